This is an optimization exercise on Yosys and OpenROAD, whose aim is small area, a short achievable clock period and few clock cycles per item, not a production implementation.
At most, simulation tests tie the RTL to the original design; equivalence was not proved.
The runs stand in the order in which they began. Some may have run side by side, so a run need not build on the results above it, and the first need not be the original design.
The series may have gaps, and a smaller design here may also do less where the tests do not look.
Function not checked in runs 2 to 8, 18, 28 and 29: the RTL went through the layout flow alone.

==> config.mk <==
export PLATFORM = sky130hd
export DESIGN_NAME = trans_chroma_pipe
export DESIGN_NICKNAME = trans_chroma_pipe
export VERILOG_FILES = /design/flow/design.v
export SDC_FILE = /design/flow/constraint.sdc
export NUM_CORES = 4
export LEC_CHECK = 0
export CAP_MARGIN = 20
export CORE_MARGIN = 2
export CORE_UTILIZATION = 40
export SLEW_MARGIN = 20
==> constraint.sdc <==
create_clock -name core_clock -period 7.0 [get_ports {clk}]
set_input_delay 1.4000 -clock core_clock [delete_from_list [all_inputs] [get_ports {clk}]]
set_output_delay 1.4000 -clock core_clock [all_outputs]
set_load 0.01 [all_outputs]
==> design.v <==
module trans_chroma_pipe #(
  parameter int NCH    = 2,
  parameter int FP_W   = 20,
  parameter int FRAC   = 8,
  parameter int K_L    = 125,
  parameter int K_H    = 188,
  parameter int CENTER = 27904
) (
  input  logic                  clk,
  input  logic                  rst_n,
  input  logic                  in_valid,
  output logic                  in_ready,
  input  logic [7:0]            y_in,
  input  logic [8*NCH-1:0]      c_in,
  output logic [7:0]            lut_y,
  output logic                  lut_rd_en,
  input  logic [FP_W*NCH-1:0]   lut_mean,
  input  logic [FP_W*NCH-1:0]   lut_width,
  output logic                  out_valid,
  input  logic                  out_ready,
  output logic [FP_W*NCH-1:0]   out_data
);
  localparam int CW = 8*NCH;
  localparam logic signed [FP_W-1:0] SMAX = FP_W'(255 << FRAC);
  logic stall;
  logic [CW-1:0] c0_q, c0_d, c1_q, c1_d, c2_q, c2_d, c3_q, c3_d, c4_q, c4_d;
  logic [7:0] lut_y_q, lut_y_d;
  logic [5:0] v_q, v_d;
  logic [4:0] p_q, p_d;
  logic [NCH-1:0][FP_W-1:0] diff_q, diff_d, w_q, w_d, prod_q, prod_d, sum_q, sum_d, out_q, out_d;
  logic signed [2*FP_W-1:0] full;
  logic signed [FP_W-1:0] sat;
  assign stall     = v_q[5] & ~out_ready;
  assign in_ready  = ~stall;
  assign lut_rd_en = ~stall;
  assign lut_y     = lut_y_q;
  assign out_valid = v_q[5];
  assign out_data  = out_q;
  always_comb begin
    c0_d = c0_q; c1_d = c1_q; c2_d = c2_q; c3_d = c3_q; c4_d = c4_q;
    lut_y_d = lut_y_q; v_d = v_q; p_d = p_q;
    diff_d = diff_q; w_d = w_q; prod_d = prod_q; sum_d = sum_q; out_d = out_q;
    full = '0;
    sat = '0;
    if (!stall) begin
      v_d = {v_q[4:0], in_valid};
      p_d = {p_q[3:0], (32'(y_in) >= K_L) && (32'(y_in) <= K_H)};
      c0_d = c_in; c1_d = c0_q; c2_d = c1_q; c3_d = c2_q; c4_d = c3_q;
      lut_y_d = y_in;
      for (int i = 0; i < NCH; i++) begin
        diff_d[i] = {{(FP_W-8-FRAC){1'b0}}, c1_q[8*i+:8], {FRAC{1'b0}}} - lut_mean[FP_W*i+:FP_W];
        w_d[i] = lut_width[FP_W*i+:FP_W];
        full = $signed(diff_q[i]) * $signed(w_q[i]);
        prod_d[i] = FP_W'(full >>> FRAC);
        sum_d[i] = prod_q[i] + FP_W'(CENTER);
        sat = $signed(sum_q[i]);
        out_d[i] = p_q[4] ? {{(FP_W-8-FRAC){1'b0}}, c4_q[8*i+:8], {FRAC{1'b0}}} : sat;
      end
    end
  end
  always_ff @(posedge clk or negedge rst_n) begin
    if (!rst_n) begin
      c0_q <= '0; c1_q <= '0; c2_q <= '0; c3_q <= '0; c4_q <= '0;
      lut_y_q <= '0; v_q <= '0; p_q <= '0;
      diff_q <= '0; w_q <= '0; prod_q <= '0; sum_q <= '0; out_q <= '0;
    end else begin
      c0_q <= c0_d; c1_q <= c1_d; c2_q <= c2_d; c3_q <= c3_d; c4_q <= c4_d;
      lut_y_q <= lut_y_d; v_q <= v_d; p_q <= p_d;
      diff_q <= diff_d; w_q <= w_d; prod_q <= prod_d; sum_q <= sum_d; out_q <= out_d;
    end
  end
endmodule
==> run.sh <==
#!/bin/bash
# synth_recipe.tcl (not shown) runs the flow's synth.tcl, then flattens the netlist and writes it again
# the make line also repeats each setting of config.mk as NAME=value (left out here)
make -C /OpenROAD-flow-scripts/flow DESIGN_CONFIG=/design/flow/config.mk WORK_HOME=/design/flow/orfs CLKGATE_MAP_FILE= SYNTH_SCRIPT=/design/flow/synth_recipe.tcl finish
==> run notes, run 1 <==
status complete, no violations; Num CTS Buffers 41; Slew headroom ~28%; Syn Nets around 4600; via/cell ratio approximately 4.7; GRT Residual Overflow 0; via count 23736; crit path max fanout 16; # nets final between 4000 and 5000; fin. max-slew vios 0; final setup margin between 300 and 400 ps; Area Overhead vs Synth 12.6%; Non-Filler Cell Area, Final about 0.038 sq mm; Max-cap violations 0; dominant cell type by area after synthesis fa_1; Yosys reg bits about 300; CP arrival between 7000 and 8000 ps; Slew @ Worst Pin roughly 1100 ps; Initial DRC Count ~1300; CTS tree built; antenna violations before repair 1; met2 WL between 30000 and 40000 um; Port-buffer cells around 160; crit share post-route 94.9%; RSZ-0062 raised after global routing no; drt pass-1 iters 7; Slowest cell on crit path dfrtp_1; Hold Path Depth 2; CP most frequent cell fa_1; CTS Hold Bufs 0; Hold Fails Final Rpt 0; r2r setup slk between 300 and 400 ps; H-tree depth 2; Hold Startpoint lut_y_q[1]$_DFFE_PN0N_; top post-synthesis cells by area fa_1 33%, dfrtp_1 22%, nand2_1 9.4%; setup violators final 0; post-synthesis sequential area ratio about 22%; Die Ht approximately 300 um; Post-DP Area 0.0367 sq mm; initial core utilization between 40% and 50%; WL/cell between 15 and 20 um; Setup crit end kind flop; met3 WL roughly 4600 um; layout cell share with drive strength beyond 1 under 10%; Worst Path Required 7420 ps; first-pass GRT wire length ~140000 um; Syn Inst Count approximately 3800; RR Endpoint prod_q[33]$_DFFE_PN0N_; crit-path cells and2_1 -> fa_1 -> inv_1 -> fa_1 -> inv_1 -> fa_1 -> ha_1 -> ha_1 -> fa_1 -> inv_1 -> fa_1 -> inv_1 -> ha_1 -> a21oi_1 -> nand2_1 -> a41oi_1 -> buf_4 -> o21ai_1 -> a31o_2 -> a2111oi_0 -> nor3b_1 -> or3_1 -> nand2_1 -> a21oi_1; Hold/Removal Path Class reg2reg; hold endpoint lut_y_q[1]$_DFFE_PN0N_; worst skew pair latency between 500 and 600 ps; Clock Skew about 14 ps; Setup WS pre-CTS ~210 ps; FILL cells slightly above 8000; Synth warnings 1; post-route ant nets 0; # IOs 159; ys async rst share 100%; pin count of the biggest net entering global routing 200; Cell Area, Synth 0.0339 sq mm; placer congestion estimate between 0.8 and 0.9; R2R Path Start diff_q[23]$_DFFE_PN0N_; via count of the first global-routing pass 25192; core area 0.0838 sq mm; Root Driver clkbuf_16; die area slightly below 0.09 sq mm; # clock sinks roughly 300; CTS clk-pin slew, worst paths about 60 ps; Top Metal Used met5; cell family with most CP delay adder cells; chip width 295 um; Longest Clk Path Bufs 3; DRC errors left 0; startpoint types flop; area fraction of the dominant cell type after synthesis 32.8%; Synth cell types 54; delay of the slowest cell on the worst path around 640 ps; synth cell count leaders 852 x nand2_1, 662 x inv_1, 556 x fa_1; Register-to-Register Path Depth 24; minimum clock period roughly 6600 ps; Row Count 106; Top FF cell, synth dfrtp_1; hpwl dp roughly 67000 um; Fmax around 150 MHz; WL met1 40500 um; Total GRT Usage between 20% and 30%; Buf+Inv Stages, Crit Path 5; Setup TNS 0 ps; syn_area_per_cell 9.02 sq um; final WL roughly 85000 um; Post-synth EDFFs 0; critical setup path kind reg2reg; count leader, synth nand2_1
==> flip-flops by register name, indices dropped and copies added, names as in the netlist <==
register and flops:
c0_q 16, c1_q 16, c2_q 16, c3_q 16, c4_q 16, diff_q 40, lut_y_q 8, out_q 40
p_q 5, prod_q 40, sum_q 40, v_q 6, w_q 40
==> layout by cell type (no fill, tap or decap), types with 15 or more instances in the layout <==
cell	n
ha_1	202
dfrtp_1	290
nand2_1	852
fa_1	556
xor2_1	56
buf_4	69
o21ai_0	65
mux2i_1	16
inv_1	661
xnor2_1	88
a21oi_1	79
nand3b_1	25
nor3_1	21
nand2b_1	15
nor2_1	99
clkbuf_16	42
clkdlybuf4s50_1	157
and2_1	399
==> layout make-up <==
| type | instances | area, sq um | area share [%] |
|---|---|---|---|
| clock inverters | 23 | 270 | 0.708 |
| repair buffers | 229 | 2140 | 5.62 |
| flip-flops and latches | 299 | 7490 | 19.6 |
| multi-input cells | 2601 | 23200 | 60.8 |
| well taps | 1134 | 1420 | 3.72 |
| clock buffers | 51 | 1120 | 2.95 |
| diodes | 1 | 2.50 | 0.00656 |
| inverters | 662 | 2490 | 6.53 |
==> cell families after synthesis <==
| family | count (synthesis) | synth area share (%) |
|---|---|---|
| AND/OR/NAND/NOR | 1464 | 20.0 |
| buffers and inverters | 856 | 9.49 |
| adder cells (fa/ha/maj) | 758 | 40.3 |
| flip-flops | 299 | 22.1 |
| AO/OA/AOI/OAI | 219 | 3.90 |
| XOR/XNOR | 144 | 3.72 |
| multiplexers | 16 | 0.473 |
==> worst min-delay path, delay by kind of cell, from the launching register on <==
family           cells  cell delay [ps]
DFF                  1              340
and+or+nand+nor      2               90
==> worst max path at each step <==
stage | start | to | slack (ps) | cells past startpoint
floorplan | w_q[29]$_DFFE_PN0N_ | prod_q[33]$_DFFE_PN0N_ | 600 | 23
global placement | diff_q[7]$_DFFE_PN0N_ | prod_q[19]$_DFFE_PN0N_ | 270 | 24
detailed placement | diff_q[7]$_DFFE_PN0N_ | prod_q[19]$_DFFE_PN0N_ | 210 | 24
CTS | diff_q[7]$_DFFE_PN0N_ | prod_q[19]$_DFFE_PN0N_ | 200 | 24
global route | diff_q[10]$_DFFE_PN0N_ | prod_q[19]$_DFFE_PN0N_ | 30 | 22
finish | diff_q[23]$_DFFE_PN0N_ | prod_q[33]$_DFFE_PN0N_ | 360 | 24
==> through the flow <==
stage / utilization (%) / hold WS, ps / instances
floorplan: - / 430 / 3756
global placement: 43.8 / 449 / 4925
detailed placement: 43.8 / 445 / 4925
CTS: 45.5 / 464 / 4999
global route: 45.5 / 476 / 4999
finish: 45.5 / 461 / 5000
==> metal layers <==
layer,vias to the layer above,track usage [%]
met2,441,32.3
met1,11946,29.6
met3,88,3.83
met5,-,0
met4,2,4.58
li1,11259,-
==> timing repair <==
item                                   4_1_cts  5_1_grt
setup endpoints to repair                    0        8
endpoints found under the hold margin        0        0
resized for setup                            0        9
setup buffers                                0        0
Testbench counts, summed over its fixed seeds: cycles 16,048, pixels 16,000.
Power of run 1 is not shown: default switching activity piles up to over one toggle a cycle in this logic, so the estimate is an artifact.
## Run 2: large edit since run 1, in outline
design.v: 72 -> 1888 lines; modules unchanged: 0
  trans_chroma_pipe: edited, 72 -> 1888 lines, shown in part
==> module trans_chroma_pipe, changes in run 2, first 52 of 1952 lines <==
@@ -1,72 +1,1888 @@
-module trans_chroma_pipe #(
-  parameter int NCH    = 2,
-  parameter int FP_W   = 20,
-  parameter int FRAC   = 8,
-  parameter int K_L    = 125,
-  parameter int K_H    = 188,
-  parameter int CENTER = 27904
-) (
-  input  logic                  clk,
-  input  logic                  rst_n,
-  input  logic                  in_valid,
-  output logic                  in_ready,
-  input  logic [7:0]            y_in,
-  input  logic [8*NCH-1:0]      c_in,
-  output logic [7:0]            lut_y,
-  output logic                  lut_rd_en,
-  input  logic [FP_W*NCH-1:0]   lut_mean,
-  input  logic [FP_W*NCH-1:0]   lut_width,
-  output logic                  out_valid,
-  input  logic                  out_ready,
-  output logic [FP_W*NCH-1:0]   out_data
+module trans_chroma_pipe (
+  input  logic        clk,
+  input  logic        rst_n,
+  input  logic        in_valid,
+  output logic        in_ready,
+  input  logic [7:0]  y_in,
+  input  logic [15:0] c_in,
+  output logic [7:0]  lut_y,
+  output logic        lut_rd_en,
+  input  logic [39:0] lut_mean,
+  input  logic [39:0] lut_width,
+  output logic        out_valid,
+  input  logic        out_ready,
+  output logic [39:0] out_data
 );
-  localparam int CW = 8*NCH;
-  localparam logic signed [FP_W-1:0] SMAX = FP_W'(255 << FRAC);
   logic stall;
-  logic [CW-1:0] c0_q, c0_d, c1_q, c1_d, c2_q, c2_d, c3_q, c3_d, c4_q, c4_d;
-  logic [7:0] lut_y_q, lut_y_d;
-  logic [5:0] v_q, v_d;
-  logic [4:0] p_q, p_d;
-  logic [NCH-1:0][FP_W-1:0] diff_q, diff_d, w_q, w_d, prod_q, prod_d, sum_q, sum_d, out_q, out_d;
-  logic signed [2*FP_W-1:0] full;
-  logic signed [FP_W-1:0] sat;
-  assign stall     = v_q[5] & ~out_ready;
+  logic [3:0] v_q;
+  logic [15:0] c0_q;
+  logic p0_q;
+  logic [39:0] out_q;
==> run 2 against run 1 <==
Maximum frequency is 46% higher. Register-to-register slack better by 2300 ps. Clock skew hardly changed. Largest cell class unchanged.
==> run notes, run 2 <==
dominant cell type by area after synthesis edfxtp_1; Setup Buffers After CTS 0; worst skew pair latency 550 ps; first-pass GRT wire length 100000 um; Setup TNS 0 ps; final WL around 64000 um; Cell Area, Synth approximately 0.025 sq mm; crit share post-route about two thirds; setup violators final 0; Hold/Removal Path Class reg2reg; # nets final 2805; RSZ-0062 raised after global routing no; Slew @ Worst Pin 1120 ps; Num CTS Buffers 35; Hold Fails Final Rpt 0; startpoint types primary input; Top reg by flops out_q; R2R Path Start negq0[4]$_DFFE_PN_; Worst Path Required 5600 ps; Root Driver clkbuf_16; count leader, synth xnor2_1; ys async rst share between 1 and 1.5%; critical setup path kind in2out; hold endpoint v_q[3]$_DFFE_PN0N_; Max-cap violations 0; status complete, no violations; core area 0.0617 sq mm; Die Ht 254 um; antenna violations before repair 4; ant diodes 0; minimum clock period 4550 ps; pin count of the biggest net entering global routing about 170; max reg flops 40; # clock sinks 271; r2r setup slk ~2600 ps; Hold Startpoint v_q[2]$_DFFE_PN0N_; Yosys reg bits about 270; Port-buffer cells 158; Slew headroom ~25%; die area between 0.06 and 0.07 sq mm; Register-to-Register Path Depth 10; CTS clk-pin slew, worst paths 50 ps; Synth warnings 1; Hold Path Depth 1; Post-synth EDFFs 267; Fmax 220 MHz; initial core utilization about two fifths; Row Count slightly above 90; CTS tree built; # IOs around 160; placer congestion estimate approximately 0.85; drt pass-1 iters 6; biggest regs out_q (40), raq0 (28), raq1 (28); H-tree depth 2; WL met1 28800 um; Synth cell types 59; met3 WL 4720 um; WL/cell between 15 and 20 um; GRT Residual Overflow 0; PostCTS Resize Cnt 0; via count of the first global-routing pass around 18000; Initial DRC Count 1363; via count between 15000 and 20000; CTS Hold Bufs 0; DRC errors left 0; commonest non-fill, non-tap cell in the layout xnor2_1; Total GRT Usage roughly a fifth; Top Metal Used met5; top post-synthesis cells by area edfxtp_1 32%, fa_1 19%, xnor2_1 12%; Setup crit end kind primary output; layout cell share with drive strength beyond 1 under 10%; Top FF cell, synth edfxtp_1; Syn Inst Count 2320; chip width 254 um; most frequent cells in the layout 331 x xnor2_1, 321 x a22oi_1, 267 x edfxtp_1, 264 x inv_1, 238 x fa_1; syn_area_per_cell 10.8 sq um; hpwl dp about 46000 um; area fraction of the dominant cell type after synthesis ~32%; Longest Clk Path Bufs 3; fin. max-slew vios 0; met2 WL 28400 um; CP arrival 3150 ps; post-route ant nets 0; RR Endpoint rbq0[21]$_DFFE_PN_; post-synthesis sequential area ratio roughly a third; crit path max fanout 54; synth cell count leaders 331 x xnor2_1, 321 x a22oi_1, 267 x edfxtp_1; via/cell ratio between 5 and 6; Clock Skew around 15 ps; Area Overhead vs Synth 13.0%; Syn Nets 2780
## run 2: cell count changes after synthesis, moves of 65 or more
cell / delta
xor2_1: +65
inv_1: -398
and2_1: -397
xnor2_1: +243
dfrtp_1: -295
edfxtp_1: +267
fa_1: -318
ha_1: -88
nand2_1: -790
a22oi_1: +320
## run 2: layer usage
layer	vias to the layer above	global-route usage, %
met5	-	0
met4	8	6.08
met3	101	3.82
met2	677	31.0
met1	8644	28.3
li1	7946	-
## run 2: per-stage QoR
stage | area [sq um] | util [%] | setup WS [ps] | instances | hold WS (ps)
6_report | 28300 | 45.8 | 2450 | 3206 | 480
3_3_place_gp | 27100 | 43.9 | 2400 | 3143 | 450
2_1_floorplan | 25000 | - | 258 | 2320 | 424
5_1_grt | 28300 | 45.8 | 2340 | 3206 | 507
3_5_place_dp | 27100 | 43.9 | 2390 | 3143 | 458
4_1_cts | 28200 | 45.8 | 2390 | 3204 | 487
## run 2: worst max path at each step
stage,depth (start not counted),from,end,slack (ps)
finish,3,out_ready,lut_rd_en,2450
global placement,3,out_ready,in_ready,2400
detailed placement,3,out_ready,in_ready,2390
global route,3,out_ready,in_ready,2340
floorplan,2,out_ready,lut_rd_en,260
CTS,3,out_ready,in_ready,2390
## run 2: kinds of logic (layout without fill, tap and decap cells)
group,Yosys count,count (layout),share of synthesized area [%]
flip-flops,271,271,32.5
buffers and inverters,468,517,7.16
adder cells (fa/ha/maj),352,352,24.8
XOR/XNOR,452,452,15.8
AO/OA/AOI/OAI,495,495,14.1
AND/OR/NAND/NOR,279,279,5.54
multiplexers,3,3,0.135
## run 2: worst max-delay path: stages
cell and delay, ps:
clkdlybuf4s50_1 450, nand2b_4 600, clkdlybuf4s50_1 670
## run 2: area by class of cell
cell class	count	area [sq um]
sequential	271	8120
tap	837	1050
fill	5840	33400
clock buffer	38	930
clock inverter	23	239
inverter	271	1020
multi-input combinational	1581	15100
timing repair buffer	185	1810
Power of run 2 is left out for the same reason.
==> run 3, diff against run 2 <==
--- a/design.v
+++ b/design.v
@@ -22,14 +22,16 @@
   logic [9:0] oneq0;
   logic [9:0] twoq0;
   logic [9:0] negq0;
-  logic [27:0] raq0;
-  logic [27:0] rbq0;
+  logic [19:0] raq0;
+  logic [19:0] rbq0;
+  logic lcq0;
   logic [19:0] dq1;
   logic [9:0] oneq1;
   logic [9:0] twoq1;
   logic [9:0] negq1;
-  logic [27:0] raq1;
-  logic [27:0] rbq1;
+  logic [19:0] raq1;
+  logic [19:0] rbq1;
+  logic lcq1;
   logic [19:0] me0;
   logic [19:0] we0;
   logic [19:0] d0;
@@ -344,7 +346,7 @@
   logic k0_296;
   logic [27:0] ra0;
   logic [27:0] rb0;
-  logic [27:0] sm0;
+  logic lc0;
   logic [19:0] res0;
   logic [19:0] me1;
   logic [19:0] we1;
@@ -660,7 +662,7 @@
   logic k1_592;
   logic [27:0] ra1;
   logic [27:0] rb1;
-  logic [27:0] sm1;
+  logic lc1;
   logic [19:0] res1;
   assign stall     = v_q[3] & ~out_ready;
   assign in_ready  = ~stall;
@@ -1263,8 +1265,8 @@
   assign rb0[26] = s0_293;
   assign ra0[27] = k0_294;
   assign rb0[27] = s0_295;
-  assign sm0 = raq0 + rbq0;
-  assign res0 = sm0[27:8];
+  assign lc0 = ({1'b0, ra0[7:0]} + {1'b0, rb0[7:0]}) >> 8;
+  assign res0 = raq0 + rbq0 + {19'b0, lcq0};
   assign me1 = p0_q ? 20'h06D00 : lut_mean[20+:20];
   assign we1 = p0_q ? 20'h00100 : lut_width[20+:20];
   assign d1 = {4'b0, c0_q[8+:8], 8'b0} - me1;
@@ -1860,8 +1862,8 @@
   assign rb1[26] = s1_589;
   assign ra1[27] = k1_590;
   assign rb1[27] = s1_591;
-  assign sm1 = raq1 + rbq1;
-  assign res1 = sm1[27:8];
+  assign lc1 = ({1'b0, ra1[7:0]} + {1'b0, rb1[7:0]}) >> 8;
+  assign res1 = raq1 + rbq1 + {19'b0, lcq1};
   always_ff @(posedge clk or negedge rst_n) begin
     if (!rst_n) v_q <= '0;
     else if (!stall) v_q <= {v_q[2:0], in_valid};
@@ -1874,14 +1876,16 @@
       oneq0 <= one0;
       twoq0 <= two0;
       negq0 <= neg0;
-      raq0 <= ra0;
-      rbq0 <= rb0;
+      raq0 <= ra0[27:8];
+      rbq0 <= rb0[27:8];
+      lcq0 <= lc0;
       dq1 <= d1;
       oneq1 <= one1;
       twoq1 <= two1;
       negq1 <= neg1;
-      raq1 <= ra1;
-      rbq1 <= rb1;
+      raq1 <= ra1[27:8];
+      rbq1 <= rb1[27:8];
+      lcq1 <= lc1;
       out_q <= {res1, res0};
     end
   end
==> run 3 against run 2 <==
First-iteration DRC count rose by 1.2%. Cell count fell by 2.5%. Synthesized cell count down 0.69%. Area after synthesis down 2.7%. Setup slack improved by 27 ps. Core utilization shrank 0.55 points. Wire length fell by 6.0%. Sequential share of layout area shrank 2.0 points. Final area down 3.6%. Maximum frequency up 0.59%. Count of clock-buffer cells in the layout fell by 1. Worst hold slack worse by 11 ps. Critical endpoint unchanged.
==> run notes, run 3 <==
Longest Clk Path Bufs 3; critical setup path kind in2out; ys async rst share under 10%; H-tree depth 1; placer congestion estimate 0.850; # nets final roughly 2800; Setup Buffers After CTS 0; initial core utilization between 40 and 50%; Num CTS Buffers 30; crit share post-route between 60% and 70%; Hold Path Depth 1; antenna violations before repair 2; CTS Hold Bufs 0; area fraction of the dominant cell type after synthesis between 20% and 30%; crit path max fanout 44; first-pass GRT wire length 97400 um; most frequent cells in the layout 318 x a22oi_1, 318 x xnor2_1, 282 x inv_1, 242 x fa_1, 239 x edfxtp_1; Max-cap violations 0; via count between 15000 and 20000; PostCTS Resize Cnt 0; Worst Path Required 5600 ps; max reg flops 40; syn_area_per_cell between 10 and 15 sq um; Slew @ Worst Pin approximately 1200 ps; Slew headroom 22.0%; Hold Fails Final Rpt 0; Setup TNS 0 ps; Top FF cell, synth edfxtp_1; CTS tree built; Total GRT Usage just under 20%; Hold/Removal Path Class reg2reg; worst skew pair latency ~600 ps; ant diodes 0; Post-DP Area ~0.026 sq mm; Row Count 90; post-synthesis sequential area ratio between 20% and 30%; R2R Path Start negq0[4]$_DFFE_PN_; post-route ant nets 0; RR Endpoint rbq0[13]$_DFFE_PN_; Hold Startpoint v_q[2]$_DFFE_PN0N_; startpoint types primary input; hpwl dp ~44000 um; via count of the first global-routing pass roughly 18000; layout cell share with drive strength beyond 1 4.99%; chip width 251 um; Root Driver clkbuf_16; drt pass-1 iters 5; minimum clock period around 4500 ps; Synth cell types between 60 and 70; DRC errors left 0; Port-buffer cells between 150 and 200; GRT Residual Overflow 0; CTS clk-pin slew, worst paths roughly 60 ps; Setup crit end kind primary output; r2r setup slk approximately 2500 ps; Area Overhead vs Synth 12.0%; Syn Inst Count between 2000 and 2500; hold endpoint v_q[3]$_DFFE_PN0N_; core area approximately 0.06 sq mm; status complete, no violations; dominant cell type by area after synthesis edfxtp_1; Die Ht ~250 um; setup violators final 0; Top reg by flops out_q; Register-to-Register Path Depth 10; # clock sinks roughly 240; Non-Filler Cell Area, Final roughly 0.027 sq mm; Clock Skew 14.4 ps; Synth warnings 1; top post-synthesis cells by area edfxtp_1 29%, fa_1 20%, xnor2_1 11%; Fmax between 200 and 250 MHz; Yosys reg bits 243; RSZ-0062 raised after global routing no; fin. max-slew vios 0; # IOs between 150 and 200; CP arrival around 3100 ps; synth cell count leaders 318 x a22oi_1, 318 x xnor2_1, 282 x inv_1; Cell Area, Synth approximately 0.024 sq mm; die area between 0.06 and 0.07 sq mm; via/cell ratio approximately 5.4; pin count of the biggest net entering global routing 97; Post-synth EDFFs between 200 and 250; Syn Nets between 2000 and 3000; WL/cell about 19 um; Initial DRC Count between 1000 and 1500; final WL 59700 um
[run 3: cell types whose count changed after synthesis, sizes merged, moves of 4 or more]
cell	before	now
edfxtp	267	239
inv	268	286
nor2	94	77
xnor2	331	318
clkbuf	153	141
buf	44	55
a31oi	5	11
a21boi	6	1
nand3b	15	20
nor2b	33	38
fa	238	242
nand2	62	66
nand4	6	2
[run 3: worst max-delay path by stage]
stage                          from         to  slack, ps  cells past startpoint
after floorplan           out_ready  lut_rd_en        630                      2
after global placement    out_ready  lut_rd_en       2430                      3
after detailed placement  out_ready  lut_rd_en       2400                      3
after CTS                 out_ready  lut_rd_en       2400                      3
after global routing      out_ready  lut_rd_en       2380                      3
final                     out_ready  lut_rd_en       2470                      3
[run 3: cell families (layout without fill, tap and decap cells)]
| kind of cell | count (synthesis) | in the layout | share of synthesized area [%] |
|---|---|---|---|
| AO/OA/AOI/OAI | 509 | 509 | 15.1 |
| buffers and inverters | 485 | 525 | 7.66 |
| XOR/XNOR | 439 | 439 | 15.8 |
| adder cells (fa/ha/maj) | 354 | 354 | 25.7 |
| AND/OR/NAND/NOR | 270 | 270 | 5.68 |
| flip-flops | 243 | 243 | 29.9 |
| multiplexers | 4 | 4 | 0.180 |
[run 3: layout make-up]
type / instances / area [sq um]
fillers: 5534 / 33000
multi-input cells: 1576 / 15200
flip-flops and latches: 243 / 7280
repair buffers: 181 / 1750
inverters: 289 / 1080
well taps: 782 / 978
clock buffers: 37 / 798
clock inverters: 18 / 169
[run 3: per-stage QoR]
| stage | std cells | hold WS [ps] | util, % | setup WS, ps |
|---|---|---|---|---|
| after floorplan | 2304 | 430 | - | 633 |
| after global placement | 3071 | 439 | 43.6 | 2430 |
| after detailed placement | 3071 | 455 | 43.6 | 2400 |
| after CTS | 3126 | 470 | 45.2 | 2400 |
| after global routing | 3126 | 500 | 45.2 | 2380 |
| final | 3126 | 469 | 45.2 | 2470 |
[run 3: worst max-delay path, stage by stage]
cell and delay (ps):
clkdlybuf4s50_1 450, nand2b_4 500, clkdlybuf4s50_1 750
[run 3: layer usage]
layer	routed length (um)	GRT usage [%]	share of wire, %	vias to the layer above
li1	-	-	-	7840
met1	27300	27.7	46	8353
met2	27200	30.1	46	542
met3	3820	2.95	6.4	87
met4	1340	5.56	2.2	4
met5	24	0	0.040	-
Power of run 3 is left out for the same reason.
==> run 4, diff against run 3 <==
--- a/design.v
+++ b/design.v
@@ -14,10 +14,9 @@
   output logic [39:0] out_data
 );
   logic stall;
-  logic [3:0] v_q;
+  logic [2:0] v_q;
   logic [15:0] c0_q;
   logic p0_q;
-  logic [39:0] out_q;
   logic [19:0] dq0;
   logic [9:0] oneq0;
   logic [9:0] twoq0;
@@ -664,12 +663,12 @@
   logic [27:0] rb1;
   logic lc1;
   logic [19:0] res1;
-  assign stall     = v_q[3] & ~out_ready;
-  assign in_ready  = ~stall;
-  assign lut_rd_en = ~stall;
+  assign stall     = v_q[2] & ~out_ready;
+  assign in_ready  = ~v_q[2] | out_ready | ~in_valid;
+  assign lut_rd_en = ~v_q[2] | out_ready | ~v_q[0];
   assign lut_y     = y_in;
-  assign out_valid = v_q[3];
-  assign out_data  = out_q;
+  assign out_valid = v_q[2];
+  assign out_data  = {res1, res0};
   assign me0 = p0_q ? 20'h06D00 : lut_mean[0+:20];
   assign we0 = p0_q ? 20'h00100 : lut_width[0+:20];
   assign d0 = {4'b0, c0_q[0+:8], 8'b0} - me0;
@@ -1866,7 +1865,7 @@
   assign res1 = raq1 + rbq1 + {19'b0, lcq1};
   always_ff @(posedge clk or negedge rst_n) begin
     if (!rst_n) v_q <= '0;
-    else if (!stall) v_q <= {v_q[2:0], in_valid};
+    else if (!stall) v_q <= {v_q[1:0], in_valid};
   end
   always_ff @(posedge clk) begin
     if (!stall) begin
@@ -1886,7 +1885,6 @@
       raq1 <= ra1[27:8];
       rbq1 <= rb1[27:8];
       lcq1 <= lc1;
-      out_q <= {res1, res0};
     end
   end
 endmodule
==> run 4 against run 3 <==
Still clean on timing, DRC and antenna. Worst hold slack better by 12 ps. Maximum frequency down 19%. Via count fell by 0.21%. Global-route usage is 0.53 points higher. Setup slack got worse by 1100 ps. Sequential share of layout area shrank 3.3 points. Die area down 4.8%.
==> run notes, run 4 <==
Synth warnings 1; most frequent cells in the layout 319 x a22oi_1, 319 x xnor2_1, 278 x inv_1, 242 x fa_1, 199 x edfxtp_1; CP arrival 4190 ps; CTS clk-pin slew, worst paths 60 ps; Slew @ Worst Pin between 1000 and 1500 ps; top post-synthesis cells by area edfxtp_1 26%, fa_1 21%, xnor2_1 12%; RR Endpoint rbq0[13]$_DFFE_PN_; Total GRT Usage between 10% and 20%; Top FF cell, synth edfxtp_1; Setup TNS 0 ps; die area between 0.05 and 0.06 sq mm; H-tree depth 1; layout cell share with drive strength beyond 1 under 10%; setup violators final 0; Non-Filler Cell Area, Final approximately 0.026 sq mm; Hold Fails Final Rpt 0; RSZ-0062 raised after global routing no; Setup WS pre-CTS around 1900 ps; # nets final around 2700; Slew headroom a little under a quarter; GRT Residual Overflow 0; delay of the slowest cell on the worst path around 570 ps; initial core utilization 40.3%; Setup Buffers After CTS 0; Root Driver clkbuf_16; Row Count between 80 and 90; critical setup path kind reg2out; Syn Inst Count 2270; ys async rst share between 1 and 1.5%; crit-path cells inv_1 -> fa_1 -> inv_1 -> fa_1 -> a211oi_1 -> o211ai_1 -> a221o_1 -> a221o_1 -> a21o_1 -> a21oi_1 -> xnor2_1 -> clkdlybuf4s50_1; # clock sinks ~200; # IOs approximately 160; Hold/Removal Path Class reg2reg; Initial DRC Count 1277; synth cell count leaders 319 x a22oi_1, 319 x xnor2_1, 279 x inv_1; final WL a little under 60000 um; first-pass GRT wire length between 90000 and 100000 um; DRC errors left 0; Buf+Inv Stages, Crit Path 3; syn_area_per_cell 10.2 sq um; Post-synth EDFFs about 200; Clock Skew 16.4 ps; post-synthesis sequential area ratio between 20% and 30%; status complete, no violations; core area roughly 0.057 sq mm; Port-buffer cells 158; Synth cell types roughly 70; Setup crit end kind primary output; area fraction of the dominant cell type after synthesis 25.8%; placer congestion estimate ~0.85; Num CTS Buffers 24; CTS Hold Bufs 0; Area Overhead vs Synth 11.9%; Max-cap violations 0; Post-DP Area 0.0251 sq mm; worst skew pair latency between 500 and 600 ps; antenna violations before repair 0; Yosys reg bits between 200 and 250; via count about 17000; PostCTS Resize Cnt 0; Longest Clk Path Bufs 3; Die Ht roughly 240 um; Syn Nets between 2000 and 3000; r2r setup slk 2580 ps; ant diodes 0; dominant cell type by area after synthesis edfxtp_1; Hold Startpoint v_q[1]$_DFFE_PN0N_; Hold Path Depth 2; CTS tree built; hpwl dp 42300 um; drt pass-1 iters 6; FILL cells approximately 5500; R2R Path Start negq0[4]$_DFFE_PN_; cell family with most CP delay compound AO/OA/AOI/OAI gates; pin count of the biggest net entering global routing 90; post-route ant nets 0; via count of the first global-routing pass 17697; via/cell ratio roughly 5.5; minimum clock period around 5600 ps; startpoint types flop; Fmax 179 MHz; Slowest cell on crit path clkdlybuf4s50_1; hold endpoint v_q[1]$_DFFE_PN0N_; Cell Area, Synth 0.0231 sq mm; chip width 245 um; final setup margin approximately 1400 ps; Worst Path Required 5600 ps; Register-to-Register Path Depth 10; crit share post-route 79.9%; fin. max-slew vios 0; WL/cell ~19 um; crit path max fanout 3
run 4: cell count changes after synthesis, moves of 8 or more:
cell | previous run | this run
clkbuf_1 | 139 | 158
buf_1 | 41 | 30
edfxtp_1 | 239 | 199
nand2_1 | 66 | 58
a21oi_1 | 61 | 70
nor2_1 | 77 | 65
run 4: tightest hold or removal path: cells and delay by family (launching register included):
family / cells / cell delay, ps
simple gates: 2 / 100
flops: 1 / 350
run 4: routing by layer:
metal / GRT usage (%) / vias to the layer above / routed length, um
met5: 0 / - / 0
met4: 5.74 / 0 / 1360
met3: 3.07 / 86 / 3990
met2: 31.7 / 634 / 27100
met1: 27.8 / 8319 / 26300
li1: - / 7752 / -
run 4: layout make-up:
| cell class | count | area (sq um) | area share [%] |
|---|---|---|---|
| clock buffers | 26 | 608 | 2.35 |
| repair buffers | 186 | 1820 | 7.02 |
| flip-flops and latches | 202 | 6050 | 23.4 |
| clock inverters | 16 | 139 | 0.536 |
| well taps | 765 | 957 | 3.70 |
| inverters | 286 | 1080 | 4.17 |
| multi-input cells | 1585 | 15200 | 58.9 |
run 4: cells by family after synthesis:
logic type / count (synthesis) / synth area share [%]
buffers and inverters: 483 / 7.97
and+or+nand+nor: 272 / 6.26
AOI/OAI and AO/OA: 521 / 16.1
DFF: 202 / 26.1
adders and majority gates: 354 / 27.0
xor gates and xnor gates: 438 / 16.6
run 4: worst max-delay path by stage:
stage	start	to	slack (ps)	cells after the start
CTS	raq1[0]$_DFFE_PN_	out_data[38]	1310	12
detailed placement	raq1[0]$_DFFE_PN_	out_data[38]	1950	12
global placement	raq1[0]$_DFFE_PN_	out_data[38]	1930	12
floorplan	out_ready	c0_q[0]$_DFFE_PN_	1090	2
global route	raq1[0]$_DFFE_PN_	out_data[38]	1160	12
finish	raq1[0]$_DFFE_PN_	out_data[38]	1410	12
run 4: metrics by stage:
stage               std cells  utilization, %  hold WS (ps)
finish                   3066            45.1           481
global route             3066            45.1           518
floorplan                2270               -           430
global placement         3022            43.7           440
CTS                      3064            45.0           470
detailed placement       3022            43.7           454
Power of run 4 is left out for the same reason.
==> run 5, diff against run 4 <==
--- a/config.mk
+++ b/config.mk
@@ -8,4 +8,5 @@
 export CAP_MARGIN = 20
 export CORE_MARGIN = 2
 export CORE_UTILIZATION = 40
+export SETUP_SLACK_MARGIN = 3.0
 export SLEW_MARGIN = 20
==> run 5 against run 4 <==
Critical path depth unchanged. Largest cell class unchanged. Sequential cell count stayed put. Maximum frequency is 15% higher. Synthesized cell count unchanged. Still clean. Critical endpoint unchanged.
==> run notes, run 5 <==
area fraction of the dominant cell type after synthesis between 20 and 30%; Syn Nets 2732; Buf+Inv Stages, Crit Path 3; Hold/Removal Path Class reg2reg; startpoint types flop; Hold Fails Final Rpt 0; critical setup path kind reg2out; Synth cell types 68; minimum clock period just under 5000 ps; crit share post-route slightly below 70%; Post-synth EDFFs between 150 and 200; Syn Inst Count around 2300; via/cell ratio between 5 and 6; Setup TNS 0 ps; ant diodes 0; Slowest cell on crit path a221o_1; Die Ht 245 um; status complete, no violations; Num CTS Buffers 24; chip width between 200 and 250 um; final WL roughly 63000 um; CTS clk-pin slew, worst paths ~60 ps; Initial DRC Count between 1500 and 2000; first-pass GRT wire length 98500 um; WL/cell 19.6 um; hpwl dp around 42000 um; fin. max-slew vios 0; FILL cells 5320; die area around 0.060 sq mm; RSZ-0062 raised after global routing yes; dominant cell type by area after synthesis edfxtp_1; Max-cap violations 0; # clock sinks roughly 200; syn_area_per_cell a little over 10 sq um; Row Count 88; drt pass-1 iters 6; Cell Area, Synth between 0.02 and 0.025 sq mm; post-synthesis sequential area ratio 26.1%; Slew headroom 32.1%; top post-synthesis cells by area edfxtp_1 26%, fa_1 21%, xnor2_1 12%; DRC errors left 0; # IOs 159; commonest non-fill, non-tap cell in the layout a22oi_1; ys async rst share 1.49%; Yosys reg bits 202; delay of the slowest cell on the worst path between 400 and 500 ps; Port-buffer cells approximately 160; worst skew pair latency about 550 ps; placer congestion estimate around 0.85; H-tree depth 1; via count of the first global-routing pass 17926; core area approximately 0.057 sq mm; post-route ant nets 0; Clock Skew between 15 and 20 ps; Root Driver clkbuf_16; pin count of the biggest net entering global routing 90; Slew @ Worst Pin 1020 ps; GRT Residual Overflow 0; cell family with most CP delay compound AO/OA/AOI/OAI gates; # nets final 2870; Area Overhead vs Synth 17.3%; via count roughly 18000; antenna violations before repair 0; layout cell share with drive strength beyond 1 between 10% and 20%; Top FF cell, synth edfxtp_1; Fmax 206 MHz; crit-path cells inv_2 -> fa_2 -> inv_2 -> fa_2 -> a211oi_4 -> o211ai_1 -> a221o_1 -> a221o_1 -> a21o_1 -> a21oi_2 -> xnor2_1 -> buf_2; crit path max fanout 3; CTS tree built; synth cell count leaders 319 x a22oi_1, 319 x xnor2_1, 279 x inv_1; most frequent cells in the layout 318 x a22oi_1, 312 x xnor2_1, 272 x inv_1, 238 x fa_1, 199 x edfxtp_1; Synth warnings 1; Total GRT Usage between 20% and 30%; initial core utilization between 40% and 50%; Setup crit end kind primary output; Worst Path Required 5600 ps; CP arrival 3450 ps; setup violators final 0; Longest Clk Path Bufs 3
## run 5: kinds of logic (layout without fill, tap and decap cells)
| logic type | Yosys count | after routing | synth area share (%) |
|---|---|---|---|
| AO/OA/AOI/OAI | 521 | 521 | 16.1 |
| buffers and inverters | 483 | 639 | 7.97 |
| XOR/XNOR | 438 | 438 | 16.6 |
| adder cells (fa/ha/maj) | 354 | 354 | 27.0 |
| AND/OR/NAND/NOR | 272 | 272 | 6.26 |
| flip-flops | 202 | 202 | 26.1 |
## run 5: final timing paths
check	from	end	slack (ps)	cells after the start
max reg2reg	oneq0[4]$_DFFE_PN_	rbq0[12]$_DFFE_PN_	3090	10
min reg2reg	v_q[1]$_DFFE_PN0N_	v_q[2]$_DFFE_PN0N_	450	1
min in group asynchronous	rst_n	v_q[2]$_DFFE_PN0N_	1030	1
max in group asynchronous	rst_n	v_q[0]$_DFFE_PN0N_	5810	1
max	lcq1$_DFFE_PN_	out_data[38]	2150	12
min	v_q[1]$_DFFE_PN0N_	v_q[2]$_DFFE_PN0N_	450	1
## run 5: metal layers
| layer | vias to the layer above | part of all wire, % | global-route usage [%] | wire [um] |
|---|---|---|---|---|
| met5 | - | 0 | 0.163 | 0 |
| met1 | 8742 | 44 | 28.9 | 27600 |
| met2 | 668 | 47 | 33.1 | 29200 |
| met4 | 0 | 2.5 | 5.99 | 1560 |
| met3 | 105 | 6.6 | 3.27 | 4150 |
| li1 | 7990 | - | - | - |
## run 5: repair_timing
| action | CTS | global route |
|---|---|---|
| pin swaps | 41 | 30 |
| endpoints found under the setup margin | 50 | 58 |
| hold buffers | 0 | 0 |
| setup buffers | 62 | 59 |
| gates resized for setup | 174 | 46 |
## run 5: through the flow
| step | hold WS (ps) | util (%) | instance area (sq um) | setup WS, ps | cells |
|---|---|---|---|---|---|
| floorplan | 430 | - | 23200 | 2070 | 2270 |
| global placement | 440 | 43.7 | 25100 | 2140 | 3023 |
| detailed placement | 447 | 43.7 | 25100 | 2140 | 3023 |
| CTS | 458 | 46.1 | 26500 | 2100 | 3129 |
| global route | 480 | 47.2 | 27100 | 1960 | 3191 |
| finish | 449 | 47.2 | 27100 | 2150 | 3191 |
## run 5: area by class of cell
cell class	instances	area (sq um)	area share [%]
clock inverter	13	143	0.526
multi-input combinational	1585	15600	57.5
tap	765	957	3.53
clock buffer	31	627	2.31
sequential	202	6050	22.3
timing repair buffer	309	2670	9.84
inverter	286	1080	3.97
## run 5: worst register-to-register path, delay by kind of cell, from the launching register on
| family | cells | cell delay, ps |
|---|---|---|
| xor+xnor | 1 | 120 |
| flops | 1 | 540 |
| buf+inv | 3 | 170 |
| fa+ha+maj | 5 | 2550 |
| compound gates | 1 | 270 |
Power of run 5 is left out for the same reason.
--- run 6: outline of the changes from run 5 ---
design.v: 1890 -> 1634 lines; modules unchanged: 0
  trans_chroma_pipe: edited, 1890 -> 1634 lines, shown in part
==> module trans_chroma_pipe as of run 6, first 95 of 1634 lines <==
module trans_chroma_pipe (
  input  logic        clk,
  input  logic        rst_n,
  input  logic        in_valid,
  output logic        in_ready,
  input  logic [7:0]  y_in,
  input  logic [15:0] c_in,
  output logic [7:0]  lut_y,
  output logic        lut_rd_en,
  input  logic [39:0] lut_mean,
  input  logic [39:0] lut_width,
  output logic        out_valid,
  input  logic        out_ready,
  output logic [39:0] out_data
);
  logic stall;
  logic [2:0] v_q;
  logic [15:0] c0_q;
  logic p0_q;
  logic [19:0] dq0;
  logic [9:0] oneq0;
  logic [9:0] twoq0;
  logic [9:0] negq0;
  logic [19:0] raq0;
  logic [19:0] rbq0;
  logic lcq0;
  logic [19:0] dq1;
  logic [9:0] oneq1;
  logic [9:0] twoq1;
  logic [9:0] negq1;
  logic [19:0] raq1;
  logic [19:0] rbq1;
  logic lcq1;
  logic [19:0] me0;
  logic [19:0] we0;
  logic [19:0] d0;
  logic [9:0] one0;
  logic [9:0] two0;
  logic [9:0] neg0;
  logic [20:0] pp0_0;
  logic [20:0] pp0_1;
  logic [20:0] pp0_2;
  logic [20:0] pp0_3;
  logic [20:0] pp0_4;
  logic [20:0] pp0_5;
  logic [20:0] pp0_6;
  logic [20:0] pp0_7;
  logic [20:0] pp0_8;
  logic [20:0] pp0_9;
  logic s0_1;
  logic k0_2;
  logic s0_3;
  logic k0_4;
  logic s0_5;
  logic k0_6;
  logic s0_7;
  logic k0_8;
  logic s0_9;
  logic k0_10;
  logic s0_11;
  logic k0_12;
  logic s0_13;
  logic k0_14;
  logic s0_15;
  logic k0_16;
  logic s0_17;
  logic k0_18;
  logic s0_19;
  logic k0_20;
  logic s0_21;
  logic k0_22;
  logic s0_23;
  logic k0_24;
  logic s0_25;
  logic k0_26;
  logic s0_27;
  logic k0_28;
  logic s0_29;
  logic k0_30;
  logic s0_31;
  logic k0_32;
  logic s0_33;
  logic k0_34;
  logic s0_35;
  logic k0_36;
  logic s0_37;
  logic k0_38;
  logic s0_39;
  logic k0_40;
  logic s0_41;
  logic k0_42;
  logic s0_43;
  logic k0_44;
  logic s0_45;
  logic k0_46;
==> run 6 against run 5 <==
Critical path type unchanged. Largest cell class unchanged. First-iteration DRC count decreased by 11%. Setup slack better by 300 ps. Global-route usage up 0.056 points. Worst hold slack gained 23 ps. Area after synthesis fell by 0.92%. Sequential share of layout area increased by 0.18 points. Highest routed layer unchanged. Clock skew decreased by 3.1 ps.
==> run notes, run 6 <==
post-synthesis sequential area ratio between 20% and 30%; # nets final between 2000 and 3000; Root Driver clkbuf_16; CTS Hold Bufs 0; WL/cell ~20 um; fin. max-slew vios 0; commonest non-fill, non-tap cell in the layout a22oi_1; Hold Fails Final Rpt 0; startpoint types flop; Total GRT Usage between 20% and 30%; chip width ~240 um; Slew headroom 22.6%; H-tree depth 1; top post-synthesis cells by area edfxtp_1 26%, fa_1 21%, a22oi_1 10%; Worst Path Required around 5600 ps; antenna violations before repair 0; Port-buffer cells between 150 and 200; Yosys reg bits ~200; RSZ-0062 raised after global routing yes; Max-cap violations 0; minimum clock period approximately 4500 ps; Cell Area, Synth about 0.023 sq mm; Syn Inst Count around 2200; die area just under 0.06 sq mm; status complete, no violations; count leader, synth a22oi_1; Num CTS Buffers 24; Setup WS pre-CTS 2290 ps; Area Overhead vs Synth 17.4%; CP arrival around 3200 ps; # clock sinks a little over 200; synth cell count leaders 319 x a22oi_1, 240 x fa_1, 239 x xnor2_1; syn_area_per_cell 10.4 sq um; ant diodes 0; dominant cell type by area after synthesis edfxtp_1; Fmax 220 MHz; post-route ant nets 0; # IOs between 150 and 200; CTS tree built; Slew @ Worst Pin 1160 ps; initial core utilization approximately two fifths; area fraction of the dominant cell type after synthesis a little over a quarter; Die Ht roughly 240 um; via count of the first global-routing pass roughly 18000; Clock Skew approximately 12 ps; pin count of the biggest net entering global routing 100; crit share post-route 65.0%; ys async rst share 1.49%; Longest Clk Path Bufs 3; Post-synth EDFFs 199; placer congestion estimate 0.877; CTS clk-pin slew, worst paths approximately 60 ps; critical setup path kind reg2out; final setup margin approximately 2500 ps; Initial DRC Count around 1400; setup violators final 0; drt pass-1 iters 5; core area about 0.056 sq mm; most frequent cells in the layout 319 x a22oi_1, 239 x xnor2_1, 238 x fa_1, 199 x edfxtp_1, 193 x xor2_1; GRT Residual Overflow 0; Setup TNS 0 ps; Syn Nets 2669; layout cell share with drive strength beyond 1 between 10% and 20%; final WL ~61000 um; Row Count between 80 and 90; via/cell ratio ~5.5; Synth cell types 76; Synth warnings 1; crit path max fanout 3; via count around 17000; Top FF cell, synth edfxtp_1; first-pass GRT wire length about 99000 um; hpwl dp roughly 42000 um; DRC errors left 0; worst skew pair latency 550 ps; Setup crit end kind primary output; Hold/Removal Path Class reg2reg
-- run 6: final timing paths --
check                      depth (start not counted)                 end               start  slack (ps)
setup / recovery                                  12        out_data[33]   rbq1[0]$_DFFE_PN_        2450
hold / removal                                     1  v_q[2]$_DFFE_PN0N_  v_q[1]$_DFFE_PN0N_         470
setup reg to reg                                   8  rbq0[12]$_DFFE_PN_  oneq0[4]$_DFFE_PN_        3080
hold reg to reg                                    1  v_q[2]$_DFFE_PN0N_  v_q[1]$_DFFE_PN0N_         470
max in group asynchronous                          1  v_q[2]$_DFFE_PN0N_               rst_n        5820
min in group asynchronous                          1  v_q[0]$_DFFE_PN0N_               rst_n        1040
-- run 6: layout make-up --
class / count / area (sq um)
clock inverters: 18 / 176
fillers: 5227 / 29600
inverters: 193 / 729
repair buffers: 286 / 2530
well taps: 756 / 946
flip-flops and latches: 202 / 6050
clock buffers: 26 / 629
multi-input cells: 1617 / 15900
-- run 6: metrics by stage --
step | hold slack (ps) | instances | instance area [sq um] | util (%)
after floorplan | 430 | 2207 | 22900 | -
after global placement | 442 | 2946 | 24800 | 44.0
after detailed placement | 466 | 2946 | 24800 | 44.0
after CTS | 472 | 3055 | 26400 | 46.8
after global routing | 507 | 3098 | 26900 | 47.7
final | 472 | 3098 | 26900 | 47.7
-- run 6: worst max-delay path: stages (launching register included) --
cell	delay, ps
edfxtp_1	410
inv_2	50
fa_2	360
nor2b_4	130
o31a_1	210
o31ai_4	120
buf_4	150
buf_4	120
o21ai_2	180
a31oi_4	120
or4b_1	480
nand4_1	110
buf_2	140
-- run 6: cells by family (layout without fill, tap and decap cells) --
group | count (synthesis) | in the layout | share of synthesized area, %
AOI/OAI and AO/OA | 533 | 533 | 16.8
xor gates and xnor gates | 433 | 433 | 16.5
buffers and inverters | 388 | 523 | 6.58
adders and majority gates | 354 | 354 | 27.2
and+or+nand+nor | 295 | 295 | 6.47
DFF | 202 | 202 | 26.4
muxes | 2 | 2 | 0.0873
-- run 6: metal layers --
layer	share of wire [%]	wire, um	track usage (%)	up-vias
met1	45	27500	29.2	8532
met5	0	0	0	-
met3	7.4	4580	3.26	114
met2	45	27900	32.9	683
met4	2.4	1470	5.97	0
li1	-	-	-	7851
-- run 6: what timing repair did --
item	in CTS	in global routing
gates resized for setup	156	65
pin swaps	43	38
setup buffers	65	43
setup endpoints to repair	47	44
Power of run 6 is left out for the same reason.
==> run 7, diff against run 6 <==
--- a/config.mk
+++ b/config.mk
@@ -8,5 +8,5 @@
 export CAP_MARGIN = 20
 export CORE_MARGIN = 2
 export CORE_UTILIZATION = 40
-export SETUP_SLACK_MARGIN = 3.0
+export SETUP_SLACK_MARGIN = 3.5
 export SLEW_MARGIN = 20
==> run 7 against run 6 <==
Via count rose by 6.5%. Critical path type unchanged. Still clean on timing, DRC and antenna. Setup slack better by 97 ps. Wire length increased by 9.8%. Sequential cell count did not move. Worst hold slack improved by 4.8 ps.
==> run notes, run 7 <==
Syn Nets 2669; pin count of the biggest net entering global routing 101; die area between 0.05 and 0.06 sq mm; Max-cap violations 0; Clock Skew 13.5 ps; Num CTS Buffers 24; initial core utilization 40.6%; RSZ-0062 raised after global routing yes; Fmax approximately 220 MHz; Yosys reg bits just over 200; Row Count 87; fin. max-slew vios 0; startpoint types flop; Setup WS pre-CTS between 2000 and 2500 ps; top post-synthesis cells by area edfxtp_1 26%, fa_1 21%, a22oi_1 10%; Initial DRC Count 1593; Longest Clk Path Bufs 3; hold endpoint v_q[1]$_DFFE_PN0N_; Hold Startpoint v_q[1]$_DFFE_PN0N_; layout cell share with drive strength beyond 1 26.7%; ant diodes 0; core area 0.0565 sq mm; Post-synth EDFFs about 200; Die Ht between 200 and 250 um; # clock sinks approximately 200; Register-to-Register Path Depth 10; antenna violations before repair 1; sequential cell area 0.00605 sq mm; Layout Cells excl Fill about 3300; first-pass GRT wire length roughly 110000 um; RR Endpoint rbq1[11]$_DFFE_PN_; final WL just under 70000 um; Cell Area, Synth ~0.023 sq mm; via/cell ratio 5.61; most frequent cells in the layout 257 x a22oi_1, 225 x xnor2_1, 218 x buf_4, 199 x edfxtp_1, 180 x xor2_1; Port-buffer cells about 160; area fraction of the dominant cell type after synthesis approximately a quarter; crit share post-route 63.6%; Hold/Removal Path Class reg2reg; Synth warnings 1; critical setup path kind reg2out; Worst Setup SP raq1[0]$_DFFE_PN_; DRC errors left 0; GRT Residual Overflow 0; hpwl dp 42400 um; syn_area_per_cell slightly above 10 sq um; final setup margin ~2500 ps; Setup TNS 0 ps; crit path max fanout 3; Total GRT Usage 22.2%; Hold Path Depth 2; chip width around 240 um; CTS Hold Bufs 0; minimum clock period 4450 ps; WL/cell 20.7 um; post-route ant nets 0; via count 18295; count leader, synth a22oi_1; area of the multi-input gates roughly 0.017 sq mm; dominant cell type by area after synthesis edfxtp_1; post-synthesis sequential area ratio between 20% and 30%; CP arrival 3050 ps; Syn Inst Count between 2000 and 2500; setup violators final 0; Setup crit end kind primary output; Worst Path Required about 5600 ps; Hold Fails Final Rpt 0; Area Overhead vs Synth 27.9%; placed instance count ~2900; FILL cells ~4900; commonest non-fill, non-tap cell in the layout a22oi_1; # nets final ~3000; synth cell count leaders 319 x a22oi_1, 240 x fa_1, 239 x xnor2_1; Synth cell types 76; r2r setup slk around 3200 ps; worst skew pair latency 550 ps; status complete, no violations; Top FF cell, synth edfxtp_1; CTS clk-pin slew, worst paths ~60 ps; R2R Path Start oneq1[3]$_DFFE_PN_; H-tree depth 1; Root Driver clkbuf_16; via count of the first global-routing pass roughly 19000; Slew headroom between 40% and 50%; ys async rst share roughly 1.5%; placer congestion estimate between 0.8 and 0.9; drt pass-1 iters 6; CTS tree built; Slew @ Worst Pin between 800 and 900 ps; # IOs 159
-- run 7: per-layer routing --
metal,wire [um],vias up,track usage (%),share of wire (%)
met3,6040,151,4.04,8.9
met1,28500,9085,30.5,42
met5,13,-,0,0.019
met4,2060,2,7.16,3.1
li1,-,8185,-,-
met2,30900,872,35.6,46
-- run 7: area by class of cell --
cell class | instances | share of cell area [%]
sequential | 202 | 20.6
inverter | 193 | 2.53
timing repair buffer | 456 | 14.3
clock inverter | 11 | 0.478
clock buffer | 29 | 2.18
multi-input combinational | 1617 | 56.6
tap | 756 | 3.23
-- run 7: cell families after synthesis --
family / synth area share (%)
and+or+nand+nor: 6.47
buffers and inverters: 6.58
xor gates and xnor gates: 16.5
DFF: 26.4
AOI/OAI and AO/OA: 16.8
muxes: 0.0873
adders and majority gates: 27.2
-- run 7: how the worst max path moves through the flow --
stage / depth (start not counted) / end / slack [ps]
6_report: 11 / out_data[33] / 2550
4_1_cts: 11 / out_data[33] / 2560
2_1_floorplan: 2 / c0_q[0]$_DFFE_PN_ / 2070
3_5_place_dp: 9 / out_data[39] / 2340
5_1_grt: 11 / out_data[33] / 2440
3_3_place_gp: 9 / out_data[39] / 2380
-- run 7: metrics by stage --
| step | hold slack [ps] | utilization [%] | area (sq um) |
|---|---|---|---|
| after floorplan | 430 | - | 23200 |
| after global placement | 444 | 44.1 | 24900 |
| after detailed placement | 466 | 44.1 | 24900 |
| after CTS | 482 | 49.5 | 28000 |
| after global routing | 497 | 51.9 | 29300 |
| final | 477 | 51.9 | 29300 |
-- run 7: critical path, cell delays in order, from the launching register on --
cell and delay [ps]:
edfxtp_1 360, inv_2 50, fa_2 390, nor2b_2 140
o31a_1 240, o31ai_4 100, buf_6 140, o21ai_4 170
a31oi_4 110, or4b_1 540, nand4_1 120, buf_2 140
-- run 7: what timing repair did --
item                       in CTS  in global routing
gates resized for setup       296                198
setup buffers                 213                 67
setup endpoints to repair     101                 88
pin swaps                     127                148
Power of run 7 is left out for the same reason.
==> run 8, diff against run 7 <==
--- a/design.v
+++ b/design.v
@@ -14,9 +14,10 @@
   output logic [39:0] out_data
 );
   logic stall;
-  logic [2:0] v_q;
+  logic [3:0] v_q;
   logic [15:0] c0_q;
   logic p0_q;
+  logic [39:0] out_q;
   logic [19:0] dq0;
   logic [9:0] oneq0;
   logic [9:0] twoq0;
@@ -665,12 +666,12 @@
   logic lc1;
   logic [19:0] res1;
   logic [20:0] sx1;
-  assign stall     = v_q[2] & ~out_ready;
-  assign in_ready  = ~v_q[2] | out_ready | ~in_valid;
-  assign lut_rd_en = ~v_q[2] | out_ready | ~v_q[0];
+  assign stall     = v_q[3] & ~out_ready;
+  assign in_ready  = ~v_q[3] | out_ready | ~in_valid;
+  assign lut_rd_en = ~v_q[3] | out_ready | ~v_q[0];
   assign lut_y     = y_in;
-  assign out_valid = v_q[2];
-  assign out_data  = {res1, res0};
+  assign out_valid = v_q[3];
+  assign out_data  = out_q;
   assign me0 = p0_q ? 20'h06D00 : lut_mean[0+:20];
   assign we0 = p0_q ? 20'h00100 : lut_width[0+:20];
   assign d0 = {4'b0, c0_q[0+:8], 8'b0} - me0;
@@ -1609,7 +1610,7 @@
   assign res1 = sx1[20:1];
   always_ff @(posedge clk or negedge rst_n) begin
     if (!rst_n) v_q <= '0;
-    else if (!stall) v_q <= {v_q[1:0], in_valid};
+    else if (!stall) v_q <= {v_q[2:0], in_valid};
   end
   always_ff @(posedge clk) begin
     if (!stall) begin
@@ -1629,6 +1630,7 @@
       raq1 <= ra1[27:8];
       rbq1 <= rb1[27:8];
       lcq1 <= lc1;
+      out_q <= {res1, res0};
     end
   end
 endmodule
--- a/config.mk
+++ b/config.mk
@@ -8,5 +8,5 @@
 export CAP_MARGIN = 20
 export CORE_MARGIN = 2
 export CORE_UTILIZATION = 40
-export SETUP_SLACK_MARGIN = 3.5
+export SETUP_SLACK_MARGIN = 3.0
 export SLEW_MARGIN = 20
==> run 8 against run 7 <==
Still clean. Count of clock-buffer cells in the layout is 4 higher. Sequential share of layout area is 5.8 points higher. Global-route usage is 3.2 points lower. Critical path type is now in2out. Critical endpoint is now in_ready. Highest routed layer unchanged.
==> run notes, run 8 <==
Area Overhead vs Synth 14.2%; first-pass GRT wire length 95800 um; DRC errors left 0; Setup TNS 0 ps; r2r setup slk 3100 ps; count leader, synth a22oi_1; Syn Nets 2693; die area between 0.06 and 0.07 sq mm; R2R Path Start oneq0[4]$_DFFE_PN_; Hold/Removal Path Class reg2reg; via count between 15000 and 20000; ant diodes 0; Fmax ~250 MHz; Root Driver clkbuf_16; Worst Path Required 5600 ps; core area between 0.05 and 0.06 sq mm; startpoint types primary input; placer congestion estimate about 0.84; post-route ant nets 0; Hold Fails Final Rpt 0; sequential cell area 0.00728 sq mm; Layout Cells excl Fill just over 3000; RR Endpoint rbq0[12]$_DFFE_PN_; Synth warnings 1; Num CTS Buffers 28; Clock Skew 21.1 ps; Slew @ Worst Pin 1100 ps; placed instance count roughly 3000; area fraction of the dominant cell type after synthesis ~30%; post-synthesis sequential area ratio a little over 30%; layout cell share with drive strength beyond 1 approximately 6.8%; Row Count just under 90; Hold Startpoint v_q[2]$_DFFE_PN0N_; minimum clock period between 3000 and 4000 ps; Total GRT Usage 19.0%; synth cell count leaders 318 x a22oi_1, 241 x xnor2_1, 240 x fa_1; Port-buffer cells roughly 160; worst skew pair latency around 580 ps; Die Ht 249 um; dominant cell type by area after synthesis edfxtp_1; CTS Hold Bufs 0; Initial DRC Count 1536; crit share post-route a little under three fifths; Setup crit end kind primary output; Yosys reg bits 243; H-tree depth 1; antenna violations before repair 3; Max-cap violations 0; syn_area_per_cell about 11 sq um; fin. max-slew vios 0; Longest Clk Path Bufs 3; critical setup path kind in2out; GRT Residual Overflow 0; most frequent cells in the layout 318 x a22oi_1, 241 x xnor2_1, 240 x fa_1, 239 x edfxtp_1, 198 x xor2_1; status complete, no violations; Top FF cell, synth edfxtp_1; Cell Area, Synth approximately 0.024 sq mm; via/cell ratio 5.55; Synth cell types 70; CTS tree built; Register-to-Register Path Depth 8; Post-synth EDFFs roughly 240; RSZ-0062 raised after global routing yes; area of the multi-input gates 0.0154 sq mm; final WL about 60000 um; Final Util 46.4%; drt pass-1 iters 6; via count of the first global-routing pass 17395; commonest non-fill, non-tap cell in the layout a22oi_1; Hold Path Depth 1; CTS clk-pin slew, worst paths approximately 60 ps; Syn Inst Count about 2200; top post-synthesis cells by area edfxtp_1 30%, fa_1 20%, a22oi_1 9.9%; CP arrival 2550 ps; hold endpoint v_q[3]$_DFFE_PN0N_; WL/cell ~19 um; FILL cells approximately 5500; Top reg by flops out_q; crit path max fanout 4; setup violators final 0; Slew headroom a little over a quarter; initial core utilization between 40 and 50%; # nets final roughly 2800; chip width 249 um; hpwl dp approximately 42000 um; ys async rst share under 10%; # IOs around 160; max reg flops 40; # clock sinks roughly 240; pin count of the biggest net entering global routing 178
[run 8: changes by cell type after synthesis, moves of 4 or more]
cell      before  now
a211oi_1       4    9
o21a_1        26   21
nor2_1        97   76
and2_1         5    1
edfxtp_1     199  239
or2_2          1    5
inv_1        189  185
nand2_1       67   75
xor2_1       194  198
a21oi_1       56   60
[run 8: metal layers]
| layer | global-route usage (%) | wire, um | vias to the layer above |
|---|---|---|---|
| li1 | - | - | 7888 |
| met4 | 4.80 | 1300 | 6 |
| met1 | 27.3 | 27100 | 8437 |
| met5 | 0 | 44 | - |
| met2 | 29.8 | 26900 | 732 |
| met3 | 3.08 | 4580 | 105 |
[run 8: worst max path at each step]
stage,to,start,depth (start not counted)
after floorplan,c0_q[0]$_DFFE_PN_,out_ready,3
after global placement,lut_rd_en,out_ready,4
after detailed placement,lut_rd_en,out_ready,4
after global routing,rbq1[12]$_DFFE_PN_,dq1[14]$_DFFE_PN_,8
after CTS,rbq1[12]$_DFFE_PN_,oneq1[4]$_DFFE_PN_,8
final,in_ready,out_ready,4
[run 8: kinds of logic after synthesis]
family | count (synthesis) | share of synthesized area (%)
AOI/OAI and AO/OA | 533 | 15.9
xor gates and xnor gates | 439 | 16.0
adders and majority gates | 354 | 25.9
buffers and inverters | 382 | 6.08
DFF | 243 | 30.2
muxes | 2 | 0.0934
and+or+nand+nor | 278 | 5.92
[run 8: stage by stage]
stage / instance area (sq um) / worst slack (ps) / hold WS, ps
floorplan: 24100 / 1390 / 433
CTS: 27100 / 3000 / 471
global route: 27500 / 2970 / 488
global placement: 26100 / 2700 / 449
finish: 27500 / 3050 / 469
detailed placement: 26100 / 2680 / 452
[run 8: final cells by class]
class	instances	area share [%]
repair buffers	234	8.20
well taps	773	3.51
flip-flops and latches	243	26.4
clock buffers	33	2.69
inverters	188	2.58
multi-input cells	1606	55.8
clock inverters	19	0.732
[run 8: timing repair]
| item | 4_1_cts | 5_1_grt |
|---|---|---|
| resized for setup | 2 | 1 |
| setup endpoints to repair | 8 | 12 |
| setup buffers | 9 | 44 |
[run 8: critical path: stages]
cell	delay, ps
clkdlybuf4s50_1	510
nor2b_4	60
nand2_1	60
clkdlybuf4s50_1	520
Power of run 8 is left out for the same reason.
==> run 9, diff against run 8 <==
--- a/design.v
+++ b/design.v
@@ -24,6 +24,7 @@
   logic [9:0] negq0;
   logic [19:0] raq0;
   logic [19:0] rbq0;
+  logic [19:0] rcq0;
   logic lcq0;
   logic [19:0] dq1;
   logic [9:0] oneq1;
@@ -31,6 +32,7 @@
   logic [9:0] negq1;
   logic [19:0] raq1;
   logic [19:0] rbq1;
+  logic [19:0] rcq1;
   logic lcq1;
   logic [19:0] me0;
   logic [19:0] we0;
@@ -346,9 +348,11 @@
   logic k0_296;
   logic [27:0] ra0;
   logic [27:0] rb0;
+  logic [27:0] rc0;
   logic lc0;
   logic [19:0] res0;
-  logic [20:0] sx0;
+  logic [19:0] fs0;
+  logic [19:0] fk0;
   logic [19:0] me1;
   logic [19:0] we1;
   logic [19:0] d1;
@@ -663,9 +667,11 @@
   logic k1_592;
   logic [27:0] ra1;
   logic [27:0] rb1;
+  logic [27:0] rc1;
   logic lc1;
   logic [19:0] res1;
-  logic [20:0] sx1;
+  logic [19:0] fs1;
+  logic [19:0] fk1;
   assign stall     = v_q[3] & ~out_ready;
   assign in_ready  = ~v_q[3] | out_ready | ~in_valid;
   assign lut_rd_en = ~v_q[3] | out_ready | ~v_q[0];
@@ -1061,85 +1067,134 @@
   assign {k0_252, s0_251} = {1'b0, pp0_2[1]} + {1'b0, k0_198} + {1'b0, s0_199};
   assign {k0_254, s0_253} = {1'b0, k0_200} + {1'b0, s0_113} + {1'b0, s0_201};
   assign {k0_256, s0_255} = {1'b0, s0_115} + {1'b0, k0_202} + {1'b0, s0_203};
-  assign {k0_258, s0_257} = {1'b0, s0_117} + {1'b0, k0_204} + {1'b0, s0_205};
-  assign {k0_260, s0_259} = {1'b0, s0_121} + {1'b0, k0_206} + {1'b0, s0_207};
-  assign {k0_262, s0_261} = {1'b0, s0_127} + {1'b0, k0_208} + {1'b0, s0_209};
-  assign {k0_264, s0_263} = {1'b0, s0_131} + {1'b0, k0_210} + {1'b0, s0_211};
-  assign {k0_266, s0_265} = {1'b0, s0_135} + {1'b0, k0_212} + {1'b0, s0_213};
-  assign {k0_268, s0_267} = {1'b0, s0_139} + {1'b0, k0_214} + {1'b0, s0_215};
-  assign {k0_270, s0_269} = {1'b0, s0_143} + {1'b0, k0_216} + {1'b0, s0_217};
-  assign {k0_272, s0_271} = {1'b0, s0_147} + {1'b0, k0_218} + {1'b0, s0_219};
-  assign {k0_274, s0_273} = {1'b0, k0_220} + {1'b0, s0_221} + {1'b0, s0_151};
-  assign {k0_276, s0_275} = {1'b0, k0_222} + {1'b0, s0_155} + {1'b0, s0_223};
-  assign {k0_278, s0_277} = {1'b0, s0_159} + {1'b0, k0_224} + {1'b0, s0_225};
-  assign {k0_280, s0_279} = {1'b0, s0_163} + {1'b0, k0_226} + {1'b0, s0_227};
-  assign {k0_282, s0_281} = {1'b0, s0_167} + {1'b0, k0_228} + {1'b0, s0_229};
-  assign {k0_284, s0_283} = {1'b0, s0_171} + {1'b0, k0_230} + {1'b0, s0_231};
-  assign {k0_286, s0_285} = {1'b0, s0_175} + {1'b0, k0_232} + {1'b0, s0_233};
-  assign {k0_288, s0_287} = {1'b0, s0_179} + {1'b0, k0_234} + {1'b0, s0_235};
-  assign {k0_290, s0_289} = {1'b0, k0_180} + {1'b0, s0_237} + {1'b0, k0_236};
-  assign {k0_292, s0_291} = {1'b0, k0_184} + {1'b0, s0_239} + {1'b0, k0_238};
-  assign {k0_294, s0_293} = {1'b0, s0_191} + {1'b0, k0_240} + {1'b0, s0_241};
-  assign {k0_296, s0_295} = {1'b0, s0_195} + {1'b0, k0_242} + {1'b0, s0_243};
+  assign s0_257 = s0_117 ^ k0_204;
+  assign k0_258 = s0_117 & k0_204;
+  assign s0_259 = s0_121 ^ k0_206;
+  assign k0_260 = s0_121 & k0_206;
+  assign s0_261 = s0_127 ^ k0_208;
+  assign k0_262 = s0_127 & k0_208;
+  assign s0_263 = s0_131 ^ k0_210;
+  assign k0_264 = s0_131 & k0_210;
+  assign s0_265 = s0_135 ^ k0_212;
+  assign k0_266 = s0_135 & k0_212;
+  assign s0_267 = s0_139 ^ k0_214;
+  assign k0_268 = s0_139 & k0_214;
+  assign s0_269 = s0_143 ^ k0_216;
+  assign k0_270 = s0_143 & k0_216;
+  assign s0_271 = s0_147 ^ k0_218;
+  assign k0_272 = s0_147 & k0_218;
+  assign s0_273 = k0_220 ^ s0_221;
+  assign k0_274 = k0_220 & s0_221;
+  assign s0_275 = k0_222 ^ s0_155;
+  assign k0_276 = k0_222 & s0_155;
+  assign s0_277 = s0_159 ^ k0_224;
+  assign k0_278 = s0_159 & k0_224;
+  assign s0_279 = s0_163 ^ k0_226;
+  assign k0_280 = s0_163 & k0_226;
+  assign s0_281 = s0_167 ^ k0_228;
+  assign k0_282 = s0_167 & k0_228;
+  assign s0_283 = s0_171 ^ k0_230;
+  assign k0_284 = s0_171 & k0_230;
+  assign s0_285 = s0_175 ^ k0_232;
+  assign k0_286 = s0_175 & k0_232;
+  assign s0_287 = s0_179 ^ k0_234;
+  assign k0_288 = s0_179 & k0_234;
+  assign s0_289 = k0_180 ^ s0_237;
+  assign k0_290 = k0_180 & s0_237;
+  assign s0_291 = k0_184 ^ s0_239;
+  assign k0_292 = k0_184 & s0_239;
+  assign s0_293 = s0_191 ^ k0_240;
+  assign k0_294 = s0_191 & k0_240;
+  assign s0_295 = s0_195 ^ k0_242;
+  assign k0_296 = s0_195 & k0_242;
   assign ra0[0] = negq0[0];
   assign rb0[0] = pp0_0[0];
+  assign rc0[0] = 1'b0;
   assign ra0[1] = pp0_0[1];
   assign rb0[1] = 1'b0;
+  assign rc0[1] = 1'b0;
   assign ra0[2] = s0_245;
   assign rb0[2] = pp0_1[0];
+  assign rc0[2] = 1'b0;
   assign ra0[3] = k0_246;
   assign rb0[3] = s0_247;
+  assign rc0[3] = 1'b0;
   assign ra0[4] = k0_248;
   assign rb0[4] = s0_249;
+  assign rc0[4] = 1'b0;
   assign ra0[5] = k0_250;
   assign rb0[5] = s0_251;
+  assign rc0[5] = 1'b0;
   assign ra0[6] = k0_252;
   assign rb0[6] = s0_253;
+  assign rc0[6] = 1'b0;
   assign ra0[7] = k0_254;
   assign rb0[7] = s0_255;
+  assign rc0[7] = 1'b0;
   assign ra0[8] = k0_256;
   assign rb0[8] = s0_257;
+  assign rc0[8] = s0_205;
   assign ra0[9] = k0_258;
   assign rb0[9] = s0_259;
+  assign rc0[9] = s0_207;
   assign ra0[10] = k0_260;
   assign rb0[10] = s0_261;
+  assign rc0[10] = s0_209;
   assign ra0[11] = k0_262;
   assign rb0[11] = s0_263;
+  assign rc0[11] = s0_211;
   assign ra0[12] = k0_264;
   assign rb0[12] = s0_265;
+  assign rc0[12] = s0_213;
   assign ra0[13] = k0_266;
   assign rb0[13] = s0_267;
+  assign rc0[13] = s0_215;
   assign ra0[14] = k0_268;
   assign rb0[14] = s0_269;
+  assign rc0[14] = s0_217;
   assign ra0[15] = k0_270;
   assign rb0[15] = s0_271;
+  assign rc0[15] = s0_219;
   assign ra0[16] = k0_272;
   assign rb0[16] = s0_273;
+  assign rc0[16] = s0_151;
   assign ra0[17] = k0_274;
   assign rb0[17] = s0_275;
+  assign rc0[17] = s0_223;
   assign ra0[18] = k0_276;
   assign rb0[18] = s0_277;
+  assign rc0[18] = s0_225;
   assign ra0[19] = k0_278;
   assign rb0[19] = s0_279;
+  assign rc0[19] = s0_227;
   assign ra0[20] = k0_280;
   assign rb0[20] = s0_281;
+  assign rc0[20] = s0_229;
   assign ra0[21] = k0_282;
   assign rb0[21] = s0_283;
+  assign rc0[21] = s0_231;
   assign ra0[22] = k0_284;
   assign rb0[22] = s0_285;
+  assign rc0[22] = s0_233;
   assign ra0[23] = k0_286;
   assign rb0[23] = s0_287;
+  assign rc0[23] = s0_235;
   assign ra0[24] = k0_288;
   assign rb0[24] = s0_289;
+  assign rc0[24] = k0_236;
   assign ra0[25] = k0_290;
   assign rb0[25] = s0_291;
+  assign rc0[25] = k0_238;
   assign ra0[26] = k0_292;
   assign rb0[26] = s0_293;
+  assign rc0[26] = s0_241;
   assign ra0[27] = k0_294;
   assign rb0[27] = s0_295;
+  assign rc0[27] = s0_243;
   assign lc0 = ({1'b0, ra0[7:0]} + {1'b0, rb0[7:0]}) >> 8;
-  assign sx0 = {raq0, 1'b1} + {rbq0, lcq0};
-  assign res0 = sx0[20:1];
+  assign fs0 = raq0 ^ rbq0 ^ rcq0;
+  assign fk0 = {(raq0[18:0] & rbq0[18:0]) | (raq0[18:0] & rcq0[18:0]) | (rbq0[18:0] & rcq0[18:0]), lcq0};
+  assign res0 = fs0 + fk0;
   assign me1 = p0_q ? 20'h06D00 : lut_mean[20+:20];
   assign we1 = p0_q ? 20'h00100 : lut_width[20+:20];
   assign d1 = {4'b0, c0_q[8+:8], 8'b0} - me1;
@@ -1529,85 +1584,134 @@
   assign {k1_548, s1_547} = {1'b0, pp1_2[1]} + {1'b0, k1_494} + {1'b0, s1_495};
   assign {k1_550, s1_549} = {1'b0, k1_496} + {1'b0, s1_409} + {1'b0, s1_497};
   assign {k1_552, s1_551} = {1'b0, s1_411} + {1'b0, k1_498} + {1'b0, s1_499};
-  assign {k1_554, s1_553} = {1'b0, s1_413} + {1'b0, k1_500} + {1'b0, s1_501};
-  assign {k1_556, s1_555} = {1'b0, s1_417} + {1'b0, k1_502} + {1'b0, s1_503};
-  assign {k1_558, s1_557} = {1'b0, s1_423} + {1'b0, k1_504} + {1'b0, s1_505};
-  assign {k1_560, s1_559} = {1'b0, s1_427} + {1'b0, k1_506} + {1'b0, s1_507};
-  assign {k1_562, s1_561} = {1'b0, s1_431} + {1'b0, k1_508} + {1'b0, s1_509};
-  assign {k1_564, s1_563} = {1'b0, s1_435} + {1'b0, k1_510} + {1'b0, s1_511};
-  assign {k1_566, s1_565} = {1'b0, s1_439} + {1'b0, k1_512} + {1'b0, s1_513};
-  assign {k1_568, s1_567} = {1'b0, s1_443} + {1'b0, k1_514} + {1'b0, s1_515};
-  assign {k1_570, s1_569} = {1'b0, k1_516} + {1'b0, s1_517} + {1'b0, s1_447};
-  assign {k1_572, s1_571} = {1'b0, k1_518} + {1'b0, s1_451} + {1'b0, s1_519};
-  assign {k1_574, s1_573} = {1'b0, s1_455} + {1'b0, k1_520} + {1'b0, s1_521};
-  assign {k1_576, s1_575} = {1'b0, s1_459} + {1'b0, k1_522} + {1'b0, s1_523};
-  assign {k1_578, s1_577} = {1'b0, s1_463} + {1'b0, k1_524} + {1'b0, s1_525};
-  assign {k1_580, s1_579} = {1'b0, s1_467} + {1'b0, k1_526} + {1'b0, s1_527};
-  assign {k1_582, s1_581} = {1'b0, s1_471} + {1'b0, k1_528} + {1'b0, s1_529};
-  assign {k1_584, s1_583} = {1'b0, s1_475} + {1'b0, k1_530} + {1'b0, s1_531};
-  assign {k1_586, s1_585} = {1'b0, k1_476} + {1'b0, s1_533} + {1'b0, k1_532};
-  assign {k1_588, s1_587} = {1'b0, k1_480} + {1'b0, s1_535} + {1'b0, k1_534};
-  assign {k1_590, s1_589} = {1'b0, s1_487} + {1'b0, k1_536} + {1'b0, s1_537};
-  assign {k1_592, s1_591} = {1'b0, s1_491} + {1'b0, k1_538} + {1'b0, s1_539};
+  assign s1_553 = s1_413 ^ k1_500;
+  assign k1_554 = s1_413 & k1_500;
+  assign s1_555 = s1_417 ^ k1_502;
+  assign k1_556 = s1_417 & k1_502;
+  assign s1_557 = s1_423 ^ k1_504;
+  assign k1_558 = s1_423 & k1_504;
+  assign s1_559 = s1_427 ^ k1_506;
+  assign k1_560 = s1_427 & k1_506;
+  assign s1_561 = s1_431 ^ k1_508;
+  assign k1_562 = s1_431 & k1_508;
+  assign s1_563 = s1_435 ^ k1_510;
+  assign k1_564 = s1_435 & k1_510;
+  assign s1_565 = s1_439 ^ k1_512;
+  assign k1_566 = s1_439 & k1_512;
+  assign s1_567 = s1_443 ^ k1_514;
+  assign k1_568 = s1_443 & k1_514;
+  assign s1_569 = k1_516 ^ s1_517;
+  assign k1_570 = k1_516 & s1_517;
+  assign s1_571 = k1_518 ^ s1_451;
+  assign k1_572 = k1_518 & s1_451;
+  assign s1_573 = s1_455 ^ k1_520;
+  assign k1_574 = s1_455 & k1_520;
+  assign s1_575 = s1_459 ^ k1_522;
+  assign k1_576 = s1_459 & k1_522;
+  assign s1_577 = s1_463 ^ k1_524;
+  assign k1_578 = s1_463 & k1_524;
+  assign s1_579 = s1_467 ^ k1_526;
+  assign k1_580 = s1_467 & k1_526;
+  assign s1_581 = s1_471 ^ k1_528;
+  assign k1_582 = s1_471 & k1_528;
+  assign s1_583 = s1_475 ^ k1_530;
+  assign k1_584 = s1_475 & k1_530;
+  assign s1_585 = k1_476 ^ s1_533;
+  assign k1_586 = k1_476 & s1_533;
+  assign s1_587 = k1_480 ^ s1_535;
+  assign k1_588 = k1_480 & s1_535;
+  assign s1_589 = s1_487 ^ k1_536;
+  assign k1_590 = s1_487 & k1_536;
+  assign s1_591 = s1_491 ^ k1_538;
+  assign k1_592 = s1_491 & k1_538;
   assign ra1[0] = negq1[0];
   assign rb1[0] = pp1_0[0];
+  assign rc1[0] = 1'b0;
   assign ra1[1] = pp1_0[1];
   assign rb1[1] = 1'b0;
+  assign rc1[1] = 1'b0;
   assign ra1[2] = s1_541;
   assign rb1[2] = pp1_1[0];
+  assign rc1[2] = 1'b0;
   assign ra1[3] = k1_542;
   assign rb1[3] = s1_543;
+  assign rc1[3] = 1'b0;
   assign ra1[4] = k1_544;
   assign rb1[4] = s1_545;
+  assign rc1[4] = 1'b0;
   assign ra1[5] = k1_546;
   assign rb1[5] = s1_547;
+  assign rc1[5] = 1'b0;
   assign ra1[6] = k1_548;
   assign rb1[6] = s1_549;
+  assign rc1[6] = 1'b0;
   assign ra1[7] = k1_550;
   assign rb1[7] = s1_551;
+  assign rc1[7] = 1'b0;
   assign ra1[8] = k1_552;
   assign rb1[8] = s1_553;
+  assign rc1[8] = s1_501;
   assign ra1[9] = k1_554;
   assign rb1[9] = s1_555;
+  assign rc1[9] = s1_503;
   assign ra1[10] = k1_556;
   assign rb1[10] = s1_557;
+  assign rc1[10] = s1_505;
   assign ra1[11] = k1_558;
   assign rb1[11] = s1_559;
+  assign rc1[11] = s1_507;
   assign ra1[12] = k1_560;
   assign rb1[12] = s1_561;
+  assign rc1[12] = s1_509;
   assign ra1[13] = k1_562;
   assign rb1[13] = s1_563;
+  assign rc1[13] = s1_511;
   assign ra1[14] = k1_564;
   assign rb1[14] = s1_565;
+  assign rc1[14] = s1_513;
   assign ra1[15] = k1_566;
   assign rb1[15] = s1_567;
+  assign rc1[15] = s1_515;
   assign ra1[16] = k1_568;
   assign rb1[16] = s1_569;
+  assign rc1[16] = s1_447;
   assign ra1[17] = k1_570;
   assign rb1[17] = s1_571;
+  assign rc1[17] = s1_519;
   assign ra1[18] = k1_572;
   assign rb1[18] = s1_573;
+  assign rc1[18] = s1_521;
   assign ra1[19] = k1_574;
   assign rb1[19] = s1_575;
+  assign rc1[19] = s1_523;
   assign ra1[20] = k1_576;
   assign rb1[20] = s1_577;
+  assign rc1[20] = s1_525;
   assign ra1[21] = k1_578;
   assign rb1[21] = s1_579;
+  assign rc1[21] = s1_527;
   assign ra1[22] = k1_580;
   assign rb1[22] = s1_581;
+  assign rc1[22] = s1_529;
   assign ra1[23] = k1_582;
   assign rb1[23] = s1_583;
+  assign rc1[23] = s1_531;
   assign ra1[24] = k1_584;
   assign rb1[24] = s1_585;
+  assign rc1[24] = k1_532;
   assign ra1[25] = k1_586;
   assign rb1[25] = s1_587;
+  assign rc1[25] = k1_534;
   assign ra1[26] = k1_588;
   assign rb1[26] = s1_589;
+  assign rc1[26] = s1_537;
   assign ra1[27] = k1_590;
   assign rb1[27] = s1_591;
+  assign rc1[27] = s1_539;
   assign lc1 = ({1'b0, ra1[7:0]} + {1'b0, rb1[7:0]}) >> 8;
-  assign sx1 = {raq1, 1'b1} + {rbq1, lcq1};
-  assign res1 = sx1[20:1];
+  assign fs1 = raq1 ^ rbq1 ^ rcq1;
+  assign fk1 = {(raq1[18:0] & rbq1[18:0]) | (raq1[18:0] & rcq1[18:0]) | (rbq1[18:0] & rcq1[18:0]), lcq1};
+  assign res1 = fs1 + fk1;
   always_ff @(posedge clk or negedge rst_n) begin
     if (!rst_n) v_q <= '0;
     else if (!stall) v_q <= {v_q[2:0], in_valid};
@@ -1622,6 +1726,7 @@
       negq0 <= neg0;
       raq0 <= ra0[27:8];
       rbq0 <= rb0[27:8];
+      rcq0 <= rc0[27:8];
       lcq0 <= lc0;
       dq1 <= d1;
       oneq1 <= one1;
@@ -1629,6 +1734,7 @@
       negq1 <= neg1;
       raq1 <= ra1[27:8];
       rbq1 <= rb1[27:8];
+      rcq1 <= rc1[27:8];
       lcq1 <= lc1;
       out_q <= {res1, res0};
     end
--- a/config.mk
+++ b/config.mk
@@ -7,6 +7,7 @@
 export LEC_CHECK = 0
 export CAP_MARGIN = 20
 export CORE_MARGIN = 2
-export CORE_UTILIZATION = 40
-export SETUP_SLACK_MARGIN = 3.0
+export CORE_UTILIZATION = 65
+export PLACE_DENSITY = 0.75
+export SETUP_SLACK_MARGIN = 3.5
 export SLEW_MARGIN = 20
==> run 9 against run 8 <==
Still clean. Area after synthesis grew 8.1%. Maximum frequency grew 14%. Register-to-register slack gained 460 ps. Wire length grew 7.1%. Synthesized cell count grew 6.0%. Sequential cell count grew 40. Global-route usage grew 12 points. Non-clock buffer count grew 79. Final area grew 9.2%. Die area shrank 33%. Critical endpoint unchanged.
==> run notes, run 9 <==
Syn Inst Count approximately 2400; Setup crit end kind primary output; via count approximately 19000; pin count of the biggest net entering global routing 90; Hold Fails Final Rpt 0; Total GRT Usage a little under a third; synth cell count leaders 318 x a22oi_1, 279 x edfxtp_1, 240 x fa_1; Slew @ Worst Pin between 1000 and 1500 ps; die area about 0.042 sq mm; Clock Skew between 30 and 40 ps; chip width just over 200 um; final WL roughly 64000 um; Port-buffer cells 158; ant diodes 0; Final Util roughly three quarters; status complete, no violations; crit path max fanout 2; Longest Clk Path Bufs 3; GRT Residual Overflow 0; Register-to-Register Path Depth 6; placer congestion estimate a little under 0.9; commonest non-fill, non-tap cell in the layout a22oi_1; minimum clock period around 3500 ps; antenna violations before repair 0; drt pass-1 iters 8; WL/cell between 20 and 25 um; Yosys reg bits ~280; most frequent cells in the layout 318 x a22oi_1, 279 x edfxtp_1, 240 x fa_1, 234 x inv_1, 231 x xnor2_1; RSZ-0062 raised after global routing yes; fin. max-slew vios 0; Root Driver clkbuf_16; Area Overhead vs Synth 15.3%; Post-synth EDFFs about 280; Row Count 73; ys async rst share under 10%; Layout Cells excl Fill 3067; Num CTS Buffers 34; Top FF cell, synth edfxtp_1; Fmax 289 MHz; Slew headroom roughly 28%; core area 0.0396 sq mm; Die Ht 204 um; placed instance count between 2000 and 3000; initial core utilization about two thirds; # clock sinks roughly 280; Top reg by flops out_q; Hold/Removal Path Class reg2reg; CTS clk-pin slew, worst paths approximately 50 ps; Setup TNS 0 ps; Max-cap violations 0; DRC errors left 0; post-synthesis sequential area ratio 32.6%; critical setup path kind in2out; FILL cells between 2000 and 3000; Synth warnings 1; top post-synthesis cells by area edfxtp_1 32%, fa_1 18%, a22oi_1 9.2%; Worst Path Required 5600 ps; count leader, synth a22oi_1; H-tree depth 2; layout cell share with drive strength beyond 1 between 10% and 20%; CTS tree built; Initial DRC Count 1956; Synth cell types 75; setup violators final 0; area fraction of the dominant cell type after synthesis between 30% and 40%; startpoint types primary input; post-route ant nets 0; crit share post-route between 40% and 50%; hpwl dp about 42000 um; dominant cell type by area after synthesis edfxtp_1; worst skew pair latency ~550 ps; Hold Path Depth 1; via/cell ratio a little over 6; Syn Nets 2865; max reg flops 40; # nets final 3017; Cell Area, Synth roughly 0.026 sq mm; CP arrival 2060 ps; first-pass GRT wire length about 100000 um; syn_area_per_cell ~11 sq um; # IOs between 150 and 200; via count of the first global-routing pass 18992
## run 9: changes by cell type after synthesis, moves of 10 or more
cell / previous run / this run
o21a_1: 21 / 6
ha_1: 114 / 152
nor2_1: 76 / 63
xnor2_1: 241 / 231
edfxtp_1: 239 / 279
a21oi_1: 60 / 75
inv_1: 185 / 237
## run 9: timing repair
item,CTS,global route
hold buffers,0,0
setup buffers,49,86
setup endpoints to repair,161,180
resized for setup,39,9
## run 9: critical path: stages
cell	delay, ps
clkdlybuf4s50_1	480
nand2_1	50
buf_2	130
## run 9: final timing paths
| path | startpoint | endpoint | slack (ps) |
|---|---|---|---|
| worst min-delay path | v_q[2]$_DFFE_PN0N_ | v_q[3]$_DFFE_PN0N_ | 470 |
| worst max-delay path | in_valid | in_ready | 3540 |
| max in group asynchronous | rst_n | v_q[1]$_DFFE_PN0N_ | 5770 |
| min in group asynchronous | rst_n | v_q[3]$_DFFE_PN0N_ | 1070 |
| worst min register to register | v_q[2]$_DFFE_PN0N_ | v_q[3]$_DFFE_PN0N_ | 470 |
| worst max register to register | negq1[6]$_DFFE_PN_ | rbq1[17]$_DFFE_PN_ | 3560 |
## run 9: per-layer routing
metal  part of all wire, %  up-vias  wire [um]  GRT usage, %
li1                      -     8531          -             -
met1                    41     9207      26600          45.1
met2                    45     1072      28700          47.2
met3                    11      154       6820          5.53
met4                   3.1        0       2000          9.50
met5                     0        -          0             0
## run 9: cell type report
cell class	instances	area (sq um)	area share (%)
Sequential cell	283	8480	28.2
Clock buffer	40	937	3.12
Inverter	242	920	3.06
Multi-Input combinational cell	1643	15900	52.9
Timing Repair Buffer	313	2930	9.76
Clock inverter	21	224	0.746
Tap cell	525	657	2.19
## run 9: cell families after synthesis
logic type,synth area share [%]
simple gates,5.45
flops,32.6
xor+xnor,14.7
compound gates,15.0
mux,0.130
fa+ha+maj,25.8
buf+inv,6.48
## run 9: through the flow
| step | instance area (sq um) | hold WS [ps] | setup WS (ps) |
|---|---|---|---|
| after global routing | 30000 | 469 | 3460 |
| after CTS | 29200 | 465 | 3430 |
| after detailed placement | 27600 | 451 | 2720 |
| after floorplan | 26000 | 433 | 781 |
| after global placement | 27600 | 440 | 2760 |
| final | 30000 | 465 | 3540 |
Testbench counts for the RTL of run 9, summed over its fixed seeds: cycles 16,032, pixels 16,000.
Power of run 9 is left out for the same reason.
==> run 10, diff against run 9 <==
--- a/config.mk
+++ b/config.mk
@@ -7,7 +7,7 @@
 export LEC_CHECK = 0
 export CAP_MARGIN = 20
 export CORE_MARGIN = 2
-export CORE_UTILIZATION = 65
-export PLACE_DENSITY = 0.75
+export CORE_UTILIZATION = 40
+export CTS_BUF_LIST = sky130_fd_sc_hd__clkbuf_8
 export SETUP_SLACK_MARGIN = 3.5
 export SLEW_MARGIN = 20
==> run 10 against run 9 <==
Area after synthesis unchanged. Final area grew 0.56%. Setup slack better by 27 ps. Critical path type unchanged. Largest cell class unchanged.
==> run notes, run 10 <==
R2R Path Start twoq0[7]$_DFFE_PN_; post-synthesis sequential area ratio 32.6%; DRC errors left 0; ys async rst share under 10%; Longest Clk Path Bufs 3; Post-synth EDFFs 279; # clock sinks 283; top post-synthesis cells by area edfxtp_1 32%, fa_1 18%, a22oi_1 9.2%; syn_area_per_cell approximately 11 sq um; CTS tree built; post-route ant nets 0; die area between 0.06 and 0.07 sq mm; minimum clock period between 3000 and 4000 ps; Buf+Inv Stages, Crit Path 2; dominant cell type by area after synthesis edfxtp_1; CTS clk-pin slew, worst paths 60 ps; hpwl dp roughly 44000 um; synth cell count leaders 318 x a22oi_1, 279 x edfxtp_1, 240 x fa_1; placer congestion estimate ~0.84; Setup crit end kind primary output; Top FF cell, synth edfxtp_1; via count 18605; count leader, synth a22oi_1; Syn Inst Count between 2000 and 2500; Clock Skew approximately 20 ps; chip width approximately 260 um; Port-buffer cells roughly 160; Area Overhead vs Synth 16.0%; # IOs approximately 160; layout cell share with drive strength beyond 1 about a tenth; H-tree depth 2; setup violators final 0; Synth warnings 1; crit-path cells clkdlybuf4s50_1 -> buf_2; RR Endpoint rbq0[17]$_DFFE_PN_; Slowest cell on crit path clkdlybuf4s50_1; pin count of the biggest net entering global routing between 200 and 250; initial core utilization around 40%; crit path max fanout 3; Hold Startpoint v_q[2]$_DFFE_PN0N_; Hold Path Depth 1; crit share post-route between 40% and 50%; via count of the first global-routing pass 19128; worst skew pair latency ~640 ps; drt pass-1 iters 6; Synth cell types between 70 and 80; commonest non-fill, non-tap cell in the layout a22oi_1; area fraction of the dominant cell type after synthesis around a third; Setup TNS 0 ps; r2r setup slk around 3600 ps; CP arrival 2030 ps; WL/cell just under 20 um; area of the multi-input gates between 0.015 and 0.02 sq mm; hold endpoint v_q[3]$_DFFE_PN0N_; Root Driver clkbuf_8; Die Ht about 260 um; cell family with most CP delay buffers and inverters; startpoint types primary input; fin. max-slew vios 0; RSZ-0062 raised after global routing yes; Register-to-Register Path Depth 7; most frequent cells in the layout 318 x a22oi_1, 279 x edfxtp_1, 242 x inv_1, 240 x fa_1, 231 x xnor2_1; Fmax roughly 290 MHz; CTS Hold Bufs 0; # nets final about 3000; Worst Path Required between 5000 and 6000 ps; Initial DRC Count about 1500; Hold Fails Final Rpt 0; first-pass GRT wire length about 100000 um; sequential cell area about 0.0085 sq mm; Num CTS Buffers 49; Row Count 93; final WL around 66000 um; critical setup path kind in2out; Top reg by flops out_q; Slew @ Worst Pin between 1000 and 1500 ps; max reg flops 40; status complete, no violations; delay of the slowest cell on the worst path between 400 and 500 ps; antenna violations before repair 4; Cell Area, Synth 0.0260 sq mm; GRT Residual Overflow 0; Total GRT Usage 19.5%; Syn Nets between 2000 and 3000; Slew headroom between 20 and 25%; Hold/Removal Path Class reg2reg; Max-cap violations 0; Yosys reg bits 283; FILL cells about 5900; core area about 0.064 sq mm; via/cell ratio 5.46
-- run 10: timing repair --
item                       in CTS  in global routing
setup endpoints to repair     119                115
setup buffers                  44                 67
hold endpoints to repair        0                  0
gates resized for setup        41                  5
-- run 10: area by class of cell --
cell class	count	area share, %
Multi-Input combinational cell	1643	52.6
Sequential cell	283	28.1
Timing Repair Buffer	294	9.37
Tap cell	855	3.54
Inverter	242	3.04
Clock buffer	51	2.32
Clock inverter	38	1.06
Antenna cell	1	0.00828
-- run 10: per-layer routing --
metal	wire, um	track usage [%]	up-vias
li1	-	-	8532
met1	29400	27.3	9178
met2	29800	30.5	741
met3	4990	4.05	148
met4	1790	6.02	6
met5	47	0	-
-- run 10: logic make-up (layout without fill, tap and decap cells) --
kind of cell | count (synthesis) | after routing | synth area share [%]
and+or+nand+nor | 270 | 270 | 5.45
xor gates and xnor gates | 436 | 436 | 14.7
other | 0 | 1 | 0
muxes | 3 | 3 | 0.130
AOI/OAI and AO/OA | 542 | 542 | 15.0
buffers and inverters | 439 | 625 | 6.48
adders and majority gates | 392 | 392 | 25.8
DFF | 283 | 283 | 32.6
-- run 10: worst max-delay path by stage --
stage / from / to / cells past startpoint
after floorplan: out_ready / c0_q[0]$_DFFE_PN_ / 3
after detailed placement: out_ready / rcq1[12]$_DFFE_PN_ / 5
final: y_in[7] / lut_y[7] / 2
after global placement: out_ready / lut_rd_en / 4
after global routing: oneq0[4]$_DFFE_PN_ / rbq0[14]$_DFFE_PN_ / 8
after CTS: out_ready / lut_rd_en / 4
-- run 10: stage by stage --
step           instance area, sq um  worst slack [ps]  utilization [%]  std cells  hold slack (ps)
2_1_floorplan                 26000               781                -       2365              433
3_3_place_gp                  28100              2710             43.6       3206              439
3_5_place_dp                  28100              2690             43.6       3206              474
4_1_cts                       29500              3470             45.8       3339              498
5_1_grt                       30200              3450             46.9       3407              518
6_report                      30200              3570             46.9       3407              488
Power of run 10 is left out for the same reason.
==> run 11, diff against run 10 <==
--- a/config.mk
+++ b/config.mk
@@ -8,6 +8,5 @@
 export CAP_MARGIN = 20
 export CORE_MARGIN = 2
 export CORE_UTILIZATION = 40
-export CTS_BUF_LIST = sky130_fd_sc_hd__clkbuf_8
 export SETUP_SLACK_MARGIN = 3.5
 export SLEW_MARGIN = 20
==> run 11 against run 10 <==
First-iteration DRC count increased by 1.9%. Critical path depth unchanged. Maximum frequency about the same. Setup slack got worse by 2.0 ps. Die area unchanged. Worst hold slack got worse by 7.2 ps. Count of clock-buffer cells in the layout decreased by 12. Still clean.
==> run notes, run 11 <==
drt pass-1 iters 6; most frequent cells in the layout 318 x a22oi_1, 279 x edfxtp_1, 240 x fa_1, 234 x inv_1, 231 x xnor2_1; Initial DRC Count between 1500 and 2000; pin count of the biggest net entering global routing 202; Max-cap violations 0; # clock sinks between 200 and 300; area fraction of the dominant cell type after synthesis approximately a third; minimum clock period roughly 3400 ps; max reg flops 40; dominant cell type by area after synthesis edfxtp_1; layout cell share with drive strength beyond 1 approximately a tenth; commonest non-fill, non-tap cell in the layout a22oi_1; fin. max-slew vios 0; final WL approximately 66000 um; Root Driver clkbuf_16; count leader, synth a22oi_1; ant diodes 0; # IOs roughly 160; status complete, no violations; CTS tree built; # nets final about 3000; Synth cell types 75; antenna violations before repair 3; crit share post-route between 40% and 50%; Area Overhead vs Synth 16.4%; via/cell ratio around 5.5; Longest Clk Path Bufs 3; RSZ-0062 raised after global routing no; setup violators final 0; CTS clk-pin slew, worst paths roughly 50 ps; crit path max fanout 3; Top FF cell, synth edfxtp_1; Register-to-Register Path Depth 7; Total GRT Usage between 15 and 20%; Hold Fails Final Rpt 0; DRC errors left 0; ys async rst share under 10%; Setup crit end kind primary output; post-synthesis sequential area ratio roughly a third; Slew @ Worst Pin ~1100 ps; top post-synthesis cells by area edfxtp_1 32%, fa_1 18%, a22oi_1 9.2%; startpoint types primary input; worst skew pair latency 560 ps; Slew headroom roughly 27%; Die Ht about 260 um; CP arrival between 2000 and 2500 ps; Port-buffer cells between 150 and 200; Hold/Removal Path Class reg2reg; Worst Path Required between 5000 and 6000 ps; Syn Nets around 2900; Num CTS Buffers 34; post-route ant nets 0; via count roughly 18000; Fmax roughly 290 MHz; Row Count just over 90; Setup TNS 0 ps; first-pass GRT wire length about 100000 um; CTS Hold Bufs 0; GRT Residual Overflow 0; Clock Skew roughly 22 ps; synth cell count leaders 318 x a22oi_1, 279 x edfxtp_1, 240 x fa_1; core area about 0.064 sq mm; Yosys reg bits 283; Post-synth EDFFs approximately 280; Hold Path Depth 1; critical setup path kind in2out; syn_area_per_cell about 11 sq um; initial core utilization 40.4%; hpwl dp approximately 44000 um; Cell Area, Synth approximately 0.026 sq mm; crit-path cells clkdlybuf4s50_1 -> buf_2; Slowest cell on crit path clkdlybuf4s50_1; Buf+Inv Stages, Crit Path 2; Top reg by flops out_q; Synth warnings 1; WL/cell between 15 and 20 um; H-tree depth 2; delay of the slowest cell on the worst path approximately 500 ps; Crit path depth 2; chip width approximately 260 um; placer congestion estimate about 0.84; Syn Inst Count between 2000 and 2500; via count of the first global-routing pass 19041; die area 0.0672 sq mm; cell family with most CP delay buffers and inverters
[run 11: cell counts after synthesis]
No cell type changed its count.
[run 11: layer usage]
layer	wire, um	up-vias	global-route usage [%]
met5	47	-	0
met4	1910	6	6.40
met3	5050	130	4.00
met2	29500	717	30.4
met1	29100	9097	27.2
li1	-	8501	-
[run 11: cells by family after synthesis]
| logic type | share of synthesized area [%] |
|---|---|
| xor gates and xnor gates | 14.7 |
| buffers and inverters | 6.48 |
| adders and majority gates | 25.8 |
| DFF | 32.6 |
| AOI/OAI and AO/OA | 15.0 |
| and+or+nand+nor | 5.45 |
| muxes | 0.130 |
[run 11: layout make-up]
type / count / area (sq um)
fillers: 5863 / 34200
multi-input cells: 1643 / 15900
flip-flops and latches: 283 / 8480
repair buffers: 298 / 2830
well taps: 855 / 1070
inverters: 242 / 920
clock buffers: 39 / 870
clock inverters: 23 / 250
[run 11: metrics by stage]
step	area, sq um	setup WS [ps]	hold slack [ps]	util (%)	cells
3_5_place_dp	28100	2690	474	43.6	3206
5_1_grt	30300	3500	510	47.0	3383
6_report	30300	3560	480	47.0	3383
3_3_place_gp	28100	2710	439	43.6	3206
2_1_floorplan	26000	781	433	-	2365
4_1_cts	29700	3470	488	46.0	3318
[run 11: path summary, 6_finish.rpt]
path | start | end | slack [ps]
worst max-delay path | y_in[7] | lut_y[7] | 3560
worst min-delay path | v_q[2]$_DFFE_PN0N_ | v_q[3]$_DFFE_PN0N_ | 480
worst max register to register | twoq0[7]$_DFFE_PN_ | rbq0[17]$_DFFE_PN_ | 3600
worst min register to register | v_q[2]$_DFFE_PN0N_ | v_q[3]$_DFFE_PN0N_ | 480
max in group asynchronous | rst_n | v_q[3]$_DFFE_PN0N_ | 5800
min in group asynchronous | rst_n | v_q[2]$_DFFE_PN0N_ | 1040
[run 11: what timing repair did]
item                                    in CTS  in global routing
pin swaps                                    0                  0
hold endpoints to repair                     0                  0
setup buffers                               50                 65
resized for setup                           42                  5
endpoints found under the setup margin     121                 33
Power of run 11 is left out for the same reason.
==> run 12, diff against run 11 <==
==> flow/run.sh (new file) <==
#!/bin/bash
# The standard layout (standard synthesis unchanged), except that the
# port buffers buffer_ports inserts are plain buf_1 cells, not delay buffers.
set -euo pipefail
bash standard.sh BUFFER_PORTS_ARGS="-buffer_cell sky130_fd_sc_hd__buf_1" finish > standard.log 2>&1
==> standard.sh (new file) <==
#!/bin/bash
# synth_recipe.tcl (not shown) runs the flow's synth.tcl, then flattens the netlist and writes it again
# the make line also repeats each setting of config.mk as NAME=value (left out here)
make -C /OpenROAD-flow-scripts/flow DESIGN_CONFIG=/design/flow/config.mk WORK_HOME=/design/flow/orfs CLKGATE_MAP_FILE= SYNTH_SCRIPT=/design/flow/synth_recipe.tcl "${@:-finish}"
removed: run.sh
==> run 12 against run 11 <==
Cell count decreased by 0.50%. Final area fell by 3.4%. Sequential cell count unchanged. Still clean. Die area unchanged. First-iteration DRC count is 3.4% lower. Core utilization shrank 1.6 points. Setup slack improved by 1.5 ps. Critical endpoint is now rbq0[14]$_DFFE_PN_. Non-clock buffer count shrank 18. Register-to-register slack got worse by 40 ps.
==> run notes, run 12 <==
GRT Residual Overflow 0; Synth warnings 1; Max-cap violations 0; CP arrival about 3700 ps; via/cell ratio about 5.5; commonest non-fill, non-tap cell in the layout a22oi_1; status complete, no violations; placed instance count 3201; post-synthesis sequential area ratio around a third; drt pass-1 iters 6; layout cell share with drive strength beyond 1 9.08%; critical setup path kind reg2reg; Hold Fails Final Rpt 0; max reg flops 40; DRC errors left 0; CTS tree built; # IOs roughly 160; Syn Nets about 2900; syn_area_per_cell 11.0 sq um; Top FF cell, synth edfxtp_1; post-route ant nets 0; final WL roughly 65000 um; startpoint types flop; top post-synthesis cells by area edfxtp_1 32%, fa_1 18%, a22oi_1 9.2%; Top reg by flops out_q; Longest Clk Path Bufs 3; ys async rst share ~1.4%; dominant cell type by area after synthesis edfxtp_1; initial core utilization 40.4%; Die Ht approximately 260 um; H-tree depth 2; Port-buffer cells about 160; antenna violations before repair 2; Row Count between 90 and 100; CTS clk-pin slew, worst paths 60 ps; worst skew pair latency 550 ps; Slew headroom between 20% and 30%; Fmax roughly 290 MHz; crit path max fanout 11; Total GRT Usage approximately a fifth; Final Hold Slack ~480 ps; via count of the first global-routing pass ~19000; placer congestion estimate roughly 0.85; # nets final 2985; chip width between 200 and 300 um; FILL cells 5995; via count 18391; hpwl dp roughly 44000 um; Clock Skew about 17 ps; Initial DRC Count between 1000 and 1500; Syn Inst Count 2365; Root Driver clkbuf_16; Layout Cells excl Fill 3366; # clock sinks 283; Area Overhead vs Synth 12.4%; RSZ-0062 raised after global routing no; Setup TNS 0 ps; Slew @ Worst Pin between 1000 and 1500 ps; first-pass GRT wire length 102000 um; Hold/Removal Path Class reg2reg; area fraction of the dominant cell type after synthesis 32.2%; Synth cell types 75; crit share post-route 49.1%; pin count of the biggest net entering global routing roughly 200; Post-synth EDFFs approximately 280; fin. max-slew vios 0; most frequent cells in the layout 318 x a22oi_1, 279 x edfxtp_1, 240 x fa_1, 234 x inv_1, 231 x xnor2_1; Cell Area, Synth 0.0260 sq mm; Num CTS Buffers 35; setup violators final 0; Yosys reg bits 283; count leader, synth a22oi_1; die area approximately 0.067 sq mm; WL/cell about 19 um; core area 0.0645 sq mm; Worst Path Required between 7000 and 8000 ps; Setup crit end kind flop; ant diodes 0; CTS Hold Bufs 0; synth cell count leaders 318 x a22oi_1, 279 x edfxtp_1, 240 x fa_1; minimum clock period about 3400 ps
[run 12: cell counts after synthesis]
No cell type changed its count.
[run 12: path summary, 6_finish.rpt]
path | from | endpoint | slack (ps) | cells after the start
max in group asynchronous | rst_n | v_q[0]$_DFFE_PN0N_ | 6150 | 1
worst min register to register | v_q[2]$_DFFE_PN0N_ | v_q[3]$_DFFE_PN0N_ | 480 | 1
min in group asynchronous | rst_n | v_q[3]$_DFFE_PN0N_ | 680 | 1
worst max-delay path | twoq0[2]$_DFFE_PN_ | rbq0[14]$_DFFE_PN_ | 3560 | 8
worst min-delay path | v_q[2]$_DFFE_PN0N_ | v_q[3]$_DFFE_PN0N_ | 480 | 1
worst max register to register | twoq0[2]$_DFFE_PN_ | rbq0[14]$_DFFE_PN_ | 3560 | 8
[run 12: repair_timing]
action,in CTS,in global routing
resized for setup,1,5
setup endpoints to repair,22,78
cloned,0,0
setup buffers,38,64
[run 12: through the flow]
step	utilization [%]	worst slack (ps)	instance area [sq um]
floorplan	-	781	26000
global placement	42.0	3110	27100
detailed placement	42.0	3060	27100
CTS	44.4	3500	28600
global route	45.4	3460	29300
finish	45.4	3560	29300
[run 12: cell families after synthesis]
group           synth area share (%)
simple gates                    5.45
fa+ha+maj                       25.8
flops                           32.6
mux                            0.130
xor+xnor                        14.7
compound gates                  15.0
buf+inv                         6.48
[run 12: final cells by class]
class | instances | area, sq um | area share [%]
inverter | 242 | 920 | 3.14
clock buffer | 41 | 941 | 3.22
tap | 855 | 1070 | 3.66
timing repair buffer | 280 | 1660 | 5.67
sequential | 283 | 8480 | 29.0
multi-input combinational | 1643 | 15900 | 54.3
clock inverter | 22 | 307 | 1.05
[run 12: worst max-delay path: stages, from the launching register on]
cell      delay, ps
edfxtp_1        730
a22oi_1         200
xor2_1          200
fa_1            520
fa_1            590
fa_1            180
inv_1            50
fa_1            410
ha_1            280
[run 12: layer usage]
layer  part of all wire [%]  GRT usage [%]
met1                     44           26.5
met2                     45           29.8
met3                    8.0           3.76
met4                    3.2           5.99
met5                  0.044              0
Power of run 12 is left out for the same reason.
==> run 13, diff against run 12 <==
==> flow/run.sh (replaced) <==
#!/bin/bash
# The standard layout with two changes:
#  - synthesis skips the ABC pass of Yosys's generic "synth" fine stage, so the
#    full adders are extracted from the RTL's own XOR/majority structure
#    (registers are untouched; ORFS's own ABC mapping still runs afterwards);
#  - the port buffers buffer_ports inserts are plain buf_1 cells.
set -euo pipefail
bash standard.sh SYNTH_ARGS=-noabc BUFFER_PORTS_ARGS="-buffer_cell sky130_fd_sc_hd__buf_1" finish > standard.log 2>&1
==> run 13 against run 12 <==
Non-clock buffer count down 21. Cell count down 6.1%. Maximum frequency up 0.32%. Critical path depth down 1. Worst hold slack better by 21 ps. Critical endpoint is now rbq1[15]$_DFFE_PN_. Highest routed layer unchanged.
==> run notes, run 13 <==
status complete, no violations; fin. max-slew vios 0; placer congestion estimate between 0.8 and 0.9; core area 0.0629 sq mm; most frequent cells in the layout 391 x xnor2_1, 320 x a22oi_1, 279 x edfxtp_1, 240 x fa_1, 158 x buf_1; Root Driver clkbuf_16; # nets final around 2800; crit path max fanout 11; Worst Path Required roughly 7300 ps; RSZ-0062 raised after global routing yes; post-route ant nets 0; via/cell ratio around 5.6; drt pass-1 iters 6; Slew headroom ~28%; initial core utilization between 40% and 50%; Area Overhead vs Synth 11.5%; Num CTS Buffers 35; Setup crit end kind flop; R2R Path Start dq1[17]$_DFFE_PN_; Critical path destination rbq1[15]$_DFFE_PN_; first-pass GRT wire length roughly 100000 um; Syn Nets roughly 2700; antenna violations before repair 1; Slowest cell on crit path edfxtp_1; CP arrival roughly 3700 ps; Slew @ Worst Pin approximately 1100 ps; Hold Path Depth 1; post-synthesis sequential area ratio 33.5%; placed instance count 3012; hpwl dp between 40000 and 50000 um; Fmax 292 MHz; Post-synth EDFFs roughly 280; syn_area_per_cell around 12 sq um; WL/cell approximately 20 um; minimum clock period approximately 3400 ps; dominant cell type by area after synthesis edfxtp_1; Buf+Inv Stages, Crit Path 0; Worst Setup SP dq1[17]$_DFFE_PN_; pin count of the biggest net entering global routing 96; Final Util 44.9%; # IOs between 150 and 200; CTS clk-pin slew, worst paths roughly 60 ps; CP most frequent cell fa_1; r2r setup slk approximately 3600 ps; Top reg by flops out_q; crit share post-route roughly 49%; critical setup path kind reg2reg; die area roughly 0.065 sq mm; CTS Hold Bufs 0; Total GRT Usage 18.7%; synth cell count leaders 391 x xnor2_1, 320 x a22oi_1, 279 x edfxtp_1; crit-path cells a22oi_1 -> xnor2_1 -> fa_1 -> fa_1 -> fa_1 -> fa_1 -> ha_1; Register-to-Register Path Depth 7; Syn Inst Count approximately 2200; via count of the first global-routing pass about 18000; final WL between 60000 and 70000 um; Hold Fails Final Rpt 0; Cell Area, Synth between 0.02 and 0.03 sq mm; startpoint types flop; layout cell share with drive strength beyond 1 7.52%; Port-buffer cells around 160; Top FF cell, synth edfxtp_1; Max-cap violations 0; Setup TNS 0 ps; Initial DRC Count 1526; Die Ht between 200 and 300 um; # clock sinks around 280; Clock Skew about 19 ps; ant diodes 0; setup violators final 0; top post-synthesis cells by area edfxtp_1 33%, fa_1 19%, xnor2_1 14%; max reg flops 40; H-tree depth 2; worst skew pair latency 550 ps; Longest Clk Path Bufs 3; Crit path depth 7; delay of the slowest cell on the worst path 630 ps; CTS tree built; cell family with most CP delay adder cells; chip width 256 um; DRC errors left 0; via count ~18000; commonest non-fill, non-tap cell in the layout xnor2_1; Synth cell types 77; RR Endpoint rbq1[15]$_DFFE_PN_; ys async rst share under 10%; Hold/Removal Path Class reg2reg; GRT Residual Overflow 0; Row Count between 90 and 100; Synth warnings 1; area fraction of the dominant cell type after synthesis around a third; count leader, synth xnor2_1; Yosys reg bits roughly 280; Layout Cells excl Fill 3160
[run 13: changes by cell type after synthesis, sizes merged, moves of 7 or more]
| cell | delta |
|---|---|
| a21o | +8 |
| or3b | -16 |
| buf | -8 |
| o21bai | -9 |
| inv | -201 |
| nor3 | -7 |
| nand2 | +10 |
| xor2 | -155 |
| nand3b | -13 |
| nor2 | +47 |
| xnor2 | +160 |
| clkbuf | +15 |
[run 13: metal layers]
metal / global-route usage (%) / wire, um
met5: 0 / 12
met4: 5.59 / 1680
met3: 3.36 / 4870
met2: 29.6 / 28600
met1: 26.2 / 27900
[run 13: final cells by class]
class | count | area (sq um)
tap | 846 | 1060
clock buffer | 43 | 948
inverter | 40 | 154
clock inverter | 19 | 116
timing repair buffer | 259 | 1580
multi-input combinational | 1670 | 15900
sequential | 283 | 8480
fill | 5897 | 34600
[run 13: how the worst min path moves through the flow]
stage,startpoint,to,slack (ps)
floorplan,v_q[2]$_DFFE_PN0N_,v_q[3]$_DFFE_PN0N_,430
global placement,v_q[2]$_DFFE_PN0N_,v_q[3]$_DFFE_PN0N_,440
detailed placement,v_q[2]$_DFFE_PN0N_,v_q[3]$_DFFE_PN0N_,470
CTS,v_q[2]$_DFFE_PN0N_,v_q[3]$_DFFE_PN0N_,480
global route,v_q[2]$_DFFE_PN0N_,v_q[3]$_DFFE_PN0N_,510
finish,v_q[2]$_DFFE_PN0N_,v_q[3]$_DFFE_PN0N_,500
[run 13: worst register-to-register path: cells and delay by family (launching register included)]
family | cells | cell delay, ps
flip-flops | 1 | 630
XOR/XNOR | 1 | 250
adder cells (fa/ha/maj) | 5 | 2100
AO/OA/AOI/OAI | 1 | 190
[run 13: cells by family (layout without fill, tap and decap cells)]
family	count (synthesis)	in the layout	share of synthesized area [%]
flip-flops	283	283	33.5
multiplexers	4	4	0.168
buffers and inverters	244	361	3.81
AND/OR/NAND/NOR	299	299	5.70
AO/OA/AOI/OAI	530	530	14.9
adder cells (fa/ha/maj)	396	396	26.7
XOR/XNOR	441	441	15.2
[run 13: what timing repair did]
action                     in CTS  in global routing
setup endpoints to repair      23                 36
setup buffers                  25                 57
gates resized for setup         1                  2
[run 13: per-stage QoR]
stage	cell area [sq um]	worst slack, ps	hold WS (ps)
3_5_place_dp	26300	3260	472
6_report	28200	3580	496
4_1_cts	27600	3520	485
5_1_grt	28200	3480	510
2_1_floorplan	25300	781	433
3_3_place_gp	26300	3290	443
Power of run 13 is left out for the same reason.
==> run 14, diff against run 13 <==
--- a/design.v
+++ b/design.v
@@ -306,46 +306,6 @@
   logic k0_254;
   logic s0_255;
   logic k0_256;
-  logic s0_257;
-  logic k0_258;
-  logic s0_259;
-  logic k0_260;
-  logic s0_261;
-  logic k0_262;
-  logic s0_263;
-  logic k0_264;
-  logic s0_265;
-  logic k0_266;
-  logic s0_267;
-  logic k0_268;
-  logic s0_269;
-  logic k0_270;
-  logic s0_271;
-  logic k0_272;
-  logic s0_273;
-  logic k0_274;
-  logic s0_275;
-  logic k0_276;
-  logic s0_277;
-  logic k0_278;
-  logic s0_279;
-  logic k0_280;
-  logic s0_281;
-  logic k0_282;
-  logic s0_283;
-  logic k0_284;
-  logic s0_285;
-  logic k0_286;
-  logic s0_287;
-  logic k0_288;
-  logic s0_289;
-  logic k0_290;
-  logic s0_291;
-  logic k0_292;
-  logic s0_293;
-  logic k0_294;
-  logic s0_295;
-  logic k0_296;
   logic [27:0] ra0;
   logic [27:0] rb0;
   logic [27:0] rc0;
@@ -369,6 +329,46 @@
   logic [20:0] pp1_7;
   logic [20:0] pp1_8;
   logic [20:0] pp1_9;
+  logic s1_257;
+  logic k1_258;
+  logic s1_259;
+  logic k1_260;
+  logic s1_261;
+  logic k1_262;
+  logic s1_263;
+  logic k1_264;
+  logic s1_265;
+  logic k1_266;
+  logic s1_267;
+  logic k1_268;
+  logic s1_269;
+  logic k1_270;
+  logic s1_271;
+  logic k1_272;
+  logic s1_273;
+  logic k1_274;
+  logic s1_275;
+  logic k1_276;
+  logic s1_277;
+  logic k1_278;
+  logic s1_279;
+  logic k1_280;
+  logic s1_281;
+  logic k1_282;
+  logic s1_283;
+  logic k1_284;
+  logic s1_285;
+  logic k1_286;
+  logic s1_287;
+  logic k1_288;
+  logic s1_289;
+  logic k1_290;
+  logic s1_291;
+  logic k1_292;
+  logic s1_293;
+  logic k1_294;
+  logic s1_295;
+  logic k1_296;
   logic s1_297;
   logic k1_298;
   logic s1_299;
@@ -585,86 +585,6 @@
   logic k1_510;
   logic s1_511;
   logic k1_512;
-  logic s1_513;
-  logic k1_514;
-  logic s1_515;
-  logic k1_516;
-  logic s1_517;
-  logic k1_518;
-  logic s1_519;
-  logic k1_520;
-  logic s1_521;
-  logic k1_522;
-  logic s1_523;
-  logic k1_524;
-  logic s1_525;
-  logic k1_526;
-  logic s1_527;
-  logic k1_528;
-  logic s1_529;
-  logic k1_530;
-  logic s1_531;
-  logic k1_532;
-  logic s1_533;
-  logic k1_534;
-  logic s1_535;
-  logic k1_536;
-  logic s1_537;
-  logic k1_538;
-  logic s1_539;
-  logic k1_540;
-  logic s1_541;
-  logic k1_542;
-  logic s1_543;
-  logic k1_544;
-  logic s1_545;
-  logic k1_546;
-  logic s1_547;
-  logic k1_548;
-  logic s1_549;
-  logic k1_550;
-  logic s1_551;
-  logic k1_552;
-  logic s1_553;
-  logic k1_554;
-  logic s1_555;
-  logic k1_556;
-  logic s1_557;
-  logic k1_558;
-  logic s1_559;
-  logic k1_560;
-  logic s1_561;
-  logic k1_562;
-  logic s1_563;
-  logic k1_564;
-  logic s1_565;
-  logic k1_566;
-  logic s1_567;
-  logic k1_568;
-  logic s1_569;
-  logic k1_570;
-  logic s1_571;
-  logic k1_572;
-  logic s1_573;
-  logic k1_574;
-  logic s1_575;
-  logic k1_576;
-  logic s1_577;
-  logic k1_578;
-  logic s1_579;
-  logic k1_580;
-  logic s1_581;
-  logic k1_582;
-  logic s1_583;
-  logic k1_584;
-  logic s1_585;
-  logic k1_586;
-  logic s1_587;
-  logic k1_588;
-  logic s1_589;
-  logic k1_590;
-  logic s1_591;
-  logic k1_592;
   logic [27:0] ra1;
   logic [27:0] rb1;
   logic [27:0] rc1;
@@ -922,8 +842,7 @@
   assign pp0_9[19] = ((oneq0[9] & dq0[19]) | (twoq0[9] & dq0[18])) ^ negq0[9];
   assign pp0_9[20] = ((oneq0[9] & dq0[19]) | (twoq0[9] & dq0[19])) ^ negq0[9];
   assign {k0_2, s0_1} = {1'b0, 1'b1} + {1'b0, negq0[8]} + {1'b0, pp0_0[16]};
-  assign s0_3 = pp0_0[17] ^ pp0_1[15];
-  assign k0_4 = pp0_0[17] & pp0_1[15];
+  assign {k0_4, s0_3} = {1'b0, pp0_0[17]} + {1'b0, pp0_1[15]} + {1'b0, pp0_2[13]};
   assign {k0_6, s0_5} = {1'b0, 1'b1} + {1'b0, negq0[9]} + {1'b0, pp0_0[18]};
   assign {k0_8, s0_7} = {1'b0, pp0_1[16]} + {1'b0, pp0_2[14]} + {1'b0, pp0_3[12]};
   assign {k0_10, s0_9} = {1'b0, 1'b1} + {1'b0, pp0_0[19]} + {1'b0, pp0_1[17]};
@@ -931,22 +850,16 @@
   assign {k0_14, s0_13} = {1'b0, 1'b1} + {1'b0, ~pp0_0[20]} + {1'b0, pp0_1[18]};
   assign {k0_16, s0_15} = {1'b0, pp0_2[16]} + {1'b0, pp0_3[14]} + {1'b0, pp0_4[12]};
   assign {k0_18, s0_17} = {1'b0, pp0_1[19]} + {1'b0, pp0_2[17]} + {1'b0, pp0_3[15]};
-  assign s0_19 = ~pp0_1[20] ^ pp0_2[18];
-  assign k0_20 = ~pp0_1[20] & pp0_2[18];
-  assign s0_21 = negq0[5] ^ pp0_0[10];
-  assign k0_22 = negq0[5] & pp0_0[10];
-  assign s0_23 = pp0_0[11] ^ pp0_1[9];
-  assign k0_24 = pp0_0[11] & pp0_1[9];
+  assign {k0_20, s0_19} = {1'b0, ~pp0_1[20]} + {1'b0, pp0_2[18]} + {1'b0, pp0_3[16]};
+  assign {k0_22, s0_21} = {1'b0, negq0[5]} + {1'b0, pp0_0[10]} + {1'b0, pp0_1[8]};
+  assign {k0_24, s0_23} = {1'b0, pp0_0[11]} + {1'b0, pp0_1[9]} + {1'b0, pp0_2[7]};
   assign {k0_26, s0_25} = {1'b0, negq0[6]} + {1'b0, pp0_0[12]} + {1'b0, pp0_1[10]};
-  assign s0_27 = pp0_2[8] ^ pp0_3[6];
-  assign k0_28 = pp0_2[8] & pp0_3[6];
+  assign {k0_28, s0_27} = {1'b0, pp0_2[8]} + {1'b0, pp0_3[6]} + {1'b0, pp0_4[4]};
   assign {k0_30, s0_29} = {1'b0, pp0_0[13]} + {1'b0, pp0_1[11]} + {1'b0, pp0_2[9]};
-  assign s0_31 = pp0_3[7] ^ pp0_4[5];
-  assign k0_32 = pp0_3[7] & pp0_4[5];
+  assign {k0_32, s0_31} = {1'b0, pp0_3[7]} + {1'b0, pp0_4[5]} + {1'b0, pp0_5[3]};
   assign {k0_34, s0_33} = {1'b0, negq0[7]} + {1'b0, pp0_0[14]} + {1'b0, pp0_1[12]};
   assign {k0_36, s0_35} = {1'b0, pp0_2[10]} + {1'b0, pp0_3[8]} + {1'b0, pp0_4[6]};
-  assign s0_37 = pp0_5[4] ^ pp0_6[2];
-  assign k0_38 = pp0_5[4] & pp0_6[2];
+  assign {k0_38, s0_37} = {1'b0, pp0_5[4]} + {1'b0, pp0_6[2]} + {1'b0, pp0_7[0]};
   assign {k0_40, s0_39} = {1'b0, pp0_0[15]} + {1'b0, pp0_1[13]} + {1'b0, pp0_2[11]};
   assign {k0_42, s0_41} = {1'b0, pp0_3[9]} + {1'b0, pp0_4[7]} + {1'b0, pp0_5[5]};
   assign s0_43 = pp0_6[3] ^ pp0_7[1];
@@ -954,9 +867,10 @@
   assign {k0_46, s0_45} = {1'b0, pp0_1[14]} + {1'b0, pp0_2[12]} + {1'b0, pp0_3[10]};
   assign {k0_48, s0_47} = {1'b0, pp0_4[8]} + {1'b0, pp0_5[6]} + {1'b0, pp0_6[4]};
   assign {k0_50, s0_49} = {1'b0, pp0_7[2]} + {1'b0, pp0_8[0]} + {1'b0, s0_1};
-  assign {k0_52, s0_51} = {1'b0, pp0_2[13]} + {1'b0, pp0_3[11]} + {1'b0, pp0_4[9]};
-  assign {k0_54, s0_53} = {1'b0, pp0_5[7]} + {1'b0, pp0_6[5]} + {1'b0, pp0_7[3]};
-  assign {k0_56, s0_55} = {1'b0, pp0_8[1]} + {1'b0, s0_3} + {1'b0, k0_2};
+  assign {k0_52, s0_51} = {1'b0, pp0_3[11]} + {1'b0, pp0_4[9]} + {1'b0, pp0_5[7]};
+  assign {k0_54, s0_53} = {1'b0, pp0_6[5]} + {1'b0, pp0_7[3]} + {1'b0, pp0_8[1]};
+  assign s0_55 = k0_2 ^ s0_3;
+  assign k0_56 = k0_2 & s0_3;
   assign {k0_58, s0_57} = {1'b0, pp0_4[10]} + {1'b0, pp0_5[8]} + {1'b0, pp0_6[6]};
   assign {k0_60, s0_59} = {1'b0, pp0_7[4]} + {1'b0, pp0_8[2]} + {1'b0, pp0_9[0]};
   assign {k0_62, s0_61} = {1'b0, k0_4} + {1'b0, s0_5} + {1'b0, s0_7};
@@ -969,9 +883,10 @@
   assign {k0_76, s0_75} = {1'b0, pp0_4[13]} + {1'b0, pp0_5[11]} + {1'b0, pp0_6[9]};
   assign {k0_78, s0_77} = {1'b0, pp0_7[7]} + {1'b0, pp0_8[5]} + {1'b0, pp0_9[3]};
   assign {k0_80, s0_79} = {1'b0, k0_14} + {1'b0, k0_16} + {1'b0, s0_17};
-  assign {k0_82, s0_81} = {1'b0, pp0_3[16]} + {1'b0, pp0_4[14]} + {1'b0, pp0_5[12]};
-  assign {k0_84, s0_83} = {1'b0, pp0_6[10]} + {1'b0, pp0_7[8]} + {1'b0, pp0_8[6]};
-  assign {k0_86, s0_85} = {1'b0, pp0_9[4]} + {1'b0, s0_19} + {1'b0, k0_18};
+  assign {k0_82, s0_81} = {1'b0, pp0_4[14]} + {1'b0, pp0_5[12]} + {1'b0, pp0_6[10]};
+  assign {k0_84, s0_83} = {1'b0, pp0_7[8]} + {1'b0, pp0_8[6]} + {1'b0, pp0_9[4]};
+  assign s0_85 = k0_18 ^ s0_19;
+  assign k0_86 = k0_18 & s0_19;
   assign {k0_88, s0_87} = {1'b0, pp0_2[19]} + {1'b0, pp0_3[17]} + {1'b0, pp0_4[15]};
   assign {k0_90, s0_89} = {1'b0, pp0_5[13]} + {1'b0, pp0_6[11]} + {1'b0, pp0_7[9]};
   assign {k0_92, s0_91} = {1'b0, pp0_8[7]} + {1'b0, pp0_9[5]} + {1'b0, k0_20};
@@ -985,34 +900,35 @@
   assign {k0_106, s0_105} = {1'b0, ~pp0_3[20]} + {1'b0, pp0_4[18]} + {1'b0, pp0_5[16]};
   assign {k0_108, s0_107} = {1'b0, pp0_6[14]} + {1'b0, pp0_7[12]} + {1'b0, pp0_8[10]};
   assign {k0_110, s0_109} = {1'b0, 1'b1} + {1'b0, pp0_4[19]} + {1'b0, pp0_5[17]};
-  assign s0_111 = pp0_6[15] ^ pp0_7[13];
-  assign k0_112 = pp0_6[15] & pp0_7[13];
-  assign s0_113 = negq0[3] ^ pp0_0[6];
-  assign k0_114 = negq0[3] & pp0_0[6];
-  assign s0_115 = pp0_0[7] ^ pp0_1[5];
-  assign k0_116 = pp0_0[7] & pp0_1[5];
+  assign {k0_112, s0_111} = {1'b0, pp0_6[15]} + {1'b0, pp0_7[13]} + {1'b0, pp0_8[11]};
+  assign {k0_114, s0_113} = {1'b0, negq0[3]} + {1'b0, pp0_0[6]} + {1'b0, pp0_1[4]};
+  assign {k0_116, s0_115} = {1'b0, pp0_0[7]} + {1'b0, pp0_1[5]} + {1'b0, pp0_2[3]};
   assign {k0_118, s0_117} = {1'b0, negq0[4]} + {1'b0, pp0_0[8]} + {1'b0, pp0_1[6]};
-  assign s0_119 = pp0_2[4] ^ pp0_3[2];
-  assign k0_120 = pp0_2[4] & pp0_3[2];
+  assign {k0_120, s0_119} = {1'b0, pp0_2[4]} + {1'b0, pp0_3[2]} + {1'b0, pp0_4[0]};
   assign {k0_122, s0_121} = {1'b0, pp0_0[9]} + {1'b0, pp0_1[7]} + {1'b0, pp0_2[5]};
   assign s0_123 = pp0_3[3] ^ pp0_4[1];
   assign k0_124 = pp0_3[3] & pp0_4[1];
-  assign {k0_126, s0_125} = {1'b0, pp0_1[8]} + {1'b0, pp0_2[6]} + {1'b0, pp0_3[4]};
-  assign {k0_128, s0_127} = {1'b0, pp0_4[2]} + {1'b0, pp0_5[0]} + {1'b0, s0_21};
-  assign {k0_130, s0_129} = {1'b0, pp0_2[7]} + {1'b0, pp0_3[5]} + {1'b0, pp0_4[3]};
-  assign {k0_132, s0_131} = {1'b0, pp0_5[1]} + {1'b0, k0_22} + {1'b0, s0_23};
-  assign {k0_134, s0_133} = {1'b0, pp0_4[4]} + {1'b0, pp0_5[2]} + {1'b0, pp0_6[0]};
-  assign {k0_136, s0_135} = {1'b0, k0_24} + {1'b0, s0_27} + {1'b0, s0_25};
-  assign {k0_138, s0_137} = {1'b0, pp0_5[3]} + {1'b0, pp0_6[1]} + {1'b0, k0_28};
-  assign {k0_140, s0_139} = {1'b0, s0_31} + {1'b0, k0_26} + {1'b0, s0_29};
-  assign {k0_142, s0_141} = {1'b0, pp0_7[0]} + {1'b0, k0_32} + {1'b0, s0_37};
-  assign {k0_144, s0_143} = {1'b0, k0_30} + {1'b0, s0_33} + {1'b0, s0_35};
-  assign {k0_146, s0_145} = {1'b0, k0_38} + {1'b0, s0_43} + {1'b0, k0_34};
-  assign {k0_148, s0_147} = {1'b0, k0_36} + {1'b0, s0_39} + {1'b0, s0_41};
+  assign {k0_126, s0_125} = {1'b0, pp0_2[6]} + {1'b0, pp0_3[4]} + {1'b0, pp0_4[2]};
+  assign s0_127 = pp0_5[0] ^ s0_21;
+  assign k0_128 = pp0_5[0] & s0_21;
+  assign {k0_130, s0_129} = {1'b0, pp0_3[5]} + {1'b0, pp0_4[3]} + {1'b0, pp0_5[1]};
+  assign s0_131 = k0_22 ^ s0_23;
+  assign k0_132 = k0_22 & s0_23;
+  assign {k0_134, s0_133} = {1'b0, pp0_5[2]} + {1'b0, pp0_6[0]} + {1'b0, k0_24};
+  assign s0_135 = s0_25 ^ s0_27;
+  assign k0_136 = s0_25 & s0_27;
+  assign {k0_138, s0_137} = {1'b0, pp0_6[1]} + {1'b0, k0_26} + {1'b0, k0_28};
+  assign s0_139 = s0_29 ^ s0_31;
+  assign k0_140 = s0_29 & s0_31;
+  assign {k0_142, s0_141} = {1'b0, k0_30} + {1'b0, k0_32} + {1'b0, s0_33};
+  assign s0_143 = s0_35 ^ s0_37;
+  assign k0_144 = s0_35 & s0_37;
+  assign {k0_146, s0_145} = {1'b0, s0_43} + {1'b0, k0_34} + {1'b0, k0_36};
+  assign {k0_148, s0_147} = {1'b0, k0_38} + {1'b0, s0_39} + {1'b0, s0_41};
   assign {k0_150, s0_149} = {1'b0, k0_44} + {1'b0, k0_40} + {1'b0, k0_42};
   assign {k0_152, s0_151} = {1'b0, s0_45} + {1'b0, s0_47} + {1'b0, s0_49};
   assign {k0_154, s0_153} = {1'b0, k0_46} + {1'b0, k0_48} + {1'b0, s0_51};
-  assign {k0_156, s0_155} = {1'b0, s0_53} + {1'b0, k0_50} + {1'b0, s0_55};
+  assign {k0_156, s0_155} = {1'b0, s0_53} + {1'b0, s0_55} + {1'b0, k0_50};
   assign {k0_158, s0_157} = {1'b0, k0_52} + {1'b0, k0_54} + {1'b0, s0_57};
   assign {k0_160, s0_159} = {1'b0, s0_59} + {1'b0, k0_56} + {1'b0, s0_61};
   assign {k0_162, s0_161} = {1'b0, k0_58} + {1'b0, k0_60} + {1'b0, s0_63};
@@ -1022,31 +938,30 @@
   assign {k0_170, s0_169} = {1'b0, k0_70} + {1'b0, s0_75} + {1'b0, s0_77};
   assign {k0_172, s0_171} = {1'b0, k0_72} + {1'b0, k0_74} + {1'b0, s0_79};
   assign {k0_174, s0_173} = {1'b0, k0_76} + {1'b0, k0_78} + {1'b0, s0_81};
-  assign {k0_176, s0_175} = {1'b0, s0_83} + {1'b0, k0_80} + {1'b0, s0_85};
+  assign {k0_176, s0_175} = {1'b0, s0_83} + {1'b0, s0_85} + {1'b0, k0_80};
   assign {k0_178, s0_177} = {1'b0, k0_82} + {1'b0, k0_84} + {1'b0, s0_87};
-  assign {k0_180, s0_179} = {1'b0, s0_89} + {1'b0, s0_91} + {1'b0, k0_86};
+  assign {k0_180, s0_179} = {1'b0, s0_89} + {1'b0, k0_86} + {1'b0, s0_91};
   assign {k0_182, s0_181} = {1'b0, k0_88} + {1'b0, k0_90} + {1'b0, s0_93};
   assign {k0_184, s0_183} = {1'b0, s0_95} + {1'b0, s0_97} + {1'b0, k0_92};
   assign {k0_186, s0_185} = {1'b0, s0_103} + {1'b0, k0_94} + {1'b0, k0_96};
   assign {k0_188, s0_187} = {1'b0, k0_98} + {1'b0, s0_99} + {1'b0, s0_101};
   assign {k0_190, s0_189} = {1'b0, pp0_9[8]} + {1'b0, k0_104} + {1'b0, k0_100};
   assign {k0_192, s0_191} = {1'b0, k0_102} + {1'b0, s0_105} + {1'b0, s0_107};
-  assign {k0_194, s0_193} = {1'b0, pp0_8[11]} + {1'b0, pp0_9[9]} + {1'b0, s0_111};
-  assign {k0_196, s0_195} = {1'b0, k0_106} + {1'b0, k0_108} + {1'b0, s0_109};
-  assign s0_197 = negq0[2] ^ pp0_0[4];
-  assign k0_198 = negq0[2] & pp0_0[4];
-  assign s0_199 = pp0_0[5] ^ pp0_1[3];
-  assign k0_200 = pp0_0[5] & pp0_1[3];
-  assign {k0_202, s0_201} = {1'b0, pp0_1[4]} + {1'b0, pp0_2[2]} + {1'b0, pp0_3[0]};
-  assign {k0_204, s0_203} = {1'b0, pp0_2[3]} + {1'b0, pp0_3[1]} + {1'b0, k0_114};
-  assign {k0_206, s0_205} = {1'b0, pp0_4[0]} + {1'b0, k0_116} + {1'b0, s0_119};
-  assign {k0_208, s0_207} = {1'b0, k0_120} + {1'b0, s0_123} + {1'b0, k0_118};
+  assign {k0_194, s0_193} = {1'b0, pp0_9[9]} + {1'b0, k0_106} + {1'b0, k0_108};
+  assign s0_195 = s0_109 ^ s0_111;
+  assign k0_196 = s0_109 & s0_111;
+  assign {k0_198, s0_197} = {1'b0, negq0[2]} + {1'b0, pp0_0[4]} + {1'b0, pp0_1[2]};
+  assign {k0_200, s0_199} = {1'b0, pp0_0[5]} + {1'b0, pp0_1[3]} + {1'b0, pp0_2[1]};
+  assign {k0_202, s0_201} = {1'b0, pp0_2[2]} + {1'b0, pp0_3[0]} + {1'b0, s0_113};
+  assign {k0_204, s0_203} = {1'b0, pp0_3[1]} + {1'b0, k0_114} + {1'b0, s0_115};
+  assign {k0_206, s0_205} = {1'b0, k0_116} + {1'b0, s0_117} + {1'b0, s0_119};
+  assign {k0_208, s0_207} = {1'b0, s0_123} + {1'b0, k0_118} + {1'b0, k0_120};
   assign {k0_210, s0_209} = {1'b0, k0_124} + {1'b0, k0_122} + {1'b0, s0_125};
   assign {k0_212, s0_211} = {1'b0, k0_126} + {1'b0, s0_129} + {1'b0, k0_128};
-  assign {k0_214, s0_213} = {1'b0, k0_130} + {1'b0, s0_133} + {1'b0, k0_132};
-  assign {k0_216, s0_215} = {1'b0, k0_134} + {1'b0, s0_137} + {1'b0, k0_136};
-  assign {k0_218, s0_217} = {1'b0, k0_138} + {1'b0, s0_141} + {1'b0, k0_140};
-  assign {k0_220, s0_219} = {1'b0, k0_142} + {1'b0, k0_144} + {1'b0, s0_145};
+  assign {k0_214, s0_213} = {1'b0, k0_130} + {1'b0, k0_132} + {1'b0, s0_135};
+  assign {k0_216, s0_215} = {1'b0, k0_136} + {1'b0, s0_139} + {1'b0, k0_134};
+  assign {k0_218, s0_217} = {1'b0, k0_140} + {1'b0, s0_143} + {1'b0, k0_138};
+  assign {k0_220, s0_219} = {1'b0, k0_144} + {1'b0, k0_142} + {1'b0, s0_145};
   assign {k0_222, s0_221} = {1'b0, k0_146} + {1'b0, k0_148} + {1'b0, s0_149};
   assign {k0_224, s0_223} = {1'b0, k0_150} + {1'b0, s0_153} + {1'b0, k0_152};
   assign {k0_226, s0_225} = {1'b0, k0_154} + {1'b0, s0_157} + {1'b0, k0_156};
@@ -1055,58 +970,21 @@
   assign {k0_232, s0_231} = {1'b0, s0_169} + {1'b0, k0_166} + {1'b0, k0_168};
   assign {k0_234, s0_233} = {1'b0, k0_170} + {1'b0, s0_173} + {1'b0, k0_172};
   assign {k0_236, s0_235} = {1'b0, k0_174} + {1'b0, s0_177} + {1'b0, k0_176};
-  assign {k0_238, s0_237} = {1'b0, k0_178} + {1'b0, s0_181} + {1'b0, s0_183};
+  assign {k0_238, s0_237} = {1'b0, k0_178} + {1'b0, s0_181} + {1'b0, k0_180};
   assign {k0_240, s0_239} = {1'b0, k0_182} + {1'b0, s0_185} + {1'b0, s0_187};
   assign {k0_242, s0_241} = {1'b0, k0_186} + {1'b0, k0_188} + {1'b0, s0_189};
-  assign {k0_244, s0_243} = {1'b0, s0_193} + {1'b0, k0_190} + {1'b0, k0_192};
-  assign s0_245 = negq0[1] ^ pp0_0[2];
-  assign k0_246 = negq0[1] & pp0_0[2];
+  assign {k0_244, s0_243} = {1'b0, s0_195} + {1'b0, k0_190} + {1'b0, k0_192};
+  assign {k0_246, s0_245} = {1'b0, negq0[1]} + {1'b0, pp0_0[2]} + {1'b0, pp0_1[0]};
   assign s0_247 = pp0_0[3] ^ pp0_1[1];
   assign k0_248 = pp0_0[3] & pp0_1[1];
-  assign {k0_250, s0_249} = {1'b0, pp0_1[2]} + {1'b0, pp0_2[0]} + {1'b0, s0_197};
-  assign {k0_252, s0_251} = {1'b0, pp0_2[1]} + {1'b0, k0_198} + {1'b0, s0_199};
-  assign {k0_254, s0_253} = {1'b0, k0_200} + {1'b0, s0_113} + {1'b0, s0_201};
-  assign {k0_256, s0_255} = {1'b0, s0_115} + {1'b0, k0_202} + {1'b0, s0_203};
-  assign s0_257 = s0_117 ^ k0_204;
-  assign k0_258 = s0_117 & k0_204;
-  assign s0_259 = s0_121 ^ k0_206;
-  assign k0_260 = s0_121 & k0_206;
-  assign s0_261 = s0_127 ^ k0_208;
-  assign k0_262 = s0_127 & k0_208;
-  assign s0_263 = s0_131 ^ k0_210;
-  assign k0_264 = s0_131 & k0_210;
-  assign s0_265 = s0_135 ^ k0_212;
-  assign k0_266 = s0_135 & k0_212;
-  assign s0_267 = s0_139 ^ k0_214;
-  assign k0_268 = s0_139 & k0_214;
-  assign s0_269 = s0_143 ^ k0_216;
-  assign k0_270 = s0_143 & k0_216;
-  assign s0_271 = s0_147 ^ k0_218;
-  assign k0_272 = s0_147 & k0_218;
-  assign s0_273 = k0_220 ^ s0_221;
-  assign k0_274 = k0_220 & s0_221;
-  assign s0_275 = k0_222 ^ s0_155;
-  assign k0_276 = k0_222 & s0_155;
-  assign s0_277 = s0_159 ^ k0_224;
-  assign k0_278 = s0_159 & k0_224;
-  assign s0_279 = s0_163 ^ k0_226;
-  assign k0_280 = s0_163 & k0_226;
-  assign s0_281 = s0_167 ^ k0_228;
-  assign k0_282 = s0_167 & k0_228;
-  assign s0_283 = s0_171 ^ k0_230;
-  assign k0_284 = s0_171 & k0_230;
-  assign s0_285 = s0_175 ^ k0_232;
-  assign k0_286 = s0_175 & k0_232;
-  assign s0_287 = s0_179 ^ k0_234;
-  assign k0_288 = s0_179 & k0_234;
-  assign s0_289 = k0_180 ^ s0_237;
-  assign k0_290 = k0_180 & s0_237;
-  assign s0_291 = k0_184 ^ s0_239;
-  assign k0_292 = k0_184 & s0_239;
-  assign s0_293 = s0_191 ^ k0_240;
-  assign k0_294 = s0_191 & k0_240;
-  assign s0_295 = s0_195 ^ k0_242;
-  assign k0_296 = s0_195 & k0_242;
+  assign s0_249 = pp0_2[0] ^ s0_197;
+  assign k0_250 = pp0_2[0] & s0_197;
+  assign s0_251 = k0_198 ^ s0_199;
+  assign k0_252 = k0_198 & s0_199;
+  assign s0_253 = k0_200 ^ s0_201;
+  assign k0_254 = k0_200 & s0_201;
+  assign s0_255 = k0_202 ^ s0_203;
+  assign k0_256 = k0_202 & s0_203;
   assign ra0[0] = negq0[0];
   assign rb0[0] = pp0_0[0];
   assign rc0[0] = 1'b0;
@@ -1114,7 +992,7 @@
   assign rb0[1] = 1'b0;
   assign rc0[1] = 1'b0;
   assign ra0[2] = s0_245;
-  assign rb0[2] = pp0_1[0];
+  assign rb0[2] = 1'b0;
   assign rc0[2] = 1'b0;
   assign ra0[3] = k0_246;
   assign rb0[3] = s0_247;
@@ -1132,64 +1010,64 @@
   assign rb0[7] = s0_255;
   assign rc0[7] = 1'b0;
   assign ra0[8] = k0_256;
-  assign rb0[8] = s0_257;
+  assign rb0[8] = k0_204;
   assign rc0[8] = s0_205;
-  assign ra0[9] = k0_258;
-  assign rb0[9] = s0_259;
+  assign ra0[9] = s0_121;
+  assign rb0[9] = k0_206;
   assign rc0[9] = s0_207;
-  assign ra0[10] = k0_260;
-  assign rb0[10] = s0_261;
+  assign ra0[10] = s0_127;
+  assign rb0[10] = k0_208;
   assign rc0[10] = s0_209;
-  assign ra0[11] = k0_262;
-  assign rb0[11] = s0_263;
+  assign ra0[11] = s0_131;
+  assign rb0[11] = k0_210;
   assign rc0[11] = s0_211;
-  assign ra0[12] = k0_264;
-  assign rb0[12] = s0_265;
+  assign ra0[12] = s0_133;
+  assign rb0[12] = k0_212;
   assign rc0[12] = s0_213;
-  assign ra0[13] = k0_266;
-  assign rb0[13] = s0_267;
+  assign ra0[13] = s0_137;
+  assign rb0[13] = k0_214;
   assign rc0[13] = s0_215;
-  assign ra0[14] = k0_268;
-  assign rb0[14] = s0_269;
+  assign ra0[14] = s0_141;
+  assign rb0[14] = k0_216;
   assign rc0[14] = s0_217;
-  assign ra0[15] = k0_270;
-  assign rb0[15] = s0_271;
+  assign ra0[15] = s0_147;
+  assign rb0[15] = k0_218;
   assign rc0[15] = s0_219;
-  assign ra0[16] = k0_272;
-  assign rb0[16] = s0_273;
+  assign ra0[16] = k0_220;
+  assign rb0[16] = s0_221;
   assign rc0[16] = s0_151;
-  assign ra0[17] = k0_274;
-  assign rb0[17] = s0_275;
+  assign ra0[17] = k0_222;
+  assign rb0[17] = s0_155;
   assign rc0[17] = s0_223;
-  assign ra0[18] = k0_276;
-  assign rb0[18] = s0_277;
+  assign ra0[18] = s0_159;
+  assign rb0[18] = k0_224;
   assign rc0[18] = s0_225;
-  assign ra0[19] = k0_278;
-  assign rb0[19] = s0_279;
+  assign ra0[19] = s0_163;
+  assign rb0[19] = k0_226;
   assign rc0[19] = s0_227;
-  assign ra0[20] = k0_280;
-  assign rb0[20] = s0_281;
+  assign ra0[20] = s0_167;
+  assign rb0[20] = k0_228;
   assign rc0[20] = s0_229;
-  assign ra0[21] = k0_282;
-  assign rb0[21] = s0_283;
+  assign ra0[21] = s0_171;
+  assign rb0[21] = k0_230;
   assign rc0[21] = s0_231;
-  assign ra0[22] = k0_284;
-  assign rb0[22] = s0_285;
+  assign ra0[22] = s0_175;
+  assign rb0[22] = k0_232;
   assign rc0[22] = s0_233;
-  assign ra0[23] = k0_286;
-  assign rb0[23] = s0_287;
+  assign ra0[23] = s0_179;
+  assign rb0[23] = k0_234;
   assign rc0[23] = s0_235;
-  assign ra0[24] = k0_288;
-  assign rb0[24] = s0_289;
-  assign rc0[24] = k0_236;
-  assign ra0[25] = k0_290;
-  assign rb0[25] = s0_291;
+  assign ra0[24] = s0_183;
+  assign rb0[24] = k0_236;
+  assign rc0[24] = s0_237;
+  assign ra0[25] = k0_184;
+  assign rb0[25] = s0_239;
   assign rc0[25] = k0_238;
-  assign ra0[26] = k0_292;
-  assign rb0[26] = s0_293;
+  assign ra0[26] = s0_191;
+  assign rb0[26] = k0_240;
   assign rc0[26] = s0_241;
-  assign ra0[27] = k0_294;
-  assign rb0[27] = s0_295;
+  assign ra0[27] = s0_193;
+  assign rb0[27] = k0_242;
   assign rc0[27] = s0_243;
   assign lc0 = ({1'b0, ra0[7:0]} + {1'b0, rb0[7:0]}) >> 8;
   assign fs0 = raq0 ^ rbq0 ^ rcq0;
@@ -1438,276 +1316,234 @@
   assign pp1_9[18] = ((oneq1[9] & dq1[18]) | (twoq1[9] & dq1[17])) ^ negq1[9];
   assign pp1_9[19] = ((oneq1[9] & dq1[19]) | (twoq1[9] & dq1[18])) ^ negq1[9];
   assign pp1_9[20] = ((oneq1[9] & dq1[19]) | (twoq1[9] & dq1[19])) ^ negq1[9];
-  assign {k1_298, s1_297} = {1'b0, 1'b1} + {1'b0, negq1[8]} + {1'b0, pp1_0[16]};
-  assign s1_299 = pp1_0[17] ^ pp1_1[15];
-  assign k1_300 = pp1_0[17] & pp1_1[15];
-  assign {k1_302, s1_301} = {1'b0, 1'b1} + {1'b0, negq1[9]} + {1'b0, pp1_0[18]};
-  assign {k1_304, s1_303} = {1'b0, pp1_1[16]} + {1'b0, pp1_2[14]} + {1'b0, pp1_3[12]};
-  assign {k1_306, s1_305} = {1'b0, 1'b1} + {1'b0, pp1_0[19]} + {1'b0, pp1_1[17]};
-  assign {k1_308, s1_307} = {1'b0, pp1_2[15]} + {1'b0, pp1_3[13]} + {1'b0, pp1_4[11]};
-  assign {k1_310, s1_309} = {1'b0, 1'b1} + {1'b0, ~pp1_0[20]} + {1'b0, pp1_1[18]};
-  assign {k1_312, s1_311} = {1'b0, pp1_2[16]} + {1'b0, pp1_3[14]} + {1'b0, pp1_4[12]};
-  assign {k1_314, s1_313} = {1'b0, pp1_1[19]} + {1'b0, pp1_2[17]} + {1'b0, pp1_3[15]};
-  assign s1_315 = ~pp1_1[20] ^ pp1_2[18];
-  assign k1_316 = ~pp1_1[20] & pp1_2[18];
-  assign s1_317 = negq1[5] ^ pp1_0[10];
-  assign k1_318 = negq1[5] & pp1_0[10];
-  assign s1_319 = pp1_0[11] ^ pp1_1[9];
-  assign k1_320 = pp1_0[11] & pp1_1[9];
-  assign {k1_322, s1_321} = {1'b0, negq1[6]} + {1'b0, pp1_0[12]} + {1'b0, pp1_1[10]};
-  assign s1_323 = pp1_2[8] ^ pp1_3[6];
-  assign k1_324 = pp1_2[8] & pp1_3[6];
-  assign {k1_326, s1_325} = {1'b0, pp1_0[13]} + {1'b0, pp1_1[11]} + {1'b0, pp1_2[9]};
-  assign s1_327 = pp1_3[7] ^ pp1_4[5];
-  assign k1_328 = pp1_3[7] & pp1_4[5];
-  assign {k1_330, s1_329} = {1'b0, negq1[7]} + {1'b0, pp1_0[14]} + {1'b0, pp1_1[12]};
-  assign {k1_332, s1_331} = {1'b0, pp1_2[10]} + {1'b0, pp1_3[8]} + {1'b0, pp1_4[6]};
-  assign s1_333 = pp1_5[4] ^ pp1_6[2];
-  assign k1_334 = pp1_5[4] & pp1_6[2];
-  assign {k1_336, s1_335} = {1'b0, pp1_0[15]} + {1'b0, pp1_1[13]} + {1'b0, pp1_2[11]};
-  assign {k1_338, s1_337} = {1'b0, pp1_3[9]} + {1'b0, pp1_4[7]} + {1'b0, pp1_5[5]};
-  assign s1_339 = pp1_6[3] ^ pp1_7[1];
-  assign k1_340 = pp1_6[3] & pp1_7[1];
-  assign {k1_342, s1_341} = {1'b0, pp1_1[14]} + {1'b0, pp1_2[12]} + {1'b0, pp1_3[10]};
-  assign {k1_344, s1_343} = {1'b0, pp1_4[8]} + {1'b0, pp1_5[6]} + {1'b0, pp1_6[4]};
-  assign {k1_346, s1_345} = {1'b0, pp1_7[2]} + {1'b0, pp1_8[0]} + {1'b0, s1_297};
-  assign {k1_348, s1_347} = {1'b0, pp1_2[13]} + {1'b0, pp1_3[11]} + {1'b0, pp1_4[9]};
-  assign {k1_350, s1_349} = {1'b0, pp1_5[7]} + {1'b0, pp1_6[5]} + {1'b0, pp1_7[3]};
-  assign {k1_352, s1_351} = {1'b0, pp1_8[1]} + {1'b0, s1_299} + {1'b0, k1_298};
-  assign {k1_354, s1_353} = {1'b0, pp1_4[10]} + {1'b0, pp1_5[8]} + {1'b0, pp1_6[6]};
-  assign {k1_356, s1_355} = {1'b0, pp1_7[4]} + {1'b0, pp1_8[2]} + {1'b0, pp1_9[0]};
-  assign {k1_358, s1_357} = {1'b0, k1_300} + {1'b0, s1_301} + {1'b0, s1_303};
-  assign {k1_360, s1_359} = {1'b0, pp1_5[9]} + {1'b0, pp1_6[7]} + {1'b0, pp1_7[5]};
-  assign {k1_362, s1_361} = {1'b0, pp1_8[3]} + {1'b0, pp1_9[1]} + {1'b0, k1_302};
-  assign {k1_364, s1_363} = {1'b0, k1_304} + {1'b0, s1_305} + {1'b0, s1_307};
-  assign {k1_366, s1_365} = {1'b0, pp1_5[10]} + {1'b0, pp1_6[8]} + {1'b0, pp1_7[6]};
-  assign {k1_368, s1_367} = {1'b0, pp1_8[4]} + {1'b0, pp1_9[2]} + {1'b0, k1_306};
-  assign {k1_370, s1_369} = {1'b0, k1_308} + {1'b0, s1_309} + {1'b0, s1_311};
-  assign {k1_372, s1_371} = {1'b0, pp1_4[13]} + {1'b0, pp1_5[11]} + {1'b0, pp1_6[9]};
-  assign {k1_374, s1_373} = {1'b0, pp1_7[7]} + {1'b0, pp1_8[5]} + {1'b0, pp1_9[3]};
-  assign {k1_376, s1_375} = {1'b0, k1_310} + {1'b0, k1_312} + {1'b0, s1_313};
-  assign {k1_378, s1_377} = {1'b0, pp1_3[16]} + {1'b0, pp1_4[14]} + {1'b0, pp1_5[12]};
-  assign {k1_380, s1_379} = {1'b0, pp1_6[10]} + {1'b0, pp1_7[8]} + {1'b0, pp1_8[6]};
-  assign {k1_382, s1_381} = {1'b0, pp1_9[4]} + {1'b0, s1_315} + {1'b0, k1_314};
-  assign {k1_384, s1_383} = {1'b0, pp1_2[19]} + {1'b0, pp1_3[17]} + {1'b0, pp1_4[15]};
-  assign {k1_386, s1_385} = {1'b0, pp1_5[13]} + {1'b0, pp1_6[11]} + {1'b0, pp1_7[9]};
-  assign {k1_388, s1_387} = {1'b0, pp1_8[7]} + {1'b0, pp1_9[5]} + {1'b0, k1_316};
-  assign {k1_390, s1_389} = {1'b0, 1'b1} + {1'b0, ~pp1_2[20]} + {1'b0, pp1_3[18]};
-  assign {k1_392, s1_391} = {1'b0, pp1_4[16]} + {1'b0, pp1_5[14]} + {1'b0, pp1_6[12]};
-  assign {k1_394, s1_393} = {1'b0, pp1_7[10]} + {1'b0, pp1_8[8]} + {1'b0, pp1_9[6]};
-  assign {k1_396, s1_395} = {1'b0, 1'b1} + {1'b0, pp1_3[19]} + {1'b0, pp1_4[17]};
-  assign {k1_398, s1_397} = {1'b0, pp1_5[15]} + {1'b0, pp1_6[13]} + {1'b0, pp1_7[11]};
-  assign s1_399 = pp1_8[9] ^ pp1_9[7];
-  assign k1_400 = pp1_8[9] & pp1_9[7];
-  assign {k1_402, s1_401} = {1'b0, ~pp1_3[20]} + {1'b0, pp1_4[18]} + {1'b0, pp1_5[16]};
-  assign {k1_404, s1_403} = {1'b0, pp1_6[14]} + {1'b0, pp1_7[12]} + {1'b0, pp1_8[10]};
-  assign {k1_406, s1_405} = {1'b0, 1'b1} + {1'b0, pp1_4[19]} + {1'b0, pp1_5[17]};
-  assign s1_407 = pp1_6[15] ^ pp1_7[13];
-  assign k1_408 = pp1_6[15] & pp1_7[13];
-  assign s1_409 = negq1[3] ^ pp1_0[6];
-  assign k1_410 = negq1[3] & pp1_0[6];
-  assign s1_411 = pp1_0[7] ^ pp1_1[5];
-  assign k1_412 = pp1_0[7] & pp1_1[5];
-  assign {k1_414, s1_413} = {1'b0, negq1[4]} + {1'b0, pp1_0[8]} + {1'b0, pp1_1[6]};
-  assign s1_415 = pp1_2[4] ^ pp1_3[2];
-  assign k1_416 = pp1_2[4] & pp1_3[2];
-  assign {k1_418, s1_417} = {1'b0, pp1_0[9]} + {1'b0, pp1_1[7]} + {1'b0, pp1_2[5]};
-  assign s1_419 = pp1_3[3] ^ pp1_4[1];
-  assign k1_420 = pp1_3[3] & pp1_4[1];
-  assign {k1_422, s1_421} = {1'b0, pp1_1[8]} + {1'b0, pp1_2[6]} + {1'b0, pp1_3[4]};
-  assign {k1_424, s1_423} = {1'b0, pp1_4[2]} + {1'b0, pp1_5[0]} + {1'b0, s1_317};
-  assign {k1_426, s1_425} = {1'b0, pp1_2[7]} + {1'b0, pp1_3[5]} + {1'b0, pp1_4[3]};
-  assign {k1_428, s1_427} = {1'b0, pp1_5[1]} + {1'b0, k1_318} + {1'b0, s1_319};
-  assign {k1_430, s1_429} = {1'b0, pp1_4[4]} + {1'b0, pp1_5[2]} + {1'b0, pp1_6[0]};
-  assign {k1_432, s1_431} = {1'b0, k1_320} + {1'b0, s1_323} + {1'b0, s1_321};
-  assign {k1_434, s1_433} = {1'b0, pp1_5[3]} + {1'b0, pp1_6[1]} + {1'b0, k1_324};
-  assign {k1_436, s1_435} = {1'b0, s1_327} + {1'b0, k1_322} + {1'b0, s1_325};
-  assign {k1_438, s1_437} = {1'b0, pp1_7[0]} + {1'b0, k1_328} + {1'b0, s1_333};
-  assign {k1_440, s1_439} = {1'b0, k1_326} + {1'b0, s1_329} + {1'b0, s1_331};
-  assign {k1_442, s1_441} = {1'b0, k1_334} + {1'b0, s1_339} + {1'b0, k1_330};
-  assign {k1_444, s1_443} = {1'b0, k1_332} + {1'b0, s1_335} + {1'b0, s1_337};
-  assign {k1_446, s1_445} = {1'b0, k1_340} + {1'b0, k1_336} + {1'b0, k1_338};
-  assign {k1_448, s1_447} = {1'b0, s1_341} + {1'b0, s1_343} + {1'b0, s1_345};
-  assign {k1_450, s1_449} = {1'b0, k1_342} + {1'b0, k1_344} + {1'b0, s1_347};
-  assign {k1_452, s1_451} = {1'b0, s1_349} + {1'b0, k1_346} + {1'b0, s1_351};
-  assign {k1_454, s1_453} = {1'b0, k1_348} + {1'b0, k1_350} + {1'b0, s1_353};
-  assign {k1_456, s1_455} = {1'b0, s1_355} + {1'b0, k1_352} + {1'b0, s1_357};
-  assign {k1_458, s1_457} = {1'b0, k1_354} + {1'b0, k1_356} + {1'b0, s1_359};
-  assign {k1_460, s1_459} = {1'b0, k1_358} + {1'b0, s1_361} + {1'b0, s1_363};
-  assign {k1_462, s1_461} = {1'b0, k1_360} + {1'b0, s1_365} + {1'b0, k1_362};
-  assign {k1_464, s1_463} = {1'b0, k1_364} + {1'b0, s1_367} + {1'b0, s1_369};
-  assign {k1_466, s1_465} = {1'b0, k1_366} + {1'b0, s1_371} + {1'b0, s1_373};
-  assign {k1_468, s1_467} = {1'b0, k1_368} + {1'b0, k1_370} + {1'b0, s1_375};
-  assign {k1_470, s1_469} = {1'b0, k1_372} + {1'b0, k1_374} + {1'b0, s1_377};
-  assign {k1_472, s1_471} = {1'b0, s1_379} + {1'b0, k1_376} + {1'b0, s1_381};
-  assign {k1_474, s1_473} = {1'b0, k1_378} + {1'b0, k1_380} + {1'b0, s1_383};
-  assign {k1_476, s1_475} = {1'b0, s1_385} + {1'b0, s1_387} + {1'b0, k1_382};
-  assign {k1_478, s1_477} = {1'b0, k1_384} + {1'b0, k1_386} + {1'b0, s1_389};
-  assign {k1_480, s1_479} = {1'b0, s1_391} + {1'b0, s1_393} + {1'b0, k1_388};
-  assign {k1_482, s1_481} = {1'b0, s1_399} + {1'b0, k1_390} + {1'b0, k1_392};
-  assign {k1_484, s1_483} = {1'b0, k1_394} + {1'b0, s1_395} + {1'b0, s1_397};
-  assign {k1_486, s1_485} = {1'b0, pp1_9[8]} + {1'b0, k1_400} + {1'b0, k1_396};
-  assign {k1_488, s1_487} = {1'b0, k1_398} + {1'b0, s1_401} + {1'b0, s1_403};
-  assign {k1_490, s1_489} = {1'b0, pp1_8[11]} + {1'b0, pp1_9[9]} + {1'b0, s1_407};
-  assign {k1_492, s1_491} = {1'b0, k1_402} + {1'b0, k1_404} + {1'b0, s1_405};
-  assign s1_493 = negq1[2] ^ pp1_0[4];
-  assign k1_494 = negq1[2] & pp1_0[4];
-  assign s1_495 = pp1_0[5] ^ pp1_1[3];
-  assign k1_496 = pp1_0[5] & pp1_1[3];
-  assign {k1_498, s1_497} = {1'b0, pp1_1[4]} + {1'b0, pp1_2[2]} + {1'b0, pp1_3[0]};
-  assign {k1_500, s1_499} = {1'b0, pp1_2[3]} + {1'b0, pp1_3[1]} + {1'b0, k1_410};
-  assign {k1_502, s1_501} = {1'b0, pp1_4[0]} + {1'b0, k1_412} + {1'b0, s1_415};
-  assign {k1_504, s1_503} = {1'b0, k1_416} + {1'b0, s1_419} + {1'b0, k1_414};
-  assign {k1_506, s1_505} = {1'b0, k1_420} + {1'b0, k1_418} + {1'b0, s1_421};
-  assign {k1_508, s1_507} = {1'b0, k1_422} + {1'b0, s1_425} + {1'b0, k1_424};
-  assign {k1_510, s1_509} = {1'b0, k1_426} + {1'b0, s1_429} + {1'b0, k1_428};
-  assign {k1_512, s1_511} = {1'b0, k1_430} + {1'b0, s1_433} + {1'b0, k1_432};
-  assign {k1_514, s1_513} = {1'b0, k1_434} + {1'b0, s1_437} + {1'b0, k1_436};
-  assign {k1_516, s1_515} = {1'b0, k1_438} + {1'b0, k1_440} + {1'b0, s1_441};
-  assign {k1_518, s1_517} = {1'b0, k1_442} + {1'b0, k1_444} + {1'b0, s1_445};
-  assign {k1_520, s1_519} = {1'b0, k1_446} + {1'b0, s1_449} + {1'b0, k1_448};
-  assign {k1_522, s1_521} = {1'b0, k1_450} + {1'b0, s1_453} + {1'b0, k1_452};
-  assign {k1_524, s1_523} = {1'b0, k1_454} + {1'b0, s1_457} + {1'b0, k1_456};
-  assign {k1_526, s1_525} = {1'b0, k1_458} + {1'b0, s1_461} + {1'b0, k1_460};
-  assign {k1_528, s1_527} = {1'b0, s1_465} + {1'b0, k1_462} + {1'b0, k1_464};
-  assign {k1_530, s1_529} = {1'b0, k1_466} + {1'b0, s1_469} + {1'b0, k1_468};
-  assign {k1_532, s1_531} = {1'b0, k1_470} + {1'b0, s1_473} + {1'b0, k1_472};
-  assign {k1_534, s1_533} = {1'b0, k1_474} + {1'b0, s1_477} + {1'b0, s1_479};
-  assign {k1_536, s1_535} = {1'b0, k1_478} + {1'b0, s1_481} + {1'b0, s1_483};
-  assign {k1_538, s1_537} = {1'b0, k1_482} + {1'b0, k1_484} + {1'b0, s1_485};
-  assign {k1_540, s1_539} = {1'b0, s1_489} + {1'b0, k1_486} + {1'b0, k1_488};
-  assign s1_541 = negq1[1] ^ pp1_0[2];
-  assign k1_542 = negq1[1] & pp1_0[2];
-  assign s1_543 = pp1_0[3] ^ pp1_1[1];
-  assign k1_544 = pp1_0[3] & pp1_1[1];
-  assign {k1_546, s1_545} = {1'b0, pp1_1[2]} + {1'b0, pp1_2[0]} + {1'b0, s1_493};
-  assign {k1_548, s1_547} = {1'b0, pp1_2[1]} + {1'b0, k1_494} + {1'b0, s1_495};
-  assign {k1_550, s1_549} = {1'b0, k1_496} + {1'b0, s1_409} + {1'b0, s1_497};
-  assign {k1_552, s1_551} = {1'b0, s1_411} + {1'b0, k1_498} + {1'b0, s1_499};
-  assign s1_553 = s1_413 ^ k1_500;
-  assign k1_554 = s1_413 & k1_500;
-  assign s1_555 = s1_417 ^ k1_502;
-  assign k1_556 = s1_417 & k1_502;
-  assign s1_557 = s1_423 ^ k1_504;
-  assign k1_558 = s1_423 & k1_504;
-  assign s1_559 = s1_427 ^ k1_506;
-  assign k1_560 = s1_427 & k1_506;
-  assign s1_561 = s1_431 ^ k1_508;
-  assign k1_562 = s1_431 & k1_508;
-  assign s1_563 = s1_435 ^ k1_510;
-  assign k1_564 = s1_435 & k1_510;
-  assign s1_565 = s1_439 ^ k1_512;
-  assign k1_566 = s1_439 & k1_512;
-  assign s1_567 = s1_443 ^ k1_514;
-  assign k1_568 = s1_443 & k1_514;
-  assign s1_569 = k1_516 ^ s1_517;
-  assign k1_570 = k1_516 & s1_517;
-  assign s1_571 = k1_518 ^ s1_451;
-  assign k1_572 = k1_518 & s1_451;
-  assign s1_573 = s1_455 ^ k1_520;
-  assign k1_574 = s1_455 & k1_520;
-  assign s1_575 = s1_459 ^ k1_522;
-  assign k1_576 = s1_459 & k1_522;
-  assign s1_577 = s1_463 ^ k1_524;
-  assign k1_578 = s1_463 & k1_524;
-  assign s1_579 = s1_467 ^ k1_526;
-  assign k1_580 = s1_467 & k1_526;
-  assign s1_581 = s1_471 ^ k1_528;
-  assign k1_582 = s1_471 & k1_528;
-  assign s1_583 = s1_475 ^ k1_530;
-  assign k1_584 = s1_475 & k1_530;
-  assign s1_585 = k1_476 ^ s1_533;
-  assign k1_586 = k1_476 & s1_533;
-  assign s1_587 = k1_480 ^ s1_535;
-  assign k1_588 = k1_480 & s1_535;
-  assign s1_589 = s1_487 ^ k1_536;
-  assign k1_590 = s1_487 & k1_536;
-  assign s1_591 = s1_491 ^ k1_538;
-  assign k1_592 = s1_491 & k1_538;
+  assign {k1_258, s1_257} = {1'b0, 1'b1} + {1'b0, negq1[8]} + {1'b0, pp1_0[16]};
+  assign {k1_260, s1_259} = {1'b0, pp1_0[17]} + {1'b0, pp1_1[15]} + {1'b0, pp1_2[13]};
+  assign {k1_262, s1_261} = {1'b0, 1'b1} + {1'b0, negq1[9]} + {1'b0, pp1_0[18]};
+  assign {k1_264, s1_263} = {1'b0, pp1_1[16]} + {1'b0, pp1_2[14]} + {1'b0, pp1_3[12]};
+  assign {k1_266, s1_265} = {1'b0, 1'b1} + {1'b0, pp1_0[19]} + {1'b0, pp1_1[17]};
+  assign {k1_268, s1_267} = {1'b0, pp1_2[15]} + {1'b0, pp1_3[13]} + {1'b0, pp1_4[11]};
+  assign {k1_270, s1_269} = {1'b0, 1'b1} + {1'b0, ~pp1_0[20]} + {1'b0, pp1_1[18]};
+  assign {k1_272, s1_271} = {1'b0, pp1_2[16]} + {1'b0, pp1_3[14]} + {1'b0, pp1_4[12]};
+  assign {k1_274, s1_273} = {1'b0, pp1_1[19]} + {1'b0, pp1_2[17]} + {1'b0, pp1_3[15]};
+  assign {k1_276, s1_275} = {1'b0, ~pp1_1[20]} + {1'b0, pp1_2[18]} + {1'b0, pp1_3[16]};
+  assign {k1_278, s1_277} = {1'b0, negq1[5]} + {1'b0, pp1_0[10]} + {1'b0, pp1_1[8]};
+  assign {k1_280, s1_279} = {1'b0, pp1_0[11]} + {1'b0, pp1_1[9]} + {1'b0, pp1_2[7]};
+  assign {k1_282, s1_281} = {1'b0, negq1[6]} + {1'b0, pp1_0[12]} + {1'b0, pp1_1[10]};
+  assign {k1_284, s1_283} = {1'b0, pp1_2[8]} + {1'b0, pp1_3[6]} + {1'b0, pp1_4[4]};
+  assign {k1_286, s1_285} = {1'b0, pp1_0[13]} + {1'b0, pp1_1[11]} + {1'b0, pp1_2[9]};
+  assign {k1_288, s1_287} = {1'b0, pp1_3[7]} + {1'b0, pp1_4[5]} + {1'b0, pp1_5[3]};
+  assign {k1_290, s1_289} = {1'b0, negq1[7]} + {1'b0, pp1_0[14]} + {1'b0, pp1_1[12]};
+  assign {k1_292, s1_291} = {1'b0, pp1_2[10]} + {1'b0, pp1_3[8]} + {1'b0, pp1_4[6]};
+  assign {k1_294, s1_293} = {1'b0, pp1_5[4]} + {1'b0, pp1_6[2]} + {1'b0, pp1_7[0]};
+  assign {k1_296, s1_295} = {1'b0, pp1_0[15]} + {1'b0, pp1_1[13]} + {1'b0, pp1_2[11]};
+  assign {k1_298, s1_297} = {1'b0, pp1_3[9]} + {1'b0, pp1_4[7]} + {1'b0, pp1_5[5]};
+  assign s1_299 = pp1_6[3] ^ pp1_7[1];
+  assign k1_300 = pp1_6[3] & pp1_7[1];
+  assign {k1_302, s1_301} = {1'b0, pp1_1[14]} + {1'b0, pp1_2[12]} + {1'b0, pp1_3[10]};
+  assign {k1_304, s1_303} = {1'b0, pp1_4[8]} + {1'b0, pp1_5[6]} + {1'b0, pp1_6[4]};
+  assign {k1_306, s1_305} = {1'b0, pp1_7[2]} + {1'b0, pp1_8[0]} + {1'b0, s1_257};
+  assign {k1_308, s1_307} = {1'b0, pp1_3[11]} + {1'b0, pp1_4[9]} + {1'b0, pp1_5[7]};
+  assign {k1_310, s1_309} = {1'b0, pp1_6[5]} + {1'b0, pp1_7[3]} + {1'b0, pp1_8[1]};
+  assign s1_311 = k1_258 ^ s1_259;
+  assign k1_312 = k1_258 & s1_259;
+  assign {k1_314, s1_313} = {1'b0, pp1_4[10]} + {1'b0, pp1_5[8]} + {1'b0, pp1_6[6]};
+  assign {k1_316, s1_315} = {1'b0, pp1_7[4]} + {1'b0, pp1_8[2]} + {1'b0, pp1_9[0]};
+  assign {k1_318, s1_317} = {1'b0, k1_260} + {1'b0, s1_261} + {1'b0, s1_263};
+  assign {k1_320, s1_319} = {1'b0, pp1_5[9]} + {1'b0, pp1_6[7]} + {1'b0, pp1_7[5]};
+  assign {k1_322, s1_321} = {1'b0, pp1_8[3]} + {1'b0, pp1_9[1]} + {1'b0, k1_262};
+  assign {k1_324, s1_323} = {1'b0, k1_264} + {1'b0, s1_265} + {1'b0, s1_267};
+  assign {k1_326, s1_325} = {1'b0, pp1_5[10]} + {1'b0, pp1_6[8]} + {1'b0, pp1_7[6]};
+  assign {k1_328, s1_327} = {1'b0, pp1_8[4]} + {1'b0, pp1_9[2]} + {1'b0, k1_266};
+  assign {k1_330, s1_329} = {1'b0, k1_268} + {1'b0, s1_269} + {1'b0, s1_271};
+  assign {k1_332, s1_331} = {1'b0, pp1_4[13]} + {1'b0, pp1_5[11]} + {1'b0, pp1_6[9]};
+  assign {k1_334, s1_333} = {1'b0, pp1_7[7]} + {1'b0, pp1_8[5]} + {1'b0, pp1_9[3]};
+  assign {k1_336, s1_335} = {1'b0, k1_270} + {1'b0, k1_272} + {1'b0, s1_273};
+  assign {k1_338, s1_337} = {1'b0, pp1_4[14]} + {1'b0, pp1_5[12]} + {1'b0, pp1_6[10]};
+  assign {k1_340, s1_339} = {1'b0, pp1_7[8]} + {1'b0, pp1_8[6]} + {1'b0, pp1_9[4]};
+  assign s1_341 = k1_274 ^ s1_275;
+  assign k1_342 = k1_274 & s1_275;
+  assign {k1_344, s1_343} = {1'b0, pp1_2[19]} + {1'b0, pp1_3[17]} + {1'b0, pp1_4[15]};
+  assign {k1_346, s1_345} = {1'b0, pp1_5[13]} + {1'b0, pp1_6[11]} + {1'b0, pp1_7[9]};
+  assign {k1_348, s1_347} = {1'b0, pp1_8[7]} + {1'b0, pp1_9[5]} + {1'b0, k1_276};
+  assign {k1_350, s1_349} = {1'b0, 1'b1} + {1'b0, ~pp1_2[20]} + {1'b0, pp1_3[18]};
+  assign {k1_352, s1_351} = {1'b0, pp1_4[16]} + {1'b0, pp1_5[14]} + {1'b0, pp1_6[12]};
+  assign {k1_354, s1_353} = {1'b0, pp1_7[10]} + {1'b0, pp1_8[8]} + {1'b0, pp1_9[6]};
+  assign {k1_356, s1_355} = {1'b0, 1'b1} + {1'b0, pp1_3[19]} + {1'b0, pp1_4[17]};
+  assign {k1_358, s1_357} = {1'b0, pp1_5[15]} + {1'b0, pp1_6[13]} + {1'b0, pp1_7[11]};
+  assign s1_359 = pp1_8[9] ^ pp1_9[7];
+  assign k1_360 = pp1_8[9] & pp1_9[7];
+  assign {k1_362, s1_361} = {1'b0, ~pp1_3[20]} + {1'b0, pp1_4[18]} + {1'b0, pp1_5[16]};
+  assign {k1_364, s1_363} = {1'b0, pp1_6[14]} + {1'b0, pp1_7[12]} + {1'b0, pp1_8[10]};
+  assign {k1_366, s1_365} = {1'b0, 1'b1} + {1'b0, pp1_4[19]} + {1'b0, pp1_5[17]};
+  assign {k1_368, s1_367} = {1'b0, pp1_6[15]} + {1'b0, pp1_7[13]} + {1'b0, pp1_8[11]};
+  assign {k1_370, s1_369} = {1'b0, negq1[3]} + {1'b0, pp1_0[6]} + {1'b0, pp1_1[4]};
+  assign {k1_372, s1_371} = {1'b0, pp1_0[7]} + {1'b0, pp1_1[5]} + {1'b0, pp1_2[3]};
+  assign {k1_374, s1_373} = {1'b0, negq1[4]} + {1'b0, pp1_0[8]} + {1'b0, pp1_1[6]};
+  assign {k1_376, s1_375} = {1'b0, pp1_2[4]} + {1'b0, pp1_3[2]} + {1'b0, pp1_4[0]};
+  assign {k1_378, s1_377} = {1'b0, pp1_0[9]} + {1'b0, pp1_1[7]} + {1'b0, pp1_2[5]};
+  assign s1_379 = pp1_3[3] ^ pp1_4[1];
+  assign k1_380 = pp1_3[3] & pp1_4[1];
+  assign {k1_382, s1_381} = {1'b0, pp1_2[6]} + {1'b0, pp1_3[4]} + {1'b0, pp1_4[2]};
+  assign s1_383 = pp1_5[0] ^ s1_277;
+  assign k1_384 = pp1_5[0] & s1_277;
+  assign {k1_386, s1_385} = {1'b0, pp1_3[5]} + {1'b0, pp1_4[3]} + {1'b0, pp1_5[1]};
+  assign s1_387 = k1_278 ^ s1_279;
+  assign k1_388 = k1_278 & s1_279;
+  assign {k1_390, s1_389} = {1'b0, pp1_5[2]} + {1'b0, pp1_6[0]} + {1'b0, k1_280};
+  assign s1_391 = s1_281 ^ s1_283;
+  assign k1_392 = s1_281 & s1_283;
+  assign {k1_394, s1_393} = {1'b0, pp1_6[1]} + {1'b0, k1_282} + {1'b0, k1_284};
+  assign s1_395 = s1_285 ^ s1_287;
+  assign k1_396 = s1_285 & s1_287;
+  assign {k1_398, s1_397} = {1'b0, k1_286} + {1'b0, k1_288} + {1'b0, s1_289};
+  assign s1_399 = s1_291 ^ s1_293;
+  assign k1_400 = s1_291 & s1_293;
+  assign {k1_402, s1_401} = {1'b0, s1_299} + {1'b0, k1_290} + {1'b0, k1_292};
+  assign {k1_404, s1_403} = {1'b0, k1_294} + {1'b0, s1_295} + {1'b0, s1_297};
+  assign {k1_406, s1_405} = {1'b0, k1_300} + {1'b0, k1_296} + {1'b0, k1_298};
+  assign {k1_408, s1_407} = {1'b0, s1_301} + {1'b0, s1_303} + {1'b0, s1_305};
+  assign {k1_410, s1_409} = {1'b0, k1_302} + {1'b0, k1_304} + {1'b0, s1_307};
+  assign {k1_412, s1_411} = {1'b0, s1_309} + {1'b0, s1_311} + {1'b0, k1_306};
+  assign {k1_414, s1_413} = {1'b0, k1_308} + {1'b0, k1_310} + {1'b0, s1_313};
+  assign {k1_416, s1_415} = {1'b0, s1_315} + {1'b0, k1_312} + {1'b0, s1_317};
+  assign {k1_418, s1_417} = {1'b0, k1_314} + {1'b0, k1_316} + {1'b0, s1_319};
+  assign {k1_420, s1_419} = {1'b0, k1_318} + {1'b0, s1_321} + {1'b0, s1_323};
+  assign {k1_422, s1_421} = {1'b0, k1_320} + {1'b0, s1_325} + {1'b0, k1_322};
+  assign {k1_424, s1_423} = {1'b0, k1_324} + {1'b0, s1_327} + {1'b0, s1_329};
+  assign {k1_426, s1_425} = {1'b0, k1_326} + {1'b0, s1_331} + {1'b0, s1_333};
+  assign {k1_428, s1_427} = {1'b0, k1_328} + {1'b0, k1_330} + {1'b0, s1_335};
+  assign {k1_430, s1_429} = {1'b0, k1_332} + {1'b0, k1_334} + {1'b0, s1_337};
+  assign {k1_432, s1_431} = {1'b0, s1_339} + {1'b0, s1_341} + {1'b0, k1_336};
+  assign {k1_434, s1_433} = {1'b0, k1_338} + {1'b0, k1_340} + {1'b0, s1_343};
+  assign {k1_436, s1_435} = {1'b0, s1_345} + {1'b0, k1_342} + {1'b0, s1_347};
+  assign {k1_438, s1_437} = {1'b0, k1_344} + {1'b0, k1_346} + {1'b0, s1_349};
+  assign {k1_440, s1_439} = {1'b0, s1_351} + {1'b0, s1_353} + {1'b0, k1_348};
+  assign {k1_442, s1_441} = {1'b0, s1_359} + {1'b0, k1_350} + {1'b0, k1_352};
+  assign {k1_444, s1_443} = {1'b0, k1_354} + {1'b0, s1_355} + {1'b0, s1_357};
+  assign {k1_446, s1_445} = {1'b0, pp1_9[8]} + {1'b0, k1_360} + {1'b0, k1_356};
+  assign {k1_448, s1_447} = {1'b0, k1_358} + {1'b0, s1_361} + {1'b0, s1_363};
+  assign {k1_450, s1_449} = {1'b0, pp1_9[9]} + {1'b0, k1_362} + {1'b0, k1_364};
+  assign s1_451 = s1_365 ^ s1_367;
+  assign k1_452 = s1_365 & s1_367;
+  assign {k1_454, s1_453} = {1'b0, negq1[2]} + {1'b0, pp1_0[4]} + {1'b0, pp1_1[2]};
+  assign {k1_456, s1_455} = {1'b0, pp1_0[5]} + {1'b0, pp1_1[3]} + {1'b0, pp1_2[1]};
+  assign {k1_458, s1_457} = {1'b0, pp1_2[2]} + {1'b0, pp1_3[0]} + {1'b0, s1_369};
+  assign {k1_460, s1_459} = {1'b0, pp1_3[1]} + {1'b0, k1_370} + {1'b0, s1_371};
+  assign {k1_462, s1_461} = {1'b0, k1_372} + {1'b0, s1_373} + {1'b0, s1_375};
+  assign {k1_464, s1_463} = {1'b0, s1_379} + {1'b0, k1_374} + {1'b0, k1_376};
+  assign {k1_466, s1_465} = {1'b0, k1_380} + {1'b0, k1_378} + {1'b0, s1_381};
+  assign {k1_468, s1_467} = {1'b0, k1_382} + {1'b0, s1_385} + {1'b0, k1_384};
+  assign {k1_470, s1_469} = {1'b0, k1_386} + {1'b0, k1_388} + {1'b0, s1_391};
+  assign {k1_472, s1_471} = {1'b0, k1_392} + {1'b0, s1_395} + {1'b0, k1_390};
+  assign {k1_474, s1_473} = {1'b0, k1_396} + {1'b0, s1_399} + {1'b0, k1_394};
+  assign {k1_476, s1_475} = {1'b0, k1_400} + {1'b0, k1_398} + {1'b0, s1_401};
+  assign {k1_478, s1_477} = {1'b0, k1_402} + {1'b0, k1_404} + {1'b0, s1_405};
+  assign {k1_480, s1_479} = {1'b0, k1_406} + {1'b0, s1_409} + {1'b0, k1_408};
+  assign {k1_482, s1_481} = {1'b0, k1_410} + {1'b0, s1_413} + {1'b0, k1_412};
+  assign {k1_484, s1_483} = {1'b0, k1_414} + {1'b0, s1_417} + {1'b0, k1_416};
+  assign {k1_486, s1_485} = {1'b0, k1_418} + {1'b0, s1_421} + {1'b0, k1_420};
+  assign {k1_488, s1_487} = {1'b0, s1_425} + {1'b0, k1_422} + {1'b0, k1_424};
+  assign {k1_490, s1_489} = {1'b0, k1_426} + {1'b0, s1_429} + {1'b0, k1_428};
+  assign {k1_492, s1_491} = {1'b0, k1_430} + {1'b0, s1_433} + {1'b0, k1_432};
+  assign {k1_494, s1_493} = {1'b0, k1_434} + {1'b0, s1_437} + {1'b0, k1_436};
+  assign {k1_496, s1_495} = {1'b0, k1_438} + {1'b0, s1_441} + {1'b0, s1_443};
+  assign {k1_498, s1_497} = {1'b0, k1_442} + {1'b0, k1_444} + {1'b0, s1_445};
+  assign {k1_500, s1_499} = {1'b0, s1_451} + {1'b0, k1_446} + {1'b0, k1_448};
+  assign {k1_502, s1_501} = {1'b0, negq1[1]} + {1'b0, pp1_0[2]} + {1'b0, pp1_1[0]};
+  assign s1_503 = pp1_0[3] ^ pp1_1[1];
+  assign k1_504 = pp1_0[3] & pp1_1[1];
+  assign s1_505 = pp1_2[0] ^ s1_453;
+  assign k1_506 = pp1_2[0] & s1_453;
+  assign s1_507 = k1_454 ^ s1_455;
+  assign k1_508 = k1_454 & s1_455;
+  assign s1_509 = k1_456 ^ s1_457;
+  assign k1_510 = k1_456 & s1_457;
+  assign s1_511 = k1_458 ^ s1_459;
+  assign k1_512 = k1_458 & s1_459;
   assign ra1[0] = negq1[0];
   assign rb1[0] = pp1_0[0];
   assign rc1[0] = 1'b0;
   assign ra1[1] = pp1_0[1];
   assign rb1[1] = 1'b0;
   assign rc1[1] = 1'b0;
-  assign ra1[2] = s1_541;
-  assign rb1[2] = pp1_1[0];
+  assign ra1[2] = s1_501;
+  assign rb1[2] = 1'b0;
   assign rc1[2] = 1'b0;
-  assign ra1[3] = k1_542;
-  assign rb1[3] = s1_543;
+  assign ra1[3] = k1_502;
+  assign rb1[3] = s1_503;
   assign rc1[3] = 1'b0;
-  assign ra1[4] = k1_544;
-  assign rb1[4] = s1_545;
+  assign ra1[4] = k1_504;
+  assign rb1[4] = s1_505;
   assign rc1[4] = 1'b0;
-  assign ra1[5] = k1_546;
-  assign rb1[5] = s1_547;
+  assign ra1[5] = k1_506;
+  assign rb1[5] = s1_507;
   assign rc1[5] = 1'b0;
-  assign ra1[6] = k1_548;
-  assign rb1[6] = s1_549;
+  assign ra1[6] = k1_508;
+  assign rb1[6] = s1_509;
   assign rc1[6] = 1'b0;
-  assign ra1[7] = k1_550;
-  assign rb1[7] = s1_551;
+  assign ra1[7] = k1_510;
+  assign rb1[7] = s1_511;
   assign rc1[7] = 1'b0;
-  assign ra1[8] = k1_552;
-  assign rb1[8] = s1_553;
-  assign rc1[8] = s1_501;
-  assign ra1[9] = k1_554;
-  assign rb1[9] = s1_555;
-  assign rc1[9] = s1_503;
-  assign ra1[10] = k1_556;
-  assign rb1[10] = s1_557;
-  assign rc1[10] = s1_505;
-  assign ra1[11] = k1_558;
-  assign rb1[11] = s1_559;
-  assign rc1[11] = s1_507;
-  assign ra1[12] = k1_560;
-  assign rb1[12] = s1_561;
-  assign rc1[12] = s1_509;
-  assign ra1[13] = k1_562;
-  assign rb1[13] = s1_563;
-  assign rc1[13] = s1_511;
-  assign ra1[14] = k1_564;
-  assign rb1[14] = s1_565;
-  assign rc1[14] = s1_513;
-  assign ra1[15] = k1_566;
-  assign rb1[15] = s1_567;
-  assign rc1[15] = s1_515;
-  assign ra1[16] = k1_568;
-  assign rb1[16] = s1_569;
-  assign rc1[16] = s1_447;
-  assign ra1[17] = k1_570;
-  assign rb1[17] = s1_571;
-  assign rc1[17] = s1_519;
-  assign ra1[18] = k1_572;
-  assign rb1[18] = s1_573;
-  assign rc1[18] = s1_521;
-  assign ra1[19] = k1_574;
-  assign rb1[19] = s1_575;
-  assign rc1[19] = s1_523;
-  assign ra1[20] = k1_576;
-  assign rb1[20] = s1_577;
-  assign rc1[20] = s1_525;
-  assign ra1[21] = k1_578;
-  assign rb1[21] = s1_579;
-  assign rc1[21] = s1_527;
-  assign ra1[22] = k1_580;
-  assign rb1[22] = s1_581;
-  assign rc1[22] = s1_529;
-  assign ra1[23] = k1_582;
-  assign rb1[23] = s1_583;
-  assign rc1[23] = s1_531;
-  assign ra1[24] = k1_584;
-  assign rb1[24] = s1_585;
-  assign rc1[24] = k1_532;
-  assign ra1[25] = k1_586;
-  assign rb1[25] = s1_587;
-  assign rc1[25] = k1_534;
-  assign ra1[26] = k1_588;
-  assign rb1[26] = s1_589;
-  assign rc1[26] = s1_537;
-  assign ra1[27] = k1_590;
-  assign rb1[27] = s1_591;
-  assign rc1[27] = s1_539;
+  assign ra1[8] = k1_512;
+  assign rb1[8] = k1_460;
+  assign rc1[8] = s1_461;
+  assign ra1[9] = s1_377;
+  assign rb1[9] = k1_462;
+  assign rc1[9] = s1_463;
+  assign ra1[10] = s1_383;
+  assign rb1[10] = k1_464;
+  assign rc1[10] = s1_465;
+  assign ra1[11] = s1_387;
+  assign rb1[11] = k1_466;
+  assign rc1[11] = s1_467;
+  assign ra1[12] = s1_389;
+  assign rb1[12] = k1_468;
+  assign rc1[12] = s1_469;
+  assign ra1[13] = s1_393;
+  assign rb1[13] = k1_470;
+  assign rc1[13] = s1_471;
+  assign ra1[14] = s1_397;
+  assign rb1[14] = k1_472;
+  assign rc1[14] = s1_473;
+  assign ra1[15] = s1_403;
+  assign rb1[15] = k1_474;
+  assign rc1[15] = s1_475;
+  assign ra1[16] = k1_476;
+  assign rb1[16] = s1_477;
+  assign rc1[16] = s1_407;
+  assign ra1[17] = k1_478;
+  assign rb1[17] = s1_411;
+  assign rc1[17] = s1_479;
+  assign ra1[18] = s1_415;
+  assign rb1[18] = k1_480;
+  assign rc1[18] = s1_481;
+  assign ra1[19] = s1_419;
+  assign rb1[19] = k1_482;
+  assign rc1[19] = s1_483;
+  assign ra1[20] = s1_423;
+  assign rb1[20] = k1_484;
+  assign rc1[20] = s1_485;
+  assign ra1[21] = s1_427;
+  assign rb1[21] = k1_486;
+  assign rc1[21] = s1_487;
+  assign ra1[22] = s1_431;
+  assign rb1[22] = k1_488;
+  assign rc1[22] = s1_489;
+  assign ra1[23] = s1_435;
+  assign rb1[23] = k1_490;
+  assign rc1[23] = s1_491;
+  assign ra1[24] = s1_439;
+  assign rb1[24] = k1_492;
+  assign rc1[24] = s1_493;
+  assign ra1[25] = k1_440;
+  assign rb1[25] = s1_495;
+  assign rc1[25] = k1_494;
+  assign ra1[26] = s1_447;
+  assign rb1[26] = k1_496;
+  assign rc1[26] = s1_497;
+  assign ra1[27] = s1_449;
+  assign rb1[27] = k1_498;
+  assign rc1[27] = s1_499;
   assign lc1 = ({1'b0, ra1[7:0]} + {1'b0, rb1[7:0]}) >> 8;
   assign fs1 = raq1 ^ rbq1 ^ rcq1;
   assign fk1 = {(raq1[18:0] & rbq1[18:0]) | (raq1[18:0] & rcq1[18:0]) | (rbq1[18:0] & rcq1[18:0]), lcq1};
--- a/config.mk
+++ b/config.mk
@@ -8,5 +8,7 @@
 export CAP_MARGIN = 20
 export CORE_MARGIN = 2
 export CORE_UTILIZATION = 40
+export CTS_BUF_LIST = sky130_fd_sc_hd__clkbuf_4
+export CTS_CLUSTER_SIZE = 20
 export SETUP_SLACK_MARGIN = 3.5
 export SLEW_MARGIN = 20
==> run 14 against run 13 <==
Maximum frequency shrank 0.89%. First-iteration DRC count shrank 9.0%. Cell count shrank 2.2%. Area after synthesis shrank 2.3%. Count of clock-buffer cells in the layout grew 72. Largest cell class unchanged. Worst hold slack lost 56 ps. Final area shrank 4.5%. Non-clock buffer count shrank 52.
==> run notes, run 14 <==
status complete, no violations; H-tree depth 3; final WL slightly above 60000 um; Setup TNS 0 ps; pin count of the biggest net entering global routing 84; Clock Skew roughly 48 ps; Syn Inst Count between 2000 and 2500; crit-path cells a22oi_1 -> xnor2_1 -> fa_1 -> fa_1 -> ha_1 -> ha_1 -> a21o_1 -> a21o_1; Total GRT Usage approximately a fifth; Area Overhead vs Synth 8.98%; GR met3 Demand/Resource 3.64%; Hold/Removal Path Class in2async; area of the multi-input gates around 0.015 sq mm; CP arrival between 3000 and 4000 ps; Top reg by flops out_q; critical setup path kind reg2reg; Slew headroom approximately 24%; Hold Fails Final Rpt 0; Die Ht around 250 um; most frequent cells in the layout 383 x xnor2_1, 321 x a22oi_1, 279 x edfxtp_1, 244 x fa_1, 158 x buf_1; ys async rst share between 1 and 1.5%; fin. max-slew vios 0; area fraction of the dominant cell type after synthesis 33.9%; minimum clock period 3450 ps; setup violators final 0; syn_area_per_cell approximately 11 sq um; RSZ-0062 raised after global routing yes; crit path max fanout 20; Syn Nets roughly 2600; dominant cell type by area after synthesis edfxtp_1; # clock sinks around 280; Setup crit end kind flop; chip width 253 um; Top FF cell, synth edfxtp_1; Layout Cells excl Fill ~3100; hpwl dp 41800 um; DRC errors left 0; Slowest cell on crit path edfxtp_1; crit share post-route between 40% and 50%; initial core utilization 40.2%; Slew @ Worst Pin about 1100 ps; max reg flops 40; synth cell count leaders 383 x xnor2_1, 321 x a22oi_1, 279 x edfxtp_1; Fmax ~290 MHz; antenna violations before repair 1; Yosys reg bits 283; # IOs around 160; placer congestion estimate approximately 0.85; commonest non-fill, non-tap cell in the layout xnor2_1; Worst Path Required around 7500 ps; # nets final 2707; post-route ant nets 0; Root Driver clkbuf_4; GR Util met1 about a quarter; sequential cell area approximately 0.0085 sq mm; via/cell ratio between 5 and 6; delay of the slowest cell on the worst path a little over 900 ps; M2 GR Usage between 20% and 30%; layout cell share with drive strength beyond 1 8.53%; via count 17116; Max-cap violations 0; GRT Residual Overflow 0; placed instance count slightly below 3000; post-synthesis sequential area ratio approximately 34%; worst skew pair latency 780 ps; Initial DRC Count about 1400; via count of the first global-routing pass approximately 17000; Longest Clk Path Bufs 3; grt peak-use layer met2; top post-synthesis cells by area edfxtp_1 34%, fa_1 20%, xnor2_1 14%; drt pass-1 iters 6; startpoint types flop; Cell Area, Synth roughly 0.025 sq mm; Port-buffer cells roughly 160; FILL cells a little under 6000; Synth warnings 1; CTS clk-pin slew, worst paths ~60 ps; Num CTS Buffers roughly 80; count leader, synth xnor2_1; core area approximately 0.06 sq mm; Post-synth EDFFs 279; die area 0.0639 sq mm; CTS tree built; first-pass GRT wire length 95200 um; Synth cell types 66; WL/cell between 15 and 20 um; Row Count approximately 90
## run 14: worst paths after layout
| kind | to | slack (ps) | start | cells past startpoint |
|---|---|---|---|---|
| worst max-delay path | lcq0$_DFFE_PN_ | 3550 | dq0[6]$_DFFE_PN_ | 8 |
| worst min register to register | v_q[3]$_DFFE_PN0N_ | 470 | v_q[2]$_DFFE_PN0N_ | 1 |
| min in group core_clock | v_q[3]$_DFFE_PN0N_ | 470 | v_q[2]$_DFFE_PN0N_ | 1 |
| max in group asynchronous | v_q[3]$_DFFE_PN0N_ | 6370 | rst_n | 1 |
| worst max register to register | lcq0$_DFFE_PN_ | 3550 | dq0[6]$_DFFE_PN_ | 8 |
| worst min-delay path | v_q[0]$_DFFE_PN0N_ | 440 | rst_n | 1 |
## run 14: worst max-delay path: cells and delay by family, from the launching register on
family	cells	cell delay, ps
xor gates and xnor gates	1	280
adders and majority gates	4	1480
DFF	1	910
AOI/OAI and AO/OA	3	530
## run 14: area by class of cell
| cell class | instances | share of cell area, % |
|---|---|---|
| Inverter | 54 | 0.766 |
| Timing Repair Buffer | 207 | 3.83 |
| Clock inverter | 21 | 0.408 |
| Antenna cell | 1 | 0.00928 |
| Sequential cell | 283 | 31.4 |
| Tap cell | 790 | 3.67 |
| Multi-Input combinational cell | 1618 | 56.7 |
| Clock buffer | 115 | 3.20 |
## run 14: what timing repair did
| item | CTS | global route |
|---|---|---|
| setup buffers | 1 | 29 |
| resized for setup | 1 | 2 |
| hold buffers | 0 | 0 |
| endpoints found under the setup margin | 4 | 30 |
## run 14: cells by family (layout without fill, tap and decap cells)
group	after synthesis	after routing	share of synthesized area (%)
compound gates	515	515	14.9
other cells	0	1	0
simple gates	306	306	5.83
xor+xnor	435	435	15.4
buf+inv	253	397	4.00
mux	5	5	0.212
flops	283	283	34.3
fa+ha+maj	357	357	25.5
## run 14: through the flow
step	util [%]	hold slack, ps	setup slack (ps)	instance area, sq um
2_1_floorplan	-	433	781	24800
3_3_place_gp	41.8	442	3440	25700
3_5_place_dp	41.8	446	3420	25700
4_1_cts	43.4	342	3520	26700
5_1_grt	43.9	399	3470	27000
6_report	43.9	440	3550	27000
## run 14: metal layers
layer / wire length, um / up-vias
li1: - / 7850
met1: 27100 / 8442
met2: 27000 / 703
met3: 4790 / 121
met4: 1510 / 0
met5: 0 / -
Testbench counts for the RTL of run 14, summed over its fixed seeds: cycles 16,032, pixels 16,000.
Power of run 14 is left out for the same reason.
==> run 15, diff against run 14 <==
--- a/config.mk
+++ b/config.mk
@@ -8,7 +8,5 @@
 export CAP_MARGIN = 20
 export CORE_MARGIN = 2
 export CORE_UTILIZATION = 40
-export CTS_BUF_LIST = sky130_fd_sc_hd__clkbuf_4
-export CTS_CLUSTER_SIZE = 20
 export SETUP_SLACK_MARGIN = 3.5
 export SLEW_MARGIN = 20
==> run 15 against run 14 <==
Setup slack improved by 36 ps. First-iteration DRC count decreased by 1.0%. Core utilization rose by 0.22 points. Register-to-register slack better by 40 ps. Still clean on timing, DRC and antenna.
==> run notes, run 15 <==
status complete, no violations; first-pass GRT wire length ~94000 um; Num CTS Buffers 35; via count 16808; minimum clock period roughly 3400 ps; GRT Residual Overflow 0; RR Endpoint lcq0$_DFFE_PN_; Cell Area, Synth approximately 0.025 sq mm; placer congestion estimate about 0.85; r2r setup slk 3580 ps; startpoint types flop; area fraction of the dominant cell type after synthesis between 30% and 40%; critical setup path kind reg2reg; delay of the slowest cell on the worst path about 900 ps; crit path max fanout 20; Post-synth EDFFs ~280; Slew headroom about a quarter; hold endpoint v_q[3]$_DFFE_PN0N_; Fmax just under 300 MHz; Total GRT Usage a little under a fifth; die area approximately 0.064 sq mm; Max-cap violations 0; Area Overhead vs Synth 9.53%; Clock Skew about 30 ps; layout cell share with drive strength beyond 1 ~5.3%; top post-synthesis cells by area edfxtp_1 34%, fa_1 20%, xnor2_1 14%; Non-Filler Cell Area, Final between 0.02 and 0.03 sq mm; pin count of the biggest net entering global routing 84; dominant cell type by area after synthesis edfxtp_1; Synth warnings 1; FILL cells between 5000 and 6000; WL/cell 19.9 um; chip width ~250 um; Slew @ Worst Pin between 1000 and 1500 ps; Top FF cell, synth edfxtp_1; Initial DRC Count around 1400; core area just over 0.06 sq mm; drt pass-1 iters 6; CTS clk-pin slew, worst paths around 60 ps; Hold Fails Final Rpt 0; Syn Nets 2619; via/cell ratio about 5.6; crit-path cells a22oi_1 -> xnor2_1 -> fa_1 -> fa_1 -> ha_1 -> ha_1 -> a21o_1 -> a21o_1; Hold/Removal Path Class reg2reg; Setup TNS 0 ps; post-synthesis sequential area ratio between 30 and 40%; Worst Path Required around 7300 ps; max reg flops 40; hpwl dp approximately 42000 um; Synth cell types 66; Register-to-Register Path Depth 8; # nets final approximately 2700; Hold Path Depth 1; most frequent cells in the layout 383 x xnor2_1, 321 x a22oi_1, 279 x edfxtp_1, 244 x fa_1, 158 x buf_1; Hold Startpoint v_q[2]$_DFFE_PN0N_; worst skew pair latency around 550 ps; # clock sinks roughly 280; crit share post-route 48.8%; DRC errors left 0; Top reg by flops out_q; Row Count 91; H-tree depth 2; syn_area_per_cell 11.5 sq um; ys async rst share under 10%; antenna violations before repair 0; Longest Clk Path Bufs 3; CTS Hold Bufs 0; initial core utilization between 40% and 50%; count leader, synth xnor2_1; CP arrival 3720 ps; Setup crit end kind flop; ant diodes 0; # IOs 159; fin. max-slew vios 0; Port-buffer cells approximately 160; Die Ht approximately 250 um; CTS tree built; Slowest cell on crit path edfxtp_1; final WL between 50000 and 60000 um; via count of the first global-routing pass 16989; commonest non-fill, non-tap cell in the layout xnor2_1; Yosys reg bits 283; synth cell count leaders 383 x xnor2_1, 321 x a22oi_1, 279 x edfxtp_1; Syn Inst Count approximately 2200; Root Driver clkbuf_16; RSZ-0062 raised after global routing yes; R2R Path Start dq0[6]$_DFFE_PN_; setup violators final 0; post-route ant nets 0; Post-DP Area 0.0257 sq mm
run 15: cell counts after synthesis:
Identical to the previous run, type by type.
run 15: worst max-delay path, delay by kind of cell, from the launching register on:
kind	cells	cell delay [ps]
fa+ha+maj	4	1470
flops	1	900
compound gates	3	520
xor+xnor	1	270
run 15: metal layers:
metal | GRT usage, % | routed length, um | vias to the layer above
met5 | 0 | 0 | -
met4 | 4.70 | 1390 | 0
met3 | 3.48 | 4240 | 96
met2 | 28.9 | 27000 | 618
met1 | 26.7 | 27300 | 8371
li1 | - | - | 7723
run 15: how the worst max path moves through the flow:
| stage | cells after the start | start | end | slack (ps) |
|---|---|---|---|---|
| 3_3_place_gp | 4 | out_ready | lut_rd_en | 3440 |
| 6_report | 8 | dq0[6]$_DFFE_PN_ | lcq0$_DFFE_PN_ | 3580 |
| 2_1_floorplan | 3 | out_ready | c0_q[0]$_DFFE_PN_ | 780 |
| 3_5_place_dp | 4 | out_ready | lut_rd_en | 3420 |
| 4_1_cts | 6 | oneq0[3]$_DFFE_PN_ | rcq0[13]$_DFFE_PN_ | 3510 |
| 5_1_grt | 8 | dq1[6]$_DFFE_PN_ | lcq1$_DFFE_PN_ | 3420 |
run 15: kinds of logic after synthesis:
family                     count (synthesis)  share of synthesized area, %
adders and majority gates                357                          25.5
and+or+nand+nor                          306                          5.83
DFF                                      283                          34.3
buffers and inverters                    253                          4.00
xor gates and xnor gates                 435                          15.4
AOI/OAI and AO/OA                        515                          14.9
muxes                                      5                         0.212
run 15: timing repair:
item                       4_1_cts  5_1_grt
setup buffers                    1       31
gates resized for setup          1        2
setup endpoints to repair        4       29
run 15: final cells by class:
type / count / area [sq um] / area share, %
Timing Repair Buffer: 209 / 1050 / 3.86
Tap cell: 790 / 988 / 3.65
Multi-Input combinational cell: 1618 / 15300 / 56.4
Sequential cell: 283 / 8480 / 31.3
Clock buffer: 43 / 906 / 3.34
Inverter: 54 / 206 / 0.762
Clock inverter: 18 / 194 / 0.716
run 15: metrics by stage:
stage	util, %	cells	worst slack [ps]	hold WS [ps]
6_report	44.1	3015	3580	457
5_1_grt	44.1	3015	3420	480
4_1_cts	43.6	2982	3510	457
3_5_place_dp	41.8	2920	3420	446
3_3_place_gp	41.8	2920	3440	442
2_1_floorplan	-	2154	781	433
Power of run 15 is left out for the same reason.
==> run 16, diff against run 15 <==
--- a/config.mk
+++ b/config.mk
@@ -8,5 +8,5 @@
 export CAP_MARGIN = 20
 export CORE_MARGIN = 2
 export CORE_UTILIZATION = 40
-export SETUP_SLACK_MARGIN = 3.5
+export SETUP_SLACK_MARGIN = 3.8
 export SLEW_MARGIN = 20
==> run 16 against run 15 <==
Area after synthesis unchanged. Cell count up 6.4%. Maximum frequency up 5.3%. Clock skew up 0.73 ps. Via count up 7.4%. Sequential cell count unchanged. Sequential share of layout area down 2.0 points. Worst hold slack better by 57 ps. Core utilization up 3.0 points. Count of clock-buffer cells in the layout up 2. Critical path depth down 4.
==> run notes, run 16 <==
layout cell share with drive strength beyond 1 14.1%; Setup TNS 0 ps; Fmax a little over 300 MHz; post-synthesis sequential area ratio about 34%; Cell Area, Synth 0.0247 sq mm; fin. max-slew vios 0; critical setup path kind in2out; WL/cell slightly above 20 um; count leader, synth xnor2_1; Initial DRC Count 1531; WL met1 around 29000 um; startpoint types primary input; status complete, no violations; CP arrival about 1900 ps; placer congestion estimate approximately 0.84; GRT Residual Overflow 0; sequential cell area ~0.0085 sq mm; Setup crit end kind primary output; FILL cells around 5500; antenna violations before repair 0; setup violators final 0; Clock Skew roughly 31 ps; Syn Inst Count ~2200; syn_area_per_cell about 11 sq um; synth cell count leaders 383 x xnor2_1, 321 x a22oi_1, 279 x edfxtp_1; ys async rst share under 10%; Port-buffer cells 158; Worst Path Required 5600 ps; via count of the first global-routing pass between 15000 and 20000; crit path max fanout 3; DRC errors left 0; r2r setup slk 3860 ps; top post-synthesis cells by area edfxtp_1 34%, fa_1 20%, xnor2_1 14%; most frequent cells in the layout 381 x xnor2_1, 313 x a22oi_1, 279 x edfxtp_1, 239 x fa_1, 205 x buf_4; Register-to-Register Path Depth 6; Slew @ Worst Pin around 1100 ps; Slew headroom 25.8%; placed instance count 2918; Final Hold Slack between 500 and 600 ps; Setup WS pre-CTS between 3000 and 4000 ps; hpwl dp 42200 um; Row Count about 90; post-route ant nets 0; crit share post-route a little under half; first-pass GRT wire length around 100000 um; Hold/Removal Path Class reg2reg; drt pass-1 iters 6; Syn Nets roughly 2600; final setup margin between 3000 and 4000 ps; CTS Hold Bufs 0; # clock sinks roughly 280; chip width 253 um; # IOs around 160; Post-synth EDFFs roughly 280; Max-cap violations 0; initial core utilization between 40% and 50%; Top FF cell, synth edfxtp_1; H-tree depth 2; R2R Path Start oneq1[0]$_DFFE_PN_; RSZ-0062 raised after global routing yes; area of the multi-input gates ~0.015 sq mm; Yosys reg bits 283; delay of the slowest cell on the worst path between 100 and 150 ps; area fraction of the dominant cell type after synthesis between 30% and 40%; # nets final 2859; via/cell ratio between 5 and 6; Longest Clk Path Bufs 3; dominant cell type by area after synthesis edfxtp_1; pin count of the biggest net entering global routing a little under 200; Root Driver clkbuf_16; minimum clock period 3250 ps; CP most frequent cell buf_6; Hold Path Depth 1; hold endpoint v_q[3]$_DFFE_PN0N_; CTS tree built; Area Overhead vs Synth 16.9%; Total GRT Usage between 20% and 30%; met3 WL 5410 um; met2 WL around 30000 um; Hold Startpoint v_q[2]$_DFFE_PN0N_; core area between 0.06 and 0.07 sq mm; Layout Cells excl Fill 3209; final WL approximately 67000 um; max reg flops 40; worst skew pair latency between 500 and 600 ps; Die Ht approximately 250 um; Hold Fails Final Rpt 0; Top reg by flops out_q; Slowest cell on crit path nor2b_4; RR Endpoint rcq1[11]$_DFFE_PN_; die area about 0.064 sq mm; commonest non-fill, non-tap cell in the layout xnor2_1; ant diodes 0; via count between 15000 and 20000; Top Metal Used met4; Num CTS Buffers 34; Synth warnings 1; Synth cell types 66; crit-path cells buf_6 -> nor2b_4 -> nand2_2 -> buf_6; CTS clk-pin slew, worst paths around 50 ps
[run 16: cell counts after synthesis]
Identical to the previous run, type by type.
[run 16: worst max path at each step]
stage                     slack [ps]           start  cells past startpoint                 to
after global routing            3740       out_ready                      4          lut_rd_en
after CTS                       3790       out_ready                      4          lut_rd_en
after detailed placement        3360  p0_q$_DFFE_PN_                     11  dq1[19]$_DFFE_PN_
after floorplan                  780       out_ready                      3  c0_q[0]$_DFFE_PN_
final                           3750       out_ready                      4          lut_rd_en
after global placement          3450       out_ready                      4          lut_rd_en
[run 16: through the flow]
| stage | instance area, sq um | utilization, % |
|---|---|---|
| detailed placement | 25700 | 41.7 |
| global placement | 25700 | 41.7 |
| finish | 28900 | 47.1 |
| CTS | 28000 | 45.5 |
| global route | 28900 | 47.1 |
| floorplan | 24800 | - |
[run 16: cells by family (layout without fill, tap and decap cells)]
group,after synthesis,in the layout,share of synthesized area (%)
compound gates,515,515,14.9
flops,283,283,34.3
mux,5,5,0.212
fa+ha+maj,357,357,25.5
xor+xnor,435,435,15.4
buf+inv,253,518,4.00
simple gates,306,306,5.83
[run 16: what timing repair did]
action,in CTS,in global routing
endpoints found under the setup margin,50,48
pin swaps,2,9
resized for setup,14,36
setup buffers,125,104
cloned,0,0
[run 16: area by class of cell]
cell class                      instances  share of cell area (%)
Multi-Input combinational cell       1618                    53.2
Clock inverter                         16                   0.791
Timing Repair Buffer                  403                    9.44
Inverter                               54                   0.731
Sequential cell                       283                    29.3
Clock buffer                           45                    3.16
Tap cell                              790                    3.42
[run 16: metal layers]
layer,vias up,track usage [%]
met4,0,7.30
li1,8112,-
met3,138,3.51
met5,-,0
met1,9009,29.3
met2,799,31.0
[run 16: critical path, delay by kind of cell]
kind,cells,cell delay [ps]
buffers and inverters,2,210
AND/OR/NAND/NOR,2,230
Power of run 16 is left out for the same reason.
==> run 17, diff against run 16 <==
--- a/config.mk
+++ b/config.mk
@@ -8,5 +8,5 @@
 export CAP_MARGIN = 20
 export CORE_MARGIN = 2
 export CORE_UTILIZATION = 40
-export SETUP_SLACK_MARGIN = 3.8
+export SETUP_SLACK_MARGIN = 3.65
 export SLEW_MARGIN = 20
==> run 17 against run 16 <==
Count of clock-buffer cells in the layout shrank 2. Area after synthesis stayed put. Cell count down 4.2%. Via count is 4.9% lower. Critical path depth rose by 5. Final area fell by 4.4%. Synthesized cell count did not move. Sequential cell count is the same. Setup slack lost 94 ps. Clock skew is 3.4 ps lower. Global-route usage down 1.1 points. Register-to-register slack worse by 200 ps. Critical path type is now reg2reg.
==> run notes, run 17 <==
CP arrival 3650 ps; Hold Fails Final Rpt 0; Total GRT Usage about a fifth; startpoint types flop; WL/cell between 20 and 25 um; # clock sinks between 200 and 300; GR Util met1 between 20% and 30%; status complete, no violations; placer congestion estimate 0.846; critical setup path kind reg2reg; core area just over 0.06 sq mm; most frequent cells in the layout 383 x xnor2_1, 321 x a22oi_1, 279 x edfxtp_1, 244 x fa_1, 158 x buf_1; # nets final ~2700; via/cell ratio between 5 and 6; count leader, synth xnor2_1; RSZ-0062 raised after global routing yes; H-tree depth 2; die area approximately 0.064 sq mm; antenna violations before repair 0; hpwl dp around 42000 um; grt peak-use layer met2; Worst Path Required 7310 ps; Row Count 91; Yosys reg bits approximately 280; chip width approximately 250 um; drt pass-1 iters 6; M2 GR Usage 30.0%; GRT Residual Overflow 0; Setup TNS 0 ps; Area Overhead vs Synth 11.8%; Slew headroom ~28%; Syn Nets approximately 2600; Fmax about 300 MHz; via count of the first global-routing pass around 17000; Num CTS Buffers 35; Syn Inst Count approximately 2200; Max-cap violations 0; post-route ant nets 0; commonest non-fill, non-tap cell in the layout xnor2_1; Slew @ Worst Pin approximately 1100 ps; Setup crit end kind flop; Initial DRC Count 1494; Top FF cell, synth edfxtp_1; post-synthesis sequential area ratio 34.3%; Cell Area, Synth about 0.025 sq mm; CTS tree built; # IOs about 160; fin. max-slew vios 0; CTS clk-pin slew, worst paths 60 ps; pin count of the biggest net entering global routing between 80 and 90; Root Driver clkbuf_16; final WL ~63000 um; initial core utilization between 40 and 50%; area fraction of the dominant cell type after synthesis between 30% and 40%; via count about 17000; minimum clock period roughly 3300 ps; first-pass GRT wire length 97400 um; Hold/Removal Path Class reg2reg; dominant cell type by area after synthesis edfxtp_1; layout cell share with drive strength beyond 1 under 10%; synth cell count leaders 383 x xnor2_1, 321 x a22oi_1, 279 x edfxtp_1; Top reg by flops out_q; crit share post-route between 40% and 50%; Port-buffer cells between 150 and 200; worst skew pair latency 550 ps; Clock Skew ~27 ps; Longest Clk Path Bufs 3; setup violators final 0; ant diodes 0; DRC errors left 0; Die Ht ~250 um; max reg flops 40; crit path max fanout 20; syn_area_per_cell about 11 sq um; top post-synthesis cells by area edfxtp_1 34%, fa_1 20%, xnor2_1 14%; Synth cell types 66; Post-synth EDFFs 279; GR met3 Demand/Resource around 4%; Synth warnings 1; ys async rst share ~1.4%
run 17: what timing repair did:
| item | CTS | global route |
|---|---|---|
| pin swaps | 0 | 1 |
| endpoints found under the setup margin | 29 | 37 |
| hold buffers | 0 | 0 |
| gates resized for setup | 3 | 4 |
| setup buffers | 37 | 55 |
run 17: layout make-up:
class                           instances  area (sq um)
Clock buffer                           43           906
Clock inverter                         18           194
Fill cell                            5697         33800
Inverter                               54           210
Multi-Input combinational cell       1618         15300
Sequential cell                       283          8480
Tap cell                              790           988
Timing Repair Buffer                  268          1600
run 17: worst max-delay path, cell delays in order, from the launching register on:
cell      delay (ps)
edfxtp_1         920
a22oi_1          230
xnor2_1          240
fa_1             450
ha_1             290
ha_1             280
a21o_1           160
a21o_1           180
a21o_1           180
a21o_1           170
run 17: final timing paths:
path                                     from                 end  slack [ps]  cells past startpoint
hold reg to reg            v_q[2]$_DFFE_PN0N_  v_q[3]$_DFFE_PN0N_         460                      1
min in group asynchronous               rst_n  v_q[0]$_DFFE_PN0N_         690                      1
hold / removal             v_q[2]$_DFFE_PN0N_  v_q[3]$_DFFE_PN0N_         460                      1
max in group asynchronous               rst_n  v_q[1]$_DFFE_PN0N_        6120                      1
setup / recovery             dq1[2]$_DFFE_PN_      lcq1$_DFFE_PN_        3660                      9
setup reg to reg             dq1[2]$_DFFE_PN_      lcq1$_DFFE_PN_        3660                      9
run 17: per-stage QoR:
| stage | instances | setup WS (ps) | cell area, sq um | hold WS, ps | util [%] |
|---|---|---|---|---|---|
| after CTS | 3018 | 3650 | 27100 | 457 | 44.1 |
| after detailed placement | 2920 | 3420 | 25700 | 446 | 41.8 |
| after global placement | 2920 | 3440 | 25700 | 442 | 41.8 |
| after global routing | 3074 | 3550 | 27700 | 480 | 45.0 |
| after floorplan | 2154 | 781 | 24800 | 433 | - |
| final | 3074 | 3660 | 27700 | 463 | 45.0 |
run 17: metal layers:
| metal | share of wire, % | routed length [um] |
|---|---|---|
| met1 | 45 | 28100 |
| met2 | 45 | 28200 |
| met3 | 7.5 | 4670 |
| met4 | 2.6 | 1640 |
| met5 | 0 | 0 |
run 17: cell families after synthesis:
logic type,synth area share (%)
AOI/OAI and AO/OA,14.9
xor gates and xnor gates,15.4
adders and majority gates,25.5
buffers and inverters,4.00
DFF,34.3
muxes,0.212
and+or+nand+nor,5.83
Power of run 17 is left out for the same reason.
==> run 18, diff against run 17 <==
--- a/design.v
+++ b/design.v
@@ -22,17 +22,17 @@
   logic [9:0] oneq0;
   logic [9:0] twoq0;
   logic [9:0] negq0;
+  logic [11:0] r9q0;
   logic [19:0] raq0;
   logic [19:0] rbq0;
-  logic [19:0] rcq0;
   logic lcq0;
   logic [19:0] dq1;
   logic [9:0] oneq1;
   logic [9:0] twoq1;
   logic [9:0] negq1;
+  logic [11:0] r9q1;
   logic [19:0] raq1;
   logic [19:0] rbq1;
-  logic [19:0] rcq1;
   logic lcq1;
   logic [19:0] me0;
   logic [19:0] we0;
@@ -50,6 +50,7 @@
   logic [20:0] pp0_7;
   logic [20:0] pp0_8;
   logic [20:0] pp0_9;
+  logic [11:0] r9v0;
   logic s0_1;
   logic k0_2;
   logic s0_3;
@@ -306,11 +307,17 @@
   logic k0_254;
   logic s0_255;
   logic k0_256;
+  logic s0_257;
+  logic k0_258;
+  logic s0_259;
+  logic k0_260;
+  logic s0_261;
+  logic k0_262;
   logic [27:0] ra0;
   logic [27:0] rb0;
-  logic [27:0] rc0;
   logic lc0;
   logic [19:0] res0;
+  logic [19:0] fz0;
   logic [19:0] fs0;
   logic [19:0] fk0;
   logic [19:0] me1;
@@ -329,12 +336,7 @@
   logic [20:0] pp1_7;
   logic [20:0] pp1_8;
   logic [20:0] pp1_9;
-  logic s1_257;
-  logic k1_258;
-  logic s1_259;
-  logic k1_260;
-  logic s1_261;
-  logic k1_262;
+  logic [11:0] r9v1;
   logic s1_263;
   logic k1_264;
   logic s1_265;
@@ -585,11 +587,23 @@
   logic k1_510;
   logic s1_511;
   logic k1_512;
+  logic s1_513;
+  logic k1_514;
+  logic s1_515;
+  logic k1_516;
+  logic s1_517;
+  logic k1_518;
+  logic s1_519;
+  logic k1_520;
+  logic s1_521;
+  logic k1_522;
+  logic s1_523;
+  logic k1_524;
   logic [27:0] ra1;
   logic [27:0] rb1;
-  logic [27:0] rc1;
   logic lc1;
   logic [19:0] res1;
+  logic [19:0] fz1;
   logic [19:0] fs1;
   logic [19:0] fk1;
   assign stall     = v_q[3] & ~out_ready;
@@ -841,237 +855,215 @@
   assign pp0_9[18] = ((oneq0[9] & dq0[18]) | (twoq0[9] & dq0[17])) ^ negq0[9];
   assign pp0_9[19] = ((oneq0[9] & dq0[19]) | (twoq0[9] & dq0[18])) ^ negq0[9];
   assign pp0_9[20] = ((oneq0[9] & dq0[19]) | (twoq0[9] & dq0[19])) ^ negq0[9];
-  assign {k0_2, s0_1} = {1'b0, 1'b1} + {1'b0, negq0[8]} + {1'b0, pp0_0[16]};
-  assign {k0_4, s0_3} = {1'b0, pp0_0[17]} + {1'b0, pp0_1[15]} + {1'b0, pp0_2[13]};
-  assign {k0_6, s0_5} = {1'b0, 1'b1} + {1'b0, negq0[9]} + {1'b0, pp0_0[18]};
-  assign {k0_8, s0_7} = {1'b0, pp0_1[16]} + {1'b0, pp0_2[14]} + {1'b0, pp0_3[12]};
-  assign {k0_10, s0_9} = {1'b0, 1'b1} + {1'b0, pp0_0[19]} + {1'b0, pp0_1[17]};
-  assign {k0_12, s0_11} = {1'b0, pp0_2[15]} + {1'b0, pp0_3[13]} + {1'b0, pp0_4[11]};
-  assign {k0_14, s0_13} = {1'b0, 1'b1} + {1'b0, ~pp0_0[20]} + {1'b0, pp0_1[18]};
-  assign {k0_16, s0_15} = {1'b0, pp0_2[16]} + {1'b0, pp0_3[14]} + {1'b0, pp0_4[12]};
-  assign {k0_18, s0_17} = {1'b0, pp0_1[19]} + {1'b0, pp0_2[17]} + {1'b0, pp0_3[15]};
-  assign {k0_20, s0_19} = {1'b0, ~pp0_1[20]} + {1'b0, pp0_2[18]} + {1'b0, pp0_3[16]};
-  assign {k0_22, s0_21} = {1'b0, negq0[5]} + {1'b0, pp0_0[10]} + {1'b0, pp0_1[8]};
-  assign {k0_24, s0_23} = {1'b0, pp0_0[11]} + {1'b0, pp0_1[9]} + {1'b0, pp0_2[7]};
-  assign {k0_26, s0_25} = {1'b0, negq0[6]} + {1'b0, pp0_0[12]} + {1'b0, pp0_1[10]};
-  assign {k0_28, s0_27} = {1'b0, pp0_2[8]} + {1'b0, pp0_3[6]} + {1'b0, pp0_4[4]};
-  assign {k0_30, s0_29} = {1'b0, pp0_0[13]} + {1'b0, pp0_1[11]} + {1'b0, pp0_2[9]};
-  assign {k0_32, s0_31} = {1'b0, pp0_3[7]} + {1'b0, pp0_4[5]} + {1'b0, pp0_5[3]};
-  assign {k0_34, s0_33} = {1'b0, negq0[7]} + {1'b0, pp0_0[14]} + {1'b0, pp0_1[12]};
-  assign {k0_36, s0_35} = {1'b0, pp0_2[10]} + {1'b0, pp0_3[8]} + {1'b0, pp0_4[6]};
-  assign {k0_38, s0_37} = {1'b0, pp0_5[4]} + {1'b0, pp0_6[2]} + {1'b0, pp0_7[0]};
-  assign {k0_40, s0_39} = {1'b0, pp0_0[15]} + {1'b0, pp0_1[13]} + {1'b0, pp0_2[11]};
-  assign {k0_42, s0_41} = {1'b0, pp0_3[9]} + {1'b0, pp0_4[7]} + {1'b0, pp0_5[5]};
-  assign s0_43 = pp0_6[3] ^ pp0_7[1];
-  assign k0_44 = pp0_6[3] & pp0_7[1];
-  assign {k0_46, s0_45} = {1'b0, pp0_1[14]} + {1'b0, pp0_2[12]} + {1'b0, pp0_3[10]};
-  assign {k0_48, s0_47} = {1'b0, pp0_4[8]} + {1'b0, pp0_5[6]} + {1'b0, pp0_6[4]};
-  assign {k0_50, s0_49} = {1'b0, pp0_7[2]} + {1'b0, pp0_8[0]} + {1'b0, s0_1};
-  assign {k0_52, s0_51} = {1'b0, pp0_3[11]} + {1'b0, pp0_4[9]} + {1'b0, pp0_5[7]};
-  assign {k0_54, s0_53} = {1'b0, pp0_6[5]} + {1'b0, pp0_7[3]} + {1'b0, pp0_8[1]};
-  assign s0_55 = k0_2 ^ s0_3;
-  assign k0_56 = k0_2 & s0_3;
-  assign {k0_58, s0_57} = {1'b0, pp0_4[10]} + {1'b0, pp0_5[8]} + {1'b0, pp0_6[6]};
-  assign {k0_60, s0_59} = {1'b0, pp0_7[4]} + {1'b0, pp0_8[2]} + {1'b0, pp0_9[0]};
-  assign {k0_62, s0_61} = {1'b0, k0_4} + {1'b0, s0_5} + {1'b0, s0_7};
-  assign {k0_64, s0_63} = {1'b0, pp0_5[9]} + {1'b0, pp0_6[7]} + {1'b0, pp0_7[5]};
-  assign {k0_66, s0_65} = {1'b0, pp0_8[3]} + {1'b0, pp0_9[1]} + {1'b0, k0_6};
-  assign {k0_68, s0_67} = {1'b0, k0_8} + {1'b0, s0_9} + {1'b0, s0_11};
-  assign {k0_70, s0_69} = {1'b0, pp0_5[10]} + {1'b0, pp0_6[8]} + {1'b0, pp0_7[6]};
-  assign {k0_72, s0_71} = {1'b0, pp0_8[4]} + {1'b0, pp0_9[2]} + {1'b0, k0_10};
-  assign {k0_74, s0_73} = {1'b0, k0_12} + {1'b0, s0_13} + {1'b0, s0_15};
-  assign {k0_76, s0_75} = {1'b0, pp0_4[13]} + {1'b0, pp0_5[11]} + {1'b0, pp0_6[9]};
-  assign {k0_78, s0_77} = {1'b0, pp0_7[7]} + {1'b0, pp0_8[5]} + {1'b0, pp0_9[3]};
-  assign {k0_80, s0_79} = {1'b0, k0_14} + {1'b0, k0_16} + {1'b0, s0_17};
-  assign {k0_82, s0_81} = {1'b0, pp0_4[14]} + {1'b0, pp0_5[12]} + {1'b0, pp0_6[10]};
-  assign {k0_84, s0_83} = {1'b0, pp0_7[8]} + {1'b0, pp0_8[6]} + {1'b0, pp0_9[4]};
-  assign s0_85 = k0_18 ^ s0_19;
-  assign k0_86 = k0_18 & s0_19;
-  assign {k0_88, s0_87} = {1'b0, pp0_2[19]} + {1'b0, pp0_3[17]} + {1'b0, pp0_4[15]};
-  assign {k0_90, s0_89} = {1'b0, pp0_5[13]} + {1'b0, pp0_6[11]} + {1'b0, pp0_7[9]};
-  assign {k0_92, s0_91} = {1'b0, pp0_8[7]} + {1'b0, pp0_9[5]} + {1'b0, k0_20};
-  assign {k0_94, s0_93} = {1'b0, 1'b1} + {1'b0, ~pp0_2[20]} + {1'b0, pp0_3[18]};
-  assign {k0_96, s0_95} = {1'b0, pp0_4[16]} + {1'b0, pp0_5[14]} + {1'b0, pp0_6[12]};
-  assign {k0_98, s0_97} = {1'b0, pp0_7[10]} + {1'b0, pp0_8[8]} + {1'b0, pp0_9[6]};
-  assign {k0_100, s0_99} = {1'b0, 1'b1} + {1'b0, pp0_3[19]} + {1'b0, pp0_4[17]};
-  assign {k0_102, s0_101} = {1'b0, pp0_5[15]} + {1'b0, pp0_6[13]} + {1'b0, pp0_7[11]};
-  assign s0_103 = pp0_8[9] ^ pp0_9[7];
-  assign k0_104 = pp0_8[9] & pp0_9[7];
-  assign {k0_106, s0_105} = {1'b0, ~pp0_3[20]} + {1'b0, pp0_4[18]} + {1'b0, pp0_5[16]};
-  assign {k0_108, s0_107} = {1'b0, pp0_6[14]} + {1'b0, pp0_7[12]} + {1'b0, pp0_8[10]};
-  assign {k0_110, s0_109} = {1'b0, 1'b1} + {1'b0, pp0_4[19]} + {1'b0, pp0_5[17]};
-  assign {k0_112, s0_111} = {1'b0, pp0_6[15]} + {1'b0, pp0_7[13]} + {1'b0, pp0_8[11]};
-  assign {k0_114, s0_113} = {1'b0, negq0[3]} + {1'b0, pp0_0[6]} + {1'b0, pp0_1[4]};
-  assign {k0_116, s0_115} = {1'b0, pp0_0[7]} + {1'b0, pp0_1[5]} + {1'b0, pp0_2[3]};
-  assign {k0_118, s0_117} = {1'b0, negq0[4]} + {1'b0, pp0_0[8]} + {1'b0, pp0_1[6]};
-  assign {k0_120, s0_119} = {1'b0, pp0_2[4]} + {1'b0, pp0_3[2]} + {1'b0, pp0_4[0]};
-  assign {k0_122, s0_121} = {1'b0, pp0_0[9]} + {1'b0, pp0_1[7]} + {1'b0, pp0_2[5]};
-  assign s0_123 = pp0_3[3] ^ pp0_4[1];
-  assign k0_124 = pp0_3[3] & pp0_4[1];
-  assign {k0_126, s0_125} = {1'b0, pp0_2[6]} + {1'b0, pp0_3[4]} + {1'b0, pp0_4[2]};
-  assign s0_127 = pp0_5[0] ^ s0_21;
-  assign k0_128 = pp0_5[0] & s0_21;
-  assign {k0_130, s0_129} = {1'b0, pp0_3[5]} + {1'b0, pp0_4[3]} + {1'b0, pp0_5[1]};
-  assign s0_131 = k0_22 ^ s0_23;
-  assign k0_132 = k0_22 & s0_23;
-  assign {k0_134, s0_133} = {1'b0, pp0_5[2]} + {1'b0, pp0_6[0]} + {1'b0, k0_24};
-  assign s0_135 = s0_25 ^ s0_27;
-  assign k0_136 = s0_25 & s0_27;
-  assign {k0_138, s0_137} = {1'b0, pp0_6[1]} + {1'b0, k0_26} + {1'b0, k0_28};
-  assign s0_139 = s0_29 ^ s0_31;
-  assign k0_140 = s0_29 & s0_31;
-  assign {k0_142, s0_141} = {1'b0, k0_30} + {1'b0, k0_32} + {1'b0, s0_33};
-  assign s0_143 = s0_35 ^ s0_37;
-  assign k0_144 = s0_35 & s0_37;
-  assign {k0_146, s0_145} = {1'b0, s0_43} + {1'b0, k0_34} + {1'b0, k0_36};
-  assign {k0_148, s0_147} = {1'b0, k0_38} + {1'b0, s0_39} + {1'b0, s0_41};
-  assign {k0_150, s0_149} = {1'b0, k0_44} + {1'b0, k0_40} + {1'b0, k0_42};
-  assign {k0_152, s0_151} = {1'b0, s0_45} + {1'b0, s0_47} + {1'b0, s0_49};
-  assign {k0_154, s0_153} = {1'b0, k0_46} + {1'b0, k0_48} + {1'b0, s0_51};
-  assign {k0_156, s0_155} = {1'b0, s0_53} + {1'b0, s0_55} + {1'b0, k0_50};
-  assign {k0_158, s0_157} = {1'b0, k0_52} + {1'b0, k0_54} + {1'b0, s0_57};
-  assign {k0_160, s0_159} = {1'b0, s0_59} + {1'b0, k0_56} + {1'b0, s0_61};
-  assign {k0_162, s0_161} = {1'b0, k0_58} + {1'b0, k0_60} + {1'b0, s0_63};
-  assign {k0_164, s0_163} = {1'b0, k0_62} + {1'b0, s0_65} + {1'b0, s0_67};
-  assign {k0_166, s0_165} = {1'b0, k0_64} + {1'b0, s0_69} + {1'b0, k0_66};
-  assign {k0_168, s0_167} = {1'b0, k0_68} + {1'b0, s0_71} + {1'b0, s0_73};
-  assign {k0_170, s0_169} = {1'b0, k0_70} + {1'b0, s0_75} + {1'b0, s0_77};
-  assign {k0_172, s0_171} = {1'b0, k0_72} + {1'b0, k0_74} + {1'b0, s0_79};
-  assign {k0_174, s0_173} = {1'b0, k0_76} + {1'b0, k0_78} + {1'b0, s0_81};
-  assign {k0_176, s0_175} = {1'b0, s0_83} + {1'b0, s0_85} + {1'b0, k0_80};
-  assign {k0_178, s0_177} = {1'b0, k0_82} + {1'b0, k0_84} + {1'b0, s0_87};
-  assign {k0_180, s0_179} = {1'b0, s0_89} + {1'b0, k0_86} + {1'b0, s0_91};
-  assign {k0_182, s0_181} = {1'b0, k0_88} + {1'b0, k0_90} + {1'b0, s0_93};
-  assign {k0_184, s0_183} = {1'b0, s0_95} + {1'b0, s0_97} + {1'b0, k0_92};
-  assign {k0_186, s0_185} = {1'b0, s0_103} + {1'b0, k0_94} + {1'b0, k0_96};
-  assign {k0_188, s0_187} = {1'b0, k0_98} + {1'b0, s0_99} + {1'b0, s0_101};
-  assign {k0_190, s0_189} = {1'b0, pp0_9[8]} + {1'b0, k0_104} + {1'b0, k0_100};
-  assign {k0_192, s0_191} = {1'b0, k0_102} + {1'b0, s0_105} + {1'b0, s0_107};
-  assign {k0_194, s0_193} = {1'b0, pp0_9[9]} + {1'b0, k0_106} + {1'b0, k0_108};
-  assign s0_195 = s0_109 ^ s0_111;
-  assign k0_196 = s0_109 & s0_111;
-  assign {k0_198, s0_197} = {1'b0, negq0[2]} + {1'b0, pp0_0[4]} + {1'b0, pp0_1[2]};
-  assign {k0_200, s0_199} = {1'b0, pp0_0[5]} + {1'b0, pp0_1[3]} + {1'b0, pp0_2[1]};
-  assign {k0_202, s0_201} = {1'b0, pp0_2[2]} + {1'b0, pp0_3[0]} + {1'b0, s0_113};
-  assign {k0_204, s0_203} = {1'b0, pp0_3[1]} + {1'b0, k0_114} + {1'b0, s0_115};
-  assign {k0_206, s0_205} = {1'b0, k0_116} + {1'b0, s0_117} + {1'b0, s0_119};
-  assign {k0_208, s0_207} = {1'b0, s0_123} + {1'b0, k0_118} + {1'b0, k0_120};
-  assign {k0_210, s0_209} = {1'b0, k0_124} + {1'b0, k0_122} + {1'b0, s0_125};
-  assign {k0_212, s0_211} = {1'b0, k0_126} + {1'b0, s0_129} + {1'b0, k0_128};
-  assign {k0_214, s0_213} = {1'b0, k0_130} + {1'b0, k0_132} + {1'b0, s0_135};
-  assign {k0_216, s0_215} = {1'b0, k0_136} + {1'b0, s0_139} + {1'b0, k0_134};
-  assign {k0_218, s0_217} = {1'b0, k0_140} + {1'b0, s0_143} + {1'b0, k0_138};
-  assign {k0_220, s0_219} = {1'b0, k0_144} + {1'b0, k0_142} + {1'b0, s0_145};
-  assign {k0_222, s0_221} = {1'b0, k0_146} + {1'b0, k0_148} + {1'b0, s0_149};
-  assign {k0_224, s0_223} = {1'b0, k0_150} + {1'b0, s0_153} + {1'b0, k0_152};
-  assign {k0_226, s0_225} = {1'b0, k0_154} + {1'b0, s0_157} + {1'b0, k0_156};
-  assign {k0_228, s0_227} = {1'b0, k0_158} + {1'b0, s0_161} + {1'b0, k0_160};
-  assign {k0_230, s0_229} = {1'b0, k0_162} + {1'b0, s0_165} + {1'b0, k0_164};
-  assign {k0_232, s0_231} = {1'b0, s0_169} + {1'b0, k0_166} + {1'b0, k0_168};
-  assign {k0_234, s0_233} = {1'b0, k0_170} + {1'b0, s0_173} + {1'b0, k0_172};
-  assign {k0_236, s0_235} = {1'b0, k0_174} + {1'b0, s0_177} + {1'b0, k0_176};
-  assign {k0_238, s0_237} = {1'b0, k0_178} + {1'b0, s0_181} + {1'b0, k0_180};
-  assign {k0_240, s0_239} = {1'b0, k0_182} + {1'b0, s0_185} + {1'b0, s0_187};
-  assign {k0_242, s0_241} = {1'b0, k0_186} + {1'b0, k0_188} + {1'b0, s0_189};
-  assign {k0_244, s0_243} = {1'b0, s0_195} + {1'b0, k0_190} + {1'b0, k0_192};
-  assign {k0_246, s0_245} = {1'b0, negq0[1]} + {1'b0, pp0_0[2]} + {1'b0, pp0_1[0]};
-  assign s0_247 = pp0_0[3] ^ pp0_1[1];
-  assign k0_248 = pp0_0[3] & pp0_1[1];
-  assign s0_249 = pp0_2[0] ^ s0_197;
-  assign k0_250 = pp0_2[0] & s0_197;
-  assign s0_251 = k0_198 ^ s0_199;
-  assign k0_252 = k0_198 & s0_199;
-  assign s0_253 = k0_200 ^ s0_201;
-  assign k0_254 = k0_200 & s0_201;
-  assign s0_255 = k0_202 ^ s0_203;
-  assign k0_256 = k0_202 & s0_203;
+  assign r9v0 = {pp0_9[9:0], 2'b00} + 12'hB1D + {9'b0, negq0[9], 1'b0, negq0[8]};
+  assign {k0_2, s0_1} = {1'b0, negq0[5]} + {1'b0, pp0_0[10]} + {1'b0, pp0_1[8]};
+  assign {k0_4, s0_3} = {1'b0, pp0_0[11]} + {1'b0, pp0_1[9]} + {1'b0, pp0_2[7]};
+  assign {k0_6, s0_5} = {1'b0, negq0[6]} + {1'b0, pp0_0[12]} + {1'b0, pp0_1[10]};
+  assign {k0_8, s0_7} = {1'b0, pp0_2[8]} + {1'b0, pp0_3[6]} + {1'b0, pp0_4[4]};
+  assign {k0_10, s0_9} = {1'b0, pp0_0[13]} + {1'b0, pp0_1[11]} + {1'b0, pp0_2[9]};
+  assign {k0_12, s0_11} = {1'b0, pp0_3[7]} + {1'b0, pp0_4[5]} + {1'b0, pp0_5[3]};
+  assign {k0_14, s0_13} = {1'b0, negq0[7]} + {1'b0, pp0_0[14]} + {1'b0, pp0_1[12]};
+  assign {k0_16, s0_15} = {1'b0, pp0_2[10]} + {1'b0, pp0_3[8]} + {1'b0, pp0_4[6]};
+  assign {k0_18, s0_17} = {1'b0, pp0_5[4]} + {1'b0, pp0_6[2]} + {1'b0, pp0_7[0]};
+  assign {k0_20, s0_19} = {1'b0, pp0_0[15]} + {1'b0, pp0_1[13]} + {1'b0, pp0_2[11]};
+  assign {k0_22, s0_21} = {1'b0, pp0_3[9]} + {1'b0, pp0_4[7]} + {1'b0, pp0_5[5]};
+  assign s0_23 = pp0_6[3] ^ pp0_7[1];
+  assign k0_24 = pp0_6[3] & pp0_7[1];
+  assign {k0_26, s0_25} = {1'b0, pp0_0[16]} + {1'b0, pp0_1[14]} + {1'b0, pp0_2[12]};
+  assign {k0_28, s0_27} = {1'b0, pp0_3[10]} + {1'b0, pp0_4[8]} + {1'b0, pp0_5[6]};
+  assign {k0_30, s0_29} = {1'b0, pp0_6[4]} + {1'b0, pp0_7[2]} + {1'b0, pp0_8[0]};
+  assign {k0_32, s0_31} = {1'b0, pp0_0[17]} + {1'b0, pp0_1[15]} + {1'b0, pp0_2[13]};
+  assign {k0_34, s0_33} = {1'b0, pp0_3[11]} + {1'b0, pp0_4[9]} + {1'b0, pp0_5[7]};
+  assign {k0_36, s0_35} = {1'b0, pp0_6[5]} + {1'b0, pp0_7[3]} + {1'b0, pp0_8[1]};
+  assign {k0_38, s0_37} = {1'b0, pp0_0[18]} + {1'b0, pp0_1[16]} + {1'b0, pp0_2[14]};
+  assign {k0_40, s0_39} = {1'b0, pp0_3[12]} + {1'b0, pp0_4[10]} + {1'b0, pp0_5[8]};
+  assign {k0_42, s0_41} = {1'b0, pp0_6[6]} + {1'b0, pp0_7[4]} + {1'b0, pp0_8[2]};
+  assign {k0_44, s0_43} = {1'b0, pp0_0[19]} + {1'b0, pp0_1[17]} + {1'b0, pp0_2[15]};
+  assign {k0_46, s0_45} = {1'b0, pp0_3[13]} + {1'b0, pp0_4[11]} + {1'b0, pp0_5[9]};
+  assign {k0_48, s0_47} = {1'b0, pp0_6[7]} + {1'b0, pp0_7[5]} + {1'b0, pp0_8[3]};
+  assign {k0_50, s0_49} = {1'b0, ~pp0_0[20]} + {1'b0, pp0_1[18]} + {1'b0, pp0_2[16]};
+  assign {k0_52, s0_51} = {1'b0, pp0_3[14]} + {1'b0, pp0_4[12]} + {1'b0, pp0_5[10]};
+  assign {k0_54, s0_53} = {1'b0, pp0_6[8]} + {1'b0, pp0_7[6]} + {1'b0, pp0_8[4]};
+  assign {k0_56, s0_55} = {1'b0, pp0_1[19]} + {1'b0, pp0_2[17]} + {1'b0, pp0_3[15]};
+  assign {k0_58, s0_57} = {1'b0, pp0_4[13]} + {1'b0, pp0_5[11]} + {1'b0, pp0_6[9]};
+  assign s0_59 = pp0_7[7] ^ pp0_8[5];
+  assign k0_60 = pp0_7[7] & pp0_8[5];
+  assign {k0_62, s0_61} = {1'b0, ~pp0_1[20]} + {1'b0, pp0_2[18]} + {1'b0, pp0_3[16]};
+  assign {k0_64, s0_63} = {1'b0, pp0_4[14]} + {1'b0, pp0_5[12]} + {1'b0, pp0_6[10]};
+  assign s0_65 = pp0_7[8] ^ pp0_8[6];
+  assign k0_66 = pp0_7[8] & pp0_8[6];
+  assign {k0_68, s0_67} = {1'b0, pp0_2[19]} + {1'b0, pp0_3[17]} + {1'b0, pp0_4[15]};
+  assign {k0_70, s0_69} = {1'b0, pp0_5[13]} + {1'b0, pp0_6[11]} + {1'b0, pp0_7[9]};
+  assign {k0_72, s0_71} = {1'b0, ~pp0_2[20]} + {1'b0, pp0_3[18]} + {1'b0, pp0_4[16]};
+  assign {k0_74, s0_73} = {1'b0, pp0_5[14]} + {1'b0, pp0_6[12]} + {1'b0, pp0_7[10]};
+  assign {k0_76, s0_75} = {1'b0, pp0_3[19]} + {1'b0, pp0_4[17]} + {1'b0, pp0_5[15]};
+  assign {k0_78, s0_77} = {1'b0, ~pp0_3[20]} + {1'b0, pp0_4[18]} + {1'b0, pp0_5[16]};
+  assign {k0_80, s0_79} = {1'b0, negq0[3]} + {1'b0, pp0_0[6]} + {1'b0, pp0_1[4]};
+  assign {k0_82, s0_81} = {1'b0, pp0_0[7]} + {1'b0, pp0_1[5]} + {1'b0, pp0_2[3]};
+  assign {k0_84, s0_83} = {1'b0, negq0[4]} + {1'b0, pp0_0[8]} + {1'b0, pp0_1[6]};
+  assign {k0_86, s0_85} = {1'b0, pp0_2[4]} + {1'b0, pp0_3[2]} + {1'b0, pp0_4[0]};
+  assign {k0_88, s0_87} = {1'b0, pp0_0[9]} + {1'b0, pp0_1[7]} + {1'b0, pp0_2[5]};
+  assign s0_89 = pp0_3[3] ^ pp0_4[1];
+  assign k0_90 = pp0_3[3] & pp0_4[1];
+  assign {k0_92, s0_91} = {1'b0, pp0_2[6]} + {1'b0, pp0_3[4]} + {1'b0, pp0_4[2]};
+  assign s0_93 = pp0_5[0] ^ s0_1;
+  assign k0_94 = pp0_5[0] & s0_1;
+  assign {k0_96, s0_95} = {1'b0, pp0_3[5]} + {1'b0, pp0_4[3]} + {1'b0, pp0_5[1]};
+  assign s0_97 = k0_2 ^ s0_3;
+  assign k0_98 = k0_2 & s0_3;
+  assign {k0_100, s0_99} = {1'b0, pp0_5[2]} + {1'b0, pp0_6[0]} + {1'b0, k0_4};
+  assign s0_101 = s0_5 ^ s0_7;
+  assign k0_102 = s0_5 & s0_7;
+  assign {k0_104, s0_103} = {1'b0, pp0_6[1]} + {1'b0, k0_6} + {1'b0, k0_8};
+  assign s0_105 = s0_9 ^ s0_11;
+  assign k0_106 = s0_9 & s0_11;
+  assign {k0_108, s0_107} = {1'b0, k0_10} + {1'b0, k0_12} + {1'b0, s0_13};
+  assign s0_109 = s0_15 ^ s0_17;
+  assign k0_110 = s0_15 & s0_17;
+  assign {k0_112, s0_111} = {1'b0, s0_23} + {1'b0, k0_14} + {1'b0, k0_16};
+  assign {k0_114, s0_113} = {1'b0, k0_18} + {1'b0, s0_19} + {1'b0, s0_21};
+  assign {k0_116, s0_115} = {1'b0, k0_24} + {1'b0, k0_20} + {1'b0, k0_22};
+  assign {k0_118, s0_117} = {1'b0, s0_25} + {1'b0, s0_27} + {1'b0, s0_29};
+  assign {k0_120, s0_119} = {1'b0, k0_26} + {1'b0, k0_28} + {1'b0, k0_30};
+  assign {k0_122, s0_121} = {1'b0, s0_31} + {1'b0, s0_33} + {1'b0, s0_35};
+  assign {k0_124, s0_123} = {1'b0, k0_32} + {1'b0, k0_34} + {1'b0, k0_36};
+  assign {k0_126, s0_125} = {1'b0, s0_37} + {1'b0, s0_39} + {1'b0, s0_41};
+  assign {k0_128, s0_127} = {1'b0, k0_38} + {1'b0, k0_40} + {1'b0, k0_42};
+  assign {k0_130, s0_129} = {1'b0, s0_43} + {1'b0, s0_45} + {1'b0, s0_47};
+  assign {k0_132, s0_131} = {1'b0, k0_44} + {1'b0, k0_46} + {1'b0, k0_48};
+  assign {k0_134, s0_133} = {1'b0, s0_49} + {1'b0, s0_51} + {1'b0, s0_53};
+  assign {k0_136, s0_135} = {1'b0, s0_59} + {1'b0, k0_50} + {1'b0, k0_52};
+  assign {k0_138, s0_137} = {1'b0, k0_54} + {1'b0, s0_55} + {1'b0, s0_57};
+  assign {k0_140, s0_139} = {1'b0, k0_60} + {1'b0, s0_65} + {1'b0, k0_56};
+  assign {k0_142, s0_141} = {1'b0, k0_58} + {1'b0, s0_61} + {1'b0, s0_63};
+  assign {k0_144, s0_143} = {1'b0, pp0_8[7]} + {1'b0, k0_66} + {1'b0, k0_62};
+  assign {k0_146, s0_145} = {1'b0, k0_64} + {1'b0, s0_67} + {1'b0, s0_69};
+  assign {k0_148, s0_147} = {1'b0, pp0_8[8]} + {1'b0, k0_68} + {1'b0, k0_70};
+  assign s0_149 = s0_71 ^ s0_73;
+  assign k0_150 = s0_71 & s0_73;
+  assign {k0_152, s0_151} = {1'b0, pp0_6[13]} + {1'b0, pp0_7[11]} + {1'b0, pp0_8[9]};
+  assign {k0_154, s0_153} = {1'b0, k0_72} + {1'b0, k0_74} + {1'b0, s0_75};
+  assign {k0_156, s0_155} = {1'b0, pp0_6[14]} + {1'b0, pp0_7[12]} + {1'b0, pp0_8[10]};
+  assign s0_157 = k0_76 ^ s0_77;
+  assign k0_158 = k0_76 & s0_77;
+  assign {k0_160, s0_159} = {1'b0, pp0_4[19]} + {1'b0, pp0_5[17]} + {1'b0, pp0_6[15]};
+  assign {k0_162, s0_161} = {1'b0, pp0_7[13]} + {1'b0, pp0_8[11]} + {1'b0, k0_78};
+  assign {k0_164, s0_163} = {1'b0, negq0[2]} + {1'b0, pp0_0[4]} + {1'b0, pp0_1[2]};
+  assign {k0_166, s0_165} = {1'b0, pp0_0[5]} + {1'b0, pp0_1[3]} + {1'b0, pp0_2[1]};
+  assign {k0_168, s0_167} = {1'b0, pp0_2[2]} + {1'b0, pp0_3[0]} + {1'b0, s0_79};
+  assign {k0_170, s0_169} = {1'b0, pp0_3[1]} + {1'b0, k0_80} + {1'b0, s0_81};
+  assign {k0_172, s0_171} = {1'b0, k0_82} + {1'b0, s0_83} + {1'b0, s0_85};
+  assign {k0_174, s0_173} = {1'b0, s0_89} + {1'b0, k0_84} + {1'b0, k0_86};
+  assign {k0_176, s0_175} = {1'b0, k0_90} + {1'b0, k0_88} + {1'b0, s0_91};
+  assign {k0_178, s0_177} = {1'b0, k0_92} + {1'b0, s0_95} + {1'b0, k0_94};
+  assign {k0_180, s0_179} = {1'b0, k0_96} + {1'b0, k0_98} + {1'b0, s0_101};
+  assign {k0_182, s0_181} = {1'b0, k0_102} + {1'b0, s0_105} + {1'b0, k0_100};
+  assign {k0_184, s0_183} = {1'b0, k0_106} + {1'b0, s0_109} + {1'b0, k0_104};
+  assign {k0_186, s0_185} = {1'b0, k0_110} + {1'b0, k0_108} + {1'b0, s0_111};
+  assign {k0_188, s0_187} = {1'b0, k0_112} + {1'b0, k0_114} + {1'b0, s0_115};
+  assign {k0_190, s0_189} = {1'b0, k0_116} + {1'b0, k0_118} + {1'b0, s0_119};
+  assign {k0_192, s0_191} = {1'b0, k0_120} + {1'b0, k0_122} + {1'b0, s0_123};
+  assign {k0_194, s0_193} = {1'b0, k0_124} + {1'b0, k0_126} + {1'b0, s0_127};
+  assign {k0_196, s0_195} = {1'b0, k0_128} + {1'b0, k0_130} + {1'b0, s0_131};
+  assign {k0_198, s0_197} = {1'b0, k0_132} + {1'b0, k0_134} + {1'b0, s0_135};
+  assign {k0_200, s0_199} = {1'b0, k0_136} + {1'b0, k0_138} + {1'b0, s0_139};
+  assign {k0_202, s0_201} = {1'b0, k0_140} + {1'b0, k0_142} + {1'b0, s0_143};
+  assign {k0_204, s0_203} = {1'b0, s0_149} + {1'b0, k0_144} + {1'b0, k0_146};
+  assign {k0_206, s0_205} = {1'b0, s0_151} + {1'b0, k0_150} + {1'b0, k0_148};
+  assign {k0_208, s0_207} = {1'b0, k0_152} + {1'b0, s0_155} + {1'b0, s0_157};
+  assign {k0_210, s0_209} = {1'b0, k0_156} + {1'b0, s0_159} + {1'b0, k0_158};
+  assign {k0_212, s0_211} = {1'b0, negq0[1]} + {1'b0, pp0_0[2]} + {1'b0, pp0_1[0]};
+  assign s0_213 = pp0_0[3] ^ pp0_1[1];
+  assign k0_214 = pp0_0[3] & pp0_1[1];
+  assign s0_215 = pp0_2[0] ^ s0_163;
+  assign k0_216 = pp0_2[0] & s0_163;
+  assign s0_217 = k0_164 ^ s0_165;
+  assign k0_218 = k0_164 & s0_165;
+  assign s0_219 = k0_166 ^ s0_167;
+  assign k0_220 = k0_166 & s0_167;
+  assign s0_221 = k0_168 ^ s0_169;
+  assign k0_222 = k0_168 & s0_169;
+  assign s0_223 = k0_170 ^ s0_171;
+  assign k0_224 = k0_170 & s0_171;
+  assign {k0_226, s0_225} = {1'b0, s0_87} + {1'b0, k0_172} + {1'b0, s0_173};
+  assign {k0_228, s0_227} = {1'b0, s0_93} + {1'b0, k0_174} + {1'b0, s0_175};
+  assign {k0_230, s0_229} = {1'b0, s0_97} + {1'b0, k0_176} + {1'b0, s0_177};
+  assign {k0_232, s0_231} = {1'b0, s0_99} + {1'b0, k0_178} + {1'b0, s0_179};
+  assign {k0_234, s0_233} = {1'b0, s0_103} + {1'b0, k0_180} + {1'b0, s0_181};
+  assign {k0_236, s0_235} = {1'b0, s0_107} + {1'b0, k0_182} + {1'b0, s0_183};
+  assign {k0_238, s0_237} = {1'b0, s0_113} + {1'b0, k0_184} + {1'b0, s0_185};
+  assign {k0_240, s0_239} = {1'b0, s0_117} + {1'b0, k0_186} + {1'b0, s0_187};
+  assign {k0_242, s0_241} = {1'b0, s0_121} + {1'b0, k0_188} + {1'b0, s0_189};
+  assign {k0_244, s0_243} = {1'b0, s0_125} + {1'b0, k0_190} + {1'b0, s0_191};
+  assign {k0_246, s0_245} = {1'b0, s0_129} + {1'b0, k0_192} + {1'b0, s0_193};
+  assign {k0_248, s0_247} = {1'b0, s0_133} + {1'b0, k0_194} + {1'b0, s0_195};
+  assign {k0_250, s0_249} = {1'b0, s0_137} + {1'b0, k0_196} + {1'b0, s0_197};
+  assign {k0_252, s0_251} = {1'b0, s0_141} + {1'b0, k0_198} + {1'b0, s0_199};
+  assign {k0_254, s0_253} = {1'b0, s0_145} + {1'b0, k0_200} + {1'b0, s0_201};
+  assign {k0_256, s0_255} = {1'b0, s0_147} + {1'b0, k0_202} + {1'b0, s0_203};
+  assign {k0_258, s0_257} = {1'b0, s0_153} + {1'b0, k0_204} + {1'b0, s0_205};
+  assign {k0_260, s0_259} = {1'b0, k0_154} + {1'b0, k0_206} + {1'b0, s0_207};
+  assign {k0_262, s0_261} = {1'b0, s0_161} + {1'b0, k0_208} + {1'b0, s0_209};
   assign ra0[0] = negq0[0];
   assign rb0[0] = pp0_0[0];
-  assign rc0[0] = 1'b0;
   assign ra0[1] = pp0_0[1];
   assign rb0[1] = 1'b0;
-  assign rc0[1] = 1'b0;
-  assign ra0[2] = s0_245;
+  assign ra0[2] = s0_211;
   assign rb0[2] = 1'b0;
-  assign rc0[2] = 1'b0;
-  assign ra0[3] = k0_246;
-  assign rb0[3] = s0_247;
-  assign rc0[3] = 1'b0;
-  assign ra0[4] = k0_248;
-  assign rb0[4] = s0_249;
-  assign rc0[4] = 1'b0;
-  assign ra0[5] = k0_250;
-  assign rb0[5] = s0_251;
-  assign rc0[5] = 1'b0;
-  assign ra0[6] = k0_252;
-  assign rb0[6] = s0_253;
-  assign rc0[6] = 1'b0;
-  assign ra0[7] = k0_254;
-  assign rb0[7] = s0_255;
-  assign rc0[7] = 1'b0;
-  assign ra0[8] = k0_256;
-  assign rb0[8] = k0_204;
-  assign rc0[8] = s0_205;
-  assign ra0[9] = s0_121;
-  assign rb0[9] = k0_206;
-  assign rc0[9] = s0_207;
-  assign ra0[10] = s0_127;
-  assign rb0[10] = k0_208;
-  assign rc0[10] = s0_209;
-  assign ra0[11] = s0_131;
-  assign rb0[11] = k0_210;
-  assign rc0[11] = s0_211;
-  assign ra0[12] = s0_133;
-  assign rb0[12] = k0_212;
-  assign rc0[12] = s0_213;
-  assign ra0[13] = s0_137;
-  assign rb0[13] = k0_214;
-  assign rc0[13] = s0_215;
-  assign ra0[14] = s0_141;
-  assign rb0[14] = k0_216;
-  assign rc0[14] = s0_217;
-  assign ra0[15] = s0_147;
-  assign rb0[15] = k0_218;
-  assign rc0[15] = s0_219;
-  assign ra0[16] = k0_220;
-  assign rb0[16] = s0_221;
-  assign rc0[16] = s0_151;
-  assign ra0[17] = k0_222;
-  assign rb0[17] = s0_155;
-  assign rc0[17] = s0_223;
-  assign ra0[18] = s0_159;
-  assign rb0[18] = k0_224;
-  assign rc0[18] = s0_225;
-  assign ra0[19] = s0_163;
-  assign rb0[19] = k0_226;
-  assign rc0[19] = s0_227;
-  assign ra0[20] = s0_167;
-  assign rb0[20] = k0_228;
-  assign rc0[20] = s0_229;
-  assign ra0[21] = s0_171;
-  assign rb0[21] = k0_230;
-  assign rc0[21] = s0_231;
-  assign ra0[22] = s0_175;
-  assign rb0[22] = k0_232;
-  assign rc0[22] = s0_233;
-  assign ra0[23] = s0_179;
-  assign rb0[23] = k0_234;
-  assign rc0[23] = s0_235;
-  assign ra0[24] = s0_183;
-  assign rb0[24] = k0_236;
-  assign rc0[24] = s0_237;
-  assign ra0[25] = k0_184;
-  assign rb0[25] = s0_239;
-  assign rc0[25] = k0_238;
-  assign ra0[26] = s0_191;
-  assign rb0[26] = k0_240;
-  assign rc0[26] = s0_241;
-  assign ra0[27] = s0_193;
-  assign rb0[27] = k0_242;
-  assign rc0[27] = s0_243;
+  assign ra0[3] = k0_212;
+  assign rb0[3] = s0_213;
+  assign ra0[4] = k0_214;
+  assign rb0[4] = s0_215;
+  assign ra0[5] = k0_216;
+  assign rb0[5] = s0_217;
+  assign ra0[6] = k0_218;
+  assign rb0[6] = s0_219;
+  assign ra0[7] = k0_220;
+  assign rb0[7] = s0_221;
+  assign ra0[8] = k0_222;
+  assign rb0[8] = s0_223;
+  assign ra0[9] = k0_224;
+  assign rb0[9] = s0_225;
+  assign ra0[10] = k0_226;
+  assign rb0[10] = s0_227;
+  assign ra0[11] = k0_228;
+  assign rb0[11] = s0_229;
+  assign ra0[12] = k0_230;
+  assign rb0[12] = s0_231;
+  assign ra0[13] = k0_232;
+  assign rb0[13] = s0_233;
+  assign ra0[14] = k0_234;
+  assign rb0[14] = s0_235;
+  assign ra0[15] = k0_236;
+  assign rb0[15] = s0_237;
+  assign ra0[16] = k0_238;
+  assign rb0[16] = s0_239;
+  assign ra0[17] = k0_240;
+  assign rb0[17] = s0_241;
+  assign ra0[18] = k0_242;
+  assign rb0[18] = s0_243;
+  assign ra0[19] = k0_244;
+  assign rb0[19] = s0_245;
+  assign ra0[20] = k0_246;
+  assign rb0[20] = s0_247;
+  assign ra0[21] = k0_248;
+  assign rb0[21] = s0_249;
+  assign ra0[22] = k0_250;
+  assign rb0[22] = s0_251;
+  assign ra0[23] = k0_252;
+  assign rb0[23] = s0_253;
+  assign ra0[24] = k0_254;
+  assign rb0[24] = s0_255;
+  assign ra0[25] = k0_256;
+  assign rb0[25] = s0_257;
+  assign ra0[26] = k0_258;
+  assign rb0[26] = s0_259;
+  assign ra0[27] = k0_260;
+  assign rb0[27] = s0_261;
   assign lc0 = ({1'b0, ra0[7:0]} + {1'b0, rb0[7:0]}) >> 8;
-  assign fs0 = raq0 ^ rbq0 ^ rcq0;
-  assign fk0 = {(raq0[18:0] & rbq0[18:0]) | (raq0[18:0] & rcq0[18:0]) | (rbq0[18:0] & rcq0[18:0]), lcq0};
+  assign fz0 = {r9q0, 8'b0};
+  assign fs0 = raq0 ^ rbq0 ^ fz0;
+  assign fk0 = {(raq0[18:0] & rbq0[18:0]) | (raq0[18:0] & fz0[18:0]) | (rbq0[18:0] & fz0[18:0]), lcq0};
   assign res0 = fs0 + fk0;
   assign me1 = p0_q ? 20'h06D00 : lut_mean[20+:20];
   assign we1 = p0_q ? 20'h00100 : lut_width[20+:20];
@@ -1316,237 +1308,215 @@
   assign pp1_9[18] = ((oneq1[9] & dq1[18]) | (twoq1[9] & dq1[17])) ^ negq1[9];
   assign pp1_9[19] = ((oneq1[9] & dq1[19]) | (twoq1[9] & dq1[18])) ^ negq1[9];
   assign pp1_9[20] = ((oneq1[9] & dq1[19]) | (twoq1[9] & dq1[19])) ^ negq1[9];
-  assign {k1_258, s1_257} = {1'b0, 1'b1} + {1'b0, negq1[8]} + {1'b0, pp1_0[16]};
-  assign {k1_260, s1_259} = {1'b0, pp1_0[17]} + {1'b0, pp1_1[15]} + {1'b0, pp1_2[13]};
-  assign {k1_262, s1_261} = {1'b0, 1'b1} + {1'b0, negq1[9]} + {1'b0, pp1_0[18]};
-  assign {k1_264, s1_263} = {1'b0, pp1_1[16]} + {1'b0, pp1_2[14]} + {1'b0, pp1_3[12]};
-  assign {k1_266, s1_265} = {1'b0, 1'b1} + {1'b0, pp1_0[19]} + {1'b0, pp1_1[17]};
-  assign {k1_268, s1_267} = {1'b0, pp1_2[15]} + {1'b0, pp1_3[13]} + {1'b0, pp1_4[11]};
-  assign {k1_270, s1_269} = {1'b0, 1'b1} + {1'b0, ~pp1_0[20]} + {1'b0, pp1_1[18]};
-  assign {k1_272, s1_271} = {1'b0, pp1_2[16]} + {1'b0, pp1_3[14]} + {1'b0, pp1_4[12]};
-  assign {k1_274, s1_273} = {1'b0, pp1_1[19]} + {1'b0, pp1_2[17]} + {1'b0, pp1_3[15]};
-  assign {k1_276, s1_275} = {1'b0, ~pp1_1[20]} + {1'b0, pp1_2[18]} + {1'b0, pp1_3[16]};
-  assign {k1_278, s1_277} = {1'b0, negq1[5]} + {1'b0, pp1_0[10]} + {1'b0, pp1_1[8]};
-  assign {k1_280, s1_279} = {1'b0, pp1_0[11]} + {1'b0, pp1_1[9]} + {1'b0, pp1_2[7]};
-  assign {k1_282, s1_281} = {1'b0, negq1[6]} + {1'b0, pp1_0[12]} + {1'b0, pp1_1[10]};
-  assign {k1_284, s1_283} = {1'b0, pp1_2[8]} + {1'b0, pp1_3[6]} + {1'b0, pp1_4[4]};
-  assign {k1_286, s1_285} = {1'b0, pp1_0[13]} + {1'b0, pp1_1[11]} + {1'b0, pp1_2[9]};
-  assign {k1_288, s1_287} = {1'b0, pp1_3[7]} + {1'b0, pp1_4[5]} + {1'b0, pp1_5[3]};
-  assign {k1_290, s1_289} = {1'b0, negq1[7]} + {1'b0, pp1_0[14]} + {1'b0, pp1_1[12]};
-  assign {k1_292, s1_291} = {1'b0, pp1_2[10]} + {1'b0, pp1_3[8]} + {1'b0, pp1_4[6]};
-  assign {k1_294, s1_293} = {1'b0, pp1_5[4]} + {1'b0, pp1_6[2]} + {1'b0, pp1_7[0]};
-  assign {k1_296, s1_295} = {1'b0, pp1_0[15]} + {1'b0, pp1_1[13]} + {1'b0, pp1_2[11]};
-  assign {k1_298, s1_297} = {1'b0, pp1_3[9]} + {1'b0, pp1_4[7]} + {1'b0, pp1_5[5]};
-  assign s1_299 = pp1_6[3] ^ pp1_7[1];
-  assign k1_300 = pp1_6[3] & pp1_7[1];
-  assign {k1_302, s1_301} = {1'b0, pp1_1[14]} + {1'b0, pp1_2[12]} + {1'b0, pp1_3[10]};
-  assign {k1_304, s1_303} = {1'b0, pp1_4[8]} + {1'b0, pp1_5[6]} + {1'b0, pp1_6[4]};
-  assign {k1_306, s1_305} = {1'b0, pp1_7[2]} + {1'b0, pp1_8[0]} + {1'b0, s1_257};
-  assign {k1_308, s1_307} = {1'b0, pp1_3[11]} + {1'b0, pp1_4[9]} + {1'b0, pp1_5[7]};
-  assign {k1_310, s1_309} = {1'b0, pp1_6[5]} + {1'b0, pp1_7[3]} + {1'b0, pp1_8[1]};
-  assign s1_311 = k1_258 ^ s1_259;
-  assign k1_312 = k1_258 & s1_259;
-  assign {k1_314, s1_313} = {1'b0, pp1_4[10]} + {1'b0, pp1_5[8]} + {1'b0, pp1_6[6]};
-  assign {k1_316, s1_315} = {1'b0, pp1_7[4]} + {1'b0, pp1_8[2]} + {1'b0, pp1_9[0]};
-  assign {k1_318, s1_317} = {1'b0, k1_260} + {1'b0, s1_261} + {1'b0, s1_263};
-  assign {k1_320, s1_319} = {1'b0, pp1_5[9]} + {1'b0, pp1_6[7]} + {1'b0, pp1_7[5]};
-  assign {k1_322, s1_321} = {1'b0, pp1_8[3]} + {1'b0, pp1_9[1]} + {1'b0, k1_262};
-  assign {k1_324, s1_323} = {1'b0, k1_264} + {1'b0, s1_265} + {1'b0, s1_267};
-  assign {k1_326, s1_325} = {1'b0, pp1_5[10]} + {1'b0, pp1_6[8]} + {1'b0, pp1_7[6]};
-  assign {k1_328, s1_327} = {1'b0, pp1_8[4]} + {1'b0, pp1_9[2]} + {1'b0, k1_266};
-  assign {k1_330, s1_329} = {1'b0, k1_268} + {1'b0, s1_269} + {1'b0, s1_271};
-  assign {k1_332, s1_331} = {1'b0, pp1_4[13]} + {1'b0, pp1_5[11]} + {1'b0, pp1_6[9]};
-  assign {k1_334, s1_333} = {1'b0, pp1_7[7]} + {1'b0, pp1_8[5]} + {1'b0, pp1_9[3]};
-  assign {k1_336, s1_335} = {1'b0, k1_270} + {1'b0, k1_272} + {1'b0, s1_273};
-  assign {k1_338, s1_337} = {1'b0, pp1_4[14]} + {1'b0, pp1_5[12]} + {1'b0, pp1_6[10]};
-  assign {k1_340, s1_339} = {1'b0, pp1_7[8]} + {1'b0, pp1_8[6]} + {1'b0, pp1_9[4]};
-  assign s1_341 = k1_274 ^ s1_275;
-  assign k1_342 = k1_274 & s1_275;
-  assign {k1_344, s1_343} = {1'b0, pp1_2[19]} + {1'b0, pp1_3[17]} + {1'b0, pp1_4[15]};
-  assign {k1_346, s1_345} = {1'b0, pp1_5[13]} + {1'b0, pp1_6[11]} + {1'b0, pp1_7[9]};
-  assign {k1_348, s1_347} = {1'b0, pp1_8[7]} + {1'b0, pp1_9[5]} + {1'b0, k1_276};
-  assign {k1_350, s1_349} = {1'b0, 1'b1} + {1'b0, ~pp1_2[20]} + {1'b0, pp1_3[18]};
-  assign {k1_352, s1_351} = {1'b0, pp1_4[16]} + {1'b0, pp1_5[14]} + {1'b0, pp1_6[12]};
-  assign {k1_354, s1_353} = {1'b0, pp1_7[10]} + {1'b0, pp1_8[8]} + {1'b0, pp1_9[6]};
-  assign {k1_356, s1_355} = {1'b0, 1'b1} + {1'b0, pp1_3[19]} + {1'b0, pp1_4[17]};
-  assign {k1_358, s1_357} = {1'b0, pp1_5[15]} + {1'b0, pp1_6[13]} + {1'b0, pp1_7[11]};
-  assign s1_359 = pp1_8[9] ^ pp1_9[7];
-  assign k1_360 = pp1_8[9] & pp1_9[7];
-  assign {k1_362, s1_361} = {1'b0, ~pp1_3[20]} + {1'b0, pp1_4[18]} + {1'b0, pp1_5[16]};
-  assign {k1_364, s1_363} = {1'b0, pp1_6[14]} + {1'b0, pp1_7[12]} + {1'b0, pp1_8[10]};
-  assign {k1_366, s1_365} = {1'b0, 1'b1} + {1'b0, pp1_4[19]} + {1'b0, pp1_5[17]};
-  assign {k1_368, s1_367} = {1'b0, pp1_6[15]} + {1'b0, pp1_7[13]} + {1'b0, pp1_8[11]};
-  assign {k1_370, s1_369} = {1'b0, negq1[3]} + {1'b0, pp1_0[6]} + {1'b0, pp1_1[4]};
-  assign {k1_372, s1_371} = {1'b0, pp1_0[7]} + {1'b0, pp1_1[5]} + {1'b0, pp1_2[3]};
-  assign {k1_374, s1_373} = {1'b0, negq1[4]} + {1'b0, pp1_0[8]} + {1'b0, pp1_1[6]};
-  assign {k1_376, s1_375} = {1'b0, pp1_2[4]} + {1'b0, pp1_3[2]} + {1'b0, pp1_4[0]};
-  assign {k1_378, s1_377} = {1'b0, pp1_0[9]} + {1'b0, pp1_1[7]} + {1'b0, pp1_2[5]};
-  assign s1_379 = pp1_3[3] ^ pp1_4[1];
-  assign k1_380 = pp1_3[3] & pp1_4[1];
-  assign {k1_382, s1_381} = {1'b0, pp1_2[6]} + {1'b0, pp1_3[4]} + {1'b0, pp1_4[2]};
-  assign s1_383 = pp1_5[0] ^ s1_277;
-  assign k1_384 = pp1_5[0] & s1_277;
-  assign {k1_386, s1_385} = {1'b0, pp1_3[5]} + {1'b0, pp1_4[3]} + {1'b0, pp1_5[1]};
-  assign s1_387 = k1_278 ^ s1_279;
-  assign k1_388 = k1_278 & s1_279;
-  assign {k1_390, s1_389} = {1'b0, pp1_5[2]} + {1'b0, pp1_6[0]} + {1'b0, k1_280};
-  assign s1_391 = s1_281 ^ s1_283;
-  assign k1_392 = s1_281 & s1_283;
-  assign {k1_394, s1_393} = {1'b0, pp1_6[1]} + {1'b0, k1_282} + {1'b0, k1_284};
-  assign s1_395 = s1_285 ^ s1_287;
-  assign k1_396 = s1_285 & s1_287;
-  assign {k1_398, s1_397} = {1'b0, k1_286} + {1'b0, k1_288} + {1'b0, s1_289};
-  assign s1_399 = s1_291 ^ s1_293;
-  assign k1_400 = s1_291 & s1_293;
-  assign {k1_402, s1_401} = {1'b0, s1_299} + {1'b0, k1_290} + {1'b0, k1_292};
-  assign {k1_404, s1_403} = {1'b0, k1_294} + {1'b0, s1_295} + {1'b0, s1_297};
-  assign {k1_406, s1_405} = {1'b0, k1_300} + {1'b0, k1_296} + {1'b0, k1_298};
-  assign {k1_408, s1_407} = {1'b0, s1_301} + {1'b0, s1_303} + {1'b0, s1_305};
-  assign {k1_410, s1_409} = {1'b0, k1_302} + {1'b0, k1_304} + {1'b0, s1_307};
-  assign {k1_412, s1_411} = {1'b0, s1_309} + {1'b0, s1_311} + {1'b0, k1_306};
-  assign {k1_414, s1_413} = {1'b0, k1_308} + {1'b0, k1_310} + {1'b0, s1_313};
-  assign {k1_416, s1_415} = {1'b0, s1_315} + {1'b0, k1_312} + {1'b0, s1_317};
-  assign {k1_418, s1_417} = {1'b0, k1_314} + {1'b0, k1_316} + {1'b0, s1_319};
-  assign {k1_420, s1_419} = {1'b0, k1_318} + {1'b0, s1_321} + {1'b0, s1_323};
-  assign {k1_422, s1_421} = {1'b0, k1_320} + {1'b0, s1_325} + {1'b0, k1_322};
-  assign {k1_424, s1_423} = {1'b0, k1_324} + {1'b0, s1_327} + {1'b0, s1_329};
-  assign {k1_426, s1_425} = {1'b0, k1_326} + {1'b0, s1_331} + {1'b0, s1_333};
-  assign {k1_428, s1_427} = {1'b0, k1_328} + {1'b0, k1_330} + {1'b0, s1_335};
-  assign {k1_430, s1_429} = {1'b0, k1_332} + {1'b0, k1_334} + {1'b0, s1_337};
-  assign {k1_432, s1_431} = {1'b0, s1_339} + {1'b0, s1_341} + {1'b0, k1_336};
-  assign {k1_434, s1_433} = {1'b0, k1_338} + {1'b0, k1_340} + {1'b0, s1_343};
-  assign {k1_436, s1_435} = {1'b0, s1_345} + {1'b0, k1_342} + {1'b0, s1_347};
-  assign {k1_438, s1_437} = {1'b0, k1_344} + {1'b0, k1_346} + {1'b0, s1_349};
-  assign {k1_440, s1_439} = {1'b0, s1_351} + {1'b0, s1_353} + {1'b0, k1_348};
-  assign {k1_442, s1_441} = {1'b0, s1_359} + {1'b0, k1_350} + {1'b0, k1_352};
-  assign {k1_444, s1_443} = {1'b0, k1_354} + {1'b0, s1_355} + {1'b0, s1_357};
-  assign {k1_446, s1_445} = {1'b0, pp1_9[8]} + {1'b0, k1_360} + {1'b0, k1_356};
-  assign {k1_448, s1_447} = {1'b0, k1_358} + {1'b0, s1_361} + {1'b0, s1_363};
-  assign {k1_450, s1_449} = {1'b0, pp1_9[9]} + {1'b0, k1_362} + {1'b0, k1_364};
-  assign s1_451 = s1_365 ^ s1_367;
-  assign k1_452 = s1_365 & s1_367;
-  assign {k1_454, s1_453} = {1'b0, negq1[2]} + {1'b0, pp1_0[4]} + {1'b0, pp1_1[2]};
-  assign {k1_456, s1_455} = {1'b0, pp1_0[5]} + {1'b0, pp1_1[3]} + {1'b0, pp1_2[1]};
-  assign {k1_458, s1_457} = {1'b0, pp1_2[2]} + {1'b0, pp1_3[0]} + {1'b0, s1_369};
-  assign {k1_460, s1_459} = {1'b0, pp1_3[1]} + {1'b0, k1_370} + {1'b0, s1_371};
-  assign {k1_462, s1_461} = {1'b0, k1_372} + {1'b0, s1_373} + {1'b0, s1_375};
-  assign {k1_464, s1_463} = {1'b0, s1_379} + {1'b0, k1_374} + {1'b0, k1_376};
-  assign {k1_466, s1_465} = {1'b0, k1_380} + {1'b0, k1_378} + {1'b0, s1_381};
-  assign {k1_468, s1_467} = {1'b0, k1_382} + {1'b0, s1_385} + {1'b0, k1_384};
-  assign {k1_470, s1_469} = {1'b0, k1_386} + {1'b0, k1_388} + {1'b0, s1_391};
-  assign {k1_472, s1_471} = {1'b0, k1_392} + {1'b0, s1_395} + {1'b0, k1_390};
-  assign {k1_474, s1_473} = {1'b0, k1_396} + {1'b0, s1_399} + {1'b0, k1_394};
-  assign {k1_476, s1_475} = {1'b0, k1_400} + {1'b0, k1_398} + {1'b0, s1_401};
-  assign {k1_478, s1_477} = {1'b0, k1_402} + {1'b0, k1_404} + {1'b0, s1_405};
-  assign {k1_480, s1_479} = {1'b0, k1_406} + {1'b0, s1_409} + {1'b0, k1_408};
-  assign {k1_482, s1_481} = {1'b0, k1_410} + {1'b0, s1_413} + {1'b0, k1_412};
-  assign {k1_484, s1_483} = {1'b0, k1_414} + {1'b0, s1_417} + {1'b0, k1_416};
-  assign {k1_486, s1_485} = {1'b0, k1_418} + {1'b0, s1_421} + {1'b0, k1_420};
-  assign {k1_488, s1_487} = {1'b0, s1_425} + {1'b0, k1_422} + {1'b0, k1_424};
-  assign {k1_490, s1_489} = {1'b0, k1_426} + {1'b0, s1_429} + {1'b0, k1_428};
-  assign {k1_492, s1_491} = {1'b0, k1_430} + {1'b0, s1_433} + {1'b0, k1_432};
-  assign {k1_494, s1_493} = {1'b0, k1_434} + {1'b0, s1_437} + {1'b0, k1_436};
-  assign {k1_496, s1_495} = {1'b0, k1_438} + {1'b0, s1_441} + {1'b0, s1_443};
-  assign {k1_498, s1_497} = {1'b0, k1_442} + {1'b0, k1_444} + {1'b0, s1_445};
-  assign {k1_500, s1_499} = {1'b0, s1_451} + {1'b0, k1_446} + {1'b0, k1_448};
-  assign {k1_502, s1_501} = {1'b0, negq1[1]} + {1'b0, pp1_0[2]} + {1'b0, pp1_1[0]};
-  assign s1_503 = pp1_0[3] ^ pp1_1[1];
-  assign k1_504 = pp1_0[3] & pp1_1[1];
-  assign s1_505 = pp1_2[0] ^ s1_453;
-  assign k1_506 = pp1_2[0] & s1_453;
-  assign s1_507 = k1_454 ^ s1_455;
-  assign k1_508 = k1_454 & s1_455;
-  assign s1_509 = k1_456 ^ s1_457;
-  assign k1_510 = k1_456 & s1_457;
-  assign s1_511 = k1_458 ^ s1_459;
-  assign k1_512 = k1_458 & s1_459;
+  assign r9v1 = {pp1_9[9:0], 2'b00} + 12'hB1D + {9'b0, negq1[9], 1'b0, negq1[8]};
+  assign {k1_264, s1_263} = {1'b0, negq1[5]} + {1'b0, pp1_0[10]} + {1'b0, pp1_1[8]};
+  assign {k1_266, s1_265} = {1'b0, pp1_0[11]} + {1'b0, pp1_1[9]} + {1'b0, pp1_2[7]};
+  assign {k1_268, s1_267} = {1'b0, negq1[6]} + {1'b0, pp1_0[12]} + {1'b0, pp1_1[10]};
+  assign {k1_270, s1_269} = {1'b0, pp1_2[8]} + {1'b0, pp1_3[6]} + {1'b0, pp1_4[4]};
+  assign {k1_272, s1_271} = {1'b0, pp1_0[13]} + {1'b0, pp1_1[11]} + {1'b0, pp1_2[9]};
+  assign {k1_274, s1_273} = {1'b0, pp1_3[7]} + {1'b0, pp1_4[5]} + {1'b0, pp1_5[3]};
+  assign {k1_276, s1_275} = {1'b0, negq1[7]} + {1'b0, pp1_0[14]} + {1'b0, pp1_1[12]};
+  assign {k1_278, s1_277} = {1'b0, pp1_2[10]} + {1'b0, pp1_3[8]} + {1'b0, pp1_4[6]};
+  assign {k1_280, s1_279} = {1'b0, pp1_5[4]} + {1'b0, pp1_6[2]} + {1'b0, pp1_7[0]};
+  assign {k1_282, s1_281} = {1'b0, pp1_0[15]} + {1'b0, pp1_1[13]} + {1'b0, pp1_2[11]};
+  assign {k1_284, s1_283} = {1'b0, pp1_3[9]} + {1'b0, pp1_4[7]} + {1'b0, pp1_5[5]};
+  assign s1_285 = pp1_6[3] ^ pp1_7[1];
+  assign k1_286 = pp1_6[3] & pp1_7[1];
+  assign {k1_288, s1_287} = {1'b0, pp1_0[16]} + {1'b0, pp1_1[14]} + {1'b0, pp1_2[12]};
+  assign {k1_290, s1_289} = {1'b0, pp1_3[10]} + {1'b0, pp1_4[8]} + {1'b0, pp1_5[6]};
+  assign {k1_292, s1_291} = {1'b0, pp1_6[4]} + {1'b0, pp1_7[2]} + {1'b0, pp1_8[0]};
+  assign {k1_294, s1_293} = {1'b0, pp1_0[17]} + {1'b0, pp1_1[15]} + {1'b0, pp1_2[13]};
+  assign {k1_296, s1_295} = {1'b0, pp1_3[11]} + {1'b0, pp1_4[9]} + {1'b0, pp1_5[7]};
+  assign {k1_298, s1_297} = {1'b0, pp1_6[5]} + {1'b0, pp1_7[3]} + {1'b0, pp1_8[1]};
+  assign {k1_300, s1_299} = {1'b0, pp1_0[18]} + {1'b0, pp1_1[16]} + {1'b0, pp1_2[14]};
+  assign {k1_302, s1_301} = {1'b0, pp1_3[12]} + {1'b0, pp1_4[10]} + {1'b0, pp1_5[8]};
+  assign {k1_304, s1_303} = {1'b0, pp1_6[6]} + {1'b0, pp1_7[4]} + {1'b0, pp1_8[2]};
+  assign {k1_306, s1_305} = {1'b0, pp1_0[19]} + {1'b0, pp1_1[17]} + {1'b0, pp1_2[15]};
+  assign {k1_308, s1_307} = {1'b0, pp1_3[13]} + {1'b0, pp1_4[11]} + {1'b0, pp1_5[9]};
+  assign {k1_310, s1_309} = {1'b0, pp1_6[7]} + {1'b0, pp1_7[5]} + {1'b0, pp1_8[3]};
+  assign {k1_312, s1_311} = {1'b0, ~pp1_0[20]} + {1'b0, pp1_1[18]} + {1'b0, pp1_2[16]};
+  assign {k1_314, s1_313} = {1'b0, pp1_3[14]} + {1'b0, pp1_4[12]} + {1'b0, pp1_5[10]};
+  assign {k1_316, s1_315} = {1'b0, pp1_6[8]} + {1'b0, pp1_7[6]} + {1'b0, pp1_8[4]};
+  assign {k1_318, s1_317} = {1'b0, pp1_1[19]} + {1'b0, pp1_2[17]} + {1'b0, pp1_3[15]};
+  assign {k1_320, s1_319} = {1'b0, pp1_4[13]} + {1'b0, pp1_5[11]} + {1'b0, pp1_6[9]};
+  assign s1_321 = pp1_7[7] ^ pp1_8[5];
+  assign k1_322 = pp1_7[7] & pp1_8[5];
+  assign {k1_324, s1_323} = {1'b0, ~pp1_1[20]} + {1'b0, pp1_2[18]} + {1'b0, pp1_3[16]};
+  assign {k1_326, s1_325} = {1'b0, pp1_4[14]} + {1'b0, pp1_5[12]} + {1'b0, pp1_6[10]};
+  assign s1_327 = pp1_7[8] ^ pp1_8[6];
+  assign k1_328 = pp1_7[8] & pp1_8[6];
+  assign {k1_330, s1_329} = {1'b0, pp1_2[19]} + {1'b0, pp1_3[17]} + {1'b0, pp1_4[15]};
+  assign {k1_332, s1_331} = {1'b0, pp1_5[13]} + {1'b0, pp1_6[11]} + {1'b0, pp1_7[9]};
+  assign {k1_334, s1_333} = {1'b0, ~pp1_2[20]} + {1'b0, pp1_3[18]} + {1'b0, pp1_4[16]};
+  assign {k1_336, s1_335} = {1'b0, pp1_5[14]} + {1'b0, pp1_6[12]} + {1'b0, pp1_7[10]};
+  assign {k1_338, s1_337} = {1'b0, pp1_3[19]} + {1'b0, pp1_4[17]} + {1'b0, pp1_5[15]};
+  assign {k1_340, s1_339} = {1'b0, ~pp1_3[20]} + {1'b0, pp1_4[18]} + {1'b0, pp1_5[16]};
+  assign {k1_342, s1_341} = {1'b0, negq1[3]} + {1'b0, pp1_0[6]} + {1'b0, pp1_1[4]};
+  assign {k1_344, s1_343} = {1'b0, pp1_0[7]} + {1'b0, pp1_1[5]} + {1'b0, pp1_2[3]};
+  assign {k1_346, s1_345} = {1'b0, negq1[4]} + {1'b0, pp1_0[8]} + {1'b0, pp1_1[6]};
+  assign {k1_348, s1_347} = {1'b0, pp1_2[4]} + {1'b0, pp1_3[2]} + {1'b0, pp1_4[0]};
+  assign {k1_350, s1_349} = {1'b0, pp1_0[9]} + {1'b0, pp1_1[7]} + {1'b0, pp1_2[5]};
+  assign s1_351 = pp1_3[3] ^ pp1_4[1];
+  assign k1_352 = pp1_3[3] & pp1_4[1];
+  assign {k1_354, s1_353} = {1'b0, pp1_2[6]} + {1'b0, pp1_3[4]} + {1'b0, pp1_4[2]};
+  assign s1_355 = pp1_5[0] ^ s1_263;
+  assign k1_356 = pp1_5[0] & s1_263;
+  assign {k1_358, s1_357} = {1'b0, pp1_3[5]} + {1'b0, pp1_4[3]} + {1'b0, pp1_5[1]};
+  assign s1_359 = k1_264 ^ s1_265;
+  assign k1_360 = k1_264 & s1_265;
+  assign {k1_362, s1_361} = {1'b0, pp1_5[2]} + {1'b0, pp1_6[0]} + {1'b0, k1_266};
+  assign s1_363 = s1_267 ^ s1_269;
+  assign k1_364 = s1_267 & s1_269;
+  assign {k1_366, s1_365} = {1'b0, pp1_6[1]} + {1'b0, k1_268} + {1'b0, k1_270};
+  assign s1_367 = s1_271 ^ s1_273;
+  assign k1_368 = s1_271 & s1_273;
+  assign {k1_370, s1_369} = {1'b0, k1_272} + {1'b0, k1_274} + {1'b0, s1_275};
+  assign s1_371 = s1_277 ^ s1_279;
+  assign k1_372 = s1_277 & s1_279;
+  assign {k1_374, s1_373} = {1'b0, s1_285} + {1'b0, k1_276} + {1'b0, k1_278};
+  assign {k1_376, s1_375} = {1'b0, k1_280} + {1'b0, s1_281} + {1'b0, s1_283};
+  assign {k1_378, s1_377} = {1'b0, k1_286} + {1'b0, k1_282} + {1'b0, k1_284};
+  assign {k1_380, s1_379} = {1'b0, s1_287} + {1'b0, s1_289} + {1'b0, s1_291};
+  assign {k1_382, s1_381} = {1'b0, k1_288} + {1'b0, k1_290} + {1'b0, k1_292};
+  assign {k1_384, s1_383} = {1'b0, s1_293} + {1'b0, s1_295} + {1'b0, s1_297};
+  assign {k1_386, s1_385} = {1'b0, k1_294} + {1'b0, k1_296} + {1'b0, k1_298};
+  assign {k1_388, s1_387} = {1'b0, s1_299} + {1'b0, s1_301} + {1'b0, s1_303};
+  assign {k1_390, s1_389} = {1'b0, k1_300} + {1'b0, k1_302} + {1'b0, k1_304};
+  assign {k1_392, s1_391} = {1'b0, s1_305} + {1'b0, s1_307} + {1'b0, s1_309};
+  assign {k1_394, s1_393} = {1'b0, k1_306} + {1'b0, k1_308} + {1'b0, k1_310};
+  assign {k1_396, s1_395} = {1'b0, s1_311} + {1'b0, s1_313} + {1'b0, s1_315};
+  assign {k1_398, s1_397} = {1'b0, s1_321} + {1'b0, k1_312} + {1'b0, k1_314};
+  assign {k1_400, s1_399} = {1'b0, k1_316} + {1'b0, s1_317} + {1'b0, s1_319};
+  assign {k1_402, s1_401} = {1'b0, k1_322} + {1'b0, s1_327} + {1'b0, k1_318};
+  assign {k1_404, s1_403} = {1'b0, k1_320} + {1'b0, s1_323} + {1'b0, s1_325};
+  assign {k1_406, s1_405} = {1'b0, pp1_8[7]} + {1'b0, k1_328} + {1'b0, k1_324};
+  assign {k1_408, s1_407} = {1'b0, k1_326} + {1'b0, s1_329} + {1'b0, s1_331};
+  assign {k1_410, s1_409} = {1'b0, pp1_8[8]} + {1'b0, k1_330} + {1'b0, k1_332};
+  assign s1_411 = s1_333 ^ s1_335;
+  assign k1_412 = s1_333 & s1_335;
+  assign {k1_414, s1_413} = {1'b0, pp1_6[13]} + {1'b0, pp1_7[11]} + {1'b0, pp1_8[9]};
+  assign {k1_416, s1_415} = {1'b0, k1_334} + {1'b0, k1_336} + {1'b0, s1_337};
+  assign {k1_418, s1_417} = {1'b0, pp1_6[14]} + {1'b0, pp1_7[12]} + {1'b0, pp1_8[10]};
+  assign s1_419 = k1_338 ^ s1_339;
+  assign k1_420 = k1_338 & s1_339;
+  assign {k1_422, s1_421} = {1'b0, pp1_4[19]} + {1'b0, pp1_5[17]} + {1'b0, pp1_6[15]};
+  assign {k1_424, s1_423} = {1'b0, pp1_7[13]} + {1'b0, pp1_8[11]} + {1'b0, k1_340};
+  assign {k1_426, s1_425} = {1'b0, negq1[2]} + {1'b0, pp1_0[4]} + {1'b0, pp1_1[2]};
+  assign {k1_428, s1_427} = {1'b0, pp1_0[5]} + {1'b0, pp1_1[3]} + {1'b0, pp1_2[1]};
+  assign {k1_430, s1_429} = {1'b0, pp1_2[2]} + {1'b0, pp1_3[0]} + {1'b0, s1_341};
+  assign {k1_432, s1_431} = {1'b0, pp1_3[1]} + {1'b0, k1_342} + {1'b0, s1_343};
+  assign {k1_434, s1_433} = {1'b0, k1_344} + {1'b0, s1_345} + {1'b0, s1_347};
+  assign {k1_436, s1_435} = {1'b0, s1_351} + {1'b0, k1_346} + {1'b0, k1_348};
+  assign {k1_438, s1_437} = {1'b0, k1_352} + {1'b0, k1_350} + {1'b0, s1_353};
+  assign {k1_440, s1_439} = {1'b0, k1_354} + {1'b0, s1_357} + {1'b0, k1_356};
+  assign {k1_442, s1_441} = {1'b0, k1_358} + {1'b0, k1_360} + {1'b0, s1_363};
+  assign {k1_444, s1_443} = {1'b0, k1_364} + {1'b0, s1_367} + {1'b0, k1_362};
+  assign {k1_446, s1_445} = {1'b0, k1_368} + {1'b0, s1_371} + {1'b0, k1_366};
+  assign {k1_448, s1_447} = {1'b0, k1_372} + {1'b0, k1_370} + {1'b0, s1_373};
+  assign {k1_450, s1_449} = {1'b0, k1_374} + {1'b0, k1_376} + {1'b0, s1_377};
+  assign {k1_452, s1_451} = {1'b0, k1_378} + {1'b0, k1_380} + {1'b0, s1_381};
+  assign {k1_454, s1_453} = {1'b0, k1_382} + {1'b0, k1_384} + {1'b0, s1_385};
+  assign {k1_456, s1_455} = {1'b0, k1_386} + {1'b0, k1_388} + {1'b0, s1_389};
+  assign {k1_458, s1_457} = {1'b0, k1_390} + {1'b0, k1_392} + {1'b0, s1_393};
+  assign {k1_460, s1_459} = {1'b0, k1_394} + {1'b0, k1_396} + {1'b0, s1_397};
+  assign {k1_462, s1_461} = {1'b0, k1_398} + {1'b0, k1_400} + {1'b0, s1_401};
+  assign {k1_464, s1_463} = {1'b0, k1_402} + {1'b0, k1_404} + {1'b0, s1_405};
+  assign {k1_466, s1_465} = {1'b0, s1_411} + {1'b0, k1_406} + {1'b0, k1_408};
+  assign {k1_468, s1_467} = {1'b0, s1_413} + {1'b0, k1_412} + {1'b0, k1_410};
+  assign {k1_470, s1_469} = {1'b0, k1_414} + {1'b0, s1_417} + {1'b0, s1_419};
+  assign {k1_472, s1_471} = {1'b0, k1_418} + {1'b0, s1_421} + {1'b0, k1_420};
+  assign {k1_474, s1_473} = {1'b0, negq1[1]} + {1'b0, pp1_0[2]} + {1'b0, pp1_1[0]};
+  assign s1_475 = pp1_0[3] ^ pp1_1[1];
+  assign k1_476 = pp1_0[3] & pp1_1[1];
+  assign s1_477 = pp1_2[0] ^ s1_425;
+  assign k1_478 = pp1_2[0] & s1_425;
+  assign s1_479 = k1_426 ^ s1_427;
+  assign k1_480 = k1_426 & s1_427;
+  assign s1_481 = k1_428 ^ s1_429;
+  assign k1_482 = k1_428 & s1_429;
+  assign s1_483 = k1_430 ^ s1_431;
+  assign k1_484 = k1_430 & s1_431;
+  assign s1_485 = k1_432 ^ s1_433;
+  assign k1_486 = k1_432 & s1_433;
+  assign {k1_488, s1_487} = {1'b0, s1_349} + {1'b0, k1_434} + {1'b0, s1_435};
+  assign {k1_490, s1_489} = {1'b0, s1_355} + {1'b0, k1_436} + {1'b0, s1_437};
+  assign {k1_492, s1_491} = {1'b0, s1_359} + {1'b0, k1_438} + {1'b0, s1_439};
+  assign {k1_494, s1_493} = {1'b0, s1_361} + {1'b0, k1_440} + {1'b0, s1_441};
+  assign {k1_496, s1_495} = {1'b0, s1_365} + {1'b0, k1_442} + {1'b0, s1_443};
+  assign {k1_498, s1_497} = {1'b0, s1_369} + {1'b0, k1_444} + {1'b0, s1_445};
+  assign {k1_500, s1_499} = {1'b0, s1_375} + {1'b0, k1_446} + {1'b0, s1_447};
+  assign {k1_502, s1_501} = {1'b0, s1_379} + {1'b0, k1_448} + {1'b0, s1_449};
+  assign {k1_504, s1_503} = {1'b0, s1_383} + {1'b0, k1_450} + {1'b0, s1_451};
+  assign {k1_506, s1_505} = {1'b0, s1_387} + {1'b0, k1_452} + {1'b0, s1_453};
+  assign {k1_508, s1_507} = {1'b0, s1_391} + {1'b0, k1_454} + {1'b0, s1_455};
+  assign {k1_510, s1_509} = {1'b0, s1_395} + {1'b0, k1_456} + {1'b0, s1_457};
+  assign {k1_512, s1_511} = {1'b0, s1_399} + {1'b0, k1_458} + {1'b0, s1_459};
+  assign {k1_514, s1_513} = {1'b0, s1_403} + {1'b0, k1_460} + {1'b0, s1_461};
+  assign {k1_516, s1_515} = {1'b0, s1_407} + {1'b0, k1_462} + {1'b0, s1_463};
+  assign {k1_518, s1_517} = {1'b0, s1_409} + {1'b0, k1_464} + {1'b0, s1_465};
+  assign {k1_520, s1_519} = {1'b0, s1_415} + {1'b0, k1_466} + {1'b0, s1_467};
+  assign {k1_522, s1_521} = {1'b0, k1_416} + {1'b0, k1_468} + {1'b0, s1_469};
+  assign {k1_524, s1_523} = {1'b0, s1_423} + {1'b0, k1_470} + {1'b0, s1_471};
   assign ra1[0] = negq1[0];
   assign rb1[0] = pp1_0[0];
-  assign rc1[0] = 1'b0;
   assign ra1[1] = pp1_0[1];
   assign rb1[1] = 1'b0;
-  assign rc1[1] = 1'b0;
-  assign ra1[2] = s1_501;
+  assign ra1[2] = s1_473;
   assign rb1[2] = 1'b0;
-  assign rc1[2] = 1'b0;
-  assign ra1[3] = k1_502;
-  assign rb1[3] = s1_503;
-  assign rc1[3] = 1'b0;
-  assign ra1[4] = k1_504;
-  assign rb1[4] = s1_505;
-  assign rc1[4] = 1'b0;
-  assign ra1[5] = k1_506;
-  assign rb1[5] = s1_507;
-  assign rc1[5] = 1'b0;
-  assign ra1[6] = k1_508;
-  assign rb1[6] = s1_509;
-  assign rc1[6] = 1'b0;
-  assign ra1[7] = k1_510;
-  assign rb1[7] = s1_511;
-  assign rc1[7] = 1'b0;
-  assign ra1[8] = k1_512;
-  assign rb1[8] = k1_460;
-  assign rc1[8] = s1_461;
-  assign ra1[9] = s1_377;
-  assign rb1[9] = k1_462;
-  assign rc1[9] = s1_463;
-  assign ra1[10] = s1_383;
-  assign rb1[10] = k1_464;
-  assign rc1[10] = s1_465;
-  assign ra1[11] = s1_387;
-  assign rb1[11] = k1_466;
-  assign rc1[11] = s1_467;
-  assign ra1[12] = s1_389;
-  assign rb1[12] = k1_468;
-  assign rc1[12] = s1_469;
-  assign ra1[13] = s1_393;
-  assign rb1[13] = k1_470;
-  assign rc1[13] = s1_471;
-  assign ra1[14] = s1_397;
-  assign rb1[14] = k1_472;
-  assign rc1[14] = s1_473;
-  assign ra1[15] = s1_403;
-  assign rb1[15] = k1_474;
-  assign rc1[15] = s1_475;
-  assign ra1[16] = k1_476;
-  assign rb1[16] = s1_477;
-  assign rc1[16] = s1_407;
-  assign ra1[17] = k1_478;
-  assign rb1[17] = s1_411;
-  assign rc1[17] = s1_479;
-  assign ra1[18] = s1_415;
-  assign rb1[18] = k1_480;
-  assign rc1[18] = s1_481;
-  assign ra1[19] = s1_419;
-  assign rb1[19] = k1_482;
-  assign rc1[19] = s1_483;
-  assign ra1[20] = s1_423;
-  assign rb1[20] = k1_484;
-  assign rc1[20] = s1_485;
-  assign ra1[21] = s1_427;
-  assign rb1[21] = k1_486;
-  assign rc1[21] = s1_487;
-  assign ra1[22] = s1_431;
-  assign rb1[22] = k1_488;
-  assign rc1[22] = s1_489;
-  assign ra1[23] = s1_435;
-  assign rb1[23] = k1_490;
-  assign rc1[23] = s1_491;
-  assign ra1[24] = s1_439;
-  assign rb1[24] = k1_492;
-  assign rc1[24] = s1_493;
-  assign ra1[25] = k1_440;
-  assign rb1[25] = s1_495;
-  assign rc1[25] = k1_494;
-  assign ra1[26] = s1_447;
-  assign rb1[26] = k1_496;
-  assign rc1[26] = s1_497;
-  assign ra1[27] = s1_449;
-  assign rb1[27] = k1_498;
-  assign rc1[27] = s1_499;
+  assign ra1[3] = k1_474;
+  assign rb1[3] = s1_475;
+  assign ra1[4] = k1_476;
+  assign rb1[4] = s1_477;
+  assign ra1[5] = k1_478;
+  assign rb1[5] = s1_479;
+  assign ra1[6] = k1_480;
+  assign rb1[6] = s1_481;
+  assign ra1[7] = k1_482;
+  assign rb1[7] = s1_483;
+  assign ra1[8] = k1_484;
+  assign rb1[8] = s1_485;
+  assign ra1[9] = k1_486;
+  assign rb1[9] = s1_487;
+  assign ra1[10] = k1_488;
+  assign rb1[10] = s1_489;
+  assign ra1[11] = k1_490;
+  assign rb1[11] = s1_491;
+  assign ra1[12] = k1_492;
+  assign rb1[12] = s1_493;
+  assign ra1[13] = k1_494;
+  assign rb1[13] = s1_495;
+  assign ra1[14] = k1_496;
+  assign rb1[14] = s1_497;
+  assign ra1[15] = k1_498;
+  assign rb1[15] = s1_499;
+  assign ra1[16] = k1_500;
+  assign rb1[16] = s1_501;
+  assign ra1[17] = k1_502;
+  assign rb1[17] = s1_503;
+  assign ra1[18] = k1_504;
+  assign rb1[18] = s1_505;
+  assign ra1[19] = k1_506;
+  assign rb1[19] = s1_507;
+  assign ra1[20] = k1_508;
+  assign rb1[20] = s1_509;
+  assign ra1[21] = k1_510;
+  assign rb1[21] = s1_511;
+  assign ra1[22] = k1_512;
+  assign rb1[22] = s1_513;
+  assign ra1[23] = k1_514;
+  assign rb1[23] = s1_515;
+  assign ra1[24] = k1_516;
+  assign rb1[24] = s1_517;
+  assign ra1[25] = k1_518;
+  assign rb1[25] = s1_519;
+  assign ra1[26] = k1_520;
+  assign rb1[26] = s1_521;
+  assign ra1[27] = k1_522;
+  assign rb1[27] = s1_523;
   assign lc1 = ({1'b0, ra1[7:0]} + {1'b0, rb1[7:0]}) >> 8;
-  assign fs1 = raq1 ^ rbq1 ^ rcq1;
-  assign fk1 = {(raq1[18:0] & rbq1[18:0]) | (raq1[18:0] & rcq1[18:0]) | (rbq1[18:0] & rcq1[18:0]), lcq1};
+  assign fz1 = {r9q1, 8'b0};
+  assign fs1 = raq1 ^ rbq1 ^ fz1;
+  assign fk1 = {(raq1[18:0] & rbq1[18:0]) | (raq1[18:0] & fz1[18:0]) | (rbq1[18:0] & fz1[18:0]), lcq1};
   assign res1 = fs1 + fk1;
   always_ff @(posedge clk or negedge rst_n) begin
     if (!rst_n) v_q <= '0;
@@ -1560,17 +1530,17 @@
       oneq0 <= one0;
       twoq0 <= two0;
       negq0 <= neg0;
+      r9q0 <= r9v0;
       raq0 <= ra0[27:8];
       rbq0 <= rb0[27:8];
-      rcq0 <= rc0[27:8];
       lcq0 <= lc0;
       dq1 <= d1;
       oneq1 <= one1;
       twoq1 <= two1;
       negq1 <= neg1;
+      r9q1 <= r9v1;
       raq1 <= ra1[27:8];
       rbq1 <= rb1[27:8];
-      rcq1 <= rc1[27:8];
       lcq1 <= lc1;
       out_q <= {res1, res0};
     end
--- a/config.mk
+++ b/config.mk
@@ -8,5 +8,6 @@
 export CAP_MARGIN = 20
 export CORE_MARGIN = 2
 export CORE_UTILIZATION = 40
+export CTS_BUF_LIST = sky130_fd_sc_hd__clkbuf_8
 export SETUP_SLACK_MARGIN = 3.65
 export SLEW_MARGIN = 20
==> run 18 against run 17 <==
Still clean. Core utilization rose by 2.0 points. Sequential share of layout area fell by 2.9 points. Wire length rose by 3.5%. Count of clock-buffer cells in the layout rose by 10. Setup slack improved by 47 ps. Maximum frequency rose by 1.4%. Final area rose by 4.2%. Die area fell by 0.29%.
==> run notes, run 18 <==
Synth warnings 1; Clock Skew ~26 ps; Initial DRC Count ~1700; crit-path cells buf_1 -> nor2b_4 -> nand2_1 -> buf_1; initial core utilization 40.2%; # IOs roughly 160; pin count of the biggest net entering global routing 95; Longest Clk Path Bufs 3; Top reg by flops out_q; Buf+Inv Stages, Crit Path 2; Fmax 304 MHz; via count of the first global-routing pass around 18000; delay of the slowest cell on the worst path about 170 ps; Worst Path Required roughly 5600 ps; Syn Inst Count roughly 2200; crit path max fanout 6; core area around 0.061 sq mm; Root Driver clkbuf_8; critical setup path kind in2out; WL/cell 20.1 um; Slew headroom between 40% and 50%; Setup crit end kind primary output; Synth cell types 62; Cell Area, Synth 0.0247 sq mm; count leader, synth xnor2_1; Total GRT Usage 20.2%; Post-synth EDFFs 263; drt pass-1 iters 6; Top FF cell, synth edfxtp_1; CP arrival 1890 ps; crit share post-route a little under half; die area between 0.06 and 0.07 sq mm; CTS Hold Bufs 0; post-synthesis sequential area ratio 32.4%; Setup TNS 0 ps; syn_area_per_cell between 10 and 15 sq um; GRT Residual Overflow 0; cell family with most CP delay simple AND/OR/NAND/NOR gates; RSZ-0062 raised after global routing yes; startpoint types primary input; Row Count 91; placer congestion estimate 0.849; fin. max-slew vios 0; DRC errors left 0; Slowest cell on crit path nor2b_4; via/cell ratio between 5 and 6; Slew @ Worst Pin between 800 and 900 ps; max reg flops 40; FILL cells between 5000 and 6000; setup violators final 0; top post-synthesis cells by area edfxtp_1 32%, fa_1 20%, xnor2_1 15%; post-route ant nets 0; area fraction of the dominant cell type after synthesis between 30% and 40%; Area Overhead vs Synth 16.8%; Hold/Removal Path Class reg2reg; synth cell count leaders 410 x xnor2_1, 320 x a22oi_1, 263 x edfxtp_1; ys async rst share 1.50%; Die Ht ~250 um; antenna violations before repair 6; Syn Nets around 2700; Yosys reg bits roughly 270; most frequent cells in the layout 409 x xnor2_1, 316 x a22oi_1, 263 x edfxtp_1, 241 x fa_1, 158 x buf_1; first-pass GRT wire length about 100000 um; Final Util 47.0%; H-tree depth 2; commonest non-fill, non-tap cell in the layout xnor2_1; CP most frequent cell buf_1; chip width about 250 um; layout cell share with drive strength beyond 1 12.2%; # nets final slightly below 3000; Max-cap violations 0; via count between 15000 and 20000; worst skew pair latency approximately 650 ps; Num CTS Buffers 50; hpwl dp between 40000 and 50000 um; dominant cell type by area after synthesis edfxtp_1; CTS clk-pin slew, worst paths approximately 50 ps; Port-buffer cells 158; Hold Fails Final Rpt 0; # clock sinks approximately 270; status complete, no violations; CTS tree built; final WL ~65000 um; minimum clock period 3290 ps
-- run 18: cell count changes after synthesis, moves of 5 or more --
cell / previous run / this run
o21bai_1: 5 / 10
nand3b_1: 8 / 1
o21a_1: 10 / 15
xor2_1: 52 / 35
xnor2_1: 383 / 410
inv_1: 53 / 58
a21oi_1: 60 / 86
nor3_1: 16 / 9
buf_2: 8 / 0
edfxtp_1: 279 / 263
nor2_1: 114 / 124
ha_1: 113 / 136
buf_1: 28 / 39
-- run 18: final timing paths --
kind	startpoint	end	slack, ps	cells after the start
min in group asynchronous	rst_n	v_q[0]$_DFFE_PN0N_	600	1
max in group asynchronous	rst_n	v_q[1]$_DFFE_PN0N_	6210	1
worst min-delay path	v_q[2]$_DFFE_PN0N_	v_q[3]$_DFFE_PN0N_	470	1
worst max-delay path	out_ready	lut_rd_en	3710	4
worst min register to register	v_q[2]$_DFFE_PN0N_	v_q[3]$_DFFE_PN0N_	470	1
worst max register to register	negq0[8]$_DFFE_PN_	rbq0[14]$_DFFE_PN_	3740	5
-- run 18: final cells by class --
cell class	instances	area, sq um	area share, %
multi-input cells	1663	15700	54.5
flip-flops and latches	267	8000	27.7
repair buffers	359	2820	9.79
well taps	790	988	3.43
clock buffers	53	729	2.53
clock inverters	34	335	1.16
inverters	60	229	0.794
diodes	1	2.50	0.00868
-- run 18: cells by family after synthesis --
group                      after synthesis  share of synthesized area (%)
buffers and inverters                  259                           4.07
adders and majority gates              382                           26.9
xor gates and xnor gates               445                           15.8
and+or+nand+nor                        295                           5.40
DFF                                    267                           32.4
AOI/OAI and AO/OA                      534                           15.2
muxes                                    7                          0.299
-- run 18: per-stage QoR --
stage	std cells	worst slack, ps	instance area, sq um	hold WS [ps]
CTS	3152	3650	27900	468
finish	3227	3710	28800	465
detailed placement	2955	3120	25600	454
global placement	2955	3210	25600	442
floorplan	2189	1020	24700	424
global route	3227	3600	28800	525
-- run 18: routing by layer --
layer / vias to the layer above / GRT usage, % / part of all wire [%]
met2: 692 / 31.1 / 45
met4: 10 / 6.42 / 3.0
met5: - / 0 / 0.10
met3: 126 / 3.99 / 7.4
met1: 8881 / 28.6 / 45
li1: 8151 / - / -
-- run 18: repair_timing --
action                                 CTS  global route
pin swaps                                0             5
setup endpoints to repair               64            59
resized for setup                        3            15
setup buffers                          110            73
endpoints found under the hold margin    0             0
cloned                                   0             0
Power of run 18 is left out for the same reason.
==> run 19, diff against run 18 <==
==> design.v: back to that of run 14 <==
--- a/config.mk
+++ b/config.mk
@@ -9,5 +9,5 @@
 export CORE_MARGIN = 2
 export CORE_UTILIZATION = 40
 export CTS_BUF_LIST = sky130_fd_sc_hd__clkbuf_8
-export SETUP_SLACK_MARGIN = 3.65
+export SETUP_SLACK_MARGIN = 3.8
 export SLEW_MARGIN = 20
==> run 19 against run 18 <==
Area after synthesis increased by 0.30%. Sequential cell count increased by 16. Largest cell class unchanged. Via count increased by 1.1%. Clock skew increased by 4.5 ps. Die area increased by 0.29%. Setup slack improved by 48 ps. First-iteration DRC count decreased by 12%. Critical path depth unchanged.
==> run notes, run 19 <==
crit-path cells buf_6 -> nor2b_4 -> nand2_2 -> buf_6; post-synthesis sequential area ratio between 30% and 40%; CTS Hold Bufs 0; Syn Nets 2619; top post-synthesis cells by area edfxtp_1 34%, fa_1 20%, xnor2_1 14%; # IOs ~160; ys async rst share approximately 1.4%; CTS clk-pin slew, worst paths around 70 ps; H-tree depth 2; DRC errors left 0; hold endpoint v_q[3]$_DFFE_PN0N_; post-route ant nets 0; Post-synth EDFFs 279; initial core utilization about 40%; final setup margin roughly 3800 ps; Clock Skew 30.8 ps; syn_area_per_cell between 10 and 15 sq um; area fraction of the dominant cell type after synthesis between 30% and 40%; via count between 15000 and 20000; Register-to-Register Path Depth 11; # nets final between 2000 and 3000; area of the multi-input gates around 0.015 sq mm; die area ~0.064 sq mm; Hold/Removal Path Class reg2reg; RR Endpoint rcq1[19]$_DFFE_PN_; most frequent cells in the layout 383 x xnor2_1, 312 x a22oi_1, 279 x edfxtp_1, 242 x fa_1, 191 x buf_4; Top reg by flops out_q; Syn Inst Count around 2200; Hold Path Depth 1; Total GRT Usage slightly above 20%; Hold Startpoint v_q[2]$_DFFE_PN0N_; Worst Path Required ~5600 ps; placed instance count ~2900; CTS tree built; FILL cells ~5600; Die Ht 253 um; dominant cell type by area after synthesis edfxtp_1; drt pass-1 iters 6; Synth cell types 66; Yosys reg bits 283; crit path max fanout 3; Slew headroom roughly 24%; worst skew pair latency about 650 ps; Row Count slightly above 90; status complete, no violations; startpoint types primary input; R2R Path Start dq1[14]$_DFFE_PN_; Slew @ Worst Pin roughly 1100 ps; cell family with most CP delay simple AND/OR/NAND/NOR gates; antenna violations before repair 1; count leader, synth xnor2_1; delay of the slowest cell on the worst path 140 ps; Final Hold Slack slightly below 500 ps; critical setup path kind in2out; Synth warnings 1; first-pass GRT wire length ~100000 um; crit share post-route a little under half; CP most frequent cell buf_6; Area Overhead vs Synth 15.6%; Max-cap violations 0; Top FF cell, synth edfxtp_1; placer congestion estimate between 0.8 and 0.9; pin count of the biggest net entering global routing 196; chip width roughly 250 um; Slowest cell on crit path nor2b_4; minimum clock period between 3000 and 4000 ps; via/cell ratio ~5.6; layout cell share with drive strength beyond 1 between 10% and 20%; Port-buffer cells between 150 and 200; hpwl dp roughly 42000 um; Hold Fails Final Rpt 0; Fmax a little over 300 MHz; sequential cell area about 0.0085 sq mm; max reg flops 40; RSZ-0062 raised after global routing yes; Setup TNS 0 ps; WL/cell between 20 and 25 um; Setup crit end kind primary output; synth cell count leaders 383 x xnor2_1, 321 x a22oi_1, 279 x edfxtp_1; Layout Cells excl Fill around 3200; commonest non-fill, non-tap cell in the layout xnor2_1; final WL 66800 um; Initial DRC Count about 1500; Setup WS pre-CTS 3360 ps; Root Driver clkbuf_8; Cell Area, Synth around 0.025 sq mm; CP arrival 1850 ps; # clock sinks approximately 280; core area between 0.06 and 0.07 sq mm; fin. max-slew vios 0; Longest Clk Path Bufs 3; GRT Residual Overflow 0; setup violators final 0; Num CTS Buffers 50; r2r setup slk 3780 ps; Crit path depth 4; via count of the first global-routing pass between 15000 and 20000; Buf+Inv Stages, Crit Path 2
## run 19: cell types whose count changed in the layout (fill, tap and decap cells not counted), moves of 7 or more
cell      before  now
xnor2_1      409  383
nand3b_1       1    8
a21oi_1       85   56
ha_1         136  112
buf_4        129  191
buf_6          9   17
nor2_1       124  114
edfxtp_1     263  279
nor3_1         9   16
buf_12        54   18
xor2_1        35   52
## run 19: cell families (layout without fill, tap and decap cells)
group	count (synthesis)	after routing	share of synthesized area [%]
multiplexers	5	5	0.212
AND/OR/NAND/NOR	306	306	5.83
flip-flops	283	283	34.3
buffers and inverters	253	532	4.00
AO/OA/AOI/OAI	515	515	14.9
other	0	1	0
XOR/XNOR	435	435	15.4
adder cells (fa/ha/maj)	357	357	25.5
## run 19: area by class of cell
class	count	share of cell area, %
multi-input cells	1618	53.7
clock buffers	53	2.55
diodes	1	0.00875
repair buffers	389	9.20
clock inverters	36	0.708
inverters	54	0.739
well taps	790	3.45
flip-flops and latches	283	29.6
## run 19: how the worst max path moves through the flow
stage | from | endpoint | slack [ps]
after floorplan | out_ready | c0_q[0]$_DFFE_PN_ | 780
after global placement | out_ready | lut_rd_en | 3450
after detailed placement | p0_q$_DFFE_PN_ | dq1[19]$_DFFE_PN_ | 3360
after CTS | out_ready | lut_rd_en | 3790
after global routing | twoq0[6]$_DFFE_PN_ | rcq0[19]$_DFFE_PN_ | 3680
final | out_ready | lut_rd_en | 3750
## run 19: metrics by stage
step,instance area [sq um],util (%)
floorplan,24800,-
global placement,25700,41.7
detailed placement,25700,41.7
CTS,27600,44.9
global route,28600,46.5
finish,28600,46.5
## run 19: timing repair
action,in CTS,in global routing
endpoints found under the setup margin,50,52
pin swaps,2,3
setup buffers,111,104
gates resized for setup,12,37
## run 19: per-layer routing
metal | track usage, % | part of all wire, %
met5 | 0 | 0
met4 | 7.42 | 3.4
met3 | 4.12 | 8.4
met2 | 31.1 | 45
met1 | 28.9 | 44
Testbench counts for the RTL of run 19, summed over its fixed seeds: cycles 16,032, pixels 16,000.
Power of run 19 is left out for the same reason.
==> run 20, diff against run 19 <==
--- a/config.mk
+++ b/config.mk
@@ -9,5 +9,5 @@
 export CORE_MARGIN = 2
 export CORE_UTILIZATION = 40
 export CTS_BUF_LIST = sky130_fd_sc_hd__clkbuf_8
-export SETUP_SLACK_MARGIN = 3.8
+export SETUP_SLACK_MARGIN = 3.65
 export SLEW_MARGIN = 20
==> run 20 against run 19 <==
Synthesized cell count is the same. Cell count shrank 3.9%. Maximum frequency shrank 0.35%. Core utilization shrank 1.8 points. Clock skew grew 6.6 ps. First-iteration DRC count grew 2.9%. Worst hold slack lost 27 ps. Highest routed layer unchanged.
==> run notes, run 20 <==
worst skew pair latency approximately 660 ps; cell family with most CP delay buffers and inverters; delay of the slowest cell on the worst path 150 ps; area fraction of the dominant cell type after synthesis ~34%; Synth warnings 1; Max-cap violations 0; Total GRT Usage 19.3%; Cell Area, Synth approximately 0.025 sq mm; Area Overhead vs Synth 11.1%; Hold Path Depth 1; critical setup path kind in2out; Buf+Inv Stages, Crit Path 2; Synth cell types 66; most frequent cells in the layout 383 x xnor2_1, 321 x a22oi_1, 279 x edfxtp_1, 244 x fa_1, 158 x buf_1; Slowest cell on crit path nor2b_4; final WL 62700 um; sequential cell area 0.00848 sq mm; pin count of the biggest net entering global routing 84; setup violators final 0; fin. max-slew vios 0; Top reg by flops out_q; dominant cell type by area after synthesis edfxtp_1; synth cell count leaders 383 x xnor2_1, 321 x a22oi_1, 279 x edfxtp_1; CTS Hold Bufs 0; Critical path destination lut_rd_en; FILL cells between 5000 and 6000; crit path max fanout 5; via count of the first global-routing pass between 15000 and 20000; # clock sinks approximately 280; via count approximately 17000; Slew headroom a little over a quarter; CTS tree built; CTS clk-pin slew, worst paths 60 ps; antenna violations before repair 1; top post-synthesis cells by area edfxtp_1 34%, fa_1 20%, xnor2_1 14%; count leader, synth xnor2_1; Syn Inst Count 2154; Fmax 307 MHz; Yosys reg bits between 200 and 300; initial core utilization between 40 and 50%; Crit path depth 4; crit share post-route 46.5%; Syn Nets between 2000 and 3000; r2r setup slk roughly 3800 ps; ys async rst share 1.41%; Post-synth EDFFs ~280; chip width roughly 250 um; status complete, no violations; Hold Fails Final Rpt 0; layout cell share with drive strength beyond 1 ~8.4%; CP arrival about 1900 ps; DRC errors left 0; final setup margin 3740 ps; Num CTS Buffers 49; placer congestion estimate 0.846; R2R Path Start dq1[1]$_DFFE_PN_; # IOs about 160; Die Ht 253 um; CP most frequent cell buf_1; Initial DRC Count between 1500 and 2000; RR Endpoint lcq1$_DFFE_PN_; drt pass-1 iters 6; startpoint types primary input; Longest Clk Path Bufs 3; syn_area_per_cell 11.5 sq um; crit-path cells buf_1 -> nor2b_4 -> nand2_1 -> buf_1; WL/cell around 20 um; # nets final around 2700; Hold/Removal Path Class reg2reg; first-pass GRT wire length a little under 100000 um; Top FF cell, synth edfxtp_1; GRT Residual Overflow 0; Root Driver clkbuf_8; H-tree depth 2; Row Count between 90 and 100; area of the multi-input gates 0.0153 sq mm; core area 0.0615 sq mm; die area around 0.064 sq mm; post-synthesis sequential area ratio 34.3%; Clock Skew 37.4 ps; hpwl dp around 42000 um; Worst Path Required 5600 ps; Setup TNS 0 ps; post-route ant nets 0; commonest non-fill, non-tap cell in the layout xnor2_1; Slew @ Worst Pin about 1100 ps; Worst Setup SP out_ready; Port-buffer cells between 150 and 200; Setup crit end kind primary output; max reg flops 40; Register-to-Register Path Depth 9; RSZ-0062 raised after global routing yes; via/cell ratio about 5.5; minimum clock period ~3300 ps; Setup WS pre-CTS about 3400 ps
[run 20: cell types whose count changed in the layout (fill, tap and decap cells not counted), moves of 3 or more]
cell        delta
buf_12         -7
a21oi_2        -3
buf_1          +3
a21oi_1        +3
buf_6          -8
o21ai_0        +3
buf_4        -109
a22oi_1        +9
clkinvlp_4     +3
inv_1          +3
a22oi_2        -9
buf_2          -4
[run 20: worst min path at each step]
stage                    endpoint                from
2_1_floorplan  v_q[3]$_DFFE_PN0N_  v_q[2]$_DFFE_PN0N_
3_3_place_gp   v_q[3]$_DFFE_PN0N_  v_q[2]$_DFFE_PN0N_
3_5_place_dp   v_q[3]$_DFFE_PN0N_  v_q[2]$_DFFE_PN0N_
4_1_cts        v_q[3]$_DFFE_PN0N_  v_q[2]$_DFFE_PN0N_
5_1_grt        v_q[3]$_DFFE_PN0N_  v_q[2]$_DFFE_PN0N_
6_report       v_q[3]$_DFFE_PN0N_  v_q[2]$_DFFE_PN0N_
[run 20: final cells by class]
type                    count  area share, %
diodes                      1        0.00910
clock buffers              49           2.45
clock inverters            41           1.04
inverters                  54          0.764
multi-input cells        1618           55.6
flip-flops and latches    283           30.8
well taps                 790           3.59
repair buffers            263           5.72
[run 20: metal layers]
layer  vias to the layer above  share of wire (%)  global-route usage (%)
met5                         -                  0                       0
met4                         0                3.0                    5.44
met3                       111                8.0                    4.13
met2                       702                 45                    30.0
met1                      8488                 44                    27.3
li1                       7871                  -                       -
[run 20: cell families (layout without fill, tap and decap cells)]
family,after synthesis,after routing,synth area share [%]
flip-flops,283,283,34.3
AO/OA/AOI/OAI,515,515,14.9
AND/OR/NAND/NOR,306,306,5.83
buffers and inverters,253,407,4.00
XOR/XNOR,435,435,15.4
adder cells (fa/ha/maj),357,357,25.5
other,0,1,0
multiplexers,5,5,0.212
[run 20: repair_timing]
item	4_1_cts	5_1_grt
endpoints found under the setup margin	28	36
resized for setup	3	4
setup buffers	33	54
pin swaps	0	1
[run 20: per-stage QoR]
step | hold slack, ps | std cells | instance area (sq um) | utilization [%]
3_3_place_gp | 442 | 2920 | 25700 | 41.8
4_1_cts | 459 | 3043 | 26900 | 43.8
5_1_grt | 482 | 3099 | 27500 | 44.7
2_1_floorplan | 433 | 2154 | 24800 | -
6_report | 468 | 3099 | 27500 | 44.7
3_5_place_dp | 446 | 2920 | 25700 | 41.8
Power of run 20 is left out for the same reason.
==> run 21, diff against run 20 <==
--- a/config.mk
+++ b/config.mk
@@ -5,9 +5,9 @@
 export SDC_FILE = /design/flow/constraint.sdc
 export NUM_CORES = 4
 export LEC_CHECK = 0
-export CAP_MARGIN = 20
+export CAP_MARGIN = 0
 export CORE_MARGIN = 2
 export CORE_UTILIZATION = 40
 export CTS_BUF_LIST = sky130_fd_sc_hd__clkbuf_8
 export SETUP_SLACK_MARGIN = 3.65
-export SLEW_MARGIN = 20
+export SLEW_MARGIN = 0
==> run 21 against run 20 <==
Global-route usage unchanged. Synthesized cell count did not move. Highest routed layer unchanged. Register-to-register slack about the same. Via count about the same. Clock skew decreased by 1.8 ps. Critical path depth rose by 5.
==> run notes, run 21 <==
sequential cell area about 0.0085 sq mm; Synth cell types 66; WL/cell ~20 um; crit path max fanout 20; Root Driver clkbuf_8; GRT Residual Overflow 0; ys async rst share roughly 1.4%; # IOs roughly 160; chip width 253 um; crit-path cells a22oi_1 -> xnor2_1 -> fa_1 -> ha_1 -> ha_1 -> a21o_1 -> a21o_1 -> a21o_1 -> a21o_1; synth cell count leaders 383 x xnor2_1, 321 x a22oi_1, 279 x edfxtp_1; Slowest cell on crit path edfxtp_1; Setup crit end kind flop; Cell Area, Synth approximately 0.025 sq mm; Fmax 307 MHz; Area Overhead vs Synth 11.2%; status complete, no violations; Die Ht around 250 um; RSZ-0062 raised after global routing yes; CTS tree built; max reg flops 40; Num CTS Buffers 49; crit share post-route 46.6%; CP most frequent cell a21o_1; die area around 0.064 sq mm; Slew headroom 26.4%; placer congestion estimate ~0.85; setup violators final 0; Longest Clk Path Bufs 3; commonest non-fill, non-tap cell in the layout xnor2_1; cell family with most CP delay adder cells; Clock Skew around 36 ps; Top reg by flops out_q; Port-buffer cells between 150 and 200; # clock sinks 283; startpoint types flop; post-synthesis sequential area ratio roughly a third; area fraction of the dominant cell type after synthesis 33.9%; Worst Path Required approximately 7400 ps; count leader, synth xnor2_1; Initial DRC Count roughly 1600; CP arrival 3690 ps; via count around 17000; # nets final roughly 2700; syn_area_per_cell around 11 sq um; Syn Nets between 2000 and 3000; Syn Inst Count ~2200; Yosys reg bits around 280; post-route ant nets 0; drt pass-1 iters 6; via/cell ratio about 5.5; antenna violations before repair 1; Synth warnings 1; hpwl dp about 42000 um; Total GRT Usage approximately 19%; Hold/Removal Path Class reg2reg; Slew @ Worst Pin 1100 ps; layout cell share with drive strength beyond 1 8.44%; CTS clk-pin slew, worst paths 90 ps; pin count of the biggest net entering global routing 84; initial core utilization 40.2%; Setup TNS 0 ps; worst skew pair latency around 660 ps; via count of the first global-routing pass ~17000; first-pass GRT wire length 97400 um; H-tree depth 2; area of the multi-input gates roughly 0.015 sq mm; Top FF cell, synth edfxtp_1; most frequent cells in the layout 383 x xnor2_1, 321 x a22oi_1, 279 x edfxtp_1, 244 x fa_1, 158 x buf_1; delay of the slowest cell on the worst path a little over 900 ps; Hold Fails Final Rpt 0; fin. max-slew vios 0; DRC errors left 0; FILL cells approximately 5700; minimum clock period around 3300 ps; dominant cell type by area after synthesis edfxtp_1; Max-cap violations 0; core area between 0.06 and 0.07 sq mm; Buf+Inv Stages, Crit Path 0; Post-synth EDFFs ~280; final WL approximately 63000 um; critical setup path kind reg2reg; top post-synthesis cells by area edfxtp_1 34%, fa_1 20%, xnor2_1 14%; Row Count just over 90
-- run 21: stage by stage --
stage	instance area [sq um]	utilization [%]	std cells	setup slack, ps	hold WS, ps
2_1_floorplan	24800	-	2154	781	433
3_3_place_gp	25700	41.8	2920	3440	442
3_5_place_dp	25700	41.8	2920	3420	446
4_1_cts	26900	43.8	3043	3650	459
5_1_grt	27500	44.7	3101	3600	482
6_report	27500	44.7	3101	3740	468
-- run 21: kinds of logic after synthesis --
| family | count (synthesis) | share of synthesized area, % |
|---|---|---|
| adders and majority gates | 357 | 25.5 |
| DFF | 283 | 34.3 |
| buffers and inverters | 253 | 4.00 |
| AOI/OAI and AO/OA | 515 | 14.9 |
| xor gates and xnor gates | 435 | 15.4 |
| muxes | 5 | 0.212 |
| and+or+nand+nor | 306 | 5.83 |
-- run 21: metal layers --
metal,GRT usage [%],vias to the layer above,routed length (um)
met3,4.13,100,4810
met5,0,-,0
met4,5.44,0,1770
met2,30.0,695,28100
met1,27.3,8512,28100
li1,-,7874,-
-- run 21: worst paths after layout --
| kind | to | slack [ps] | start | cells after the start |
|---|---|---|---|---|
| hold / removal | v_q[3]$_DFFE_PN0N_ | 470 | v_q[2]$_DFFE_PN0N_ | 1 |
| min in group asynchronous | v_q[0]$_DFFE_PN0N_ | 580 | rst_n | 1 |
| setup reg to reg | lcq1$_DFFE_PN_ | 3740 | dq1[1]$_DFFE_PN_ | 9 |
| setup / recovery | lcq1$_DFFE_PN_ | 3740 | dq1[1]$_DFFE_PN_ | 9 |
| hold reg to reg | v_q[3]$_DFFE_PN0N_ | 470 | v_q[2]$_DFFE_PN0N_ | 1 |
| max in group asynchronous | v_q[1]$_DFFE_PN0N_ | 6220 | rst_n | 1 |
-- run 21: timing repair --
item | CTS | global route
setup endpoints to repair | 28 | 36
resized for setup | 3 | 4
hold buffers | 0 | 0
cloned | 0 | 0
pin swaps | 0 | 1
setup buffers | 33 | 57
-- run 21: final cells by class --
| class | instances | share of cell area, % |
|---|---|---|
| Antenna cell | 1 | 0.00910 |
| Clock buffer | 49 | 2.45 |
| Timing Repair Buffer | 265 | 5.74 |
| Sequential cell | 283 | 30.8 |
| Inverter | 54 | 0.764 |
| Tap cell | 790 | 3.59 |
| Multi-Input combinational cell | 1618 | 55.6 |
| Clock inverter | 41 | 1.04 |
Power of run 21 is left out for the same reason.
==> run 22, diff against run 21 <==
--- a/config.mk
+++ b/config.mk
@@ -5,9 +5,11 @@
 export SDC_FILE = /design/flow/constraint.sdc
 export NUM_CORES = 4
 export LEC_CHECK = 0
-export CAP_MARGIN = 0
+export CAP_MARGIN = 20
 export CORE_MARGIN = 2
 export CORE_UTILIZATION = 40
 export CTS_BUF_LIST = sky130_fd_sc_hd__clkbuf_8
+export CTS_CLUSTER_DIAMETER = 100
+export CTS_CLUSTER_SIZE = 14
 export SETUP_SLACK_MARGIN = 3.65
-export SLEW_MARGIN = 0
+export SLEW_MARGIN = 20
==> run 22 against run 21 <==
Die area is the same. Critical endpoint is now rcq1[19]$_DFFE_PN_. Largest cell class unchanged. Wire length decreased by 0.26%. Sequential cell count is the same.
==> run notes, run 22 <==
commonest non-fill, non-tap cell in the layout xnor2_1; Yosys reg bits approximately 280; hpwl dp between 40000 and 50000 um; Setup TNS 0 ps; Slew @ Worst Pin roughly 1100 ps; count leader, synth xnor2_1; dominant cell type by area after synthesis edfxtp_1; syn_area_per_cell 11.5 sq um; # nets final between 2000 and 3000; Worst Path Required 7370 ps; Worst Setup SP negq1[7]$_DFFE_PN_; sequential cell area around 0.0085 sq mm; Hold Fails Final Rpt 0; Num CTS Buffers 24; via/cell ratio 5.59; DRC errors left 0; final WL approximately 63000 um; WL/cell 20.6 um; crit path max fanout 15; initial core utilization 40.2%; via count 16994; Hold/Removal Path Class reg2reg; fin. max-slew vios 0; cell family with most CP delay flip-flops; worst skew pair latency between 600 and 700 ps; startpoint types flop; Setup crit end kind flop; synth cell count leaders 383 x xnor2_1, 321 x a22oi_1, 279 x edfxtp_1; CP arrival around 3700 ps; R2R Path Start negq1[7]$_DFFE_PN_; placer congestion estimate 0.846; crit-path cells xnor2_1 -> fa_1 -> fa_1 -> xnor2_1 -> xnor2_1 -> xnor2_1 -> xnor2_1 -> xnor2_1; pin count of the biggest net entering global routing 84; Slowest cell on crit path edfxtp_1; area of the multi-input gates between 0.015 and 0.02 sq mm; post-synthesis sequential area ratio 34.3%; Row Count 91; Top reg by flops out_q; Synth warnings 1; Root Driver clkbuf_8; GRT Residual Overflow 0; CP most frequent cell xnor2_1; die area approximately 0.064 sq mm; core area around 0.061 sq mm; ys async rst share 1.41%; Total GRT Usage 19.3%; RSZ-0062 raised after global routing no; via count of the first global-routing pass 17284; Cell Area, Synth approximately 0.025 sq mm; Initial DRC Count ~1400; delay of the slowest cell on the worst path 1060 ps; Hold Startpoint v_q[2]$_DFFE_PN0N_; chip width 253 um; Top FF cell, synth edfxtp_1; antenna violations before repair 1; CTS clk-pin slew, worst paths approximately 90 ps; Area Overhead vs Synth 8.86%; Synth cell types 66; most frequent cells in the layout 383 x xnor2_1, 321 x a22oi_1, 279 x edfxtp_1, 244 x fa_1, 158 x buf_1; H-tree depth 1; max reg flops 40; Longest Clk Path Bufs 3; Fmax roughly 300 MHz; Syn Nets about 2600; top post-synthesis cells by area edfxtp_1 34%, fa_1 20%, xnor2_1 14%; setup violators final 0; # clock sinks around 280; CTS Hold Bufs 0; area fraction of the dominant cell type after synthesis 33.9%; Buf+Inv Stages, Crit Path 0; FILL cells between 5000 and 6000; layout cell share with drive strength beyond 1 under 10%; status complete, no violations; minimum clock period 3280 ps; first-pass GRT wire length just under 100000 um; Layout Cells excl Fill roughly 3000; # IOs approximately 160; placed instance count approximately 2900; post-route ant nets 0; critical setup path kind reg2reg; Syn Inst Count around 2200; Max-cap violations 0; Clock Skew about 39 ps; Post-synth EDFFs 279; crit share post-route around 47%; CTS tree built; Slew headroom 27.3%; Die Ht 253 um; drt pass-1 iters 8; Port-buffer cells about 160
run 22: timing repair:
action                                  in CTS  in global routing
pin swaps                                    0                  1
endpoints found under the setup margin      28                 32
gates resized for setup                      2                  5
setup buffers                               46                 48
run 22: routing by layer:
metal | up-vias | GRT usage (%) | wire, um
met2 | 626 | 30.0 | 28000
met5 | - | 0 | 0
met1 | 8490 | 27.6 | 28100
met3 | 86 | 3.64 | 4840
met4 | 0 | 5.58 | 1640
li1 | 7792 | - | -
run 22: kinds of logic after synthesis:
family / count (synthesis) / share of synthesized area (%)
AOI/OAI and AO/OA: 515 / 14.9
buffers and inverters: 253 / 4.00
muxes: 5 / 0.212
xor gates and xnor gates: 435 / 15.4
and+or+nand+nor: 306 / 5.83
DFF: 283 / 34.3
adders and majority gates: 357 / 25.5
run 22: worst register-to-register path, cell delays in order, from the launching register on:
cell      delay [ps]
edfxtp_1        1060
xnor2_1          230
fa_1             530
fa_1             390
xnor2_1          220
xnor2_1          170
xnor2_1          160
xnor2_1          150
xnor2_1          110
run 22: metrics by stage:
step	utilization, %	worst slack [ps]	instance area [sq um]	hold slack, ps
floorplan	-	781	24800	433
global placement	41.8	3440	25700	442
detailed placement	41.8	3420	25700	446
CTS	43.0	3670	26400	467
global route	43.8	3630	26900	491
finish	43.8	3720	26900	478
run 22: area by class of cell:
cell class	instances	area share (%)
multi-input combinational	1618	56.8
sequential	283	31.5
timing repair buffer	269	5.98
tap	790	3.67
clock buffer	25	1.28
inverter	54	0.780
clock inverter	2	0.0604
antenna	1	0.00929
run 22: path summary, 6_finish.rpt:
path,depth (start not counted),slack [ps],to
worst max register to register,8,3720,rcq1[19]$_DFFE_PN_
min in group asynchronous,1,590,v_q[0]$_DFFE_PN0N_
worst min-delay path,1,480,v_q[3]$_DFFE_PN0N_
worst min register to register,1,480,v_q[3]$_DFFE_PN0N_
worst max-delay path,8,3720,rcq1[19]$_DFFE_PN_
max in group asynchronous,1,6230,v_q[1]$_DFFE_PN0N_
Power of run 22 is left out for the same reason.
==> run 23, diff against run 22 <==
--- a/config.mk
+++ b/config.mk
@@ -8,8 +8,8 @@
 export CAP_MARGIN = 20
 export CORE_MARGIN = 2
 export CORE_UTILIZATION = 40
-export CTS_BUF_LIST = sky130_fd_sc_hd__clkbuf_8
-export CTS_CLUSTER_DIAMETER = 100
-export CTS_CLUSTER_SIZE = 14
+export CTS_BUF_LIST = sky130_fd_sc_hd__clkbuf_16
+export CTS_CLUSTER_DIAMETER = 150
+export CTS_CLUSTER_SIZE = 24
 export SETUP_SLACK_MARGIN = 3.65
 export SLEW_MARGIN = 20
==> run 23 against run 22 <==
Global-route usage fell by 0.22 points. Critical path type is now in2out. Count of clock-buffer cells in the layout fell by 10. Final area is 0.20% higher. Highest routed layer unchanged. Non-clock buffer count up 5. Wire length fell by 0.83%. Core utilization rose by 0.087 points. Via count barely moved. Critical path depth down 4. Cell count down 0.23%.
==> run notes, run 23 <==
post-route ant nets 0; WL/cell 20.5 um; antenna violations before repair 0; hpwl dp between 40000 and 50000 um; Syn Inst Count roughly 2200; delay of the slowest cell on the worst path around 160 ps; core area a little over 0.06 sq mm; final WL roughly 62000 um; CP most frequent cell buf_1; Area Overhead vs Synth 9.08%; Buf+Inv Stages, Crit Path 2; Post-synth EDFFs ~280; post-synthesis sequential area ratio between 30 and 40%; Hold/Removal Path Class reg2reg; Final Hold Slack ~480 ps; startpoint types primary input; Setup crit end kind primary output; cell family with most CP delay simple AND/OR/NAND/NOR gates; # IOs 159; minimum clock period about 3300 ps; syn_area_per_cell between 10 and 15 sq um; most frequent cells in the layout 383 x xnor2_1, 321 x a22oi_1, 279 x edfxtp_1, 244 x fa_1, 158 x buf_1; Top reg by flops out_q; Root Driver clkbuf_16; placed instance count about 2900; top post-synthesis cells by area edfxtp_1 34%, fa_1 20%, xnor2_1 14%; fin. max-slew vios 0; Longest Clk Path Bufs 3; worst skew pair latency about 520 ps; via count 16980; H-tree depth 1; first-pass GRT wire length around 97000 um; Slowest cell on crit path nor2b_4; Hold Fails Final Rpt 0; placer congestion estimate ~0.85; Register-to-Register Path Depth 8; CTS tree built; Clock Skew between 10 and 15 ps; Die Ht about 250 um; CP arrival between 1500 and 2000 ps; chip width between 200 and 300 um; area of the multi-input gates approximately 0.015 sq mm; pin count of the biggest net entering global routing 84; Port-buffer cells around 160; Top FF cell, synth edfxtp_1; RSZ-0062 raised after global routing no; crit share post-route 46.6%; Total GRT Usage 19.1%; commonest non-fill, non-tap cell in the layout xnor2_1; CTS clk-pin slew, worst paths ~100 ps; Hold Path Depth 1; status complete, no violations; setup violators final 0; Worst Path Required between 5000 and 6000 ps; Setup TNS 0 ps; Initial DRC Count 1509; via/cell ratio approximately 5.6; via count of the first global-routing pass about 17000; max reg flops 40; Fmax slightly above 300 MHz; ant diodes 0; Layout Cells excl Fill 3035; crit path max fanout 5; Slew @ Worst Pin approximately 1100 ps; layout cell share with drive strength beyond 1 6.95%; DRC errors left 0; initial core utilization around two fifths; dominant cell type by area after synthesis edfxtp_1; Synth cell types 66; Max-cap violations 0; synth cell count leaders 383 x xnor2_1, 321 x a22oi_1, 279 x edfxtp_1; crit-path cells buf_1 -> nor2b_4 -> nand2_1 -> buf_1; Row Count roughly 90; die area about 0.064 sq mm; Yosys reg bits 283; area fraction of the dominant cell type after synthesis between 30% and 40%; sequential cell area 0.00848 sq mm; Slew headroom between 20 and 30%; # nets final between 2000 and 3000; Crit path depth 4; # clock sinks between 200 and 300; Cell Area, Synth 0.0247 sq mm; CTS Hold Bufs 0; drt pass-1 iters 7; critical setup path kind in2out; FILL cells approximately 5800; ys async rst share 1.41%; Synth warnings 1; Syn Nets around 2600; Num CTS Buffers 15; count leader, synth xnor2_1; GRT Residual Overflow 0
-- run 23: what timing repair did --
| action | 4_1_cts | 5_1_grt |
|---|---|---|
| pin swaps | 0 | 1 |
| setup endpoints to repair | 27 | 32 |
| gates resized for setup | 2 | 5 |
| setup buffers | 40 | 59 |
-- run 23: path summary, 6_finish.rpt --
path | end | startpoint | slack, ps
setup reg to reg | lcq0$_DFFE_PN_ | dq0[5]$_DFFE_PN_ | 3750
hold reg to reg | v_q[3]$_DFFE_PN0N_ | v_q[2]$_DFFE_PN0N_ | 480
setup / recovery | lut_rd_en | out_ready | 3740
hold / removal | v_q[3]$_DFFE_PN0N_ | v_q[2]$_DFFE_PN0N_ | 480
max in group asynchronous | v_q[2]$_DFFE_PN0N_ | rst_n | 6120
min in group asynchronous | v_q[0]$_DFFE_PN0N_ | rst_n | 690
-- run 23: cell type report --
cell class | count | share of cell area, %
multi-input cells | 1618 | 56.6
flip-flops and latches | 283 | 31.4
repair buffers | 274 | 6.09
well taps | 790 | 3.66
clock buffers | 15 | 1.39
inverters | 54 | 0.779
clock inverters | 1 | 0.0278
-- run 23: cells by family (layout without fill, tap and decap cells) --
group           after synthesis  count (layout)  share of synthesized area, %
simple gates                306             306                          5.83
buf+inv                     253             344                          4.00
xor+xnor                    435             435                          15.4
mux                           5               5                         0.212
fa+ha+maj                   357             357                          25.5
flops                       283             283                          34.3
compound gates              515             515                          14.9
-- run 23: through the flow --
stage	cell area (sq um)	utilization (%)	setup slack, ps
finish	27000	43.9	3740
CTS	26400	43.0	3650
global route	27000	43.9	3640
floorplan	24800	-	781
detailed placement	25700	41.8	3420
global placement	25700	41.8	3440
-- run 23: layer usage --
metal	routed length [um]	part of all wire (%)	vias up	track usage [%]
li1	-	-	7785	-
met1	27900	45	8438	27.4
met2	27800	45	675	29.9
met3	4870	7.8	82	3.24
met4	1540	2.5	0	4.92
met5	0	0	-	0
Power of run 23 is left out for the same reason.
==> run 24, diff against run 23 <==
--- a/config.mk
+++ b/config.mk
@@ -11,5 +11,5 @@
 export CTS_BUF_LIST = sky130_fd_sc_hd__clkbuf_16
 export CTS_CLUSTER_DIAMETER = 150
 export CTS_CLUSTER_SIZE = 24
-export SETUP_SLACK_MARGIN = 3.65
+export SETUP_SLACK_MARGIN = 3.8
 export SLEW_MARGIN = 20
==> run 24 against run 23 <==
Count of clock-buffer cells in the layout stayed put. Worst hold slack gained 27 ps. Maximum frequency up 0.41%. Final area increased by 4.1%. Sequential share of layout area is 1.2 points lower. Clock skew grew 11 ps. Area after synthesis unchanged. Global-route usage is 0.93 points higher.
==> run notes, run 24 <==
status complete, no violations; Hold Fails Final Rpt 0; Row Count between 90 and 100; post-synthesis sequential area ratio about a third; # nets final roughly 2800; GRT Residual Overflow 0; Setup crit end kind primary output; critical setup path kind in2out; top post-synthesis cells by area edfxtp_1 34%, fa_1 20%, xnor2_1 14%; Initial DRC Count about 1600; Setup TNS 0 ps; Fmax just over 300 MHz; H-tree depth 1; Final Hold Slack between 500 and 600 ps; Root Driver clkbuf_16; initial core utilization between 40% and 50%; Cell Area, Synth ~0.025 sq mm; synth cell count leaders 383 x xnor2_1, 321 x a22oi_1, 279 x edfxtp_1; Top reg by flops out_q; antenna violations before repair 0; CTS clk-pin slew, worst paths ~100 ps; worst skew pair latency about 530 ps; Synth warnings 1; setup violators final 0; first-pass GRT wire length 101000 um; CTS Hold Bufs 0; Clock Skew between 20 and 25 ps; # IOs roughly 160; CP arrival 1850 ps; CTS tree built; Area Overhead vs Synth 13.5%; most frequent cells in the layout 382 x xnor2_1, 317 x a22oi_1, 279 x edfxtp_1, 240 x fa_1, 200 x buf_4; ys async rst share between 1 and 1.5%; ant diodes 0; WL/cell approximately 21 um; count leader, synth xnor2_1; Worst Path Required ~5600 ps; minimum clock period 3250 ps; startpoint types primary input; crit share post-route 46.4%; Num CTS Buffers 15; dominant cell type by area after synthesis edfxtp_1; commonest non-fill, non-tap cell in the layout xnor2_1; chip width approximately 250 um; hpwl dp 42200 um; Top FF cell, synth edfxtp_1; Syn Inst Count between 2000 and 2500; Die Ht approximately 250 um; via count roughly 18000; placer congestion estimate roughly 0.84; via/cell ratio 5.66; via count of the first global-routing pass around 18000; Longest Clk Path Bufs 3; Slew headroom around a quarter; Port-buffer cells 158; Syn Nets approximately 2600; final WL roughly 66000 um; DRC errors left 0; crit path max fanout 3; pin count of the biggest net entering global routing 196; # clock sinks 283; post-route ant nets 0; fin. max-slew vios 0; area fraction of the dominant cell type after synthesis 33.9%; Total GRT Usage between 20% and 30%; Synth cell types 66; layout cell share with drive strength beyond 1 roughly an eighth; Yosys reg bits around 280; Post-synth EDFFs between 200 and 300; syn_area_per_cell about 11 sq um; Hold/Removal Path Class reg2reg; Max-cap violations 0; core area 0.0615 sq mm; drt pass-1 iters 6; max reg flops 40; RSZ-0062 raised after global routing yes; Slew @ Worst Pin 1120 ps; die area about 0.064 sq mm
## run 24: cell counts after synthesis
No cell type changed its count.
## run 24: stage by stage
step	std cells	utilization (%)	cell area, sq um	setup slack, ps
detailed placement	2918	41.7	25700	3360
floorplan	2154	-	24800	781
global placement	2918	41.7	25700	3450
CTS	3055	44.2	27200	3790
global route	3159	45.7	28100	3710
finish	3159	45.7	28100	3750
## run 24: cell type report
| class | instances | area [sq um] |
|---|---|---|
| Timing Repair Buffer | 398 | 2670 |
| Inverter | 54 | 211 |
| Clock inverter | 1 | 7.51 |
| Sequential cell | 283 | 8480 |
| Multi-Input combinational cell | 1618 | 15400 |
| Fill cell | 5619 | 33400 |
| Tap cell | 790 | 988 |
| Clock buffer | 15 | 375 |
## run 24: worst max-delay path, stage by stage
cell	delay, ps
buf_6	90
nor2b_4	140
nand2_2	90
buf_6	120
## run 24: cell families after synthesis
logic type / synth area share (%)
and+or+nand+nor: 5.83
AOI/OAI and AO/OA: 14.9
xor gates and xnor gates: 15.4
DFF: 34.3
adders and majority gates: 25.5
buffers and inverters: 4.00
muxes: 0.212
## run 24: final timing paths
path	depth (start not counted)	to	slack, ps	start
hold / removal	1	v_q[3]$_DFFE_PN0N_	500	v_q[2]$_DFFE_PN0N_
setup / recovery	4	lut_rd_en	3750	out_ready
max in group asynchronous	1	v_q[0]$_DFFE_PN0N_	6130	rst_n
setup reg to reg	9	rcq1[19]$_DFFE_PN_	3810	twoq1[6]$_DFFE_PN_
hold reg to reg	1	v_q[3]$_DFFE_PN0N_	500	v_q[2]$_DFFE_PN0N_
min in group asynchronous	1	v_q[3]$_DFFE_PN0N_	690	rst_n
## run 24: routing by layer
layer  up-vias  track usage, %  part of all wire, %
met1      8951            29.2                   45
met5         -               0                    0
met3       111            2.64                  7.4
met4         0            6.63                  3.1
met2       768            30.8                   45
li1       8035               -                    -
## run 24: repair_timing
action / CTS / global route
resized for setup: 13 / 30
pin swaps: 2 / 6
setup buffers: 121 / 103
setup endpoints to repair: 52 / 56
Power of run 24 is left out for the same reason.
==> run 25, diff against run 24 <==
--- a/config.mk
+++ b/config.mk
@@ -11,5 +11,6 @@
 export CTS_BUF_LIST = sky130_fd_sc_hd__clkbuf_16
 export CTS_CLUSTER_DIAMETER = 150
 export CTS_CLUSTER_SIZE = 24
-export SETUP_SLACK_MARGIN = 3.8
+export SETUP_SLACK_MARGIN = 3.65
 export SLEW_MARGIN = 20
+export TNS_END_PERCENT = 5
==> run 25 against run 24 <==
Sequential share of layout area up 1.4 points. Core utilization down 2.0 points. Setup slack worse by 80 ps. Via count down 5.4%. Critical path type unchanged. Highest routed layer unchanged.
==> run notes, run 25 <==
FILL cells around 5800; H-tree depth 1; layout cell share with drive strength beyond 1 under 10%; drt pass-1 iters 6; Post-DP Area ~0.026 sq mm; Die Ht 253 um; critical setup path kind in2out; Clock Skew between 10 and 15 ps; ant diodes 0; minimum clock period 3330 ps; Initial DRC Count 1529; post-route ant nets 0; Worst Path Required between 5000 and 6000 ps; Area Overhead vs Synth 8.55%; placer congestion estimate 0.846; Fmax ~300 MHz; commonest non-fill, non-tap cell in the layout xnor2_1; CP arrival between 1500 and 2000 ps; WL/cell 20.4 um; Slew headroom a little over a quarter; Post-synth EDFFs 279; Final Util between 40% and 50%; antenna violations before repair 0; die area approximately 0.064 sq mm; chip width about 250 um; Slew @ Worst Pin between 1000 and 1500 ps; ys async rst share between 1 and 1.5%; Total GRT Usage a little under a fifth; pin count of the biggest net entering global routing 84; worst skew pair latency around 530 ps; Yosys reg bits 283; via count between 15000 and 20000; startpoint types primary input; GRT Residual Overflow 0; CTS tree built; r2r setup slk about 3700 ps; Top FF cell, synth edfxtp_1; initial core utilization 40.2%; crit path max fanout 7; final WL 61600 um; via count of the first global-routing pass approximately 17000; CTS clk-pin slew, worst paths approximately 90 ps; Setup TNS 0 ps; CTS Hold Bufs 0; via/cell ratio between 5 and 6; RSZ-0062 raised after global routing yes; dominant cell type by area after synthesis edfxtp_1; first-pass GRT wire length 95000 um; Synth warnings 1; Root Driver clkbuf_16; status complete, no violations; Setup crit end kind primary output; hpwl dp between 40000 and 50000 um; area fraction of the dominant cell type after synthesis between 30% and 40%; synth cell count leaders 383 x xnor2_1, 321 x a22oi_1, 279 x edfxtp_1; max reg flops 40; most frequent cells in the layout 383 x xnor2_1, 321 x a22oi_1, 279 x edfxtp_1, 244 x fa_1, 158 x buf_1; count leader, synth xnor2_1; fin. max-slew vios 0; Longest Clk Path Bufs 3; # nets final approximately 2700; Max-cap violations 0; setup violators final 0; post-synthesis sequential area ratio 34.3%; Port-buffer cells ~160; Non-Filler Cell Area, Final roughly 0.027 sq mm; Syn Inst Count approximately 2200; core area about 0.06 sq mm; Syn Nets between 2000 and 3000; top post-synthesis cells by area edfxtp_1 34%, fa_1 20%, xnor2_1 14%; Cell Area, Synth 0.0247 sq mm; DRC errors left 0; syn_area_per_cell 11.5 sq um; Num CTS Buffers 15; Row Count 91; crit share post-route a little under half; # IOs approximately 160; Hold/Removal Path Class reg2reg; Hold Fails Final Rpt 0; # clock sinks about 280; Top reg by flops out_q; Synth cell types 66
## run 25: final timing paths
| check | start | end | depth (start not counted) |
|---|---|---|---|
| max | out_ready | lut_rd_en | 4 |
| min | v_q[2]$_DFFE_PN0N_ | v_q[3]$_DFFE_PN0N_ | 1 |
| max reg2reg | oneq0[2]$_DFFE_PN_ | rcq0[13]$_DFFE_PN_ | 6 |
| min reg2reg | v_q[2]$_DFFE_PN0N_ | v_q[3]$_DFFE_PN0N_ | 1 |
| max in group asynchronous | rst_n | v_q[1]$_DFFE_PN0N_ | 1 |
| min in group asynchronous | rst_n | v_q[0]$_DFFE_PN0N_ | 1 |
## run 25: logic make-up (layout without fill, tap and decap cells)
group,count (synthesis),count (layout),share of synthesized area [%]
adders and majority gates,357,357,25.5
and+or+nand+nor,306,306,5.83
muxes,5,5,0.212
DFF,283,283,34.3
buffers and inverters,253,329,4.00
xor gates and xnor gates,435,435,15.4
AOI/OAI and AO/OA,515,515,14.9
## run 25: critical path: stages
cell	delay (ps)
buf_1	100
nor2b_4	210
nand2_1	90
buf_1	130
## run 25: layout make-up
| type | count | area (sq um) | area share, % |
|---|---|---|---|
| Inverter | 54 | 210 | 0.783 |
| Tap cell | 790 | 988 | 3.68 |
| Clock buffer | 15 | 375 | 1.40 |
| Multi-Input combinational cell | 1618 | 15300 | 56.9 |
| Timing Repair Buffer | 259 | 1510 | 5.63 |
| Clock inverter | 1 | 7.51 | 0.0279 |
| Sequential cell | 283 | 8480 | 31.6 |
## run 25: per-layer routing
layer  global-route usage, %  vias to the layer above  routed length (um)
li1                        -                     7756                   -
met1                    27.3                     8379               27500
met2                    29.1                      692               27600
met3                    2.83                       81                4890
met4                    4.50                        0                1640
met5                       0                        -                   0
## run 25: what timing repair did
| action | CTS | global route |
|---|---|---|
| setup buffers | 11 | 71 |
| gates cloned | 0 | 0 |
| setup endpoints to repair | 27 | 38 |
| gates resized for setup | 2 | 3 |
## run 25: stage by stage
stage | setup WS (ps) | std cells | hold WS (ps)
final | 3670 | 3020 | 477
after global routing | 3600 | 3020 | 492
after CTS | 3590 | 2947 | 468
after detailed placement | 3420 | 2920 | 446
after global placement | 3440 | 2920 | 442
after floorplan | 781 | 2154 | 433
Power of run 25 is left out for the same reason.
==> run 26, diff against run 25 <==
--- a/config.mk
+++ b/config.mk
@@ -11,6 +11,6 @@
 export CTS_BUF_LIST = sky130_fd_sc_hd__clkbuf_16
 export CTS_CLUSTER_DIAMETER = 150
 export CTS_CLUSTER_SIZE = 24
+export PLACE_DENSITY = 0.5
 export SETUP_SLACK_MARGIN = 3.65
 export SLEW_MARGIN = 20
-export TNS_END_PERCENT = 5
==> run 26 against run 25 <==
Largest cell class unchanged. Area after synthesis unchanged. Clock skew up 4.6 ps. Critical path depth unchanged. Maximum frequency up 0.97%. Global-route usage up 1.6 points. Critical endpoint unchanged.
==> run notes, run 26 <==
DRC errors left 0; area fraction of the dominant cell type after synthesis 33.9%; placer congestion estimate roughly 0.83; Row Count just over 90; top post-synthesis cells by area edfxtp_1 34%, fa_1 20%, xnor2_1 14%; Max-cap violations 0; count leader, synth xnor2_1; commonest non-fill, non-tap cell in the layout xnor2_1; Worst Path Required 5600 ps; Root Driver clkbuf_16; Hold Fails Final Rpt 0; layout cell share with drive strength beyond 1 under 10%; worst skew pair latency roughly 540 ps; CTS tree built; Setup TNS 0 ps; CTS clk-pin slew, worst paths about 90 ps; drt pass-1 iters 6; status complete, no violations; Initial DRC Count around 1300; startpoint types primary input; Area Overhead vs Synth 10.6%; hpwl dp around 44000 um; via count about 17000; GRT Residual Overflow 0; Yosys reg bits 283; # nets final around 2700; r2r setup slk approximately 3700 ps; pin count of the biggest net entering global routing a little under 80; core area ~0.061 sq mm; hold endpoint v_q[3]$_DFFE_PN0N_; Port-buffer cells 158; ys async rst share 1.41%; Hold Path Depth 1; most frequent cells in the layout 383 x xnor2_1, 321 x a22oi_1, 279 x edfxtp_1, 244 x fa_1, 158 x buf_1; chip width around 250 um; Syn Inst Count ~2200; post-synthesis sequential area ratio roughly a third; Slew headroom between 30% and 40%; Final Util ~45%; FILL cells between 5000 and 6000; Register-to-Register Path Depth 8; Hold Startpoint v_q[2]$_DFFE_PN0N_; Setup crit end kind primary output; post-route ant nets 0; first-pass GRT wire length between 100000 and 150000 um; Synth warnings 1; syn_area_per_cell between 10 and 15 sq um; # IOs 159; crit path max fanout 5; Layout Cells excl Fill 3066; Synth cell types 66; minimum clock period between 3000 and 4000 ps; setup violators final 0; initial core utilization between 40% and 50%; R2R Path Start dq0[4]$_DFFE_PN_; dominant cell type by area after synthesis edfxtp_1; ant diodes 0; synth cell count leaders 383 x xnor2_1, 321 x a22oi_1, 279 x edfxtp_1; Top FF cell, synth edfxtp_1; CP arrival 1900 ps; Slew @ Worst Pin approximately 1000 ps; RSZ-0062 raised after global routing no; Total GRT Usage ~20%; Cell Area, Synth 0.0247 sq mm; crit share post-route 47.1%; fin. max-slew vios 0; final WL ~65000 um; Num CTS Buffers 16; Fmax 303 MHz; placed instance count approximately 2900; Syn Nets around 2600; via count of the first global-routing pass between 15000 and 20000; Clock Skew 17.0 ps; RR Endpoint lcq0$_DFFE_PN_; antenna violations before repair 0; via/cell ratio between 5 and 6; Die Ht between 200 and 300 um; # clock sinks ~280; Longest Clk Path Bufs 3; max reg flops 40; Top reg by flops out_q; Hold/Removal Path Class reg2reg; H-tree depth 1; WL/cell 21.4 um; Post-synth EDFFs roughly 280; die area roughly 0.064 sq mm; critical setup path kind in2out
==> run 26: cell types whose count changed in the layout (fill, tap and decap cells not counted), moves of 2 or more <==
cell        previous run  this run
clkbuf_8               0         2
buf_12                 9        18
inv_1                 52        56
buf_4                 81       107
buf_6                  9        11
clkinvlp_4             3         1
clkbuf_16             15        17
==> run 26: cell families after synthesis <==
logic type,share of synthesized area (%)
buffers and inverters,4.00
xor gates and xnor gates,15.4
DFF,34.3
and+or+nand+nor,5.83
AOI/OAI and AO/OA,14.9
muxes,0.212
adders and majority gates,25.5
==> run 26: per-stage QoR <==
step           hold slack (ps)  area (sq um)  setup WS, ps
6_report                   477         27400          3700
5_1_grt                    508         27400          3650
4_1_cts                    479         26600          3650
2_1_floorplan              433         24800           781
3_5_place_dp               455         25700          3140
3_3_place_gp               443         25700          3200
==> run 26: routing by layer <==
layer,wire [um],GRT usage [%],share of wire (%)
met4,1170,4.45,1.8
met2,29100,31.3,44
met3,4990,3.81,7.6
met5,0,0,0
met1,30200,29.6,46
==> run 26: worst max-delay path by stage <==
| stage | cells after the start | slack, ps | end | start |
|---|---|---|---|---|
| 2_1_floorplan | 3 | 780 | c0_q[0]$_DFFE_PN_ | out_ready |
| 3_3_place_gp | 5 | 3200 | rbq0[9]$_DFFE_PN_ | out_ready |
| 3_5_place_dp | 5 | 3140 | rbq0[9]$_DFFE_PN_ | out_ready |
| 4_1_cts | 6 | 3650 | rcq0[13]$_DFFE_PN_ | dq0[10]$_DFFE_PN_ |
| 5_1_grt | 6 | 3650 | rcq0[13]$_DFFE_PN_ | oneq0[4]$_DFFE_PN_ |
| 6_report | 4 | 3700 | lut_rd_en | out_ready |
==> run 26: worst max-delay path, stage by stage <==
cell and delay (ps):
buf_1 100, nor2b_4 180, nand2_1 90, buf_1 130
==> run 26: final cells by class <==
cell class,instances,area (sq um),area share (%)
multi-input combinational,1618,15300,55.9
timing repair buffer,297,1920,7.03
inverter,54,209,0.763
tap,790,988,3.61
sequential,283,8480,31.0
clock buffer,17,425,1.55
clock inverter,7,51.3,0.187
==> run 26: repair_timing <==
item | in CTS | in global routing
pin swaps | 0 | 1
setup endpoints to repair | 44 | 32
hold buffers | 0 | 0
gates resized for setup | 4 | 5
setup buffers | 42 | 79
Power of run 26 is left out for the same reason.
==> run 27, diff against run 26 <==
--- a/config.mk
+++ b/config.mk
@@ -11,6 +11,6 @@
 export CTS_BUF_LIST = sky130_fd_sc_hd__clkbuf_16
 export CTS_CLUSTER_DIAMETER = 150
 export CTS_CLUSTER_SIZE = 24
-export PLACE_DENSITY = 0.5
+export PLACE_DENSITY = 0.75
 export SETUP_SLACK_MARGIN = 3.65
 export SLEW_MARGIN = 20
==> run 27 against run 26 <==
Largest cell class unchanged. Register-to-register slack worse by 50 ps. Maximum frequency is 0.67% lower. Clock skew is 11 ps higher. Critical endpoint is now rcq0[19]$_DFFE_PN_. Critical path type is now reg2reg. Sequential cell count stayed put.
==> run notes, run 27 <==
status complete, no violations; Row Count 91; dominant cell type by area after synthesis edfxtp_1; minimum clock period ~3300 ps; largest family of logic cells by synthesized area adder cells; via count of the first global-routing pass between 15000 and 20000; WL/cell 21.1 um; Top reg by flops out_q; Non-Filler Cell Area, Final between 0.02 and 0.03 sq mm; Setup TNS 0 ps; Initial DRC Count 1841; most frequent cells in the layout 383 x xnor2_1, 321 x a22oi_1, 279 x edfxtp_1, 244 x fa_1, 158 x buf_1; RR Endpoint rcq0[19]$_DFFE_PN_; first-pass GRT wire length 98500 um; Max-cap violations 0; CTS Hold Bufs 0; Register-to-Register Path Depth 9; ys async rst share under 10%; RSZ-0062 raised after global routing yes; hold endpoint v_q[0]$_DFFE_PN0N_; post-synthesis sequential area ratio 34.3%; setup violators final 0; Post-DP Area around 0.026 sq mm; R2R Path Start oneq0[7]$_DFFE_PN_; area fraction of the dominant cell type after synthesis between 30% and 40%; final setup margin 3680 ps; Cell Area, Synth roughly 0.025 sq mm; Hold Path Depth 2; Synth cell types 66; count leader, synth xnor2_1; die area around 0.064 sq mm; Clock Skew around 28 ps; via count approximately 18000; crit share post-route between 40% and 50%; DRC errors left 0; FILL cells 5554; worst skew pair latency 540 ps; # nets final 2707; core area between 0.06 and 0.07 sq mm; compound-gate portion of the synthesized area 14.9%; startpoint types flop; # clock sinks ~280; Longest Clk Path Bufs 3; post-synthesis mux area share 0.212%; Slew headroom a little under a third; Hold Startpoint v_q[0]$_DFFE_PN0N_; simple-gate share of the synthesized area 5.82%; hpwl dp approximately 43000 um; drt pass-1 iters 6; Post-synth EDFFs between 200 and 300; Num CTS Buffers 15; crit path max fanout 14; fin. max-slew vios 0; GRT Residual Overflow 0; Adder-Cell Fraction of Synth Area 25.5%; commonest non-fill, non-tap cell in the layout xnor2_1; Synth warnings 1; max reg flops 40; via/cell ratio between 5 and 6; initial core utilization between 40% and 50%; CTS clk-pin slew, worst paths about 90 ps; Total GRT Usage roughly a fifth; Fmax 301 MHz; Area Overhead vs Synth 8.84%; Hold Fails Final Rpt 0; pin count of the biggest net entering global routing 83; Setup crit end kind flop; sequential cell area around 0.0085 sq mm; syn_area_per_cell 11.5 sq um; area of the multi-input gates 0.0153 sq mm; Slew @ Worst Pin between 1000 and 1500 ps; placer congestion estimate between 0.8 and 0.9; CP arrival approximately 3600 ps; Top FF cell, synth edfxtp_1; Port-buffer cells between 150 and 200; critical setup path kind reg2reg; Root Driver clkbuf_16; Hold/Removal Path Class reg2reg; post-route ant nets 0; top post-synthesis cells by area edfxtp_1 34%, fa_1 20%, xnor2_1 14%; Die Ht 253 um; Syn Nets about 2600; r2r setup slk approximately 3700 ps; layout cell share with drive strength beyond 1 a little under 7%; # IOs 159; H-tree depth 1; XOR/XNOR Fraction of Synth Area 15.4%; Setup WS pre-CTS between 3000 and 4000 ps; CTS tree built; Yosys reg bits around 280; Worst Path Required between 7000 and 8000 ps; Syn Inst Count roughly 2200; final WL between 60000 and 70000 um; antenna violations before repair 7; chip width approximately 250 um; synth cell count leaders 383 x xnor2_1, 321 x a22oi_1, 279 x edfxtp_1
run 27: changes by cell type in the layout (fill, tap and decap cells not counted), sizes merged:
cell	change
clkinvlp	+1
inv	-2
diode	+1
clkinv	-1
clkbuf	-1
buf	-28
run 27: how the worst max path moves through the flow:
stage | slack (ps) | endpoint | start | depth (start not counted)
2_1_floorplan | 780 | c0_q[0]$_DFFE_PN_ | out_ready | 3
3_3_place_gp | 3440 | lut_rd_en | out_ready | 4
3_5_place_dp | 3360 | out_q[37]$_DFFE_PN_ | out_ready | 5
4_1_cts | 3650 | lut_rd_en | out_ready | 4
5_1_grt | 3490 | rcq1[19]$_DFFE_PN_ | oneq1[6]$_DFFE_PN_ | 9
6_report | 3680 | rcq0[19]$_DFFE_PN_ | oneq0[7]$_DFFE_PN_ | 9
run 27: critical path, cell delays in order (launching register included):
cell      delay (ps)
edfxtp_1         780
a22oi_1          230
xnor2_1          300
fa_1             490
fa_1             400
xnor2_1          160
xnor2_1          260
xnor2_1          170
xnor2_1          170
xnor2_1          100
run 27: cell type report:
class                      count  area share, %
tap                          790           3.67
sequential                   283           31.5
antenna                        1        0.00929
multi-input combinational   1618           56.8
clock buffer                  15           1.39
timing repair buffer         270           5.79
clock inverter                 5         0.0836
inverter                      54          0.776
run 27: stage by stage:
step | hold WS [ps] | instances | util [%]
4_1_cts | 507 | 2980 | 43.0
3_3_place_gp | 441 | 2921 | 41.8
6_report | 514 | 3036 | 43.8
3_5_place_dp | 481 | 2921 | 41.8
2_1_floorplan | 433 | 2154 | -
5_1_grt | 535 | 3036 | 43.8
run 27: kinds of logic after synthesis:
kind of cell / after synthesis
AOI/OAI and AO/OA: 515
xor gates and xnor gates: 435
adders and majority gates: 357
buffers and inverters: 253
DFF: 283
muxes: 5
and+or+nand+nor: 306
run 27: what timing repair did:
action	in CTS	in global routing
setup buffers	39	55
pin swaps	0	1
setup endpoints to repair	32	37
resized for setup	4	4
run 27: metal layers:
metal	vias to the layer above	track usage [%]	part of all wire (%)
met5	-	0	0.12
met4	12	7.19	3.3
met3	166	4.04	8.6
met2	925	31.8	47
met1	8786	25.4	41
li1	7774	-	-
Power of run 27 is left out for the same reason.
==> run 28, diff against run 27 <==
--- a/design.v
+++ b/design.v
@@ -24,7 +24,6 @@
   logic [9:0] negq0;
   logic [19:0] raq0;
   logic [19:0] rbq0;
-  logic [19:0] rcq0;
   logic lcq0;
   logic [19:0] dq1;
   logic [9:0] oneq1;
@@ -32,7 +31,6 @@
   logic [9:0] negq1;
   logic [19:0] raq1;
   logic [19:0] rbq1;
-  logic [19:0] rcq1;
   logic lcq1;
   logic [19:0] me0;
   logic [19:0] we0;
@@ -306,13 +304,51 @@
   logic k0_254;
   logic s0_255;
   logic k0_256;
+  logic s0_257;
+  logic k0_258;
+  logic s0_259;
+  logic k0_260;
+  logic s0_261;
+  logic k0_262;
+  logic s0_263;
+  logic k0_264;
+  logic s0_265;
+  logic k0_266;
+  logic s0_267;
+  logic k0_268;
+  logic s0_269;
+  logic k0_270;
+  logic s0_271;
+  logic k0_272;
+  logic s0_273;
+  logic k0_274;
+  logic s0_275;
+  logic k0_276;
+  logic s0_277;
+  logic k0_278;
+  logic s0_279;
+  logic k0_280;
+  logic s0_281;
+  logic k0_282;
+  logic s0_283;
+  logic k0_284;
+  logic s0_285;
+  logic k0_286;
+  logic s0_287;
+  logic k0_288;
+  logic s0_289;
+  logic k0_290;
+  logic s0_291;
+  logic k0_292;
+  logic s0_293;
+  logic k0_294;
+  logic s0_295;
+  logic k0_296;
   logic [27:0] ra0;
   logic [27:0] rb0;
-  logic [27:0] rc0;
   logic lc0;
   logic [19:0] res0;
-  logic [19:0] fs0;
-  logic [19:0] fk0;
+  logic [20:0] sx0;
   logic [19:0] me1;
   logic [19:0] we1;
   logic [19:0] d1;
@@ -329,46 +365,6 @@
   logic [20:0] pp1_7;
   logic [20:0] pp1_8;
   logic [20:0] pp1_9;
-  logic s1_257;
-  logic k1_258;
-  logic s1_259;
-  logic k1_260;
-  logic s1_261;
-  logic k1_262;
-  logic s1_263;
-  logic k1_264;
-  logic s1_265;
-  logic k1_266;
-  logic s1_267;
-  logic k1_268;
-  logic s1_269;
-  logic k1_270;
-  logic s1_271;
-  logic k1_272;
-  logic s1_273;
-  logic k1_274;
-  logic s1_275;
-  logic k1_276;
-  logic s1_277;
-  logic k1_278;
-  logic s1_279;
-  logic k1_280;
-  logic s1_281;
-  logic k1_282;
-  logic s1_283;
-  logic k1_284;
-  logic s1_285;
-  logic k1_286;
-  logic s1_287;
-  logic k1_288;
-  logic s1_289;
-  logic k1_290;
-  logic s1_291;
-  logic k1_292;
-  logic s1_293;
-  logic k1_294;
-  logic s1_295;
-  logic k1_296;
   logic s1_297;
   logic k1_298;
   logic s1_299;
@@ -585,13 +581,91 @@
   logic k1_510;
   logic s1_511;
   logic k1_512;
+  logic s1_513;
+  logic k1_514;
+  logic s1_515;
+  logic k1_516;
+  logic s1_517;
+  logic k1_518;
+  logic s1_519;
+  logic k1_520;
+  logic s1_521;
+  logic k1_522;
+  logic s1_523;
+  logic k1_524;
+  logic s1_525;
+  logic k1_526;
+  logic s1_527;
+  logic k1_528;
+  logic s1_529;
+  logic k1_530;
+  logic s1_531;
+  logic k1_532;
+  logic s1_533;
+  logic k1_534;
+  logic s1_535;
+  logic k1_536;
+  logic s1_537;
+  logic k1_538;
+  logic s1_539;
+  logic k1_540;
+  logic s1_541;
+  logic k1_542;
+  logic s1_543;
+  logic k1_544;
+  logic s1_545;
+  logic k1_546;
+  logic s1_547;
+  logic k1_548;
+  logic s1_549;
+  logic k1_550;
+  logic s1_551;
+  logic k1_552;
+  logic s1_553;
+  logic k1_554;
+  logic s1_555;
+  logic k1_556;
+  logic s1_557;
+  logic k1_558;
+  logic s1_559;
+  logic k1_560;
+  logic s1_561;
+  logic k1_562;
+  logic s1_563;
+  logic k1_564;
+  logic s1_565;
+  logic k1_566;
+  logic s1_567;
+  logic k1_568;
+  logic s1_569;
+  logic k1_570;
+  logic s1_571;
+  logic k1_572;
+  logic s1_573;
+  logic k1_574;
+  logic s1_575;
+  logic k1_576;
+  logic s1_577;
+  logic k1_578;
+  logic s1_579;
+  logic k1_580;
+  logic s1_581;
+  logic k1_582;
+  logic s1_583;
+  logic k1_584;
+  logic s1_585;
+  logic k1_586;
+  logic s1_587;
+  logic k1_588;
+  logic s1_589;
+  logic k1_590;
+  logic s1_591;
+  logic k1_592;
   logic [27:0] ra1;
   logic [27:0] rb1;
-  logic [27:0] rc1;
   logic lc1;
   logic [19:0] res1;
-  logic [19:0] fs1;
-  logic [19:0] fk1;
+  logic [20:0] sx1;
   assign stall     = v_q[3] & ~out_ready;
   assign in_ready  = ~v_q[3] | out_ready | ~in_valid;
   assign lut_rd_en = ~v_q[3] | out_ready | ~v_q[0];
@@ -985,94 +1059,86 @@
   assign k0_254 = k0_200 & s0_201;
   assign s0_255 = k0_202 ^ s0_203;
   assign k0_256 = k0_202 & s0_203;
+  assign s0_257 = k0_204 ^ s0_205;
+  assign k0_258 = k0_204 & s0_205;
+  assign {k0_260, s0_259} = {1'b0, s0_121} + {1'b0, k0_206} + {1'b0, s0_207};
+  assign {k0_262, s0_261} = {1'b0, s0_127} + {1'b0, k0_208} + {1'b0, s0_209};
+  assign {k0_264, s0_263} = {1'b0, s0_131} + {1'b0, k0_210} + {1'b0, s0_211};
+  assign {k0_266, s0_265} = {1'b0, s0_133} + {1'b0, k0_212} + {1'b0, s0_213};
+  assign {k0_268, s0_267} = {1'b0, s0_137} + {1'b0, k0_214} + {1'b0, s0_215};
+  assign {k0_270, s0_269} = {1'b0, s0_141} + {1'b0, k0_216} + {1'b0, s0_217};
+  assign {k0_272, s0_271} = {1'b0, s0_147} + {1'b0, k0_218} + {1'b0, s0_219};
+  assign {k0_274, s0_273} = {1'b0, k0_220} + {1'b0, s0_221} + {1'b0, s0_151};
+  assign {k0_276, s0_275} = {1'b0, k0_222} + {1'b0, s0_155} + {1'b0, s0_223};
+  assign {k0_278, s0_277} = {1'b0, s0_159} + {1'b0, k0_224} + {1'b0, s0_225};
+  assign {k0_280, s0_279} = {1'b0, s0_163} + {1'b0, k0_226} + {1'b0, s0_227};
+  assign {k0_282, s0_281} = {1'b0, s0_167} + {1'b0, k0_228} + {1'b0, s0_229};
+  assign {k0_284, s0_283} = {1'b0, s0_171} + {1'b0, k0_230} + {1'b0, s0_231};
+  assign {k0_286, s0_285} = {1'b0, s0_175} + {1'b0, k0_232} + {1'b0, s0_233};
+  assign {k0_288, s0_287} = {1'b0, s0_179} + {1'b0, k0_234} + {1'b0, s0_235};
+  assign {k0_290, s0_289} = {1'b0, s0_183} + {1'b0, k0_236} + {1'b0, s0_237};
+  assign {k0_292, s0_291} = {1'b0, k0_184} + {1'b0, s0_239} + {1'b0, k0_238};
+  assign {k0_294, s0_293} = {1'b0, s0_191} + {1'b0, k0_240} + {1'b0, s0_241};
+  assign {k0_296, s0_295} = {1'b0, s0_193} + {1'b0, k0_242} + {1'b0, s0_243};
   assign ra0[0] = negq0[0];
   assign rb0[0] = pp0_0[0];
-  assign rc0[0] = 1'b0;
   assign ra0[1] = pp0_0[1];
   assign rb0[1] = 1'b0;
-  assign rc0[1] = 1'b0;
   assign ra0[2] = s0_245;
   assign rb0[2] = 1'b0;
-  assign rc0[2] = 1'b0;
   assign ra0[3] = k0_246;
   assign rb0[3] = s0_247;
-  assign rc0[3] = 1'b0;
   assign ra0[4] = k0_248;
   assign rb0[4] = s0_249;
-  assign rc0[4] = 1'b0;
   assign ra0[5] = k0_250;
   assign rb0[5] = s0_251;
-  assign rc0[5] = 1'b0;
   assign ra0[6] = k0_252;
   assign rb0[6] = s0_253;
-  assign rc0[6] = 1'b0;
   assign ra0[7] = k0_254;
   assign rb0[7] = s0_255;
-  assign rc0[7] = 1'b0;
   assign ra0[8] = k0_256;
-  assign rb0[8] = k0_204;
-  assign rc0[8] = s0_205;
-  assign ra0[9] = s0_121;
-  assign rb0[9] = k0_206;
-  assign rc0[9] = s0_207;
-  assign ra0[10] = s0_127;
-  assign rb0[10] = k0_208;
-  assign rc0[10] = s0_209;
-  assign ra0[11] = s0_131;
-  assign rb0[11] = k0_210;
-  assign rc0[11] = s0_211;
-  assign ra0[12] = s0_133;
-  assign rb0[12] = k0_212;
-  assign rc0[12] = s0_213;
-  assign ra0[13] = s0_137;
-  assign rb0[13] = k0_214;
-  assign rc0[13] = s0_215;
-  assign ra0[14] = s0_141;
-  assign rb0[14] = k0_216;
-  assign rc0[14] = s0_217;
-  assign ra0[15] = s0_147;
-  assign rb0[15] = k0_218;
-  assign rc0[15] = s0_219;
-  assign ra0[16] = k0_220;
-  assign rb0[16] = s0_221;
-  assign rc0[16] = s0_151;
-  assign ra0[17] = k0_222;
-  assign rb0[17] = s0_155;
-  assign rc0[17] = s0_223;
-  assign ra0[18] = s0_159;
-  assign rb0[18] = k0_224;
-  assign rc0[18] = s0_225;
-  assign ra0[19] = s0_163;
-  assign rb0[19] = k0_226;
-  assign rc0[19] = s0_227;
-  assign ra0[20] = s0_167;
-  assign rb0[20] = k0_228;
-  assign rc0[20] = s0_229;
-  assign ra0[21] = s0_171;
-  assign rb0[21] = k0_230;
-  assign rc0[21] = s0_231;
-  assign ra0[22] = s0_175;
-  assign rb0[22] = k0_232;
-  assign rc0[22] = s0_233;
-  assign ra0[23] = s0_179;
-  assign rb0[23] = k0_234;
-  assign rc0[23] = s0_235;
-  assign ra0[24] = s0_183;
-  assign rb0[24] = k0_236;
-  assign rc0[24] = s0_237;
-  assign ra0[25] = k0_184;
-  assign rb0[25] = s0_239;
-  assign rc0[25] = k0_238;
-  assign ra0[26] = s0_191;
-  assign rb0[26] = k0_240;
-  assign rc0[26] = s0_241;
-  assign ra0[27] = s0_193;
-  assign rb0[27] = k0_242;
-  assign rc0[27] = s0_243;
+  assign rb0[8] = s0_257;
+  assign ra0[9] = k0_258;
+  assign rb0[9] = s0_259;
+  assign ra0[10] = k0_260;
+  assign rb0[10] = s0_261;
+  assign ra0[11] = k0_262;
+  assign rb0[11] = s0_263;
+  assign ra0[12] = k0_264;
+  assign rb0[12] = s0_265;
+  assign ra0[13] = k0_266;
+  assign rb0[13] = s0_267;
+  assign ra0[14] = k0_268;
+  assign rb0[14] = s0_269;
+  assign ra0[15] = k0_270;
+  assign rb0[15] = s0_271;
+  assign ra0[16] = k0_272;
+  assign rb0[16] = s0_273;
+  assign ra0[17] = k0_274;
+  assign rb0[17] = s0_275;
+  assign ra0[18] = k0_276;
+  assign rb0[18] = s0_277;
+  assign ra0[19] = k0_278;
+  assign rb0[19] = s0_279;
+  assign ra0[20] = k0_280;
+  assign rb0[20] = s0_281;
+  assign ra0[21] = k0_282;
+  assign rb0[21] = s0_283;
+  assign ra0[22] = k0_284;
+  assign rb0[22] = s0_285;
+  assign ra0[23] = k0_286;
+  assign rb0[23] = s0_287;
+  assign ra0[24] = k0_288;
+  assign rb0[24] = s0_289;
+  assign ra0[25] = k0_290;
+  assign rb0[25] = s0_291;
+  assign ra0[26] = k0_292;
+  assign rb0[26] = s0_293;
+  assign ra0[27] = k0_294;
+  assign rb0[27] = s0_295;
   assign lc0 = ({1'b0, ra0[7:0]} + {1'b0, rb0[7:0]}) >> 8;
-  assign fs0 = raq0 ^ rbq0 ^ rcq0;
-  assign fk0 = {(raq0[18:0] & rbq0[18:0]) | (raq0[18:0] & rcq0[18:0]) | (rbq0[18:0] & rcq0[18:0]), lcq0};
-  assign res0 = fs0 + fk0;
+  assign sx0 = {raq0, 1'b1} + {rbq0, lcq0};
+  assign res0 = sx0[20:1];
   assign me1 = p0_q ? 20'h06D00 : lut_mean[20+:20];
   assign we1 = p0_q ? 20'h00100 : lut_width[20+:20];
   assign d1 = {4'b0, c0_q[8+:8], 8'b0} - me1;
@@ -1316,238 +1382,230 @@
   assign pp1_9[18] = ((oneq1[9] & dq1[18]) | (twoq1[9] & dq1[17])) ^ negq1[9];
   assign pp1_9[19] = ((oneq1[9] & dq1[19]) | (twoq1[9] & dq1[18])) ^ negq1[9];
   assign pp1_9[20] = ((oneq1[9] & dq1[19]) | (twoq1[9] & dq1[19])) ^ negq1[9];
-  assign {k1_258, s1_257} = {1'b0, 1'b1} + {1'b0, negq1[8]} + {1'b0, pp1_0[16]};
-  assign {k1_260, s1_259} = {1'b0, pp1_0[17]} + {1'b0, pp1_1[15]} + {1'b0, pp1_2[13]};
-  assign {k1_262, s1_261} = {1'b0, 1'b1} + {1'b0, negq1[9]} + {1'b0, pp1_0[18]};
-  assign {k1_264, s1_263} = {1'b0, pp1_1[16]} + {1'b0, pp1_2[14]} + {1'b0, pp1_3[12]};
-  assign {k1_266, s1_265} = {1'b0, 1'b1} + {1'b0, pp1_0[19]} + {1'b0, pp1_1[17]};
-  assign {k1_268, s1_267} = {1'b0, pp1_2[15]} + {1'b0, pp1_3[13]} + {1'b0, pp1_4[11]};
-  assign {k1_270, s1_269} = {1'b0, 1'b1} + {1'b0, ~pp1_0[20]} + {1'b0, pp1_1[18]};
-  assign {k1_272, s1_271} = {1'b0, pp1_2[16]} + {1'b0, pp1_3[14]} + {1'b0, pp1_4[12]};
-  assign {k1_274, s1_273} = {1'b0, pp1_1[19]} + {1'b0, pp1_2[17]} + {1'b0, pp1_3[15]};
-  assign {k1_276, s1_275} = {1'b0, ~pp1_1[20]} + {1'b0, pp1_2[18]} + {1'b0, pp1_3[16]};
-  assign {k1_278, s1_277} = {1'b0, negq1[5]} + {1'b0, pp1_0[10]} + {1'b0, pp1_1[8]};
-  assign {k1_280, s1_279} = {1'b0, pp1_0[11]} + {1'b0, pp1_1[9]} + {1'b0, pp1_2[7]};
-  assign {k1_282, s1_281} = {1'b0, negq1[6]} + {1'b0, pp1_0[12]} + {1'b0, pp1_1[10]};
-  assign {k1_284, s1_283} = {1'b0, pp1_2[8]} + {1'b0, pp1_3[6]} + {1'b0, pp1_4[4]};
-  assign {k1_286, s1_285} = {1'b0, pp1_0[13]} + {1'b0, pp1_1[11]} + {1'b0, pp1_2[9]};
-  assign {k1_288, s1_287} = {1'b0, pp1_3[7]} + {1'b0, pp1_4[5]} + {1'b0, pp1_5[3]};
-  assign {k1_290, s1_289} = {1'b0, negq1[7]} + {1'b0, pp1_0[14]} + {1'b0, pp1_1[12]};
-  assign {k1_292, s1_291} = {1'b0, pp1_2[10]} + {1'b0, pp1_3[8]} + {1'b0, pp1_4[6]};
-  assign {k1_294, s1_293} = {1'b0, pp1_5[4]} + {1'b0, pp1_6[2]} + {1'b0, pp1_7[0]};
-  assign {k1_296, s1_295} = {1'b0, pp1_0[15]} + {1'b0, pp1_1[13]} + {1'b0, pp1_2[11]};
-  assign {k1_298, s1_297} = {1'b0, pp1_3[9]} + {1'b0, pp1_4[7]} + {1'b0, pp1_5[5]};
-  assign s1_299 = pp1_6[3] ^ pp1_7[1];
-  assign k1_300 = pp1_6[3] & pp1_7[1];
-  assign {k1_302, s1_301} = {1'b0, pp1_1[14]} + {1'b0, pp1_2[12]} + {1'b0, pp1_3[10]};
-  assign {k1_304, s1_303} = {1'b0, pp1_4[8]} + {1'b0, pp1_5[6]} + {1'b0, pp1_6[4]};
-  assign {k1_306, s1_305} = {1'b0, pp1_7[2]} + {1'b0, pp1_8[0]} + {1'b0, s1_257};
-  assign {k1_308, s1_307} = {1'b0, pp1_3[11]} + {1'b0, pp1_4[9]} + {1'b0, pp1_5[7]};
-  assign {k1_310, s1_309} = {1'b0, pp1_6[5]} + {1'b0, pp1_7[3]} + {1'b0, pp1_8[1]};
-  assign s1_311 = k1_258 ^ s1_259;
-  assign k1_312 = k1_258 & s1_259;
-  assign {k1_314, s1_313} = {1'b0, pp1_4[10]} + {1'b0, pp1_5[8]} + {1'b0, pp1_6[6]};
-  assign {k1_316, s1_315} = {1'b0, pp1_7[4]} + {1'b0, pp1_8[2]} + {1'b0, pp1_9[0]};
-  assign {k1_318, s1_317} = {1'b0, k1_260} + {1'b0, s1_261} + {1'b0, s1_263};
-  assign {k1_320, s1_319} = {1'b0, pp1_5[9]} + {1'b0, pp1_6[7]} + {1'b0, pp1_7[5]};
-  assign {k1_322, s1_321} = {1'b0, pp1_8[3]} + {1'b0, pp1_9[1]} + {1'b0, k1_262};
-  assign {k1_324, s1_323} = {1'b0, k1_264} + {1'b0, s1_265} + {1'b0, s1_267};
-  assign {k1_326, s1_325} = {1'b0, pp1_5[10]} + {1'b0, pp1_6[8]} + {1'b0, pp1_7[6]};
-  assign {k1_328, s1_327} = {1'b0, pp1_8[4]} + {1'b0, pp1_9[2]} + {1'b0, k1_266};
-  assign {k1_330, s1_329} = {1'b0, k1_268} + {1'b0, s1_269} + {1'b0, s1_271};
-  assign {k1_332, s1_331} = {1'b0, pp1_4[13]} + {1'b0, pp1_5[11]} + {1'b0, pp1_6[9]};
-  assign {k1_334, s1_333} = {1'b0, pp1_7[7]} + {1'b0, pp1_8[5]} + {1'b0, pp1_9[3]};
-  assign {k1_336, s1_335} = {1'b0, k1_270} + {1'b0, k1_272} + {1'b0, s1_273};
-  assign {k1_338, s1_337} = {1'b0, pp1_4[14]} + {1'b0, pp1_5[12]} + {1'b0, pp1_6[10]};
-  assign {k1_340, s1_339} = {1'b0, pp1_7[8]} + {1'b0, pp1_8[6]} + {1'b0, pp1_9[4]};
-  assign s1_341 = k1_274 ^ s1_275;
-  assign k1_342 = k1_274 & s1_275;
-  assign {k1_344, s1_343} = {1'b0, pp1_2[19]} + {1'b0, pp1_3[17]} + {1'b0, pp1_4[15]};
-  assign {k1_346, s1_345} = {1'b0, pp1_5[13]} + {1'b0, pp1_6[11]} + {1'b0, pp1_7[9]};
-  assign {k1_348, s1_347} = {1'b0, pp1_8[7]} + {1'b0, pp1_9[5]} + {1'b0, k1_276};
-  assign {k1_350, s1_349} = {1'b0, 1'b1} + {1'b0, ~pp1_2[20]} + {1'b0, pp1_3[18]};
-  assign {k1_352, s1_351} = {1'b0, pp1_4[16]} + {1'b0, pp1_5[14]} + {1'b0, pp1_6[12]};
-  assign {k1_354, s1_353} = {1'b0, pp1_7[10]} + {1'b0, pp1_8[8]} + {1'b0, pp1_9[6]};
-  assign {k1_356, s1_355} = {1'b0, 1'b1} + {1'b0, pp1_3[19]} + {1'b0, pp1_4[17]};
-  assign {k1_358, s1_357} = {1'b0, pp1_5[15]} + {1'b0, pp1_6[13]} + {1'b0, pp1_7[11]};
-  assign s1_359 = pp1_8[9] ^ pp1_9[7];
-  assign k1_360 = pp1_8[9] & pp1_9[7];
-  assign {k1_362, s1_361} = {1'b0, ~pp1_3[20]} + {1'b0, pp1_4[18]} + {1'b0, pp1_5[16]};
-  assign {k1_364, s1_363} = {1'b0, pp1_6[14]} + {1'b0, pp1_7[12]} + {1'b0, pp1_8[10]};
-  assign {k1_366, s1_365} = {1'b0, 1'b1} + {1'b0, pp1_4[19]} + {1'b0, pp1_5[17]};
-  assign {k1_368, s1_367} = {1'b0, pp1_6[15]} + {1'b0, pp1_7[13]} + {1'b0, pp1_8[11]};
-  assign {k1_370, s1_369} = {1'b0, negq1[3]} + {1'b0, pp1_0[6]} + {1'b0, pp1_1[4]};
-  assign {k1_372, s1_371} = {1'b0, pp1_0[7]} + {1'b0, pp1_1[5]} + {1'b0, pp1_2[3]};
-  assign {k1_374, s1_373} = {1'b0, negq1[4]} + {1'b0, pp1_0[8]} + {1'b0, pp1_1[6]};
-  assign {k1_376, s1_375} = {1'b0, pp1_2[4]} + {1'b0, pp1_3[2]} + {1'b0, pp1_4[0]};
-  assign {k1_378, s1_377} = {1'b0, pp1_0[9]} + {1'b0, pp1_1[7]} + {1'b0, pp1_2[5]};
-  assign s1_379 = pp1_3[3] ^ pp1_4[1];
-  assign k1_380 = pp1_3[3] & pp1_4[1];
-  assign {k1_382, s1_381} = {1'b0, pp1_2[6]} + {1'b0, pp1_3[4]} + {1'b0, pp1_4[2]};
-  assign s1_383 = pp1_5[0] ^ s1_277;
-  assign k1_384 = pp1_5[0] & s1_277;
-  assign {k1_386, s1_385} = {1'b0, pp1_3[5]} + {1'b0, pp1_4[3]} + {1'b0, pp1_5[1]};
-  assign s1_387 = k1_278 ^ s1_279;
-  assign k1_388 = k1_278 & s1_279;
-  assign {k1_390, s1_389} = {1'b0, pp1_5[2]} + {1'b0, pp1_6[0]} + {1'b0, k1_280};
-  assign s1_391 = s1_281 ^ s1_283;
-  assign k1_392 = s1_281 & s1_283;
-  assign {k1_394, s1_393} = {1'b0, pp1_6[1]} + {1'b0, k1_282} + {1'b0, k1_284};
-  assign s1_395 = s1_285 ^ s1_287;
-  assign k1_396 = s1_285 & s1_287;
-  assign {k1_398, s1_397} = {1'b0, k1_286} + {1'b0, k1_288} + {1'b0, s1_289};
-  assign s1_399 = s1_291 ^ s1_293;
-  assign k1_400 = s1_291 & s1_293;
-  assign {k1_402, s1_401} = {1'b0, s1_299} + {1'b0, k1_290} + {1'b0, k1_292};
-  assign {k1_404, s1_403} = {1'b0, k1_294} + {1'b0, s1_295} + {1'b0, s1_297};
-  assign {k1_406, s1_405} = {1'b0, k1_300} + {1'b0, k1_296} + {1'b0, k1_298};
-  assign {k1_408, s1_407} = {1'b0, s1_301} + {1'b0, s1_303} + {1'b0, s1_305};
-  assign {k1_410, s1_409} = {1'b0, k1_302} + {1'b0, k1_304} + {1'b0, s1_307};
-  assign {k1_412, s1_411} = {1'b0, s1_309} + {1'b0, s1_311} + {1'b0, k1_306};
-  assign {k1_414, s1_413} = {1'b0, k1_308} + {1'b0, k1_310} + {1'b0, s1_313};
-  assign {k1_416, s1_415} = {1'b0, s1_315} + {1'b0, k1_312} + {1'b0, s1_317};
-  assign {k1_418, s1_417} = {1'b0, k1_314} + {1'b0, k1_316} + {1'b0, s1_319};
-  assign {k1_420, s1_419} = {1'b0, k1_318} + {1'b0, s1_321} + {1'b0, s1_323};
-  assign {k1_422, s1_421} = {1'b0, k1_320} + {1'b0, s1_325} + {1'b0, k1_322};
-  assign {k1_424, s1_423} = {1'b0, k1_324} + {1'b0, s1_327} + {1'b0, s1_329};
-  assign {k1_426, s1_425} = {1'b0, k1_326} + {1'b0, s1_331} + {1'b0, s1_333};
-  assign {k1_428, s1_427} = {1'b0, k1_328} + {1'b0, k1_330} + {1'b0, s1_335};
-  assign {k1_430, s1_429} = {1'b0, k1_332} + {1'b0, k1_334} + {1'b0, s1_337};
-  assign {k1_432, s1_431} = {1'b0, s1_339} + {1'b0, s1_341} + {1'b0, k1_336};
-  assign {k1_434, s1_433} = {1'b0, k1_338} + {1'b0, k1_340} + {1'b0, s1_343};
-  assign {k1_436, s1_435} = {1'b0, s1_345} + {1'b0, k1_342} + {1'b0, s1_347};
-  assign {k1_438, s1_437} = {1'b0, k1_344} + {1'b0, k1_346} + {1'b0, s1_349};
-  assign {k1_440, s1_439} = {1'b0, s1_351} + {1'b0, s1_353} + {1'b0, k1_348};
-  assign {k1_442, s1_441} = {1'b0, s1_359} + {1'b0, k1_350} + {1'b0, k1_352};
-  assign {k1_444, s1_443} = {1'b0, k1_354} + {1'b0, s1_355} + {1'b0, s1_357};
-  assign {k1_446, s1_445} = {1'b0, pp1_9[8]} + {1'b0, k1_360} + {1'b0, k1_356};
-  assign {k1_448, s1_447} = {1'b0, k1_358} + {1'b0, s1_361} + {1'b0, s1_363};
-  assign {k1_450, s1_449} = {1'b0, pp1_9[9]} + {1'b0, k1_362} + {1'b0, k1_364};
-  assign s1_451 = s1_365 ^ s1_367;
-  assign k1_452 = s1_365 & s1_367;
-  assign {k1_454, s1_453} = {1'b0, negq1[2]} + {1'b0, pp1_0[4]} + {1'b0, pp1_1[2]};
-  assign {k1_456, s1_455} = {1'b0, pp1_0[5]} + {1'b0, pp1_1[3]} + {1'b0, pp1_2[1]};
-  assign {k1_458, s1_457} = {1'b0, pp1_2[2]} + {1'b0, pp1_3[0]} + {1'b0, s1_369};
-  assign {k1_460, s1_459} = {1'b0, pp1_3[1]} + {1'b0, k1_370} + {1'b0, s1_371};
-  assign {k1_462, s1_461} = {1'b0, k1_372} + {1'b0, s1_373} + {1'b0, s1_375};
-  assign {k1_464, s1_463} = {1'b0, s1_379} + {1'b0, k1_374} + {1'b0, k1_376};
-  assign {k1_466, s1_465} = {1'b0, k1_380} + {1'b0, k1_378} + {1'b0, s1_381};
-  assign {k1_468, s1_467} = {1'b0, k1_382} + {1'b0, s1_385} + {1'b0, k1_384};
-  assign {k1_470, s1_469} = {1'b0, k1_386} + {1'b0, k1_388} + {1'b0, s1_391};
-  assign {k1_472, s1_471} = {1'b0, k1_392} + {1'b0, s1_395} + {1'b0, k1_390};
-  assign {k1_474, s1_473} = {1'b0, k1_396} + {1'b0, s1_399} + {1'b0, k1_394};
-  assign {k1_476, s1_475} = {1'b0, k1_400} + {1'b0, k1_398} + {1'b0, s1_401};
-  assign {k1_478, s1_477} = {1'b0, k1_402} + {1'b0, k1_404} + {1'b0, s1_405};
-  assign {k1_480, s1_479} = {1'b0, k1_406} + {1'b0, s1_409} + {1'b0, k1_408};
-  assign {k1_482, s1_481} = {1'b0, k1_410} + {1'b0, s1_413} + {1'b0, k1_412};
-  assign {k1_484, s1_483} = {1'b0, k1_414} + {1'b0, s1_417} + {1'b0, k1_416};
-  assign {k1_486, s1_485} = {1'b0, k1_418} + {1'b0, s1_421} + {1'b0, k1_420};
-  assign {k1_488, s1_487} = {1'b0, s1_425} + {1'b0, k1_422} + {1'b0, k1_424};
-  assign {k1_490, s1_489} = {1'b0, k1_426} + {1'b0, s1_429} + {1'b0, k1_428};
-  assign {k1_492, s1_491} = {1'b0, k1_430} + {1'b0, s1_433} + {1'b0, k1_432};
-  assign {k1_494, s1_493} = {1'b0, k1_434} + {1'b0, s1_437} + {1'b0, k1_436};
-  assign {k1_496, s1_495} = {1'b0, k1_438} + {1'b0, s1_441} + {1'b0, s1_443};
-  assign {k1_498, s1_497} = {1'b0, k1_442} + {1'b0, k1_444} + {1'b0, s1_445};
-  assign {k1_500, s1_499} = {1'b0, s1_451} + {1'b0, k1_446} + {1'b0, k1_448};
-  assign {k1_502, s1_501} = {1'b0, negq1[1]} + {1'b0, pp1_0[2]} + {1'b0, pp1_1[0]};
-  assign s1_503 = pp1_0[3] ^ pp1_1[1];
-  assign k1_504 = pp1_0[3] & pp1_1[1];
-  assign s1_505 = pp1_2[0] ^ s1_453;
-  assign k1_506 = pp1_2[0] & s1_453;
-  assign s1_507 = k1_454 ^ s1_455;
-  assign k1_508 = k1_454 & s1_455;
-  assign s1_509 = k1_456 ^ s1_457;
-  assign k1_510 = k1_456 & s1_457;
-  assign s1_511 = k1_458 ^ s1_459;
-  assign k1_512 = k1_458 & s1_459;
+  assign {k1_298, s1_297} = {1'b0, 1'b1} + {1'b0, negq1[8]} + {1'b0, pp1_0[16]};
+  assign {k1_300, s1_299} = {1'b0, pp1_0[17]} + {1'b0, pp1_1[15]} + {1'b0, pp1_2[13]};
+  assign {k1_302, s1_301} = {1'b0, 1'b1} + {1'b0, negq1[9]} + {1'b0, pp1_0[18]};
+  assign {k1_304, s1_303} = {1'b0, pp1_1[16]} + {1'b0, pp1_2[14]} + {1'b0, pp1_3[12]};
+  assign {k1_306, s1_305} = {1'b0, 1'b1} + {1'b0, pp1_0[19]} + {1'b0, pp1_1[17]};
+  assign {k1_308, s1_307} = {1'b0, pp1_2[15]} + {1'b0, pp1_3[13]} + {1'b0, pp1_4[11]};
+  assign {k1_310, s1_309} = {1'b0, 1'b1} + {1'b0, ~pp1_0[20]} + {1'b0, pp1_1[18]};
+  assign {k1_312, s1_311} = {1'b0, pp1_2[16]} + {1'b0, pp1_3[14]} + {1'b0, pp1_4[12]};
+  assign {k1_314, s1_313} = {1'b0, pp1_1[19]} + {1'b0, pp1_2[17]} + {1'b0, pp1_3[15]};
+  assign {k1_316, s1_315} = {1'b0, ~pp1_1[20]} + {1'b0, pp1_2[18]} + {1'b0, pp1_3[16]};
+  assign {k1_318, s1_317} = {1'b0, negq1[5]} + {1'b0, pp1_0[10]} + {1'b0, pp1_1[8]};
+  assign {k1_320, s1_319} = {1'b0, pp1_0[11]} + {1'b0, pp1_1[9]} + {1'b0, pp1_2[7]};
+  assign {k1_322, s1_321} = {1'b0, negq1[6]} + {1'b0, pp1_0[12]} + {1'b0, pp1_1[10]};
+  assign {k1_324, s1_323} = {1'b0, pp1_2[8]} + {1'b0, pp1_3[6]} + {1'b0, pp1_4[4]};
+  assign {k1_326, s1_325} = {1'b0, pp1_0[13]} + {1'b0, pp1_1[11]} + {1'b0, pp1_2[9]};
+  assign {k1_328, s1_327} = {1'b0, pp1_3[7]} + {1'b0, pp1_4[5]} + {1'b0, pp1_5[3]};
+  assign {k1_330, s1_329} = {1'b0, negq1[7]} + {1'b0, pp1_0[14]} + {1'b0, pp1_1[12]};
+  assign {k1_332, s1_331} = {1'b0, pp1_2[10]} + {1'b0, pp1_3[8]} + {1'b0, pp1_4[6]};
+  assign {k1_334, s1_333} = {1'b0, pp1_5[4]} + {1'b0, pp1_6[2]} + {1'b0, pp1_7[0]};
+  assign {k1_336, s1_335} = {1'b0, pp1_0[15]} + {1'b0, pp1_1[13]} + {1'b0, pp1_2[11]};
+  assign {k1_338, s1_337} = {1'b0, pp1_3[9]} + {1'b0, pp1_4[7]} + {1'b0, pp1_5[5]};
+  assign s1_339 = pp1_6[3] ^ pp1_7[1];
+  assign k1_340 = pp1_6[3] & pp1_7[1];
+  assign {k1_342, s1_341} = {1'b0, pp1_1[14]} + {1'b0, pp1_2[12]} + {1'b0, pp1_3[10]};
+  assign {k1_344, s1_343} = {1'b0, pp1_4[8]} + {1'b0, pp1_5[6]} + {1'b0, pp1_6[4]};
+  assign {k1_346, s1_345} = {1'b0, pp1_7[2]} + {1'b0, pp1_8[0]} + {1'b0, s1_297};
+  assign {k1_348, s1_347} = {1'b0, pp1_3[11]} + {1'b0, pp1_4[9]} + {1'b0, pp1_5[7]};
+  assign {k1_350, s1_349} = {1'b0, pp1_6[5]} + {1'b0, pp1_7[3]} + {1'b0, pp1_8[1]};
+  assign s1_351 = k1_298 ^ s1_299;
+  assign k1_352 = k1_298 & s1_299;
+  assign {k1_354, s1_353} = {1'b0, pp1_4[10]} + {1'b0, pp1_5[8]} + {1'b0, pp1_6[6]};
+  assign {k1_356, s1_355} = {1'b0, pp1_7[4]} + {1'b0, pp1_8[2]} + {1'b0, pp1_9[0]};
+  assign {k1_358, s1_357} = {1'b0, k1_300} + {1'b0, s1_301} + {1'b0, s1_303};
+  assign {k1_360, s1_359} = {1'b0, pp1_5[9]} + {1'b0, pp1_6[7]} + {1'b0, pp1_7[5]};
+  assign {k1_362, s1_361} = {1'b0, pp1_8[3]} + {1'b0, pp1_9[1]} + {1'b0, k1_302};
+  assign {k1_364, s1_363} = {1'b0, k1_304} + {1'b0, s1_305} + {1'b0, s1_307};
+  assign {k1_366, s1_365} = {1'b0, pp1_5[10]} + {1'b0, pp1_6[8]} + {1'b0, pp1_7[6]};
+  assign {k1_368, s1_367} = {1'b0, pp1_8[4]} + {1'b0, pp1_9[2]} + {1'b0, k1_306};
+  assign {k1_370, s1_369} = {1'b0, k1_308} + {1'b0, s1_309} + {1'b0, s1_311};
+  assign {k1_372, s1_371} = {1'b0, pp1_4[13]} + {1'b0, pp1_5[11]} + {1'b0, pp1_6[9]};
+  assign {k1_374, s1_373} = {1'b0, pp1_7[7]} + {1'b0, pp1_8[5]} + {1'b0, pp1_9[3]};
+  assign {k1_376, s1_375} = {1'b0, k1_310} + {1'b0, k1_312} + {1'b0, s1_313};
+  assign {k1_378, s1_377} = {1'b0, pp1_4[14]} + {1'b0, pp1_5[12]} + {1'b0, pp1_6[10]};
+  assign {k1_380, s1_379} = {1'b0, pp1_7[8]} + {1'b0, pp1_8[6]} + {1'b0, pp1_9[4]};
+  assign s1_381 = k1_314 ^ s1_315;
+  assign k1_382 = k1_314 & s1_315;
+  assign {k1_384, s1_383} = {1'b0, pp1_2[19]} + {1'b0, pp1_3[17]} + {1'b0, pp1_4[15]};
+  assign {k1_386, s1_385} = {1'b0, pp1_5[13]} + {1'b0, pp1_6[11]} + {1'b0, pp1_7[9]};
+  assign {k1_388, s1_387} = {1'b0, pp1_8[7]} + {1'b0, pp1_9[5]} + {1'b0, k1_316};
+  assign {k1_390, s1_389} = {1'b0, 1'b1} + {1'b0, ~pp1_2[20]} + {1'b0, pp1_3[18]};
+  assign {k1_392, s1_391} = {1'b0, pp1_4[16]} + {1'b0, pp1_5[14]} + {1'b0, pp1_6[12]};
+  assign {k1_394, s1_393} = {1'b0, pp1_7[10]} + {1'b0, pp1_8[8]} + {1'b0, pp1_9[6]};
+  assign {k1_396, s1_395} = {1'b0, 1'b1} + {1'b0, pp1_3[19]} + {1'b0, pp1_4[17]};
+  assign {k1_398, s1_397} = {1'b0, pp1_5[15]} + {1'b0, pp1_6[13]} + {1'b0, pp1_7[11]};
+  assign s1_399 = pp1_8[9] ^ pp1_9[7];
+  assign k1_400 = pp1_8[9] & pp1_9[7];
+  assign {k1_402, s1_401} = {1'b0, ~pp1_3[20]} + {1'b0, pp1_4[18]} + {1'b0, pp1_5[16]};
+  assign {k1_404, s1_403} = {1'b0, pp1_6[14]} + {1'b0, pp1_7[12]} + {1'b0, pp1_8[10]};
+  assign {k1_406, s1_405} = {1'b0, 1'b1} + {1'b0, pp1_4[19]} + {1'b0, pp1_5[17]};
+  assign {k1_408, s1_407} = {1'b0, pp1_6[15]} + {1'b0, pp1_7[13]} + {1'b0, pp1_8[11]};
+  assign {k1_410, s1_409} = {1'b0, negq1[3]} + {1'b0, pp1_0[6]} + {1'b0, pp1_1[4]};
+  assign {k1_412, s1_411} = {1'b0, pp1_0[7]} + {1'b0, pp1_1[5]} + {1'b0, pp1_2[3]};
+  assign {k1_414, s1_413} = {1'b0, negq1[4]} + {1'b0, pp1_0[8]} + {1'b0, pp1_1[6]};
+  assign {k1_416, s1_415} = {1'b0, pp1_2[4]} + {1'b0, pp1_3[2]} + {1'b0, pp1_4[0]};
+  assign {k1_418, s1_417} = {1'b0, pp1_0[9]} + {1'b0, pp1_1[7]} + {1'b0, pp1_2[5]};
+  assign s1_419 = pp1_3[3] ^ pp1_4[1];
+  assign k1_420 = pp1_3[3] & pp1_4[1];
+  assign {k1_422, s1_421} = {1'b0, pp1_2[6]} + {1'b0, pp1_3[4]} + {1'b0, pp1_4[2]};
+  assign s1_423 = pp1_5[0] ^ s1_317;
+  assign k1_424 = pp1_5[0] & s1_317;
+  assign {k1_426, s1_425} = {1'b0, pp1_3[5]} + {1'b0, pp1_4[3]} + {1'b0, pp1_5[1]};
+  assign s1_427 = k1_318 ^ s1_319;
+  assign k1_428 = k1_318 & s1_319;
+  assign {k1_430, s1_429} = {1'b0, pp1_5[2]} + {1'b0, pp1_6[0]} + {1'b0, k1_320};
+  assign s1_431 = s1_321 ^ s1_323;
+  assign k1_432 = s1_321 & s1_323;
+  assign {k1_434, s1_433} = {1'b0, pp1_6[1]} + {1'b0, k1_322} + {1'b0, k1_324};
+  assign s1_435 = s1_325 ^ s1_327;
+  assign k1_436 = s1_325 & s1_327;
+  assign {k1_438, s1_437} = {1'b0, k1_326} + {1'b0, k1_328} + {1'b0, s1_329};
+  assign s1_439 = s1_331 ^ s1_333;
+  assign k1_440 = s1_331 & s1_333;
+  assign {k1_442, s1_441} = {1'b0, s1_339} + {1'b0, k1_330} + {1'b0, k1_332};
+  assign {k1_444, s1_443} = {1'b0, k1_334} + {1'b0, s1_335} + {1'b0, s1_337};
+  assign {k1_446, s1_445} = {1'b0, k1_340} + {1'b0, k1_336} + {1'b0, k1_338};
+  assign {k1_448, s1_447} = {1'b0, s1_341} + {1'b0, s1_343} + {1'b0, s1_345};
+  assign {k1_450, s1_449} = {1'b0, k1_342} + {1'b0, k1_344} + {1'b0, s1_347};
+  assign {k1_452, s1_451} = {1'b0, s1_349} + {1'b0, s1_351} + {1'b0, k1_346};
+  assign {k1_454, s1_453} = {1'b0, k1_348} + {1'b0, k1_350} + {1'b0, s1_353};
+  assign {k1_456, s1_455} = {1'b0, s1_355} + {1'b0, k1_352} + {1'b0, s1_357};
+  assign {k1_458, s1_457} = {1'b0, k1_354} + {1'b0, k1_356} + {1'b0, s1_359};
+  assign {k1_460, s1_459} = {1'b0, k1_358} + {1'b0, s1_361} + {1'b0, s1_363};
+  assign {k1_462, s1_461} = {1'b0, k1_360} + {1'b0, s1_365} + {1'b0, k1_362};
+  assign {k1_464, s1_463} = {1'b0, k1_364} + {1'b0, s1_367} + {1'b0, s1_369};
+  assign {k1_466, s1_465} = {1'b0, k1_366} + {1'b0, s1_371} + {1'b0, s1_373};
+  assign {k1_468, s1_467} = {1'b0, k1_368} + {1'b0, k1_370} + {1'b0, s1_375};
+  assign {k1_470, s1_469} = {1'b0, k1_372} + {1'b0, k1_374} + {1'b0, s1_377};
+  assign {k1_472, s1_471} = {1'b0, s1_379} + {1'b0, s1_381} + {1'b0, k1_376};
+  assign {k1_474, s1_473} = {1'b0, k1_378} + {1'b0, k1_380} + {1'b0, s1_383};
+  assign {k1_476, s1_475} = {1'b0, s1_385} + {1'b0, k1_382} + {1'b0, s1_387};
+  assign {k1_478, s1_477} = {1'b0, k1_384} + {1'b0, k1_386} + {1'b0, s1_389};
+  assign {k1_480, s1_479} = {1'b0, s1_391} + {1'b0, s1_393} + {1'b0, k1_388};
+  assign {k1_482, s1_481} = {1'b0, s1_399} + {1'b0, k1_390} + {1'b0, k1_392};
+  assign {k1_484, s1_483} = {1'b0, k1_394} + {1'b0, s1_395} + {1'b0, s1_397};
+  assign {k1_486, s1_485} = {1'b0, pp1_9[8]} + {1'b0, k1_400} + {1'b0, k1_396};
+  assign {k1_488, s1_487} = {1'b0, k1_398} + {1'b0, s1_401} + {1'b0, s1_403};
+  assign {k1_490, s1_489} = {1'b0, pp1_9[9]} + {1'b0, k1_402} + {1'b0, k1_404};
+  assign s1_491 = s1_405 ^ s1_407;
+  assign k1_492 = s1_405 & s1_407;
+  assign {k1_494, s1_493} = {1'b0, negq1[2]} + {1'b0, pp1_0[4]} + {1'b0, pp1_1[2]};
+  assign {k1_496, s1_495} = {1'b0, pp1_0[5]} + {1'b0, pp1_1[3]} + {1'b0, pp1_2[1]};
+  assign {k1_498, s1_497} = {1'b0, pp1_2[2]} + {1'b0, pp1_3[0]} + {1'b0, s1_409};
+  assign {k1_500, s1_499} = {1'b0, pp1_3[1]} + {1'b0, k1_410} + {1'b0, s1_411};
+  assign {k1_502, s1_501} = {1'b0, k1_412} + {1'b0, s1_413} + {1'b0, s1_415};
+  assign {k1_504, s1_503} = {1'b0, s1_419} + {1'b0, k1_414} + {1'b0, k1_416};
+  assign {k1_506, s1_505} = {1'b0, k1_420} + {1'b0, k1_418} + {1'b0, s1_421};
+  assign {k1_508, s1_507} = {1'b0, k1_422} + {1'b0, s1_425} + {1'b0, k1_424};
+  assign {k1_510, s1_509} = {1'b0, k1_426} + {1'b0, k1_428} + {1'b0, s1_431};
+  assign {k1_512, s1_511} = {1'b0, k1_432} + {1'b0, s1_435} + {1'b0, k1_430};
+  assign {k1_514, s1_513} = {1'b0, k1_436} + {1'b0, s1_439} + {1'b0, k1_434};
+  assign {k1_516, s1_515} = {1'b0, k1_440} + {1'b0, k1_438} + {1'b0, s1_441};
+  assign {k1_518, s1_517} = {1'b0, k1_442} + {1'b0, k1_444} + {1'b0, s1_445};
+  assign {k1_520, s1_519} = {1'b0, k1_446} + {1'b0, s1_449} + {1'b0, k1_448};
+  assign {k1_522, s1_521} = {1'b0, k1_450} + {1'b0, s1_453} + {1'b0, k1_452};
+  assign {k1_524, s1_523} = {1'b0, k1_454} + {1'b0, s1_457} + {1'b0, k1_456};
+  assign {k1_526, s1_525} = {1'b0, k1_458} + {1'b0, s1_461} + {1'b0, k1_460};
+  assign {k1_528, s1_527} = {1'b0, s1_465} + {1'b0, k1_462} + {1'b0, k1_464};
+  assign {k1_530, s1_529} = {1'b0, k1_466} + {1'b0, s1_469} + {1'b0, k1_468};
+  assign {k1_532, s1_531} = {1'b0, k1_470} + {1'b0, s1_473} + {1'b0, k1_472};
+  assign {k1_534, s1_533} = {1'b0, k1_474} + {1'b0, s1_477} + {1'b0, k1_476};
+  assign {k1_536, s1_535} = {1'b0, k1_478} + {1'b0, s1_481} + {1'b0, s1_483};
+  assign {k1_538, s1_537} = {1'b0, k1_482} + {1'b0, k1_484} + {1'b0, s1_485};
+  assign {k1_540, s1_539} = {1'b0, s1_491} + {1'b0, k1_486} + {1'b0, k1_488};
+  assign {k1_542, s1_541} = {1'b0, negq1[1]} + {1'b0, pp1_0[2]} + {1'b0, pp1_1[0]};
+  assign s1_543 = pp1_0[3] ^ pp1_1[1];
+  assign k1_544 = pp1_0[3] & pp1_1[1];
+  assign s1_545 = pp1_2[0] ^ s1_493;
+  assign k1_546 = pp1_2[0] & s1_493;
+  assign s1_547 = k1_494 ^ s1_495;
+  assign k1_548 = k1_494 & s1_495;
+  assign s1_549 = k1_496 ^ s1_497;
+  assign k1_550 = k1_496 & s1_497;
+  assign s1_551 = k1_498 ^ s1_499;
+  assign k1_552 = k1_498 & s1_499;
+  assign s1_553 = k1_500 ^ s1_501;
+  assign k1_554 = k1_500 & s1_501;
+  assign {k1_556, s1_555} = {1'b0, s1_417} + {1'b0, k1_502} + {1'b0, s1_503};
+  assign {k1_558, s1_557} = {1'b0, s1_423} + {1'b0, k1_504} + {1'b0, s1_505};
+  assign {k1_560, s1_559} = {1'b0, s1_427} + {1'b0, k1_506} + {1'b0, s1_507};
+  assign {k1_562, s1_561} = {1'b0, s1_429} + {1'b0, k1_508} + {1'b0, s1_509};
+  assign {k1_564, s1_563} = {1'b0, s1_433} + {1'b0, k1_510} + {1'b0, s1_511};
+  assign {k1_566, s1_565} = {1'b0, s1_437} + {1'b0, k1_512} + {1'b0, s1_513};
+  assign {k1_568, s1_567} = {1'b0, s1_443} + {1'b0, k1_514} + {1'b0, s1_515};
+  assign {k1_570, s1_569} = {1'b0, k1_516} + {1'b0, s1_517} + {1'b0, s1_447};
+  assign {k1_572, s1_571} = {1'b0, k1_518} + {1'b0, s1_451} + {1'b0, s1_519};
+  assign {k1_574, s1_573} = {1'b0, s1_455} + {1'b0, k1_520} + {1'b0, s1_521};
+  assign {k1_576, s1_575} = {1'b0, s1_459} + {1'b0, k1_522} + {1'b0, s1_523};
+  assign {k1_578, s1_577} = {1'b0, s1_463} + {1'b0, k1_524} + {1'b0, s1_525};
+  assign {k1_580, s1_579} = {1'b0, s1_467} + {1'b0, k1_526} + {1'b0, s1_527};
+  assign {k1_582, s1_581} = {1'b0, s1_471} + {1'b0, k1_528} + {1'b0, s1_529};
+  assign {k1_584, s1_583} = {1'b0, s1_475} + {1'b0, k1_530} + {1'b0, s1_531};
+  assign {k1_586, s1_585} = {1'b0, s1_479} + {1'b0, k1_532} + {1'b0, s1_533};
+  assign {k1_588, s1_587} = {1'b0, k1_480} + {1'b0, s1_535} + {1'b0, k1_534};
+  assign {k1_590, s1_589} = {1'b0, s1_487} + {1'b0, k1_536} + {1'b0, s1_537};
+  assign {k1_592, s1_591} = {1'b0, s1_489} + {1'b0, k1_538} + {1'b0, s1_539};
   assign ra1[0] = negq1[0];
   assign rb1[0] = pp1_0[0];
-  assign rc1[0] = 1'b0;
   assign ra1[1] = pp1_0[1];
   assign rb1[1] = 1'b0;
-  assign rc1[1] = 1'b0;
-  assign ra1[2] = s1_501;
+  assign ra1[2] = s1_541;
   assign rb1[2] = 1'b0;
-  assign rc1[2] = 1'b0;
-  assign ra1[3] = k1_502;
-  assign rb1[3] = s1_503;
-  assign rc1[3] = 1'b0;
-  assign ra1[4] = k1_504;
-  assign rb1[4] = s1_505;
-  assign rc1[4] = 1'b0;
-  assign ra1[5] = k1_506;
-  assign rb1[5] = s1_507;
-  assign rc1[5] = 1'b0;
-  assign ra1[6] = k1_508;
-  assign rb1[6] = s1_509;
-  assign rc1[6] = 1'b0;
-  assign ra1[7] = k1_510;
-  assign rb1[7] = s1_511;
-  assign rc1[7] = 1'b0;
-  assign ra1[8] = k1_512;
-  assign rb1[8] = k1_460;
-  assign rc1[8] = s1_461;
-  assign ra1[9] = s1_377;
-  assign rb1[9] = k1_462;
-  assign rc1[9] = s1_463;
-  assign ra1[10] = s1_383;
-  assign rb1[10] = k1_464;
-  assign rc1[10] = s1_465;
-  assign ra1[11] = s1_387;
-  assign rb1[11] = k1_466;
-  assign rc1[11] = s1_467;
-  assign ra1[12] = s1_389;
-  assign rb1[12] = k1_468;
-  assign rc1[12] = s1_469;
-  assign ra1[13] = s1_393;
-  assign rb1[13] = k1_470;
-  assign rc1[13] = s1_471;
-  assign ra1[14] = s1_397;
-  assign rb1[14] = k1_472;
-  assign rc1[14] = s1_473;
-  assign ra1[15] = s1_403;
-  assign rb1[15] = k1_474;
-  assign rc1[15] = s1_475;
-  assign ra1[16] = k1_476;
-  assign rb1[16] = s1_477;
-  assign rc1[16] = s1_407;
-  assign ra1[17] = k1_478;
-  assign rb1[17] = s1_411;
-  assign rc1[17] = s1_479;
-  assign ra1[18] = s1_415;
-  assign rb1[18] = k1_480;
-  assign rc1[18] = s1_481;
-  assign ra1[19] = s1_419;
-  assign rb1[19] = k1_482;
-  assign rc1[19] = s1_483;
-  assign ra1[20] = s1_423;
-  assign rb1[20] = k1_484;
-  assign rc1[20] = s1_485;
-  assign ra1[21] = s1_427;
-  assign rb1[21] = k1_486;
-  assign rc1[21] = s1_487;
-  assign ra1[22] = s1_431;
-  assign rb1[22] = k1_488;
-  assign rc1[22] = s1_489;
-  assign ra1[23] = s1_435;
-  assign rb1[23] = k1_490;
-  assign rc1[23] = s1_491;
-  assign ra1[24] = s1_439;
-  assign rb1[24] = k1_492;
-  assign rc1[24] = s1_493;
-  assign ra1[25] = k1_440;
-  assign rb1[25] = s1_495;
-  assign rc1[25] = k1_494;
-  assign ra1[26] = s1_447;
-  assign rb1[26] = k1_496;
-  assign rc1[26] = s1_497;
-  assign ra1[27] = s1_449;
-  assign rb1[27] = k1_498;
-  assign rc1[27] = s1_499;
+  assign ra1[3] = k1_542;
+  assign rb1[3] = s1_543;
+  assign ra1[4] = k1_544;
+  assign rb1[4] = s1_545;
+  assign ra1[5] = k1_546;
+  assign rb1[5] = s1_547;
+  assign ra1[6] = k1_548;
+  assign rb1[6] = s1_549;
+  assign ra1[7] = k1_550;
+  assign rb1[7] = s1_551;
+  assign ra1[8] = k1_552;
+  assign rb1[8] = s1_553;
+  assign ra1[9] = k1_554;
+  assign rb1[9] = s1_555;
+  assign ra1[10] = k1_556;
+  assign rb1[10] = s1_557;
+  assign ra1[11] = k1_558;
+  assign rb1[11] = s1_559;
+  assign ra1[12] = k1_560;
+  assign rb1[12] = s1_561;
+  assign ra1[13] = k1_562;
+  assign rb1[13] = s1_563;
+  assign ra1[14] = k1_564;
+  assign rb1[14] = s1_565;
+  assign ra1[15] = k1_566;
+  assign rb1[15] = s1_567;
+  assign ra1[16] = k1_568;
+  assign rb1[16] = s1_569;
+  assign ra1[17] = k1_570;
+  assign rb1[17] = s1_571;
+  assign ra1[18] = k1_572;
+  assign rb1[18] = s1_573;
+  assign ra1[19] = k1_574;
+  assign rb1[19] = s1_575;
+  assign ra1[20] = k1_576;
+  assign rb1[20] = s1_577;
+  assign ra1[21] = k1_578;
+  assign rb1[21] = s1_579;
+  assign ra1[22] = k1_580;
+  assign rb1[22] = s1_581;
+  assign ra1[23] = k1_582;
+  assign rb1[23] = s1_583;
+  assign ra1[24] = k1_584;
+  assign rb1[24] = s1_585;
+  assign ra1[25] = k1_586;
+  assign rb1[25] = s1_587;
+  assign ra1[26] = k1_588;
+  assign rb1[26] = s1_589;
+  assign ra1[27] = k1_590;
+  assign rb1[27] = s1_591;
   assign lc1 = ({1'b0, ra1[7:0]} + {1'b0, rb1[7:0]}) >> 8;
-  assign fs1 = raq1 ^ rbq1 ^ rcq1;
-  assign fk1 = {(raq1[18:0] & rbq1[18:0]) | (raq1[18:0] & rcq1[18:0]) | (rbq1[18:0] & rcq1[18:0]), lcq1};
-  assign res1 = fs1 + fk1;
+  assign sx1 = {raq1, 1'b1} + {rbq1, lcq1};
+  assign res1 = sx1[20:1];
   always_ff @(posedge clk or negedge rst_n) begin
     if (!rst_n) v_q <= '0;
     else if (!stall) v_q <= {v_q[2:0], in_valid};
@@ -1562,7 +1620,6 @@
       negq0 <= neg0;
       raq0 <= ra0[27:8];
       rbq0 <= rb0[27:8];
-      rcq0 <= rc0[27:8];
       lcq0 <= lc0;
       dq1 <= d1;
       oneq1 <= one1;
@@ -1570,7 +1627,6 @@
       negq1 <= neg1;
       raq1 <= ra1[27:8];
       rbq1 <= rb1[27:8];
-      rcq1 <= rc1[27:8];
       lcq1 <= lc1;
       out_q <= {res1, res0};
     end
--- a/config.mk
+++ b/config.mk
@@ -11,6 +11,5 @@
 export CTS_BUF_LIST = sky130_fd_sc_hd__clkbuf_16
 export CTS_CLUSTER_DIAMETER = 150
 export CTS_CLUSTER_SIZE = 24
-export PLACE_DENSITY = 0.75
 export SETUP_SLACK_MARGIN = 3.65
 export SLEW_MARGIN = 20
==> run 28 against run 27 <==
Still clean. Non-clock buffer count increased by 167. Sequential share of layout area shrank 5.6 points. Area after synthesis down 5.2%. Core utilization is 4.9 points higher. Cell count grew 3.2%. Synthesized cell count is 2.2% lower. Setup slack worse by 230 ps. Largest cell class unchanged. Highest routed layer unchanged.
==> run notes, run 28 <==
fin. max-slew vios 0; Syn Nets between 2000 and 3000; FILL cells just over 5000; startpoint types flop; Top FF cell, synth edfxtp_1; setup violators final 0; via count roughly 18000; # IOs approximately 160; die area approximately 0.061 sq mm; Final Hold Slack about 470 ps; status complete, no violations; count leader, synth xnor2_1; Top reg by flops out_q; crit path max fanout 7; critical setup path kind reg2reg; Yosys reg bits approximately 240; Num CTS Buffers 14; area fraction of the dominant cell type after synthesis 30.6%; chip width 246 um; GRT Residual Overflow 0; layout cell share with drive strength beyond 1 between 20% and 30%; Adder-Cell Fraction of Synth Area a little over a quarter; Slew @ Worst Pin 815 ps; Root Driver clkbuf_16; final WL between 60000 and 70000 um; worst skew pair latency 530 ps; Synth cell types 62; Initial DRC Count between 1000 and 1500; largest family of logic cells by synthesized area adder cells; post-route ant nets 0; Total GRT Usage 20.8%; CP arrival between 3000 and 4000 ps; WL/cell 20.6 um; pin count of the biggest net entering global routing 135; CP most frequent cell fa_2; ant diodes 0; compound-gate portion of the synthesized area 15.8%; crit-path cells a22oi_2 -> xnor2_2 -> fa_1 -> fa_2 -> fa_2 -> fa_2 -> fa_1; placed instance count 2851; via/cell ratio approximately 5.6; Slowest cell on crit path fa_1; commonest non-fill, non-tap cell in the layout xnor2_1; simple-gate share of the synthesized area 5.84%; Slew headroom 45.7%; Hold Path Depth 1; Syn Inst Count around 2100; H-tree depth 1; post-synthesis sequential area ratio 31.0%; Setup crit end kind flop; top post-synthesis cells by area edfxtp_1 31%, fa_1 21%, xnor2_1 15%; Setup WS pre-CTS between 2000 and 3000 ps; max reg flops 40; most frequent cells in the layout 365 x xnor2_1, 253 x a22oi_1, 239 x edfxtp_1, 217 x buf_4, 158 x buf_1; core area a little under 0.06 sq mm; synth cell count leaders 394 x xnor2_1, 321 x a22oi_1, 242 x fa_1; Row Count 88; Area Overhead vs Synth 19.9%; post-synthesis mux area share less than 1%; Worst Path Required 7260 ps; Post-synth EDFFs between 200 and 250; hpwl dp between 40000 and 50000 um; CTS tree built; Hold/Removal Path Class reg2reg; Register-to-Register Path Depth 7; Max-cap violations 0; final setup margin ~3500 ps; Setup TNS 0 ps; placer congestion estimate between 0.8 and 0.9; Clock Skew around 27 ps; minimum clock period between 3000 and 4000 ps; syn_area_per_cell 11.1 sq um; # nets final roughly 2800; initial core utilization about two fifths; first-pass GRT wire length just under 100000 um; DRC errors left 0; via count of the first global-routing pass 17913; RSZ-0062 raised after global routing yes; Layout Cells excl Fill roughly 3100; # clock sinks 243; XOR/XNOR Fraction of Synth Area between 10% and 20%; Longest Clk Path Bufs 3; Synth warnings 1; Cell Area, Synth 0.0235 sq mm; ys async rst share ~1.6%; delay of the slowest cell on the worst path approximately 600 ps; Port-buffer cells 158; CTS clk-pin slew, worst paths ~90 ps; Fmax about 280 MHz; antenna violations before repair 2; crit share post-route 50.6%; Hold Fails Final Rpt 0; dominant cell type by area after synthesis edfxtp_1; drt pass-1 iters 6; Die Ht ~250 um
[run 28: cell types whose count changed after synthesis, moves of 6 or more]
cell      previous run  this run
a21oi_1             60        66
buf_2                8         2
edfxtp_1           279       239
nor2_1             114       104
o21ai_0             38        31
o21ai_1              2        10
o21bai_1             5        15
xnor2_1            383       394
[run 28: cell type report]
cell class | count | area [sq um] | share of cell area [%]
tap | 765 | 957 | 3.40
inverter | 51 | 200 | 0.711
multi-input combinational | 1616 | 16100 | 57.3
sequential | 243 | 7280 | 25.9
timing repair buffer | 437 | 3160 | 11.2
clock inverter | 5 | 45.0 | 0.160
clock buffer | 15 | 375 | 1.33
[run 28: layer usage]
metal | track usage, % | wire length (um) | vias up
met5 | 0 | 25 | -
met1 | 29.0 | 28500 | 8779
met2 | 32.9 | 29000 | 719
li1 | - | - | 7957
met3 | 3.15 | 4640 | 141
met4 | 7.34 | 2460 | 4
[run 28: logic make-up (layout without fill, tap and decap cells)]
family | Yosys count | in the layout
and+or+nand+nor | 292 | 292
muxes | 2 | 2
buffers and inverters | 247 | 508
AOI/OAI and AO/OA | 525 | 525
adders and majority gates | 356 | 356
DFF | 243 | 243
xor gates and xnor gates | 441 | 441
[run 28: what timing repair did]
item / CTS / global route
gates resized for setup: 85 / 114
pin swaps: 53 / 79
endpoints found under the setup margin: 83 / 54
hold buffers: 0 / 0
hold endpoints to repair: 0 / 0
setup buffers: 226 / 35
[run 28: worst max-delay path: cells and delay by family, from the launching register on]
kind,cells,cell delay (ps)
adders and majority gates,5,2380
DFF,1,550
AOI/OAI and AO/OA,1,260
xor gates and xnor gates,1,100
[run 28: per-stage QoR]
step / utilization, % / instance area, sq um
finish: 48.7 / 28100
detailed placement: 42.5 / 24600
CTS: 47.3 / 27400
floorplan: - / 23900
global route: 48.7 / 28100
global placement: 42.5 / 24600
[run 28: final timing paths]
kind	end	start	slack, ps
hold reg to reg	v_q[3]$_DFFE_PN0N_	v_q[2]$_DFFE_PN0N_	470
max in group asynchronous	v_q[1]$_DFFE_PN0N_	rst_n	6140
setup / recovery	rbq1[14]$_DFFE_PN_	oneq1[1]$_DFFE_PN_	3460
min in group asynchronous	v_q[0]$_DFFE_PN0N_	rst_n	680
setup reg to reg	rbq1[14]$_DFFE_PN_	oneq1[1]$_DFFE_PN_	3460
hold / removal	v_q[3]$_DFFE_PN0N_	v_q[2]$_DFFE_PN0N_	470
Power of run 28 is left out for the same reason.
==> run 29, diff against run 28 <==
==> design.v: back to that of run 18 <==
==> run 29 against run 28 <==
Final area decreased by 0.36%. Wire length fell by 1.5%. Core utilization fell by 3.0 points. Critical path depth down 3. Area after synthesis increased by 5.1%. First-iteration DRC count up 20%. Register-to-register slack improved by 250 ps. Maximum frequency grew 7.3%. Largest cell class unchanged. Cell count rose by 0.48%. Worst hold slack gained 3.4 ps. Setup slack gained 240 ps. Non-clock buffer count is 91 lower. Critical endpoint is now lut_rd_en.
==> run notes, run 29 <==
CP most frequent cell buf_1; Syn Nets around 2700; Hold Path Depth 1; worst skew pair latency ~550 ps; die area about 0.064 sq mm; Max-cap violations 0; via count of the first global-routing pass about 18000; Cell Area, Synth 0.0247 sq mm; Non-Filler Cell Area, Final between 0.02 and 0.03 sq mm; Hold/Removal Path Class reg2reg; Initial DRC Count about 1800; Synth cell types 62; Post-DP Area roughly 0.026 sq mm; core area 0.0614 sq mm; post-route ant nets 0; Die Ht around 250 um; status complete, no violations; CTS clk-pin slew, worst paths 100 ps; Hold Fails Final Rpt 0; initial core utilization between 40% and 50%; critical setup path kind in2out; fin. max-slew vios 0; chip width around 250 um; Final Hold Slack 477 ps; setup violators final 0; hold endpoint v_q[3]$_DFFE_PN0N_; Port-buffer cells 158; crit path max fanout 6; Worst Path Required around 5600 ps; most frequent cells in the layout 410 x xnor2_1, 315 x a22oi_1, 263 x edfxtp_1, 242 x fa_1, 158 x buf_1; # nets final 2843; minimum clock period about 3300 ps; post-synthesis sequential area ratio roughly a third; delay of the slowest cell on the worst path approximately 180 ps; syn_area_per_cell roughly 11 sq um; R2R Path Start twoq0[0]$_DFFE_PN_; Total GRT Usage 19.8%; synth cell count leaders 410 x xnor2_1, 320 x a22oi_1, 263 x edfxtp_1; Setup TNS 0 ps; Slew headroom roughly two fifths; pin count of the biggest net entering global routing 95; # clock sinks about 270; GRT Residual Overflow 0; H-tree depth 1; crit share post-route 47.2%; placer congestion estimate between 0.8 and 0.9; hpwl dp 42500 um; Root Driver clkbuf_16; Setup crit end kind primary output; Buf+Inv Stages, Crit Path 2; Num CTS Buffers 15; RSZ-0062 raised after global routing yes; r2r setup slk ~3700 ps; WL/cell 20.2 um; via count ~18000; Post-synth EDFFs between 200 and 300; Hold Startpoint v_q[2]$_DFFE_PN0N_; commonest non-fill, non-tap cell in the layout xnor2_1; Slew @ Worst Pin 872 ps; area fraction of the dominant cell type after synthesis 32.0%; max reg flops 40; Register-to-Register Path Depth 7; Row Count 91; ant diodes 0; top post-synthesis cells by area edfxtp_1 32%, fa_1 20%, xnor2_1 15%; via/cell ratio roughly 5.6; RR Endpoint rbq0[5]$_DFFE_PN_; drt pass-1 iters 6; first-pass GRT wire length around 100000 um; # IOs 159; CTS tree built; crit-path cells buf_1 -> nor2b_4 -> nand2_1 -> buf_1; Top FF cell, synth edfxtp_1; CP arrival about 1900 ps; Setup WS pre-CTS ~3100 ps; Longest Clk Path Bufs 3; dominant cell type by area after synthesis edfxtp_1; count leader, synth xnor2_1; final WL ~64000 um; startpoint types primary input; CTS Hold Bufs 0; Yosys reg bits ~270; Slowest cell on crit path nor2b_4; Synth warnings 1; Worst Setup SP out_ready; Clock Skew approximately 36 ps; final setup margin ~3700 ps; cell family with most CP delay simple AND/OR/NAND/NOR gates; Fmax 303 MHz; antenna violations before repair 5; Top reg by flops out_q; Syn Inst Count ~2200; layout cell share with drive strength beyond 1 under 10%; ys async rst share roughly 1.5%; DRC errors left 0; Area Overhead vs Synth 13.7%
run 29: cell type report:
class	count	area (sq um)
well taps	790	988
multi-input cells	1663	15700
flip-flops and latches	267	8000
fillers	5553	33300
repair buffers	346	2700
clock buffers	15	375
clock inverters	6	40.0
inverters	60	229
run 29: per-stage QoR:
stage / util (%) / cells
5_1_grt: 45.7 / 3147
3_3_place_gp: 41.7 / 2955
3_5_place_dp: 41.7 / 2955
2_1_floorplan: - / 2189
4_1_cts: 44.3 / 3083
6_report: 45.7 / 3147
run 29: logic make-up after synthesis:
group,synth area share (%)
AOI/OAI and AO/OA,15.2
xor gates and xnor gates,15.8
adders and majority gates,26.9
and+or+nand+nor,5.40
DFF,32.4
buffers and inverters,4.07
muxes,0.299
run 29: repair_timing:
action,in CTS,in global routing
setup endpoints to repair,65,60
setup buffers,107,64
pin swaps,0,5
gates resized for setup,3,15
run 29: worst register-to-register path, stage by stage, from the launching register on:
cell and delay [ps]:
edfxtp_1 550, buf_4 220, a22oi_1 190, xnor2_1 120, fa_1 520, fa_1 430
fa_1 570, fa_1 410
run 29: how the worst max path moves through the flow:
stage                         end  cells after the start
6_report                lut_rd_en                      4
5_1_grt        rbq1[19]$_DFFE_PN_                     11
4_1_cts                 lut_rd_en                      4
3_5_place_dp   raq1[15]$_DFFE_PN_                      4
3_3_place_gp   negq1[8]$_DFFE_PN_                      4
2_1_floorplan   c0_q[0]$_DFFE_PN_                      3
run 29: layer usage:
metal	up-vias	track usage [%]	wire length, um	share of wire [%]
met5	-	0	67	0.11
met4	10	5.51	1810	2.8
met3	104	3.18	4590	7.2
met2	649	30.8	28300	45
met1	8703	28.7	28900	45
li1	8035	-	-	-
Power of run 29 is left out for the same reason.
==> run 30, diff against run 29 <==
==> design.v: back to that of run 14 <==
--- a/config.mk
+++ b/config.mk
@@ -11,5 +11,5 @@
 export CTS_BUF_LIST = sky130_fd_sc_hd__clkbuf_16
 export CTS_CLUSTER_DIAMETER = 150
 export CTS_CLUSTER_SIZE = 24
-export SETUP_SLACK_MARGIN = 3.65
+export SETUP_SLACK_MARGIN = 3.6
 export SLEW_MARGIN = 20
==> run 30 against run 29 <==
Via count shrank 4.0%. Setup slack lost 83 ps. Sequential cell count grew 16. Maximum frequency shrank 2.4%.
==> run notes, run 30 <==
DRC errors left 0; Worst Path Required roughly 7300 ps; Port-buffer cells 158; via count of the first global-routing pass 16953; Row Count slightly above 90; Fmax approximately 300 MHz; placed instance count roughly 2900; layout cell share with drive strength beyond 1 6.07%; Hold/Removal Path Class reg2reg; Setup crit end kind flop; ant diodes 0; Setup WS pre-CTS approximately 3400 ps; Area Overhead vs Synth 8.24%; Max-cap violations 0; # IOs roughly 160; GRT Residual Overflow 0; Top reg by flops out_q; Yosys reg bits around 280; most frequent cells in the layout 383 x xnor2_1, 321 x a22oi_1, 279 x edfxtp_1, 244 x fa_1, 158 x buf_1; max reg flops 40; setup violators final 0; # nets final roughly 2700; CTS Hold Bufs 0; RSZ-0062 raised after global routing yes; antenna violations before repair 0; Syn Inst Count 2154; Longest Clk Path Bufs 3; fin. max-slew vios 0; Slew @ Worst Pin 1090 ps; synth cell count leaders 383 x xnor2_1, 321 x a22oi_1, 279 x edfxtp_1; area of the multi-input gates 0.0153 sq mm; hpwl dp approximately 42000 um; ys async rst share 1.41%; first-pass GRT wire length between 90000 and 100000 um; Hold Fails Final Rpt 0; Slew headroom roughly 27%; chip width 253 um; pin count of the biggest net entering global routing between 80 and 90; H-tree depth 1; r2r setup slk roughly 3600 ps; Setup TNS 0 ps; post-synthesis sequential area ratio around a third; Synth cell types 66; Die Ht roughly 250 um; dominant cell type by area after synthesis edfxtp_1; crit share post-route 48.4%; initial core utilization about two fifths; # clock sinks 283; core area a little over 0.06 sq mm; Layout Cells excl Fill 3014; via/cell ratio around 5.6; top post-synthesis cells by area edfxtp_1 34%, fa_1 20%, xnor2_1 14%; die area about 0.064 sq mm; final setup margin ~3600 ps; Synth warnings 1; Num CTS Buffers 15; Syn Nets around 2600; FILL cells 5787; status complete, no violations; final WL approximately 60000 um; CTS clk-pin slew, worst paths 100 ps; CTS tree built; post-route ant nets 0; via count between 15000 and 20000; syn_area_per_cell between 10 and 15 sq um; Cell Area, Synth approximately 0.025 sq mm; count leader, synth xnor2_1; Post-synth EDFFs roughly 280; worst skew pair latency about 520 ps; Total GRT Usage between 10% and 20%; sequential cell area 0.00848 sq mm; crit path max fanout 20; WL/cell between 20 and 25 um; CP arrival 3680 ps; drt pass-1 iters 6; critical setup path kind reg2reg; Clock Skew 13.1 ps; Top FF cell, synth edfxtp_1; Final Hold Slack 477 ps; placer congestion estimate 0.846; minimum clock period ~3400 ps; area fraction of the dominant cell type after synthesis 33.9%; Root Driver clkbuf_16; startpoint types flop; commonest non-fill, non-tap cell in the layout xnor2_1; Initial DRC Count 1399
-- run 30: path summary, 6_finish.rpt --
check,start,end,cells past startpoint
max in group asynchronous,rst_n,v_q[1]$_DFFE_PN0N_,1
worst min register to register,v_q[2]$_DFFE_PN0N_,v_q[3]$_DFFE_PN0N_,1
worst min-delay path,v_q[2]$_DFFE_PN0N_,v_q[3]$_DFFE_PN0N_,1
worst max-delay path,dq1[4]$_DFFE_PN_,lcq1$_DFFE_PN_,8
worst max register to register,dq1[4]$_DFFE_PN_,lcq1$_DFFE_PN_,8
min in group asynchronous,rst_n,v_q[0]$_DFFE_PN0N_,1
-- run 30: layout make-up --
class                   count  area share [%]
multi-input cells        1618            57.1
flip-flops and latches    283            31.7
repair buffers            253            5.36
well taps                 790            3.69
clock buffers              15            1.40
inverters                  54           0.785
clock inverters             1          0.0280
-- run 30: repair_timing --
action,in CTS,in global routing
hold endpoints to repair,0,0
resized for setup,1,4
endpoints found under the setup margin,20,35
setup buffers,20,56
pin swaps,0,0
-- run 30: cells by family (layout without fill, tap and decap cells) --
group	count (synthesis)	after routing	synth area share (%)
AO/OA/AOI/OAI	515	515	14.9
XOR/XNOR	435	435	15.4
adder cells (fa/ha/maj)	357	357	25.5
buffers and inverters	253	323	4.00
flip-flops	283	283	34.3
multiplexers	5	5	0.212
AND/OR/NAND/NOR	306	306	5.83
-- run 30: critical path: stages, from the launching register on --
cell,delay [ps]
edfxtp_1,910
a22oi_1,230
xnor2_1,220
fa_1,460
fa_1,450
ha_1,290
ha_1,270
a21o_1,160
a21o_1,170
-- run 30: stage by stage --
| stage | cell area, sq um | utilization [%] |
|---|---|---|
| 4_1_cts | 26200 | 42.7 |
| 5_1_grt | 26800 | 43.6 |
| 3_5_place_dp | 25700 | 41.8 |
| 3_3_place_gp | 25700 | 41.8 |
| 2_1_floorplan | 24800 | - |
| 6_report | 26800 | 43.6 |
-- run 30: routing by layer --
metal / GRT usage [%] / vias to the layer above / part of all wire [%]
li1: - / 7738 / -
met1: 27.4 / 8374 / 46
met2: 29.3 / 618 / 44
met3: 2.97 / 76 / 7.2
met4: 4.56 / 0 / 2.6
met5: 0 / - / 0
Testbench counts for the RTL of run 30, summed over its fixed seeds: cycles 16,032, pixels 16,000.
Power of run 30 is left out for the same reason.
==> run 31, diff against run 30 <==
--- a/config.mk
+++ b/config.mk
@@ -11,5 +11,5 @@
 export CTS_BUF_LIST = sky130_fd_sc_hd__clkbuf_16
 export CTS_CLUSTER_DIAMETER = 150
 export CTS_CLUSTER_SIZE = 24
-export SETUP_SLACK_MARGIN = 3.6
+export SETUP_SLACK_MARGIN = 3.72
 export SLEW_MARGIN = 20
==> run 31 against run 30 <==
Worst hold slack better by 4.4 ps. Area after synthesis unchanged. Non-clock buffer count up 60. Die area unchanged. Synthesized cell count unchanged. Register-to-register slack better by 180 ps. Cell count up 2.0%. Still clean on timing, DRC and antenna. First-iteration DRC count up 13%. Critical path depth down 4. Clock skew up 5.9 ps. Setup slack better by 160 ps. Final area up 2.0%.
==> run notes, run 31 <==
status complete, no violations; die area between 0.06 and 0.07 sq mm; # nets final roughly 2800; top post-synthesis cells by area edfxtp_1 34%, fa_1 20%, xnor2_1 14%; Hold Fails Final Rpt 0; setup violators final 0; first-pass GRT wire length roughly 99000 um; pin count of the biggest net entering global routing between 150 and 200; synth cell count leaders 383 x xnor2_1, 321 x a22oi_1, 279 x edfxtp_1; CTS clk-pin slew, worst paths about 90 ps; layout cell share with drive strength beyond 1 under 10%; CP most frequent cell buf_1; count leader, synth xnor2_1; Row Count 91; H-tree depth 1; Top reg by flops out_q; XOR/XNOR Fraction of Synth Area 15.4%; RSZ-0062 raised after global routing yes; antenna violations before repair 1; Fmax approximately 310 MHz; simple-gate share of the synthesized area roughly 5.8%; GRT Residual Overflow 0; CTS tree built; Yosys reg bits ~280; via count of the first global-routing pass 17570; Setup TNS 0 ps; post-route ant nets 0; Slew headroom a little under a third; Initial DRC Count ~1600; via/cell ratio between 5 and 6; post-synthesis sequential area ratio between 30% and 40%; max reg flops 40; area fraction of the dominant cell type after synthesis 33.9%; Clock Skew about 19 ps; via count around 17000; Num CTS Buffers 15; Total GRT Usage approximately a fifth; hpwl dp between 40000 and 50000 um; Post-synth EDFFs about 280; commonest non-fill, non-tap cell in the layout xnor2_1; Max-cap violations 0; crit path max fanout 3; Longest Clk Path Bufs 3; fin. max-slew vios 0; placer congestion estimate 0.835; Final Util 44.4%; Worst Path Required between 5000 and 6000 ps; dominant cell type by area after synthesis edfxtp_1; FILL cells 5689; Synth cell types between 60 and 70; largest family of logic cells by synthesized area adder cells; compound-gate portion of the synthesized area 14.9%; Area Overhead vs Synth 10.4%; startpoint types primary input; DRC errors left 0; WL/cell between 20 and 25 um; crit-path cells buf_1 -> nor2b_4 -> nand2_1 -> buf_1; ys async rst share approximately 1.4%; final WL ~63000 um; Adder-Cell Fraction of Synth Area about 25%; # IOs around 160; # clock sinks between 200 and 300; Syn Nets around 2600; chip width 253 um; Setup crit end kind primary output; Slowest cell on crit path buf_1; CP arrival 1830 ps; Top FF cell, synth edfxtp_1; Die Ht roughly 250 um; critical setup path kind in2out; crit share post-route 46.1%; most frequent cells in the layout 383 x xnor2_1, 321 x a22oi_1, 279 x edfxtp_1, 244 x fa_1, 158 x buf_1; delay of the slowest cell on the worst path 130 ps; Synth warnings 1; syn_area_per_cell between 10 and 15 sq um; Hold/Removal Path Class reg2reg; Root Driver clkbuf_16; drt pass-1 iters 6; post-synthesis mux area share 0.212%; minimum clock period approximately 3200 ps; Slew @ Worst Pin roughly 1000 ps; Syn Inst Count between 2000 and 2500; core area 0.0615 sq mm; initial core utilization between 40% and 50%; Port-buffer cells 158; ant diodes 0; Cell Area, Synth between 0.02 and 0.025 sq mm; worst skew pair latency around 530 ps
-- run 31: cell counts after synthesis --
Identical to the previous run, type by type.
-- run 31: metal layers --
metal	up-vias	GRT usage (%)	wire length, um
met1	8575	28.0	28200
met4	2	6.54	1710
met2	716	29.8	28100
li1	7860	-	-
met5	-	0	13
met3	91	3.47	5100
-- run 31: cell families after synthesis --
group	Yosys count
compound gates	515
xor+xnor	435
fa+ha+maj	357
simple gates	306
flops	283
buf+inv	253
mux	5
-- run 31: cell type report --
class / count / area, sq um / share of cell area [%]
clock inverter: 1 / 7.51 / 0.0275
tap: 790 / 988 / 3.62
multi-input combinational: 1618 / 15300 / 56.0
timing repair buffer: 313 / 1950 / 7.16
inverter: 54 / 210 / 0.770
clock buffer: 15 / 375 / 1.37
sequential: 283 / 8480 / 31.0
-- run 31: worst paths after layout --
check                                         from            endpoint  slack [ps]  depth (start not counted)
worst max-delay path                     out_ready           lut_rd_en        3770                          4
worst min-delay path            v_q[2]$_DFFE_PN0N_  v_q[3]$_DFFE_PN0N_         480                          1
worst max register to register  oneq1[1]$_DFFE_PN_  rcq1[11]$_DFFE_PN_        3790                          6
worst min register to register  v_q[2]$_DFFE_PN0N_  v_q[3]$_DFFE_PN0N_         480                          1
max in group asynchronous                    rst_n  v_q[3]$_DFFE_PN0N_        6120                          1
min in group asynchronous                    rst_n  v_q[2]$_DFFE_PN0N_         690                          1
-- run 31: worst max-delay path, delay by kind of cell --
kind                   cells  cell delay [ps]
buffers and inverters      2              230
and+or+nand+nor            2              190
-- run 31: metrics by stage --
| stage | setup WS [ps] | area, sq um | std cells | hold WS [ps] |
|---|---|---|---|---|
| floorplan | 781 | 24800 | 2154 | 433 |
| global placement | 3440 | 25700 | 2917 | 442 |
| detailed placement | 3420 | 25700 | 2917 | 464 |
| CTS | 3720 | 26600 | 2995 | 487 |
| global route | 3680 | 27300 | 3074 | 533 |
| finish | 3770 | 27300 | 3074 | 482 |
-- run 31: timing repair --
action,in CTS,in global routing
resized for setup,3,6
endpoints found under the setup margin,33,31
setup buffers,62,79
pin swaps,0,1
hold buffers,0,0
Power of run 31 is left out for the same reason.

[port drivers added, routing unchanged]
Ports are ideal in the flow. The routed layouts listed here were re-timed in OpenROAD.
Step 1 (the two cells are an assumption about what drives the block):
set clk [get_ports {clk}]
set_driving_cell -lib_cell sky130_fd_sc_hd__clkbuf_16 $clk
set_driving_cell -lib_cell sky130_fd_sc_hd__buf_2 [delete_from_list [all_inputs] $clk]
Step 2, shift: input delay + t, output delay - t, t = (earliest + latest rising clock arrival at the registers) / 2. This alone moves slack from input paths to output paths.
Slacks: ideal / step 1 / step 2; pairs: ideal / step 1.
run | t (ns) | setup slack, ns | hold slack, ns | slew at the worst register clock pin (ns)
run 1 | 0.637 | 0.360 / 0.360 / 0.360 | 0.461 / 0.461 / 0.461 | 0.07 / 0.07
run 2 | 0.597 | 2.446 / 2.422 / 2.422 | 0.480 / 0.480 / 0.480 | 0.06 / 0.06
run 3 | 0.645 | 2.472 / 2.448 / 2.448 | 0.469 / 0.469 / 0.469 | 0.07 / 0.07
run 4 | 0.601 | 1.405 / 1.353 / 1.955 | 0.481 / 0.481 / 0.481 | 0.06 / 0.06
run 5 | 0.605 | 2.149 / 2.091 / 2.608 | 0.449 / 0.449 / 0.449 | 0.06 / 0.06
run 6 | 0.597 | 2.453 / 2.399 / 2.962 | 0.472 / 0.472 / 0.472 | 0.07 / 0.07
run 7 | 0.597 | 2.550 / 2.497 / 3.068 | 0.477 / 0.477 / 0.477 | 0.06 / 0.06
run 8 | 0.625 | 3.048 / 3.022 / 2.932 | 0.469 / 0.469 / 0.469 | 0.07 / 0.07
run 9 | 0.591 | 3.538 / 3.507 / 3.156 | 0.465 / 0.465 / 0.465 | 0.07 / 0.07
run 10 | 0.683 | 3.565 / 3.539 / 3.143 | 0.488 / 0.488 / 0.488 | 0.07 / 0.07
run 11 | 0.611 | 3.563 / 3.537 / 3.151 | 0.480 / 0.480 / 0.480 | 0.06 / 0.06
run 12 | 0.598 | 3.565 / 3.565 / 3.337 | 0.475 / 0.475 / 0.475 | 0.07 / 0.07
run 13 | 0.598 | 3.576 / 3.576 / 3.423 | 0.496 / 0.496 / 0.496 | 0.06 / 0.06
run 14 | 0.816 | 3.545 / 3.545 / 3.499 | 0.440 / 0.410 / 0.470 | 0.09 / 0.09
run 15 | 0.591 | 3.581 / 3.566 / 3.496 | 0.457 / 0.457 / 0.457 | 0.06 / 0.06
run 16 | 0.595 | 3.753 / 3.717 / 3.274 | 0.514 / 0.514 / 0.514 | 0.06 / 0.06
run 17 | 0.591 | 3.658 / 3.658 / 3.453 | 0.463 / 0.463 / 0.463 | 0.06 / 0.06
run 18 | 0.688 | 3.705 / 3.684 / 3.336 | 0.465 / 0.465 / 0.465 | 0.08 / 0.08
run 19 | 0.684 | 3.753 / 3.718 / 3.149 | 0.496 / 0.496 / 0.496 | 0.07 / 0.07
run 20 | 0.698 | 3.742 / 3.720 / 3.436 | 0.468 / 0.468 / 0.468 | 0.09 / 0.09
run 21 | 0.698 | 3.738 / 3.720 / 3.447 | 0.468 / 0.468 / 0.468 | 0.09 / 0.09
run 22 | 0.672 | 3.721 / 3.721 / 3.456 | 0.478 / 0.478 / 0.478 | 0.10 / 0.10
run 23 | 0.576 | 3.740 / 3.718 / 3.470 | 0.477 / 0.477 / 0.477 | 0.10 / 0.10
run 24 | 0.580 | 3.753 / 3.717 / 3.277 | 0.504 / 0.504 / 0.504 | 0.11 / 0.11
run 25 | 0.577 | 3.673 / 3.651 / 3.530 | 0.477 / 0.477 / 0.477 | 0.10 / 0.10
run 26 | 0.593 | 3.704 / 3.683 / 3.377 | 0.477 / 0.477 / 0.477 | 0.10 / 0.10
run 27 | 0.581 | 3.682 / 3.682 / 3.327 | 0.514 / 0.514 / 0.514 | 0.11 / 0.11
run 28 | 0.574 | 3.457 / 3.457 / 3.267 | 0.473 / 0.473 / 0.473 | 0.10 / 0.10
run 29 | 0.589 | 3.697 / 3.676 / 3.321 | 0.477 / 0.477 / 0.477 | 0.13 / 0.13
run 30 | 0.575 | 3.615 / 3.615 / 3.529 | 0.477 / 0.477 / 0.477 | 0.10 / 0.10
run 31 | 0.583 | 3.775 / 3.752 / 3.537 | 0.482 / 0.482 / 0.482 | 0.11 / 0.11
After both steps setup and hold are still met in every run listed. The setup slack of run 19, which loses most, moves by -0.035 ns with the drivers and by -0.604 ns with both steps.
